Context: an optimization exercise on an open-source flow, tuned for small area, a short achievable clock period and few clock cycles per item. The choices shown serve that exercise and are no tape-out recipe. RTL that was checked went through simulation tests only; none was proved equivalent to the original. Order is by start time. A run may have started before the one above it ended, and the first run may already hold edits. Some runs may be left out. An edit can pass the tests and still lose a function that they never use. Function not checked in runs 3 to 12, 19, 20 and 25: the RTL went through the layout flow alone. Power and IR drop assume default switching activity.

--- design/flow/run.sh ---
#!/bin/bash
# synth_recipe.tcl (not shown) runs the flow's synth.tcl, then flattens the netlist and writes it again
# the make line also repeats each setting of config.mk as NAME=value (left out here)
make -C /OpenROAD-flow-scripts/flow DESIGN_CONFIG=/design/flow/config.mk WORK_HOME=/design/flow/orfs CLKGATE_MAP_FILE= SYNTH_SCRIPT=/design/flow/synth_recipe.tcl finish
--- design/flow/config.mk ---
export PLATFORM = sky130hd
export DESIGN_NAME = rgb_to_hsv_pixel_top
export DESIGN_NICKNAME = rgb_to_hsv_pixel_top
export VERILOG_FILES = /design/flow/design.v
export SDC_FILE = /design/flow/constraint.sdc
export NUM_CORES = 4
export LEC_CHECK = 0
export CAP_MARGIN = 20
export CORE_MARGIN = 2
export CORE_UTILIZATION = 40
export SLEW_MARGIN = 20
--- design/flow/design.v ---
module rthsv_front #(
   parameter int COMPONENT_BITS = 8,
   parameter int HUE_FRAC_BITS  = 6,
   parameter int QB             = 12
) (
   input  logic                           clock,
   input  logic                           reset,
   input  logic                           pix_valid,
   output logic                           pix_ready,
   input  logic [COMPONENT_BITS-1:0]      pix_red,
   input  logic [COMPONENT_BITS-1:0]      pix_green,
   input  logic [COMPONENT_BITS-1:0]      pix_blue,
   output logic                           out_valid,
   input  logic                           out_ready,
   output logic [COMPONENT_BITS+QB-1:0]   sat_word,
   output logic [COMPONENT_BITS+QB-1:0]   hue_word,
   output logic [COMPONENT_BITS-1:0]      max_val,
   output logic [COMPONENT_BITS-1:0]      delta_val,
   output logic [3:0]                     ctrl
);
   localparam int N  = COMPONENT_BITS;
   localparam int DW = N + QB;
   localparam int SB = HUE_FRAC_BITS + 6;
   localparam logic [SB-1:0] SIXTY_FIX = SB'(60 << HUE_FRAC_BITS);
   logic              valid_ff, valid_in;
   logic [DW-1:0]     sat_word_ff, sat_word_in;
   logic [DW-1:0]     hue_word_ff, hue_word_in;
   logic [N-1:0]      max_ff, max_in;
   logic [N-1:0]      delta_ff, delta_in;
   logic [3:0]        ctrl_ff, ctrl_in;
   logic [N-1:0]      min_val, diff_a, diff_b, diff_mag;
   logic [N+SB-1:0]   hue_prod;
   logic [2*N-1:0]    sat_prod;
   logic              take;
   assign pix_ready = !valid_ff || out_ready;
   assign take      = pix_valid && pix_ready;
   always_comb begin
      ctrl_in = '0;
      if (pix_red >= pix_green && pix_red >= pix_blue) begin
         ctrl_in[1:0] = 2'd0;
         max_in       = pix_red;
         diff_a       = pix_green;
         diff_b       = pix_blue;
      end else if (pix_green >= pix_blue) begin
         ctrl_in[1:0] = 2'd1;
         max_in       = pix_green;
         diff_a       = pix_blue;
         diff_b       = pix_red;
      end else begin
         ctrl_in[1:0] = 2'd2;
         max_in       = pix_blue;
         diff_a       = pix_red;
         diff_b       = pix_green;
      end
      min_val = pix_red;
      if (pix_green < min_val) min_val = pix_green;
      if (pix_blue < min_val)  min_val = pix_blue;
      delta_in   = max_in - min_val;
      ctrl_in[3] = (delta_in == '0);
      ctrl_in[2] = diff_a < diff_b;
      diff_mag   = ctrl_in[2] ? diff_b - diff_a : diff_a - diff_b;
      sat_prod    = {delta_in, {N{1'b0}}} - (2*N)'(delta_in);
      hue_prod    = diff_mag * SIXTY_FIX;
      sat_word_in = DW'(sat_prod);
      hue_word_in = DW'(hue_prod);
   end
   always_comb begin
      valid_in = valid_ff;
      if (pix_ready) valid_in = pix_valid;
   end
   always_ff @(posedge clock) begin
      if (reset) begin
         valid_ff <= 1'b0;
      end else begin
         valid_ff <= valid_in;
      end
   end
   always_ff @(posedge clock) begin
      if (take) begin
         sat_word_ff <= sat_word_in;
         hue_word_ff <= hue_word_in;
         max_ff      <= max_in;
         delta_ff    <= delta_in;
         ctrl_ff     <= ctrl_in;
      end
   end
   assign out_valid = valid_ff;
   assign sat_word  = sat_word_ff;
   assign hue_word  = hue_word_ff;
   assign max_val   = max_ff;
   assign delta_val = delta_ff;
   assign ctrl      = ctrl_ff;
endmodule
module rthsv_div_cell #(
   parameter int COMPONENT_BITS = 8,
   parameter int QB             = 12
) (
   input  logic                           clock,
   input  logic                           reset,
   input  logic                           in_valid,
   output logic                           in_ready,
   input  logic [COMPONENT_BITS+QB-1:0]   in_sat_word,
   input  logic [COMPONENT_BITS+QB-1:0]   in_hue_word,
   input  logic [COMPONENT_BITS-1:0]      in_max,
   input  logic [COMPONENT_BITS-1:0]      in_delta,
   input  logic [3:0]                     in_ctrl,
   output logic                           out_valid,
   input  logic                           out_ready,
   output logic [COMPONENT_BITS+QB-1:0]   out_sat_word,
   output logic [COMPONENT_BITS+QB-1:0]   out_hue_word,
   output logic [COMPONENT_BITS-1:0]      out_max,
   output logic [COMPONENT_BITS-1:0]      out_delta,
   output logic [3:0]                     out_ctrl
);
   localparam int N  = COMPONENT_BITS;
   localparam int DW = N + QB;
   logic          valid_ff, valid_in;
   logic [DW-1:0] sat_word_ff, sat_word_in;
   logic [DW-1:0] hue_word_ff, hue_word_in;
   logic [N-1:0]  max_ff;
   logic [N-1:0]  delta_ff;
   logic [3:0]    ctrl_ff;
   logic [N:0]    sat_trial, hue_trial;
   logic [N+1:0]  sat_sub, hue_sub;
   logic          sat_ge, hue_ge;
   logic          take;
   assign in_ready = !valid_ff || out_ready;
   assign take     = in_valid && in_ready;
   always_comb begin
      sat_trial   = in_sat_word[DW-1:QB-1];
      sat_sub     = {1'b0, sat_trial} - {2'b00, in_max};
      sat_ge      = !sat_sub[N+1];
      sat_word_in = {(sat_ge ? sat_sub[N-1:0] : sat_trial[N-1:0]),
                     in_sat_word[QB-2:0], sat_ge};
      hue_trial   = in_hue_word[DW-1:QB-1];
      hue_sub     = {1'b0, hue_trial} - {2'b00, in_delta};
      hue_ge      = !hue_sub[N+1];
      hue_word_in = {(hue_ge ? hue_sub[N-1:0] : hue_trial[N-1:0]),
                     in_hue_word[QB-2:0], hue_ge};
   end
   always_comb begin
      valid_in = valid_ff;
      if (in_ready) valid_in = in_valid;
   end
   always_ff @(posedge clock) begin
      if (reset) begin
         valid_ff <= 1'b0;
      end else begin
         valid_ff <= valid_in;
      end
   end
   always_ff @(posedge clock) begin
      if (take) begin
         sat_word_ff <= sat_word_in;
         hue_word_ff <= hue_word_in;
         max_ff      <= in_max;
         delta_ff    <= in_delta;
         ctrl_ff     <= in_ctrl;
      end
   end
   assign out_valid    = valid_ff;
   assign out_sat_word = sat_word_ff;
   assign out_hue_word = hue_word_ff;
   assign out_max      = max_ff;
   assign out_delta    = delta_ff;
   assign out_ctrl     = ctrl_ff;
endmodule
module rthsv_back #(
   parameter int COMPONENT_BITS = 8,
   parameter int HUE_FRAC_BITS  = 6,
   parameter int QB             = 12,
   parameter int HB             = 15
) (
   input  logic                           clock,
   input  logic                           reset,
   input  logic                           in_valid,
   output logic                           in_ready,
   input  logic [COMPONENT_BITS+QB-1:0]   in_sat_word,
   input  logic [COMPONENT_BITS+QB-1:0]   in_hue_word,
   input  logic [COMPONENT_BITS-1:0]      in_max,
   input  logic [3:0]                     in_ctrl,
   output logic                           hsv_valid,
   input  logic                           hsv_ready,
   output logic [HB-1:0]                  hsv_hue,
   output logic [COMPONENT_BITS-1:0]      hsv_saturation,
   output logic [COMPONENT_BITS-1:0]      hsv_brightness,
   output logic                           hsv_is_gray
);
   localparam int N   = COMPONENT_BITS;
   localparam int HW  = HB + 1;
   localparam int SB  = HUE_FRAC_BITS + 6;
   localparam logic [HW-1:0] OFF_GREEN = HW'(120 << HUE_FRAC_BITS);
   localparam logic [HW-1:0] OFF_BLUE  = HW'(240 << HUE_FRAC_BITS);
   localparam logic [HW-1:0] FULL_TURN = HW'(360 << HUE_FRAC_BITS);
   logic          valid_ff, valid_in;
   logic [HB-1:0] hue_ff, hue_in;
   logic [N-1:0]  sat_ff, sat_in;
   logic [N-1:0]  bright_ff;
   logic          gray_ff;
   logic [HW-1:0] offset, quot, hue_full;
   logic          take;
   assign in_ready = !valid_ff || hsv_ready;
   assign take     = in_valid && in_ready;
   always_comb begin
      case (in_ctrl[1:0])
         2'd0:    offset = '0;
         2'd1:    offset = OFF_GREEN;
         2'd2:    offset = OFF_BLUE;
         default: offset = '0;
      endcase
      quot = HW'(in_hue_word[SB-1:0]);
      if (!in_ctrl[2]) begin
         hue_full = offset + quot;
      end else if (offset >= quot) begin
         hue_full = offset - quot;
      end else begin
         hue_full = offset + FULL_TURN - quot;
      end
      hue_in = in_ctrl[3] ? '0 : hue_full[HB-1:0];
      sat_in = in_ctrl[3] ? '0 : in_sat_word[N-1:0];
   end
   always_comb begin
      valid_in = valid_ff;
      if (in_ready) valid_in = in_valid;
   end
   always_ff @(posedge clock) begin
      if (reset) begin
         valid_ff <= 1'b0;
      end else begin
         valid_ff <= valid_in;
      end
   end
   always_ff @(posedge clock) begin
      if (take) begin
         hue_ff    <= hue_in;
         sat_ff    <= sat_in;
         bright_ff <= in_max;
         gray_ff   <= in_ctrl[3];
      end
   end
   assign hsv_valid      = valid_ff;
   assign hsv_hue        = hue_ff;
   assign hsv_saturation = sat_ff;
   assign hsv_brightness = bright_ff;
   assign hsv_is_gray    = gray_ff;
endmodule
module rgb_to_hsv_pixel_top #(
   parameter int COMPONENT_BITS = 8,
   parameter int HUE_FRAC_BITS  = 6,
   parameter int HUE_BITS       = $clog2(360 << HUE_FRAC_BITS)
) (
   input  logic                      clock,
   input  logic                      reset,
   input  logic                      pix_valid,
   output logic                      pix_ready,
   input  logic [COMPONENT_BITS-1:0] pix_red,
   input  logic [COMPONENT_BITS-1:0] pix_green,
   input  logic [COMPONENT_BITS-1:0] pix_blue,
   output logic                      hsv_valid,
   input  logic                      hsv_ready,
   output logic [HUE_BITS-1:0]       hsv_hue,
   output logic [COMPONENT_BITS-1:0] hsv_saturation,
   output logic [COMPONENT_BITS-1:0] hsv_brightness,
   output logic                      hsv_is_gray
);
   localparam int N  = COMPONENT_BITS;
   localparam int QB = (COMPONENT_BITS > HUE_FRAC_BITS + 6) ? COMPONENT_BITS : HUE_FRAC_BITS + 6;
   localparam int DW = N + QB;
   logic          st_valid [QB+1];
   logic          st_ready [QB+1];
   logic [DW-1:0] st_sat   [QB+1];
   logic [DW-1:0] st_hue   [QB+1];
   logic [N-1:0]  st_max   [QB+1];
   logic [N-1:0]  st_delta [QB+1];
   logic [3:0]    st_ctrl  [QB+1];
   rthsv_front #(
      .COMPONENT_BITS (COMPONENT_BITS),
      .HUE_FRAC_BITS  (HUE_FRAC_BITS),
      .QB             (QB)
   ) u_front (
      .clock     (clock),
      .reset     (reset),
      .pix_valid (pix_valid),
      .pix_ready (pix_ready),
      .pix_red   (pix_red),
      .pix_green (pix_green),
      .pix_blue  (pix_blue),
      .out_valid (st_valid[0]),
      .out_ready (st_ready[0]),
      .sat_word  (st_sat[0]),
      .hue_word  (st_hue[0]),
      .max_val   (st_max[0]),
      .delta_val (st_delta[0]),
      .ctrl      (st_ctrl[0])
   );
   for (genvar k = 0; k < QB; k++) begin : g_cell
      rthsv_div_cell #(
         .COMPONENT_BITS (COMPONENT_BITS),
         .QB             (QB)
      ) u_cell (
         .clock        (clock),
         .reset        (reset),
         .in_valid     (st_valid[k]),
         .in_ready     (st_ready[k]),
         .in_sat_word  (st_sat[k]),
         .in_hue_word  (st_hue[k]),
         .in_max       (st_max[k]),
         .in_delta     (st_delta[k]),
         .in_ctrl      (st_ctrl[k]),
         .out_valid    (st_valid[k+1]),
         .out_ready    (st_ready[k+1]),
         .out_sat_word (st_sat[k+1]),
         .out_hue_word (st_hue[k+1]),
         .out_max      (st_max[k+1]),
         .out_delta    (st_delta[k+1]),
         .out_ctrl     (st_ctrl[k+1])
      );
   end
   rthsv_back #(
      .COMPONENT_BITS (COMPONENT_BITS),
      .HUE_FRAC_BITS  (HUE_FRAC_BITS),
      .QB             (QB),
      .HB             (HUE_BITS)
   ) u_back (
      .clock          (clock),
      .reset          (reset),
      .in_valid       (st_valid[QB]),
      .in_ready       (st_ready[QB]),
      .in_sat_word    (st_sat[QB]),
      .in_hue_word    (st_hue[QB]),
      .in_max         (st_max[QB]),
      .in_ctrl        (st_ctrl[QB]),
      .hsv_valid      (hsv_valid),
      .hsv_ready      (hsv_ready),
      .hsv_hue        (hsv_hue),
      .hsv_saturation (hsv_saturation),
      .hsv_brightness (hsv_brightness),
      .hsv_is_gray    (hsv_is_gray)
   );
endmodule
--- design/flow/constraint.sdc ---
create_clock -name core_clock -period 8.5 [get_ports {clock}]
set_input_delay 1.7000 -clock core_clock [delete_from_list [all_inputs] [get_ports {clock}]]
set_output_delay 1.7000 -clock core_clock [all_outputs]
set_load 0.01 [all_outputs]
==> impl_results.md, run 1 <==
* Most common cell after layout, fill and taps aside: edfxtp_1
* Clock latency on the worst-skew pair at roughly 0.6 ns
* Pwr dens at 271 mW/mm²
* Fillcell total at 7221
* Synthesized Nets at around 3000
* Largest net degree at the start of global routing at 55
* Reg2reg start: g_cell[11].u_cell.valid_ff
* Initial antenna violation count at 0
* CP startpoint: pix_red[0]
* Total gr overflow at 0
* CP arrival at 8.25 ns
* Drc violations at 0
* Achievable frequency at 127 MHz
* Bufs and invs on worst path at 8
* Count of different cell masters after synthesis at 67
* Yosys Warn Count at 11
* Max Slew Vio Count at 0
* CP top delay family: compound AO/OA/AOI/OAI gates
* Dominant cell type by area after synthesis: edfxtp_1
* Post-Syn Instances at 2673
* Vias per Instance at 4.86
* Via count at 19400
* Rel. slew slack at 29.8%
* Synth top area share at 59.6%
* Port Buffers at between 60 and 70
* Hold-fix buffers, CTS at 0
* Worst vdd ir at 0.503 mV
* Post-synthesis sequential area ratio at 60.4%
* Share of cells above drive strength 1 at 9.52%
* Status: no timing/DRC/antenna violations
* Crit end category: flop
* Initial Utilization at 40.5%
* Vias in the first global route at 20000
* Biggest cell delay along the critical path at 0.51 ns
* Reg clk slew, reported paths at 0.06 ns
* Endpoints failing setup at 0
* Hold_sp: g_cell[4].u_cell.sat_word_ff[0]
* Crit start category: input port
* First-pass GRT wire length at about 90 mm
* Post-synth EDFFs at 662
* Die area at 0.0857 mm²
* Pre-CTS WS at -0.189 ns
* Crit path max fanout at 13
* Ys flop type: edfxtp_1
* Drt first-iter violations at 775
* Final #Nets at ~3200
* Final setup TNS at 0 ns
* # IOs at 62
* Core Region at 0.0824 mm²
* Slew at the pin closest to its max-slew limit at roughly 1.1 ns
* Inst Count DP at 3879
* Crit Path Class: input port to flop
* CTS Buffer Depth at 3
* R2R setup slack at ~4.7 ns
* GP Congestion at 0.843
* Leakage at 15.0 nW
* Syn_area_per_cell at 12.5 µm²
* Final Critical Period at 7.90 ns
* Max-cap violations at 0
* GRT Total Usage at 12.6%
* ANT cells at 0
* Final period util at 92.9%
* CTS Sinks at 676
* Hold WS at 0.400 ns
* Post-Syn Area at 0.0334 mm²
* Final design utilization at 46.6%
* Post-synthesis register bit count at 676
* Crit-path slowest cell: fa_1
* Inserted Clock Buffers at 69
* Root Buffer: clkbuf_16
* Drt first pass iters at 5
* Ys async rst share at 0%
* DP HPWL at 40.4 mm
* Die Wd at 293 µm
* Routed Antenna Nets at 0
* Area growth syn-to-layout at 15.0%
* Die Ht at 293 µm
* Depth of the CTS H-tree at 3
* Worst Hold Class: flop to flop
* Top cells by area, synth: edfxtp_1, ha_1, inv_1, a21oi_1, xnor2_1
* Row count at 105
* Most frequent cells in the layout: edfxtp_1, inv_1, ha_1
* Hold Vio Cnt, Final at 0
* Worst Skew at 0.0273 ns
* Routed WL at 52.8 mm
* Avg WL per Cell at 13.2 µm
* Post-route setup slack at 0.600 ns
* CTS tree: done
* Worst Path Required at ~8.9 ns
* Non-Filler Instances at 4002
* Unrepaired setup endpoints after global routing: no
-- power breakdown --
group	switching, mW	internal (mW)
registers	0.0822	4.03
clock network	1.22	1.63
logic	1.63	1.81
-- worst paths after layout --
check,to,cells after the start
max,u_front.hue_word_ff[19],34
min reg2reg,g_cell[5].u_cell.sat_word_ff[1],0
max reg2reg,g_cell[1].u_cell.sat_word_ff[9],10
min,g_cell[5].u_cell.sat_word_ff[1],0
-- worst reg2reg max path, stage by stage, from the launching register on --
cell     delay, ns
dfxtp_1       0.44
nand4_1       0.11
nor3b_1       0.50
and2_0        0.58
nand2_1       0.15
nor3_1        0.17
buf_4         0.19
and3_1        0.26
and2_0        0.53
nor2b_4       0.26
buf_4         0.31
-- area by class of cell --
type,count,area [µm²],area share (%)
clock buffers,86,1820,4.74
flip-flops and latches,676,20200,52.5
multi-input cells,1610,11900,31.1
inverters,346,1300,3.38
well taps,1070,1340,3.49
repair buffers,179,1520,3.95
clock inverters,35,315,0.822
-- through the flow --
stage / instance area (µm²) / total power, mW
after floorplan: 33400 / 6.44
after global placement: 36200 / 7.57
after detailed placement: 36200 / 7.66
after CTS: 38300 / 10.5
after global routing: 38400 / 11.2
final: 38400 / 10.4
-- layer usage --
layer	share of wire, %	global-route usage [%]
met4	2.5	4.75
met1	40	13.5
met2	54	24.5
met5	0	0
met3	3.3	2.14
-- registers in the layout, indices dropped and copies added (netlist names), 4 cells and up --
signal / count
u_front.max_ff: 8
u_back.sat_ff: 8
g_cell.u_cell.max_ff: 96
u_front.delta_ff: 8
g_cell.u_cell.delta_ff: 88
g_cell.u_cell.valid_ff: 12
u_front.hue_word_ff: 12
g_cell.u_cell.hue_word_ff: 172
g_cell.u_cell.sat_word_ff: 179
u_front.ctrl_ff: 4
u_back.bright_ff: 8
g_cell.u_cell.ctrl_ff: 48
u_back.hue_ff: 15
u_front.sat_word_ff: 15
-- Yosys cell counts (16+ instances only) --
library cell / n
edfxtp_1: 662
inv_1: 344
ha_1: 267
a21oi_1: 247
nor2_1: 213
o21ai_0: 129
xnor2_1: 102
nor3_1: 99
nand2_1: 82
nor2b_1: 64
nand2b_1: 58
clkbuf_1: 37
fa_1: 37
xor2_1: 36
a21boi_0: 33
a21o_1: 33
a211oi_1: 29
mux2_2: 29
mux2i_1: 23
nand3_1: 18
o21bai_1: 16
-- logic make-up (layout without fill, tap and decap cells) --
kind of cell,after synthesis,after routing,share of synthesized area [%]
other,1,1,0.0112
buffers and inverters,387,646,4.37
AO/OA/AOI/OAI,541,541,9.45
AND/OR/NAND/NOR,572,572,8.15
flip-flops,676,676,60.4
XOR/XNOR,139,139,3.67
multiplexers,52,52,1.67
adder cells (fa/ha/maj),305,305,12.3
-- timing repair --
action | 4_1_cts | 5_1_grt
setup buffers | 0 | 0
resized for setup | 0 | 4
endpoints found under the setup margin | 0 | 2
Testbench counts, summed over its fixed seeds: cycles 16,112, items 16,000.
==> inputs of run 2 (changes only) <==
==> design/flow/design.v (replaced) <==
module rgb_to_hsv_pixel_top (
   input  logic        clock,
   input  logic        reset,
   input  logic        pix_valid,
   output logic        pix_ready,
   input  logic [7:0]  pix_red,
   input  logic [7:0]  pix_green,
   input  logic [7:0]  pix_blue,
   output logic        hsv_valid,
   input  logic        hsv_ready,
   output logic [14:0] hsv_hue,
   output logic [7:0]  hsv_saturation,
   output logic [7:0]  hsv_brightness,
   output logic        hsv_is_gray
);
   logic [0:0] rg_1;
   logic [0:0] rb_2;
   logic [0:0] gb_3;
   logic [0:0] isr_4;
   logic [0:0] isg_5;
   logic [1:0] sec_6;
   logic [7:0] mx_7;
   logic [7:0] mn_8;
   logic [7:0] dl_9;
   logic [7:0] da_10;
   logic [7:0] db_11;
   logic [0:0] neg_12;
   logic [7:0] d_13;
   logic [11:0] d15_14;
   logic [7:0] hR_15;
   logic [3:0] hL_16;
   logic v1;
   logic [1:0] s1_sec;
   logic [7:0] s1_mx;
   logic [7:0] s1_dl;
   logic [0:0] s1_neg;
   logic [7:0] s1_hR;
   logic [3:0] s1_hL;
   logic [2:0] hL_17;
   logic [8:0] hT_18;
   logic [9:0] hD_19;
   logic [0:0] hge_20;
   logic [7:0] hR_21;
   logic [0:0] hQ_22;
   logic [1:0] hL_23;
   logic [8:0] hT_24;
   logic [9:0] hD_25;
   logic [0:0] hge_26;
   logic [7:0] hR_27;
   logic [1:0] hQ_28;
   logic v2;
   logic [1:0] s2_sec;
   logic [7:0] s2_mx;
   logic [7:0] s2_dl;
   logic [0:0] s2_neg;
   logic [7:0] s2_hR;
   logic [1:0] s2_hL;
   logic [1:0] s2_hQ;
   logic [0:0] hL_29;
   logic [8:0] hT_30;
   logic [9:0] hD_31;
   logic [0:0] hge_32;
   logic [7:0] hR_33;
   logic [2:0] hQ_34;
   logic [8:0] hT_35;
   logic [9:0] hD_36;
   logic [0:0] hge_37;
   logic [7:0] hR_38;
   logic [3:0] hQ_39;
   logic v3;
   logic [1:0] s3_sec;
   logic [7:0] s3_mx;
   logic [7:0] s3_dl;
   logic [0:0] s3_neg;
   logic [7:0] s3_hR;
   logic [3:0] s3_hQ;
   logic [7:0] sR_40;
   logic [7:0] sL_41;
   logic [8:0] hT_42;
   logic [9:0] hD_43;
   logic [0:0] hge_44;
   logic [7:0] hR_45;
   logic [4:0] hQ_46;
   logic [6:0] sL_47;
   logic [8:0] sT_48;
   logic [9:0] sD_49;
   logic [0:0] sge_50;
   logic [7:0] sR_51;
   logic [0:0] sQ_52;
   logic [8:0] hT_53;
   logic [9:0] hD_54;
   logic [0:0] hge_55;
   logic [7:0] hR_56;
   logic [5:0] hQ_57;
   logic [5:0] sL_58;
   logic [8:0] sT_59;
   logic [9:0] sD_60;
   logic [0:0] sge_61;
   logic [7:0] sR_62;
   logic [1:0] sQ_63;
   logic v4;
   logic [1:0] s4_sec;
   logic [7:0] s4_mx;
   logic [7:0] s4_dl;
   logic [0:0] s4_neg;
   logic [7:0] s4_hR;
   logic [5:0] s4_hQ;
   logic [7:0] s4_sR;
   logic [5:0] s4_sL;
   logic [1:0] s4_sQ;
   logic [8:0] hT_64;
   logic [9:0] hD_65;
   logic [0:0] hge_66;
   logic [7:0] hR_67;
   logic [6:0] hQ_68;
   logic [4:0] sL_69;
   logic [8:0] sT_70;
   logic [9:0] sD_71;
   logic [0:0] sge_72;
   logic [7:0] sR_73;
   logic [2:0] sQ_74;
   logic [8:0] hT_75;
   logic [9:0] hD_76;
   logic [0:0] hge_77;
   logic [7:0] hR_78;
   logic [7:0] hQ_79;
   logic [3:0] sL_80;
   logic [8:0] sT_81;
   logic [9:0] sD_82;
   logic [0:0] sge_83;
   logic [7:0] sR_84;
   logic [3:0] sQ_85;
   logic v5;
   logic [1:0] s5_sec;
   logic [7:0] s5_mx;
   logic [7:0] s5_dl;
   logic [0:0] s5_neg;
   logic [7:0] s5_hR;
   logic [7:0] s5_hQ;
   logic [7:0] s5_sR;
   logic [3:0] s5_sL;
   logic [3:0] s5_sQ;
   logic [8:0] hT_86;
   logic [9:0] hD_87;
   logic [0:0] hge_88;
   logic [7:0] hR_89;
   logic [8:0] hQ_90;
   logic [2:0] sL_91;
   logic [8:0] sT_92;
   logic [9:0] sD_93;
   logic [0:0] sge_94;
   logic [7:0] sR_95;
   logic [4:0] sQ_96;
   logic [8:0] hT_97;
   logic [9:0] hD_98;
   logic [0:0] hge_99;
   logic [7:0] hR_100;
   logic [9:0] hQ_101;
   logic [1:0] sL_102;
   logic [8:0] sT_103;
   logic [9:0] sD_104;
   logic [0:0] sge_105;
   logic [7:0] sR_106;
   logic [5:0] sQ_107;
   logic v6;
   logic [1:0] s6_sec;
   logic [7:0] s6_mx;
   logic [7:0] s6_dl;
   logic [0:0] s6_neg;
   logic [7:0] s6_hR;
   logic [9:0] s6_hQ;
   logic [7:0] s6_sR;
   logic [1:0] s6_sL;
   logic [5:0] s6_sQ;
   logic [8:0] hT_108;
   logic [9:0] hD_109;
   logic [0:0] hge_110;
   logic [7:0] hR_111;
   logic [10:0] hQ_112;
   logic [0:0] sL_113;
   logic [8:0] sT_114;
   logic [9:0] sD_115;
   logic [0:0] sge_116;
   logic [7:0] sR_117;
   logic [6:0] sQ_118;
   logic [8:0] hT_119;
   logic [9:0] hD_120;
   logic [0:0] hge_121;
   logic [7:0] hR_122;
   logic [11:0] hQ_123;
   logic [8:0] sT_124;
   logic [9:0] sD_125;
   logic [0:0] sge_126;
   logic [7:0] sR_127;
   logic [7:0] sQ_128;
   logic [0:0] gray_129;
   logic v7;
   logic [1:0] s7_sec;
   logic [7:0] s7_mx;
   logic [0:0] s7_neg;
   logic [11:0] s7_hQ;
   logic [7:0] s7_sQ;
   logic [0:0] s7_gray;
   logic [14:0] base_130;
   logic [14:0] sq_131;
   logic [14:0] hue_132;
   logic [7:0] sat_133;
   logic [31:0] res_134;
   logic en;
   logic o_valid;
   logic [31:0] o_res;
   assign rg_1 = pix_red >= pix_green;
   assign rb_2 = pix_red >= pix_blue;
   assign gb_3 = pix_green >= pix_blue;
   assign isr_4 = rg_1 & rb_2;
   assign isg_5 = ~isr_4 & gb_3;
   assign sec_6 = {~isr_4 & ~isg_5, isg_5};
   assign mx_7 = isr_4 ? pix_red : (isg_5 ? pix_green : pix_blue);
   assign mn_8 = rg_1 ? (gb_3 ? pix_blue : pix_green) : (rb_2 ? pix_blue : pix_red);
   assign dl_9 = mx_7 - mn_8;
   assign da_10 = isr_4 ? pix_green : (isg_5 ? pix_blue : pix_red);
   assign db_11 = isr_4 ? pix_blue : (isg_5 ? pix_red : pix_green);
   assign neg_12 = da_10 < db_11;
   assign d_13 = neg_12 ? db_11 - da_10 : da_10 - db_11;
   assign d15_14 = {d_13, 4'b0000} - {4'b0000, d_13};
   assign hR_15 = d15_14[11:4];
   assign hL_16 = d15_14[3:0];
   assign hL_17 = s1_hL[2:0];
   assign hT_18 = {s1_hR, s1_hL[3]};
   assign hD_19 = {1'b0, hT_18} - {2'b00, s1_dl};
   assign hge_20 = ~hD_19[9];
   assign hR_21 = hge_20 ? hD_19[7:0] : hT_18[7:0];
   assign hQ_22 = hge_20;
   assign hL_23 = hL_17[1:0];
   assign hT_24 = {hR_21, hL_17[2]};
   assign hD_25 = {1'b0, hT_24} - {2'b00, s1_dl};
   assign hge_26 = ~hD_25[9];
   assign hR_27 = hge_26 ? hD_25[7:0] : hT_24[7:0];
   assign hQ_28 = {hQ_22, hge_26};
   assign hL_29 = s2_hL[0:0];
   assign hT_30 = {s2_hR, s2_hL[1]};
   assign hD_31 = {1'b0, hT_30} - {2'b00, s2_dl};
   assign hge_32 = ~hD_31[9];
   assign hR_33 = hge_32 ? hD_31[7:0] : hT_30[7:0];
   assign hQ_34 = {s2_hQ, hge_32};
   assign hT_35 = {hR_33, hL_29[0]};
   assign hD_36 = {1'b0, hT_35} - {2'b00, s2_dl};
   assign hge_37 = ~hD_36[9];
   assign hR_38 = hge_37 ? hD_36[7:0] : hT_35[7:0];
   assign hQ_39 = {hQ_34, hge_37};
   assign sR_40 = s3_dl - 8'd1;
   assign sL_41 = 8'd0 - s3_dl;
   assign hT_42 = {s3_hR, 1'b0};
   assign hD_43 = {1'b0, hT_42} - {2'b00, s3_dl};
   assign hge_44 = ~hD_43[9];
   assign hR_45 = hge_44 ? hD_43[7:0] : hT_42[7:0];
   assign hQ_46 = {s3_hQ, hge_44};
   assign sL_47 = sL_41[6:0];
   assign sT_48 = {sR_40, sL_41[7]};
   assign sD_49 = {1'b0, sT_48} - {2'b00, s3_mx};
   assign sge_50 = ~sD_49[9];
   assign sR_51 = sge_50 ? sD_49[7:0] : sT_48[7:0];
   assign sQ_52 = sge_50;
   assign hT_53 = {hR_45, 1'b0};
   assign hD_54 = {1'b0, hT_53} - {2'b00, s3_dl};
   assign hge_55 = ~hD_54[9];
   assign hR_56 = hge_55 ? hD_54[7:0] : hT_53[7:0];
   assign hQ_57 = {hQ_46, hge_55};
   assign sL_58 = sL_47[5:0];
   assign sT_59 = {sR_51, sL_47[6]};
   assign sD_60 = {1'b0, sT_59} - {2'b00, s3_mx};
   assign sge_61 = ~sD_60[9];
   assign sR_62 = sge_61 ? sD_60[7:0] : sT_59[7:0];
   assign sQ_63 = {sQ_52, sge_61};
   assign hT_64 = {s4_hR, 1'b0};
   assign hD_65 = {1'b0, hT_64} - {2'b00, s4_dl};
   assign hge_66 = ~hD_65[9];
   assign hR_67 = hge_66 ? hD_65[7:0] : hT_64[7:0];
   assign hQ_68 = {s4_hQ, hge_66};
   assign sL_69 = s4_sL[4:0];
   assign sT_70 = {s4_sR, s4_sL[5]};
   assign sD_71 = {1'b0, sT_70} - {2'b00, s4_mx};
   assign sge_72 = ~sD_71[9];
   assign sR_73 = sge_72 ? sD_71[7:0] : sT_70[7:0];
   assign sQ_74 = {s4_sQ, sge_72};
   assign hT_75 = {hR_67, 1'b0};
   assign hD_76 = {1'b0, hT_75} - {2'b00, s4_dl};
   assign hge_77 = ~hD_76[9];
   assign hR_78 = hge_77 ? hD_76[7:0] : hT_75[7:0];
   assign hQ_79 = {hQ_68, hge_77};
   assign sL_80 = sL_69[3:0];
   assign sT_81 = {sR_73, sL_69[4]};
   assign sD_82 = {1'b0, sT_81} - {2'b00, s4_mx};
   assign sge_83 = ~sD_82[9];
   assign sR_84 = sge_83 ? sD_82[7:0] : sT_81[7:0];
   assign sQ_85 = {sQ_74, sge_83};
   assign hT_86 = {s5_hR, 1'b0};
   assign hD_87 = {1'b0, hT_86} - {2'b00, s5_dl};
   assign hge_88 = ~hD_87[9];
   assign hR_89 = hge_88 ? hD_87[7:0] : hT_86[7:0];
   assign hQ_90 = {s5_hQ, hge_88};
   assign sL_91 = s5_sL[2:0];
   assign sT_92 = {s5_sR, s5_sL[3]};
   assign sD_93 = {1'b0, sT_92} - {2'b00, s5_mx};
   assign sge_94 = ~sD_93[9];
   assign sR_95 = sge_94 ? sD_93[7:0] : sT_92[7:0];
   assign sQ_96 = {s5_sQ, sge_94};
   assign hT_97 = {hR_89, 1'b0};
   assign hD_98 = {1'b0, hT_97} - {2'b00, s5_dl};
   assign hge_99 = ~hD_98[9];
   assign hR_100 = hge_99 ? hD_98[7:0] : hT_97[7:0];
   assign hQ_101 = {hQ_90, hge_99};
   assign sL_102 = sL_91[1:0];
   assign sT_103 = {sR_95, sL_91[2]};
   assign sD_104 = {1'b0, sT_103} - {2'b00, s5_mx};
   assign sge_105 = ~sD_104[9];
   assign sR_106 = sge_105 ? sD_104[7:0] : sT_103[7:0];
   assign sQ_107 = {sQ_96, sge_105};
   assign hT_108 = {s6_hR, 1'b0};
   assign hD_109 = {1'b0, hT_108} - {2'b00, s6_dl};
   assign hge_110 = ~hD_109[9];
   assign hR_111 = hge_110 ? hD_109[7:0] : hT_108[7:0];
   assign hQ_112 = {s6_hQ, hge_110};
   assign sL_113 = s6_sL[0:0];
   assign sT_114 = {s6_sR, s6_sL[1]};
   assign sD_115 = {1'b0, sT_114} - {2'b00, s6_mx};
   assign sge_116 = ~sD_115[9];
   assign sR_117 = sge_116 ? sD_115[7:0] : sT_114[7:0];
   assign sQ_118 = {s6_sQ, sge_116};
   assign hT_119 = {hR_111, 1'b0};
   assign hD_120 = {1'b0, hT_119} - {2'b00, s6_dl};
   assign hge_121 = ~hD_120[9];
   assign hR_122 = hge_121 ? hD_120[7:0] : hT_119[7:0];
   assign hQ_123 = {hQ_112, hge_121};
   assign sT_124 = {sR_117, sL_113[0]};
   assign sD_125 = {1'b0, sT_124} - {2'b00, s6_mx};
   assign sge_126 = ~sD_125[9];
   assign sR_127 = sge_126 ? sD_125[7:0] : sT_124[7:0];
   assign sQ_128 = {sQ_118, sge_126};
   assign gray_129 = ~|s6_dl;
   assign base_130 = (s7_sec == 2'd1) ? 15'd7680 : (s7_sec == 2'd2) ? 15'd15360 : ((s7_neg && |s7_hQ) ? 15'd23040 : 15'd0);
   assign sq_131 = s7_neg ? (15'd0 - {3'b000, s7_hQ}) : {3'b000, s7_hQ};
   assign hue_132 = s7_gray ? 15'd0 : (base_130 + sq_131);
   assign sat_133 = s7_gray ? 8'd0 : s7_sQ;
   assign res_134 = {hue_132, sat_133, s7_mx, s7_gray};
   always_ff @(posedge clock) begin
      if (reset) v1 <= 1'b0;
      else if (en) v1 <= pix_valid;
   end
   always_ff @(posedge clock) begin
      if (en) begin
         s1_sec <= sec_6;
         s1_mx <= mx_7;
         s1_dl <= dl_9;
         s1_neg <= neg_12;
         s1_hR <= hR_15;
         s1_hL <= hL_16;
      end
   end
   always_ff @(posedge clock) begin
      if (reset) v2 <= 1'b0;
      else if (en) v2 <= v1;
   end
   always_ff @(posedge clock) begin
      if (en) begin
         s2_sec <= s1_sec;
         s2_mx <= s1_mx;
         s2_dl <= s1_dl;
         s2_neg <= s1_neg;
         s2_hR <= hR_27;
         s2_hL <= hL_23;
         s2_hQ <= hQ_28;
      end
   end
   always_ff @(posedge clock) begin
      if (reset) v3 <= 1'b0;
      else if (en) v3 <= v2;
   end
   always_ff @(posedge clock) begin
      if (en) begin
         s3_sec <= s2_sec;
         s3_mx <= s2_mx;
         s3_dl <= s2_dl;
         s3_neg <= s2_neg;
         s3_hR <= hR_38;
         s3_hQ <= hQ_39;
      end
   end
   always_ff @(posedge clock) begin
      if (reset) v4 <= 1'b0;
      else if (en) v4 <= v3;
   end
   always_ff @(posedge clock) begin
      if (en) begin
         s4_sec <= s3_sec;
         s4_mx <= s3_mx;
         s4_dl <= s3_dl;
         s4_neg <= s3_neg;
         s4_hR <= hR_56;
         s4_hQ <= hQ_57;
         s4_sR <= sR_62;
         s4_sL <= sL_58;
         s4_sQ <= sQ_63;
      end
   end
   always_ff @(posedge clock) begin
      if (reset) v5 <= 1'b0;
      else if (en) v5 <= v4;
   end
   always_ff @(posedge clock) begin
      if (en) begin
         s5_sec <= s4_sec;
         s5_mx <= s4_mx;
         s5_dl <= s4_dl;
         s5_neg <= s4_neg;
         s5_hR <= hR_78;
         s5_hQ <= hQ_79;
         s5_sR <= sR_84;
         s5_sL <= sL_80;
         s5_sQ <= sQ_85;
      end
   end
   always_ff @(posedge clock) begin
      if (reset) v6 <= 1'b0;
      else if (en) v6 <= v5;
   end
   always_ff @(posedge clock) begin
      if (en) begin
         s6_sec <= s5_sec;
         s6_mx <= s5_mx;
         s6_dl <= s5_dl;
         s6_neg <= s5_neg;
         s6_hR <= hR_100;
         s6_hQ <= hQ_101;
         s6_sR <= sR_106;
         s6_sL <= sL_102;
         s6_sQ <= sQ_107;
      end
   end
   always_ff @(posedge clock) begin
      if (reset) v7 <= 1'b0;
      else if (en) v7 <= v6;
   end
   always_ff @(posedge clock) begin
      if (en) begin
         s7_sec <= s6_sec;
         s7_mx <= s6_mx;
         s7_neg <= s6_neg;
         s7_hQ <= hQ_123;
         s7_sQ <= sQ_128;
         s7_gray <= gray_129;
      end
   end
   logic k_valid;
   logic [31:0] k_res;
   assign en = ~k_valid;
   always_ff @(posedge clock) begin
      if (reset) begin
         o_valid <= 1'b0;
         k_valid <= 1'b0;
      end else begin
         if (~o_valid | hsv_ready) o_valid <= k_valid | v7;
         if (k_valid) k_valid <= ~hsv_ready;
         else         k_valid <= v7 & o_valid & ~hsv_ready;
      end
   end
   always_ff @(posedge clock) begin
      if (~o_valid | hsv_ready) o_res <= k_valid ? k_res : res_134;
      if (~k_valid) k_res <= res_134;
   end
   assign pix_ready      = en;
   assign hsv_valid      = o_valid;
   assign hsv_hue        = o_res[31:17];
   assign hsv_saturation = o_res[16:9];
   assign hsv_brightness = o_res[8:1];
   assign hsv_is_gray    = o_res[0];
endmodule
==> run 2 against run 1 <==
  * Non-clock buffer count fell by 97
  * Critical endpoint is now s1_hR[7]
  * Still clean
  * Synthesized cell count down 30%
  * Clock skew fell by 0.013 ns
  * Critical path depth fell by 8
  * Maximum frequency is 5.4% higher
  * Final area fell by 38%
==> impl_results.md, run 2 <==
* CTS Buffer Depth at 3
* Hold-fix buffers, CTS at 0
* Crit end category: flop
* Area growth syn-to-layout at 13.2%
* Dominant cell type by area after synthesis: edfxtp_1
* Drc violations at 0
* Worst Skew at 0.0147 ns
* CTS tree: done
* Reg clk slew, reported paths at 0.06 ns
* ANT cells at 0
* Post-synthesis register bit count at 348
* Slew at the pin closest to its max-slew limit at 0.968 ns
* Routed WL at 39.5 mm
* Final #Nets at 2207
* Top cells by area, synth: edfxtp_1, ha_1, mux2_2, inv_1, dfxtp_1
* Drt first pass iters at 5
* CP most frequent cell: nor2_1
* Endpoints failing setup at 0
* Ys flop type: edfxtp_1
* Post-synth EDFFs at 307
* Largest net degree at the start of global routing at ~140
* Yosys Warn Count at 1
* GRT Total Usage at 14.9%
* R2R setup slack at ~1.8 ns
* Row count at 83
* Largest regs: k_res x32, o_res x32, s7_hQ x12
* Unrepaired setup endpoints after global routing: no
* Bufs and invs on worst path at 4
* Post-Syn Instances at approximately 1900
* Port Buffers at 61
* Root Buffer: clkbuf_16
* Vias per Instance at 5.10
* DP HPWL at 30.2 mm
* Drt first-iter violations at around 630
* Final period util at 88.2%
* Die area at 0.0542 mm²
* Crit path max fanout at 15
* Biggest cell delay along the critical path at approximately 0.64 ns
* Synthesized Nets at between 2000 and 2500
* Die Wd at ~230 µm
* Share of cells above drive strength 1 at 8.99%
* Final Critical Period at 7.49 ns
* Routed Antenna Nets at 0
* Avg WL per Cell at between 10 and 15 µm
* Crit-path slowest cell: clkdlybuf4s50_1
* Post-CTS Resized at 0
* Core Region at 0.0515 mm²
* Reg-to-Reg End: s4_sR[7]
* Post-Syn Area at 0.0210 mm²
* Count of different cell masters after synthesis at 74
* Clock latency on the worst-skew pair at 0.52 ns
* Most frequent cells in the layout: edfxtp_1, inv_1, ha_1
* Cell count along the critical path at 26
* Worst Reg-to-Reg Cells at 24
* Initial antenna violation count at 0
* Inserted Clock Buffers at 37
* Worst setup endpoint: s1_hR[7]
* Crit start category: input port
* Worst Hold Class: flop to flop
* Crit Path Class: input port to flop
* Synth top area share at 44.0%
* Via count at 13600
* Depth of the CTS H-tree at 2
* Worst Path Required at 8.76 ns
* Most common library cells after synthesis: edfxtp_1, inv_1, ha_1
* GP Congestion at slightly below 0.9
* # IOs at just over 60
* First-pass GRT wire length at 66.5 mm
* Most common cell in the netlist: edfxtp_1
* Most common cell after layout, fill and taps aside: edfxtp_1
* Max-cap violations at 0
* Total gr overflow at 0
* Post-synthesis sequential area ratio at 47.9%
* Vias in the first global route at 14000
* Post-CTS repair timing setup buffer count at 0
* Final setup TNS at 0 ns
* CP startpoint: pix_green[0]
* Hold Vio Cnt, Final at 0
* Die Ht at roughly 230 µm
* Ys async rst share at 0%
* Rel. slew slack at 35.5%
* Max Slew Vio Count at 0
* Reg2reg start: s3_dl[0]
* Initial Utilization at 40.7%
* Status: no timing/DRC/antenna violations
* Achievable frequency at 133 MHz
* CP top delay family: compound AO/OA/AOI/OAI gates
* CTS Sinks at around 350
* Syn_area_per_cell at 11.2 µm²
* CP arrival at 7.75 ns
[run 2: cell count changes in the layout (fill, tap and decap cells not counted), moves of 31 or more]
| cell | previous run | this run |
|---|---|---|
| buf_4 | 116 | 21 |
| nand2_1 | 82 | 113 |
| ha_1 | 267 | 208 |
| inv_1 | 344 | 227 |
| mux2_2 | 29 | 82 |
| edfxtp_1 | 662 | 307 |
| nor3_1 | 99 | 13 |
| a21oi_1 | 239 | 95 |
| mux2i_1 | 23 | 54 |
| nor2_1 | 212 | 102 |
[run 2: worst reg2reg max path, delay by kind of cell (launching register included)]
kind | cells | cell delay (ns)
flops | 1 | 0.58
simple gates | 5 | 1.06
fa+ha+maj | 2 | 0.65
xor+xnor | 1 | 0.41
mux | 2 | 0.68
compound gates | 14 | 3.07
[run 2: per-layer routing]
| metal | GRT usage [%] | wire [µm] | vias up |
|---|---|---|---|
| met1 | 17.0 | 16800 | 6424 |
| met3 | 1.99 | 1350 | 82 |
| met2 | 28.1 | 20100 | 208 |
| met5 | 0 | 0 | - |
| met4 | 5.41 | 1260 | 0 |
| li1 | - | - | 6847 |
[run 2: worst min path at each step]
| stage | start | to | slack (ns) | depth (start not counted) |
|---|---|---|---|---|
| floorplan | s1_hL[0] | s2_hL[0] | 0.40 | 0 |
| global placement | s2_mx[6] | s3_mx[6] | 0.40 | 0 |
| detailed placement | s1_mx[1] | s2_mx[1] | 0.40 | 0 |
| CTS | s6_sQ[3] | s7_sQ[5] | 0.41 | 0 |
| global route | s6_sQ[5] | s7_sQ[7] | 0.42 | 0 |
| finish | s6_sQ[3] | s7_sQ[5] | 0.41 | 0 |
[run 2: cells by family after synthesis]
family / after synthesis / share of synthesized area [%]
buffers and inverters: 265 / 4.80
adders and majority gates: 228 / 14.3
and+or+nand+nor: 362 / 8.28
xor gates and xnor gates: 122 / 5.10
muxes: 136 / 6.99
DFF: 348 / 47.9
AOI/OAI and AO/OA: 407 / 12.6
[run 2: cell type report]
type / count / area [µm²]
multi-input combinational: 1255 / 9930
timing repair buffer: 82 / 768
clock inverter: 18 / 184
sequential: 348 / 10000
inverter: 228 / 863
tap: 680 / 851
clock buffer: 49 / 1090
fill: 4702 / 27800
[run 2: metrics by stage]
| stage | cell area [µm²] | setup slack (ns) | util, % | hold WS (ns) | std cells |
|---|---|---|---|---|---|
| 2_1_floorplan | 21000 | 0.760 | - | 0.400 | 1868 |
| 3_3_place_gp | 22400 | 0.387 | 43.6 | 0.402 | 2593 |
| 3_5_place_dp | 22400 | 0.519 | 43.6 | 0.405 | 2593 |
| 4_1_cts | 23700 | 1.08 | 46.0 | 0.410 | 2660 |
| 5_1_grt | 23700 | 0.464 | 46.0 | 0.421 | 2660 |
| 6_report | 23700 | 1.01 | 46.0 | 0.409 | 2660 |
Testbench counts for the RTL of run 2, summed over its fixed seeds: cycles 16,064, items 16,000.
Power of run 2 is not shown: default switching activity piles up to over one toggle a cycle in this logic, so the estimate is an artifact.
==> inputs of run 3 (changes only) <==
==> design/flow/design.v (replaced) <==
module rgb_to_hsv_pixel_top (
   input  logic        clock,
   input  logic        reset,
   input  logic        pix_valid,
   output logic        pix_ready,
   input  logic [7:0]  pix_red,
   input  logic [7:0]  pix_green,
   input  logic [7:0]  pix_blue,
   output logic        hsv_valid,
   input  logic        hsv_ready,
   output logic [14:0] hsv_hue,
   output logic [7:0]  hsv_saturation,
   output logic [7:0]  hsv_brightness,
   output logic        hsv_is_gray
);
   logic v1;
   logic [7:0] s1_pr;
   logic [7:0] s1_pg;
   logic [7:0] s1_pb;
   logic [0:0] rg_1;
   logic [0:0] rb_2;
   logic [0:0] gb_3;
   logic [0:0] isr_4;
   logic [0:0] isg_5;
   logic [1:0] sec_6;
   logic [7:0] mx_7;
   logic [7:0] mn_8;
   logic [7:0] dl_9;
   logic [7:0] da_10;
   logic [7:0] db_11;
   logic [0:0] neg_12;
   logic [7:0] d_13;
   logic [11:0] d15_14;
   logic [7:0] hR_15;
   logic [3:0] hL_16;
   logic v2;
   logic [1:0] s2_sec;
   logic [7:0] s2_mx;
   logic [7:0] s2_dl;
   logic [0:0] s2_neg;
   logic [7:0] s2_hR;
   logic [3:0] s2_hL;
   logic [2:0] hL_17;
   logic [8:0] hT_18;
   logic [9:0] hD_19;
   logic [0:0] hge_20;
   logic [7:0] hR_21;
   logic [0:0] hQ_22;
   logic [1:0] hL_23;
   logic [8:0] hT_24;
   logic [9:0] hD_25;
   logic [0:0] hge_26;
   logic [7:0] hR_27;
   logic [1:0] hQ_28;
   logic [0:0] hL_29;
   logic [8:0] hT_30;
   logic [9:0] hD_31;
   logic [0:0] hge_32;
   logic [7:0] hR_33;
   logic [2:0] hQ_34;
   logic v3;
   logic [1:0] s3_sec;
   logic [7:0] s3_mx;
   logic [7:0] s3_dl;
   logic [0:0] s3_neg;
   logic [7:0] s3_hR;
   logic [0:0] s3_hL;
   logic [2:0] s3_hQ;
   logic [8:0] hT_35;
   logic [9:0] hD_36;
   logic [0:0] hge_37;
   logic [7:0] hR_38;
   logic [3:0] hQ_39;
   logic [7:0] nd_40;
   logic [7:0] sR_41;
   logic [8:0] hT_42;
   logic [9:0] hD_43;
   logic [0:0] hge_44;
   logic [7:0] hR_45;
   logic [4:0] hQ_46;
   logic [8:0] sT_47;
   logic [9:0] sD_48;
   logic [0:0] sge_49;
   logic [7:0] sR_50;
   logic [0:0] sQ_51;
   logic [8:0] hT_52;
   logic [9:0] hD_53;
   logic [0:0] hge_54;
   logic [7:0] hR_55;
   logic [5:0] hQ_56;
   logic [8:0] sT_57;
   logic [9:0] sD_58;
   logic [0:0] sge_59;
   logic [7:0] sR_60;
   logic [1:0] sQ_61;
   logic v4;
   logic [1:0] s4_sec;
   logic [7:0] s4_mx;
   logic [7:0] s4_dl;
   logic [0:0] s4_neg;
   logic [7:0] s4_hR;
   logic [5:0] s4_hQ;
   logic [7:0] s4_sR;
   logic [1:0] s4_sQ;
   logic [7:0] nd_62;
   logic [8:0] hT_63;
   logic [9:0] hD_64;
   logic [0:0] hge_65;
   logic [7:0] hR_66;
   logic [6:0] hQ_67;
   logic [8:0] sT_68;
   logic [9:0] sD_69;
   logic [0:0] sge_70;
   logic [7:0] sR_71;
   logic [2:0] sQ_72;
   logic [8:0] hT_73;
   logic [9:0] hD_74;
   logic [0:0] hge_75;
   logic [7:0] hR_76;
   logic [7:0] hQ_77;
   logic [8:0] sT_78;
   logic [9:0] sD_79;
   logic [0:0] sge_80;
   logic [7:0] sR_81;
   logic [3:0] sQ_82;
   logic [8:0] hT_83;
   logic [9:0] hD_84;
   logic [0:0] hge_85;
   logic [7:0] hR_86;
   logic [8:0] hQ_87;
   logic [8:0] sT_88;
   logic [9:0] sD_89;
   logic [0:0] sge_90;
   logic [7:0] sR_91;
   logic [4:0] sQ_92;
   logic v5;
   logic [1:0] s5_sec;
   logic [7:0] s5_mx;
   logic [7:0] s5_dl;
   logic [0:0] s5_neg;
   logic [7:0] s5_hR;
   logic [8:0] s5_hQ;
   logic [7:0] s5_sR;
   logic [4:0] s5_sQ;
   logic [7:0] nd_93;
   logic [8:0] hT_94;
   logic [9:0] hD_95;
   logic [0:0] hge_96;
   logic [7:0] hR_97;
   logic [9:0] hQ_98;
   logic [8:0] sT_99;
   logic [9:0] sD_100;
   logic [0:0] sge_101;
   logic [7:0] sR_102;
   logic [5:0] sQ_103;
   logic [8:0] hT_104;
   logic [9:0] hD_105;
   logic [0:0] hge_106;
   logic [7:0] hR_107;
   logic [10:0] hQ_108;
   logic [8:0] sT_109;
   logic [9:0] sD_110;
   logic [0:0] sge_111;
   logic [7:0] sR_112;
   logic [6:0] sQ_113;
   logic [8:0] hT_114;
   logic [9:0] hD_115;
   logic [0:0] hge_116;
   logic [7:0] hR_117;
   logic [11:0] hQ_118;
   logic [8:0] sT_119;
   logic [9:0] sD_120;
   logic [0:0] sge_121;
   logic [7:0] sR_122;
   logic [7:0] sQ_123;
   logic [0:0] gray_124;
   logic v6;
   logic [1:0] s6_sec;
   logic [7:0] s6_mx;
   logic [0:0] s6_neg;
   logic [11:0] s6_hQ;
   logic [7:0] s6_sQ;
   logic [0:0] s6_gray;
   logic [14:0] base_125;
   logic [14:0] sq_126;
   logic [14:0] hue_127;
   logic [7:0] sat_128;
   logic [31:0] res_129;
   logic en;
   logic o_valid;
   logic [31:0] o_res;
   assign rg_1 = s1_pr >= s1_pg;
   assign rb_2 = s1_pr >= s1_pb;
   assign gb_3 = s1_pg >= s1_pb;
   assign isr_4 = rg_1 & rb_2;
   assign isg_5 = ~isr_4 & gb_3;
   assign sec_6 = {~isr_4 & ~isg_5, isg_5};
   assign mx_7 = isr_4 ? s1_pr : (isg_5 ? s1_pg : s1_pb);
   assign mn_8 = rg_1 ? (gb_3 ? s1_pb : s1_pg) : (rb_2 ? s1_pb : s1_pr);
   assign dl_9 = mx_7 - mn_8;
   assign da_10 = isr_4 ? s1_pg : (isg_5 ? s1_pb : s1_pr);
   assign db_11 = isr_4 ? s1_pb : (isg_5 ? s1_pr : s1_pg);
   assign neg_12 = da_10 < db_11;
   assign d_13 = neg_12 ? db_11 - da_10 : da_10 - db_11;
   assign d15_14 = {d_13, 4'b0000} - {4'b0000, d_13};
   assign hR_15 = d15_14[11:4];
   assign hL_16 = d15_14[3:0];
   assign hL_17 = s2_hL[2:0];
   assign hT_18 = {s2_hR, s2_hL[3]};
   assign hD_19 = {1'b0, hT_18} - {2'b00, s2_dl};
   assign hge_20 = ~hD_19[9];
   assign hR_21 = hge_20 ? hD_19[7:0] : hT_18[7:0];
   assign hQ_22 = hge_20;
   assign hL_23 = hL_17[1:0];
   assign hT_24 = {hR_21, hL_17[2]};
   assign hD_25 = {1'b0, hT_24} - {2'b00, s2_dl};
   assign hge_26 = ~hD_25[9];
   assign hR_27 = hge_26 ? hD_25[7:0] : hT_24[7:0];
   assign hQ_28 = {hQ_22, hge_26};
   assign hL_29 = hL_23[0:0];
   assign hT_30 = {hR_27, hL_23[1]};
   assign hD_31 = {1'b0, hT_30} - {2'b00, s2_dl};
   assign hge_32 = ~hD_31[9];
   assign hR_33 = hge_32 ? hD_31[7:0] : hT_30[7:0];
   assign hQ_34 = {hQ_28, hge_32};
   assign hT_35 = {s3_hR, s3_hL[0]};
   assign hD_36 = {1'b0, hT_35} - {2'b00, s3_dl};
   assign hge_37 = ~hD_36[9];
   assign hR_38 = hge_37 ? hD_36[7:0] : hT_35[7:0];
   assign hQ_39 = {s3_hQ, hge_37};
   assign nd_40 = 8'd0 - s3_dl;
   assign sR_41 = ~nd_40;
   assign hT_42 = {hR_38, 1'b0};
   assign hD_43 = {1'b0, hT_42} - {2'b00, s3_dl};
   assign hge_44 = ~hD_43[9];
   assign hR_45 = hge_44 ? hD_43[7:0] : hT_42[7:0];
   assign hQ_46 = {hQ_39, hge_44};
   assign sT_47 = {sR_41, nd_40[7]};
   assign sD_48 = {1'b0, sT_47} - {2'b00, s3_mx};
   assign sge_49 = ~sD_48[9];
   assign sR_50 = sge_49 ? sD_48[7:0] : sT_47[7:0];
   assign sQ_51 = sge_49;
   assign hT_52 = {hR_45, 1'b0};
   assign hD_53 = {1'b0, hT_52} - {2'b00, s3_dl};
   assign hge_54 = ~hD_53[9];
   assign hR_55 = hge_54 ? hD_53[7:0] : hT_52[7:0];
   assign hQ_56 = {hQ_46, hge_54};
   assign sT_57 = {sR_50, nd_40[6]};
   assign sD_58 = {1'b0, sT_57} - {2'b00, s3_mx};
   assign sge_59 = ~sD_58[9];
   assign sR_60 = sge_59 ? sD_58[7:0] : sT_57[7:0];
   assign sQ_61 = {sQ_51, sge_59};
   assign nd_62 = 8'd0 - s4_dl;
   assign hT_63 = {s4_hR, 1'b0};
   assign hD_64 = {1'b0, hT_63} - {2'b00, s4_dl};
   assign hge_65 = ~hD_64[9];
   assign hR_66 = hge_65 ? hD_64[7:0] : hT_63[7:0];
   assign hQ_67 = {s4_hQ, hge_65};
   assign sT_68 = {s4_sR, nd_62[5]};
   assign sD_69 = {1'b0, sT_68} - {2'b00, s4_mx};
   assign sge_70 = ~sD_69[9];
   assign sR_71 = sge_70 ? sD_69[7:0] : sT_68[7:0];
   assign sQ_72 = {s4_sQ, sge_70};
   assign hT_73 = {hR_66, 1'b0};
   assign hD_74 = {1'b0, hT_73} - {2'b00, s4_dl};
   assign hge_75 = ~hD_74[9];
   assign hR_76 = hge_75 ? hD_74[7:0] : hT_73[7:0];
   assign hQ_77 = {hQ_67, hge_75};
   assign sT_78 = {sR_71, nd_62[4]};
   assign sD_79 = {1'b0, sT_78} - {2'b00, s4_mx};
   assign sge_80 = ~sD_79[9];
   assign sR_81 = sge_80 ? sD_79[7:0] : sT_78[7:0];
   assign sQ_82 = {sQ_72, sge_80};
   assign hT_83 = {hR_76, 1'b0};
   assign hD_84 = {1'b0, hT_83} - {2'b00, s4_dl};
   assign hge_85 = ~hD_84[9];
   assign hR_86 = hge_85 ? hD_84[7:0] : hT_83[7:0];
   assign hQ_87 = {hQ_77, hge_85};
   assign sT_88 = {sR_81, nd_62[3]};
   assign sD_89 = {1'b0, sT_88} - {2'b00, s4_mx};
   assign sge_90 = ~sD_89[9];
   assign sR_91 = sge_90 ? sD_89[7:0] : sT_88[7:0];
   assign sQ_92 = {sQ_82, sge_90};
   assign nd_93 = 8'd0 - s5_dl;
   assign hT_94 = {s5_hR, 1'b0};
   assign hD_95 = {1'b0, hT_94} - {2'b00, s5_dl};
   assign hge_96 = ~hD_95[9];
   assign hR_97 = hge_96 ? hD_95[7:0] : hT_94[7:0];
   assign hQ_98 = {s5_hQ, hge_96};
   assign sT_99 = {s5_sR, nd_93[2]};
   assign sD_100 = {1'b0, sT_99} - {2'b00, s5_mx};
   assign sge_101 = ~sD_100[9];
   assign sR_102 = sge_101 ? sD_100[7:0] : sT_99[7:0];
   assign sQ_103 = {s5_sQ, sge_101};
   assign hT_104 = {hR_97, 1'b0};
   assign hD_105 = {1'b0, hT_104} - {2'b00, s5_dl};
   assign hge_106 = ~hD_105[9];
   assign hR_107 = hge_106 ? hD_105[7:0] : hT_104[7:0];
   assign hQ_108 = {hQ_98, hge_106};
   assign sT_109 = {sR_102, nd_93[1]};
   assign sD_110 = {1'b0, sT_109} - {2'b00, s5_mx};
   assign sge_111 = ~sD_110[9];
   assign sR_112 = sge_111 ? sD_110[7:0] : sT_109[7:0];
   assign sQ_113 = {sQ_103, sge_111};
   assign hT_114 = {hR_107, 1'b0};
   assign hD_115 = {1'b0, hT_114} - {2'b00, s5_dl};
   assign hge_116 = ~hD_115[9];
   assign hR_117 = hge_116 ? hD_115[7:0] : hT_114[7:0];
   assign hQ_118 = {hQ_108, hge_116};
   assign sT_119 = {sR_112, nd_93[0]};
   assign sD_120 = {1'b0, sT_119} - {2'b00, s5_mx};
   assign sge_121 = ~sD_120[9];
   assign sR_122 = sge_121 ? sD_120[7:0] : sT_119[7:0];
   assign sQ_123 = {sQ_113, sge_121};
   assign gray_124 = ~|s5_dl;
   assign base_125 = (s6_sec == 2'd1) ? 15'd7680 : (s6_sec == 2'd2) ? 15'd15360 : ((s6_neg && |s6_hQ) ? 15'd23040 : 15'd0);
   assign sq_126 = s6_neg ? (15'd0 - {3'b000, s6_hQ}) : {3'b000, s6_hQ};
   assign hue_127 = s6_gray ? 15'd0 : (base_125 + sq_126);
   assign sat_128 = s6_gray ? 8'd0 : s6_sQ;
   assign res_129 = {hue_127, sat_128, s6_mx, s6_gray};
   always_ff @(posedge clock) begin
      if (reset) v1 <= 1'b0;
      else if (en) v1 <= pix_valid;
   end
   always_ff @(posedge clock) begin
      if (en) begin
         s1_pr <= pix_red;
         s1_pg <= pix_green;
         s1_pb <= pix_blue;
      end
   end
   always_ff @(posedge clock) begin
      if (reset) v2 <= 1'b0;
      else if (en) v2 <= v1;
   end
   always_ff @(posedge clock) begin
      if (en) begin
         s2_sec <= sec_6;
         s2_mx <= mx_7;
         s2_dl <= dl_9;
         s2_neg <= neg_12;
         s2_hR <= hR_15;
         s2_hL <= hL_16;
      end
   end
   always_ff @(posedge clock) begin
      if (reset) v3 <= 1'b0;
      else if (en) v3 <= v2;
   end
   always_ff @(posedge clock) begin
      if (en) begin
         s3_sec <= s2_sec;
         s3_mx <= s2_mx;
         s3_dl <= s2_dl;
         s3_neg <= s2_neg;
         s3_hR <= hR_33;
         s3_hL <= hL_29;
         s3_hQ <= hQ_34;
      end
   end
   always_ff @(posedge clock) begin
      if (reset) v4 <= 1'b0;
      else if (en) v4 <= v3;
   end
   always_ff @(posedge clock) begin
      if (en) begin
         s4_sec <= s3_sec;
         s4_mx <= s3_mx;
         s4_dl <= s3_dl;
         s4_neg <= s3_neg;
         s4_hR <= hR_55;
         s4_hQ <= hQ_56;
         s4_sR <= sR_60;
         s4_sQ <= sQ_61;
      end
   end
   always_ff @(posedge clock) begin
      if (reset) v5 <= 1'b0;
      else if (en) v5 <= v4;
   end
   always_ff @(posedge clock) begin
      if (en) begin
         s5_sec <= s4_sec;
         s5_mx <= s4_mx;
         s5_dl <= s4_dl;
         s5_neg <= s4_neg;
         s5_hR <= hR_86;
         s5_hQ <= hQ_87;
         s5_sR <= sR_91;
         s5_sQ <= sQ_92;
      end
   end
   always_ff @(posedge clock) begin
      if (reset) v6 <= 1'b0;
      else if (en) v6 <= v5;
   end
   always_ff @(posedge clock) begin
      if (en) begin
         s6_sec <= s5_sec;
         s6_mx <= s5_mx;
         s6_neg <= s5_neg;
         s6_hQ <= hQ_118;
         s6_sQ <= sQ_123;
         s6_gray <= gray_124;
      end
   end
   logic k_valid;
   logic [31:0] k_res;
   assign en = ~k_valid;
   always_ff @(posedge clock) begin
      if (reset) begin
         o_valid <= 1'b0;
         k_valid <= 1'b0;
      end else begin
         if (~o_valid | hsv_ready) o_valid <= k_valid | v6;
         if (k_valid) k_valid <= ~hsv_ready;
         else         k_valid <= v6 & o_valid & ~hsv_ready;
      end
   end
   always_ff @(posedge clock) begin
      if (~o_valid | hsv_ready) o_res <= k_valid ? k_res : res_129;
      if (~k_valid) k_res <= res_129;
   end
   assign pix_ready      = en;
   assign hsv_valid      = o_valid;
   assign hsv_hue        = o_res[31:17];
   assign hsv_saturation = o_res[16:9];
   assign hsv_brightness = o_res[8:1];
   assign hsv_is_gray    = o_res[0];
endmodule
--- a/design/flow/config.mk
+++ b/design/flow/config.mk
@@ -6,6 +6,8 @@
 export NUM_CORES = 4
 export LEC_CHECK = 0
+export ABC_CLOCK_PERIOD_IN_PS = 4000
 export CAP_MARGIN = 20
 export CORE_MARGIN = 2
 export CORE_UTILIZATION = 40
+export SETUP_SLACK_MARGIN = 4.5
 export SLEW_MARGIN = 20
==> run 3 against run 2 <==
  * Still clean on timing, DRC and antenna
  * Highest routed layer unchanged
  * Worst setup slack better by 1.1 ns
  * Clock-buffer cell count down 6
  * Wire length up 15%
  * Register-to-register slack better by 0.28 ns
  * Flip-flop and latch count down 66
  * Non-clock buffer count up 241
  * Final area up 6.8%
==> impl_results.md, run 3 <==
* Status: no timing/DRC/antenna violations
* Worst Reg-to-Reg Cells at 32
* Die area at 0.0495 mm²
* Post-Syn Area at 0.0191 mm²
* Crit path max fanout at 5
* Synthesized Nets at 2036
* Vias per Instance at between 5 and 6
* Crit start category: flop
* Achievable frequency at 156 MHz
* Worst Path Required at 8.85 ns
* First-pass GRT wire length at 72.7 mm
* CP most frequent cell: o21ai_1
* Dominant cell type by area after synthesis: edfxtp_1
* Die Ht at between 200 and 250 µm
* Most common cell after layout, fill and taps aside: edfxtp_1
* Hold WS at approximately 0.41 ns
* Crit end category: flop
* Ys flop type: edfxtp_1
* Reg clk slew, reported paths at around 0.06 ns
* Post-synth EDFFs at 242
* Final Critical Period at about 6.4 ns
* Ys async rst share at 0%
* Worst Hold Class: flop to flop
* Area growth syn-to-layout at 32.6%
* Syn_area_per_cell at 10.7 µm²
* Drt first-iter violations at 617
* Area of the multi-input gates at about 0.012 mm²
* Max-cap violations at 0
* GRT Total Usage at between 10% and 20%
* Drt first pass iters at 5
* Post-synthesis register bit count at 282
* CTS tree: done
* Register area at 0.00807 mm²
* Avg WL per Cell at between 15 and 20 µm
* Synth top area share at 38.0%
* Initial antenna violation count at 0
* Yosys Warn Count at 1
* Crit-path slowest cell: edfxtp_1
* Hold depth at 0
* Share of cells above drive strength 1 at between 30% and 40%
* Count of different cell masters after synthesis at 90
* Largest net degree at the start of global routing at 73
* Most common cell in the netlist: edfxtp_1
* Cell count along the critical path at 32
* Crit Path Class: flop to flop
* Max Slew Vio Count at 0
* Die Wd at roughly 220 µm
* Routed WL at 45.6 mm
* Inserted Clock Buffers at 31
* Routed Antenna Nets at 0
* Endpoints failing setup at 0
* ANT cells at 0
* Final period util at between 70% and 80%
* GP Congestion at 0.826
* # IOs at 62
* Most common library cells after synthesis: edfxtp_1, ha_1, inv_1
* Drc violations at 0
* Final setup TNS at 0 ns
* Root Buffer: clkbuf_16
* Rel. slew slack at 38.9%
* Top cells by area, synth: edfxtp_1, ha_1, mux2_2, dfxtp_1, inv_1
* Row count at 80
* Port Buffers at 61
* Final design utilization at 53.4%
* Bufs and invs on worst path at 1
* Via count at 14400
* Fillcell total at 4065
* Initial Utilization at approximately two fifths
* Final #Nets at 2360
* Largest regs: k_res x32, o_res x32, s6_hQ x12
* Clock latency on the worst-skew pair at 0.59 ns
* CTS Buffer Depth at 3
* Depth of the CTS H-tree at 1
* Biggest cell delay along the critical path at 0.45 ns
* Unrepaired setup endpoints after global routing: yes
* Hold Vio Cnt, Final at 0
* Vias in the first global route at 14600
* DP HPWL at 30.2 mm
* CTS Sinks at 282
* Worst Skew at approximately 0.0088 ns
* Post-Syn Instances at 1780
* Post-synthesis sequential area ratio at 42.2%
* Core Region at 0.0474 mm²
* Total gr overflow at 0
* CP arrival at 6.77 ns
* CP top delay family: compound AO/OA/AOI/OAI gates
* Most frequent cells in the layout: edfxtp_1, buf_4, ha_1
* Slew at the pin closest to its max-slew limit at between 0.9 and 1 ns
## run 3: worst paths after layout
check / from / slack, ns / endpoint
worst max register to register: s4_dl[2] / 2.08 / s5_sR[6]
worst min-delay path: s5_sec[1] / 0.41 / s6_sec[1]
worst min register to register: s5_sec[1] / 0.41 / s6_sec[1]
worst max-delay path: s4_dl[2] / 2.08 / s5_sR[6]
## run 3: routing by layer
| layer | track usage, % | vias up | wire (µm) | share of wire (%) |
|---|---|---|---|---|
| met5 | 0 | - | 0 | 0 |
| met1 | 21.1 | 6973 | 19100 | 42 |
| li1 | - | 7079 | - | - |
| met3 | 2.29 | 87 | 1310 | 2.9 |
| met4 | 5.09 | 0 | 1320 | 2.9 |
| met2 | 33.6 | 230 | 23900 | 52 |
## run 3: cells by family (layout without fill, tap and decap cells)
| family | after synthesis | in the layout | share of synthesized area, % |
|---|---|---|---|
| and+or+nand+nor | 368 | 369 | 9.03 |
| adders and majority gates | 228 | 228 | 15.6 |
| buffers and inverters | 221 | 568 | 4.50 |
| DFF | 282 | 282 | 42.2 |
| xor gates and xnor gates | 121 | 121 | 5.63 |
| muxes | 135 | 135 | 7.68 |
| AOI/OAI and AO/OA | 425 | 426 | 15.3 |
## run 3: worst reg2reg max path: cells and delay by family (launching register included)
kind                       cells  cell delay [ns]
xor gates and xnor gates       1             0.22
and+or+nand+nor                6             0.88
DFF                            1             0.45
adders and majority gates      3             0.72
muxes                          3             0.89
buffers and inverters          1             0.07
AOI/OAI and AO/OA             18             2.99
## run 3: timing repair
action                     in CTS  in global routing
hold buffers                    0                  0
gates resized for setup       181                103
cloned                          6                  0
pin swaps                     139                132
setup buffers                 177                 74
setup endpoints to repair      71                 65
## run 3: cell type report
type / instances / share of cell area, %
clock buffers: 43 / 3.52
clock inverters: 15 / 0.627
inverters: 186 / 2.87
multi-input cells: 1279 / 46.6
flip-flops and latches: 282 / 31.8
well taps: 615 / 3.04
repair buffers: 323 / 11.5
repair inverters: 1 / 0.0198
## run 3: metrics by stage
stage	setup WS (ns)	instance area, µm²	instances
floorplan	2.40	19800	1780
global placement	1.53	21000	2429
detailed placement	1.35	21000	2429
CTS	2.12	24300	2670
global route	1.67	25300	2744
finish	2.08	25300	2744
Power of run 3 is left out for the same reason.
==> inputs of run 4 (changes only) <==
==> design/flow/design.v (replaced) <==
module rgb_to_hsv_pixel_top (
   input  logic        clock,
   input  logic        reset,
   input  logic        pix_valid,
   output logic        pix_ready,
   input  logic [7:0]  pix_red,
   input  logic [7:0]  pix_green,
   input  logic [7:0]  pix_blue,
   output logic        hsv_valid,
   input  logic        hsv_ready,
   output logic [14:0] hsv_hue,
   output logic [7:0]  hsv_saturation,
   output logic [7:0]  hsv_brightness,
   output logic        hsv_is_gray
);
   logic v1;
   logic [7:0] s1_pr;
   logic [7:0] s1_pg;
   logic [7:0] s1_pb;
   logic [0:0] rg_1;
   logic [0:0] rb_2;
   logic [0:0] gb_3;
   logic [0:0] isr_4;
   logic [0:0] isg_5;
   logic [1:0] sec_6;
   logic [7:0] mx_7;
   logic [7:0] mn_8;
   logic [7:0] dl_9;
   logic [7:0] da_10;
   logic [7:0] db_11;
   logic [0:0] neg_12;
   logic [7:0] d_13;
   logic [11:0] d15_14;
   logic [7:0] hR_15;
   logic [3:0] hL_16;
   logic v2;
   logic [1:0] s2_sec;
   logic [7:0] s2_mx;
   logic [7:0] s2_dl;
   logic [0:0] s2_neg;
   logic [7:0] s2_hR;
   logic [3:0] s2_hL;
   logic [2:0] hL_17;
   logic [8:0] hT_18;
   logic [9:0] hD_19;
   logic [0:0] hge_20;
   logic [7:0] hR_21;
   logic [0:0] hQ_22;
   logic [1:0] hL_23;
   logic [8:0] hT_24;
   logic [9:0] hD_25;
   logic [0:0] hge_26;
   logic [7:0] hR_27;
   logic [1:0] hQ_28;
   logic v3;
   logic [1:0] s3_sec;
   logic [7:0] s3_mx;
   logic [7:0] s3_dl;
   logic [0:0] s3_neg;
   logic [7:0] s3_hR;
   logic [1:0] s3_hL;
   logic [1:0] s3_hQ;
   logic [0:0] hL_29;
   logic [8:0] hT_30;
   logic [9:0] hD_31;
   logic [0:0] hge_32;
   logic [7:0] hR_33;
   logic [2:0] hQ_34;
   logic [8:0] hT_35;
   logic [9:0] hD_36;
   logic [0:0] hge_37;
   logic [7:0] hR_38;
   logic [3:0] hQ_39;
   logic v4;
   logic [1:0] s4_sec;
   logic [7:0] s4_mx;
   logic [7:0] s4_dl;
   logic [0:0] s4_neg;
   logic [7:0] s4_hR;
   logic [3:0] s4_hQ;
   logic [7:0] nd_40;
   logic [7:0] sR_41;
   logic [8:0] hT_42;
   logic [9:0] hD_43;
   logic [0:0] hge_44;
   logic [7:0] hR_45;
   logic [4:0] hQ_46;
   logic [8:0] sT_47;
   logic [9:0] sD_48;
   logic [0:0] sge_49;
   logic [7:0] sR_50;
   logic [0:0] sQ_51;
   logic [8:0] hT_52;
   logic [9:0] hD_53;
   logic [0:0] hge_54;
   logic [7:0] hR_55;
   logic [5:0] hQ_56;
   logic [8:0] sT_57;
   logic [9:0] sD_58;
   logic [0:0] sge_59;
   logic [7:0] sR_60;
   logic [1:0] sQ_61;
   logic v5;
   logic [1:0] s5_sec;
   logic [7:0] s5_mx;
   logic [7:0] s5_dl;
   logic [0:0] s5_neg;
   logic [7:0] s5_hR;
   logic [5:0] s5_hQ;
   logic [7:0] s5_sR;
   logic [1:0] s5_sQ;
   logic [7:0] nd_62;
   logic [8:0] hT_63;
   logic [9:0] hD_64;
   logic [0:0] hge_65;
   logic [7:0] hR_66;
   logic [6:0] hQ_67;
   logic [8:0] sT_68;
   logic [9:0] sD_69;
   logic [0:0] sge_70;
   logic [7:0] sR_71;
   logic [2:0] sQ_72;
   logic [8:0] hT_73;
   logic [9:0] hD_74;
   logic [0:0] hge_75;
   logic [7:0] hR_76;
   logic [7:0] hQ_77;
   logic [8:0] sT_78;
   logic [9:0] sD_79;
   logic [0:0] sge_80;
   logic [7:0] sR_81;
   logic [3:0] sQ_82;
   logic v6;
   logic [1:0] s6_sec;
   logic [7:0] s6_mx;
   logic [7:0] s6_dl;
   logic [0:0] s6_neg;
   logic [7:0] s6_hR;
   logic [7:0] s6_hQ;
   logic [7:0] s6_sR;
   logic [3:0] s6_sQ;
   logic [7:0] nd_83;
   logic [8:0] hT_84;
   logic [9:0] hD_85;
   logic [0:0] hge_86;
   logic [7:0] hR_87;
   logic [8:0] hQ_88;
   logic [8:0] sT_89;
   logic [9:0] sD_90;
   logic [0:0] sge_91;
   logic [7:0] sR_92;
   logic [4:0] sQ_93;
   logic [8:0] hT_94;
   logic [9:0] hD_95;
   logic [0:0] hge_96;
   logic [7:0] hR_97;
   logic [9:0] hQ_98;
   logic [8:0] sT_99;
   logic [9:0] sD_100;
   logic [0:0] sge_101;
   logic [7:0] sR_102;
   logic [5:0] sQ_103;
   logic v7;
   logic [1:0] s7_sec;
   logic [7:0] s7_mx;
   logic [7:0] s7_dl;
   logic [0:0] s7_neg;
   logic [7:0] s7_hR;
   logic [9:0] s7_hQ;
   logic [7:0] s7_sR;
   logic [5:0] s7_sQ;
   logic [7:0] nd_104;
   logic [8:0] hT_105;
   logic [9:0] hD_106;
   logic [0:0] hge_107;
   logic [7:0] hR_108;
   logic [10:0] hQ_109;
   logic [8:0] sT_110;
   logic [9:0] sD_111;
   logic [0:0] sge_112;
   logic [7:0] sR_113;
   logic [6:0] sQ_114;
   logic [8:0] hT_115;
   logic [9:0] hD_116;
   logic [0:0] hge_117;
   logic [7:0] hR_118;
   logic [11:0] hQ_119;
   logic [8:0] sT_120;
   logic [9:0] sD_121;
   logic [0:0] sge_122;
   logic [7:0] sR_123;
   logic [7:0] sQ_124;
   logic [0:0] gray_125;
   logic v8;
   logic [1:0] s8_sec;
   logic [7:0] s8_mx;
   logic [0:0] s8_neg;
   logic [11:0] s8_hQ;
   logic [7:0] s8_sQ;
   logic [0:0] s8_gray;
   logic [14:0] base_126;
   logic [14:0] sq_127;
   logic [14:0] hue_128;
   logic [7:0] sat_129;
   logic [31:0] res_130;
   logic en;
   logic o_valid;
   logic [31:0] o_res;
   assign rg_1 = s1_pr >= s1_pg;
   assign rb_2 = s1_pr >= s1_pb;
   assign gb_3 = s1_pg >= s1_pb;
   assign isr_4 = rg_1 & rb_2;
   assign isg_5 = ~isr_4 & gb_3;
   assign sec_6 = {~isr_4 & ~isg_5, isg_5};
   assign mx_7 = isr_4 ? s1_pr : (isg_5 ? s1_pg : s1_pb);
   assign mn_8 = rg_1 ? (gb_3 ? s1_pb : s1_pg) : (rb_2 ? s1_pb : s1_pr);
   assign dl_9 = mx_7 - mn_8;
   assign da_10 = isr_4 ? s1_pg : (isg_5 ? s1_pb : s1_pr);
   assign db_11 = isr_4 ? s1_pb : (isg_5 ? s1_pr : s1_pg);
   assign neg_12 = da_10 < db_11;
   assign d_13 = neg_12 ? db_11 - da_10 : da_10 - db_11;
   assign d15_14 = {d_13, 4'b0000} - {4'b0000, d_13};
   assign hR_15 = d15_14[11:4];
   assign hL_16 = d15_14[3:0];
   assign hL_17 = s2_hL[2:0];
   assign hT_18 = {s2_hR, s2_hL[3]};
   assign hD_19 = {1'b0, hT_18} - {2'b00, s2_dl};
   assign hge_20 = ~hD_19[9];
   assign hR_21 = hge_20 ? hD_19[7:0] : hT_18[7:0];
   assign hQ_22 = hge_20;
   assign hL_23 = hL_17[1:0];
   assign hT_24 = {hR_21, hL_17[2]};
   assign hD_25 = {1'b0, hT_24} - {2'b00, s2_dl};
   assign hge_26 = ~hD_25[9];
   assign hR_27 = hge_26 ? hD_25[7:0] : hT_24[7:0];
   assign hQ_28 = {hQ_22, hge_26};
   assign hL_29 = s3_hL[0:0];
   assign hT_30 = {s3_hR, s3_hL[1]};
   assign hD_31 = {1'b0, hT_30} - {2'b00, s3_dl};
   assign hge_32 = ~hD_31[9];
   assign hR_33 = hge_32 ? hD_31[7:0] : hT_30[7:0];
   assign hQ_34 = {s3_hQ, hge_32};
   assign hT_35 = {hR_33, hL_29[0]};
   assign hD_36 = {1'b0, hT_35} - {2'b00, s3_dl};
   assign hge_37 = ~hD_36[9];
   assign hR_38 = hge_37 ? hD_36[7:0] : hT_35[7:0];
   assign hQ_39 = {hQ_34, hge_37};
   assign nd_40 = 8'd0 - s4_dl;
   assign sR_41 = ~nd_40;
   assign hT_42 = {s4_hR, 1'b0};
   assign hD_43 = {1'b0, hT_42} - {2'b00, s4_dl};
   assign hge_44 = ~hD_43[9];
   assign hR_45 = hge_44 ? hD_43[7:0] : hT_42[7:0];
   assign hQ_46 = {s4_hQ, hge_44};
   assign sT_47 = {sR_41, nd_40[7]};
   assign sD_48 = {1'b0, sT_47} - {2'b00, s4_mx};
   assign sge_49 = ~sD_48[9];
   assign sR_50 = sge_49 ? sD_48[7:0] : sT_47[7:0];
   assign sQ_51 = sge_49;
   assign hT_52 = {hR_45, 1'b0};
   assign hD_53 = {1'b0, hT_52} - {2'b00, s4_dl};
   assign hge_54 = ~hD_53[9];
   assign hR_55 = hge_54 ? hD_53[7:0] : hT_52[7:0];
   assign hQ_56 = {hQ_46, hge_54};
   assign sT_57 = {sR_50, nd_40[6]};
   assign sD_58 = {1'b0, sT_57} - {2'b00, s4_mx};
   assign sge_59 = ~sD_58[9];
   assign sR_60 = sge_59 ? sD_58[7:0] : sT_57[7:0];
   assign sQ_61 = {sQ_51, sge_59};
   assign nd_62 = 8'd0 - s5_dl;
   assign hT_63 = {s5_hR, 1'b0};
   assign hD_64 = {1'b0, hT_63} - {2'b00, s5_dl};
   assign hge_65 = ~hD_64[9];
   assign hR_66 = hge_65 ? hD_64[7:0] : hT_63[7:0];
   assign hQ_67 = {s5_hQ, hge_65};
   assign sT_68 = {s5_sR, nd_62[5]};
   assign sD_69 = {1'b0, sT_68} - {2'b00, s5_mx};
   assign sge_70 = ~sD_69[9];
   assign sR_71 = sge_70 ? sD_69[7:0] : sT_68[7:0];
   assign sQ_72 = {s5_sQ, sge_70};
   assign hT_73 = {hR_66, 1'b0};
   assign hD_74 = {1'b0, hT_73} - {2'b00, s5_dl};
   assign hge_75 = ~hD_74[9];
   assign hR_76 = hge_75 ? hD_74[7:0] : hT_73[7:0];
   assign hQ_77 = {hQ_67, hge_75};
   assign sT_78 = {sR_71, nd_62[4]};
   assign sD_79 = {1'b0, sT_78} - {2'b00, s5_mx};
   assign sge_80 = ~sD_79[9];
   assign sR_81 = sge_80 ? sD_79[7:0] : sT_78[7:0];
   assign sQ_82 = {sQ_72, sge_80};
   assign nd_83 = 8'd0 - s6_dl;
   assign hT_84 = {s6_hR, 1'b0};
   assign hD_85 = {1'b0, hT_84} - {2'b00, s6_dl};
   assign hge_86 = ~hD_85[9];
   assign hR_87 = hge_86 ? hD_85[7:0] : hT_84[7:0];
   assign hQ_88 = {s6_hQ, hge_86};
   assign sT_89 = {s6_sR, nd_83[3]};
   assign sD_90 = {1'b0, sT_89} - {2'b00, s6_mx};
   assign sge_91 = ~sD_90[9];
   assign sR_92 = sge_91 ? sD_90[7:0] : sT_89[7:0];
   assign sQ_93 = {s6_sQ, sge_91};
   assign hT_94 = {hR_87, 1'b0};
   assign hD_95 = {1'b0, hT_94} - {2'b00, s6_dl};
   assign hge_96 = ~hD_95[9];
   assign hR_97 = hge_96 ? hD_95[7:0] : hT_94[7:0];
   assign hQ_98 = {hQ_88, hge_96};
   assign sT_99 = {sR_92, nd_83[2]};
   assign sD_100 = {1'b0, sT_99} - {2'b00, s6_mx};
   assign sge_101 = ~sD_100[9];
   assign sR_102 = sge_101 ? sD_100[7:0] : sT_99[7:0];
   assign sQ_103 = {sQ_93, sge_101};
   assign nd_104 = 8'd0 - s7_dl;
   assign hT_105 = {s7_hR, 1'b0};
   assign hD_106 = {1'b0, hT_105} - {2'b00, s7_dl};
   assign hge_107 = ~hD_106[9];
   assign hR_108 = hge_107 ? hD_106[7:0] : hT_105[7:0];
   assign hQ_109 = {s7_hQ, hge_107};
   assign sT_110 = {s7_sR, nd_104[1]};
   assign sD_111 = {1'b0, sT_110} - {2'b00, s7_mx};
   assign sge_112 = ~sD_111[9];
   assign sR_113 = sge_112 ? sD_111[7:0] : sT_110[7:0];
   assign sQ_114 = {s7_sQ, sge_112};
   assign hT_115 = {hR_108, 1'b0};
   assign hD_116 = {1'b0, hT_115} - {2'b00, s7_dl};
   assign hge_117 = ~hD_116[9];
   assign hR_118 = hge_117 ? hD_116[7:0] : hT_115[7:0];
   assign hQ_119 = {hQ_109, hge_117};
   assign sT_120 = {sR_113, nd_104[0]};
   assign sD_121 = {1'b0, sT_120} - {2'b00, s7_mx};
   assign sge_122 = ~sD_121[9];
   assign sR_123 = sge_122 ? sD_121[7:0] : sT_120[7:0];
   assign sQ_124 = {sQ_114, sge_122};
   assign gray_125 = ~|s7_dl;
   assign base_126 = (s8_sec == 2'd1) ? 15'd7680 : (s8_sec == 2'd2) ? 15'd15360 : ((s8_neg && |s8_hQ) ? 15'd23040 : 15'd0);
   assign sq_127 = s8_neg ? (15'd0 - {3'b000, s8_hQ}) : {3'b000, s8_hQ};
   assign hue_128 = s8_gray ? 15'd0 : (base_126 + sq_127);
   assign sat_129 = s8_gray ? 8'd0 : s8_sQ;
   assign res_130 = {hue_128, sat_129, s8_mx, s8_gray};
   always_ff @(posedge clock) begin
      if (reset) v1 <= 1'b0;
      else if (en) v1 <= pix_valid;
   end
   always_ff @(posedge clock) begin
      if (en) begin
         s1_pr <= pix_red;
         s1_pg <= pix_green;
         s1_pb <= pix_blue;
      end
   end
   always_ff @(posedge clock) begin
      if (reset) v2 <= 1'b0;
      else if (en) v2 <= v1;
   end
   always_ff @(posedge clock) begin
      if (en) begin
         s2_sec <= sec_6;
         s2_mx <= mx_7;
         s2_dl <= dl_9;
         s2_neg <= neg_12;
         s2_hR <= hR_15;
         s2_hL <= hL_16;
      end
   end
   always_ff @(posedge clock) begin
      if (reset) v3 <= 1'b0;
      else if (en) v3 <= v2;
   end
   always_ff @(posedge clock) begin
      if (en) begin
         s3_sec <= s2_sec;
         s3_mx <= s2_mx;
         s3_dl <= s2_dl;
         s3_neg <= s2_neg;
         s3_hR <= hR_27;
         s3_hL <= hL_23;
         s3_hQ <= hQ_28;
      end
   end
   always_ff @(posedge clock) begin
      if (reset) v4 <= 1'b0;
      else if (en) v4 <= v3;
   end
   always_ff @(posedge clock) begin
      if (en) begin
         s4_sec <= s3_sec;
         s4_mx <= s3_mx;
         s4_dl <= s3_dl;
         s4_neg <= s3_neg;
         s4_hR <= hR_38;
         s4_hQ <= hQ_39;
      end
   end
   always_ff @(posedge clock) begin
      if (reset) v5 <= 1'b0;
      else if (en) v5 <= v4;
   end
   always_ff @(posedge clock) begin
      if (en) begin
         s5_sec <= s4_sec;
         s5_mx <= s4_mx;
         s5_dl <= s4_dl;
         s5_neg <= s4_neg;
         s5_hR <= hR_55;
         s5_hQ <= hQ_56;
         s5_sR <= sR_60;
         s5_sQ <= sQ_61;
      end
   end
   always_ff @(posedge clock) begin
      if (reset) v6 <= 1'b0;
      else if (en) v6 <= v5;
   end
   always_ff @(posedge clock) begin
      if (en) begin
         s6_sec <= s5_sec;
         s6_mx <= s5_mx;
         s6_dl <= s5_dl;
         s6_neg <= s5_neg;
         s6_hR <= hR_76;
         s6_hQ <= hQ_77;
         s6_sR <= sR_81;
         s6_sQ <= sQ_82;
      end
   end
   always_ff @(posedge clock) begin
      if (reset) v7 <= 1'b0;
      else if (en) v7 <= v6;
   end
   always_ff @(posedge clock) begin
      if (en) begin
         s7_sec <= s6_sec;
         s7_mx <= s6_mx;
         s7_dl <= s6_dl;
         s7_neg <= s6_neg;
         s7_hR <= hR_97;
         s7_hQ <= hQ_98;
         s7_sR <= sR_102;
         s7_sQ <= sQ_103;
      end
   end
   always_ff @(posedge clock) begin
      if (reset) v8 <= 1'b0;
      else if (en) v8 <= v7;
   end
   always_ff @(posedge clock) begin
      if (en) begin
         s8_sec <= s7_sec;
         s8_mx <= s7_mx;
         s8_neg <= s7_neg;
         s8_hQ <= hQ_119;
         s8_sQ <= sQ_124;
         s8_gray <= gray_125;
      end
   end
   logic k_valid;
   logic [31:0] k_res;
   assign en = ~k_valid;
   always_ff @(posedge clock) begin
      if (reset) begin
         o_valid <= 1'b0;
         k_valid <= 1'b0;
      end else begin
         if (~o_valid | hsv_ready) o_valid <= k_valid | v8;
         if (k_valid) k_valid <= ~hsv_ready;
         else         k_valid <= v8 & o_valid & ~hsv_ready;
      end
   end
   always_ff @(posedge clock) begin
      if (~o_valid | hsv_ready) o_res <= k_valid ? k_res : res_130;
      if (~k_valid) k_res <= res_130;
   end
   assign pix_ready      = en;
   assign hsv_valid      = o_valid;
   assign hsv_hue        = o_res[31:17];
   assign hsv_saturation = o_res[16:9];
   assign hsv_brightness = o_res[8:1];
   assign hsv_is_gray    = o_res[0];
endmodule
--- a/design/flow/config.mk
+++ b/design/flow/config.mk
@@ -6,8 +6,8 @@
 export NUM_CORES = 4
 export LEC_CHECK = 0
-export ABC_CLOCK_PERIOD_IN_PS = 4000
+export ABC_CLOCK_PERIOD_IN_PS = 3000
 export CAP_MARGIN = 20
 export CORE_MARGIN = 2
 export CORE_UTILIZATION = 40
-export SETUP_SLACK_MARGIN = 4.5
+export SETUP_SLACK_MARGIN = 5
 export SLEW_MARGIN = 20
==> run 4 against run 3 <==
  * Cell count grew 8.3%
  * Register-to-register slack gained 1.3 ns
  * Via count grew 4.2%
  * Maximum frequency grew 26%
==> impl_results.md, run 4 <==
* Status: no timing/DRC/antenna violations
* Drt first pass iters at 5
* Post-Syn Area at 0.0214 mm²
* Max Slew Vio Count at 0
* Most common cell after layout, fill and taps aside: edfxtp_1
* Share of cells above drive strength 1 at 32.8%
* Avg WL per Cell at 15.9 µm
* Routed Antenna Nets at 0
* Hold depth at 0
* Worst Path Required at 8.83 ns
* Depth of the CTS H-tree at 2
* Port Buffers at between 60 and 70
* Crit-path slowest cell: edfxtp_1
* Complex-gate fraction of the synthesized area at 11.6%
* Achievable frequency at 196 MHz
* Ys flop type: edfxtp_1
* Initial Utilization at between 40% and 50%
* Post-synthesis simple-gate area fraction at 8.40%
* Core Region at 0.0528 mm²
* Area growth syn-to-layout at 33.8%
* Die Wd at 236 µm
* Row count at 84
* Routed WL at approximately 47 mm
* Vias in the first global route at ~16000
* Vias per Instance at 5.04
* Die area at roughly 0.055 mm²
* Most frequent cells in the layout: edfxtp_1, buf_4, ha_1
* CP most frequent cell: nor2_1
* Inserted Clock Buffers at 42
* Final setup TNS at 0 ns
* Most common cell in the netlist: edfxtp_1
* Yosys Warn Count at 1
* Post-synthesis sequential area ratio at 49.0%
* Clock latency on the worst-skew pair at 0.57 ns
* Crit path max fanout at 5
* Crit end category: flop
* Top cells by area, synth: edfxtp_1, ha_1, mux2_2, dfxtp_1, inv_1
* Xor/xnor cell area share of the yosys netlist at between 5 and 6%
* Reg clk slew, reported paths at 0.06 ns
* Fillcell total at 4347
* Max-cap violations at 0
* Cell count along the critical path at 26
* Post-synthesis register bit count at 364
* Largest family of logic cells by synthesized area: adder cells
* Biggest cell delay along the critical path at 0.42 ns
* Root Buffer: clkbuf_16
* Largest regs: k_res x32, o_res x32, s8_hQ x12
* Ys async rst share at 0%
* Pre-CTS WS at 2.24 ns
* CP arrival at 5.44 ns
* Hold-fix buffers, CTS at 0
* Die Ht at between 200 and 250 µm
* Final #Nets at 2507
* Rel. slew slack at about two fifths
* Post-synth EDFFs at approximately 320
* Initial antenna violation count at 0
* Unrepaired setup endpoints after global routing: yes
* Crit Path Class: flop to flop
* Drt first-iter violations at 628
* Via count at 15000
* Slew at the pin closest to its max-slew limit at between 0.9 and 1 ns
* Count of different cell masters after synthesis at 76
* GP Congestion at 0.854
* Largest net degree at the start of global routing at 157
* GRT Total Usage at around 17%
* Worst Skew at ~0.0093 ns
* CTS Sinks at 364
* Final period util at about 60%
* Total gr overflow at 0
* First-pass GRT wire length at 75.9 mm
* Post-Syn Instances at 1868
* CTS Buffer Depth at 3
* CTS tree: done
* Synth top area share at 45.1%
* DP HPWL at roughly 31 mm
* Drc violations at 0
* CP top delay family: compound AO/OA/AOI/OAI gates
* Synthesized Nets at 2125
* Adder-Cell Fraction of Synth Area at 14.0%
* ANT cells at 0
* Worst Hold Class: flop to flop
* Dominant cell type by area after synthesis: edfxtp_1
* Syn_area_per_cell at ~11 µm²
* Post-route setup slack at 3.39 ns
* # IOs at 62
* Endpoints failing setup at 0
* Post-synthesis mux area share at 7.62%
* Most common library cells after synthesis: edfxtp_1, ha_1, inv_1
* Final Critical Period at 5.11 ns
* Bufs and invs on worst path at 5
* Hold Vio Cnt, Final at 0
* Worst Reg-to-Reg Cells at 26
* Crit start category: flop
## run 4: cell families (layout without fill, tap and decap cells)
group / count (synthesis) / after routing
flip-flops: 364 / 364
buffers and inverters: 239 / 652
adder cells (fa/ha/maj): 229 / 229
XOR/XNOR: 122 / 122
AO/OA/AOI/OAI: 381 / 383
multiplexers: 150 / 150
AND/OR/NAND/NOR: 383 / 383
## run 4: path summary, 6_finish.rpt
check,startpoint,end,slack [ns]
setup reg to reg,s1_pg[0],s2_hR[6],3.39
hold / removal,s7_hQ[6],s8_hQ[8],0.41
hold reg to reg,s7_hQ[6],s8_hQ[8],0.41
setup / recovery,s1_pg[0],s2_hR[6],3.39
## run 4: stage by stage
stage | std cells | hold slack, ns | util, % | cell area (µm²)
2_1_floorplan | 1868 | 0.400 | - | 22200
3_3_place_gp | 2591 | 0.401 | 44.4 | 23500
3_5_place_dp | 2591 | 0.405 | 44.4 | 23500
4_1_cts | 2898 | 0.412 | 52.4 | 27600
5_1_grt | 2971 | 0.424 | 54.4 | 28700
6_report | 2971 | 0.414 | 54.4 | 28700
## run 4: cell type report
type	count	area, µm²	share of cell area (%)
multi-input combinational	1267	11800	41.0
clock buffer	51	1130	3.93
clock inverter	26	288	1.00
inverter	206	792	2.76
timing repair inverter	2	13.8	0.0480
timing repair buffer	367	3330	11.6
tap	688	861	3.00
sequential	364	10500	36.6
## run 4: timing repair
action | in CTS | in global routing
endpoints found under the setup margin | 96 | 95
gates resized for setup | 207 | 111
setup buffers | 222 | 72
pin swaps | 151 | 96
cloned | 8 | 1
## run 4: per-layer routing
| layer | routed length [µm] | global-route usage, % |
|---|---|---|
| met5 | 0 | 0 |
| met4 | 1790 | 6.97 |
| met3 | 1480 | 3.01 |
| met2 | 25300 | 32.1 |
| met1 | 18800 | 18.0 |
Power of run 4 is left out for the same reason.
==> run 5: too many edits to list; what changed since run 4 <==
design/flow/design.v: 478 -> 1704 lines; modules unchanged: 0
  rgb_to_hsv_pixel_top: edited, 478 -> 1704 lines, shown in part
==> module rgb_to_hsv_pixel_top, changes in run 5, first 79 of 1914 lines <==
@@ -14,11 +14,14 @@
    output logic        hsv_is_gray
 );
-   logic v1;
-   logic [7:0] s1_pr;
-   logic [7:0] s1_pg;
-   logic [7:0] s1_pb;
    logic [0:0] rg_1;
    logic [0:0] rb_2;
    logic [0:0] gb_3;
+   logic v1;
+   logic [7:0] s1_r;
+   logic [7:0] s1_g;
+   logic [7:0] s1_b;
+   logic [0:0] s1_rg;
+   logic [0:0] s1_rb;
+   logic [0:0] s1_gb;
    logic [0:0] isr_4;
    logic [0:0] isg_5;
@@ -26,8 +29,8 @@
    logic [7:0] mx_7;
    logic [7:0] mn_8;
-   logic [7:0] dl_9;
-   logic [7:0] da_10;
-   logic [7:0] db_11;
-   logic [0:0] neg_12;
+   logic [7:0] da_9;
+   logic [7:0] db_10;
+   logic [0:0] neg_11;
+   logic [7:0] dl_12;
    logic [7:0] d_13;
    logic [11:0] d15_14;
@@ -37,159 +40,769 @@
    logic [1:0] s2_sec;
    logic [7:0] s2_mx;
-   logic [7:0] s2_dl;
    logic [0:0] s2_neg;
+   logic [7:0] s2_dl;
    logic [7:0] s2_hR;
    logic [3:0] s2_hL;
    logic [2:0] hL_17;
    logic [8:0] hT_18;
-   logic [9:0] hD_19;
-   logic [0:0] hge_20;
-   logic [7:0] hR_21;
-   logic [0:0] hQ_22;
-   logic [1:0] hL_23;
-   logic [8:0] hT_24;
-   logic [9:0] hD_25;
-   logic [0:0] hge_26;
-   logic [7:0] hR_27;
-   logic [1:0] hQ_28;
+   logic [8:0] hnD_19;
+   logic [8:0] hg_20;
+   logic [8:0] ht_21;
+   logic [8:0] hx_22;
+   logic [0:0] hG_23;
+   logic [0:0] hP_24;
+   logic [0:0] hG_25;
+   logic [0:0] hP_26;
+   logic [0:0] hG_27;
+   logic [0:0] hP_28;
+   logic [0:0] hG_29;
+   logic [0:0] hP_30;
+   logic [0:0] hG_31;
+   logic [0:0] hP_32;
+   logic [0:0] hG_33;
+   logic [0:0] hP_34;
+   logic [0:0] hG_35;
+   logic [0:0] hP_36;
+   logic [0:0] hG_37;
+   logic [0:0] hP_38;
+   logic [0:0] hG_39;
+   logic [0:0] hP_40;
+   logic [0:0] hG_41;
+   logic [0:0] hP_42;
+   logic [0:0] hG_43;
+   logic [0:0] hP_44;
+   logic [0:0] hG_45;
--- a/design/flow/config.mk
+++ b/design/flow/config.mk
@@ -6,5 +6,5 @@
 export NUM_CORES = 4
 export LEC_CHECK = 0
-export ABC_CLOCK_PERIOD_IN_PS = 3000
+export ABC_CLOCK_PERIOD_IN_PS = 3500
 export CAP_MARGIN = 20
 export CORE_MARGIN = 2
==> run 5 against run 4 <==
  * Maximum frequency rose by 9.5%
  * Sequential share of layout area fell by 0.59 points
  * Core utilization fell by 2.1 points
  * Cell count rose by 2.7%
  * Clock-buffer cell count rose by 5
  * Synthesized cell count rose by 2.9%
  * Critical path depth fell by 5
  * Critical endpoint is now s6_sR[1]
  * Highest routed layer unchanged
==> impl_results.md, run 5 <==
* Final Cell Area at 0.0294 mm²
* First-pass GRT wire length at 72.5 mm
* Most common cell after layout, fill and taps aside: edfxtp_1
* Drt first pass iters at 5
* CP Cell Sequence: or4_4 -> nor2_4 -> xnor2_4 -> ha_2 -> inv_2 -> fa_2 -> nand2b_4 -> a21oi_4 -> o21bai_4 -> a211oi_4 -> nor3_4 -> mux2i_2 -> ha_2 -> nor2_4 -> a2bb2oi_4 -> buf_6 -> o311ai_2 -> o2111ai_2 -> a31oi_4 -> o21ai_4 -> mux2_4
* Crit start category: flop
* Worst Skew at 0.0198 ns
* Crit end category: flop
* Row count at 87
* Top cells by area, synth: edfxtp_1, ha_1, inv_1, fa_1, mux2i_1
* Hold-fix buffers, CTS at 0
* GRT Total Usage at 14.9%
* Die area at 0.0587 mm²
* Vias in the first global route at 15200
* Dominant cell type by area after synthesis: edfxtp_1
* CTS Buffer Depth at 3
* Crit Path Class: flop to flop
* Hold WS at 0.411 ns
* Syn_area_per_cell at 11.8 µm²
* Post-synthesis register bit count at 367
* Die Ht at 242 µm
* Biggest cell delay along the critical path at 0.57 ns
* Bufs and invs on worst path at 2
* Final setup TNS at 0 ns
* Fillcell total at 4760
* Crit-path slowest cell: or4_4
* Most frequent cells in the layout: edfxtp_1, inv_1, ha_1
* Crit path max fanout at 6
* Max-cap violations at 0
* Initial antenna violation count at 0
* Total gr overflow at 0
* Inserted Clock Buffers at 42
* Area growth syn-to-layout at 29.5%
* Worst Path Required at 8.82 ns
* Drc violations at 0
* Post-synth EDFFs at 325
* ANT cells at 0
* Post-Syn Instances at 1923
* Placed cell area at ~0.025 mm²
* Status: no timing/DRC/antenna violations
* Ys async rst share at 0%
* Core Region at 0.0563 mm²
* DP HPWL at 29.9 mm
* Root Buffer: clkbuf_16
* Drt first-iter violations at 620
* Routed WL at about 45 mm
* CP arrival at 4.99 ns
* Endpoints failing setup at 0
* CTS tree: done
* Most common cell in the netlist: edfxtp_1
* Register area at ~0.011 mm²
* Max Slew Vio Count at 0
* Depth of the CTS H-tree at 2
* # IOs at 62
* Yosys Warn Count at 1
* Count of different cell masters after synthesis at 85
* Clock latency on the worst-skew pair at 0.57 ns
* Post-Syn Area at 0.0227 mm²
* Ys flop type: edfxtp_1
* Routed Antenna Nets at 0
* Post-synthesis sequential area ratio at 46.7%
* Worst Hold Class: flop to flop
* Hold Vio Cnt, Final at 0
* Final #Nets at 2630
* Largest regs: k_res x32, o_res x32, s8_hQ x12
* Most common library cells after synthesis: edfxtp_1, inv_1, ha_1
* Final period util at 54.9%
* Rel. slew slack at 28.0%
* Slew at the pin closest to its max-slew limit at roughly 1.1 ns
* Port Buffers at 61
* Largest net degree at the start of global routing at 191
* Via count at around 15000
* Vias per Instance at 4.83
* Final Critical Period at 4.67 ns
* Reg clk slew, reported paths at roughly 0.060 ns
* Achievable frequency at between 200 and 250 MHz
* Synthesized Nets at 2292
* Share of cells above drive strength 1 at 28.9%
* Die Wd at 242 µm
* Synth top area share at 43.0%
* Unrepaired setup endpoints after global routing: yes
* Avg WL per Cell at about 15 µm
* CTS Sinks at ~370
* CP top delay family: compound AO/OA/AOI/OAI gates
* Initial Utilization at 40.4%
* GP Congestion at about 0.85
* Area of the multi-input gates at 0.0124 mm²
run 5: routing by layer:
layer  part of all wire [%]  GRT usage [%]  vias up
met3                    3.0           2.22      103
li1                       -              -     7336
met2                     54           29.1      252
met5                      0              0        -
met4                    3.8           5.94        0
met1                     39           15.8     7029
run 5: final cells by class:
type                            count  share of cell area (%)
Clock buffer                       56                    4.18
Clock inverter                     21                   0.519
Inverter                          314                    4.12
Multi-Input combinational cell   1216                    42.1
Sequential cell                   367                    36.1
Tap cell                          756                    3.22
Timing Repair Buffer              319                    9.77
Timing Repair inverter              1                  0.0170
run 5: cells by family after synthesis:
group / synth area share (%)
buffers and inverters: 5.82
multiplexers: 6.16
AO/OA/AOI/OAI: 9.74
AND/OR/NAND/NOR: 6.09
flip-flops: 46.7
XOR/XNOR: 4.78
adder cells (fa/ha/maj): 20.7
run 5: metrics by stage:
step                      instances  utilization [%]  setup WS [ns]
after global placement         2716             44.1           3.06
after detailed placement       2717             44.1           2.95
after CTS                      2985             50.4           3.94
after global routing           3050             52.2           3.62
after floorplan                1923                -           2.97
final                          3050             52.2           3.83
run 5: timing repair:
item	in CTS	in global routing
setup buffers	182	64
cloned	9	1
pin swaps	104	80
setup endpoints to repair	90	89
resized for setup	148	131
run 5: worst paths after layout:
path                                from        to  slack, ns  cells after the start
worst min-delay path            s4_hQ[2]  s5_hQ[4]       0.41                      0
worst max-delay path            s5_dl[2]  s6_sR[1]       3.83                     21
worst max register to register  s5_dl[2]  s6_sR[1]       3.83                     21
worst min register to register  s4_hQ[2]  s5_hQ[4]       0.41                      0
Power of run 5 is left out for the same reason.
==> inputs of run 6 (changes only) <==
==> design/flow/design.v (replaced) <==
module rgb_to_hsv_pixel_top (
   input  logic        clock,
   input  logic        reset,
   input  logic        pix_valid,
   output logic        pix_ready,
   input  logic [7:0]  pix_red,
   input  logic [7:0]  pix_green,
   input  logic [7:0]  pix_blue,
   output logic        hsv_valid,
   input  logic        hsv_ready,
   output logic [14:0] hsv_hue,
   output logic [7:0]  hsv_saturation,
   output logic [7:0]  hsv_brightness,
   output logic        hsv_is_gray
);
   logic [0:0] rg_1;
   logic [0:0] rb_2;
   logic [0:0] gb_3;
   logic v1;
   logic [7:0] s1_r;
   logic [7:0] s1_g;
   logic [7:0] s1_b;
   logic [0:0] s1_rg;
   logic [0:0] s1_rb;
   logic [0:0] s1_gb;
   logic [0:0] isr_4;
   logic [0:0] isg_5;
   logic [1:0] sec_6;
   logic [7:0] mx_7;
   logic [7:0] mn_8;
   logic [7:0] da_9;
   logic [7:0] db_10;
   logic [0:0] neg_11;
   logic [7:0] dl_12;
   logic [7:0] d_13;
   logic [11:0] d15_14;
   logic [7:0] hR_15;
   logic [3:0] hL_16;
   logic v2;
   logic [1:0] s2_sec;
   logic [7:0] s2_mx;
   logic [0:0] s2_neg;
   logic [7:0] s2_dl;
   logic [7:0] s2_hR;
   logic [3:0] s2_hL;
   logic [2:0] hL_17;
   logic [8:0] hT_18;
   logic [9:0] hD_19;
   logic [0:0] hge_20;
   logic [7:0] hR_21;
   logic [0:0] hQ_22;
   logic [1:0] hL_23;
   logic [8:0] hT_24;
   logic [9:0] hD_25;
   logic [0:0] hge_26;
   logic [7:0] hR_27;
   logic [1:0] hQ_28;
   logic v3;
   logic [1:0] s3_sec;
   logic [7:0] s3_mx;
   logic [0:0] s3_neg;
   logic [7:0] s3_dl;
   logic [7:0] s3_hR;
   logic [1:0] s3_hL;
   logic [1:0] s3_hQ;
   logic [0:0] hL_29;
   logic [8:0] hT_30;
   logic [9:0] hD_31;
   logic [0:0] hge_32;
   logic [7:0] hR_33;
   logic [2:0] hQ_34;
   logic [8:0] hT_35;
   logic [9:0] hD_36;
   logic [0:0] hge_37;
   logic [7:0] hR_38;
   logic [3:0] hQ_39;
   logic v4;
   logic [1:0] s4_sec;
   logic [7:0] s4_mx;
   logic [0:0] s4_neg;
   logic [7:0] s4_dl;
   logic [7:0] s4_hR;
   logic [3:0] s4_hQ;
   logic [7:0] nd_40;
   logic [7:0] sR_41;
   logic [8:0] hT_42;
   logic [9:0] hD_43;
   logic [0:0] hge_44;
   logic [7:0] hR_45;
   logic [4:0] hQ_46;
   logic [8:0] sT_47;
   logic [9:0] sD_48;
   logic [0:0] sge_49;
   logic [7:0] sR_50;
   logic [0:0] sQ_51;
   logic [8:0] hT_52;
   logic [9:0] hD_53;
   logic [0:0] hge_54;
   logic [7:0] hR_55;
   logic [5:0] hQ_56;
   logic [8:0] sT_57;
   logic [9:0] sD_58;
   logic [0:0] sge_59;
   logic [7:0] sR_60;
   logic [1:0] sQ_61;
   logic v5;
   logic [1:0] s5_sec;
   logic [7:0] s5_mx;
   logic [0:0] s5_neg;
   logic [7:0] s5_dl;
   logic [7:0] s5_hR;
   logic [5:0] s5_hQ;
   logic [7:0] s5_sR;
   logic [1:0] s5_sQ;
   logic [7:0] nd_62;
   logic [8:0] hT_63;
   logic [9:0] hD_64;
   logic [0:0] hge_65;
   logic [7:0] hR_66;
   logic [6:0] hQ_67;
   logic [8:0] sT_68;
   logic [9:0] sD_69;
   logic [0:0] sge_70;
   logic [7:0] sR_71;
   logic [2:0] sQ_72;
   logic [8:0] hT_73;
   logic [9:0] hD_74;
   logic [0:0] hge_75;
   logic [7:0] hR_76;
   logic [7:0] hQ_77;
   logic [8:0] sT_78;
   logic [9:0] sD_79;
   logic [0:0] sge_80;
   logic [7:0] sR_81;
   logic [3:0] sQ_82;
   logic v6;
   logic [1:0] s6_sec;
   logic [7:0] s6_mx;
   logic [0:0] s6_neg;
   logic [7:0] s6_dl;
   logic [7:0] s6_hR;
   logic [7:0] s6_hQ;
   logic [7:0] s6_sR;
   logic [3:0] s6_sQ;
   logic [7:0] nd_83;
   logic [8:0] hT_84;
   logic [9:0] hD_85;
   logic [0:0] hge_86;
   logic [7:0] hR_87;
   logic [8:0] hQ_88;
   logic [8:0] sT_89;
   logic [9:0] sD_90;
   logic [0:0] sge_91;
   logic [7:0] sR_92;
   logic [4:0] sQ_93;
   logic [8:0] hT_94;
   logic [9:0] hD_95;
   logic [0:0] hge_96;
   logic [7:0] hR_97;
   logic [9:0] hQ_98;
   logic [8:0] sT_99;
   logic [9:0] sD_100;
   logic [0:0] sge_101;
   logic [7:0] sR_102;
   logic [5:0] sQ_103;
   logic v7;
   logic [1:0] s7_sec;
   logic [7:0] s7_mx;
   logic [0:0] s7_neg;
   logic [7:0] s7_dl;
   logic [7:0] s7_hR;
   logic [9:0] s7_hQ;
   logic [7:0] s7_sR;
   logic [5:0] s7_sQ;
   logic [7:0] nd_104;
   logic [8:0] hT_105;
   logic [9:0] hD_106;
   logic [0:0] hge_107;
   logic [7:0] hR_108;
   logic [10:0] hQ_109;
   logic [8:0] sT_110;
   logic [9:0] sD_111;
   logic [0:0] sge_112;
   logic [7:0] sR_113;
   logic [6:0] sQ_114;
   logic [8:0] hT_115;
   logic [9:0] hD_116;
   logic [0:0] hge_117;
   logic [7:0] hR_118;
   logic [11:0] hQ_119;
   logic [8:0] sT_120;
   logic [9:0] sD_121;
   logic [0:0] sge_122;
   logic [7:0] sR_123;
   logic [7:0] sQ_124;
   logic [0:0] gray_125;
   logic v8;
   logic [1:0] s8_sec;
   logic [7:0] s8_mx;
   logic [0:0] s8_neg;
   logic [11:0] s8_hQ;
   logic [7:0] s8_sQ;
   logic [0:0] s8_gray;
   logic [14:0] base_126;
   logic [14:0] sq_127;
   logic [14:0] hue_128;
   logic [7:0] sat_129;
   logic [31:0] res_130;
   logic en;
   logic o_valid;
   logic [31:0] o_res;
   assign rg_1 = pix_red >= pix_green;
   assign rb_2 = pix_red >= pix_blue;
   assign gb_3 = pix_green >= pix_blue;
   assign isr_4 = s1_rg & s1_rb;
   assign isg_5 = ~isr_4 & s1_gb;
   assign sec_6 = {~isr_4 & ~isg_5, isg_5};
   assign mx_7 = isr_4 ? s1_r : (isg_5 ? s1_g : s1_b);
   assign mn_8 = s1_rg ? (s1_gb ? s1_b : s1_g) : (s1_rb ? s1_b : s1_r);
   assign da_9 = isr_4 ? s1_g : (isg_5 ? s1_b : s1_r);
   assign db_10 = isr_4 ? s1_b : (isg_5 ? s1_r : s1_g);
   assign neg_11 = isr_4 ? ~s1_gb : (isg_5 ? s1_rb : ~s1_rg);
   assign dl_12 = mx_7 - mn_8;
   assign d_13 = neg_11 ? db_10 - da_9 : da_9 - db_10;
   assign d15_14 = {d_13, 4'b0000} - {4'b0000, d_13};
   assign hR_15 = d15_14[11:4];
   assign hL_16 = d15_14[3:0];
   assign hL_17 = s2_hL[2:0];
   assign hT_18 = {s2_hR, s2_hL[3]};
   assign hD_19 = {1'b0, hT_18} - {2'b00, s2_dl};
   assign hge_20 = ~hD_19[9];
   assign hR_21 = hge_20 ? hD_19[7:0] : hT_18[7:0];
   assign hQ_22 = hge_20;
   assign hL_23 = hL_17[1:0];
   assign hT_24 = {hR_21, hL_17[2]};
   assign hD_25 = {1'b0, hT_24} - {2'b00, s2_dl};
   assign hge_26 = ~hD_25[9];
   assign hR_27 = hge_26 ? hD_25[7:0] : hT_24[7:0];
   assign hQ_28 = {hQ_22, hge_26};
   assign hL_29 = s3_hL[0:0];
   assign hT_30 = {s3_hR, s3_hL[1]};
   assign hD_31 = {1'b0, hT_30} - {2'b00, s3_dl};
   assign hge_32 = ~hD_31[9];
   assign hR_33 = hge_32 ? hD_31[7:0] : hT_30[7:0];
   assign hQ_34 = {s3_hQ, hge_32};
   assign hT_35 = {hR_33, hL_29[0]};
   assign hD_36 = {1'b0, hT_35} - {2'b00, s3_dl};
   assign hge_37 = ~hD_36[9];
   assign hR_38 = hge_37 ? hD_36[7:0] : hT_35[7:0];
   assign hQ_39 = {hQ_34, hge_37};
   assign nd_40 = 8'd0 - s4_dl;
   assign sR_41 = ~nd_40;
   assign hT_42 = {s4_hR, 1'b0};
   assign hD_43 = {1'b0, hT_42} - {2'b00, s4_dl};
   assign hge_44 = ~hD_43[9];
   assign hR_45 = hge_44 ? hD_43[7:0] : hT_42[7:0];
   assign hQ_46 = {s4_hQ, hge_44};
   assign sT_47 = {sR_41, nd_40[7]};
   assign sD_48 = {1'b0, sT_47} - {2'b00, s4_mx};
   assign sge_49 = ~sD_48[9];
   assign sR_50 = sge_49 ? sD_48[7:0] : sT_47[7:0];
   assign sQ_51 = sge_49;
   assign hT_52 = {hR_45, 1'b0};
   assign hD_53 = {1'b0, hT_52} - {2'b00, s4_dl};
   assign hge_54 = ~hD_53[9];
   assign hR_55 = hge_54 ? hD_53[7:0] : hT_52[7:0];
   assign hQ_56 = {hQ_46, hge_54};
   assign sT_57 = {sR_50, nd_40[6]};
   assign sD_58 = {1'b0, sT_57} - {2'b00, s4_mx};
   assign sge_59 = ~sD_58[9];
   assign sR_60 = sge_59 ? sD_58[7:0] : sT_57[7:0];
   assign sQ_61 = {sQ_51, sge_59};
   assign nd_62 = 8'd0 - s5_dl;
   assign hT_63 = {s5_hR, 1'b0};
   assign hD_64 = {1'b0, hT_63} - {2'b00, s5_dl};
   assign hge_65 = ~hD_64[9];
   assign hR_66 = hge_65 ? hD_64[7:0] : hT_63[7:0];
   assign hQ_67 = {s5_hQ, hge_65};
   assign sT_68 = {s5_sR, nd_62[5]};
   assign sD_69 = {1'b0, sT_68} - {2'b00, s5_mx};
   assign sge_70 = ~sD_69[9];
   assign sR_71 = sge_70 ? sD_69[7:0] : sT_68[7:0];
   assign sQ_72 = {s5_sQ, sge_70};
   assign hT_73 = {hR_66, 1'b0};
   assign hD_74 = {1'b0, hT_73} - {2'b00, s5_dl};
   assign hge_75 = ~hD_74[9];
   assign hR_76 = hge_75 ? hD_74[7:0] : hT_73[7:0];
   assign hQ_77 = {hQ_67, hge_75};
   assign sT_78 = {sR_71, nd_62[4]};
   assign sD_79 = {1'b0, sT_78} - {2'b00, s5_mx};
   assign sge_80 = ~sD_79[9];
   assign sR_81 = sge_80 ? sD_79[7:0] : sT_78[7:0];
   assign sQ_82 = {sQ_72, sge_80};
   assign nd_83 = 8'd0 - s6_dl;
   assign hT_84 = {s6_hR, 1'b0};
   assign hD_85 = {1'b0, hT_84} - {2'b00, s6_dl};
   assign hge_86 = ~hD_85[9];
   assign hR_87 = hge_86 ? hD_85[7:0] : hT_84[7:0];
   assign hQ_88 = {s6_hQ, hge_86};
   assign sT_89 = {s6_sR, nd_83[3]};
   assign sD_90 = {1'b0, sT_89} - {2'b00, s6_mx};
   assign sge_91 = ~sD_90[9];
   assign sR_92 = sge_91 ? sD_90[7:0] : sT_89[7:0];
   assign sQ_93 = {s6_sQ, sge_91};
   assign hT_94 = {hR_87, 1'b0};
   assign hD_95 = {1'b0, hT_94} - {2'b00, s6_dl};
   assign hge_96 = ~hD_95[9];
   assign hR_97 = hge_96 ? hD_95[7:0] : hT_94[7:0];
   assign hQ_98 = {hQ_88, hge_96};
   assign sT_99 = {sR_92, nd_83[2]};
   assign sD_100 = {1'b0, sT_99} - {2'b00, s6_mx};
   assign sge_101 = ~sD_100[9];
   assign sR_102 = sge_101 ? sD_100[7:0] : sT_99[7:0];
   assign sQ_103 = {sQ_93, sge_101};
   assign nd_104 = 8'd0 - s7_dl;
   assign hT_105 = {s7_hR, 1'b0};
   assign hD_106 = {1'b0, hT_105} - {2'b00, s7_dl};
   assign hge_107 = ~hD_106[9];
   assign hR_108 = hge_107 ? hD_106[7:0] : hT_105[7:0];
   assign hQ_109 = {s7_hQ, hge_107};
   assign sT_110 = {s7_sR, nd_104[1]};
   assign sD_111 = {1'b0, sT_110} - {2'b00, s7_mx};
   assign sge_112 = ~sD_111[9];
   assign sR_113 = sge_112 ? sD_111[7:0] : sT_110[7:0];
   assign sQ_114 = {s7_sQ, sge_112};
   assign hT_115 = {hR_108, 1'b0};
   assign hD_116 = {1'b0, hT_115} - {2'b00, s7_dl};
   assign hge_117 = ~hD_116[9];
   assign hR_118 = hge_117 ? hD_116[7:0] : hT_115[7:0];
   assign hQ_119 = {hQ_109, hge_117};
   assign sT_120 = {sR_113, nd_104[0]};
   assign sD_121 = {1'b0, sT_120} - {2'b00, s7_mx};
   assign sge_122 = ~sD_121[9];
   assign sR_123 = sge_122 ? sD_121[7:0] : sT_120[7:0];
   assign sQ_124 = {sQ_114, sge_122};
   assign gray_125 = ~|s7_dl;
   assign base_126 = (s8_sec == 2'd1) ? 15'd7680 : (s8_sec == 2'd2) ? 15'd15360 : ((s8_neg && |s8_hQ) ? 15'd23040 : 15'd0);
   assign sq_127 = s8_neg ? (15'd0 - {3'b000, s8_hQ}) : {3'b000, s8_hQ};
   assign hue_128 = s8_gray ? 15'd0 : (base_126 + sq_127);
   assign sat_129 = s8_gray ? 8'd0 : s8_sQ;
   assign res_130 = {hue_128, sat_129, s8_mx, s8_gray};
   always_ff @(posedge clock) begin
      if (reset) v1 <= 1'b0;
      else if (en) v1 <= pix_valid;
   end
   always_ff @(posedge clock) begin
      if (en) begin
         s1_r <= pix_red;
         s1_g <= pix_green;
         s1_b <= pix_blue;
         s1_rg <= rg_1;
         s1_rb <= rb_2;
         s1_gb <= gb_3;
      end
   end
   always_ff @(posedge clock) begin
      if (reset) v2 <= 1'b0;
      else if (en) v2 <= v1;
   end
   always_ff @(posedge clock) begin
      if (en) begin
         s2_sec <= sec_6;
         s2_mx <= mx_7;
         s2_neg <= neg_11;
         s2_dl <= dl_12;
         s2_hR <= hR_15;
         s2_hL <= hL_16;
      end
   end
   always_ff @(posedge clock) begin
      if (reset) v3 <= 1'b0;
      else if (en) v3 <= v2;
   end
   always_ff @(posedge clock) begin
      if (en) begin
         s3_sec <= s2_sec;
         s3_mx <= s2_mx;
         s3_neg <= s2_neg;
         s3_dl <= s2_dl;
         s3_hR <= hR_27;
         s3_hL <= hL_23;
         s3_hQ <= hQ_28;
      end
   end
   always_ff @(posedge clock) begin
      if (reset) v4 <= 1'b0;
      else if (en) v4 <= v3;
   end
   always_ff @(posedge clock) begin
      if (en) begin
         s4_sec <= s3_sec;
         s4_mx <= s3_mx;
         s4_neg <= s3_neg;
         s4_dl <= s3_dl;
         s4_hR <= hR_38;
         s4_hQ <= hQ_39;
      end
   end
   always_ff @(posedge clock) begin
      if (reset) v5 <= 1'b0;
      else if (en) v5 <= v4;
   end
   always_ff @(posedge clock) begin
      if (en) begin
         s5_sec <= s4_sec;
         s5_mx <= s4_mx;
         s5_neg <= s4_neg;
         s5_dl <= s4_dl;
         s5_hR <= hR_55;
         s5_hQ <= hQ_56;
         s5_sR <= sR_60;
         s5_sQ <= sQ_61;
      end
   end
   always_ff @(posedge clock) begin
      if (reset) v6 <= 1'b0;
      else if (en) v6 <= v5;
   end
   always_ff @(posedge clock) begin
      if (en) begin
         s6_sec <= s5_sec;
         s6_mx <= s5_mx;
         s6_neg <= s5_neg;
         s6_dl <= s5_dl;
         s6_hR <= hR_76;
         s6_hQ <= hQ_77;
         s6_sR <= sR_81;
         s6_sQ <= sQ_82;
      end
   end
   always_ff @(posedge clock) begin
      if (reset) v7 <= 1'b0;
      else if (en) v7 <= v6;
   end
   always_ff @(posedge clock) begin
      if (en) begin
         s7_sec <= s6_sec;
         s7_mx <= s6_mx;
         s7_neg <= s6_neg;
         s7_dl <= s6_dl;
         s7_hR <= hR_97;
         s7_hQ <= hQ_98;
         s7_sR <= sR_102;
         s7_sQ <= sQ_103;
      end
   end
   always_ff @(posedge clock) begin
      if (reset) v8 <= 1'b0;
      else if (en) v8 <= v7;
   end
   always_ff @(posedge clock) begin
      if (en) begin
         s8_sec <= s7_sec;
         s8_mx <= s7_mx;
         s8_neg <= s7_neg;
         s8_hQ <= hQ_119;
         s8_sQ <= sQ_124;
         s8_gray <= gray_125;
      end
   end
   logic k_valid;
   logic [31:0] k_res;
   assign en = ~k_valid;
   always_ff @(posedge clock) begin
      if (reset) begin
         o_valid <= 1'b0;
         k_valid <= 1'b0;
      end else begin
         if (~o_valid | hsv_ready) o_valid <= k_valid | v8;
         if (k_valid) k_valid <= ~hsv_ready;
         else         k_valid <= v8 & o_valid & ~hsv_ready;
      end
   end
   always_ff @(posedge clock) begin
      if (~o_valid | hsv_ready) o_res <= k_valid ? k_res : res_130;
      if (~k_valid) k_res <= res_130;
   end
   assign pix_ready      = en;
   assign hsv_valid      = o_valid;
   assign hsv_hue        = o_res[31:17];
   assign hsv_saturation = o_res[16:9];
   assign hsv_brightness = o_res[8:1];
   assign hsv_is_gray    = o_res[0];
endmodule
==> run 6 against run 5 <==
  * Still clean on timing, DRC and antenna
  * Maximum frequency up 9.1%
  * Global-route usage up 1.5 points
  * Register-to-register slack better by 0.39 ns
  * Final area down 3.2%
  * Synthesized cell count down 1.6%
  * Clock-buffer cell count down 2
  * Clock skew down 0.0069 ns
  * Critical endpoint is now s6_sR[5]
==> impl_results.md, run 6 <==
* Status: no timing/DRC/antenna violations
* Routed Antenna Nets at 0
* Crit start category: flop
* First-pass GRT wire length at 75.4 mm
* Area growth syn-to-layout at 31.2%
* Drt first-iter violations at 607
* Yosys Warn Count at 1
* Synthesized Nets at 2152
* Post-synth EDFFs at 325
* Worst setup endpoint: s6_sR[5]
* Post-synthesis register bit count at 367
* Drt first pass iters at 6
* Reg-to-Reg End: s6_sR[5]
* Worst Path Required at 8.82 ns
* Die Wd at roughly 240 µm
* Most common cell after layout, fill and taps aside: edfxtp_1
* Most frequent cells in the layout: edfxtp_1, buf_4, inv_1
* Top cells by area, synth: edfxtp_1, ha_1, dfxtp_1, inv_1, xnor2_1
* Inserted Clock Buffers at 42
* Clock latency on the worst-skew pair at 0.57 ns
* Hold-fix buffers, CTS at 0
* Max Slew Vio Count at 0
* # IOs at 62
* GRT Total Usage at between 10% and 20%
* Synth top area share at 45.0%
* Ys flop type: edfxtp_1
* Dominant cell type by area after synthesis: edfxtp_1
* Worst Reg-to-Reg Cells at 20
* Rel. slew slack at a little under two fifths
* Reg clk slew, reported paths at 0.06 ns
* Depth of the CTS H-tree at 2
* GP Congestion at about 0.84
* Largest net degree at the start of global routing at around 150
* Routed WL at 47.6 mm
* CTS Buffer Depth at 3
* Most common library cells after synthesis: edfxtp_1, ha_1, inv_1
* Die area at 0.0561 mm²
* DP HPWL at 30.6 mm
* Vias in the first global route at 15700
* Final setup TNS at 0 ns
* Core Region at 0.0537 mm²
* Final Critical Period at 4.28 ns
* Crit Path Class: flop to flop
* Slew at the pin closest to its max-slew limit at 0.944 ns
* Achievable frequency at 234 MHz
* Avg WL per Cell at around 16 µm
* Port Buffers at just over 60
* Largest regs: k_res x32, o_res x32, s8_hQ x12
* Final period util at 50.3%
* Vias per Instance at ~5.1
* Ys async rst share at 0%
* CP startpoint: s5_dl[3]
* Most common cell in the netlist: edfxtp_1
* Crit end category: flop
* Register area at 0.0106 mm²
* Crit path max fanout at 6
* Row count at 85
* Total gr overflow at 0
* Root Buffer: clkbuf_16
* Unrepaired setup endpoints after global routing: yes
* Reg2reg start: s5_dl[3]
* Die Ht at approximately 240 µm
* Initial Utilization at roughly 40%
* Hold Vio Cnt, Final at 0
* Post-Syn Area at approximately 0.022 mm²
* CTS tree: done
* Fillcell total at 4421
* Post-synthesis sequential area ratio at 48.9%
* Worst Hold Class: flop to flop
* Share of cells above drive strength 1 at 31.6%
* Max-cap violations at 0
* CTS Sinks at approximately 370
* Area of the multi-input gates at 0.0119 mm²
* Count of different cell masters after synthesis at 78
* Initial antenna violation count at 0
* CP arrival at 4.59 ns
* Drc violations at 0
* Syn_area_per_cell at between 10 and 15 µm²
* Via count at 15100
* Endpoints failing setup at 0
* Final #Nets at between 2000 and 2500
* R2R setup slack at ~4.2 ns
* Worst Skew at around 0.013 ns
* Post-Syn Instances at 1892
==> run 6: final cells by class <==
type / instances / share of cell area, %
well taps: 696 / 3.06
repair buffers: 310 / 9.65
diodes: 1 / 0.00879
clock buffers: 54 / 4.14
multi-input cells: 1289 / 42.0
clock inverters: 24 / 1.08
flip-flops and latches: 367 / 37.3
inverters: 206 / 2.83
==> run 6: metrics by stage <==
| step | hold WS (ns) | utilization (%) | worst slack, ns | area, µm² | cells |
|---|---|---|---|---|---|
| 2_1_floorplan | 0.400 | - | 2.95 | 22100 | 1892 |
| 3_5_place_dp | 0.405 | 43.6 | 3.60 | 23400 | 2625 |
| 4_1_cts | 0.416 | 50.8 | 4.16 | 27300 | 2879 |
| 6_report | 0.416 | 53.0 | 4.22 | 28500 | 2947 |
| 3_3_place_gp | 0.400 | 43.6 | 3.69 | 23400 | 2625 |
| 5_1_grt | 0.423 | 53.0 | 4.01 | 28500 | 2946 |
==> run 6: worst min path at each step <==
stage              start         to  slack (ns)  cells past startpoint
2_1_floorplan   s2_hL[0]   s3_hL[0]        0.40                      0
5_1_grt         s5_hQ[3]   s6_hQ[5]        0.42                      0
3_5_place_dp      s5_neg     s6_neg        0.40                      0
6_report        s3_mx[4]   s4_mx[4]        0.42                      0
3_3_place_gp   s2_sec[1]  s3_sec[1]        0.40                      0
4_1_cts         s3_mx[4]   s4_mx[4]        0.42                      0
==> run 6: timing repair <==
| action | in CTS | in global routing |
|---|---|---|
| endpoints found under the setup margin | 85 | 84 |
| setup buffers | 173 | 65 |
| pin swaps | 138 | 116 |
| cloned | 3 | 2 |
| resized for setup | 214 | 158 |
==> run 6: logic make-up after synthesis <==
group                    Yosys count  synth area share, %
AO/OA/AOI/OAI                    417                 12.5
buffers and inverters            238                 4.29
XOR/XNOR                         124                 5.01
multiplexers                     141                 7.15
AND/OR/NAND/NOR                  373                 8.19
flip-flops                       367                 48.9
adder cells (fa/ha/maj)          232                 14.0
==> run 6: routing by layer <==
metal,global-route usage (%),vias to the layer above,share of wire [%]
met2,31.2,245,53
met4,6.62,0,3.6
met3,2.89,106,3.0
met5,0,-,0
met1,17.8,7257,40
li1,-,7447,-
==> run 6: critical path, stage by stage (launching register included) <==
cell and delay (ns):
edfxtp_1 0.39, or4_4 0.56, nor2_4 0.15, xnor2_4 0.14
ha_2 0.20, nor2b_1 0.05, o21a_1 0.19, o21a_1 0.18
o211ai_1 0.23, nand2_2 0.16, buf_6 0.17, nor2_4 0.07
a21oi_2 0.04, ha_1 0.39, o21ai_2 0.10, a21oi_2 0.18
o21ai_2 0.08, a21oi_2 0.21, o21ai_4 0.09, nand2_4 0.12
mux2_4 0.31
Power of run 6 is left out for the same reason.
==> inputs of run 7 (changes only) <==
==> design/flow/design.v (replaced) <==
module rgb_to_hsv_pixel_top (
   input  logic        clock,
   input  logic        reset,
   input  logic        pix_valid,
   output logic        pix_ready,
   input  logic [7:0]  pix_red,
   input  logic [7:0]  pix_green,
   input  logic [7:0]  pix_blue,
   output logic        hsv_valid,
   input  logic        hsv_ready,
   output logic [14:0] hsv_hue,
   output logic [7:0]  hsv_saturation,
   output logic [7:0]  hsv_brightness,
   output logic        hsv_is_gray
);
   logic [0:0] rg_1;
   logic [0:0] rb_2;
   logic [0:0] gb_3;
   logic v1;
   logic [7:0] s1_r;
   logic [7:0] s1_g;
   logic [7:0] s1_b;
   logic [0:0] s1_rg;
   logic [0:0] s1_rb;
   logic [0:0] s1_gb;
   logic [0:0] isr_4;
   logic [0:0] isg_5;
   logic [1:0] sec_6;
   logic [7:0] mx_7;
   logic [7:0] mn_8;
   logic [7:0] da_9;
   logic [7:0] db_10;
   logic [0:0] neg_11;
   logic [7:0] dl_12;
   logic [7:0] d_13;
   logic [11:0] d15_14;
   logic [7:0] hR_15;
   logic [3:0] hL_16;
   logic v2;
   logic [1:0] s2_sec;
   logic [7:0] s2_mx;
   logic [0:0] s2_neg;
   logic [7:0] s2_dl;
   logic [7:0] s2_hR;
   logic [3:0] s2_hL;
   logic [2:0] hL_17;
   logic [8:0] hT_18;
   logic [9:0] hD_19;
   logic [0:0] hge_20;
   logic [7:0] hR_21;
   logic [0:0] hQ_22;
   logic [1:0] hL_23;
   logic [8:0] hT_24;
   logic [9:0] hD_25;
   logic [0:0] hge_26;
   logic [7:0] hR_27;
   logic [1:0] hQ_28;
   logic [0:0] hL_29;
   logic [8:0] hT_30;
   logic [9:0] hD_31;
   logic [0:0] hge_32;
   logic [7:0] hR_33;
   logic [2:0] hQ_34;
   logic v3;
   logic [1:0] s3_sec;
   logic [7:0] s3_mx;
   logic [0:0] s3_neg;
   logic [7:0] s3_dl;
   logic [7:0] s3_hR;
   logic [0:0] s3_hL;
   logic [2:0] s3_hQ;
   logic [8:0] hT_35;
   logic [9:0] hD_36;
   logic [0:0] hge_37;
   logic [7:0] hR_38;
   logic [3:0] hQ_39;
   logic [7:0] nd_40;
   logic [7:0] sR_41;
   logic [8:0] hT_42;
   logic [9:0] hD_43;
   logic [0:0] hge_44;
   logic [7:0] hR_45;
   logic [4:0] hQ_46;
   logic [8:0] sT_47;
   logic [9:0] sD_48;
   logic [0:0] sge_49;
   logic [7:0] sR_50;
   logic [0:0] sQ_51;
   logic [8:0] hT_52;
   logic [9:0] hD_53;
   logic [0:0] hge_54;
   logic [7:0] hR_55;
   logic [5:0] hQ_56;
   logic [8:0] sT_57;
   logic [9:0] sD_58;
   logic [0:0] sge_59;
   logic [7:0] sR_60;
   logic [1:0] sQ_61;
   logic v4;
   logic [1:0] s4_sec;
   logic [7:0] s4_mx;
   logic [0:0] s4_neg;
   logic [7:0] s4_dl;
   logic [7:0] s4_hR;
   logic [5:0] s4_hQ;
   logic [7:0] s4_sR;
   logic [1:0] s4_sQ;
   logic [7:0] nd_62;
   logic [8:0] hT_63;
   logic [9:0] hD_64;
   logic [0:0] hge_65;
   logic [7:0] hR_66;
   logic [6:0] hQ_67;
   logic [8:0] sT_68;
   logic [9:0] sD_69;
   logic [0:0] sge_70;
   logic [7:0] sR_71;
   logic [2:0] sQ_72;
   logic [8:0] hT_73;
   logic [9:0] hD_74;
   logic [0:0] hge_75;
   logic [7:0] hR_76;
   logic [7:0] hQ_77;
   logic [8:0] sT_78;
   logic [9:0] sD_79;
   logic [0:0] sge_80;
   logic [7:0] sR_81;
   logic [3:0] sQ_82;
   logic [8:0] hT_83;
   logic [9:0] hD_84;
   logic [0:0] hge_85;
   logic [7:0] hR_86;
   logic [8:0] hQ_87;
   logic [8:0] sT_88;
   logic [9:0] sD_89;
   logic [0:0] sge_90;
   logic [7:0] sR_91;
   logic [4:0] sQ_92;
   logic v5;
   logic [1:0] s5_sec;
   logic [7:0] s5_mx;
   logic [0:0] s5_neg;
   logic [7:0] s5_dl;
   logic [7:0] s5_hR;
   logic [8:0] s5_hQ;
   logic [7:0] s5_sR;
   logic [4:0] s5_sQ;
   logic [7:0] nd_93;
   logic [8:0] hT_94;
   logic [9:0] hD_95;
   logic [0:0] hge_96;
   logic [7:0] hR_97;
   logic [9:0] hQ_98;
   logic [8:0] sT_99;
   logic [9:0] sD_100;
   logic [0:0] sge_101;
   logic [7:0] sR_102;
   logic [5:0] sQ_103;
   logic [8:0] hT_104;
   logic [9:0] hD_105;
   logic [0:0] hge_106;
   logic [7:0] hR_107;
   logic [10:0] hQ_108;
   logic [8:0] sT_109;
   logic [9:0] sD_110;
   logic [0:0] sge_111;
   logic [7:0] sR_112;
   logic [6:0] sQ_113;
   logic [8:0] hT_114;
   logic [9:0] hD_115;
   logic [0:0] hge_116;
   logic [7:0] hR_117;
   logic [11:0] hQ_118;
   logic [8:0] sT_119;
   logic [9:0] sD_120;
   logic [0:0] sge_121;
   logic [7:0] sR_122;
   logic [7:0] sQ_123;
   logic [0:0] gray_124;
   logic v6;
   logic [1:0] s6_sec;
   logic [7:0] s6_mx;
   logic [0:0] s6_neg;
   logic [11:0] s6_hQ;
   logic [7:0] s6_sQ;
   logic [0:0] s6_gray;
   logic [14:0] base_125;
   logic [14:0] sq_126;
   logic [14:0] hue_127;
   logic [7:0] sat_128;
   logic [31:0] res_129;
   logic en;
   logic o_valid;
   logic [31:0] o_res;
   assign rg_1 = pix_red >= pix_green;
   assign rb_2 = pix_red >= pix_blue;
   assign gb_3 = pix_green >= pix_blue;
   assign isr_4 = s1_rg & s1_rb;
   assign isg_5 = ~isr_4 & s1_gb;
   assign sec_6 = {~isr_4 & ~isg_5, isg_5};
   assign mx_7 = isr_4 ? s1_r : (isg_5 ? s1_g : s1_b);
   assign mn_8 = s1_rg ? (s1_gb ? s1_b : s1_g) : (s1_rb ? s1_b : s1_r);
   assign da_9 = isr_4 ? s1_g : (isg_5 ? s1_b : s1_r);
   assign db_10 = isr_4 ? s1_b : (isg_5 ? s1_r : s1_g);
   assign neg_11 = isr_4 ? ~s1_gb : (isg_5 ? s1_rb : ~s1_rg);
   assign dl_12 = mx_7 - mn_8;
   assign d_13 = neg_11 ? db_10 - da_9 : da_9 - db_10;
   assign d15_14 = {d_13, 4'b0000} - {4'b0000, d_13};
   assign hR_15 = d15_14[11:4];
   assign hL_16 = d15_14[3:0];
   assign hL_17 = s2_hL[2:0];
   assign hT_18 = {s2_hR, s2_hL[3]};
   assign hD_19 = {1'b0, hT_18} - {2'b00, s2_dl};
   assign hge_20 = ~hD_19[9];
   assign hR_21 = hge_20 ? hD_19[7:0] : hT_18[7:0];
   assign hQ_22 = hge_20;
   assign hL_23 = hL_17[1:0];
   assign hT_24 = {hR_21, hL_17[2]};
   assign hD_25 = {1'b0, hT_24} - {2'b00, s2_dl};
   assign hge_26 = ~hD_25[9];
   assign hR_27 = hge_26 ? hD_25[7:0] : hT_24[7:0];
   assign hQ_28 = {hQ_22, hge_26};
   assign hL_29 = hL_23[0:0];
   assign hT_30 = {hR_27, hL_23[1]};
   assign hD_31 = {1'b0, hT_30} - {2'b00, s2_dl};
   assign hge_32 = ~hD_31[9];
   assign hR_33 = hge_32 ? hD_31[7:0] : hT_30[7:0];
   assign hQ_34 = {hQ_28, hge_32};
   assign hT_35 = {s3_hR, s3_hL[0]};
   assign hD_36 = {1'b0, hT_35} - {2'b00, s3_dl};
   assign hge_37 = ~hD_36[9];
   assign hR_38 = hge_37 ? hD_36[7:0] : hT_35[7:0];
   assign hQ_39 = {s3_hQ, hge_37};
   assign nd_40 = {s3_dl[7] ^ (|s3_dl[6:0]), s3_dl[6] ^ (|s3_dl[5:0]), s3_dl[5] ^ (|s3_dl[4:0]), s3_dl[4] ^ (|s3_dl[3:0]), s3_dl[3] ^ (|s3_dl[2:0]), s3_dl[2] ^ (|s3_dl[1:0]), s3_dl[1] ^ (|s3_dl[0:0]), s3_dl[0]};
   assign sR_41 = ~nd_40;
   assign hT_42 = {hR_38, 1'b0};
   assign hD_43 = {1'b0, hT_42} - {2'b00, s3_dl};
   assign hge_44 = ~hD_43[9];
   assign hR_45 = hge_44 ? hD_43[7:0] : hT_42[7:0];
   assign hQ_46 = {hQ_39, hge_44};
   assign sT_47 = {sR_41, nd_40[7]};
   assign sD_48 = {1'b0, sT_47} - {2'b00, s3_mx};
   assign sge_49 = ~sD_48[9];
   assign sR_50 = sge_49 ? sD_48[7:0] : sT_47[7:0];
   assign sQ_51 = sge_49;
   assign hT_52 = {hR_45, 1'b0};
   assign hD_53 = {1'b0, hT_52} - {2'b00, s3_dl};
   assign hge_54 = ~hD_53[9];
   assign hR_55 = hge_54 ? hD_53[7:0] : hT_52[7:0];
   assign hQ_56 = {hQ_46, hge_54};
   assign sT_57 = {sR_50, nd_40[6]};
   assign sD_58 = {1'b0, sT_57} - {2'b00, s3_mx};
   assign sge_59 = ~sD_58[9];
   assign sR_60 = sge_59 ? sD_58[7:0] : sT_57[7:0];
   assign sQ_61 = {sQ_51, sge_59};
   assign nd_62 = {s4_dl[7] ^ (|s4_dl[6:0]), s4_dl[6] ^ (|s4_dl[5:0]), s4_dl[5] ^ (|s4_dl[4:0]), s4_dl[4] ^ (|s4_dl[3:0]), s4_dl[3] ^ (|s4_dl[2:0]), s4_dl[2] ^ (|s4_dl[1:0]), s4_dl[1] ^ (|s4_dl[0:0]), s4_dl[0]};
   assign hT_63 = {s4_hR, 1'b0};
   assign hD_64 = {1'b0, hT_63} - {2'b00, s4_dl};
   assign hge_65 = ~hD_64[9];
   assign hR_66 = hge_65 ? hD_64[7:0] : hT_63[7:0];
   assign hQ_67 = {s4_hQ, hge_65};
   assign sT_68 = {s4_sR, nd_62[5]};
   assign sD_69 = {1'b0, sT_68} - {2'b00, s4_mx};
   assign sge_70 = ~sD_69[9];
   assign sR_71 = sge_70 ? sD_69[7:0] : sT_68[7:0];
   assign sQ_72 = {s4_sQ, sge_70};
   assign hT_73 = {hR_66, 1'b0};
   assign hD_74 = {1'b0, hT_73} - {2'b00, s4_dl};
   assign hge_75 = ~hD_74[9];
   assign hR_76 = hge_75 ? hD_74[7:0] : hT_73[7:0];
   assign hQ_77 = {hQ_67, hge_75};
   assign sT_78 = {sR_71, nd_62[4]};
   assign sD_79 = {1'b0, sT_78} - {2'b00, s4_mx};
   assign sge_80 = ~sD_79[9];
   assign sR_81 = sge_80 ? sD_79[7:0] : sT_78[7:0];
   assign sQ_82 = {sQ_72, sge_80};
   assign hT_83 = {hR_76, 1'b0};
   assign hD_84 = {1'b0, hT_83} - {2'b00, s4_dl};
   assign hge_85 = ~hD_84[9];
   assign hR_86 = hge_85 ? hD_84[7:0] : hT_83[7:0];
   assign hQ_87 = {hQ_77, hge_85};
   assign sT_88 = {sR_81, nd_62[3]};
   assign sD_89 = {1'b0, sT_88} - {2'b00, s4_mx};
   assign sge_90 = ~sD_89[9];
   assign sR_91 = sge_90 ? sD_89[7:0] : sT_88[7:0];
   assign sQ_92 = {sQ_82, sge_90};
   assign nd_93 = {s5_dl[7] ^ (|s5_dl[6:0]), s5_dl[6] ^ (|s5_dl[5:0]), s5_dl[5] ^ (|s5_dl[4:0]), s5_dl[4] ^ (|s5_dl[3:0]), s5_dl[3] ^ (|s5_dl[2:0]), s5_dl[2] ^ (|s5_dl[1:0]), s5_dl[1] ^ (|s5_dl[0:0]), s5_dl[0]};
   assign hT_94 = {s5_hR, 1'b0};
   assign hD_95 = {1'b0, hT_94} - {2'b00, s5_dl};
   assign hge_96 = ~hD_95[9];
   assign hR_97 = hge_96 ? hD_95[7:0] : hT_94[7:0];
   assign hQ_98 = {s5_hQ, hge_96};
   assign sT_99 = {s5_sR, nd_93[2]};
   assign sD_100 = {1'b0, sT_99} - {2'b00, s5_mx};
   assign sge_101 = ~sD_100[9];
   assign sR_102 = sge_101 ? sD_100[7:0] : sT_99[7:0];
   assign sQ_103 = {s5_sQ, sge_101};
   assign hT_104 = {hR_97, 1'b0};
   assign hD_105 = {1'b0, hT_104} - {2'b00, s5_dl};
   assign hge_106 = ~hD_105[9];
   assign hR_107 = hge_106 ? hD_105[7:0] : hT_104[7:0];
   assign hQ_108 = {hQ_98, hge_106};
   assign sT_109 = {sR_102, nd_93[1]};
   assign sD_110 = {1'b0, sT_109} - {2'b00, s5_mx};
   assign sge_111 = ~sD_110[9];
   assign sR_112 = sge_111 ? sD_110[7:0] : sT_109[7:0];
   assign sQ_113 = {sQ_103, sge_111};
   assign hT_114 = {hR_107, 1'b0};
   assign hD_115 = {1'b0, hT_114} - {2'b00, s5_dl};
   assign hge_116 = ~hD_115[9];
   assign hR_117 = hge_116 ? hD_115[7:0] : hT_114[7:0];
   assign hQ_118 = {hQ_108, hge_116};
   assign sT_119 = {sR_112, nd_93[0]};
   assign sD_120 = {1'b0, sT_119} - {2'b00, s5_mx};
   assign sge_121 = ~sD_120[9];
   assign sR_122 = sge_121 ? sD_120[7:0] : sT_119[7:0];
   assign sQ_123 = {sQ_113, sge_121};
   assign gray_124 = ~|s5_dl;
   assign base_125 = (s6_sec == 2'd1) ? 15'd7680 : (s6_sec == 2'd2) ? 15'd15360 : ((s6_neg && |s6_hQ) ? 15'd23040 : 15'd0);
   assign sq_126 = s6_neg ? (15'd0 - {3'b000, s6_hQ}) : {3'b000, s6_hQ};
   assign hue_127 = s6_gray ? 15'd0 : (base_125 + sq_126);
   assign sat_128 = s6_gray ? 8'd0 : s6_sQ;
   assign res_129 = {hue_127, sat_128, s6_mx, s6_gray};
   always_ff @(posedge clock) begin
      if (reset) v1 <= 1'b0;
      else if (en) v1 <= pix_valid;
   end
   always_ff @(posedge clock) begin
      if (en) begin
         s1_r <= pix_red;
         s1_g <= pix_green;
         s1_b <= pix_blue;
         s1_rg <= rg_1;
         s1_rb <= rb_2;
         s1_gb <= gb_3;
      end
   end
   always_ff @(posedge clock) begin
      if (reset) v2 <= 1'b0;
      else if (en) v2 <= v1;
   end
   always_ff @(posedge clock) begin
      if (en) begin
         s2_sec <= sec_6;
         s2_mx <= mx_7;
         s2_neg <= neg_11;
         s2_dl <= dl_12;
         s2_hR <= hR_15;
         s2_hL <= hL_16;
      end
   end
   always_ff @(posedge clock) begin
      if (reset) v3 <= 1'b0;
      else if (en) v3 <= v2;
   end
   always_ff @(posedge clock) begin
      if (en) begin
         s3_sec <= s2_sec;
         s3_mx <= s2_mx;
         s3_neg <= s2_neg;
         s3_dl <= s2_dl;
         s3_hR <= hR_33;
         s3_hL <= hL_29;
         s3_hQ <= hQ_34;
      end
   end
   always_ff @(posedge clock) begin
      if (reset) v4 <= 1'b0;
      else if (en) v4 <= v3;
   end
   always_ff @(posedge clock) begin
      if (en) begin
         s4_sec <= s3_sec;
         s4_mx <= s3_mx;
         s4_neg <= s3_neg;
         s4_dl <= s3_dl;
         s4_hR <= hR_55;
         s4_hQ <= hQ_56;
         s4_sR <= sR_60;
         s4_sQ <= sQ_61;
      end
   end
   always_ff @(posedge clock) begin
      if (reset) v5 <= 1'b0;
      else if (en) v5 <= v4;
   end
   always_ff @(posedge clock) begin
      if (en) begin
         s5_sec <= s4_sec;
         s5_mx <= s4_mx;
         s5_neg <= s4_neg;
         s5_dl <= s4_dl;
         s5_hR <= hR_86;
         s5_hQ <= hQ_87;
         s5_sR <= sR_91;
         s5_sQ <= sQ_92;
      end
   end
   always_ff @(posedge clock) begin
      if (reset) v6 <= 1'b0;
      else if (en) v6 <= v5;
   end
   always_ff @(posedge clock) begin
      if (en) begin
         s6_sec <= s5_sec;
         s6_mx <= s5_mx;
         s6_neg <= s5_neg;
         s6_hQ <= hQ_118;
         s6_sQ <= sQ_123;
         s6_gray <= gray_124;
      end
   end
   assign en = ~o_valid | hsv_ready;
   always_ff @(posedge clock) begin
      if (reset) o_valid <= 1'b0;
      else if (en) o_valid <= v6;
   end
   always_ff @(posedge clock) begin
      if (en) o_res <= res_129;
   end
   assign pix_ready      = en;
   assign hsv_valid      = o_valid;
   assign hsv_hue        = o_res[31:17];
   assign hsv_saturation = o_res[16:9];
   assign hsv_brightness = o_res[8:1];
   assign hsv_is_gray    = o_res[0];
endmodule
==> run 7 against run 6 <==
  * Final area is 15% lower
  * Core utilization rose by 0.63 points
  * Sequential share of layout area fell by 6.4 points
  * Synthesized cell count is 8.4% lower
  * Wire length shrank 13%
==> impl_results.md, run 7 <==
* Status: no timing/DRC/antenna violations
* CP top delay family: compound AO/OA/AOI/OAI gates
* Worst Path Required at 8.81 ns
* Initial Utilization at 40.4%
* Most frequent cells in the layout: edfxtp_1, buf_4, ha_1
* Reg clk slew, reported paths at 0.06 ns
* Share of cells above drive strength 1 at between 30% and 40%
* Total gr overflow at 0
* Row count at 78
* Die Ht at 218 µm
* Crit start category: flop
* Worst Hold End: s3_mx[7]
* Slew at the pin closest to its max-slew limit at 1.04 ns
* Post-synthesis register bit count at between 200 and 300
* Syn_area_per_cell at between 10 and 15 µm²
* First-pass GRT wire length at 67.0 mm
* Rel. slew slack at 30.2%
* Root Buffer: clkbuf_16
* CP arrival at 6.25 ns
* Dominant cell type by area after synthesis: edfxtp_1
* Largest regs: o_res x32, s6_hQ x12, s5_hQ x9
* Crit end category: flop
* Max Slew Vio Count at 0
* Worst Reg-to-Reg Cells at 33
* Crit Path Class: flop to flop
* Biggest cell delay along the critical path at a little over 0.4 ns
* Most common library cells after synthesis: edfxtp_1, ha_1, inv_1
* Ys flop type: edfxtp_1
* Final #Nets at 2291
* Final Critical Period at 5.94 ns
* CTS Buffer Depth at 3
* Initial antenna violation count at 0
* CTS tree: done
* Synth top area share at around 40%
* Hold Vio Cnt, Final at 0
* Synthesized Nets at about 2000
* Final period util at between 60% and 70%
* R2R setup slack at around 2.6 ns
* Clock latency on the worst-skew pair at 0.57 ns
* Most common cell in the netlist: edfxtp_1
* Post-synthesis sequential area ratio at 40.9%
* GP Congestion at 0.804
* Die area at ~0.048 mm²
* Most flop-heavy register: o_res
* # IOs at 62
* Post-synth EDFFs at around 250
* Crit path max fanout at 5
* Bufs and invs on worst path at 9
* Unrepaired setup endpoints after global routing: yes
* Top cells by area, synth: edfxtp_1, ha_1, mux2_2, inv_1, a21oi_1
* Largest register FFs at 32
* Via count at 13700
* Vias per Instance at 5.16
* Port Buffers at 61
* Ys async rst share at 0%
* Area growth syn-to-layout at 32.5%
* Routed WL at 41.6 mm
* Achievable frequency at 168 MHz
* Inserted Clock Buffers at 30
* Depth of the CTS H-tree at 1
* Drt first-iter violations at 597
* Post-Syn Area at 0.0183 mm²
* Drt first pass iters at 6
* Hold_sp: s2_mx[7]
* DP HPWL at 28.5 mm
* Core Region at 0.0453 mm²
* Reg-to-Reg End: s5_sR[3]
* Drc violations at 0
* Post-Syn Instances at 1733
* Reg2reg start: s4_dl[0]
* Count of different cell masters after synthesis at 77
* Max-cap violations at 0
* Yosys Warn Count at 1
* Worst Skew at 0.0148 ns
* Final setup TNS at 0 ns
* Most common cell after layout, fill and taps aside: edfxtp_1
* GRT Total Usage at 17.1%
* Largest net degree at the start of global routing at 86
* Die Wd at 218 µm
* Avg WL per Cell at 15.7 µm
* Worst Hold Class: flop to flop
* CTS Sinks at 252
* Routed Antenna Nets at 0
* CP most frequent cell: buf_4
* ANT cells at 0
* Hold depth at 0
* Fillcell total at 3905
* Endpoints failing setup at 0
* Vias in the first global route at around 14000
* Crit-path slowest cell: edfxtp_1
-- run 7: routing by layer --
| layer | wire length (µm) | GRT usage [%] | part of all wire, % |
|---|---|---|---|
| met4 | 1060 | 4.92 | 2.5 |
| met5 | 0 | 0 | 0 |
| met2 | 21400 | 31.7 | 51 |
| met3 | 1210 | 2.44 | 2.9 |
| met1 | 18000 | 20.4 | 43 |
-- run 7: final cells by class --
class / instances / area, µm² / area share (%)
Clock buffer: 37 / 828 / 3.41
Inverter: 171 / 704 / 2.90
Tap cell: 600 / 751 / 3.09
Sequential cell: 252 / 7500 / 30.9
Multi-Input combinational cell: 1290 / 11800 / 48.7
Timing Repair Buffer: 284 / 2530 / 10.4
Timing Repair inverter: 1 / 5.00 / 0.0206
Clock inverter: 19 / 135 / 0.557
-- run 7: what timing repair did --
item                                    4_1_cts  5_1_grt
hold buffers                                  0        0
setup buffers                               149       66
endpoints found under the setup margin      283      128
cloned                                        7        0
endpoints found under the hold margin         0        0
pin swaps                                    77       69
resized for setup                           173      134
-- run 7: kinds of logic after synthesis --
group	Yosys count	share of synthesized area [%]
buffers and inverters	194	4.01
flip-flops	252	40.9
AND/OR/NAND/NOR	400	10.7
AO/OA/AOI/OAI	399	13.9
XOR/XNOR	119	5.69
multiplexers	136	8.08
adder cells (fa/ha/maj)	233	16.7
-- run 7: worst max path at each step --
stage                     startpoint  slack [ns]  cells after the start         to
after floorplan            hsv_ready        2.07                      3  pix_ready
after global placement      s4_dl[0]        1.21                     26   s5_sR[2]
after detailed placement    s4_dl[0]        1.08                     26   s5_sR[4]
after CTS                   s4_dl[0]        2.60                     27   s5_sR[1]
after global routing        s4_dl[0]        2.33                     33   s5_sR[3]
final                       s4_dl[0]        2.56                     33   s5_sR[3]
-- run 7: metrics by stage --
stage	hold WS, ns	area (µm²)	utilization, %	std cells	worst slack (ns)
4_1_cts	0.415	23200	51.3	2588	2.60
6_report	0.415	24300	53.6	2654	2.56
3_3_place_gp	0.401	20200	44.7	2376	1.21
2_1_floorplan	0.400	19000	-	1733	2.07
5_1_grt	0.420	24300	53.6	2654	2.33
3_5_place_dp	0.405	20200	44.7	2376	1.08
Power of run 7 is left out for the same reason.
==> inputs of run 8 (changes only) <==
==> design/flow/design.v (replaced) <==
module rgb_to_hsv_pixel_top (
   input  logic        clock,
   input  logic        reset,
   input  logic        pix_valid,
   output logic        pix_ready,
   input  logic [7:0]  pix_red,
   input  logic [7:0]  pix_green,
   input  logic [7:0]  pix_blue,
   output logic        hsv_valid,
   input  logic        hsv_ready,
   output logic [14:0] hsv_hue,
   output logic [7:0]  hsv_saturation,
   output logic [7:0]  hsv_brightness,
   output logic        hsv_is_gray
);
   logic [0:0] rg_1;
   logic [0:0] rb_2;
   logic [0:0] gb_3;
   logic v1;
   logic [7:0] s1_r;
   logic [7:0] s1_g;
   logic [7:0] s1_b;
   logic [0:0] s1_rg;
   logic [0:0] s1_rb;
   logic [0:0] s1_gb;
   logic [0:0] isr_4;
   logic [0:0] isg_5;
   logic [1:0] sec_6;
   logic [7:0] mx_7;
   logic [7:0] mn_8;
   logic [7:0] da_9;
   logic [7:0] db_10;
   logic [0:0] neg_11;
   logic [7:0] dl_12;
   logic [7:0] d_13;
   logic [11:0] d15_14;
   logic [7:0] hR_15;
   logic [3:0] hL_16;
   logic v2;
   logic [1:0] s2_sec;
   logic [7:0] s2_mx;
   logic [0:0] s2_neg;
   logic [7:0] s2_dl;
   logic [7:0] s2_hR;
   logic [3:0] s2_hL;
   logic [2:0] hL_17;
   logic [8:0] hT_18;
   logic [9:0] hD_19;
   logic [0:0] hge_20;
   logic [7:0] hR_21;
   logic [0:0] hQ_22;
   logic [1:0] hL_23;
   logic [8:0] hT_24;
   logic [9:0] hD_25;
   logic [0:0] hge_26;
   logic [7:0] hR_27;
   logic [1:0] hQ_28;
   logic v3;
   logic [1:0] s3_sec;
   logic [7:0] s3_mx;
   logic [0:0] s3_neg;
   logic [7:0] s3_dl;
   logic [7:0] s3_hR;
   logic [1:0] s3_hL;
   logic [1:0] s3_hQ;
   logic [0:0] hL_29;
   logic [8:0] hT_30;
   logic [9:0] hD_31;
   logic [0:0] hge_32;
   logic [7:0] hR_33;
   logic [2:0] hQ_34;
   logic [8:0] hT_35;
   logic [9:0] hD_36;
   logic [0:0] hge_37;
   logic [7:0] hR_38;
   logic [3:0] hQ_39;
   logic v4;
   logic [1:0] s4_sec;
   logic [7:0] s4_mx;
   logic [0:0] s4_neg;
   logic [7:0] s4_dl;
   logic [7:0] s4_hR;
   logic [3:0] s4_hQ;
   logic [7:0] nd_40;
   logic [7:0] sR_41;
   logic [8:0] hT_42;
   logic [9:0] hD_43;
   logic [0:0] hge_44;
   logic [7:0] hR_45;
   logic [4:0] hQ_46;
   logic [8:0] sT_47;
   logic [9:0] sD_48;
   logic [0:0] sge_49;
   logic [7:0] sR_50;
   logic [0:0] sQ_51;
   logic [8:0] hT_52;
   logic [9:0] hD_53;
   logic [0:0] hge_54;
   logic [7:0] hR_55;
   logic [5:0] hQ_56;
   logic [8:0] sT_57;
   logic [9:0] sD_58;
   logic [0:0] sge_59;
   logic [7:0] sR_60;
   logic [1:0] sQ_61;
   logic v5;
   logic [1:0] s5_sec;
   logic [7:0] s5_mx;
   logic [0:0] s5_neg;
   logic [7:0] s5_dl;
   logic [7:0] s5_hR;
   logic [5:0] s5_hQ;
   logic [7:0] s5_sR;
   logic [1:0] s5_sQ;
   logic [7:0] nd_62;
   logic [8:0] hT_63;
   logic [9:0] hD_64;
   logic [0:0] hge_65;
   logic [7:0] hR_66;
   logic [6:0] hQ_67;
   logic [8:0] sT_68;
   logic [9:0] sD_69;
   logic [0:0] sge_70;
   logic [7:0] sR_71;
   logic [2:0] sQ_72;
   logic [8:0] hT_73;
   logic [9:0] hD_74;
   logic [0:0] hge_75;
   logic [7:0] hR_76;
   logic [7:0] hQ_77;
   logic [8:0] sT_78;
   logic [9:0] sD_79;
   logic [0:0] sge_80;
   logic [7:0] sR_81;
   logic [3:0] sQ_82;
   logic v6;
   logic [1:0] s6_sec;
   logic [7:0] s6_mx;
   logic [0:0] s6_neg;
   logic [7:0] s6_dl;
   logic [7:0] s6_hR;
   logic [7:0] s6_hQ;
   logic [7:0] s6_sR;
   logic [3:0] s6_sQ;
   logic [7:0] nd_83;
   logic [8:0] hT_84;
   logic [9:0] hD_85;
   logic [0:0] hge_86;
   logic [7:0] hR_87;
   logic [8:0] hQ_88;
   logic [8:0] sT_89;
   logic [9:0] sD_90;
   logic [0:0] sge_91;
   logic [7:0] sR_92;
   logic [4:0] sQ_93;
   logic [8:0] hT_94;
   logic [9:0] hD_95;
   logic [0:0] hge_96;
   logic [7:0] hR_97;
   logic [9:0] hQ_98;
   logic [8:0] sT_99;
   logic [9:0] sD_100;
   logic [0:0] sge_101;
   logic [7:0] sR_102;
   logic [5:0] sQ_103;
   logic v7;
   logic [1:0] s7_sec;
   logic [7:0] s7_mx;
   logic [0:0] s7_neg;
   logic [7:0] s7_dl;
   logic [7:0] s7_hR;
   logic [9:0] s7_hQ;
   logic [7:0] s7_sR;
   logic [5:0] s7_sQ;
   logic [7:0] nd_104;
   logic [8:0] hT_105;
   logic [9:0] hD_106;
   logic [0:0] hge_107;
   logic [7:0] hR_108;
   logic [10:0] hQ_109;
   logic [8:0] sT_110;
   logic [9:0] sD_111;
   logic [0:0] sge_112;
   logic [7:0] sR_113;
   logic [6:0] sQ_114;
   logic [8:0] hT_115;
   logic [9:0] hD_116;
   logic [0:0] hge_117;
   logic [7:0] hR_118;
   logic [11:0] hQ_119;
   logic [8:0] sT_120;
   logic [9:0] sD_121;
   logic [0:0] sge_122;
   logic [7:0] sR_123;
   logic [7:0] sQ_124;
   logic [0:0] gray_125;
   logic v8;
   logic [1:0] s8_sec;
   logic [7:0] s8_mx;
   logic [0:0] s8_neg;
   logic [11:0] s8_hQ;
   logic [7:0] s8_sQ;
   logic [0:0] s8_gray;
   logic [14:0] base_126;
   logic [14:0] sq_127;
   logic [14:0] hue_128;
   logic [7:0] sat_129;
   logic [31:0] res_130;
   logic en;
   logic o_valid;
   logic [31:0] o_res;
   assign rg_1 = pix_red >= pix_green;
   assign rb_2 = pix_red >= pix_blue;
   assign gb_3 = pix_green >= pix_blue;
   assign isr_4 = s1_rg & s1_rb;
   assign isg_5 = ~isr_4 & s1_gb;
   assign sec_6 = {~isr_4 & ~isg_5, isg_5};
   assign mx_7 = isr_4 ? s1_r : (isg_5 ? s1_g : s1_b);
   assign mn_8 = s1_rg ? (s1_gb ? s1_b : s1_g) : (s1_rb ? s1_b : s1_r);
   assign da_9 = isr_4 ? s1_g : (isg_5 ? s1_b : s1_r);
   assign db_10 = isr_4 ? s1_b : (isg_5 ? s1_r : s1_g);
   assign neg_11 = isr_4 ? ~s1_gb : (isg_5 ? s1_rb : ~s1_rg);
   assign dl_12 = mx_7 - mn_8;
   assign d_13 = neg_11 ? db_10 - da_9 : da_9 - db_10;
   assign d15_14 = {d_13, 4'b0000} - {4'b0000, d_13};
   assign hR_15 = d15_14[11:4];
   assign hL_16 = d15_14[3:0];
   assign hL_17 = s2_hL[2:0];
   assign hT_18 = {s2_hR, s2_hL[3]};
   assign hD_19 = {1'b0, hT_18} - {2'b00, s2_dl};
   assign hge_20 = ~hD_19[9];
   assign hR_21 = hge_20 ? hD_19[7:0] : hT_18[7:0];
   assign hQ_22 = hge_20;
   assign hL_23 = hL_17[1:0];
   assign hT_24 = {hR_21, hL_17[2]};
   assign hD_25 = {1'b0, hT_24} - {2'b00, s2_dl};
   assign hge_26 = ~hD_25[9];
   assign hR_27 = hge_26 ? hD_25[7:0] : hT_24[7:0];
   assign hQ_28 = {hQ_22, hge_26};
   assign hL_29 = s3_hL[0:0];
   assign hT_30 = {s3_hR, s3_hL[1]};
   assign hD_31 = {1'b0, hT_30} - {2'b00, s3_dl};
   assign hge_32 = ~hD_31[9];
   assign hR_33 = hge_32 ? hD_31[7:0] : hT_30[7:0];
   assign hQ_34 = {s3_hQ, hge_32};
   assign hT_35 = {hR_33, hL_29[0]};
   assign hD_36 = {1'b0, hT_35} - {2'b00, s3_dl};
   assign hge_37 = ~hD_36[9];
   assign hR_38 = hge_37 ? hD_36[7:0] : hT_35[7:0];
   assign hQ_39 = {hQ_34, hge_37};
   assign nd_40 = {s4_dl[7] ^ (|s4_dl[6:0]), s4_dl[6] ^ (|s4_dl[5:0]), s4_dl[5] ^ (|s4_dl[4:0]), s4_dl[4] ^ (|s4_dl[3:0]), s4_dl[3] ^ (|s4_dl[2:0]), s4_dl[2] ^ (|s4_dl[1:0]), s4_dl[1] ^ (|s4_dl[0:0]), s4_dl[0]};
   assign sR_41 = ~nd_40;
   assign hT_42 = {s4_hR, 1'b0};
   assign hD_43 = {1'b0, hT_42} - {2'b00, s4_dl};
   assign hge_44 = ~hD_43[9];
   assign hR_45 = hge_44 ? hD_43[7:0] : hT_42[7:0];
   assign hQ_46 = {s4_hQ, hge_44};
   assign sT_47 = {sR_41, nd_40[7]};
   assign sD_48 = {1'b0, sT_47} - {2'b00, s4_mx};
   assign sge_49 = ~sD_48[9];
   assign sR_50 = sge_49 ? sD_48[7:0] : sT_47[7:0];
   assign sQ_51 = sge_49;
   assign hT_52 = {hR_45, 1'b0};
   assign hD_53 = {1'b0, hT_52} - {2'b00, s4_dl};
   assign hge_54 = ~hD_53[9];
   assign hR_55 = hge_54 ? hD_53[7:0] : hT_52[7:0];
   assign hQ_56 = {hQ_46, hge_54};
   assign sT_57 = {sR_50, nd_40[6]};
   assign sD_58 = {1'b0, sT_57} - {2'b00, s4_mx};
   assign sge_59 = ~sD_58[9];
   assign sR_60 = sge_59 ? sD_58[7:0] : sT_57[7:0];
   assign sQ_61 = {sQ_51, sge_59};
   assign nd_62 = {s5_dl[7] ^ (|s5_dl[6:0]), s5_dl[6] ^ (|s5_dl[5:0]), s5_dl[5] ^ (|s5_dl[4:0]), s5_dl[4] ^ (|s5_dl[3:0]), s5_dl[3] ^ (|s5_dl[2:0]), s5_dl[2] ^ (|s5_dl[1:0]), s5_dl[1] ^ (|s5_dl[0:0]), s5_dl[0]};
   assign hT_63 = {s5_hR, 1'b0};
   assign hD_64 = {1'b0, hT_63} - {2'b00, s5_dl};
   assign hge_65 = ~hD_64[9];
   assign hR_66 = hge_65 ? hD_64[7:0] : hT_63[7:0];
   assign hQ_67 = {s5_hQ, hge_65};
   assign sT_68 = {s5_sR, nd_62[5]};
   assign sD_69 = {1'b0, sT_68} - {2'b00, s5_mx};
   assign sge_70 = ~sD_69[9];
   assign sR_71 = sge_70 ? sD_69[7:0] : sT_68[7:0];
   assign sQ_72 = {s5_sQ, sge_70};
   assign hT_73 = {hR_66, 1'b0};
   assign hD_74 = {1'b0, hT_73} - {2'b00, s5_dl};
   assign hge_75 = ~hD_74[9];
   assign hR_76 = hge_75 ? hD_74[7:0] : hT_73[7:0];
   assign hQ_77 = {hQ_67, hge_75};
   assign sT_78 = {sR_71, nd_62[4]};
   assign sD_79 = {1'b0, sT_78} - {2'b00, s5_mx};
   assign sge_80 = ~sD_79[9];
   assign sR_81 = sge_80 ? sD_79[7:0] : sT_78[7:0];
   assign sQ_82 = {sQ_72, sge_80};
   assign nd_83 = {s6_dl[7] ^ (|s6_dl[6:0]), s6_dl[6] ^ (|s6_dl[5:0]), s6_dl[5] ^ (|s6_dl[4:0]), s6_dl[4] ^ (|s6_dl[3:0]), s6_dl[3] ^ (|s6_dl[2:0]), s6_dl[2] ^ (|s6_dl[1:0]), s6_dl[1] ^ (|s6_dl[0:0]), s6_dl[0]};
   assign hT_84 = {s6_hR, 1'b0};
   assign hD_85 = {1'b0, hT_84} - {2'b00, s6_dl};
   assign hge_86 = ~hD_85[9];
   assign hR_87 = hge_86 ? hD_85[7:0] : hT_84[7:0];
   assign hQ_88 = {s6_hQ, hge_86};
   assign sT_89 = {s6_sR, nd_83[3]};
   assign sD_90 = {1'b0, sT_89} - {2'b00, s6_mx};
   assign sge_91 = ~sD_90[9];
   assign sR_92 = sge_91 ? sD_90[7:0] : sT_89[7:0];
   assign sQ_93 = {s6_sQ, sge_91};
   assign hT_94 = {hR_87, 1'b0};
   assign hD_95 = {1'b0, hT_94} - {2'b00, s6_dl};
   assign hge_96 = ~hD_95[9];
   assign hR_97 = hge_96 ? hD_95[7:0] : hT_94[7:0];
   assign hQ_98 = {hQ_88, hge_96};
   assign sT_99 = {sR_92, nd_83[2]};
   assign sD_100 = {1'b0, sT_99} - {2'b00, s6_mx};
   assign sge_101 = ~sD_100[9];
   assign sR_102 = sge_101 ? sD_100[7:0] : sT_99[7:0];
   assign sQ_103 = {sQ_93, sge_101};
   assign nd_104 = {s7_dl[7] ^ (|s7_dl[6:0]), s7_dl[6] ^ (|s7_dl[5:0]), s7_dl[5] ^ (|s7_dl[4:0]), s7_dl[4] ^ (|s7_dl[3:0]), s7_dl[3] ^ (|s7_dl[2:0]), s7_dl[2] ^ (|s7_dl[1:0]), s7_dl[1] ^ (|s7_dl[0:0]), s7_dl[0]};
   assign hT_105 = {s7_hR, 1'b0};
   assign hD_106 = {1'b0, hT_105} - {2'b00, s7_dl};
   assign hge_107 = ~hD_106[9];
   assign hR_108 = hge_107 ? hD_106[7:0] : hT_105[7:0];
   assign hQ_109 = {s7_hQ, hge_107};
   assign sT_110 = {s7_sR, nd_104[1]};
   assign sD_111 = {1'b0, sT_110} - {2'b00, s7_mx};
   assign sge_112 = ~sD_111[9];
   assign sR_113 = sge_112 ? sD_111[7:0] : sT_110[7:0];
   assign sQ_114 = {s7_sQ, sge_112};
   assign hT_115 = {hR_108, 1'b0};
   assign hD_116 = {1'b0, hT_115} - {2'b00, s7_dl};
   assign hge_117 = ~hD_116[9];
   assign hR_118 = hge_117 ? hD_116[7:0] : hT_115[7:0];
   assign hQ_119 = {hQ_109, hge_117};
   assign sT_120 = {sR_113, nd_104[0]};
   assign sD_121 = {1'b0, sT_120} - {2'b00, s7_mx};
   assign sge_122 = ~sD_121[9];
   assign sR_123 = sge_122 ? sD_121[7:0] : sT_120[7:0];
   assign sQ_124 = {sQ_114, sge_122};
   assign gray_125 = ~|s7_dl;
   assign base_126 = (s8_sec == 2'd1) ? 15'd7680 : (s8_sec == 2'd2) ? 15'd15360 : ((s8_neg && |s8_hQ) ? 15'd23040 : 15'd0);
   assign sq_127 = s8_neg ? (15'd0 - {3'b000, s8_hQ}) : {3'b000, s8_hQ};
   assign hue_128 = s8_gray ? 15'd0 : (base_126 + sq_127);
   assign sat_129 = s8_gray ? 8'd0 : s8_sQ;
   assign res_130 = {hue_128, sat_129, s8_mx, s8_gray};
   always_ff @(posedge clock) begin
      if (reset) v1 <= 1'b0;
      else if (en) v1 <= pix_valid;
   end
   always_ff @(posedge clock) begin
      if (en) begin
         s1_r <= pix_red;
         s1_g <= pix_green;
         s1_b <= pix_blue;
         s1_rg <= rg_1;
         s1_rb <= rb_2;
         s1_gb <= gb_3;
      end
   end
   always_ff @(posedge clock) begin
      if (reset) v2 <= 1'b0;
      else if (en) v2 <= v1;
   end
   always_ff @(posedge clock) begin
      if (en) begin
         s2_sec <= sec_6;
         s2_mx <= mx_7;
         s2_neg <= neg_11;
         s2_dl <= dl_12;
         s2_hR <= hR_15;
         s2_hL <= hL_16;
      end
   end
   always_ff @(posedge clock) begin
      if (reset) v3 <= 1'b0;
      else if (en) v3 <= v2;
   end
   always_ff @(posedge clock) begin
      if (en) begin
         s3_sec <= s2_sec;
         s3_mx <= s2_mx;
         s3_neg <= s2_neg;
         s3_dl <= s2_dl;
         s3_hR <= hR_27;
         s3_hL <= hL_23;
         s3_hQ <= hQ_28;
      end
   end
   always_ff @(posedge clock) begin
      if (reset) v4 <= 1'b0;
      else if (en) v4 <= v3;
   end
   always_ff @(posedge clock) begin
      if (en) begin
         s4_sec <= s3_sec;
         s4_mx <= s3_mx;
         s4_neg <= s3_neg;
         s4_dl <= s3_dl;
         s4_hR <= hR_38;
         s4_hQ <= hQ_39;
      end
   end
   always_ff @(posedge clock) begin
      if (reset) v5 <= 1'b0;
      else if (en) v5 <= v4;
   end
   always_ff @(posedge clock) begin
      if (en) begin
         s5_sec <= s4_sec;
         s5_mx <= s4_mx;
         s5_neg <= s4_neg;
         s5_dl <= s4_dl;
         s5_hR <= hR_55;
         s5_hQ <= hQ_56;
         s5_sR <= sR_60;
         s5_sQ <= sQ_61;
      end
   end
   always_ff @(posedge clock) begin
      if (reset) v6 <= 1'b0;
      else if (en) v6 <= v5;
   end
   always_ff @(posedge clock) begin
      if (en) begin
         s6_sec <= s5_sec;
         s6_mx <= s5_mx;
         s6_neg <= s5_neg;
         s6_dl <= s5_dl;
         s6_hR <= hR_76;
         s6_hQ <= hQ_77;
         s6_sR <= sR_81;
         s6_sQ <= sQ_82;
      end
   end
   always_ff @(posedge clock) begin
      if (reset) v7 <= 1'b0;
      else if (en) v7 <= v6;
   end
   always_ff @(posedge clock) begin
      if (en) begin
         s7_sec <= s6_sec;
         s7_mx <= s6_mx;
         s7_neg <= s6_neg;
         s7_dl <= s6_dl;
         s7_hR <= hR_97;
         s7_hQ <= hQ_98;
         s7_sR <= sR_102;
         s7_sQ <= sQ_103;
      end
   end
   always_ff @(posedge clock) begin
      if (reset) v8 <= 1'b0;
      else if (en) v8 <= v7;
   end
   always_ff @(posedge clock) begin
      if (en) begin
         s8_sec <= s7_sec;
         s8_mx <= s7_mx;
         s8_neg <= s7_neg;
         s8_hQ <= hQ_119;
         s8_sQ <= sQ_124;
         s8_gray <= gray_125;
      end
   end
   logic k_valid;
   logic [31:0] k_res;
   assign en = ~k_valid;
   always_ff @(posedge clock) begin
      if (reset) begin
         o_valid <= 1'b0;
         k_valid <= 1'b0;
      end else begin
         if (~o_valid | hsv_ready) o_valid <= k_valid | v8;
         if (k_valid) k_valid <= ~hsv_ready;
         else         k_valid <= v8 & o_valid & ~hsv_ready;
      end
   end
   always_ff @(posedge clock) begin
      if (~o_valid | hsv_ready) o_res <= k_valid ? k_res : res_130;
      if (~k_valid) k_res <= res_130;
   end
   assign pix_ready      = en;
   assign hsv_valid      = o_valid;
   assign hsv_hue        = o_res[31:17];
   assign hsv_saturation = o_res[16:9];
   assign hsv_brightness = o_res[8:1];
   assign hsv_is_gray    = o_res[0];
endmodule
==> run 8 against run 7 <==
  * Still clean on timing, DRC and antenna
  * Via count is 5.1% higher
  * Clock-buffer cell count grew 11
  * Final area grew 14%
  * Critical path depth fell by 13
  * Maximum frequency is 37% higher
  * Global-route usage fell by 1.4 points
  * Wire length is 9.0% higher
  * Highest routed layer unchanged
==> impl_results.md, run 8 <==
* Post-synthesis sequential area ratio at 49.4%
* Achievable frequency at 231 MHz
* Die area at ~0.056 mm²
* GP Congestion at 0.863
* Drc violations at 0
* Max Slew Vio Count at 0
* Crit end category: flop
* CTS Sinks at between 300 and 400
* Reg clk slew, reported paths at 0.06 ns
* Placed cell area at 0.0233 mm²
* Yosys Warn Count at 1
* Vias per Instance at 5.07
* Dominant cell type by area after synthesis: edfxtp_1
* Initial Utilization at 40.7%
* Root Buffer: clkbuf_16
* CTS Buffer Depth at 3
* Final design utilization at 52.5%
* Pre-CTS WS at approximately 3.8 ns
* Hold Vio Cnt, Final at 0
* Largest regs: k_res x32, o_res x32, s8_hQ x12
* Total gr overflow at 0
* Clock latency on the worst-skew pair at ~0.57 ns
* Syn_area_per_cell at 11.6 µm²
* Share of cells above drive strength 1 at between 20% and 30%
* GRT Total Usage at 15.7%
* Post-Syn Area at 0.0215 mm²
* Met1 usage at 17.1%
* Count of different cell masters after synthesis at 70
* Met3 Usage GRT at 3.08%
* Ys flop type: edfxtp_1
* Core Region at 0.0528 mm²
* Crit Path Class: flop to flop
* Via count at 14400
* Synthesized Nets at 2107
* Vias in the first global route at 14600
* CP arrival at 4.65 ns
* Area growth syn-to-layout at 28.9%
* Final Cell Area at 0.0277 mm²
* Routed WL at 45.4 mm
* Unrepaired setup endpoints after global routing: yes
* Met2 Track Usage GR at between 20% and 30%
* Routed Antenna Nets at 0
* Synth top area share at around 45%
* Worst Skew at 0.0131 ns
* Reg2reg start: s4_dl[0]
* Slew at the pin closest to its max-slew limit at 0.759 ns
* Largest net degree at the start of global routing at 125
* Crit start category: flop
* Final #Nets at 2384
* Die Ht at roughly 240 µm
* CP startpoint: s4_dl[0]
* Top cells by area, synth: edfxtp_1, ha_1, dfxtp_1, mux2_2, inv_1
* Port Buffers at 61
* GRT busiest layer: met2
* Inserted Clock Buffers at 42
* Crit path max fanout at 7
* Most common library cells after synthesis: edfxtp_1, ha_1, inv_1
* Worst Path Required at about 9 ns
* Row count at 84
* First-pass GRT wire length at a little over 70 mm
* Post-synthesis register bit count at 367
* Status: no timing/DRC/antenna violations
* Max-cap violations at 0
* Drt first-iter violations at 576
* Most common cell after layout, fill and taps aside: edfxtp_1
* Final Critical Period at roughly 4.3 ns
* ANT cells at 0
* Die Wd at 236 µm
* Worst Hold Class: flop to flop
* Final setup TNS at 0 ns
* Rel. slew slack at 49.4%
* Post-route setup slack at around 4.2 ns
* Hold_sp: s4_sec[0]
* Initial antenna violation count at 0
* Post-Syn Instances at 1845
* DP HPWL at 29.5 mm
* Depth of the CTS H-tree at 2
* Post-synth EDFFs at 325
* Most frequent cells in the layout: edfxtp_1, inv_1, ha_1
* CTS tree: done
* Final period util at 50.9%
* Ys async rst share at 0%
* Avg WL per Cell at between 15 and 20 µm
* Drt first pass iters at 7
* # IOs at just over 60
* Most common cell in the netlist: edfxtp_1
* Endpoints failing setup at 0
-- run 8: changes by cell type in the layout (fill, tap and decap cells not counted), sizes merged, moves of 20 or more --
| cell | previous run | this run |
|---|---|---|
| a22o | 0 | 20 |
| buf | 223 | 192 |
| dfxtp | 7 | 42 |
| edfxtp | 245 | 325 |
| inv | 168 | 194 |
| nor2b | 55 | 33 |
-- run 8: cell families (layout without fill, tap and decap cells) --
| logic type | Yosys count | after routing | share of synthesized area, % |
|---|---|---|---|
| AND/OR/NAND/NOR | 356 | 359 | 8.07 |
| AO/OA/AOI/OAI | 391 | 391 | 11.6 |
| XOR/XNOR | 123 | 123 | 5.05 |
| multiplexers | 151 | 151 | 7.70 |
| adder cells (fa/ha/maj) | 234 | 234 | 14.3 |
| buffers and inverters | 223 | 530 | 3.91 |
| flip-flops | 367 | 367 | 49.4 |
-- run 8: critical path, stage by stage, from the launching register on --
cell and delay [ns]:
edfxtp_1 0.44, inv_2 0.11, ha_4 0.13, or3b_4 0.40
nor4_4 0.31, xnor2_2 0.11, ha_2 0.20, nor2b_1 0.12
o21a_1 0.18, o21ai_2 0.08, a21oi_2 0.17, nand2_2 0.09
nand2_4 0.14, mux2i_4 0.28, ha_4 0.24, a21boi_2 0.17
o21ai_2 0.17, a21oi_2 0.10, o21ai_4 0.19, nand2_4 0.13
mux2_4 0.32
-- run 8: cell type report --
class | instances | area (µm²)
clock inverters | 29 | 350
fillers | 4397 | 25100
flip-flops and latches | 367 | 10600
well taps | 688 | 861
inverters | 194 | 739
repair buffers | 259 | 2430
clock buffers | 48 | 1090
multi-input cells | 1258 | 11600
-- run 8: worst paths after layout --
path / depth (start not counted) / to / slack [ns]
worst max-delay path: 20 / s5_sR[6] / 4.17
worst min-delay path: 0 / s5_sec[0] / 0.41
worst max register to register: 20 / s5_sR[6] / 4.17
worst min register to register: 0 / s5_sec[0] / 0.41
-- run 8: routing by layer --
| metal | up-vias | share of wire, % |
|---|---|---|
| li1 | 7216 | - |
| met1 | 6859 | 40 |
| met2 | 217 | 53 |
| met3 | 115 | 3.4 |
| met4 | 0 | 4.0 |
| met5 | - | 0 |
-- run 8: timing repair --
item,in CTS,in global routing
gates resized for setup,144,131
cloned,9,0
setup endpoints to repair,88,87
endpoints found under the hold margin,0,0
pin swaps,80,128
hold buffers,0,0
setup buffers,117,68
-- run 8: stage by stage --
| stage | hold WS, ns | cells |
|---|---|---|
| 6_report | 0.408 | 2843 |
| 5_1_grt | 0.417 | 2843 |
| 4_1_cts | 0.403 | 2775 |
| 3_5_place_dp | 0.405 | 2572 |
| 3_3_place_gp | 0.402 | 2572 |
| 2_1_floorplan | 0.400 | 1845 |
Power of run 8 is left out for the same reason.
==> inputs of run 9 (changes only) <==
==> design/flow/design.v (replaced) <==
module rgb_to_hsv_pixel_top (
   input  logic        clock,
   input  logic        reset,
   input  logic        pix_valid,
   output logic        pix_ready,
   input  logic [7:0]  pix_red,
   input  logic [7:0]  pix_green,
   input  logic [7:0]  pix_blue,
   output logic        hsv_valid,
   input  logic        hsv_ready,
   output logic [14:0] hsv_hue,
   output logic [7:0]  hsv_saturation,
   output logic [7:0]  hsv_brightness,
   output logic        hsv_is_gray
);
   logic [0:0] rg_1;
   logic [0:0] rb_2;
   logic [0:0] gb_3;
   logic v1;
   logic [7:0] s1_r;
   logic [7:0] s1_g;
   logic [7:0] s1_b;
   logic [0:0] s1_rg;
   logic [0:0] s1_rb;
   logic [0:0] s1_gb;
   logic [0:0] isr_4;
   logic [0:0] isg_5;
   logic [1:0] sec_6;
   logic [7:0] mx_7;
   logic [7:0] mn_8;
   logic [7:0] da_9;
   logic [7:0] db_10;
   logic [0:0] neg_11;
   logic [7:0] dl_12;
   logic [7:0] d_13;
   logic [11:0] d15_14;
   logic [7:0] hR_15;
   logic [3:0] hL_16;
   logic v2;
   logic [1:0] s2_sec;
   logic [7:0] s2_mx;
   logic [0:0] s2_neg;
   logic [7:0] s2_dl;
   logic [7:0] s2_hR;
   logic [3:0] s2_hL;
   logic [2:0] hL_17;
   logic [8:0] hT_18;
   logic [9:0] hD_19;
   logic [0:0] hge_20;
   logic [7:0] hR_21;
   logic [0:0] hQ_22;
   logic [1:0] hL_23;
   logic [8:0] hT_24;
   logic [9:0] hD_25;
   logic [0:0] hge_26;
   logic [7:0] hR_27;
   logic [1:0] hQ_28;
   logic v3;
   logic [1:0] s3_sec;
   logic [7:0] s3_mx;
   logic [0:0] s3_neg;
   logic [7:0] s3_dl;
   logic [7:0] s3_hR;
   logic [1:0] s3_hL;
   logic [1:0] s3_hQ;
   logic [0:0] hL_29;
   logic [8:0] hT_30;
   logic [9:0] hD_31;
   logic [0:0] hge_32;
   logic [7:0] hR_33;
   logic [2:0] hQ_34;
   logic [8:0] hT_35;
   logic [9:0] hD_36;
   logic [0:0] hge_37;
   logic [7:0] hR_38;
   logic [3:0] hQ_39;
   logic [0:0] sb_40;
   logic [7:0] sR_41;
   logic v4;
   logic [1:0] s4_sec;
   logic [7:0] s4_mx;
   logic [0:0] s4_neg;
   logic [7:0] s4_dl;
   logic [7:0] s4_hR;
   logic [3:0] s4_hQ;
   logic [0:0] s4_sb;
   logic [7:0] s4_sR;
   logic [8:0] hT_42;
   logic [9:0] hD_43;
   logic [0:0] hge_44;
   logic [7:0] hR_45;
   logic [4:0] hQ_46;
   logic [8:0] sT_47;
   logic [9:0] sD_48;
   logic [0:0] sge_49;
   logic [7:0] sR_50;
   logic [0:0] sQ_51;
   logic [0:0] sb_52;
   logic [8:0] hT_53;
   logic [9:0] hD_54;
   logic [0:0] hge_55;
   logic [7:0] hR_56;
   logic [5:0] hQ_57;
   logic [8:0] sT_58;
   logic [9:0] sD_59;
   logic [0:0] sge_60;
   logic [7:0] sR_61;
   logic [1:0] sQ_62;
   logic [0:0] sb_63;
   logic v5;
   logic [1:0] s5_sec;
   logic [7:0] s5_mx;
   logic [0:0] s5_neg;
   logic [7:0] s5_dl;
   logic [7:0] s5_hR;
   logic [5:0] s5_hQ;
   logic [0:0] s5_sb;
   logic [7:0] s5_sR;
   logic [1:0] s5_sQ;
   logic [8:0] hT_64;
   logic [9:0] hD_65;
   logic [0:0] hge_66;
   logic [7:0] hR_67;
   logic [6:0] hQ_68;
   logic [8:0] sT_69;
   logic [9:0] sD_70;
   logic [0:0] sge_71;
   logic [7:0] sR_72;
   logic [2:0] sQ_73;
   logic [0:0] sb_74;
   logic [8:0] hT_75;
   logic [9:0] hD_76;
   logic [0:0] hge_77;
   logic [7:0] hR_78;
   logic [7:0] hQ_79;
   logic [8:0] sT_80;
   logic [9:0] sD_81;
   logic [0:0] sge_82;
   logic [7:0] sR_83;
   logic [3:0] sQ_84;
   logic [0:0] sb_85;
   logic v6;
   logic [1:0] s6_sec;
   logic [7:0] s6_mx;
   logic [0:0] s6_neg;
   logic [7:0] s6_dl;
   logic [7:0] s6_hR;
   logic [7:0] s6_hQ;
   logic [0:0] s6_sb;
   logic [7:0] s6_sR;
   logic [3:0] s6_sQ;
   logic [8:0] hT_86;
   logic [9:0] hD_87;
   logic [0:0] hge_88;
   logic [7:0] hR_89;
   logic [8:0] hQ_90;
   logic [8:0] sT_91;
   logic [9:0] sD_92;
   logic [0:0] sge_93;
   logic [7:0] sR_94;
   logic [4:0] sQ_95;
   logic [0:0] sb_96;
   logic [8:0] hT_97;
   logic [9:0] hD_98;
   logic [0:0] hge_99;
   logic [7:0] hR_100;
   logic [9:0] hQ_101;
   logic [8:0] sT_102;
   logic [9:0] sD_103;
   logic [0:0] sge_104;
   logic [7:0] sR_105;
   logic [5:0] sQ_106;
   logic [0:0] sb_107;
   logic v7;
   logic [1:0] s7_sec;
   logic [7:0] s7_mx;
   logic [0:0] s7_neg;
   logic [7:0] s7_dl;
   logic [7:0] s7_hR;
   logic [9:0] s7_hQ;
   logic [0:0] s7_sb;
   logic [7:0] s7_sR;
   logic [5:0] s7_sQ;
   logic [8:0] hT_108;
   logic [9:0] hD_109;
   logic [0:0] hge_110;
   logic [7:0] hR_111;
   logic [10:0] hQ_112;
   logic [8:0] sT_113;
   logic [9:0] sD_114;
   logic [0:0] sge_115;
   logic [7:0] sR_116;
   logic [6:0] sQ_117;
   logic [0:0] sb_118;
   logic [8:0] hT_119;
   logic [9:0] hD_120;
   logic [0:0] hge_121;
   logic [7:0] hR_122;
   logic [11:0] hQ_123;
   logic [8:0] sT_124;
   logic [9:0] sD_125;
   logic [0:0] sge_126;
   logic [7:0] sR_127;
   logic [7:0] sQ_128;
   logic [0:0] gray_129;
   logic v8;
   logic [1:0] s8_sec;
   logic [7:0] s8_mx;
   logic [0:0] s8_neg;
   logic [11:0] s8_hQ;
   logic [7:0] s8_sQ;
   logic [0:0] s8_gray;
   logic [14:0] base_130;
   logic [14:0] sq_131;
   logic [14:0] hue_132;
   logic [7:0] sat_133;
   logic [31:0] res_134;
   logic en;
   logic o_valid;
   logic [31:0] o_res;
   assign rg_1 = pix_red >= pix_green;
   assign rb_2 = pix_red >= pix_blue;
   assign gb_3 = pix_green >= pix_blue;
   assign isr_4 = s1_rg & s1_rb;
   assign isg_5 = ~isr_4 & s1_gb;
   assign sec_6 = {~isr_4 & ~isg_5, isg_5};
   assign mx_7 = isr_4 ? s1_r : (isg_5 ? s1_g : s1_b);
   assign mn_8 = s1_rg ? (s1_gb ? s1_b : s1_g) : (s1_rb ? s1_b : s1_r);
   assign da_9 = isr_4 ? s1_g : (isg_5 ? s1_b : s1_r);
   assign db_10 = isr_4 ? s1_b : (isg_5 ? s1_r : s1_g);
   assign neg_11 = isr_4 ? ~s1_gb : (isg_5 ? s1_rb : ~s1_rg);
   assign dl_12 = mx_7 - mn_8;
   assign d_13 = neg_11 ? db_10 - da_9 : da_9 - db_10;
   assign d15_14 = {d_13, 4'b0000} - {4'b0000, d_13};
   assign hR_15 = d15_14[11:4];
   assign hL_16 = d15_14[3:0];
   assign hL_17 = s2_hL[2:0];
   assign hT_18 = {s2_hR, s2_hL[3]};
   assign hD_19 = {1'b0, hT_18} - {2'b00, s2_dl};
   assign hge_20 = ~hD_19[9];
   assign hR_21 = hge_20 ? hD_19[7:0] : hT_18[7:0];
   assign hQ_22 = hge_20;
   assign hL_23 = hL_17[1:0];
   assign hT_24 = {hR_21, hL_17[2]};
   assign hD_25 = {1'b0, hT_24} - {2'b00, s2_dl};
   assign hge_26 = ~hD_25[9];
   assign hR_27 = hge_26 ? hD_25[7:0] : hT_24[7:0];
   assign hQ_28 = {hQ_22, hge_26};
   assign hL_29 = s3_hL[0:0];
   assign hT_30 = {s3_hR, s3_hL[1]};
   assign hD_31 = {1'b0, hT_30} - {2'b00, s3_dl};
   assign hge_32 = ~hD_31[9];
   assign hR_33 = hge_32 ? hD_31[7:0] : hT_30[7:0];
   assign hQ_34 = {s3_hQ, hge_32};
   assign hT_35 = {hR_33, hL_29[0]};
   assign hD_36 = {1'b0, hT_35} - {2'b00, s3_dl};
   assign hge_37 = ~hD_36[9];
   assign hR_38 = hge_37 ? hD_36[7:0] : hT_35[7:0];
   assign hQ_39 = {hQ_34, hge_37};
   assign sb_40 = (s3_dl[7] ^ (|s3_dl[6:0]));
   assign sR_41 = {~(s3_dl[7] ^ (|s3_dl[6:0])), ~(s3_dl[6] ^ (|s3_dl[5:0])), ~(s3_dl[5] ^ (|s3_dl[4:0])), ~(s3_dl[4] ^ (|s3_dl[3:0])), ~(s3_dl[3] ^ (|s3_dl[2:0])), ~(s3_dl[2] ^ (|s3_dl[1:0])), ~(s3_dl[1] ^ (|s3_dl[0:0])), ~s3_dl[0]};
   assign hT_42 = {s4_hR, 1'b0};
   assign hD_43 = {1'b0, hT_42} - {2'b00, s4_dl};
   assign hge_44 = ~hD_43[9];
   assign hR_45 = hge_44 ? hD_43[7:0] : hT_42[7:0];
   assign hQ_46 = {s4_hQ, hge_44};
   assign sT_47 = {s4_sR, s4_sb};
   assign sD_48 = {1'b0, sT_47} - {2'b00, s4_mx};
   assign sge_49 = ~sD_48[9];
   assign sR_50 = sge_49 ? sD_48[7:0] : sT_47[7:0];
   assign sQ_51 = sge_49;
   assign sb_52 = (s4_dl[6] ^ (|s4_dl[5:0]));
   assign hT_53 = {hR_45, 1'b0};
   assign hD_54 = {1'b0, hT_53} - {2'b00, s4_dl};
   assign hge_55 = ~hD_54[9];
   assign hR_56 = hge_55 ? hD_54[7:0] : hT_53[7:0];
   assign hQ_57 = {hQ_46, hge_55};
   assign sT_58 = {sR_50, sb_52};
   assign sD_59 = {1'b0, sT_58} - {2'b00, s4_mx};
   assign sge_60 = ~sD_59[9];
   assign sR_61 = sge_60 ? sD_59[7:0] : sT_58[7:0];
   assign sQ_62 = {sQ_51, sge_60};
   assign sb_63 = (s4_dl[5] ^ (|s4_dl[4:0]));
   assign hT_64 = {s5_hR, 1'b0};
   assign hD_65 = {1'b0, hT_64} - {2'b00, s5_dl};
   assign hge_66 = ~hD_65[9];
   assign hR_67 = hge_66 ? hD_65[7:0] : hT_64[7:0];
   assign hQ_68 = {s5_hQ, hge_66};
   assign sT_69 = {s5_sR, s5_sb};
   assign sD_70 = {1'b0, sT_69} - {2'b00, s5_mx};
   assign sge_71 = ~sD_70[9];
   assign sR_72 = sge_71 ? sD_70[7:0] : sT_69[7:0];
   assign sQ_73 = {s5_sQ, sge_71};
   assign sb_74 = (s5_dl[4] ^ (|s5_dl[3:0]));
   assign hT_75 = {hR_67, 1'b0};
   assign hD_76 = {1'b0, hT_75} - {2'b00, s5_dl};
   assign hge_77 = ~hD_76[9];
   assign hR_78 = hge_77 ? hD_76[7:0] : hT_75[7:0];
   assign hQ_79 = {hQ_68, hge_77};
   assign sT_80 = {sR_72, sb_74};
   assign sD_81 = {1'b0, sT_80} - {2'b00, s5_mx};
   assign sge_82 = ~sD_81[9];
   assign sR_83 = sge_82 ? sD_81[7:0] : sT_80[7:0];
   assign sQ_84 = {sQ_73, sge_82};
   assign sb_85 = (s5_dl[3] ^ (|s5_dl[2:0]));
   assign hT_86 = {s6_hR, 1'b0};
   assign hD_87 = {1'b0, hT_86} - {2'b00, s6_dl};
   assign hge_88 = ~hD_87[9];
   assign hR_89 = hge_88 ? hD_87[7:0] : hT_86[7:0];
   assign hQ_90 = {s6_hQ, hge_88};
   assign sT_91 = {s6_sR, s6_sb};
   assign sD_92 = {1'b0, sT_91} - {2'b00, s6_mx};
   assign sge_93 = ~sD_92[9];
   assign sR_94 = sge_93 ? sD_92[7:0] : sT_91[7:0];
   assign sQ_95 = {s6_sQ, sge_93};
   assign sb_96 = (s6_dl[2] ^ (|s6_dl[1:0]));
   assign hT_97 = {hR_89, 1'b0};
   assign hD_98 = {1'b0, hT_97} - {2'b00, s6_dl};
   assign hge_99 = ~hD_98[9];
   assign hR_100 = hge_99 ? hD_98[7:0] : hT_97[7:0];
   assign hQ_101 = {hQ_90, hge_99};
   assign sT_102 = {sR_94, sb_96};
   assign sD_103 = {1'b0, sT_102} - {2'b00, s6_mx};
   assign sge_104 = ~sD_103[9];
   assign sR_105 = sge_104 ? sD_103[7:0] : sT_102[7:0];
   assign sQ_106 = {sQ_95, sge_104};
   assign sb_107 = (s6_dl[1] ^ (|s6_dl[0:0]));
   assign hT_108 = {s7_hR, 1'b0};
   assign hD_109 = {1'b0, hT_108} - {2'b00, s7_dl};
   assign hge_110 = ~hD_109[9];
   assign hR_111 = hge_110 ? hD_109[7:0] : hT_108[7:0];
   assign hQ_112 = {s7_hQ, hge_110};
   assign sT_113 = {s7_sR, s7_sb};
   assign sD_114 = {1'b0, sT_113} - {2'b00, s7_mx};
   assign sge_115 = ~sD_114[9];
   assign sR_116 = sge_115 ? sD_114[7:0] : sT_113[7:0];
   assign sQ_117 = {s7_sQ, sge_115};
   assign sb_118 = s7_dl[0];
   assign hT_119 = {hR_111, 1'b0};
   assign hD_120 = {1'b0, hT_119} - {2'b00, s7_dl};
   assign hge_121 = ~hD_120[9];
   assign hR_122 = hge_121 ? hD_120[7:0] : hT_119[7:0];
   assign hQ_123 = {hQ_112, hge_121};
   assign sT_124 = {sR_116, sb_118};
   assign sD_125 = {1'b0, sT_124} - {2'b00, s7_mx};
   assign sge_126 = ~sD_125[9];
   assign sR_127 = sge_126 ? sD_125[7:0] : sT_124[7:0];
   assign sQ_128 = {sQ_117, sge_126};
   assign gray_129 = ~|s7_dl;
   assign base_130 = (s8_sec == 2'd1) ? 15'd7680 : (s8_sec == 2'd2) ? 15'd15360 : ((s8_neg && |s8_hQ) ? 15'd23040 : 15'd0);
   assign sq_131 = s8_neg ? (15'd0 - {3'b000, s8_hQ}) : {3'b000, s8_hQ};
   assign hue_132 = s8_gray ? 15'd0 : (base_130 + sq_131);
   assign sat_133 = s8_gray ? 8'd0 : s8_sQ;
   assign res_134 = {hue_132, sat_133, s8_mx, s8_gray};
   always_ff @(posedge clock) begin
      if (reset) v1 <= 1'b0;
      else if (en) v1 <= pix_valid;
   end
   always_ff @(posedge clock) begin
      if (en) begin
         s1_r <= pix_red;
         s1_g <= pix_green;
         s1_b <= pix_blue;
         s1_rg <= rg_1;
         s1_rb <= rb_2;
         s1_gb <= gb_3;
      end
   end
   always_ff @(posedge clock) begin
      if (reset) v2 <= 1'b0;
      else if (en) v2 <= v1;
   end
   always_ff @(posedge clock) begin
      if (en) begin
         s2_sec <= sec_6;
         s2_mx <= mx_7;
         s2_neg <= neg_11;
         s2_dl <= dl_12;
         s2_hR <= hR_15;
         s2_hL <= hL_16;
      end
   end
   always_ff @(posedge clock) begin
      if (reset) v3 <= 1'b0;
      else if (en) v3 <= v2;
   end
   always_ff @(posedge clock) begin
      if (en) begin
         s3_sec <= s2_sec;
         s3_mx <= s2_mx;
         s3_neg <= s2_neg;
         s3_dl <= s2_dl;
         s3_hR <= hR_27;
         s3_hL <= hL_23;
         s3_hQ <= hQ_28;
      end
   end
   always_ff @(posedge clock) begin
      if (reset) v4 <= 1'b0;
      else if (en) v4 <= v3;
   end
   always_ff @(posedge clock) begin
      if (en) begin
         s4_sec <= s3_sec;
         s4_mx <= s3_mx;
         s4_neg <= s3_neg;
         s4_dl <= s3_dl;
         s4_hR <= hR_38;
         s4_hQ <= hQ_39;
         s4_sb <= sb_40;
         s4_sR <= sR_41;
      end
   end
   always_ff @(posedge clock) begin
      if (reset) v5 <= 1'b0;
      else if (en) v5 <= v4;
   end
   always_ff @(posedge clock) begin
      if (en) begin
         s5_sec <= s4_sec;
         s5_mx <= s4_mx;
         s5_neg <= s4_neg;
         s5_dl <= s4_dl;
         s5_hR <= hR_56;
         s5_hQ <= hQ_57;
         s5_sb <= sb_63;
         s5_sR <= sR_61;
         s5_sQ <= sQ_62;
      end
   end
   always_ff @(posedge clock) begin
      if (reset) v6 <= 1'b0;
      else if (en) v6 <= v5;
   end
   always_ff @(posedge clock) begin
      if (en) begin
         s6_sec <= s5_sec;
         s6_mx <= s5_mx;
         s6_neg <= s5_neg;
         s6_dl <= s5_dl;
         s6_hR <= hR_78;
         s6_hQ <= hQ_79;
         s6_sb <= sb_85;
         s6_sR <= sR_83;
         s6_sQ <= sQ_84;
      end
   end
   always_ff @(posedge clock) begin
      if (reset) v7 <= 1'b0;
      else if (en) v7 <= v6;
   end
   always_ff @(posedge clock) begin
      if (en) begin
         s7_sec <= s6_sec;
         s7_mx <= s6_mx;
         s7_neg <= s6_neg;
         s7_dl <= s6_dl;
         s7_hR <= hR_100;
         s7_hQ <= hQ_101;
         s7_sb <= sb_107;
         s7_sR <= sR_105;
         s7_sQ <= sQ_106;
      end
   end
   always_ff @(posedge clock) begin
      if (reset) v8 <= 1'b0;
      else if (en) v8 <= v7;
   end
   always_ff @(posedge clock) begin
      if (en) begin
         s8_sec <= s7_sec;
         s8_mx <= s7_mx;
         s8_neg <= s7_neg;
         s8_hQ <= hQ_123;
         s8_sQ <= sQ_128;
         s8_gray <= gray_129;
      end
   end
   logic k_valid;
   logic [31:0] k_res;
   assign en = ~k_valid;
   always_ff @(posedge clock) begin
      if (reset) begin
         o_valid <= 1'b0;
         k_valid <= 1'b0;
      end else begin
         if (~o_valid | hsv_ready) o_valid <= k_valid | v8;
         if (k_valid) k_valid <= ~hsv_ready;
         else         k_valid <= v8 & o_valid & ~hsv_ready;
      end
   end
   always_ff @(posedge clock) begin
      if (~o_valid | hsv_ready) o_res <= k_valid ? k_res : res_134;
      if (~k_valid) k_res <= res_134;
   end
   assign pix_ready      = en;
   assign hsv_valid      = o_valid;
   assign hsv_hue        = o_res[31:17];
   assign hsv_saturation = o_res[16:9];
   assign hsv_brightness = o_res[8:1];
   assign hsv_is_gray    = o_res[0];
endmodule
==> run 9 against run 8 <==
  * Clock skew is 0.0053 ns higher
  * Non-clock buffer count is 36 higher
  * Highest routed layer unchanged
  * Area after synthesis is 4.1% higher
  * Synthesized cell count is 4.9% higher
  * Wire length is 2.8% higher
  * Flip-flop and latch count is 12 higher
  * Cell count is 6.4% higher
  * Worst setup slack better by 0.25 ns
==> impl_results.md, run 9 <==
* Routed WL at 46.6 mm
* Non-Filler Instances at ~3000
* Largest net degree at the start of global routing at 179
* Post-synthesis sequential area ratio at between 40% and 50%
* Port Buffers at around 60
* CTS Buffer Depth at 3
* Routed Antenna Nets at 0
* Most common cell after layout, fill and taps aside: edfxtp_1
* Post-synthesis register bit count at between 300 and 400
* Drt first-iter violations at roughly 550
* Inst Count DP at 2719
* Area growth syn-to-layout at 29.4%
* Root Buffer: clkbuf_16
* CTS tree: done
* Largest regs: k_res x32, o_res x32, s8_hQ x12
* Total gr overflow at 0
* Rel. slew slack at 36.6%
* Slew at the pin closest to its max-slew limit at 0.950 ns
* Achievable frequency at 245 MHz
* Inserted Clock Buffers at 44
* Biggest cell delay along the critical path at between 0.4 and 0.5 ns
* Crit-path slowest cell: edfxtp_1
* Post-Syn Area at approximately 0.022 mm²
* Die Ht at 240 µm
* Row count at 86
* Die area at approximately 0.058 mm²
* Yosys Warn Count at 1
* Core Region at between 0.05 and 0.06 mm²
* Count of different cell masters after synthesis at 86
* Final #Nets at 2502
* DP HPWL at a little over 30 mm
* Endpoints failing setup at 0
* CTS Sinks at between 300 and 400
* Post-synth EDFFs at 337
* Crit start category: flop
* Final setup TNS at 0 ns
* Vias in the first global route at 15900
* ANT cells at 0
* Drc violations at 0
* Synth top area share at 45.3%
* Syn_area_per_cell at 11.5 µm²
* Final Critical Period at 4.08 ns
* Max Slew Vio Count at 0
* Post-Syn Instances at ~1900
* Depth of the CTS H-tree at 2
* Ys flop type: edfxtp_1
* Most frequent cells in the layout: edfxtp_1, inv_1, buf_4
* # IOs at 62
* Avg WL per Cell at approximately 15 µm
* Synthesized Nets at 2192
* Drt first pass iters at 5
* Worst Hold Class: flop to flop
* Crit end category: flop
* Worst Path Required at about 8.8 ns
* Crit Path Class: flop to flop
* CP most frequent cell: buf_6
* CP top delay family: compound AO/OA/AOI/OAI gates
* Worst Skew at 0.0183 ns
* Share of cells above drive strength 1 at 29.8%
* Status: no timing/DRC/antenna violations
* R2R setup slack at between 4 and 5 ns
* First-pass GRT wire length at approximately 76 mm
* Vias per Instance at 5.05
* GP Congestion at just under 0.8
* Hold WS at 0.409 ns
* Clock latency on the worst-skew pair at 0.58 ns
* Initial Utilization at 40.5%
* Die Wd at 240 µm
* Crit path max fanout at 5
* CP arrival at 4.39 ns
* Most common cell in the netlist: edfxtp_1
* Hold-fix buffers, CTS at 0
* Final period util at 48.0%
* Unrepaired setup endpoints after global routing: yes
* Bufs and invs on worst path at 10
* Ys async rst share at 0%
* Top cells by area, synth: edfxtp_1, ha_1, mux2_2, inv_1, dfxtp_1
* Max-cap violations at 0
* Via count at about 15000
* GRT Total Usage at 16.2%
* Final design utilization at 52.4%
* Hold Vio Cnt, Final at 0
* Dominant cell type by area after synthesis: edfxtp_1
* Reg clk slew, reported paths at ~0.06 ns
* Initial antenna violation count at 0
* Most common library cells after synthesis: edfxtp_1, inv_1, ha_1
[run 9: cell count changes after synthesis, sizes merged, moves of 7 or more]
| cell | before | now |
|---|---|---|
| edfxtp | 325 | 337 |
| and3 | 1 | 9 |
| xnor2 | 84 | 71 |
| o21ai | 96 | 106 |
| nand2b | 32 | 18 |
| inv | 194 | 229 |
| nor3 | 16 | 34 |
| a21oi | 126 | 93 |
| nand2 | 86 | 104 |
| a21boi | 11 | 27 |
| and2 | 3 | 10 |
| mux2 | 98 | 113 |
[run 9: final cells by class]
cell class	count	area, µm²
sequential	379	11000
tap	748	936
inverter	230	871
fill	4722	26300
timing repair buffer	295	2690
multi-input combinational	1295	12000
clock buffer	57	1200
clock inverter	22	310
[run 9: what timing repair did]
item,in CTS,in global routing
resized for setup,182,119
pin swaps,126,99
setup endpoints to repair,90,86
setup buffers,167,57
gates cloned,4,0
[run 9: kinds of logic (layout without fill, tap and decap cells)]
| group | count (synthesis) | count (layout) | share of synthesized area [%] |
|---|---|---|---|
| mux | 163 | 163 | 8.14 |
| flops | 379 | 379 | 49.1 |
| buf+inv | 262 | 604 | 4.56 |
| xor+xnor | 107 | 107 | 4.23 |
| fa+ha+maj | 230 | 230 | 13.5 |
| compound gates | 403 | 403 | 12.3 |
| simple gates | 391 | 392 | 8.25 |
[run 9: final timing paths]
kind	cells after the start	to	start
setup / recovery	25	s4_hR[3]	s3_hR[0]
hold / removal	0	s8_neg	s7_neg
setup reg to reg	25	s4_hR[3]	s3_hR[0]
hold reg to reg	0	s8_neg	s7_neg
[run 9: worst register-to-register path: stages, from the launching register on]
cell,delay [ns]
edfxtp_1,0.41
ha_1,0.31
nor2b_4,0.15
o21ai_2,0.08
a21boi_2,0.16
o21ai_2,0.08
a21o_1,0.19
o21ai_4,0.27
mux2i_4,0.32
ha_4,0.22
nor2b_4,0.12
o21ai_2,0.13
buf_4,0.13
buf_6,0.08
buf_6,0.08
buf_6,0.08
buf_6,0.08
buf_6,0.08
buf_6,0.08
buf_6,0.08
buf_6,0.08
buf_6,0.08
nand2_2,0.06
nor2_2,0.15
nor2_1,0.07
mux2_4,0.27
[run 9: stage by stage]
step,instance area (µm²),setup WS [ns]
floorplan,22900,2.83
finish,28900,4.42
global placement,24200,3.86
detailed placement,24200,3.69
global route,28900,4.26
CTS,28000,4.45
[run 9: routing by layer]
| layer | vias up | GRT usage (%) | routed length [µm] |
|---|---|---|---|
| met4 | 0 | 6.31 | 1610 |
| met1 | 7339 | 18.1 | 19100 |
| met5 | - | 0 | 0 |
| met3 | 96 | 2.94 | 1490 |
| met2 | 219 | 30.3 | 24500 |
| li1 | 7619 | - | - |
Power of run 9 is left out for the same reason.
==> inputs of run 10 (changes only) <==
--- a/design/flow/config.mk
+++ b/design/flow/config.mk
@@ -9,5 +9,5 @@
 export CAP_MARGIN = 20
 export CORE_MARGIN = 2
-export CORE_UTILIZATION = 40
+export CORE_UTILIZATION = 65
 export SETUP_SLACK_MARGIN = 5
 export SLEW_MARGIN = 20
==> run 10 against run 9 <==
  * Final area is 1.7% lower
  * Die area is 38% lower
  * Largest cell class unchanged
  * Hold slack lost 0.010 ns
  * Cell count down 9.8%
  * Global-route usage rose by 11 points
==> impl_results.md, run 10 <==
* Die Ht at between 150 and 200 µm
* CTS Sinks at ~380
* Most common library cells after synthesis: edfxtp_1, inv_1, ha_1
* Final design utilization at 84.3%
* Most common cell in the netlist: edfxtp_1
* Via count at 15800
* Adder-Cell Fraction of Synth Area at 13.5%
* GP Congestion at approximately 0.86
* Routed Antenna Nets at 0
* Final Critical Period at 4.11 ns
* Fillcell total at 1730
* Depth of the CTS H-tree at 2
* Port Buffers at 61
* Synthesized Nets at roughly 2200
* Final #Nets at between 2000 and 3000
* Most frequent cells in the layout: edfxtp_1, buf_4, inv_1
* Die area at approximately 0.036 mm²
* Initial antenna violation count at 0
* Final setup TNS at 0 ns
* Largest family of logic cells by synthesized area: adder cells
* CTS Buffer Depth at 3
* Inserted Clock Buffers at 41
* Row count at 67
* Worst Path Required at roughly 9 ns
* Crit path max fanout at 7
* Ys async rst share at 0%
* Drt first-iter violations at approximately 800
* Slew at the pin closest to its max-slew limit at 0.972 ns
* Post-Syn Area at 0.0223 mm²
* DP HPWL at just over 30 mm
* Most common cell after layout, fill and taps aside: edfxtp_1
* Share of cells above drive strength 1 at 30.0%
* Post-synthesis simple-gate area fraction at 8.25%
* Post-synthesis sequential area ratio at 49.1%
* Max-cap violations at 0
* # IOs at 62
* Post-Syn Instances at 1935
* ANT cells at 0
* GRT Total Usage at 26.7%
* Complex-gate fraction of the synthesized area at 12.3%
* Drc violations at 0
* CTS tree: done
* Clock latency on the worst-skew pair at 0.56 ns
* Crit end category: flop
* Achievable frequency at 244 MHz
* Yosys Warn Count at 1
* Avg WL per Cell at 18.6 µm
* Synth top area share at 45.3%
* Area of the multi-input gates at 0.0120 mm²
* Post-synth EDFFs at about 340
* Count of different cell masters after synthesis at 86
* Crit start category: flop
* Unrepaired setup endpoints after global routing: yes
* Worst Skew at around 0.023 ns
* Final period util at about half
* First-pass GRT wire length at a little under 80 mm
* Largest net degree at the start of global routing at around 180
* Rel. slew slack at 35.2%
* CP arrival at 4.41 ns
* Vias per Instance at 5.79
* Ys flop type: edfxtp_1
* Hold Vio Cnt, Final at 0
* Register area at approximately 0.011 mm²
* Die Wd at approximately 190 µm
* Largest regs: k_res x32, o_res x32, s8_hQ x12
* R2R setup slack at 4.39 ns
* Reg clk slew, reported paths at 0.07 ns
* Initial Utilization at 66.3%
* Max Slew Vio Count at 0
* Xor/xnor cell area share of the yosys netlist at 4.23%
* Post-Route M1 WL at ~19 mm
* Drt first pass iters at 5
* Top cells by area, synth: edfxtp_1, ha_1, mux2_2, inv_1, dfxtp_1
* Vias in the first global route at 16200
* Syn_area_per_cell at 11.5 µm²
* Status: no timing/DRC/antenna violations
* Area growth syn-to-layout at 27.2%
* Crit Path Class: flop to flop
* Dominant cell type by area after synthesis: edfxtp_1
* Core Region at 0.0337 mm²
* Post-synthesis register bit count at 379
* Uppermost layer routed: met4
* Hold-fix buffers, CTS at 0
* Root Buffer: clkbuf_16
* Routed WL at 50.7 mm
* Worst Hold Class: flop to flop
* Met3 wire length at ~1.8 mm
* Endpoints failing setup at 0
* Met2 wire length at 27.5 mm
* Total gr overflow at 0
* Post-synthesis mux area share at 8.14%
## run 10: cell counts after synthesis
Identical to the previous run, type by type.
## run 10: path summary, 6_finish.rpt
check / startpoint / end / cells after the start
max: s5_mx[1] / s6_sR[6] / 19
min: s5_hQ[2] / s6_hQ[4] / 0
max reg2reg: s5_mx[1] / s6_sR[6] / 19
min reg2reg: s5_hQ[2] / s6_hQ[4] / 0
## run 10: cell families (layout without fill, tap and decap cells)
kind of cell,Yosys count,after routing
AO/OA/AOI/OAI,403,403
buffers and inverters,262,607
flip-flops,379,379
AND/OR/NAND/NOR,391,392
multiplexers,163,163
XOR/XNOR,107,107
adder cells (fa/ha/maj),230,230
## run 10: routing by layer
metal / GRT usage (%) / up-vias
li1: - / 7612
met1: 28.4 / 7588
met5: 0 / -
met2: 52.3 / 429
met4: 11.8 / 0
met3: 3.48 / 175
## run 10: through the flow
step / cell area (µm²) / worst slack (ns) / std cells / hold WS (ns)
global route: 28400 / 4.30 / 2729 / 0.404
detailed placement: 23800 / 3.73 / 2420 / 0.405
global placement: 23800 / 3.86 / 2420 / 0.400
finish: 28400 / 4.39 / 2729 / 0.398
CTS: 27300 / 4.44 / 2659 / 0.406
floorplan: 22900 / 2.83 / 1935 / 0.400
## run 10: timing repair
item,CTS,global route
hold endpoints to repair,0,0
resized for setup,166,128
cloned,2,1
pin swaps,119,100
setup buffers,162,69
endpoints found under the setup margin,90,88
## run 10: worst max-delay path: stages, from the launching register on
cell	delay (ns)
edfxtp_1	0.43
inv_2	0.12
ha_4	0.21
nor2b_4	0.13
o21ai_2	0.14
a21boi_2	0.09
o21ai_2	0.20
a21oi_2	0.10
a21boi_4	0.28
mux2i_4	0.32
ha_4	0.24
nor2b_4	0.13
o21ai_4	0.20
a21boi_4	0.11
o21ai_4	0.15
a21oi_2	0.09
o31a_1	0.29
nor2_4	0.16
buf_12	0.15
mux2_4	0.30
## run 10: final cells by class
type,instances,area share [%]
clock buffer,55,4.16
multi-input combinational,1295,42.1
timing repair buffer,302,9.36
sequential,379,38.6
inverter,230,3.06
tap,448,1.97
clock inverter,20,0.731
Power of run 10 is left out for the same reason.
==> inputs of run 11 (changes only) <==
--- a/design/flow/config.mk
+++ b/design/flow/config.mk
@@ -9,5 +9,5 @@
 export CAP_MARGIN = 20
 export CORE_MARGIN = 2
-export CORE_UTILIZATION = 65
-export SETUP_SLACK_MARGIN = 5
+export CORE_UTILIZATION = 40
+export SETUP_SLACK_MARGIN = 4.5
 export SLEW_MARGIN = 20
==> run 11 against run 10 <==
  * Synthesized cell count unchanged
  * Die area is 61% higher
  * Critical path depth is 4 higher
  * Clock-buffer cell count shrank 3
  * Via count shrank 4.8%
  * Non-clock buffer count down 40
  * Clock skew shrank 0.0037 ns
  * First-iteration DRC count down 27%
  * Critical path type unchanged
  * Highest routed layer unchanged
==> impl_results.md, run 11 <==
* Slew at the pin closest to its max-slew limit at 0.912 ns
* Drt first pass iters at 5
* Row count at 86
* Post-route setup slack at 4.48 ns
* Pre-CTS WS at 3.52 ns
* CP arrival at 4.32 ns
* Hold_sp: s6_hQ[7]
* Vias in the first global route at 15300
* Hold-fix buffers, CTS at 0
* Die Ht at 240 µm
* Vias per Instance at 5.03
* Post-Syn Area at about 0.022 mm²
* Synthesized Nets at 2192
* Unrepaired setup endpoints after global routing: yes
* Max-cap violations at 0
* Core Region at 0.0552 mm²
* Final setup TNS at 0 ns
* Biggest cell delay along the critical path at slightly above 0.4 ns
* ANT cells at 0
* Crit start category: flop
* Via count at 15000
* Crit-path slowest cell: edfxtp_1
* Hold Vio Cnt, Final at 0
* Status: no timing/DRC/antenna violations
* Syn_area_per_cell at 11.5 µm²
* Inserted Clock Buffers at between 40 and 50
* CTS Buffer Depth at 3
* Final #Nets at 2467
* Drt first-iter violations at 589
* Total gr overflow at 0
* Most common library cells after synthesis: edfxtp_1, inv_1, ha_1
* CP startpoint: s3_hR[0]
* Dominant cell type by area after synthesis: edfxtp_1
* CTS tree: done
* Most common cell after layout, fill and taps aside: edfxtp_1
* Port Buffers at between 60 and 70
* Area growth syn-to-layout at 25.6%
* Fillcell total at 4705
* Depth of the CTS H-tree at 2
* Largest net degree at the start of global routing at 176
* Worst Hold Class: flop to flop
* GP Congestion at 0.788
* GRT Total Usage at 15.7%
* Crit end category: flop
* Synth top area share at 45.3%
* DP HPWL at 31.0 mm
* Post-Syn Instances at roughly 1900
* Rel. slew slack at 39.2%
* # IOs at 62
* Ys async rst share at 0%
* CP Cell Sequence: ha_1 -> nor2b_4 -> o21ai_2 -> a21boi_2 -> o21ai_2 -> a21o_1 -> o21ai_4 -> buf_6 -> mux2_2 -> ha_4 -> o21ai_2 -> a21boi_2 -> o21ai_2 -> buf_4 -> buf_6 -> buf_6 -> buf_6 -> buf_6 -> buf_6 -> nand2_2 -> nor2_1 -> nor2_1 -> mux2_4
* Initial Utilization at 40.5%
* Drc violations at 0
* Worst Path Required at 8.80 ns
* Top cells by area, synth: edfxtp_1, ha_1, mux2_2, inv_1, dfxtp_1
* Largest regs: k_res x32, o_res x32, s8_hQ x12
* Ys flop type: edfxtp_1
* Routed WL at 46.0 mm
* Most common cell in the netlist: edfxtp_1
* Die area at 0.0578 mm²
* Most frequent cells in the layout: edfxtp_1, inv_1, ha_1
* Yosys Warn Count at 1
* Post-synthesis register bit count at 379
* First-pass GRT wire length at between 70 and 80 mm
* Share of cells above drive strength 1 at 26.4%
* Die Wd at 240 µm
* Achievable frequency at 249 MHz
* CP most frequent cell: buf_6
* CTS Sinks at 379
* Clock latency on the worst-skew pair at approximately 0.57 ns
* Initial antenna violation count at 0
* Post-synth EDFFs at 337
* Final Critical Period at 4.02 ns
* Root Buffer: clkbuf_16
* Crit Path Class: flop to flop
* Reg2reg start: s3_hR[0]
* Reg clk slew, reported paths at 0.07 ns
* Count of different cell masters after synthesis at 86
* Post-synthesis sequential area ratio at between 40 and 50%
* Routed Antenna Nets at 0
* Max Slew Vio Count at 0
* Endpoints failing setup at 0
* Crit path max fanout at 4
* Worst Skew at 0.0191 ns
* Final period util at 47.2%
* Avg WL per Cell at 15.4 µm
-- run 11: cell counts after synthesis --
Identical to the previous run, type by type.
-- run 11: logic make-up after synthesis --
kind of cell,synth area share [%]
AO/OA/AOI/OAI,12.3
XOR/XNOR,4.23
adder cells (fa/ha/maj),13.5
buffers and inverters,4.56
flip-flops,49.1
multiplexers,8.14
AND/OR/NAND/NOR,8.25
-- run 11: metrics by stage --
| stage | util (%) | hold WS [ns] | cells | instance area (µm²) |
|---|---|---|---|---|
| 2_1_floorplan | - | 0.400 | 1935 | 22500 |
| 3_3_place_gp | 43.4 | 0.401 | 2721 | 24000 |
| 3_5_place_dp | 43.4 | 0.405 | 2721 | 24000 |
| 4_1_cts | 48.9 | 0.401 | 2920 | 27000 |
| 5_1_grt | 50.8 | 0.413 | 2989 | 28100 |
| 6_report | 50.8 | 0.407 | 2989 | 28100 |
-- run 11: final timing paths --
| kind | slack [ns] | cells after the start | end |
|---|---|---|---|
| worst max-delay path | 4.48 | 23 | s4_hR[5] |
| worst min-delay path | 0.41 | 0 | s7_hQ[9] |
| worst max register to register | 4.48 | 23 | s4_hR[5] |
| worst min register to register | 0.41 | 0 | s7_hQ[9] |
-- run 11: layout make-up --
class / count / area, µm² / area share, %
multi-input combinational: 1295 / 11600 / 41.2
timing repair buffer: 262 / 2340 / 8.34
clock buffer: 52 / 1170 / 4.17
inverter: 230 / 868 / 3.09
sequential: 379 / 11000 / 39.1
clock inverter: 23 / 223 / 0.793
tap: 748 / 936 / 3.33
-- run 11: layer usage --
metal,GRT usage (%),share of wire (%)
met1,17.6,41
met5,0,0
met4,5.08,2.9
met3,2.82,3.3
met2,29.9,52
-- run 11: what timing repair did --
action                                  in CTS  in global routing
pin swaps                                   78                112
setup buffers                              123                 66
gates resized for setup                    150                124
endpoints found under the setup margin      80                 71
cloned                                       1                  3
-- run 11: worst max-delay path: cells and delay by family, from the launching register on --
kind                     cells  cell delay [ns]
adder cells (fa/ha/maj)      2             0.55
flip-flops                   1             0.41
AND/OR/NAND/NOR              4             0.35
AO/OA/AOI/OAI                8             1.14
buffers and inverters        7             0.68
multiplexers                 2             0.62
Power of run 11 is left out for the same reason.
==> inputs of run 12 (changes only) <==
--- a/design/flow/config.mk
+++ b/design/flow/config.mk
@@ -10,4 +10,5 @@
 export CORE_MARGIN = 2
 export CORE_UTILIZATION = 40
-export SETUP_SLACK_MARGIN = 4.5
+export SETUP_SLACK_MARGIN = 5
 export SLEW_MARGIN = 20
+export TNS_END_PERCENT = 10
==> run 12 against run 11 <==
  * Die area unchanged
  * First-iteration DRC count up 26%
  * Register-to-register slack worse by 0.09 ns
  * Hold slack better by 0.0019 ns
  * Maximum frequency down 2.3%
  * Largest cell class unchanged
==> impl_results.md, run 12 <==
* Post-synthesis mux area share at 8.14%
* Reg clk slew, reported paths at 0.06 ns
* Slew at the pin closest to its max-slew limit at between 1 and 1.5 ns
* DP HPWL at 31.5 mm
* Initial Utilization at between 40% and 50%
* Achievable frequency at ~240 MHz
* Final period util at 48.3%
* Worst Reg-to-Reg Cells at 17
* Top cells by area, synth: edfxtp_1, ha_1, mux2_2, inv_1, dfxtp_1
* Synth top area share at approximately 45%
* Drt first pass iters at 4
* Post-Syn Instances at 1935
* Inserted Clock Buffers at 43
* Hold Vio Cnt, Final at 0
* Pre-CTS WS at 3.28 ns
* Die Ht at 240 µm
* Most common cell after layout, fill and taps aside: edfxtp_1
* Port Buffers at 61
* Most common cell in the netlist: edfxtp_1
* CTS tree: done
* Synthesized Nets at 2192
* Final Critical Period at 4.11 ns
* Post-synthesis sequential area ratio at 49.1%
* Status: no timing/DRC/antenna violations
* Area of the multi-input gates at 0.0112 mm²
* Crit path max fanout at 7
* Routed Antenna Nets at 0
* Worst Skew at 0.0130 ns
* Post-synth EDFFs at 337
* Crit end category: flop
* Register area at 0.0110 mm²
* Die area at 0.0578 mm²
* Avg WL per Cell at 15.6 µm
* Drt first-iter violations at ~740
* Ys async rst share at 0%
* Post-route setup slack at 4.39 ns
* Routed WL at between 40 and 50 mm
* CP arrival at between 4 and 5 ns
* Clock latency on the worst-skew pair at a little under 0.6 ns
* Syn_area_per_cell at 11.5 µm²
* Area growth syn-to-layout at 21.3%
* Yosys Warn Count at 1
* CP startpoint: s3_hR[0]
* Rel. slew slack at 31.8%
* Adder-Cell Fraction of Synth Area at 13.5%
* Most common library cells after synthesis: edfxtp_1, inv_1, ha_1
* Post-synthesis register bit count at 379
* Worst Path Required at 8.83 ns
* Hold-fix buffers, CTS at 0
* Post-Syn Area at around 0.022 mm²
* Reg2reg start: s3_hR[0]
* Depth of the CTS H-tree at 2
* Complex-gate fraction of the synthesized area at between 10% and 20%
* Worst Hold Class: flop to flop
* Drc violations at 0
* Initial antenna violation count at 0
* GRT Total Usage at 15.7%
* Via count at 14800
* Worst setup endpoint: s4_hR[1]
* Vias per Instance at 5.06
* Vias in the first global route at 15200
* Largest net degree at the start of global routing at 167
* Ys flop type: edfxtp_1
* Largest family of logic cells by synthesized area: adder cells
* R2R setup slack at 4.39 ns
* Die Wd at 240 µm
* Root Buffer: clkbuf_16
* First-pass GRT wire length at 73.7 mm
* Row count at 86
* CTS Buffer Depth at 3
* ANT cells at 0
* Total gr overflow at 0
* Post-synthesis simple-gate area fraction at under 10%
* Fillcell total at 4838
* Xor/xnor cell area share of the yosys netlist at 4.23%
* # IOs at 62
* Unrepaired setup endpoints after global routing: yes
* CTS Sinks at approximately 380
* Max-cap violations at 0
* Hold_sp: s7_sec[0]
* Share of cells above drive strength 1 at 20.9%
* Dominant cell type by area after synthesis: edfxtp_1
* Endpoints failing setup at 0
* Crit start category: flop
* Final #Nets at 2391
* Largest regs: k_res x32, o_res x32, s8_hQ x12
* Reg-to-Reg End: s4_hR[1]
* Final setup TNS at 0 ns
* Final design utilization at roughly 49%
* Count of different cell masters after synthesis at 86
* Core Region at 0.0552 mm²
* Max Slew Vio Count at 0
* Hold WS at 0.409 ns
* GP Congestion at 0.834
* Most frequent cells in the layout: edfxtp_1, inv_1, ha_1
* Crit Path Class: flop to flop
-- run 12: cell count changes in the layout (fill, tap and decap cells not counted), moves of 9 or more --
cell / delta
o21ai_1: +9
o21ai_2: -13
inv_1: +10
inv_2: -11
buf_4: -54
ha_4: -16
buf_6: -17
ha_1: +17
a21boi_2: -9
-- run 12: cell families (layout without fill, tap and decap cells) --
logic type	Yosys count	after routing
and+or+nand+nor	391	392
AOI/OAI and AO/OA	403	403
DFF	379	379
buffers and inverters	262	495
xor gates and xnor gates	107	107
muxes	163	163
adders and majority gates	230	230
-- run 12: layer usage --
| metal | track usage (%) | part of all wire, % | routed length [µm] | vias up |
|---|---|---|---|---|
| met5 | 0 | 0 | 0 | - |
| met4 | 4.91 | 2.7 | 1210 | 0 |
| met3 | 3.01 | 3.6 | 1630 | 82 |
| met2 | 29.3 | 51 | 23300 | 204 |
| met1 | 18.0 | 43 | 19300 | 7084 |
| li1 | - | - | - | 7396 |
-- run 12: layout make-up --
class / count / area share (%)
Sequential cell: 379 / 40.4
Tap cell: 748 / 3.45
Clock buffer: 56 / 4.61
Multi-Input combinational cell: 1295 / 41.2
Inverter: 230 / 3.21
Clock inverter: 24 / 1.11
Timing Repair Buffer: 185 / 5.99
-- run 12: worst min-delay path by stage --
| stage | end | cells past startpoint |
|---|---|---|
| CTS | s6_sQ[2] | 0 |
| floorplan | s3_hL[0] | 0 |
| global route | s6_sQ[2] | 0 |
| finish | s8_sec[0] | 0 |
| global placement | s7_hQ[8] | 0 |
| detailed placement | s3_mx[6] | 0 |
-- run 12: critical path, cell delays in order, from the launching register on --
cell and delay [ns]:
edfxtp_1 0.44, ha_4 0.29, nor2b_4 0.12, o21ai_2 0.07, a21boi_2 0.17, o21ai_2 0.09, a21o_1 0.20, o21ai_4 0.26
mux2i_4 0.29, ha_1 0.25, nor2b_2 0.16, o21ai_2 0.14, a21boi_1 0.10, o21ai_1 0.21, a21boi_2 0.10, o31a_1 0.33
nor2b_4 0.29, mux2_4 0.33
-- run 12: repair_timing --
action                                  in CTS  in global routing
endpoints found under the setup margin      93                 90
pin swaps                                   51                 59
resized for setup                          139                 78
endpoints found under the hold margin        0                  0
cloned                                       1                  1
setup buffers                               75                 41
-- run 12: through the flow --
stage,instances,cell area [µm²]
finish,2917,27100
global route,2917,27100
CTS,2875,26400
detailed placement,2719,23800
global placement,2719,23800
floorplan,1935,22400
Power of run 12 is left out for the same reason.
==> inputs of run 13 (changes only) <==
--- a/design/flow/design.v
+++ b/design/flow/design.v
@@ -204,16 +204,15 @@
    logic [7:0] sQ_128;
    logic [0:0] gray_129;
-   logic v8;
-   logic [1:0] s8_sec;
-   logic [7:0] s8_mx;
-   logic [0:0] s8_neg;
-   logic [11:0] s8_hQ;
-   logic [7:0] s8_sQ;
-   logic [0:0] s8_gray;
-   logic [14:0] base_130;
-   logic [14:0] sq_131;
-   logic [14:0] hue_132;
-   logic [7:0] sat_133;
-   logic [31:0] res_134;
+   logic [5:0] bh_130;
+   logic [5:0] hp_131;
+   logic [5:0] hn_132;
+   logic [5:0] hn1_133;
+   logic [0:0] nz_134;
+   logic [8:0] lo_135;
+   logic [5:0] hi_136;
+   logic [0:0] z_137;
+   logic [14:0] hue_138;
+   logic [7:0] sat_139;
+   logic [31:0] res_140;
    logic en;
    logic o_valid;
@@ -348,9 +347,15 @@
    assign sQ_128 = {sQ_117, sge_126};
    assign gray_129 = ~|s7_dl;
-   assign base_130 = (s8_sec == 2'd1) ? 15'd7680 : (s8_sec == 2'd2) ? 15'd15360 : ((s8_neg && |s8_hQ) ? 15'd23040 : 15'd0);
-   assign sq_131 = s8_neg ? (15'd0 - {3'b000, s8_hQ}) : {3'b000, s8_hQ};
-   assign hue_132 = s8_gray ? 15'd0 : (base_130 + sq_131);
-   assign sat_133 = s8_gray ? 8'd0 : s8_sQ;
-   assign res_134 = {hue_132, sat_133, s8_mx, s8_gray};
+   assign bh_130 = (s7_sec == 2'd1) ? 6'd15 : (s7_sec == 2'd2) ? 6'd30 : (s7_neg ? 6'd45 : 6'd0);
+   assign hp_131 = bh_130 + {3'b000, hQ_123[11:9]};
+   assign hn_132 = bh_130 - {3'b000, hQ_123[11:9]};
+   assign hn1_133 = bh_130 - {3'b000, hQ_123[11:9]} - 6'd1;
+   assign nz_134 = |hQ_123[8:0];
+   assign lo_135 = {hQ_123[8] ^ (s7_neg & (|hQ_123[7:0])), hQ_123[7] ^ (s7_neg & (|hQ_123[6:0])), hQ_123[6] ^ (s7_neg & (|hQ_123[5:0])), hQ_123[5] ^ (s7_neg & (|hQ_123[4:0])), hQ_123[4] ^ (s7_neg & (|hQ_123[3:0])), hQ_123[3] ^ (s7_neg & (|hQ_123[2:0])), hQ_123[2] ^ (s7_neg & (|hQ_123[1:0])), hQ_123[1] ^ (s7_neg & (|hQ_123[0:0])), hQ_123[0]};
+   assign hi_136 = s7_neg ? (nz_134 ? hn1_133 : hn_132) : hp_131;
+   assign z_137 = gray_129 | (((s7_sec == 2'd0) & s7_neg) & ~nz_134 & ~|hQ_123[11:9]);
+   assign hue_138 = z_137 ? 15'd0 : {hi_136, lo_135};
+   assign sat_139 = gray_129 ? 8'd0 : sQ_128;
+   assign res_140 = {hue_138, sat_139, s7_mx, gray_129};
    always_ff @(posedge clock) begin
       if (reset) v1 <= 1'b0;
@@ -463,34 +468,11 @@
       end
    end
+   assign en = ~o_valid | hsv_ready;
    always_ff @(posedge clock) begin
-      if (reset) v8 <= 1'b0;
-      else if (en) v8 <= v7;
+      if (reset) o_valid <= 1'b0;
+      else if (en) o_valid <= v7;
    end
    always_ff @(posedge clock) begin
-      if (en) begin
-         s8_sec <= s7_sec;
-         s8_mx <= s7_mx;
-         s8_neg <= s7_neg;
-         s8_hQ <= hQ_123;
-         s8_sQ <= sQ_128;
-         s8_gray <= gray_129;
-      end
-   end
-   logic k_valid;
-   logic [31:0] k_res;
-   assign en = ~k_valid;
-   always_ff @(posedge clock) begin
-      if (reset) begin
-         o_valid <= 1'b0;
-         k_valid <= 1'b0;
-      end else begin
-         if (~o_valid | hsv_ready) o_valid <= k_valid | v8;
-         if (k_valid) k_valid <= ~hsv_ready;
-         else         k_valid <= v8 & o_valid & ~hsv_ready;
-      end
-   end
-   always_ff @(posedge clock) begin
-      if (~o_valid | hsv_ready) o_res <= k_valid ? k_res : res_134;
-      if (~k_valid) k_res <= res_134;
+      if (en) o_res <= res_140;
    end
    assign pix_ready      = en;
--- a/design/flow/config.mk
+++ b/design/flow/config.mk
@@ -10,5 +10,5 @@
 export CORE_MARGIN = 2
 export CORE_UTILIZATION = 40
-export SETUP_SLACK_MARGIN = 5
+export SETUP_SLACK_MARGIN = 4.5
 export SLEW_MARGIN = 20
 export TNS_END_PERCENT = 10
==> run 13 against run 12 <==
  * First-iteration DRC count decreased by 38%
  * Maximum frequency increased by 1.6%
  * Wire length decreased by 9.1%
  * Clock skew increased by 0.0011 ns
  * Clock-buffer cell count decreased by 7
  * Area after synthesis decreased by 8.5%
  * Cell count decreased by 4.6%
  * Critical path depth decreased by 12
  * Via count decreased by 5.0%
  * Hold slack improved by 0.0082 ns
  * Critical endpoint is now pix_ready
==> impl_results.md, run 13 <==
* Total gr overflow at 0
* Yosys Warn Count at 1
* Crit start category: input port
* Post-synth EDFFs at 305
* Status: no timing/DRC/antenna violations
* Most frequent cells in the layout: edfxtp_1, ha_1, inv_1
* Final #Nets at 2345
* Depth of the CTS H-tree at 2
* Routed WL at 41.3 mm
* Final design utilization at 49.5%
* Core Region at a little over 0.05 mm²
* GRT Total Usage at 15.6%
* Achievable frequency at ~250 MHz
* Via count at 14000
* CP arrival at 2.35 ns
* CTS tree: done
* Synth top area share at about 45%
* Hold depth at 0
* DP HPWL at 28.1 mm
* Most common cell in the netlist: edfxtp_1
* Most common cell after layout, fill and taps aside: edfxtp_1
* Dominant cell type by area after synthesis: edfxtp_1
* Worst Skew at 0.0141 ns
* Post-synthesis sequential area ratio at a little under half
* Ys async rst share at 0%
* Post-synthesis register bit count at 313
* Post-Syn Instances at about 1900
* Slew at the pin closest to its max-slew limit at 1.03 ns
* Worst Path Required at 6.80 ns
* Initial Utilization at 40.7%
* Max Slew Vio Count at 0
* Die Wd at 230 µm
* First-pass GRT wire length at 68.4 mm
* Most flop-heavy register: o_res
* Top cells by area, synth: edfxtp_1, ha_1, mux2_2, inv_1, nor2_1
* Die area at 0.0529 mm²
* Unrepaired setup endpoints after global routing: yes
* Share of cells above drive strength 1 at 19.8%
* Endpoints failing setup at 0
* Worst Hold Class: flop to flop
* Drc violations at 0
* Clock latency on the worst-skew pair at 0.56 ns
* Final period util at 47.6%
* Vias per Instance at 5.04
* Inserted Clock Buffers at 40
* Syn_area_per_cell at 10.9 µm²
* # IOs at 62
* Max-cap violations at 0
* Final setup TNS at 0 ns
* Avg WL per Cell at between 10 and 15 µm
* Routed Antenna Nets at 0
* Largest regs: o_res x32, s7_hQ x10
* CTS Sinks at 313
* Crit end category: output pin
* Largest net degree at the start of global routing at 182
* Synthesized Nets at between 2000 and 2500
* Ys flop type: edfxtp_1
* Hold Vio Cnt, Final at 0
* CTS Buffer Depth at 3
* Vias in the first global route at 14500
* Initial antenna violation count at 0
* Drt first-iter violations at 465
* Port Buffers at between 60 and 70
* Root Buffer: clkbuf_16
* ANT cells at 0
* Count of different cell masters after synthesis at 75
* GP Congestion at 0.822
* Crit path max fanout at 2
* Rel. slew slack at roughly 31%
* Drt first pass iters at 4
* Row count at 82
* Post-Syn Area at 0.0204 mm²
* Most common library cells after synthesis: edfxtp_1, ha_1, inv_1
* Reg clk slew, reported paths at approximately 0.05 ns
* Die Ht at 230 µm
* Area growth syn-to-layout at 21.6%
* Fillcell total at 4464
* Worst Reg-to-Reg Cells at 17
* Crit Path Class: input port to output pin
* Largest register FFs at 32
* Final Critical Period at 4.05 ns
[run 13: layer usage]
layer	vias to the layer above	track usage, %	wire (µm)
li1	7112	-	-
met1	6634	17.5	16900
met2	178	29.4	21700
met3	98	2.23	1150
met4	0	6.55	1500
met5	-	0	0
[run 13: final cells by class]
class	instances	area [µm²]	share of cell area, %
repair inverters	3	48.8	0.196
flip-flops and latches	313	9320	37.5
repair buffers	181	1660	6.67
clock buffers	49	1060	4.25
multi-input cells	1326	10900	43.7
clock inverters	24	240	0.966
inverters	215	833	3.35
well taps	672	841	3.38
[run 13: worst max-delay path, stage by stage]
cell             delay, ns
clkdlybuf4s15_2       0.20
nor2b_4               0.13
buf_12                0.14
clkinv_16             0.06
buf_6                 0.11
[run 13: what timing repair did]
action	CTS	global route
setup buffers	56	52
endpoints found under the setup margin	96	87
resized for setup	100	80
pin swaps	27	68
gates cloned	4	3
hold buffers	0	0
[run 13: metrics by stage]
stage	hold WS, ns	cells	cell area (µm²)	worst slack (ns)
floorplan	0.400	1880	20500	4.34
global placement	0.403	2595	21900	3.25
detailed placement	0.405	2595	21900	3.21
CTS	0.418	2728	24000	4.46
global route	0.422	2783	24900	4.36
finish	0.417	2783	24900	4.45
[run 13: path summary, 6_finish.rpt]
| path | from | slack (ns) | end |
|---|---|---|---|
| worst max-delay path | hsv_ready | 4.45 | pix_ready |
| worst min-delay path | s6_hQ[3] | 0.42 | s7_hQ[5] |
| worst max register to register | s1_gb | 4.53 | s2_hR[7] |
| worst min register to register | s6_hQ[3] | 0.42 | s7_hQ[5] |
[run 13: cell families after synthesis]
kind of cell             Yosys count  share of synthesized area [%]
flip-flops                       313                           45.6
XOR/XNOR                         116                           5.13
multiplexers                     122                           6.60
adder cells (fa/ha/maj)          237                           15.2
AND/OR/NAND/NOR                  438                           10.0
AO/OA/AOI/OAI                    412                           12.9
buffers and inverters            242                           4.55
Testbench counts for the RTL of run 13, summed over its fixed seeds: cycles 16,064, items 16,000.
Power of run 13 is left out for the same reason.
==> inputs of run 14 (changes only) <==
==> design/flow/design.v (replaced) <==
module rgb_to_hsv_pixel_top (
   input  logic        clock,
   input  logic        reset,
   input  logic        pix_valid,
   output logic        pix_ready,
   input  logic [7:0]  pix_red,
   input  logic [7:0]  pix_green,
   input  logic [7:0]  pix_blue,
   output logic        hsv_valid,
   input  logic        hsv_ready,
   output logic [14:0] hsv_hue,
   output logic [7:0]  hsv_saturation,
   output logic [7:0]  hsv_brightness,
   output logic        hsv_is_gray
);
   logic [0:0] rg_1;
   logic [0:0] rb_2;
   logic [0:0] gb_3;
   logic v1;
   logic [7:0] s1_r;
   logic [7:0] s1_g;
   logic [7:0] s1_b;
   logic [0:0] s1_rg;
   logic [0:0] s1_rb;
   logic [0:0] s1_gb;
   logic [0:0] isr_4;
   logic [0:0] isg_5;
   logic [1:0] sec_6;
   logic [7:0] mx_7;
   logic [7:0] md_8;
   logic [7:0] mn_9;
   logic [0:0] neg_10;
   logic [7:0] dl_11;
   logic [7:0] d_12;
   logic [11:0] d15_13;
   logic [7:0] hR_14;
   logic [3:0] hL_15;
   logic v2;
   logic [1:0] s2_sec;
   logic [7:0] s2_mx;
   logic [0:0] s2_neg;
   logic [7:0] s2_dl;
   logic [7:0] s2_hR;
   logic [3:0] s2_hL;
   logic [2:0] hL_16;
   logic [8:0] hT_17;
   logic [9:0] hD_18;
   logic [0:0] hge_19;
   logic [7:0] hR_20;
   logic [0:0] hQ_21;
   logic [1:0] hL_22;
   logic [8:0] hT_23;
   logic [9:0] hD_24;
   logic [0:0] hge_25;
   logic [7:0] hR_26;
   logic [1:0] hQ_27;
   logic v3;
   logic [1:0] s3_sec;
   logic [7:0] s3_mx;
   logic [0:0] s3_neg;
   logic [7:0] s3_dl;
   logic [7:0] s3_hR;
   logic [1:0] s3_hL;
   logic [1:0] s3_hQ;
   logic [0:0] hL_28;
   logic [8:0] hT_29;
   logic [9:0] hD_30;
   logic [0:0] hge_31;
   logic [7:0] hR_32;
   logic [2:0] hQ_33;
   logic [8:0] hT_34;
   logic [9:0] hD_35;
   logic [0:0] hge_36;
   logic [7:0] hR_37;
   logic [3:0] hQ_38;
   logic [0:0] sb_39;
   logic [7:0] sR_40;
   logic v4;
   logic [1:0] s4_sec;
   logic [7:0] s4_mx;
   logic [0:0] s4_neg;
   logic [7:0] s4_dl;
   logic [7:0] s4_hR;
   logic [3:0] s4_hQ;
   logic [0:0] s4_sb;
   logic [7:0] s4_sR;
   logic [8:0] hT_41;
   logic [9:0] hD_42;
   logic [0:0] hge_43;
   logic [7:0] hR_44;
   logic [4:0] hQ_45;
   logic [8:0] sT_46;
   logic [9:0] sD_47;
   logic [0:0] sge_48;
   logic [7:0] sR_49;
   logic [0:0] sQ_50;
   logic [0:0] sb_51;
   logic [8:0] hT_52;
   logic [9:0] hD_53;
   logic [0:0] hge_54;
   logic [7:0] hR_55;
   logic [5:0] hQ_56;
   logic [8:0] sT_57;
   logic [9:0] sD_58;
   logic [0:0] sge_59;
   logic [7:0] sR_60;
   logic [1:0] sQ_61;
   logic [0:0] sb_62;
   logic v5;
   logic [1:0] s5_sec;
   logic [7:0] s5_mx;
   logic [0:0] s5_neg;
   logic [7:0] s5_dl;
   logic [7:0] s5_hR;
   logic [5:0] s5_hQ;
   logic [0:0] s5_sb;
   logic [7:0] s5_sR;
   logic [1:0] s5_sQ;
   logic [8:0] hT_63;
   logic [9:0] hD_64;
   logic [0:0] hge_65;
   logic [7:0] hR_66;
   logic [6:0] hQ_67;
   logic [8:0] sT_68;
   logic [9:0] sD_69;
   logic [0:0] sge_70;
   logic [7:0] sR_71;
   logic [2:0] sQ_72;
   logic [0:0] sb_73;
   logic [8:0] hT_74;
   logic [9:0] hD_75;
   logic [0:0] hge_76;
   logic [7:0] hR_77;
   logic [7:0] hQ_78;
   logic [8:0] sT_79;
   logic [9:0] sD_80;
   logic [0:0] sge_81;
   logic [7:0] sR_82;
   logic [3:0] sQ_83;
   logic [0:0] sb_84;
   logic v6;
   logic [1:0] s6_sec;
   logic [7:0] s6_mx;
   logic [0:0] s6_neg;
   logic [7:0] s6_dl;
   logic [7:0] s6_hR;
   logic [7:0] s6_hQ;
   logic [0:0] s6_sb;
   logic [7:0] s6_sR;
   logic [3:0] s6_sQ;
   logic [8:0] hT_85;
   logic [9:0] hD_86;
   logic [0:0] hge_87;
   logic [7:0] hR_88;
   logic [8:0] hQ_89;
   logic [8:0] sT_90;
   logic [9:0] sD_91;
   logic [0:0] sge_92;
   logic [7:0] sR_93;
   logic [4:0] sQ_94;
   logic [0:0] sb_95;
   logic [8:0] hT_96;
   logic [9:0] hD_97;
   logic [0:0] hge_98;
   logic [7:0] hR_99;
   logic [9:0] hQ_100;
   logic [8:0] sT_101;
   logic [9:0] sD_102;
   logic [0:0] sge_103;
   logic [7:0] sR_104;
   logic [5:0] sQ_105;
   logic [0:0] sb_106;
   logic v7;
   logic [1:0] s7_sec;
   logic [7:0] s7_mx;
   logic [0:0] s7_neg;
   logic [7:0] s7_dl;
   logic [7:0] s7_hR;
   logic [9:0] s7_hQ;
   logic [0:0] s7_sb;
   logic [7:0] s7_sR;
   logic [5:0] s7_sQ;
   logic [8:0] hT_107;
   logic [9:0] hD_108;
   logic [0:0] hge_109;
   logic [7:0] hR_110;
   logic [10:0] hQ_111;
   logic [8:0] sT_112;
   logic [9:0] sD_113;
   logic [0:0] sge_114;
   logic [7:0] sR_115;
   logic [6:0] sQ_116;
   logic [0:0] sb_117;
   logic [8:0] hT_118;
   logic [9:0] hD_119;
   logic [0:0] hge_120;
   logic [7:0] hR_121;
   logic [11:0] hQ_122;
   logic [8:0] sT_123;
   logic [9:0] sD_124;
   logic [0:0] sge_125;
   logic [7:0] sR_126;
   logic [7:0] sQ_127;
   logic [0:0] gray_128;
   logic [5:0] bh_129;
   logic [5:0] hp_130;
   logic [5:0] hn_131;
   logic [5:0] hn1_132;
   logic [0:0] nz_133;
   logic [8:0] lo_134;
   logic [5:0] hi_135;
   logic [0:0] z_136;
   logic [14:0] hue_137;
   logic [7:0] sat_138;
   logic [31:0] res_139;
   logic en;
   logic o_valid;
   logic [31:0] o_res;
   assign rg_1 = pix_red >= pix_green;
   assign rb_2 = pix_red >= pix_blue;
   assign gb_3 = pix_green >= pix_blue;
   assign isr_4 = s1_rg & s1_rb;
   assign isg_5 = ~isr_4 & s1_gb;
   assign sec_6 = {~isr_4 & ~isg_5, isg_5};
   assign mx_7 = isr_4 ? s1_r : (isg_5 ? s1_g : s1_b);
   assign md_8 = isr_4 ? (s1_gb ? s1_g : s1_b) : (isg_5 ? (s1_rb ? s1_r : s1_b) : (s1_rg ? s1_r : s1_g));
   assign mn_9 = isr_4 ? (s1_gb ? s1_b : s1_g) : (isg_5 ? (s1_rb ? s1_b : s1_r) : (s1_rg ? s1_g : s1_r));
   assign neg_10 = isr_4 ? ~s1_gb : (isg_5 ? s1_rb : ~s1_rg);
   assign dl_11 = mx_7 - mn_9;
   assign d_12 = md_8 - mn_9;
   assign d15_13 = {d_12, 4'b0000} - {4'b0000, d_12};
   assign hR_14 = d15_13[11:4];
   assign hL_15 = d15_13[3:0];
   assign hL_16 = s2_hL[2:0];
   assign hT_17 = {s2_hR, s2_hL[3]};
   assign hD_18 = {1'b0, hT_17} - {2'b00, s2_dl};
   assign hge_19 = ~hD_18[9];
   assign hR_20 = hge_19 ? hD_18[7:0] : hT_17[7:0];
   assign hQ_21 = hge_19;
   assign hL_22 = hL_16[1:0];
   assign hT_23 = {hR_20, hL_16[2]};
   assign hD_24 = {1'b0, hT_23} - {2'b00, s2_dl};
   assign hge_25 = ~hD_24[9];
   assign hR_26 = hge_25 ? hD_24[7:0] : hT_23[7:0];
   assign hQ_27 = {hQ_21, hge_25};
   assign hL_28 = s3_hL[0:0];
   assign hT_29 = {s3_hR, s3_hL[1]};
   assign hD_30 = {1'b0, hT_29} - {2'b00, s3_dl};
   assign hge_31 = ~hD_30[9];
   assign hR_32 = hge_31 ? hD_30[7:0] : hT_29[7:0];
   assign hQ_33 = {s3_hQ, hge_31};
   assign hT_34 = {hR_32, hL_28[0]};
   assign hD_35 = {1'b0, hT_34} - {2'b00, s3_dl};
   assign hge_36 = ~hD_35[9];
   assign hR_37 = hge_36 ? hD_35[7:0] : hT_34[7:0];
   assign hQ_38 = {hQ_33, hge_36};
   assign sb_39 = (s3_dl[7] ^ (|s3_dl[6:0]));
   assign sR_40 = {~(s3_dl[7] ^ (|s3_dl[6:0])), ~(s3_dl[6] ^ (|s3_dl[5:0])), ~(s3_dl[5] ^ (|s3_dl[4:0])), ~(s3_dl[4] ^ (|s3_dl[3:0])), ~(s3_dl[3] ^ (|s3_dl[2:0])), ~(s3_dl[2] ^ (|s3_dl[1:0])), ~(s3_dl[1] ^ (|s3_dl[0:0])), ~s3_dl[0]};
   assign hT_41 = {s4_hR, 1'b0};
   assign hD_42 = {1'b0, hT_41} - {2'b00, s4_dl};
   assign hge_43 = ~hD_42[9];
   assign hR_44 = hge_43 ? hD_42[7:0] : hT_41[7:0];
   assign hQ_45 = {s4_hQ, hge_43};
   assign sT_46 = {s4_sR, s4_sb};
   assign sD_47 = {1'b0, sT_46} - {2'b00, s4_mx};
   assign sge_48 = ~sD_47[9];
   assign sR_49 = sge_48 ? sD_47[7:0] : sT_46[7:0];
   assign sQ_50 = sge_48;
   assign sb_51 = (s4_dl[6] ^ (|s4_dl[5:0]));
   assign hT_52 = {hR_44, 1'b0};
   assign hD_53 = {1'b0, hT_52} - {2'b00, s4_dl};
   assign hge_54 = ~hD_53[9];
   assign hR_55 = hge_54 ? hD_53[7:0] : hT_52[7:0];
   assign hQ_56 = {hQ_45, hge_54};
   assign sT_57 = {sR_49, sb_51};
   assign sD_58 = {1'b0, sT_57} - {2'b00, s4_mx};
   assign sge_59 = ~sD_58[9];
   assign sR_60 = sge_59 ? sD_58[7:0] : sT_57[7:0];
   assign sQ_61 = {sQ_50, sge_59};
   assign sb_62 = (s4_dl[5] ^ (|s4_dl[4:0]));
   assign hT_63 = {s5_hR, 1'b0};
   assign hD_64 = {1'b0, hT_63} - {2'b00, s5_dl};
   assign hge_65 = ~hD_64[9];
   assign hR_66 = hge_65 ? hD_64[7:0] : hT_63[7:0];
   assign hQ_67 = {s5_hQ, hge_65};
   assign sT_68 = {s5_sR, s5_sb};
   assign sD_69 = {1'b0, sT_68} - {2'b00, s5_mx};
   assign sge_70 = ~sD_69[9];
   assign sR_71 = sge_70 ? sD_69[7:0] : sT_68[7:0];
   assign sQ_72 = {s5_sQ, sge_70};
   assign sb_73 = (s5_dl[4] ^ (|s5_dl[3:0]));
   assign hT_74 = {hR_66, 1'b0};
   assign hD_75 = {1'b0, hT_74} - {2'b00, s5_dl};
   assign hge_76 = ~hD_75[9];
   assign hR_77 = hge_76 ? hD_75[7:0] : hT_74[7:0];
   assign hQ_78 = {hQ_67, hge_76};
   assign sT_79 = {sR_71, sb_73};
   assign sD_80 = {1'b0, sT_79} - {2'b00, s5_mx};
   assign sge_81 = ~sD_80[9];
   assign sR_82 = sge_81 ? sD_80[7:0] : sT_79[7:0];
   assign sQ_83 = {sQ_72, sge_81};
   assign sb_84 = (s5_dl[3] ^ (|s5_dl[2:0]));
   assign hT_85 = {s6_hR, 1'b0};
   assign hD_86 = {1'b0, hT_85} - {2'b00, s6_dl};
   assign hge_87 = ~hD_86[9];
   assign hR_88 = hge_87 ? hD_86[7:0] : hT_85[7:0];
   assign hQ_89 = {s6_hQ, hge_87};
   assign sT_90 = {s6_sR, s6_sb};
   assign sD_91 = {1'b0, sT_90} - {2'b00, s6_mx};
   assign sge_92 = ~sD_91[9];
   assign sR_93 = sge_92 ? sD_91[7:0] : sT_90[7:0];
   assign sQ_94 = {s6_sQ, sge_92};
   assign sb_95 = (s6_dl[2] ^ (|s6_dl[1:0]));
   assign hT_96 = {hR_88, 1'b0};
   assign hD_97 = {1'b0, hT_96} - {2'b00, s6_dl};
   assign hge_98 = ~hD_97[9];
   assign hR_99 = hge_98 ? hD_97[7:0] : hT_96[7:0];
   assign hQ_100 = {hQ_89, hge_98};
   assign sT_101 = {sR_93, sb_95};
   assign sD_102 = {1'b0, sT_101} - {2'b00, s6_mx};
   assign sge_103 = ~sD_102[9];
   assign sR_104 = sge_103 ? sD_102[7:0] : sT_101[7:0];
   assign sQ_105 = {sQ_94, sge_103};
   assign sb_106 = (s6_dl[1] ^ (|s6_dl[0:0]));
   assign hT_107 = {s7_hR, 1'b0};
   assign hD_108 = {1'b0, hT_107} - {2'b00, s7_dl};
   assign hge_109 = ~hD_108[9];
   assign hR_110 = hge_109 ? hD_108[7:0] : hT_107[7:0];
   assign hQ_111 = {s7_hQ, hge_109};
   assign sT_112 = {s7_sR, s7_sb};
   assign sD_113 = {1'b0, sT_112} - {2'b00, s7_mx};
   assign sge_114 = ~sD_113[9];
   assign sR_115 = sge_114 ? sD_113[7:0] : sT_112[7:0];
   assign sQ_116 = {s7_sQ, sge_114};
   assign sb_117 = s7_dl[0];
   assign hT_118 = {hR_110, 1'b0};
   assign hD_119 = {1'b0, hT_118} - {2'b00, s7_dl};
   assign hge_120 = ~hD_119[9];
   assign hR_121 = hge_120 ? hD_119[7:0] : hT_118[7:0];
   assign hQ_122 = {hQ_111, hge_120};
   assign sT_123 = {sR_115, sb_117};
   assign sD_124 = {1'b0, sT_123} - {2'b00, s7_mx};
   assign sge_125 = ~sD_124[9];
   assign sR_126 = sge_125 ? sD_124[7:0] : sT_123[7:0];
   assign sQ_127 = {sQ_116, sge_125};
   assign gray_128 = ~|s7_dl;
   assign bh_129 = (s7_sec == 2'd1) ? 6'd15 : (s7_sec == 2'd2) ? 6'd30 : (s7_neg ? 6'd45 : 6'd0);
   assign hp_130 = bh_129 + {3'b000, hQ_122[11:9]};
   assign hn_131 = bh_129 - {3'b000, hQ_122[11:9]};
   assign hn1_132 = bh_129 - {3'b000, hQ_122[11:9]} - 6'd1;
   assign nz_133 = |hQ_122[8:0];
   assign lo_134 = {hQ_122[8] ^ (s7_neg & (|hQ_122[7:0])), hQ_122[7] ^ (s7_neg & (|hQ_122[6:0])), hQ_122[6] ^ (s7_neg & (|hQ_122[5:0])), hQ_122[5] ^ (s7_neg & (|hQ_122[4:0])), hQ_122[4] ^ (s7_neg & (|hQ_122[3:0])), hQ_122[3] ^ (s7_neg & (|hQ_122[2:0])), hQ_122[2] ^ (s7_neg & (|hQ_122[1:0])), hQ_122[1] ^ (s7_neg & (|hQ_122[0:0])), hQ_122[0]};
   assign hi_135 = s7_neg ? (nz_133 ? hn1_132 : hn_131) : hp_130;
   assign z_136 = gray_128 | (((s7_sec == 2'd0) & s7_neg) & ~nz_133 & ~|hQ_122[11:9]);
   assign hue_137 = z_136 ? 15'd0 : {hi_135, lo_134};
   assign sat_138 = gray_128 ? 8'd0 : sQ_127;
   assign res_139 = {hue_137, sat_138, s7_mx, gray_128};
   always_ff @(posedge clock) begin
      if (reset) v1 <= 1'b0;
      else if (en) v1 <= pix_valid;
   end
   always_ff @(posedge clock) begin
      if (en) begin
         s1_r <= pix_red;
         s1_g <= pix_green;
         s1_b <= pix_blue;
         s1_rg <= rg_1;
         s1_rb <= rb_2;
         s1_gb <= gb_3;
      end
   end
   always_ff @(posedge clock) begin
      if (reset) v2 <= 1'b0;
      else if (en) v2 <= v1;
   end
   always_ff @(posedge clock) begin
      if (en) begin
         s2_sec <= sec_6;
         s2_mx <= mx_7;
         s2_neg <= neg_10;
         s2_dl <= dl_11;
         s2_hR <= hR_14;
         s2_hL <= hL_15;
      end
   end
   always_ff @(posedge clock) begin
      if (reset) v3 <= 1'b0;
      else if (en) v3 <= v2;
   end
   always_ff @(posedge clock) begin
      if (en) begin
         s3_sec <= s2_sec;
         s3_mx <= s2_mx;
         s3_neg <= s2_neg;
         s3_dl <= s2_dl;
         s3_hR <= hR_26;
         s3_hL <= hL_22;
         s3_hQ <= hQ_27;
      end
   end
   always_ff @(posedge clock) begin
      if (reset) v4 <= 1'b0;
      else if (en) v4 <= v3;
   end
   always_ff @(posedge clock) begin
      if (en) begin
         s4_sec <= s3_sec;
         s4_mx <= s3_mx;
         s4_neg <= s3_neg;
         s4_dl <= s3_dl;
         s4_hR <= hR_37;
         s4_hQ <= hQ_38;
         s4_sb <= sb_39;
         s4_sR <= sR_40;
      end
   end
   always_ff @(posedge clock) begin
      if (reset) v5 <= 1'b0;
      else if (en) v5 <= v4;
   end
   always_ff @(posedge clock) begin
      if (en) begin
         s5_sec <= s4_sec;
         s5_mx <= s4_mx;
         s5_neg <= s4_neg;
         s5_dl <= s4_dl;
         s5_hR <= hR_55;
         s5_hQ <= hQ_56;
         s5_sb <= sb_62;
         s5_sR <= sR_60;
         s5_sQ <= sQ_61;
      end
   end
   always_ff @(posedge clock) begin
      if (reset) v6 <= 1'b0;
      else if (en) v6 <= v5;
   end
   always_ff @(posedge clock) begin
      if (en) begin
         s6_sec <= s5_sec;
         s6_mx <= s5_mx;
         s6_neg <= s5_neg;
         s6_dl <= s5_dl;
         s6_hR <= hR_77;
         s6_hQ <= hQ_78;
         s6_sb <= sb_84;
         s6_sR <= sR_82;
         s6_sQ <= sQ_83;
      end
   end
   always_ff @(posedge clock) begin
      if (reset) v7 <= 1'b0;
      else if (en) v7 <= v6;
   end
   always_ff @(posedge clock) begin
      if (en) begin
         s7_sec <= s6_sec;
         s7_mx <= s6_mx;
         s7_neg <= s6_neg;
         s7_dl <= s6_dl;
         s7_hR <= hR_99;
         s7_hQ <= hQ_100;
         s7_sb <= sb_106;
         s7_sR <= sR_104;
         s7_sQ <= sQ_105;
      end
   end
   assign en = ~o_valid | hsv_ready;
   always_ff @(posedge clock) begin
      if (reset) o_valid <= 1'b0;
      else if (en) o_valid <= v7;
   end
   always_ff @(posedge clock) begin
      if (en) o_res <= res_139;
   end
   assign pix_ready      = en;
   assign hsv_valid      = o_valid;
   assign hsv_hue        = o_res[31:17];
   assign hsv_saturation = o_res[16:9];
   assign hsv_brightness = o_res[8:1];
   assign hsv_is_gray    = o_res[0];
endmodule
--- a/design/flow/config.mk
+++ b/design/flow/config.mk
@@ -10,4 +10,6 @@
 export CORE_MARGIN = 2
 export CORE_UTILIZATION = 40
+export CTS_CLUSTER_DIAMETER = 80
+export CTS_CLUSTER_SIZE = 24
 export SETUP_SLACK_MARGIN = 4.5
 export SLEW_MARGIN = 20
==> run 14 against run 13 <==
  * Maximum frequency up 1.0%
  * Register-to-register slack about the same
  * Clock-buffer cell count down 25
  * Non-clock buffer count down 30
  * Wire length down 0.22%
  * Final area down 5.4%
  * Area after synthesis down 1.8%
  * Via count down 2.4%
  * Critical path type unchanged
  * Flip-flop and latch count unchanged
  * Die area down 1.8%
  * Hold slack better by 0.00076 ns
==> impl_results.md, run 14 <==
* Largest regs: o_res x32, s7_hQ x10
* Most common cell in the netlist: edfxtp_1
* Dominant cell type by area after synthesis: edfxtp_1
* Avg WL per Cell at 15.6 µm
* Inserted Clock Buffers at 21
* Post-Syn Instances at between 1500 and 2000
* Final Critical Period at 4.00 ns
* Initial Utilization at 40.3%
* Port Buffers at 61
* Max-cap violations at 0
* Met3 Usage GRT at ~1.8%
* Via count at 13700
* Total gr overflow at 0
* Reg2reg start: s1_gb
* CP arrival at 2.30 ns
* Unrepaired setup endpoints after global routing: yes
* Reg-to-Reg End: s2_hR[6]
* Max Slew Vio Count at 0
* Achievable frequency at 250 MHz
* Worst Hold Class: flop to flop
* Die Wd at ~230 µm
* ANT cells at 0
* Worst Skew at around 0.015 ns
* Row count at 82
* Most common library cells after synthesis: edfxtp_1, ha_1, inv_1
* Count of different cell masters after synthesis at 71
* Core Region at 0.0499 mm²
* Drc violations at 0
* CTS tree: done
* Worst Hold End: s3_hL[1]
* Largest net degree at the start of global routing at 80
* Die Ht at 228 µm
* Most flop-heavy register: o_res
* Routed WL at 41.2 mm
* Crit start category: input port
* Met1 usage at 17.0%
* Status: no timing/DRC/antenna violations
* CTS Sinks at around 310
* Hold_sp: s2_hL[1]
* First-pass GRT wire length at 66.2 mm
* Vias in the first global route at about 14000
* Final setup TNS at 0 ns
* Final period util at a little under half
* Routed Antenna Nets at 0
* Endpoints failing setup at 0
* # IOs at 62
* Share of cells above drive strength 1 at 16.8%
* Yosys Warn Count at 1
* Drt first-iter violations at about 580
* Post-synthesis mux area share at 6.09%
* Hold depth at 0
* Met2 Track Usage GR at about 29%
* Ys flop type: edfxtp_1
* Largest family of logic cells by synthesized area: adder cells
* Largest register FFs at 32
* Slew at the pin closest to its max-slew limit at around 0.97 ns
* Worst Reg-to-Reg Cells at 18
* Initial antenna violation count at 0
* Complex-gate fraction of the synthesized area at 13.8%
* Area growth syn-to-layout at 17.1%
* Synthesized Nets at a little over 2000
* DP HPWL at 29.2 mm
* Post-synthesis sequential area ratio at between 40% and 50%
* Drt first pass iters at 5
* Fillcell total at roughly 4600
* Most frequent cells in the layout: edfxtp_1, ha_1, inv_1
* Clock latency on the worst-skew pair at between 0.5 and 0.6 ns
* Most common cell after layout, fill and taps aside: edfxtp_1
* Crit Path Class: input port to output pin
* Xor/xnor cell area share of the yosys netlist at approximately 5%
* Post-Syn Area at 0.0201 mm²
* Post-synthesis register bit count at between 300 and 400
* Root Buffer: clkbuf_16
* Rel. slew slack at 35.4%
* Crit end category: output pin
* Synth top area share at roughly 46%
* Syn_area_per_cell at 11.1 µm²
* Adder-Cell Fraction of Synth Area at 15.0%
* Vias per Instance at between 5 and 6
* Ys async rst share at 0%
* GP Congestion at 0.846
* R2R setup slack at 4.54 ns
* Post-synth EDFFs at 305
* Reg clk slew, reported paths at 0.09 ns
* CTS Buffer Depth at 3
* Crit path max fanout at 2
* Depth of the CTS H-tree at 1
* Worst Path Required at 6.80 ns
* Top cells by area, synth: edfxtp_1, ha_1, mux2_2, a21oi_1, xnor2_1
* Post-synthesis simple-gate area fraction at roughly 9.7%
* GRT busiest layer: met2
* GRT Total Usage at 15.3%
* Hold Vio Cnt, Final at 0
* Final #Nets at 2215
* Die area at 0.0520 mm²
==> run 14: area by class of cell <==
class	count	area, µm²	area share, %
Clock inverter	14	158	0.670
Timing Repair Buffer	151	1360	5.79
Clock buffer	24	537	2.28
Tap cell	672	841	3.58
Sequential cell	313	9320	39.6
Timing Repair inverter	3	48.8	0.207
Inverter	175	709	3.02
Multi-Input combinational cell	1293	10500	44.8
==> run 14: per-stage QoR <==
step	setup WS (ns)	area [µm²]	hold WS [ns]	utilization (%)	cells
floorplan	4.34	20200	0.400	-	1811
global placement	3.32	21500	0.400	43.0	2519
detailed placement	3.16	21500	0.405	43.0	2519
CTS	4.44	22700	0.416	45.6	2596
global route	4.39	23500	0.419	47.2	2645
finish	4.50	23500	0.418	47.2	2645
==> run 14: cells by family (layout without fill, tap and decap cells) <==
logic type,Yosys count,count (layout)
multiplexers,110,110
AND/OR/NAND/NOR,406,406
adder cells (fa/ha/maj),229,229
XOR/XNOR,115,115
buffers and inverters,205,367
flip-flops,313,313
AO/OA/AOI/OAI,433,433
==> run 14: worst max-delay path, stage by stage <==
cell       delay (ns)
buf_6            0.10
nor2b_4          0.26
clkinv_16        0.10
buf_6            0.13
==> run 14: repair_timing <==
item	CTS	global route
gates cloned	4	0
endpoints found under the setup margin	171	81
setup buffers	35	49
resized for setup	75	88
hold buffers	0	0
pin swaps	10	45
==> run 14: per-layer routing <==
| metal | up-vias | part of all wire [%] |
|---|---|---|
| li1 | 6886 | - |
| met1 | 6541 | 41 |
| met2 | 175 | 52 |
| met3 | 82 | 2.4 |
| met4 | 0 | 4.0 |
| met5 | - | 0 |
==> run 14: how the worst max path moves through the flow <==
| stage | startpoint | to | slack (ns) | cells past startpoint |
|---|---|---|---|---|
| after floorplan | hsv_ready | pix_ready | 4.34 | 3 |
| after global placement | s1_gb | s2_hR[6] | 3.32 | 18 |
| after detailed placement | s1_gb | s2_hR[6] | 3.16 | 18 |
| after CTS | s3_dl[6] | s4_hR[2] | 4.44 | 15 |
| after global routing | s7_hR[4] | o_res[25] | 4.39 | 15 |
| final | hsv_ready | pix_ready | 4.50 | 4 |
Testbench counts for the RTL of run 14, summed over its fixed seeds: cycles 16,064, items 16,000.
Power of run 14 is left out for the same reason.
==> inputs of run 15 (changes only) <==
==> design/flow/config.mk (replaced) <==
export PLATFORM = sky130hd
export DESIGN_NAME = rgb_to_hsv_pixel_top
export DESIGN_NICKNAME = rgb_to_hsv_pixel_top
export VERILOG_FILES = /design/flow/design.v
export SDC_FILE = /design/flow/constraint.sdc
export NUM_CORES = 4
export LEC_CHECK = 0
export ABC_AREA = 1
export CAP_MARGIN = 20
export CORE_MARGIN = 2
export CORE_UTILIZATION = 40
export CTS_CLUSTER_DIAMETER = 100
export CTS_CLUSTER_SIZE = 32
export SETUP_SLACK_MARGIN = 4.6
export SLEW_MARGIN = 20
export TNS_END_PERCENT = 10
==> run 15 against run 14 <==
  * Still clean
  * Non-clock buffer count decreased by 58
  * Final area decreased by 1.9%
  * Clock skew increased by 0.016 ns
  * Area after synthesis increased by 2.5%
  * Largest cell class unchanged
==> impl_results.md, run 15 <==
* Worst Path Required at 6.80 ns
* Most flop-heavy register: o_res
* Synth top area share at 44.5%
* Inserted Clock Buffers at 16
* Row count at 83
* Die area at 0.0533 mm²
* Dominant cell type by area after synthesis: edfxtp_1
* Synthesized Nets at 2494
* Rel. slew slack at 41.7%
* ANT cells at 0
* Crit end category: output pin
* Largest regs: o_res x32, s7_hQ x10
* Endpoints failing setup at 0
* GRT Total Usage at 16.3%
* Core Region at 0.0511 mm²
* Initial Utilization at 40.3%
* Reg clk slew, reported paths at 0.11 ns
* CTS Buffer Depth at 3
* Max-cap violations at 0
* Drt first pass iters at 8
* CP arrival at about 2.3 ns
* Hold Vio Cnt, Final at 0
* Total gr overflow at 0
* Vias per Instance at 5.01
* Most common cell in the netlist: nand2_1
* Drc violations at 0
* Top cells by area, synth: edfxtp_1, ha_1, nand2_1, inv_1, a21oi_1
* Max Slew Vio Count at 0
* Clock latency on the worst-skew pair at about 0.54 ns
* Slew at the pin closest to its max-slew limit at 0.874 ns
* Unrepaired setup endpoints after global routing: yes
* Root Buffer: clkbuf_16
* Depth of the CTS H-tree at 1
* Avg WL per Cell at between 10 and 15 µm
* Largest net degree at the start of global routing at approximately 150
* Routed WL at roughly 43 mm
* Post-synthesis sequential area ratio at 45.3%
* Final period util at 46.5%
* GP Congestion at 0.885
* Achievable frequency at around 250 MHz
* Crit path max fanout at 3
* Die Ht at 231 µm
* Most frequent cells in the layout: nand2_1, edfxtp_1, inv_1
* Initial antenna violation count at 0
* Post-synth EDFFs at 305
* Ys flop type: edfxtp_1
* CTS Sinks at 313
* Status: no timing/DRC/antenna violations
* Final Critical Period at 3.95 ns
* Crit Path Class: input port to output pin
* Syn_area_per_cell at 9.21 µm²
* Most common library cells after synthesis: nand2_1, edfxtp_1, inv_1
* Share of cells above drive strength 1 at ~7.5%
* Worst Hold Class: flop to flop
* Vias in the first global route at 15200
* Final setup TNS at 0 ns
* First-pass GRT wire length at roughly 72 mm
* Largest register FFs at 32
* Routed Antenna Nets at 0
* Yosys Warn Count at 1
* Area growth syn-to-layout at 12.0%
* Worst Skew at 0.0310 ns
* CTS tree: done
* Die Wd at 231 µm
* Count of different cell masters after synthesis at 58
* Drt first-iter violations at 895
* DP HPWL at 32.0 mm
* # IOs at 62
* Port Buffers at 61
* Post-Syn Area at 0.0206 mm²
* Ys async rst share at 0%
* Final #Nets at around 2600
* Most common cell after layout, fill and taps aside: nand2_1
* Post-Syn Instances at 2236
* Hold-fix buffers, CTS at 0
* Via count at 15100
* Post-synthesis register bit count at 313
* Crit start category: input port
[run 15: cell types whose count changed in the layout (fill, tap and decap cells not counted), moves of 29 or more]
cell,change
nand2_1,+425
inv_1,+139
nand3_1,+73
mux2_2,-69
a21oi_1,+78
o21ai_0,+47
o21a_1,-41
mux2i_1,-29
buf_4,-57
nor2b_1,-35
[run 15: area by class of cell]
cell class	count	area, µm²
Clock buffer	17	425
Clock inverter	9	151
Fill cell	4904	28000
Inverter	316	1240
Multi-Input combinational cell	1580	10100
Sequential cell	313	9320
Tap cell	680	851
Timing Repair Buffer	93	910
Timing Repair inverter	4	56.3
[run 15: final timing paths]
path | start | to | slack (ns) | cells past startpoint
worst min-delay path | s4_hQ[1] | s5_hQ[3] | 0.42 | 0
worst max-delay path | hsv_ready | pix_ready | 4.55 | 5
worst max register to register | s1_rb | s2_hR[6] | 4.70 | 16
worst min register to register | s4_hQ[1] | s5_hQ[3] | 0.42 | 0
[run 15: per-stage QoR]
stage / worst slack, ns / std cells / utilization (%) / hold slack [ns] / area, µm²
2_1_floorplan: 4.21 / 2236 / - / 0.400 / 20600
3_3_place_gp: 3.34 / 2950 / 42.9 / 0.401 / 21900
3_5_place_dp: 3.31 / 2950 / 42.9 / 0.405 / 21900
4_1_cts: 4.55 / 2996 / 44.6 / 0.412 / 22800
5_1_grt: 4.49 / 3012 / 45.1 / 0.433 / 23100
6_report: 4.55 / 3012 / 45.1 / 0.417 / 23100
[run 15: per-layer routing]
metal  share of wire, %  GRT usage [%]
met4                3.0           4.98
met3                2.8           1.72
met5                  0              0
met1                 43           19.4
met2                 51           30.8
[run 15: what timing repair did]
action | CTS | global route
cloned | 5 | 1
gates resized for setup | 26 | 38
setup buffers | 15 | 15
pin swaps | 3 | 10
endpoints found under the setup margin | 81 | 66
[run 15: worst max-delay path, stage by stage]
cell and delay [ns]:
buf_6 0.10, nor2_4 0.12, buf_12 0.14, clkinv_16 0.06, buf_6 0.12
[run 15: kinds of logic after synthesis]
kind of cell             synth area share, %
AND/OR/NAND/NOR                         17.0
AO/OA/AOI/OAI                           11.1
buffers and inverters                   6.60
flip-flops                              45.3
adder cells (fa/ha/maj)                 14.7
XOR/XNOR                                5.22
multiplexers                          0.0547
Power of run 15 is left out for the same reason.
==> inputs of run 16 (changes only) <==
==> design/flow/config.mk (replaced) <==
export PLATFORM = sky130hd
export DESIGN_NAME = rgb_to_hsv_pixel_top
export DESIGN_NICKNAME = rgb_to_hsv_pixel_top
export VERILOG_FILES = /design/flow/design.v
export SDC_FILE = /design/flow/constraint.sdc
export NUM_CORES = 4
export LEC_CHECK = 0
export ABC_AREA = 1
export CAP_MARGIN = 5
export CORE_MARGIN = 2
export CORE_UTILIZATION = 40
export CTS_CLUSTER_DIAMETER = 80
export CTS_CLUSTER_SIZE = 24
export SETUP_SLACK_MARGIN = 4.5
export SLEW_MARGIN = 5
export TNS_END_PERCENT = 5
==> run 16 against run 15 <==
  * Critical path depth did not move
  * Sequential share of layout area fell by 0.16 points
  * Maximum frequency fell by 0.25%
  * Highest routed layer unchanged
==> impl_results.md, run 16 <==
* First-pass GRT wire length at between 70 and 80 mm
* Post-synth EDFFs at between 300 and 400
* Register area at 0.00932 mm²
* Met2 Track Usage GR at 30.9%
* Syn_area_per_cell at 9.21 µm²
* Hold Vio Cnt, Final at 0
* Avg WL per Cell at 14.3 µm
* Status: no timing/DRC/antenna violations
* Area of the multi-input gates at 0.0101 mm²
* Most frequent cells in the layout: nand2_1, edfxtp_1, inv_1
* Final period util at 46.6%
* CP arrival at between 2 and 2.5 ns
* CTS Buffer Depth at 3
* Crit Path Class: input port to output pin
* Vias per Instance at 4.98
* Ys flop type: edfxtp_1
* Crit path max fanout at 2
* Via count at 15000
* Routed WL at around 43 mm
* Post-synthesis register bit count at around 310
* # IOs at 62
* ANT cells at 0
* GRT Total Usage at 16.4%
* Port Buffers at 61
* Drt first pass iters at 5
* Drc violations at 0
* Routed Antenna Nets at 0
* Ys async rst share at 0%
* Post-Syn Area at 0.0206 mm²
* Worst Skew at 0.0243 ns
* Initial antenna violation count at 0
* Largest regs: o_res x32, s7_hQ x10
* Initial Utilization at between 40 and 50%
* Hold depth at 0
* Dominant cell type by area after synthesis: edfxtp_1
* Hold-fix buffers, CTS at 0
* Final #Nets at 2583
* Achievable frequency at ~250 MHz
* Vias in the first global route at 15300
* DP HPWL at 32.0 mm
* Crit start category: input port
* Endpoints failing setup at 0
* Max Slew Vio Count at 0
* Met3 Usage GRT at about 2.0%
* Most flop-heavy register: o_res
* Post-Syn Instances at 2236
* Slew at the pin closest to its max-slew limit at 0.885 ns
* Synthesized Nets at about 2500
* Area growth syn-to-layout at 12.5%
* GRT busiest layer: met2
* Total gr overflow at 0
* Most common cell in the netlist: nand2_1
* Drt first-iter violations at 843
* Yosys Warn Count at 1
* Post-synthesis sequential area ratio at 45.3%
* Largest register FFs at 32
* Share of cells above drive strength 1 at 7.69%
* Met1 usage at about a fifth
* Inserted Clock Buffers at 22
* Final Critical Period at 3.96 ns
* Final setup TNS at 0 ns
* Most common library cells after synthesis: nand2_1, edfxtp_1, inv_1
* Worst Path Required at 6.80 ns
* Die Wd at 231 µm
* Root Buffer: clkbuf_16
* Core Region at between 0.05 and 0.06 mm²
* Worst Hold Class: flop to flop
* Fillcell total at 4894
* Depth of the CTS H-tree at 1
* Largest net degree at the start of global routing at 149
* Die area at approximately 0.053 mm²
* Most common cell after layout, fill and taps aside: nand2_1
* Clock latency on the worst-skew pair at 0.57 ns
* Max-cap violations at 0
* Crit end category: output pin
* Rel. slew slack at 41.0%
* CTS Sinks at 313
* Unrepaired setup endpoints after global routing: yes
* CTS tree: done
* Count of different cell masters after synthesis at 58
* Reg clk slew, reported paths at 0.09 ns
* GP Congestion at ~0.9
* Die Ht at 231 µm
* Top cells by area, synth: edfxtp_1, ha_1, nand2_1, inv_1, a21oi_1
* Row count at 83
* Worst Reg-to-Reg Cells at 19
* Synth top area share at around 44%
-- run 16: cell count changes in the layout (fill, tap and decap cells not counted), moves of 2 or more --
cell	previous run	this run
nand2_4	5	2
inv_6	2	4
a21oi_1	201	203
a21oi_2	12	10
buf_6	7	3
clkbuf_16	17	22
clkinv_8	4	7
-- run 16: cell families after synthesis --
group | Yosys count | synth area share, %
AOI/OAI and AO/OA | 414 | 11.1
xor gates and xnor gates | 121 | 5.22
adders and majority gates | 230 | 14.7
buffers and inverters | 345 | 6.60
DFF | 313 | 45.3
muxes | 1 | 0.0547
and+or+nand+nor | 812 | 17.0
-- run 16: per-stage QoR --
stage	instance area [µm²]	setup WS (ns)	util [%]	hold WS [ns]	std cells
2_1_floorplan	20600	4.21	-	0.400	2236
3_3_place_gp	21900	3.34	42.9	0.401	2950
3_5_place_dp	21900	3.31	42.9	0.405	2950
4_1_cts	22900	4.45	44.8	0.411	3004
5_1_grt	23200	4.36	45.3	0.433	3020
6_report	23200	4.54	45.3	0.406	3020
-- run 16: worst paths after layout --
kind / start / end / slack (ns)
worst max-delay path: hsv_ready / pix_ready / 4.54
worst min-delay path: s4_sec[0] / s5_sec[0] / 0.41
worst max register to register: s1_rg / s2_hR[7] / 4.70
worst min register to register: s4_sec[0] / s5_sec[0] / 0.41
-- run 16: what timing repair did --
| item | in CTS | in global routing |
|---|---|---|
| cloned | 3 | 1 |
| endpoints found under the setup margin | 9 | 51 |
| gates resized for setup | 13 | 37 |
| setup buffers | 12 | 15 |
| pin swaps | 2 | 5 |
-- run 16: final cells by class --
class	instances	area share (%)
Clock buffer	22	2.38
Inverter	316	5.33
Timing Repair Buffer	90	3.70
Multi-Input combinational cell	1578	43.5
Clock inverter	17	0.935
Sequential cell	313	40.3
Timing Repair inverter	4	0.243
Tap cell	680	3.68
-- run 16: metal layers --
metal / share of wire, % / up-vias
met1: 43 / 6937
met3: 3.0 / 82
met5: 0 / -
met2: 51 / 233
met4: 3.5 / 0
li1: - / 7789
-- run 16: worst max-delay path, cell delays in order --
cell and delay, ns:
buf_2 0.11, nor2_4 0.12, buf_12 0.14, clkinv_16 0.07, buf_6 0.12
Power of run 16 is left out for the same reason.
==> inputs of run 17 (changes only) <==
--- a/design/flow/config.mk
+++ b/design/flow/config.mk
@@ -7,5 +7,5 @@
 export LEC_CHECK = 0
 export ABC_AREA = 1
-export CAP_MARGIN = 5
+export CAP_MARGIN = 20
 export CORE_MARGIN = 2
 export CORE_UTILIZATION = 40
@@ -13,4 +13,4 @@
 export CTS_CLUSTER_SIZE = 24
 export SETUP_SLACK_MARGIN = 4.5
-export SLEW_MARGIN = 5
-export TNS_END_PERCENT = 5
+export SLEW_MARGIN = 20
+export TNS_END_PERCENT = 10
==> run 17 against run 16 <==
  * Non-clock buffer count is the same
  * Global-route usage unchanged
  * Hold slack did not move
  * Die area unchanged
  * Maximum frequency unchanged
  * Critical endpoint unchanged
  * Wire length is the same
  * Cell count did not move
  * Still clean
  * First-iteration DRC count did not move
  * Critical path depth unchanged
  * Clock skew unchanged
  * Worst setup slack did not move
==> impl_results.md, run 17 <==
* Drc violations at 0
* Achievable frequency at 252 MHz
* Crit start category: input port
* Post-synthesis sequential area ratio at 45.3%
* Via count at 15000
* Yosys Warn Count at 1
* GP Congestion at 0.885
* Routed Antenna Nets at 0
* Most frequent cells in the layout: nand2_1, edfxtp_1, inv_1
* CTS Buffer Depth at 3
* Non-Filler Instances at ~3000
* Hold Vio Cnt, Final at 0
* Worst Path Required at 6.80 ns
* Largest regs: o_res x32, s7_hQ x10
* Share of cells above drive strength 1 at 7.69%
* Vias in the first global route at around 15000
* Bufs and invs on worst path at 4
* Most common library cells after synthesis: nand2_1, edfxtp_1, inv_1
* Final Critical Period at 3.96 ns
* Port Buffers at approximately 60
* Final #Nets at 2583
* Die Wd at 231 µm
* Max Slew Vio Count at 0
* CTS tree: done
* Post-synth EDFFs at 305
* Initial Utilization at just over 40%
* Vias per Instance at 4.98
* Final setup TNS at 0 ns
* First-pass GRT wire length at just over 70 mm
* GRT Total Usage at between 10% and 20%
* Unrepaired setup endpoints after global routing: yes
* Depth of the CTS H-tree at 1
* DP HPWL at ~32 mm
* Count of different cell masters after synthesis at 58
* Final period util at 46.6%
* Reg clk slew, reported paths at approximately 0.090 ns
* Routed WL at 43.1 mm
* Inserted Clock Buffers at 22
* Clock latency on the worst-skew pair at between 0.5 and 0.6 ns
* CP Cell Sequence: buf_2 -> nor2_4 -> buf_12 -> clkinv_16 -> buf_6
* # IOs at 62
* Synth top area share at between 40% and 50%
* Avg WL per Cell at 14.3 µm
* Hold WS at 0.406 ns
* ANT cells at 0
* Slew at the pin closest to its max-slew limit at 0.885 ns
* Max-cap violations at 0
* Most common cell in the netlist: nand2_1
* Root Buffer: clkbuf_16
* Die Ht at 231 µm
* Endpoints failing setup at 0
* Most flop-heavy register: o_res
* Final design utilization at a little under half
* Worst Hold Class: flop to flop
* Dominant cell type by area after synthesis: edfxtp_1
* Largest register FFs at 32
* Post-Syn Instances at 2236
* Die area at around 0.053 mm²
* Post-Syn Area at slightly above 0.02 mm²
* Synthesized Nets at 2494
* Row count at 83
* Crit path max fanout at 2
* CTS Sinks at roughly 310
* Rel. slew slack at 41.0%
* Syn_area_per_cell at approximately 9.2 µm²
* Most common cell after layout, fill and taps aside: nand2_1
* Crit end category: output pin
* Ys async rst share at 0%
* Drt first pass iters at 5
* Initial antenna violation count at 0
* Area growth syn-to-layout at 12.5%
* Total gr overflow at 0
* Fillcell total at just under 5000
* Biggest cell delay along the critical path at approximately 0.14 ns
* Ys flop type: edfxtp_1
* Worst Skew at 0.0243 ns
* CP arrival at 2.26 ns
* Drt first-iter violations at 843
* Crit Path Class: input port to output pin
* Status: no timing/DRC/antenna violations
* Inst Count DP at 2950
* Post-synthesis register bit count at 313
* Top cells by area, synth: edfxtp_1, ha_1, nand2_1, inv_1, a21oi_1
* Crit-path slowest cell: buf_12
* Largest net degree at the start of global routing at 149
* CP top delay family: buffers and inverters
* Core Region at a little over 0.05 mm²
run 17: cell counts after synthesis:
Identical to the previous run, type by type.
run 17: final timing paths:
check	startpoint	to	slack [ns]	cells past startpoint
setup reg to reg	s1_rg	s2_hR[7]	4.70	19
hold / removal	s4_sec[0]	s5_sec[0]	0.41	0
setup / recovery	hsv_ready	pix_ready	4.54	5
hold reg to reg	s4_sec[0]	s5_sec[0]	0.41	0
run 17: what timing repair did:
item                                    4_1_cts  5_1_grt
endpoints found under the hold margin         0        0
hold buffers                                  0        0
resized for setup                            13       37
endpoints found under the setup margin        9       51
pin swaps                                     2        5
setup buffers                                12       15
cloned                                        3        1
run 17: stage by stage:
stage               worst slack, ns  instance area, µm²
detailed placement             3.31               21900
global route                   4.36               23200
CTS                            4.45               22900
finish                         4.54               23200
floorplan                      4.21               20600
global placement               3.34               21900
run 17: kinds of logic after synthesis:
group	Yosys count	synth area share (%)
DFF	313	45.3
buffers and inverters	345	6.60
and+or+nand+nor	812	17.0
AOI/OAI and AO/OA	414	11.1
xor gates and xnor gates	121	5.22
muxes	1	0.0547
adders and majority gates	230	14.7
run 17: area by class of cell:
| class | instances | area [µm²] | area share [%] |
|---|---|---|---|
| clock buffer | 22 | 551 | 2.38 |
| timing repair inverter | 4 | 56.3 | 0.243 |
| tap | 680 | 851 | 3.68 |
| inverter | 316 | 1230 | 5.33 |
| sequential | 313 | 9320 | 40.3 |
| multi-input combinational | 1578 | 10100 | 43.5 |
| timing repair buffer | 90 | 857 | 3.70 |
| clock inverter | 17 | 216 | 0.935 |
run 17: per-layer routing:
layer	GRT usage, %	wire [µm]
met3	1.99	1290
met5	0	0
met4	5.75	1530
met1	19.0	18400
met2	30.9	22000
Power of run 17 is left out for the same reason.
==> inputs of run 18 (changes only) <==
==> design/flow/flow/run.sh (new file) <==
#!/bin/bash
# Standard layout, with clock tree synthesis told not to add dummy loads.
cat standard.sh > standard_script_copy.log
export CTS_ARGS="-sink_clustering_enable -repair_clock_nets -sink_clustering_size 24 -sink_clustering_max_diameter 80 -dont_use_dummy_load"
bash standard.sh > standard.log 2>&1
==> design/flow/standard.sh (new file) <==
#!/bin/bash
# synth_recipe.tcl (not shown) runs the flow's synth.tcl, then flattens the netlist and writes it again
# the make line also repeats each setting of config.mk as NAME=value (left out here)
make -C /OpenROAD-flow-scripts/flow DESIGN_CONFIG=/design/flow/config.mk WORK_HOME=/design/flow/orfs CLKGATE_MAP_FILE= SYNTH_SCRIPT=/design/flow/synth_recipe.tcl "${@:-finish}"
removed: design/flow/run.sh
==> run 18 against run 17 <==
  * Area after synthesis did not move
  * Non-clock buffer count rose by 4
  * Hold slack got worse by 0.013 ns
  * Cell count fell by 0.43%
  * Clock skew rose by 0.024 ns
==> impl_results.md, run 18 <==
* Syn_area_per_cell at 9.21 µm²
* Post-Syn Instances at approximately 2200
* Crit Path Class: input port to output pin
* Hold-fix buffers, CTS at 0
* Final Cell Area at 0.0230 mm²
* Final Critical Period at 3.97 ns
* Crit path max fanout at 2
* Final design utilization at between 40% and 50%
* Xor/xnor cell area share of the yosys netlist at under 10%
* Post-synthesis register bit count at about 310
* Largest family of logic cells by synthesized area: simple AND/OR/NAND/NOR gates
* Hold Vio Cnt, Final at 0
* Depth of the CTS H-tree at 1
* Inserted Clock Buffers at 22
* DP HPWL at between 30 and 40 mm
* Vias in the first global route at 15200
* Top cells by area, synth: edfxtp_1, ha_1, nand2_1, inv_1, a21oi_1
* Slew at the pin closest to its max-slew limit at between 0.8 and 0.9 ns
* Row count at a little over 80
* Ys async rst share at 0%
* Post-synthesis mux area share at 0.0547%
* Largest regs: o_res x32, s7_hQ x10
* Area of the multi-input gates at 0.0101 mm²
* Synthesized Nets at 2494
* Routed WL at 43.3 mm
* Initial Utilization at 40.3%
* Final #Nets at 2587
* Worst Hold Class: flop to flop
* Register area at 0.00932 mm²
* Count of different cell masters after synthesis at 58
* # IOs at 62
* Final setup TNS at 0 ns
* Share of cells above drive strength 1 at 7.31%
* GRT Total Usage at 16.4%
* Most flop-heavy register: o_res
* Max-cap violations at 0
* CTS tree: done
* GP Congestion at 0.885
* Largest register FFs at 32
* Achievable frequency at 252 MHz
* Rel. slew slack at between 40% and 50%
* Post-synthesis sequential area ratio at 45.3%
* Die Ht at about 230 µm
* Routed Antenna Nets at 0
* Fillcell total at 4902
* Port Buffers at 61
* Vias per Instance at about 5.0
* CP arrival at around 2.3 ns
* Drt first-iter violations at 914
* Crit start category: input port
* Max Slew Vio Count at 0
* Core Region at 0.0511 mm²
* CTS Buffer Depth at 3
* Adder-Cell Fraction of Synth Area at 14.7%
* Worst Path Required at 6.80 ns
* CTS Sinks at approximately 310
* Ys flop type: edfxtp_1
* Total gr overflow at 0
* ANT cells at 0
* Most common cell in the netlist: nand2_1
* Reg clk slew, reported paths at 0.09 ns
* Most frequent cells in the layout: nand2_1, edfxtp_1, inv_1
* Initial antenna violation count at 0
* Post-synthesis simple-gate area fraction at 17.0%
* Drt first pass iters at 5
* Most common library cells after synthesis: nand2_1, edfxtp_1, inv_1
* Crit-path slowest cell: buf_12
* First-pass GRT wire length at 72.2 mm
* Avg WL per Cell at 14.4 µm
* Placed cell area at about 0.022 mm²
* Final period util at 46.7%
* Die Wd at 231 µm
* Synth top area share at 44.5%
* Most common cell after layout, fill and taps aside: nand2_1
* Drc violations at 0
* CP Cell Sequence: buf_2 -> nor2_4 -> buf_12 -> clkinv_16 -> buf_6
* Complex-gate fraction of the synthesized area at between 10 and 15%
* Clock latency on the worst-skew pair at roughly 0.56 ns
* Endpoints failing setup at 0
* Yosys Warn Count at 1
* Post-route setup slack at 4.53 ns
* Unrepaired setup endpoints after global routing: yes
* Largest net degree at the start of global routing at 149
* Area growth syn-to-layout at 11.6%
* Root Buffer: clkbuf_16
* Crit end category: output pin
* Status: no timing/DRC/antenna violations
* Post-synth EDFFs at 305
* Via count at 15100
* Post-Syn Area at 0.0206 mm²
* Dominant cell type by area after synthesis: edfxtp_1
* Die area at 0.0533 mm²
* Worst Skew at around 0.048 ns
* Pre-CTS WS at around 3.3 ns
* Biggest cell delay along the critical path at 0.14 ns
run 18: area by class of cell:
cell class                 count  area share, %
clock buffer                  22           2.40
multi-input combinational   1579           43.8
timing repair inverter         3          0.212
tap                          680           3.70
timing repair buffer          94           3.91
sequential                   313           40.6
inverter                     316           5.37
run 18: final timing paths:
path | from | to | slack [ns] | cells after the start
hold reg to reg | s5_hQ[3] | s6_hQ[5] | 0.39 | 0
setup / recovery | hsv_ready | pix_ready | 4.53 | 5
setup reg to reg | s1_rb | s2_hR[7] | 4.56 | 20
hold / removal | s5_hQ[3] | s6_hQ[5] | 0.39 | 0
run 18: cells by family after synthesis:
logic type / Yosys count
XOR/XNOR: 121
AND/OR/NAND/NOR: 812
adder cells (fa/ha/maj): 230
AO/OA/AOI/OAI: 414
buffers and inverters: 345
multiplexers: 1
flip-flops: 313
run 18: critical path, delay by kind of cell:
family | cells | cell delay, ns
AND/OR/NAND/NOR | 1 | 0.12
buffers and inverters | 4 | 0.43
run 18: metal layers:
metal | share of wire (%) | vias up | wire, µm | GRT usage (%)
met5 | 0 | - | 0 | 0
met4 | 3.8 | 0 | 1640 | 5.95
met3 | 2.6 | 85 | 1120 | 1.78
met2 | 51 | 237 | 21900 | 30.8
met1 | 43 | 6970 | 18600 | 19.1
li1 | - | 7788 | - | -
run 18: per-stage QoR:
step | hold slack (ns) | std cells
6_report | 0.393 | 3007
5_1_grt | 0.411 | 3007
4_1_cts | 0.393 | 2987
3_5_place_dp | 0.405 | 2950
3_3_place_gp | 0.401 | 2950
2_1_floorplan | 0.400 | 2236
run 18: repair_timing:
action / 4_1_cts / 5_1_grt
pin swaps: 2 / 6
resized for setup: 13 / 38
endpoints found under the setup margin: 9 / 52
gates cloned: 3 / 1
setup buffers: 12 / 19
Power of run 18 is left out for the same reason.
==> inputs of run 19 (changes only) <==
--- a/design/flow/design.v
+++ b/design/flow/design.v
@@ -471,8 +471,8 @@
       else if (en) o_valid <= v7;
    end
+   assign pix_ready = en;
    always_ff @(posedge clock) begin
       if (en) o_res <= res_139;
    end
-   assign pix_ready      = en;
    assign hsv_valid      = o_valid;
    assign hsv_hue        = o_res[31:17];
==> design/flow/run.sh (new file) <==
#!/bin/bash
# synth_recipe.tcl (not shown) runs the flow's synth.tcl, then flattens the netlist and writes it again
# the make line also repeats each setting of config.mk as NAME=value (left out here)
make -C /OpenROAD-flow-scripts/flow DESIGN_CONFIG=/design/flow/config.mk WORK_HOME=/design/flow/orfs CLKGATE_MAP_FILE= SYNTH_SCRIPT=/design/flow/synth_recipe.tcl finish
--- a/design/flow/config.mk
+++ b/design/flow/config.mk
@@ -12,5 +12,5 @@
 export CTS_CLUSTER_DIAMETER = 80
 export CTS_CLUSTER_SIZE = 24
-export SETUP_SLACK_MARGIN = 4.5
+export SETUP_SLACK_MARGIN = 4.75
 export SLEW_MARGIN = 20
 export TNS_END_PERCENT = 10
removed: design/flow/flow/run.sh
removed: design/flow/standard.sh
==> run 19 against run 18 <==
  * Global-route usage grew 0.14 points
  * Maximum frequency rose by 1.3%
  * Cell count increased by 1.0%
  * Critical path depth unchanged
  * Core utilization increased by 0.84 points
  * Worst setup slack better by 0.052 ns
  * First-iteration DRC count is 4.4% higher
  * Final area rose by 1.9%
  * Register-to-register slack improved by 0.22 ns
  * Clock skew shrank 0.025 ns
  * Hold slack improved by 0.013 ns
  * Via count is 0.42% higher
  * Largest cell class unchanged
  * Highest routed layer is now met5
==> impl_results.md, run 19 <==
* Final setup TNS at 0 ns
* Die Ht at approximately 230 µm
* Register area at 0.00932 mm²
* Final #Nets at 2600
* Drt first pass iters at 5
* Routed Antenna Nets at 0
* # IOs at 62
* Most common library cells after synthesis: nand2_1, edfxtp_1, inv_1
* Die area at about 0.053 mm²
* CP most frequent cell: buf_6
* Hold WS at 0.407 ns
* Most common cell in the netlist: nand2_1
* Worst Hold Class: flop to flop
* Inserted Clock Buffers at 22
* Yosys Warn Count at 1
* Status: no timing/DRC/antenna violations
* Post-synth EDFFs at approximately 310
* Largest regs: o_res x32, s7_hQ x10
* Worst Reg-to-Reg Cells at 21
* Ys async rst share at 0%
* Hold Vio Cnt, Final at 0
* DP HPWL at 32.0 mm
* GRT busiest layer: met2
* Hold depth at 0
* Die Wd at ~230 µm
* Share of cells above drive strength 1 at 9.16%
* Crit-path slowest cell: buf_12
* Crit start category: input port
* Reg clk slew, reported paths at 0.09 ns
* Crit end category: output pin
* Synth top area share at 44.5%
* Depth of the CTS H-tree at 1
* Post-Syn Area at 0.0206 mm²
* Row count at just over 80
* Largest register FFs at 32
* Routed WL at 44.0 mm
* Achievable frequency at about 250 MHz
* Worst Path Required at slightly below 7 ns
* CP arrival at 2.22 ns
* ANT cells at 0
* Initial antenna violation count at 1
* Ys flop type: edfxtp_1
* Clock latency on the worst-skew pair at 0.57 ns
* Cell count along the critical path at 5
* Most frequent cells in the layout: nand2_1, edfxtp_1, inv_1
* Port Buffers at between 60 and 70
* Slew at the pin closest to its max-slew limit at 0.864 ns
* Root Buffer: clkbuf_16
* Endpoints failing setup at 0
* Final period util at 46.1%
* Most common cell after layout, fill and taps aside: nand2_1
* Largest net degree at the start of global routing at about 150
* Max-cap violations at 0
* Synthesized Nets at 2494
* Drc violations at 0
* Reg2reg start: s1_rg
* Syn_area_per_cell at between 9 and 10 µm²
* Initial Utilization at 40.3%
* Crit path max fanout at 2
* Vias per Instance at 4.99
* Drt first-iter violations at between 900 and 1000
* CTS tree: done
* Met3 Usage GRT at about 2.3%
* Post-Syn Instances at 2236
* CP Cell Sequence: buf_6 -> nor2_4 -> buf_12 -> clkinv_16 -> buf_6
* Hold-fix buffers, CTS at 0
* Worst Skew at 0.0230 ns
* CP startpoint: hsv_ready
* Count of different cell masters after synthesis at 58
* Unrepaired setup endpoints after global routing: yes
* Area of the multi-input gates at 0.0102 mm²
* Most flop-heavy register: o_res
* Core Region at 0.0511 mm²
* Avg WL per Cell at approximately 14 µm
* Biggest cell delay along the critical path at 0.14 ns
* Bufs and invs on worst path at 4
* Dominant cell type by area after synthesis: edfxtp_1
* First-pass GRT wire length at between 70 and 80 mm
* Total gr overflow at 0
* Vias in the first global route at 15400
* Max Slew Vio Count at 0
* GRT Total Usage at between 15 and 20%
* Area growth syn-to-layout at 13.7%
* Rel. slew slack at 41.7%
* Post-synthesis sequential area ratio at 45.3%
* CTS Buffer Depth at 3
* Crit Path Class: input port to output pin
* Post-synthesis register bit count at 313
* Met2 Track Usage GR at 30.7%
* Final Critical Period at between 3 and 4 ns
* Via count at 15100
* Met1 usage at 18.9%
* CTS Sinks at around 310
* Hold_sp: s4_sec[0]
* GP Congestion at 0.885
* CP top delay family: buffers and inverters
* Fillcell total at 4876
* Top cells by area, synth: edfxtp_1, ha_1, nand2_1, inv_1, a21oi_1
==> run 19: per-layer routing <==
layer / share of wire [%] / vias to the layer above
met3: 3.1 / 96
met1: 42 / 6963
li1: - / 7834
met5: 0.030 / -
met2: 50 / 248
met4: 4.3 / 2
==> run 19: worst register-to-register path, stage by stage (launching register included) <==
cell      delay (ns)
edfxtp_1        0.48
nand2_4         0.13
inv_8           0.08
nor2_8          0.15
clkinv_4        0.12
a21oi_1         0.19
a211oi_2        0.09
ha_1            0.38
nand2_1         0.11
or2_2           0.33
nand3_1         0.07
nand2_1         0.05
nand2_1         0.18
ha_4            0.25
nand2_1         0.06
inv_1           0.05
a221oi_2        0.20
o21ai_1         0.12
nand2_1         0.12
nand3_2         0.10
o21ai_2         0.14
nand2_1         0.06
==> run 19: what timing repair did <==
| item | in CTS | in global routing |
|---|---|---|
| pin swaps | 9 | 10 |
| endpoints found under the setup margin | 107 | 91 |
| setup buffers | 28 | 11 |
| gates resized for setup | 40 | 49 |
| cloned | 5 | 4 |
==> run 19: logic make-up (layout without fill, tap and decap cells) <==
group / count (synthesis) / in the layout / synth area share (%)
AO/OA/AOI/OAI: 414 / 414 / 11.1
AND/OR/NAND/NOR: 812 / 817 / 17.0
adder cells (fa/ha/maj): 230 / 230 / 14.7
flip-flops: 313 / 313 / 45.3
XOR/XNOR: 121 / 121 / 5.22
multiplexers: 1 / 1 / 0.0547
buffers and inverters: 345 / 461 / 6.60
==> run 19: cell type report <==
type,instances,area share [%]
clock buffers,22,2.35
clock inverters,17,0.925
inverters,316,5.30
multi-input cells,1583,43.6
flip-flops and latches,313,39.8
well taps,680,3.63
repair buffers,102,4.14
repair inverters,4,0.241
==> run 19: final timing paths <==
kind / to / slack (ns)
min: s5_sec[0] / 0.41
max reg2reg: s2_hR[7] / 4.78
max: pix_ready / 4.58
min reg2reg: s5_sec[0] / 0.41
==> run 19: metrics by stage <==
stage / utilization, % / cells / area (µm²) / setup WS (ns)
2_1_floorplan: - / 2236 / 20600 / 4.21
3_3_place_gp: 42.9 / 2950 / 21900 / 3.34
3_5_place_dp: 42.9 / 2950 / 21900 / 3.31
4_1_cts: 45.3 / 3022 / 23100 / 4.56
5_1_grt: 45.8 / 3037 / 23400 / 4.55
6_report: 45.8 / 3037 / 23400 / 4.58
Power of run 19 is left out for the same reason.
==> inputs of run 20 (changes only) <==
--- a/design/flow/config.mk
+++ b/design/flow/config.mk
@@ -12,5 +12,5 @@
 export CTS_CLUSTER_DIAMETER = 80
 export CTS_CLUSTER_SIZE = 24
-export SETUP_SLACK_MARGIN = 4.75
+export SETUP_SLACK_MARGIN = 4.3
 export SLEW_MARGIN = 20
 export TNS_END_PERCENT = 10
==> run 20 against run 19 <==
  * Still clean on timing, DRC and antenna
  * Hold slack better by 0.0025 ns
  * Wire length is 3.2% lower
  * Clock skew down 0.0023 ns
  * Register-to-register slack got worse by 0.23 ns
  * Worst setup slack worse by 0.29 ns
  * Area after synthesis did not move
  * Core utilization is 0.80 points lower
  * Die area is the same
  * Flip-flop and latch count unchanged
==> impl_results.md, run 20 <==
* Status: no timing/DRC/antenna violations
* Largest regs: o_res x32, s7_hQ x10
* Final setup TNS at 0 ns
* Post-synthesis sequential area ratio at 45.3%
* Reg2reg start: s1_rg
* Initial Utilization at a little over 40%
* Avg WL per Cell at 14.1 µm
* Hold_sp: s4_sec[0]
* CTS Sinks at 313
* DP HPWL at between 30 and 40 mm
* Final period util at 49.5%
* CP arrival at 2.51 ns
* Worst Skew at approximately 0.021 ns
* Post-synth EDFFs at 305
* Syn_area_per_cell at 9.21 µm²
* Crit end category: output pin
* Dominant cell type by area after synthesis: edfxtp_1
* Rel. slew slack at 42.1%
* Crit path max fanout at 24
* Port Buffers at 61
* Die area at about 0.053 mm²
* Most common cell after layout, fill and taps aside: nand2_1
* First-pass GRT wire length at 71.6 mm
* Share of cells above drive strength 1 at 6.68%
* CTS tree: done
* Endpoints failing setup at 0
* Max-cap violations at 0
* Total gr overflow at 0
* GRT Total Usage at 16.2%
* Post-Syn Instances at about 2200
* Reg clk slew, reported paths at 0.09 ns
* Max Slew Vio Count at 0
* Post-synthesis register bit count at 313
* Routed WL at 42.6 mm
* Slew at the pin closest to its max-slew limit at slightly below 0.9 ns
* Via count at 15000
* Drt first-iter violations at 931
* Vias in the first global route at 15200
* Post-Syn Area at 0.0206 mm²
* Final #Nets at 2578
* Die Ht at 231 µm
* Inserted Clock Buffers at 22
* Crit Path Class: input port to output pin
* Row count at between 80 and 90
* Core Region at between 0.05 and 0.06 mm²
* Achievable frequency at 238 MHz
* Area growth syn-to-layout at 11.7%
* Drc violations at 0
* Initial antenna violation count at 0
* Drt first pass iters at 5
* Yosys Warn Count at 1
* CP startpoint: hsv_ready
* ANT cells at 0
* Die Wd at ~230 µm
* Most flop-heavy register: o_res
* # IOs at 62
* Final Critical Period at 4.21 ns
* Most frequent cells in the layout: nand2_1, edfxtp_1, inv_1
* Largest net degree at the start of global routing at 149
* Crit start category: input port
* Ys async rst share at 0%
* GP Congestion at 0.885
* Largest register FFs at 32
* Top cells by area, synth: edfxtp_1, ha_1, nand2_1, inv_1, a21oi_1
* Root Buffer: clkbuf_16
* Hold-fix buffers, CTS at 0
* Worst Path Required at approximately 6.8 ns
* Vias per Instance at 4.96
* Unrepaired setup endpoints after global routing: yes
* Clock latency on the worst-skew pair at 0.56 ns
* Count of different cell masters after synthesis at 58
* Synthesized Nets at 2494
* Most common cell in the netlist: nand2_1
* Routed Antenna Nets at 0
* Ys flop type: edfxtp_1
* Depth of the CTS H-tree at 1
* Synth top area share at 44.5%
* Most common library cells after synthesis: nand2_1, edfxtp_1, inv_1
* Hold Vio Cnt, Final at 0
* CTS Buffer Depth at 3
* Worst Hold Class: flop to flop
==> run 20: path summary, 6_finish.rpt <==
check | end | slack (ns) | cells after the start
setup reg to reg | s2_hR[7] | 4.55 | 22
setup / recovery | pix_ready | 4.29 | 5
hold reg to reg | s5_sec[0] | 0.41 | 0
hold / removal | s5_sec[0] | 0.41 | 0
==> run 20: area by class of cell <==
cell class | count | area [µm²]
flip-flops and latches | 313 | 9320
multi-input cells | 1578 | 9970
repair buffers | 86 | 823
fillers | 4905 | 28100
clock buffers | 22 | 551
inverters | 316 | 1230
clock inverters | 17 | 216
repair inverters | 3 | 40.0
well taps | 680 | 851
==> run 20: critical path, cell delays in order <==
cell and delay, ns:
dlygate4sd2_1 0.26, nor2_4 0.13, buf_12 0.14, clkinv_16 0.09, buf_6 0.15
==> run 20: cells by family after synthesis <==
group           after synthesis  synth area share, %
flops                       313                 45.3
xor+xnor                    121                 5.22
fa+ha+maj                   230                 14.7
simple gates                812                 17.0
compound gates              414                 11.1
buf+inv                     345                 6.60
mux                           1               0.0547
==> run 20: layer usage <==
| metal | global-route usage (%) | vias up | wire length, µm | share of wire (%) |
|---|---|---|---|---|
| li1 | - | 7772 | - | - |
| met1 | 18.8 | 6894 | 18200 | 43 |
| met2 | 30.5 | 212 | 21800 | 51 |
| met3 | 1.79 | 77 | 1140 | 2.7 |
| met4 | 5.93 | 0 | 1460 | 3.4 |
| met5 | 0 | - | 0 | 0 |
==> run 20: per-stage QoR <==
stage / setup WS, ns / area [µm²] / hold slack, ns / cells / util [%]
after floorplan: 4.21 / 20600 / 0.400 / 2236 / -
after global placement: 3.34 / 21900 / 0.401 / 2950 / 42.9
after detailed placement: 3.31 / 21900 / 0.405 / 2950 / 42.9
after CTS: 4.12 / 22800 / 0.411 / 3000 / 44.7
after global routing: 4.25 / 23000 / 0.433 / 3015 / 45.0
final: 4.29 / 23000 / 0.409 / 3015 / 45.0
==> run 20: repair_timing <==
| action | 4_1_cts | 5_1_grt |
|---|---|---|
| resized for setup | 7 | 17 |
| cloned | 2 | 1 |
| endpoints found under the setup margin | 9 | 27 |
| pin swaps | 1 | 5 |
| setup buffers | 9 | 14 |
Power of run 20 is left out for the same reason.
==> inputs of run 21 (changes only) <==
--- a/design/flow/design.v
+++ b/design/flow/design.v
@@ -358,5 +358,5 @@
    always_ff @(posedge clock) begin
       if (reset) v1 <= 1'b0;
-      else if (en) v1 <= pix_valid;
+      else if (en) v1 <= (pix_valid & pix_ready);
    end
    always_ff @(posedge clock) begin
@@ -466,12 +466,12 @@
       end
    end
-   assign en = ~o_valid | hsv_ready;
+   assign pix_ready = ~o_valid | hsv_ready;
+   assign en = pix_ready | ~v7;
    always_ff @(posedge clock) begin
       if (reset) o_valid <= 1'b0;
-      else if (en) o_valid <= v7;
+      else if (pix_ready) o_valid <= v7;
    end
-   assign pix_ready = en;
    always_ff @(posedge clock) begin
-      if (en) o_res <= res_139;
+      if (pix_ready & v7) o_res <= res_139;
    end
    assign hsv_valid      = o_valid;
--- a/design/flow/config.mk
+++ b/design/flow/config.mk
@@ -12,5 +12,5 @@
 export CTS_CLUSTER_DIAMETER = 80
 export CTS_CLUSTER_SIZE = 24
-export SETUP_SLACK_MARGIN = 4.3
+export SETUP_SLACK_MARGIN = 4.6
 export SLEW_MARGIN = 20
 export TNS_END_PERCENT = 10
==> run 21 against run 20 <==
  * Still clean on timing, DRC and antenna
  * Global-route usage shrank 0.21 points
  * Critical path depth shrank 1
  * Area after synthesis is essentially flat
  * Register-to-register slack gained 0.12 ns
  * Die area is essentially flat
==> impl_results.md, run 21 <==
* Crit-path slowest cell: dlygate4sd2_1
* Most frequent cells in the layout: nand2_1, edfxtp_1, inv_1
* CTS Buffer Depth at 3
* Final Critical Period at 3.97 ns
* Post-synthesis register bit count at between 300 and 400
* Routed Antenna Nets at 0
* Synthesized Nets at 2488
* Vias in the first global route at between 10000 and 15000
* First-pass GRT wire length at 71.2 mm
* Worst Hold Class: flop to flop
* Via count at 15100
* Final #Nets at about 2600
* Ys async rst share at 0%
* Port Buffers at 61
* Clock latency on the worst-skew pair at 0.55 ns
* Largest family of logic cells by synthesized area: simple AND/OR/NAND/NOR gates
* Avg WL per Cell at 14.2 µm
* Synth top area share at 44.5%
* Max Slew Vio Count at 0
* CTS Sinks at 313
* Initial antenna violation count at 0
* Adder-Cell Fraction of Synth Area at 14.7%
* CTS tree: done
* Crit path max fanout at 2
* Unrepaired setup endpoints after global routing: yes
* CP Cell Sequence: dlygate4sd2_1 -> nor2_4 -> inv_4 -> buf_6
* Worst Skew at 0.0259 ns
* Crit Path Class: input port to output pin
* Drt first-iter violations at 874
* Largest net degree at the start of global routing at 196
* Inserted Clock Buffers at 21
* Dominant cell type by area after synthesis: edfxtp_1
* Pre-CTS WS at 2.97 ns
* Achievable frequency at 252 MHz
* Hold-fix buffers, CTS at 0
* Syn_area_per_cell at roughly 9.2 µm²
* Root Buffer: clkbuf_16
* Most flop-heavy register: o_res
* Post-Syn Area at just over 0.02 mm²
* Largest register FFs at 32
* Complex-gate fraction of the synthesized area at 11.3%
* CP arrival at 2.27 ns
* Vias per Instance at 5.00
* Post-synth EDFFs at 305
* Row count at 83
* Die area at 0.0533 mm²
* Crit start category: input port
* Top cells by area, synth: edfxtp_1, ha_1, nand2_1, inv_1, a21oi_1
* Hold Vio Cnt, Final at 0
* Core Region at 0.0511 mm²
* Endpoints failing setup at 0
* # IOs at 62
* Area growth syn-to-layout at 12.7%
* Most common cell after layout, fill and taps aside: nand2_1
* Xor/xnor cell area share of the yosys netlist at 5.23%
* Die Wd at around 230 µm
* Yosys Warn Count at 1
* ANT cells at 0
* Status: no timing/DRC/antenna violations
* Post-synthesis sequential area ratio at 45.2%
* Max-cap violations at 0
* Share of cells above drive strength 1 at 9.07%
* DP HPWL at 32.4 mm
* Rel. slew slack at 30.6%
* Crit end category: output pin
* Post-route setup slack at 4.53 ns
* Final period util at 46.7%
* Drt first pass iters at 6
* Total gr overflow at 0
* Ys flop type: edfxtp_1
* Routed WL at 42.8 mm
* Drc violations at 0
* Initial Utilization at 40.3%
* Final setup TNS at 0 ns
* GRT Total Usage at 16.0%
* Count of different cell masters after synthesis at 56
* Largest regs: o_res x32, s7_hQ x10
* Die Ht at between 200 and 250 µm
* Depth of the CTS H-tree at 1
* Most common library cells after synthesis: nand2_1, edfxtp_1, inv_1
* Reg clk slew, reported paths at roughly 0.09 ns
* Post-Syn Instances at 2230
* Slew at the pin closest to its max-slew limit at 1.04 ns
* Most common cell in the netlist: nand2_1
* Post-synthesis mux area share at 0.0547%
* Worst Path Required at 6.80 ns
* Biggest cell delay along the critical path at 0.26 ns
* GP Congestion at between 0.8 and 0.9
* Post-synthesis simple-gate area fraction at 16.8%
[run 21: changes by cell type after synthesis, sizes merged, moves of 3 or more]
cell	previous run	this run
nor2	140	144
xnor2	53	48
nand3	91	86
inv	314	321
nand2	514	503
clkbuf	11	14
o21ai	142	139
xor2	68	75
[run 21: final timing paths]
check                           startpoint   endpoint  slack (ns)  cells after the start
worst max-delay path             hsv_ready  pix_ready        4.53                      4
worst min-delay path                s4_neg     s5_neg        0.41                      0
worst max register to register       s1_rb   s2_hR[7]        4.67                     21
worst min register to register      s4_neg     s5_neg        0.41                      0
[run 21: layer usage]
metal	wire length, µm	global-route usage [%]	vias up	part of all wire (%)
met3	1070	1.64	59	2.5
met2	22200	30.7	230	52
li1	-	-	7748	-
met5	0	0	-	0
met1	18500	18.8	7050	43
met4	1050	4.19	0	2.5
[run 21: what timing repair did]
action,4_1_cts,5_1_grt
pin swaps,2,19
setup buffers,14,21
gates resized for setup,23,56
endpoints found under the setup margin,19,59
cloned,1,0
[run 21: final cells by class]
type,count,area [µm²]
clock inverters,13,156
well taps,680,851
fillers,4824,27900
flip-flops and latches,313,9320
repair buffers,99,923
multi-input cells,1564,10200
clock buffers,25,562
repair inverters,1,6.26
inverters,322,1240
[run 21: through the flow]
stage | utilization (%) | area (µm²) | instances | hold WS [ns]
after detailed placement | 43.0 | 21900 | 2943 | 0.405
after CTS | 44.7 | 22900 | 2996 | 0.408
after global routing | 45.4 | 23200 | 3017 | 0.419
after global placement | 42.9 | 21900 | 2942 | 0.402
after floorplan | - | 20600 | 2230 | 0.400
final | 45.4 | 23200 | 3017 | 0.412
[run 21: cells by family after synthesis]
kind of cell	after synthesis
muxes	1
buffers and inverters	353
DFF	313
AOI/OAI and AO/OA	412
adders and majority gates	230
and+or+nand+nor	798
xor gates and xnor gates	123
[run 21: critical path, delay by kind of cell]
family                 cells  cell delay (ns)
and+or+nand+nor            1             0.16
buffers and inverters      3             0.41
Testbench counts for the RTL of run 21, summed over its fixed seeds: cycles 16,064, items 16,000.
Power of run 21 is left out for the same reason.
==> inputs of run 22 (changes only) <==
--- a/design/flow/config.mk
+++ b/design/flow/config.mk
@@ -12,5 +12,5 @@
 export CTS_CLUSTER_DIAMETER = 80
 export CTS_CLUSTER_SIZE = 24
-export SETUP_SLACK_MARGIN = 4.6
+export SETUP_SLACK_MARGIN = 4.75
 export SLEW_MARGIN = 20
 export TNS_END_PERCENT = 10
==> run 22 against run 21 <==
  * Wire length up 1.0%
  * Sequential share of layout area fell by 0.36 points
  * Maximum frequency up 4.0%
  * Cell count is 0.33% higher
  * Clock skew barely moved
  * First-iteration DRC count is 2.9% higher
  * Highest routed layer unchanged
  * Critical endpoint unchanged
==> impl_results.md, run 22 <==
* Status: no timing/DRC/antenna violations
* Post-Syn Instances at 2230
* CP Cell Sequence: buf_2 -> nor2_4 -> inv_4 -> buf_6
* Root Buffer: clkbuf_16
* Crit Path Class: input port to output pin
* Hold Vio Cnt, Final at 0
* Non-Filler Instances at 3027
* Worst Path Required at 6.80 ns
* Achievable frequency at 262 MHz
* Max Slew Vio Count at 0
* Fillcell total at 4811
* Vias per Instance at 4.99
* Die area at 0.0533 mm²
* Largest regs: o_res x32, s7_hQ x10
* Avg WL per Cell at between 10 and 15 µm
* Crit start category: input port
* Yosys Warn Count at 1
* Reg2reg start: s1_rb
* Hold_sp: s4_neg
* Post-synthesis register bit count at 313
* Most common cell in the netlist: nand2_1
* Post-route setup slack at 4.68 ns
* Post-synth EDFFs at 305
* First-pass GRT wire length at 71.3 mm
* Pre-CTS WS at 2.97 ns
* Via count at 15100
* CTS tree: done
* Die Wd at 231 µm
* Count of different cell masters after synthesis at 56
* Drt first-iter violations at 899
* Rel. slew slack at between 20% and 30%
* Syn_area_per_cell at 9.24 µm²
* Most common library cells after synthesis: nand2_1, edfxtp_1, inv_1
* Most frequent cells in the layout: nand2_1, edfxtp_1, inv_1
* Core Region at 0.0511 mm²
* Final period util at around 45%
* Largest register FFs at 32
* Depth of the CTS H-tree at 1
* # IOs at 62
* Worst Skew at 0.0262 ns
* GP Congestion at just under 0.9
* Top cells by area, synth: edfxtp_1, ha_1, nand2_1, inv_1, a21oi_1
* Worst Hold Class: flop to flop
* Initial antenna violation count at 0
* Post-synthesis sequential area ratio at 45.2%
* Max-cap violations at 0
* Crit path max fanout at 2
* Largest net degree at the start of global routing at around 200
* Inst Count DP at 2943
* Most common cell after layout, fill and taps aside: nand2_1
* Area growth syn-to-layout at 13.7%
* Routed WL at 43.2 mm
* Initial Utilization at 40.3%
* Ys async rst share at 0%
* Final Critical Period at 3.82 ns
* Row count at 83
* Crit end category: output pin
* Drt first pass iters at 5
* Unrepaired setup endpoints after global routing: yes
* Ys flop type: edfxtp_1
* ANT cells at 0
* Die Ht at between 200 and 250 µm
* Synth top area share at 44.5%
* Synthesized Nets at 2488
* Vias in the first global route at 15000
* CP arrival at 2.12 ns
* Final setup TNS at 0 ns
* Biggest cell delay along the critical path at about 0.15 ns
* DP HPWL at roughly 32 mm
* CP startpoint: hsv_ready
* Routed Antenna Nets at 0
* Drc violations at 0
* Inserted Clock Buffers at 21
* Most flop-heavy register: o_res
* Reg clk slew, reported paths at roughly 0.09 ns
* Total gr overflow at 0
* Port Buffers at 61
* Clock latency on the worst-skew pair at 0.55 ns
* Post-Syn Area at 0.0206 mm²
* Endpoints failing setup at 0
* Slew at the pin closest to its max-slew limit at about 1.1 ns
* GRT Total Usage at 16.0%
* CTS Buffer Depth at 3
* Final #Nets at 2590
* Share of cells above drive strength 1 at 10.7%
* CTS Sinks at 313
* Crit-path slowest cell: nor2_4
* Dominant cell type by area after synthesis: edfxtp_1
[run 22: path summary, 6_finish.rpt]
check                           slack, ns         to  depth (start not counted)
worst max-delay path                 4.68  pix_ready                          4
worst min-delay path                 0.41     s5_neg                          0
worst max register to register       4.71   s2_hR[6]                         18
worst min register to register       0.41     s5_neg                          0
[run 22: logic make-up (layout without fill, tap and decap cells)]
kind of cell	count (synthesis)	in the layout	share of synthesized area, %
xor+xnor	123	123	5.23
buf+inv	353	469	6.75
fa+ha+maj	230	230	14.7
flops	313	313	45.2
simple gates	798	799	16.8
compound gates	412	412	11.3
mux	1	1	0.0547
[run 22: metrics by stage]
step / hold WS, ns / area (µm²) / utilization (%)
2_1_floorplan: 0.400 / 20600 / -
3_3_place_gp: 0.402 / 21900 / 42.9
3_5_place_dp: 0.405 / 21900 / 43.0
4_1_cts: 0.408 / 22900 / 44.9
5_1_grt: 0.419 / 23400 / 45.8
6_report: 0.414 / 23400 / 45.8
[run 22: worst max-delay path: cells and delay by family]
family	cells	cell delay [ns]
buf+inv	3	0.26
simple gates	1	0.15
[run 22: layout make-up]
type | count | area (µm²) | area share, %
well taps | 680 | 851 | 3.63
repair inverters | 1 | 6.26 | 0.0267
clock inverters | 13 | 156 | 0.668
flip-flops and latches | 313 | 9320 | 39.8
inverters | 322 | 1250 | 5.32
clock buffers | 25 | 562 | 2.40
multi-input cells | 1565 | 10300 | 43.9
repair buffers | 108 | 1010 | 4.29
[run 22: per-layer routing]
| metal | GRT usage [%] | vias to the layer above | wire (µm) |
|---|---|---|---|
| li1 | - | 7773 | - |
| met1 | 18.7 | 7057 | 18600 |
| met2 | 30.7 | 214 | 22500 |
| met3 | 1.67 | 60 | 1040 |
| met4 | 4.38 | 0 | 1110 |
| met5 | 0 | - | 0 |
[run 22: repair_timing]
action,CTS,global route
resized for setup,36,92
gates cloned,1,1
setup buffers,21,23
pin swaps,7,39
setup endpoints to repair,37,79
hold buffers,0,0
Power of run 22 is left out for the same reason.
==> inputs of run 23 (changes only) <==
--- a/design/flow/design.v
+++ b/design/flow/design.v
@@ -17,11 +17,4 @@
    logic [0:0] rb_2;
    logic [0:0] gb_3;
-   logic v1;
-   logic [7:0] s1_r;
-   logic [7:0] s1_g;
-   logic [7:0] s1_b;
-   logic [0:0] s1_rg;
-   logic [0:0] s1_rb;
-   logic [0:0] s1_gb;
    logic [0:0] isr_4;
    logic [0:0] isg_5;
@@ -31,4 +24,10 @@
    logic [7:0] mn_9;
    logic [0:0] neg_10;
+   logic v1;
+   logic [1:0] s1_sec;
+   logic [7:0] s1_mx;
+   logic [7:0] s1_md;
+   logic [7:0] s1_mn;
+   logic [0:0] s1_neg;
    logic [7:0] dl_11;
    logic [7:0] d_12;
@@ -220,13 +219,13 @@
    assign rb_2 = pix_red >= pix_blue;
    assign gb_3 = pix_green >= pix_blue;
-   assign isr_4 = s1_rg & s1_rb;
-   assign isg_5 = ~isr_4 & s1_gb;
+   assign isr_4 = rg_1 & rb_2;
+   assign isg_5 = ~isr_4 & gb_3;
    assign sec_6 = {~isr_4 & ~isg_5, isg_5};
-   assign mx_7 = isr_4 ? s1_r : (isg_5 ? s1_g : s1_b);
-   assign md_8 = isr_4 ? (s1_gb ? s1_g : s1_b) : (isg_5 ? (s1_rb ? s1_r : s1_b) : (s1_rg ? s1_r : s1_g));
-   assign mn_9 = isr_4 ? (s1_gb ? s1_b : s1_g) : (isg_5 ? (s1_rb ? s1_b : s1_r) : (s1_rg ? s1_g : s1_r));
-   assign neg_10 = isr_4 ? ~s1_gb : (isg_5 ? s1_rb : ~s1_rg);
-   assign dl_11 = mx_7 - mn_9;
-   assign d_12 = md_8 - mn_9;
+   assign mx_7 = isr_4 ? pix_red : (isg_5 ? pix_green : pix_blue);
+   assign md_8 = isr_4 ? (gb_3 ? pix_green : pix_blue) : (isg_5 ? (rb_2 ? pix_red : pix_blue) : (rg_1 ? pix_red : pix_green));
+   assign mn_9 = isr_4 ? (gb_3 ? pix_blue : pix_green) : (isg_5 ? (rb_2 ? pix_blue : pix_red) : (rg_1 ? pix_green : pix_red));
+   assign neg_10 = isr_4 ? ~gb_3 : (isg_5 ? rb_2 : ~rg_1);
+   assign dl_11 = s1_mx - s1_mn;
+   assign d_12 = s1_md - s1_mn;
    assign d15_13 = {d_12, 4'b0000} - {4'b0000, d_12};
    assign hR_14 = d15_13[11:4];
@@ -362,10 +361,9 @@
    always_ff @(posedge clock) begin
       if (en) begin
-         s1_r <= pix_red;
-         s1_g <= pix_green;
-         s1_b <= pix_blue;
-         s1_rg <= rg_1;
-         s1_rb <= rb_2;
-         s1_gb <= gb_3;
+         s1_sec <= sec_6;
+         s1_mx <= mx_7;
+         s1_md <= md_8;
+         s1_mn <= mn_9;
+         s1_neg <= neg_10;
       end
    end
@@ -376,7 +374,7 @@
    always_ff @(posedge clock) begin
       if (en) begin
-         s2_sec <= sec_6;
-         s2_mx <= mx_7;
-         s2_neg <= neg_10;
+         s2_sec <= s1_sec;
+         s2_mx <= s1_mx;
+         s2_neg <= s1_neg;
          s2_dl <= dl_11;
          s2_hR <= hR_14;
--- a/design/flow/config.mk
+++ b/design/flow/config.mk
@@ -12,5 +12,5 @@
 export CTS_CLUSTER_DIAMETER = 80
 export CTS_CLUSTER_SIZE = 24
-export SETUP_SLACK_MARGIN = 4.75
+export SETUP_SLACK_MARGIN = 4.7
 export SLEW_MARGIN = 20
 export TNS_END_PERCENT = 10
==> run 23 against run 22 <==
  * Still clean
  * Clock skew down 0.0085 ns
  * Clock-buffer cell count fell by 2
  * Non-clock buffer count shrank 12
  * Worst setup slack worse by 0.043 ns
  * Wire length decreased by 5.0%
  * Global-route usage down 0.74 points
  * Maximum frequency decreased by 1.1%
  * Synthesized cell count down 2.5%
  * Critical path depth did not move
  * Critical path type unchanged
  * Highest routed layer unchanged
==> impl_results.md, run 23 <==
* Root Buffer: clkbuf_16
* GP Congestion at 0.868
* Synth top area share at roughly 45%
* Slew at the pin closest to its max-slew limit at 0.948 ns
* Most common library cells after synthesis: nand2_1, edfxtp_1, inv_1
* ANT cells at 0
* Post-Syn Area at ~0.02 mm²
* Post-synthesis register bit count at 313
* Endpoints failing setup at 0
* Post-Syn Instances at 2175
* Port Buffers at 61
* Core Region at 0.0503 mm²
* Synthesized Nets at ~2400
* Crit start category: input port
* Inserted Clock Buffers at 20
* Die Ht at 230 µm
* First-pass GRT wire length at 68.3 mm
* Ys flop type: edfxtp_1
* Status: no timing/DRC/antenna violations
* Achievable frequency at around 260 MHz
* Drt first-iter violations at 760
* Drt first pass iters at 5
* Largest register FFs at 32
* Area growth syn-to-layout at 12.7%
* Initial Utilization at 40.6%
* Count of different cell masters after synthesis at 56
* Final Critical Period at 3.86 ns
* CTS tree: done
* Yosys Warn Count at 1
* Largest regs: o_res x32, s7_hQ x10
* Worst Hold Class: flop to flop
* Xor/xnor cell area share of the yosys netlist at 5.61%
* Ys async rst share at 0%
* Reg clk slew, reported paths at about 0.10 ns
* Vias per Instance at 5.00
* Avg WL per Cell at around 14 µm
* Post-synthesis simple-gate area fraction at ~16%
* Share of cells above drive strength 1 at 9.60%
* Worst Path Required at 6.80 ns
* Drc violations at 0
* Rel. slew slack at roughly 37%
* GRT Total Usage at around 15%
* Via count at ~15000
* # IOs at between 60 and 70
* Final #Nets at 2526
* Row count at 82
* CP arrival at 2.16 ns
* Total gr overflow at 0
* Depth of the CTS H-tree at 1
* CTS Sinks at 313
* Post-synthesis mux area share at 0.110%
* Die Wd at ~230 µm
* Largest net degree at the start of global routing at 155
* Most frequent cells in the layout: nand2_1, edfxtp_1, inv_1
* Post-synth EDFFs at 305
* Syn_area_per_cell at 9.39 µm²
* Final period util at ~45%
* Final setup TNS at 0 ns
* Largest family of logic cells by synthesized area: simple AND/OR/NAND/NOR gates
* Most common cell in the netlist: nand2_1
* Unrepaired setup endpoints after global routing: yes
* Initial antenna violation count at 0
* Clock latency on the worst-skew pair at 0.55 ns
* Crit path max fanout at 2
* Crit Path Class: input port to output pin
* Complex-gate fraction of the synthesized area at 11.2%
* Worst Skew at 0.0177 ns
* Most common cell after layout, fill and taps aside: nand2_1
* Adder-Cell Fraction of Synth Area at 14.8%
* Vias in the first global route at 14800
* Routed WL at 41.1 mm
* Hold Vio Cnt, Final at 0
* Crit end category: output pin
* Most flop-heavy register: o_res
* CTS Buffer Depth at 3
* Die area at 0.0529 mm²
* Max-cap violations at 0
* DP HPWL at 30.9 mm
* Max Slew Vio Count at 0
* Routed Antenna Nets at 0
* Dominant cell type by area after synthesis: edfxtp_1
* Post-synthesis sequential area ratio at a little under half
* Top cells by area, synth: edfxtp_1, ha_1, nand2_1, inv_1, a21oi_1
[run 23: cell types whose count changed in the layout (fill, tap and decap cells not counted), moves of 7 or more]
cell / delta
nand3_1: +9
ha_1: +7
or2_2: -10
a211oi_2: -9
nand2_1: -10
nor2_1: -27
o21ai_0: +15
o21ai_2: +11
a21oi_1: -17
buf_4: -10
inv_1: -16
[run 23: path summary, 6_finish.rpt]
check,startpoint,cells past startpoint,slack (ns),endpoint
worst min register to register,s6_hQ[5],0,0.42,s7_hQ[7]
worst max-delay path,hsv_ready,4,4.64,pix_ready
worst min-delay path,s6_hQ[5],0,0.42,s7_hQ[7]
worst max register to register,s7_dl[7],19,4.86,o_res[29]
[run 23: repair_timing]
action                                 4_1_cts  5_1_grt
cloned                                       1        7
setup buffers                               10       21
endpoints found under the hold margin        0        0
hold buffers                                 0        0
pin swaps                                    7       17
setup endpoints to repair                   68      112
gates resized for setup                     20       44
[run 23: cells by family (layout without fill, tap and decap cells)]
logic type               after synthesis  in the layout
adder cells (fa/ha/maj)              230            230
flip-flops                           313            313
XOR/XNOR                             129            129
AND/OR/NAND/NOR                      764            772
buffers and inverters                333            431
AO/OA/AOI/OAI                        404            404
multiplexers                           2              2
[run 23: through the flow]
step | hold WS [ns] | std cells | instance area, µm² | utilization [%] | worst slack (ns)
3_3_place_gp | 0.402 | 2879 | 21800 | 43.3 | 3.12
4_1_cts | 0.424 | 2925 | 22600 | 45.0 | 4.60
5_1_grt | 0.429 | 2953 | 23000 | 45.8 | 4.58
2_1_floorplan | 0.400 | 2175 | 20400 | - | 1.91
6_report | 0.418 | 2953 | 23000 | 45.8 | 4.64
3_5_place_dp | 0.405 | 2879 | 21800 | 43.3 | 3.05
[run 23: critical path, stage by stage]
cell and delay, ns:
clkdlybuf4s15_2 0.19, nor2_4 0.12, inv_4 0.04, buf_6 0.11
[run 23: area by class of cell]
cell class              instances  area (µm²)
multi-input cells            1537       10100
clock buffers                  23         533
well taps                     672         841
flip-flops and latches        313        9320
inverters                     300        1150
clock inverters                12         158
fillers                      4733       27300
repair buffers                 96         951
[run 23: routing by layer]
layer / part of all wire [%] / vias up / global-route usage, %
li1: - / 7595 / -
met1: 42 / 6836 / 18.0
met2: 52 / 269 / 28.9
met3: 2.9 / 66 / 1.41
met4: 2.8 / 0 / 4.96
met5: 0 / - / 0
Testbench counts for the RTL of run 23, summed over its fixed seeds: cycles 16,064, items 16,000.
Power of run 23 is left out for the same reason.
==> inputs of run 24 (changes only) <==
--- a/design/flow/config.mk
+++ b/design/flow/config.mk
@@ -12,5 +12,5 @@
 export CTS_CLUSTER_DIAMETER = 80
 export CTS_CLUSTER_SIZE = 24
-export SETUP_SLACK_MARGIN = 4.7
+export SETUP_SLACK_MARGIN = 4.75
 export SLEW_MARGIN = 20
 export TNS_END_PERCENT = 10
==> run 24 against run 23 <==
  * Still clean on timing, DRC and antenna
  * Core utilization barely moved
  * Final area about the same
  * Hold slack improved by 0.00075 ns
  * Via count increased by 0.13%
  * Worst setup slack gained 0.064 ns
  * Global-route usage hardly changed
  * Sequential share of layout area is essentially flat
  * Flip-flop and latch count is the same
  * Maximum frequency increased by 1.7%
  * Clock-buffer cell count unchanged
  * Register-to-register slack improved by 0.07 ns
  * Wire length about the same
  * Largest cell class unchanged
==> impl_results.md, run 24 <==
* Status: no timing/DRC/antenna violations
* Max Slew Vio Count at 0
* Achievable frequency at ~260 MHz
* Drt first pass iters at 5
* Clock latency on the worst-skew pair at ~0.55 ns
* Area of the multi-input gates at roughly 0.010 mm²
* Dominant cell type by area after synthesis: edfxtp_1
* Die area at approximately 0.053 mm²
* Synthesized Nets at between 2000 and 2500
* Worst Path Required at 6.80 ns
* DP HPWL at 30.9 mm
* Biggest cell delay along the critical path at 0.14 ns
* Synth top area share at between 40 and 50%
* Worst Reg-to-Reg Cells at 19
* Die Wd at 230 µm
* CTS tree: done
* Routed WL at roughly 40 mm
* Via count at between 10000 and 15000
* Endpoints failing setup at 0
* Routed Antenna Nets at 0
* Top cells by area, synth: edfxtp_1, ha_1, nand2_1, inv_1, a21oi_1
* Post-synth EDFFs at 305
* Final #Nets at 2529
* Post-synthesis register bit count at 313
* Ys flop type: edfxtp_1
* Hold Vio Cnt, Final at 0
* GP Congestion at 0.868
* CTS Buffer Depth at 3
* GRT Total Usage at 15.3%
* Drc violations at 0
* Largest regs: o_res x32, s7_hQ x10
* Most common library cells after synthesis: nand2_1, edfxtp_1, inv_1
* Hold WS at 0.419 ns
* Crit-path slowest cell: nor2_4
* Fillcell total at 4737
* Final setup TNS at 0 ns
* Final period util at 44.7%
* Count of different cell masters after synthesis at 56
* Root Buffer: clkbuf_16
* Initial antenna violation count at 0
* Row count at 82
* Core Region at 0.0503 mm²
* Register area at about 0.0093 mm²
* Share of cells above drive strength 1 at 10.2%
* Vias per Instance at 5.00
* Most common cell after layout, fill and taps aside: nand2_1
* Most common cell in the netlist: nand2_1
* Post-synthesis sequential area ratio at 45.6%
* Port Buffers at 61
* Worst Skew at ~0.018 ns
* Die Ht at 230 µm
* ANT cells at 0
* Post-Syn Instances at 2175
* Hold depth at 0
* Drt first-iter violations at between 700 and 800
* Unrepaired setup endpoints after global routing: yes
* Max-cap violations at 0
* Crit path max fanout at 2
* Post-Syn Area at 0.0204 mm²
* Final Critical Period at 3.80 ns
* Most frequent cells in the layout: nand2_1, edfxtp_1, inv_1
* Inserted Clock Buffers at 20
* Initial Utilization at 40.6%
* Reg clk slew, reported paths at 0.10 ns
* # IOs at between 60 and 70
* Largest net degree at the start of global routing at 155
* Yosys Warn Count at 1
* CP Cell Sequence: buf_2 -> nor2_4 -> inv_4 -> buf_6
* Hold-fix buffers, CTS at 0
* Area growth syn-to-layout at 12.7%
* Crit Path Class: input port to output pin
* Crit end category: output pin
* Total gr overflow at 0
* Rel. slew slack at a little over a third
* First-pass GRT wire length at 68.3 mm
* Ys async rst share at 0%
* Most flop-heavy register: o_res
* Largest register FFs at 32
* Avg WL per Cell at 13.9 µm
* Vias in the first global route at approximately 15000
* CP arrival at 2.10 ns
* Worst Hold Class: flop to flop
* Slew at the pin closest to its max-slew limit at between 0.9 and 1 ns
* Depth of the CTS H-tree at 1
* Syn_area_per_cell at 9.39 µm²
* Crit start category: input port
* CTS Sinks at ~310
## run 24: cell counts after synthesis
No cell type changed its count.
## run 24: logic make-up after synthesis
group           synth area share, %
buf+inv                        6.49
xor+xnor                       5.61
fa+ha+maj                      14.8
simple gates                   16.2
compound gates                 11.2
mux                           0.110
flops                          45.6
## run 24: critical path, delay by kind of cell
family        cells  cell delay (ns)
buf+inv           3             0.26
simple gates      1             0.14
## run 24: routing by layer
metal  GRT usage (%)  vias to the layer above  wire length [µm]
li1                -                     7604                 -
met4            5.16                        0              1230
met1            18.1                     6857             17200
met2            28.8                      253             21500
met3            1.41                       71              1170
met5               0                        -                 0
## run 24: final timing paths
path | from | end | slack (ns)
setup / recovery | hsv_ready | pix_ready | 4.70
hold / removal | s6_hQ[5] | s7_hQ[7] | 0.42
setup reg to reg | s7_dl[7] | o_res[29] | 4.93
hold reg to reg | s6_hQ[5] | s7_hQ[7] | 0.42
## run 24: repair_timing
item | in CTS | in global routing
cloned | 1 | 6
gates resized for setup | 26 | 49
pin swaps | 7 | 23
setup buffers | 10 | 25
endpoints found under the setup margin | 144 | 114
## run 24: through the flow
step           std cells  instance area [µm²]  setup slack (ns)  utilization, %
6_report            2956                23000              4.70            45.8
5_1_grt             2956                23000              4.66            45.8
4_1_cts             2925                22600              4.69            45.0
3_5_place_dp        2879                21800              3.05            43.3
3_3_place_gp        2879                21800              3.12            43.3
2_1_floorplan       2175                20400              1.91               -
## run 24: cell type report
| cell class | count | share of cell area (%) |
|---|---|---|
| timing repair buffer | 100 | 4.18 |
| clock buffer | 23 | 2.32 |
| tap | 672 | 3.65 |
| sequential | 313 | 40.5 |
| clock inverter | 12 | 0.685 |
| multi-input combinational | 1536 | 43.7 |
| inverter | 300 | 4.99 |
Power of run 24 is left out for the same reason.
==> inputs of run 25 (changes only) <==
--- a/design/flow/design.v
+++ b/design/flow/design.v
@@ -35,11 +35,4 @@
    logic [7:0] hR_14;
    logic [3:0] hL_15;
-   logic v2;
-   logic [1:0] s2_sec;
-   logic [7:0] s2_mx;
-   logic [0:0] s2_neg;
-   logic [7:0] s2_dl;
-   logic [7:0] s2_hR;
-   logic [3:0] s2_hL;
    logic [2:0] hL_16;
    logic [8:0] hT_17;
@@ -48,4 +41,12 @@
    logic [7:0] hR_20;
    logic [0:0] hQ_21;
+   logic v2;
+   logic [1:0] s2_sec;
+   logic [7:0] s2_mx;
+   logic [0:0] s2_neg;
+   logic [7:0] s2_dl;
+   logic [7:0] s2_hR;
+   logic [2:0] s2_hL;
+   logic [0:0] s2_hQ;
    logic [1:0] hL_22;
    logic [8:0] hT_23;
@@ -54,12 +55,4 @@
    logic [7:0] hR_26;
    logic [1:0] hQ_27;
-   logic v3;
-   logic [1:0] s3_sec;
-   logic [7:0] s3_mx;
-   logic [0:0] s3_neg;
-   logic [7:0] s3_dl;
-   logic [7:0] s3_hR;
-   logic [1:0] s3_hL;
-   logic [1:0] s3_hQ;
    logic [0:0] hL_28;
    logic [8:0] hT_29;
@@ -68,4 +61,12 @@
    logic [7:0] hR_32;
    logic [2:0] hQ_33;
+   logic v3;
+   logic [1:0] s3_sec;
+   logic [7:0] s3_mx;
+   logic [0:0] s3_neg;
+   logic [7:0] s3_dl;
+   logic [7:0] s3_hR;
+   logic [0:0] s3_hL;
+   logic [2:0] s3_hQ;
    logic [8:0] hT_34;
    logic [9:0] hD_35;
@@ -75,13 +76,4 @@
    logic [0:0] sb_39;
    logic [7:0] sR_40;
-   logic v4;
-   logic [1:0] s4_sec;
-   logic [7:0] s4_mx;
-   logic [0:0] s4_neg;
-   logic [7:0] s4_dl;
-   logic [7:0] s4_hR;
-   logic [3:0] s4_hQ;
-   logic [0:0] s4_sb;
-   logic [7:0] s4_sR;
    logic [8:0] hT_41;
    logic [9:0] hD_42;
@@ -95,4 +87,14 @@
    logic [0:0] sQ_50;
    logic [0:0] sb_51;
+   logic v4;
+   logic [1:0] s4_sec;
+   logic [7:0] s4_mx;
+   logic [0:0] s4_neg;
+   logic [7:0] s4_dl;
+   logic [7:0] s4_hR;
+   logic [4:0] s4_hQ;
+   logic [0:0] s4_sb;
+   logic [7:0] s4_sR;
+   logic [0:0] s4_sQ;
    logic [8:0] hT_52;
    logic [9:0] hD_53;
@@ -106,14 +108,4 @@
    logic [1:0] sQ_61;
    logic [0:0] sb_62;
-   logic v5;
-   logic [1:0] s5_sec;
-   logic [7:0] s5_mx;
-   logic [0:0] s5_neg;
-   logic [7:0] s5_dl;
-   logic [7:0] s5_hR;
-   logic [5:0] s5_hQ;
-   logic [0:0] s5_sb;
-   logic [7:0] s5_sR;
-   logic [1:0] s5_sQ;
    logic [8:0] hT_63;
    logic [9:0] hD_64;
@@ -127,4 +119,14 @@
    logic [2:0] sQ_72;
    logic [0:0] sb_73;
+   logic v5;
+   logic [1:0] s5_sec;
+   logic [7:0] s5_mx;
+   logic [0:0] s5_neg;
+   logic [7:0] s5_dl;
+   logic [7:0] s5_hR;
+   logic [6:0] s5_hQ;
+   logic [0:0] s5_sb;
+   logic [7:0] s5_sR;
+   logic [2:0] s5_sQ;
    logic [8:0] hT_74;
    logic [9:0] hD_75;
@@ -138,14 +140,4 @@
    logic [3:0] sQ_83;
    logic [0:0] sb_84;
-   logic v6;
-   logic [1:0] s6_sec;
-   logic [7:0] s6_mx;
-   logic [0:0] s6_neg;
-   logic [7:0] s6_dl;
-   logic [7:0] s6_hR;
-   logic [7:0] s6_hQ;
-   logic [0:0] s6_sb;
-   logic [7:0] s6_sR;
-   logic [3:0] s6_sQ;
    logic [8:0] hT_85;
    logic [9:0] hD_86;
@@ -159,4 +151,14 @@
    logic [4:0] sQ_94;
    logic [0:0] sb_95;
+   logic v6;
+   logic [1:0] s6_sec;
+   logic [7:0] s6_mx;
+   logic [0:0] s6_neg;
+   logic [7:0] s6_dl;
+   logic [7:0] s6_hR;
+   logic [8:0] s6_hQ;
+   logic [0:0] s6_sb;
+   logic [7:0] s6_sR;
+   logic [4:0] s6_sQ;
    logic [8:0] hT_96;
    logic [9:0] hD_97;
@@ -170,14 +172,4 @@
    logic [5:0] sQ_105;
    logic [0:0] sb_106;
-   logic v7;
-   logic [1:0] s7_sec;
-   logic [7:0] s7_mx;
-   logic [0:0] s7_neg;
-   logic [7:0] s7_dl;
-   logic [7:0] s7_hR;
-   logic [9:0] s7_hQ;
-   logic [0:0] s7_sb;
-   logic [7:0] s7_sR;
-   logic [5:0] s7_sQ;
    logic [8:0] hT_107;
    logic [9:0] hD_108;
@@ -191,4 +183,14 @@
    logic [6:0] sQ_116;
    logic [0:0] sb_117;
+   logic v7;
+   logic [1:0] s7_sec;
+   logic [7:0] s7_mx;
+   logic [0:0] s7_neg;
+   logic [7:0] s7_dl;
+   logic [7:0] s7_hR;
+   logic [10:0] s7_hQ;
+   logic [0:0] s7_sb;
+   logic [7:0] s7_sR;
+   logic [6:0] s7_sQ;
    logic [8:0] hT_118;
    logic [9:0] hD_119;
@@ -231,116 +233,116 @@
    assign hR_14 = d15_13[11:4];
    assign hL_15 = d15_13[3:0];
-   assign hL_16 = s2_hL[2:0];
-   assign hT_17 = {s2_hR, s2_hL[3]};
-   assign hD_18 = {1'b0, hT_17} - {2'b00, s2_dl};
+   assign hL_16 = hL_15[2:0];
+   assign hT_17 = {hR_14, hL_15[3]};
+   assign hD_18 = {1'b0, hT_17} - {2'b00, dl_11};
    assign hge_19 = ~hD_18[9];
    assign hR_20 = hge_19 ? hD_18[7:0] : hT_17[7:0];
    assign hQ_21 = hge_19;
-   assign hL_22 = hL_16[1:0];
-   assign hT_23 = {hR_20, hL_16[2]};
+   assign hL_22 = s2_hL[1:0];
+   assign hT_23 = {s2_hR, s2_hL[2]};
    assign hD_24 = {1'b0, hT_23} - {2'b00, s2_dl};
    assign hge_25 = ~hD_24[9];
    assign hR_26 = hge_25 ? hD_24[7:0] : hT_23[7:0];
-   assign hQ_27 = {hQ_21, hge_25};
-   assign hL_28 = s3_hL[0:0];
-   assign hT_29 = {s3_hR, s3_hL[1]};
-   assign hD_30 = {1'b0, hT_29} - {2'b00, s3_dl};
+   assign hQ_27 = {s2_hQ, hge_25};
+   assign hL_28 = hL_22[0:0];
+   assign hT_29 = {hR_26, hL_22[1]};
+   assign hD_30 = {1'b0, hT_29} - {2'b00, s2_dl};
    assign hge_31 = ~hD_30[9];
    assign hR_32 = hge_31 ? hD_30[7:0] : hT_29[7:0];
-   assign hQ_33 = {s3_hQ, hge_31};
-   assign hT_34 = {hR_32, hL_28[0]};
+   assign hQ_33 = {hQ_27, hge_31};
+   assign hT_34 = {s3_hR, s3_hL[0]};
    assign hD_35 = {1'b0, hT_34} - {2'b00, s3_dl};
    assign hge_36 = ~hD_35[9];
    assign hR_37 = hge_36 ? hD_35[7:0] : hT_34[7:0];
-   assign hQ_38 = {hQ_33, hge_36};
+   assign hQ_38 = {s3_hQ, hge_36};
    assign sb_39 = (s3_dl[7] ^ (|s3_dl[6:0]));
    assign sR_40 = {~(s3_dl[7] ^ (|s3_dl[6:0])), ~(s3_dl[6] ^ (|s3_dl[5:0])), ~(s3_dl[5] ^ (|s3_dl[4:0])), ~(s3_dl[4] ^ (|s3_dl[3:0])), ~(s3_dl[3] ^ (|s3_dl[2:0])), ~(s3_dl[2] ^ (|s3_dl[1:0])), ~(s3_dl[1] ^ (|s3_dl[0:0])), ~s3_dl[0]};
-   assign hT_41 = {s4_hR, 1'b0};
-   assign hD_42 = {1'b0, hT_41} - {2'b00, s4_dl};
+   assign hT_41 = {hR_37, 1'b0};
+   assign hD_42 = {1'b0, hT_41} - {2'b00, s3_dl};
    assign hge_43 = ~hD_42[9];
    assign hR_44 = hge_43 ? hD_42[7:0] : hT_41[7:0];
-   assign hQ_45 = {s4_hQ, hge_43};
-   assign sT_46 = {s4_sR, s4_sb};
-   assign sD_47 = {1'b0, sT_46} - {2'b00, s4_mx};
+   assign hQ_45 = {hQ_38, hge_43};
+   assign sT_46 = {sR_40, sb_39};
+   assign sD_47 = {1'b0, sT_46} - {2'b00, s3_mx};
    assign sge_48 = ~sD_47[9];
    assign sR_49 = sge_48 ? sD_47[7:0] : sT_46[7:0];
    assign sQ_50 = sge_48;
-   assign sb_51 = (s4_dl[6] ^ (|s4_dl[5:0]));
-   assign hT_52 = {hR_44, 1'b0};
+   assign sb_51 = (s3_dl[6] ^ (|s3_dl[5:0]));
+   assign hT_52 = {s4_hR, 1'b0};
    assign hD_53 = {1'b0, hT_52} - {2'b00, s4_dl};
    assign hge_54 = ~hD_53[9];
    assign hR_55 = hge_54 ? hD_53[7:0] : hT_52[7:0];
-   assign hQ_56 = {hQ_45, hge_54};
-   assign sT_57 = {sR_49, sb_51};
+   assign hQ_56 = {s4_hQ, hge_54};
+   assign sT_57 = {s4_sR, s4_sb};
    assign sD_58 = {1'b0, sT_57} - {2'b00, s4_mx};
    assign sge_59 = ~sD_58[9];
    assign sR_60 = sge_59 ? sD_58[7:0] : sT_57[7:0];
-   assign sQ_61 = {sQ_50, sge_59};
+   assign sQ_61 = {s4_sQ, sge_59};
    assign sb_62 = (s4_dl[5] ^ (|s4_dl[4:0]));
-   assign hT_63 = {s5_hR, 1'b0};
-   assign hD_64 = {1'b0, hT_63} - {2'b00, s5_dl};
+   assign hT_63 = {hR_55, 1'b0};
+   assign hD_64 = {1'b0, hT_63} - {2'b00, s4_dl};
    assign hge_65 = ~hD_64[9];
    assign hR_66 = hge_65 ? hD_64[7:0] : hT_63[7:0];
-   assign hQ_67 = {s5_hQ, hge_65};
-   assign sT_68 = {s5_sR, s5_sb};
-   assign sD_69 = {1'b0, sT_68} - {2'b00, s5_mx};
+   assign hQ_67 = {hQ_56, hge_65};
+   assign sT_68 = {sR_60, sb_62};
+   assign sD_69 = {1'b0, sT_68} - {2'b00, s4_mx};
    assign sge_70 = ~sD_69[9];
    assign sR_71 = sge_70 ? sD_69[7:0] : sT_68[7:0];
-   assign sQ_72 = {s5_sQ, sge_70};
-   assign sb_73 = (s5_dl[4] ^ (|s5_dl[3:0]));
-   assign hT_74 = {hR_66, 1'b0};
+   assign sQ_72 = {sQ_61, sge_70};
+   assign sb_73 = (s4_dl[4] ^ (|s4_dl[3:0]));
+   assign hT_74 = {s5_hR, 1'b0};
    assign hD_75 = {1'b0, hT_74} - {2'b00, s5_dl};
    assign hge_76 = ~hD_75[9];
    assign hR_77 = hge_76 ? hD_75[7:0] : hT_74[7:0];
-   assign hQ_78 = {hQ_67, hge_76};
-   assign sT_79 = {sR_71, sb_73};
+   assign hQ_78 = {s5_hQ, hge_76};
+   assign sT_79 = {s5_sR, s5_sb};
    assign sD_80 = {1'b0, sT_79} - {2'b00, s5_mx};
    assign sge_81 = ~sD_80[9];
    assign sR_82 = sge_81 ? sD_80[7:0] : sT_79[7:0];
-   assign sQ_83 = {sQ_72, sge_81};
+   assign sQ_83 = {s5_sQ, sge_81};
    assign sb_84 = (s5_dl[3] ^ (|s5_dl[2:0]));
-   assign hT_85 = {s6_hR, 1'b0};
-   assign hD_86 = {1'b0, hT_85} - {2'b00, s6_dl};
+   assign hT_85 = {hR_77, 1'b0};
+   assign hD_86 = {1'b0, hT_85} - {2'b00, s5_dl};
    assign hge_87 = ~hD_86[9];
    assign hR_88 = hge_87 ? hD_86[7:0] : hT_85[7:0];
-   assign hQ_89 = {s6_hQ, hge_87};
-   assign sT_90 = {s6_sR, s6_sb};
-   assign sD_91 = {1'b0, sT_90} - {2'b00, s6_mx};
+   assign hQ_89 = {hQ_78, hge_87};
+   assign sT_90 = {sR_82, sb_84};
+   assign sD_91 = {1'b0, sT_90} - {2'b00, s5_mx};
    assign sge_92 = ~sD_91[9];
    assign sR_93 = sge_92 ? sD_91[7:0] : sT_90[7:0];
-   assign sQ_94 = {s6_sQ, sge_92};
-   assign sb_95 = (s6_dl[2] ^ (|s6_dl[1:0]));
-   assign hT_96 = {hR_88, 1'b0};
+   assign sQ_94 = {sQ_83, sge_92};
+   assign sb_95 = (s5_dl[2] ^ (|s5_dl[1:0]));
+   assign hT_96 = {s6_hR, 1'b0};
    assign hD_97 = {1'b0, hT_96} - {2'b00, s6_dl};
    assign hge_98 = ~hD_97[9];
    assign hR_99 = hge_98 ? hD_97[7:0] : hT_96[7:0];
-   assign hQ_100 = {hQ_89, hge_98};
-   assign sT_101 = {sR_93, sb_95};
+   assign hQ_100 = {s6_hQ, hge_98};
+   assign sT_101 = {s6_sR, s6_sb};
    assign sD_102 = {1'b0, sT_101} - {2'b00, s6_mx};
    assign sge_103 = ~sD_102[9];
    assign sR_104 = sge_103 ? sD_102[7:0] : sT_101[7:0];
-   assign sQ_105 = {sQ_94, sge_103};
+   assign sQ_105 = {s6_sQ, sge_103};
    assign sb_106 = (s6_dl[1] ^ (|s6_dl[0:0]));
-   assign hT_107 = {s7_hR, 1'b0};
-   assign hD_108 = {1'b0, hT_107} - {2'b00, s7_dl};
+   assign hT_107 = {hR_99, 1'b0};
+   assign hD_108 = {1'b0, hT_107} - {2'b00, s6_dl};
    assign hge_109 = ~hD_108[9];
    assign hR_110 = hge_109 ? hD_108[7:0] : hT_107[7:0];
-   assign hQ_111 = {s7_hQ, hge_109};
-   assign sT_112 = {s7_sR, s7_sb};
-   assign sD_113 = {1'b0, sT_112} - {2'b00, s7_mx};
+   assign hQ_111 = {hQ_100, hge_109};
+   assign sT_112 = {sR_104, sb_106};
+   assign sD_113 = {1'b0, sT_112} - {2'b00, s6_mx};
    assign sge_114 = ~sD_113[9];
    assign sR_115 = sge_114 ? sD_113[7:0] : sT_112[7:0];
-   assign sQ_116 = {s7_sQ, sge_114};
-   assign sb_117 = s7_dl[0];
-   assign hT_118 = {hR_110, 1'b0};
+   assign sQ_116 = {sQ_105, sge_114};
+   assign sb_117 = s6_dl[0];
+   assign hT_118 = {s7_hR, 1'b0};
    assign hD_119 = {1'b0, hT_118} - {2'b00, s7_dl};
    assign hge_120 = ~hD_119[9];
    assign hR_121 = hge_120 ? hD_119[7:0] : hT_118[7:0];
-   assign hQ_122 = {hQ_111, hge_120};
-   assign sT_123 = {sR_115, sb_117};
+   assign hQ_122 = {s7_hQ, hge_120};
+   assign sT_123 = {s7_sR, s7_sb};
    assign sD_124 = {1'b0, sT_123} - {2'b00, s7_mx};
    assign sge_125 = ~sD_124[9];
    assign sR_126 = sge_125 ? sD_124[7:0] : sT_123[7:0];
-   assign sQ_127 = {sQ_116, sge_125};
+   assign sQ_127 = {s7_sQ, sge_125};
    assign gray_128 = ~|s7_dl;
    assign bh_129 = (s7_sec == 2'd1) ? 6'd15 : (s7_sec == 2'd2) ? 6'd30 : (s7_neg ? 6'd45 : 6'd0);
@@ -357,5 +359,5 @@
    always_ff @(posedge clock) begin
       if (reset) v1 <= 1'b0;
-      else if (en) v1 <= (pix_valid & pix_ready);
+      else if (en) v1 <= pix_valid;
    end
    always_ff @(posedge clock) begin
@@ -378,6 +380,7 @@
          s2_neg <= s1_neg;
          s2_dl <= dl_11;
-         s2_hR <= hR_14;
-         s2_hL <= hL_15;
+         s2_hR <= hR_20;
+         s2_hL <= hL_16;
+         s2_hQ <= hQ_21;
       end
    end
@@ -392,7 +395,7 @@
          s3_neg <= s2_neg;
          s3_dl <= s2_dl;
-         s3_hR <= hR_26;
-         s3_hL <= hL_22;
-         s3_hQ <= hQ_27;
+         s3_hR <= hR_32;
+         s3_hL <= hL_28;
+         s3_hQ <= hQ_33;
       end
    end
@@ -407,8 +410,9 @@
          s4_neg <= s3_neg;
          s4_dl <= s3_dl;
-         s4_hR <= hR_37;
-         s4_hQ <= hQ_38;
-         s4_sb <= sb_39;
-         s4_sR <= sR_40;
+         s4_hR <= hR_44;
+         s4_hQ <= hQ_45;
+         s4_sb <= sb_51;
+         s4_sR <= sR_49;
+         s4_sQ <= sQ_50;
       end
    end
@@ -423,9 +427,9 @@
          s5_neg <= s4_neg;
          s5_dl <= s4_dl;
-         s5_hR <= hR_55;
-         s5_hQ <= hQ_56;
-         s5_sb <= sb_62;
-         s5_sR <= sR_60;
-         s5_sQ <= sQ_61;
+         s5_hR <= hR_66;
+         s5_hQ <= hQ_67;
+         s5_sb <= sb_73;
+         s5_sR <= sR_71;
+         s5_sQ <= sQ_72;
       end
    end
@@ -440,9 +444,9 @@
          s6_neg <= s5_neg;
          s6_dl <= s5_dl;
-         s6_hR <= hR_77;
-         s6_hQ <= hQ_78;
-         s6_sb <= sb_84;
-         s6_sR <= sR_82;
-         s6_sQ <= sQ_83;
+         s6_hR <= hR_88;
+         s6_hQ <= hQ_89;
+         s6_sb <= sb_95;
+         s6_sR <= sR_93;
+         s6_sQ <= sQ_94;
       end
    end
@@ -457,20 +461,29 @@
          s7_neg <= s6_neg;
          s7_dl <= s6_dl;
-         s7_hR <= hR_99;
-         s7_hQ <= hQ_100;
-         s7_sb <= sb_106;
-         s7_sR <= sR_104;
-         s7_sQ <= sQ_105;
+         s7_hR <= hR_110;
+         s7_hQ <= hQ_111;
+         s7_sb <= sb_117;
+         s7_sR <= sR_115;
+         s7_sQ <= sQ_116;
       end
    end
-   assign pix_ready = ~o_valid | hsv_ready;
-   assign en = pix_ready | ~v7;
-   always_ff @(posedge clock) begin
-      if (reset) o_valid <= 1'b0;
-      else if (pix_ready) o_valid <= v7;
+   logic k_valid;
+   logic [31:0] k_res;
+   assign en = ~k_valid;
+   always_ff @(posedge clock) begin
+      if (reset) begin
+         o_valid <= 1'b0;
+         k_valid <= 1'b0;
+      end else begin
+         if (~o_valid | hsv_ready) o_valid <= k_valid | v7;
+         if (k_valid) k_valid <= ~hsv_ready;
+         else         k_valid <= v7 & o_valid & ~hsv_ready;
+      end
    end
    always_ff @(posedge clock) begin
-      if (pix_ready & v7) o_res <= res_139;
+      if (~o_valid | hsv_ready) o_res <= k_valid ? k_res : res_139;
+      if (~k_valid) k_res <= res_139;
    end
+   assign pix_ready = en;
    assign hsv_valid      = o_valid;
    assign hsv_hue        = o_res[31:17];
--- a/design/flow/config.mk
+++ b/design/flow/config.mk
@@ -12,5 +12,5 @@
 export CTS_CLUSTER_DIAMETER = 80
 export CTS_CLUSTER_SIZE = 24
-export SETUP_SLACK_MARGIN = 4.75
+export SETUP_SLACK_MARGIN = 5
 export SLEW_MARGIN = 20
 export TNS_END_PERCENT = 10
==> run 25 against run 24 <==
  * Core utilization increased by 1.5 points
  * Die area increased by 5.2%
  * Area after synthesis increased by 5.3%
  * Sequential share of layout area increased by 0.25 points
  * Hold slack got worse by 0.017 ns
  * Cell count increased by 4.8%
  * Highest routed layer unchanged
==> impl_results.md, run 25 <==
* Inst Count DP at about 3000
* Rel. slew slack at 32.0%
* Post-synth EDFFs at 312
* Share of cells above drive strength 1 at 13.3%
* Yosys Warn Count at 1
* Worst Path Required at 8.81 ns
* Top cells by area, synth: edfxtp_1, ha_1, nand2_1, inv_1, a21oi_1
* Vias in the first global route at approximately 16000
* Slew at the pin closest to its max-slew limit at 1.02 ns
* Drt first pass iters at 5
* Worst Skew at around 0.024 ns
* # IOs at 62
* Post-Syn Instances at 2256
* Ys flop type: edfxtp_1
* Most common cell in the netlist: nand2_1
* Final setup TNS at 0 ns
* Largest net degree at the start of global routing at 85
* Hold Vio Cnt, Final at 0
* First-pass GRT wire length at about 74 mm
* Core Region at 0.0529 mm²
* Avg WL per Cell at 14.7 µm
* Hold-fix buffers, CTS at 0
* Initial Utilization at 40.7%
* CTS Sinks at 353
* Max-cap violations at 0
* Post-synthesis register bit count at roughly 350
* Synthesized Nets at 2515
* Achievable frequency at 273 MHz
* Post-Syn Area at about 0.022 mm²
* Hold WS at 0.402 ns
* Reg clk slew, reported paths at approximately 0.090 ns
* Most frequent cells in the layout: nand2_1, edfxtp_1, inv_1
* Endpoints failing setup at 0
* DP HPWL at 33.5 mm
* Worst Hold Class: flop to flop
* Drt first-iter violations at between 800 and 900
* Root Buffer: clkbuf_16
* Final period util at around 43%
* Synth top area share at a little over two fifths
* Via count at 15600
* Dominant cell type by area after synthesis: edfxtp_1
* Inserted Clock Buffers at 22
* Status: no timing/DRC/antenna violations
* Syn_area_per_cell at 9.53 µm²
* Die Wd at 236 µm
* Die area at roughly 0.056 mm²
* Crit path max fanout at 3
* Clock latency on the worst-skew pair at between 0.5 and 0.6 ns
* Depth of the CTS H-tree at 1
* CP arrival at 3.97 ns
* Port Buffers at 61
* Crit start category: flop
* Fillcell total at approximately 4800
* Die Ht at 236 µm
* Max Slew Vio Count at 0
* CTS tree: done
* GRT Total Usage at 15.8%
* Final Critical Period at 3.67 ns
* Most common library cells after synthesis: nand2_1, edfxtp_1, inv_1
* ANT cells at 0
* Routed Antenna Nets at 0
* Most common cell after layout, fill and taps aside: nand2_1
* Post-synthesis sequential area ratio at 47.4%
* GP Congestion at 0.872
* CTS Buffer Depth at 3
* Row count at 84
* Crit end category: flop
* Ys async rst share at 0%
* Largest regs: k_res x32, o_res x32, s7_hQ x11
* Vias per Instance at 5.05
* Non-Filler Instances at 3098
* Final #Nets at 2654
* Unrepaired setup endpoints after global routing: yes
* Total gr overflow at 0
* Initial antenna violation count at 0
* Drc violations at 0
* Crit Path Class: flop to flop
* Area growth syn-to-layout at 16.3%
* Count of different cell masters after synthesis at 56
* Routed WL at 45.4 mm
run 25: cell count changes after synthesis, moves of 8 or more:
| cell | delta |
|---|---|
| o21ai_2 | -10 |
| a22o_1 | +8 |
| o21ai_0 | +37 |
| inv_1 | +27 |
| nand3_2 | +8 |
| inv_2 | -8 |
| a21oi_2 | -10 |
| dfxtp_1 | +33 |
| nand2_1 | -43 |
| nor2_1 | +13 |
| xor2_1 | -8 |
run 25: cell families (layout without fill, tap and decap cells):
group / Yosys count / in the layout / share of synthesized area (%)
buffers and inverters: 358 / 505 / 6.56
DFF: 353 / 353 / 47.4
AOI/OAI and AO/OA: 442 / 442 / 11.5
and+or+nand+nor: 756 / 763 / 15.6
muxes: 1 / 1 / 0.0524
xor gates and xnor gates: 115 / 115 / 4.75
adders and majority gates: 231 / 231 / 14.1
run 25: cell type report:
cell class	instances	area [µm²]	area share, %
clock buffers	28	594	2.38
clock inverters	11	160	0.640
inverters	320	1240	4.95
multi-input cells	1552	10700	42.6
flip-flops and latches	353	10200	40.7
well taps	688	861	3.44
repair buffers	146	1310	5.25
run 25: timing repair:
| item | 4_1_cts | 5_1_grt |
|---|---|---|
| setup buffers | 20 | 57 |
| setup endpoints to repair | 101 | 117 |
| gates cloned | 2 | 5 |
| pin swaps | 28 | 49 |
| endpoints found under the hold margin | 0 | 0 |
| resized for setup | 56 | 111 |
run 25: critical path, stage by stage, from the launching register on:
cell and delay, ns:
edfxtp_1 0.44, ha_4 0.20, fa_2 0.37, inv_2 0.08, nand3_2 0.07, nand3b_1 0.10
nand2_2 0.08, ha_4 0.30, nand3_4 0.09, o21ai_4 0.08, xnor2_2 0.15, ha_4 0.25
a21oi_4 0.11, o21ai_2 0.08, buf_4 0.14, buf_4 0.12, buf_4 0.12, buf_4 0.12
buf_4 0.12, buf_4 0.12, xor2_1 0.13, nand2_1 0.06, nand2_1 0.05
run 25: final timing paths:
path	startpoint	endpoint	slack, ns	cells after the start
max	s1_mn[0]	s2_hR[3]	4.84	22
min reg2reg	s4_hQ[1]	s5_hQ[3]	0.40	0
min	s4_hQ[1]	s5_hQ[3]	0.40	0
max reg2reg	s1_mn[0]	s2_hR[3]	4.84	22
run 25: layer usage:
| layer | track usage (%) | up-vias | wire length (µm) |
|---|---|---|---|
| met2 | 30.3 | 232 | 23700 |
| li1 | - | 8001 | - |
| met3 | 1.74 | 73 | 1110 |
| met5 | 0 | - | 0 |
| met1 | 18.4 | 7343 | 19200 |
| met4 | 4.79 | 0 | 1320 |
run 25: metrics by stage:
stage / utilization (%) / cell area (µm²) / setup WS (ns)
after CTS: 45.4 / 24000 / 4.73
after global routing: 47.3 / 25000 / 4.68
after global placement: 43.2 / 22800 / 3.95
after detailed placement: 43.2 / 22800 / 3.91
final: 47.3 / 25000 / 4.84
after floorplan: - / 21500 / 4.83
Power of run 25 is left out for the same reason.
==> inputs of run 26 (changes only) <==
==> design/flow/design.v: back to that of run 23 <==
--- a/design/flow/config.mk
+++ b/design/flow/config.mk
@@ -12,5 +12,6 @@
 export CTS_CLUSTER_DIAMETER = 80
 export CTS_CLUSTER_SIZE = 24
-export SETUP_SLACK_MARGIN = 5
+export PLACE_DENSITY = 0.7
+export SETUP_SLACK_MARGIN = 4.75
 export SLEW_MARGIN = 20
 export TNS_END_PERCENT = 10
==> run 26 against run 25 <==
  * Still clean
  * Via count shrank 4.9%
  * Wire length shrank 13%
  * Clock-buffer cell count shrank 5
  * Critical path depth shrank 18
  * Final area shrank 8.7%
  * Critical endpoint is now pix_ready
  * Largest cell class unchanged
==> impl_results.md, run 26 <==
* Status: no timing/DRC/antenna violations
* Crit start category: input port
* Worst Path Required at ~6.8 ns
* Largest register FFs at 32
* Post-synthesis register bit count at 313
* Clock latency on the worst-skew pair at about 0.52 ns
* Synthesized Nets at 2433
* Post-synth EDFFs at 305
* Row count at 82
* Vias in the first global route at 14700
* Achievable frequency at 265 MHz
* Root Buffer: clkbuf_16
* Routed WL at 39.5 mm
* ANT cells at 0
* Total gr overflow at 0
* Synth top area share at 44.8%
* Fillcell total at 4637
* Crit end category: output pin
* Ys flop type: edfxtp_1
* GP Congestion at 0.874
* Largest net degree at the start of global routing at 172
* CP arrival at 2.08 ns
* Die Ht at 230 µm
* Share of cells above drive strength 1 at 9.07%
* Final Critical Period at 3.78 ns
* Drc violations at 0
* GRT Total Usage at 14.6%
* Reg clk slew, reported paths at ~0.090 ns
* Endpoints failing setup at 0
* Initial antenna violation count at 0
* DP HPWL at about 30 mm
* Most flop-heavy register: o_res
* Port Buffers at 61
* Area of the multi-input gates at 0.00998 mm²
* Most common library cells after synthesis: nand2_1, edfxtp_1, inv_1
* Syn_area_per_cell at 9.39 µm²
* Count of different cell masters after synthesis at 56
* Post-Syn Instances at 2175
* Die area at 0.0529 mm²
* Met3 Usage GRT at 1.39%
* Dominant cell type by area after synthesis: edfxtp_1
* Drt first pass iters at 7
* Post-synthesis sequential area ratio at 45.6%
* Initial Utilization at between 40% and 50%
* Worst Hold Class: flop to flop
* Depth of the CTS H-tree at 1
* Largest regs: o_res x32, s7_hQ x10
* Top cells by area, synth: edfxtp_1, ha_1, nand2_1, inv_1, a21oi_1
* Met2 Track Usage GR at 27.5%
* # IOs at 62
* Max Slew Vio Count at 0
* Unrepaired setup endpoints after global routing: yes
* Most common cell after layout, fill and taps aside: nand2_1
* Crit Path Class: input port to output pin
* Avg WL per Cell at 13.4 µm
* Yosys Warn Count at 1
* CTS Sinks at between 300 and 400
* Die Wd at approximately 230 µm
* Via count at 14900
* Hold Vio Cnt, Final at 0
* Drt first-iter violations at 808
* Worst Skew at 0.0226 ns
* Final period util at 44.5%
* Met1 usage at 16.8%
* Max-cap violations at 0
* Most common cell in the netlist: nand2_1
* Slew at the pin closest to its max-slew limit at about 0.99 ns
* CTS Buffer Depth at 3
* Crit path max fanout at 4
* Core Region at 0.0503 mm²
* Post-Syn Area at 0.0204 mm²
* Inserted Clock Buffers at 19
* Most frequent cells in the layout: nand2_1, edfxtp_1, inv_1
* Vias per Instance at 5.05
* GRT busiest layer: met2
* Final #Nets at 2518
* CTS tree: done
* Ys async rst share at 0%
* Register area at 0.00932 mm²
* Rel. slew slack at 34.0%
* Routed Antenna Nets at 0
* First-pass GRT wire length at 66.2 mm
* Final setup TNS at 0 ns
* Area growth syn-to-layout at 11.8%
run 26: per-layer routing:
layer / vias up / share of wire [%] / wire (µm)
met4: 0 / 3.6 / 1440
met5: - / 0 / 0
met1: 6931 / 42 / 16600
li1: 7568 / - / -
met3: 89 / 3.1 / 1230
met2: 288 / 51 / 20200
run 26: worst max-delay path, stage by stage:
cell and delay [ns]:
clkbuf_2 0.10, nor2_4 0.11, inv_4 0.06, buf_6 0.11
run 26: final cells by class:
| type | instances | area share (%) |
|---|---|---|
| Clock buffer | 23 | 2.19 |
| Clock inverter | 10 | 0.537 |
| Inverter | 300 | 5.01 |
| Multi-Input combinational cell | 1533 | 43.7 |
| Sequential cell | 313 | 40.8 |
| Tap cell | 672 | 3.68 |
| Timing Repair Buffer | 93 | 4.11 |
run 26: timing repair:
action / in CTS / in global routing
setup endpoints to repair: 74 / 116
hold buffers: 0 / 0
resized for setup: 12 / 48
setup buffers: 9 / 18
cloned: 0 / 5
endpoints found under the hold margin: 0 / 0
pin swaps: 3 / 17
run 26: final timing paths:
path / startpoint / depth (start not counted) / slack (ns) / end
worst max-delay path: hsv_ready / 4 / 4.72 / pix_ready
worst min register to register: s3_mx[7] / 0 / 0.41 / s4_mx[7]
worst max register to register: s7_dl[5] / 19 / 4.88 / o_res[18]
worst min-delay path: s3_mx[7] / 0 / 0.41 / s4_mx[7]
run 26: metrics by stage:
step | setup slack (ns) | hold WS [ns] | area, µm² | cells | utilization, %
2_1_floorplan | 1.91 | 0.400 | 20400 | 2175 | -
3_3_place_gp | 3.85 | 0.405 | 21800 | 2879 | 43.3
3_5_place_dp | 3.76 | 0.405 | 21800 | 2879 | 43.3
4_1_cts | 4.58 | 0.420 | 22500 | 2921 | 44.7
5_1_grt | 4.59 | 0.421 | 22800 | 2944 | 45.4
6_report | 4.72 | 0.415 | 22800 | 2944 | 45.4
run 26: logic make-up (layout without fill, tap and decap cells):
group,after synthesis,in the layout,share of synthesized area (%)
fa+ha+maj,230,230,14.8
xor+xnor,129,129,5.61
flops,313,313,45.6
compound gates,404,404,11.2
mux,2,2,0.110
buf+inv,333,426,6.49
simple gates,764,768,16.2
Testbench counts for the RTL of run 26, summed over its fixed seeds: cycles 16,064, items 16,000.
Power of run 26 is left out for the same reason.
==> inputs of run 27 (changes only) <==
--- a/design/flow/config.mk
+++ b/design/flow/config.mk
@@ -9,8 +9,8 @@
 export CAP_MARGIN = 20
 export CORE_MARGIN = 2
-export CORE_UTILIZATION = 40
+export CORE_UTILIZATION = 55
 export CTS_CLUSTER_DIAMETER = 80
 export CTS_CLUSTER_SIZE = 24
-export PLACE_DENSITY = 0.7
+export PLACE_DENSITY = 0.75
 export SETUP_SLACK_MARGIN = 4.75
 export SLEW_MARGIN = 20
==> run 27 against run 26 <==
  * Synthesized cell count unchanged
  * Sequential share of layout area rose by 0.62 points
  * Register-to-register slack got worse by 0.07 ns
  * Still clean on timing, DRC and antenna
  * Critical path type unchanged
  * Critical endpoint unchanged
==> impl_results.md, run 27 <==
* Status: no timing/DRC/antenna violations
* Root Buffer: clkbuf_16
* Final setup TNS at 0 ns
* Final Critical Period at 3.80 ns
* Most common cell in the netlist: nand2_1
* Final #Nets at 2525
* Synth top area share at 44.8%
* Post-Syn Area at 0.0204 mm²
* Vias per Instance at around 5.4
* Initial Utilization at 55.8%
* Largest regs: o_res x32, s7_hQ x10
* GP Congestion at 0.907
* Inserted Clock Buffers at 18
* CP arrival at 2.10 ns
* Drt first-iter violations at just under 800
* Crit end category: output pin
* Unrepaired setup endpoints after global routing: yes
* CP Cell Sequence: buf_2 -> nor2_4 -> inv_4 -> buf_6
* Drc violations at 0
* Bufs and invs on worst path at 3
* Hold-fix buffers, CTS at 0
* Initial antenna violation count at 0
* Xor/xnor cell area share of the yosys netlist at 5.61%
* Drt first pass iters at 5
* Post-synthesis sequential area ratio at 45.6%
* Slew at the pin closest to its max-slew limit at 1.22 ns
* Port Buffers at 61
* Post-Syn Instances at 2175
* Post-synthesis register bit count at 313
* Row count at 70
* Crit start category: input port
* Met1 usage at between 20% and 30%
* Ys async rst share at 0%
* Most common library cells after synthesis: nand2_1, edfxtp_1, inv_1
* Yosys Warn Count at 1
* CTS Sinks at 313
* Post-synthesis mux area share at 0.110%
* Area of the multi-input gates at 0.00993 mm²
* Register area at 0.00932 mm²
* Rel. slew slack at roughly a fifth
* Final Cell Area at 0.0225 mm²
* Ys flop type: edfxtp_1
* CTS tree: done
* Endpoints failing setup at 0
* Post-synthesis simple-gate area fraction at about 16%
* Max Slew Vio Count at 0
* Largest net degree at the start of global routing at 211
* Die area at 0.0387 mm²
* Worst Path Required at around 7 ns
* Synthesized Nets at 2433
* Met3 Usage GRT at 2.14%
* Max-cap violations at 0
* Die Ht at 197 µm
* Crit-path slowest cell: nor2_4
* Final period util at 44.7%
* DP HPWL at about 30 mm
* Die Wd at 197 µm
* Most common cell after layout, fill and taps aside: nand2_1
* ANT cells at 0
* Syn_area_per_cell at 9.39 µm²
* Reg clk slew, reported paths at 0.09 ns
* Dominant cell type by area after synthesis: edfxtp_1
* GRT busiest layer: met2
* # IOs at a little over 60
* Routed WL at 40.1 mm
* First-pass GRT wire length at about 66 mm
* Top cells by area, synth: edfxtp_1, ha_1, nand2_1, inv_1, a21oi_1
* Largest register FFs at 32
* Most frequent cells in the layout: nand2_1, edfxtp_1, inv_1
* Post-synth EDFFs at 305
* Fillcell total at 2937
* Crit path max fanout at 2
* Clock latency on the worst-skew pair at 0.51 ns
* CTS Buffer Depth at 3
* Avg WL per Cell at 14.6 µm
* Total gr overflow at 0
* Share of cells above drive strength 1 at 9.22%
* Hold Vio Cnt, Final at 0
* Routed Antenna Nets at 0
* Vias in the first global route at 14700
* Adder-Cell Fraction of Synth Area at 14.8%
* Worst Hold Class: flop to flop
* GRT Total Usage at 20.5%
* Biggest cell delay along the critical path at about 0.13 ns
* Met2 Track Usage GR at 39.4%
* Crit Path Class: input port to output pin
* Core Region at 0.0366 mm²
* Via count at 14900
* Count of different cell masters after synthesis at 56
* CP top delay family: buffers and inverters
* Area growth syn-to-layout at 10.2%
* Achievable frequency at 263 MHz
* Most flop-heavy register: o_res
* Largest family of logic cells by synthesized area: simple AND/OR/NAND/NOR gates
* R2R setup slack at 4.81 ns
* Complex-gate fraction of the synthesized area at 11.2%
* Worst Skew at 0.0115 ns
* Depth of the CTS H-tree at 1
* Placed cell area at 0.0215 mm²
==> run 27: cell count changes in the layout (fill, tap and decap cells not counted), sizes merged <==
cell      before  now
buf           32   42
clkinv         6    4
clkinvlp       1    3
inv          302  300
bufinv         1    0
clkbuf        25   24
nand2        495  494
==> run 27: kinds of logic (layout without fill, tap and decap cells) <==
| family | Yosys count | after routing |
|---|---|---|
| fa+ha+maj | 230 | 230 |
| buf+inv | 333 | 432 |
| simple gates | 764 | 767 |
| compound gates | 404 | 404 |
| flops | 313 | 313 |
| xor+xnor | 129 | 129 |
| mux | 2 | 2 |
==> run 27: timing repair <==
item | CTS | global route
pin swaps | 6 | 14
resized for setup | 17 | 37
endpoints found under the setup margin | 275 | 324
setup buffers | 17 | 18
cloned | 0 | 4
==> run 27: layout make-up <==
| type | instances | area share (%) |
|---|---|---|
| repair buffers | 101 | 4.25 |
| flip-flops and latches | 313 | 41.4 |
| inverters | 300 | 5.10 |
| multi-input cells | 1532 | 44.1 |
| clock inverters | 6 | 0.284 |
| clock buffers | 24 | 2.20 |
| repair inverters | 1 | 0.0222 |
| well taps | 468 | 2.60 |
==> run 27: per-layer routing <==
metal	up-vias	share of wire (%)
met4	0	3.7
met3	93	3.4
met1	6948	40
met2	331	53
li1	7568	-
met5	-	0
==> run 27: worst register-to-register path: cells and delay by family (launching register included) <==
| kind | cells | cell delay (ns) |
|---|---|---|
| flip-flops | 1 | 0.37 |
| AO/OA/AOI/OAI | 4 | 0.60 |
| multiplexers | 1 | 0.39 |
| buffers and inverters | 3 | 0.37 |
| adder cells (fa/ha/maj) | 2 | 0.63 |
| AND/OR/NAND/NOR | 9 | 1.09 |
==> run 27: worst paths after layout <==
check	start	end	cells past startpoint
max reg2reg	s7_dl[7]	o_res[18]	19
min	s6_hQ[1]	s7_hQ[3]	0
min reg2reg	s6_hQ[1]	s7_hQ[3]	0
max	hsv_ready	pix_ready	4
==> run 27: through the flow <==
stage          setup WS, ns  std cells  hold WS (ns)  utilization (%)
6_report               4.70       2745         0.421             61.5
5_1_grt                4.54       2745         0.427             61.5
4_1_cts                4.64       2723         0.421             60.8
3_5_place_dp           3.86       2676         0.405             58.7
3_3_place_gp           3.92       2676         0.401             58.7
2_1_floorplan          1.91       2175         0.400                -
Power of run 27 is left out for the same reason.
==> inputs of run 28 (changes only) <==
--- a/design/flow/config.mk
+++ b/design/flow/config.mk
@@ -9,8 +9,8 @@
 export CAP_MARGIN = 20
 export CORE_MARGIN = 2
-export CORE_UTILIZATION = 55
+export CORE_UTILIZATION = 40
 export CTS_CLUSTER_DIAMETER = 80
 export CTS_CLUSTER_SIZE = 24
-export PLACE_DENSITY = 0.75
+export GPL_TIMING_DRIVEN = 0
 export SETUP_SLACK_MARGIN = 4.75
 export SLEW_MARGIN = 20
==> run 28 against run 27 <==
  * Still clean on timing, DRC and antenna
  * Clock skew increased by 0.025 ns
  * Wire length up 5.1%
  * Global-route usage is 4.6 points lower
  * Die area grew 37%
  * Flip-flop and latch count is the same
  * Register-to-register slack improved by 0.10 ns
  * Clock-buffer cell count increased by 1
  * Critical endpoint unchanged
==> impl_results.md, run 28 <==
* Status: no timing/DRC/antenna violations
* Root Buffer: clkbuf_16
* CP Cell Sequence: clkbuf_2 -> nor2_4 -> inv_4 -> buf_6
* Dominant cell type by area after synthesis: edfxtp_1
* Most common cell after layout, fill and taps aside: nand2_1
* Largest register FFs at 32
* Ys flop type: edfxtp_1
* CP startpoint: hsv_ready
* Post-synthesis register bit count at roughly 310
* Row count at 82
* Max Slew Vio Count at 0
* Post-Syn Instances at ~2200
* Largest net degree at the start of global routing at 38
* R2R setup slack at 4.91 ns
* Vias per Instance at 4.96
* Count of different cell masters after synthesis at 56
* Vias in the first global route at roughly 15000
* Yosys Warn Count at 1
* Hold_sp: s3_mx[2]
* Max-cap violations at 0
* Unrepaired setup endpoints after global routing: yes
* Endpoints failing setup at 0
* Largest regs: o_res x32, s7_hQ x10
* Biggest cell delay along the critical path at 0.11 ns
* Routed WL at 42.1 mm
* Final period util at 44.2%
* Crit start category: input port
* DP HPWL at 32.9 mm
* Drt first-iter violations at 702
* Crit-path slowest cell: nor2_4
* Post-synthesis sequential area ratio at 45.6%
* Worst Path Required at 6.80 ns
* Worst Hold End: s4_mx[2]
* CTS tree: done
* Routed Antenna Nets at 0
* Most common library cells after synthesis: nand2_1, edfxtp_1, inv_1
* Reg clk slew, reported paths at approximately 0.09 ns
* Drt first pass iters at 7
* Post-Syn Area at 0.0204 mm²
* Most flop-heavy register: o_res
* GP Congestion at around 0.9
* Slew at the pin closest to its max-slew limit at roughly 0.61 ns
* Area growth syn-to-layout at 15.6%
* Die Ht at 230 µm
* Worst Reg-to-Reg Cells at 21
* Worst Skew at 0.0360 ns
* Ys async rst share at 0%
* Hold Vio Cnt, Final at 0
* Avg WL per Cell at around 14 µm
* Via count at 14800
* Synth top area share at 44.8%
* Crit path max fanout at 2
* Total gr overflow at 0
* Final #Nets at 2557
* Syn_area_per_cell at between 9 and 10 µm²
* Post-synth EDFFs at between 300 and 400
* Share of cells above drive strength 1 at between 10% and 20%
* Drc violations at 0
* Clock latency on the worst-skew pair at 0.56 ns
* Die Wd at 230 µm
* Core Region at 0.0503 mm²
* Rel. slew slack at between 50% and 60%
* Port Buffers at 60
* Final design utilization at roughly 47%
* GRT Total Usage at 15.9%
* CTS Buffer Depth at 3
* Most frequent cells in the layout: nand2_1, edfxtp_1, inv_1
* Achievable frequency at 266 MHz
* Reg2reg start: s7_dl[7]
* Worst Hold Class: flop to flop
* Initial antenna violation count at 0
* Crit end category: output pin
* Hold-fix buffers, CTS at 0
* Synthesized Nets at 2433
* Hold depth at 0
* CP arrival at a little over 2 ns
* Reg-to-Reg End: o_res[19]
* Top cells by area, synth: edfxtp_1, ha_1, nand2_1, inv_1, a21oi_1
* CTS Sinks at 313
* Crit Path Class: input port to output pin
* Initial Utilization at 40.6%
* ANT cells at 0
* First-pass GRT wire length at 70.2 mm
* Fillcell total at 4708
* Final Critical Period at 3.76 ns
* Most common cell in the netlist: nand2_1
* Inserted Clock Buffers at 22
* Die area at 0.0529 mm²
* # IOs at 62
* Depth of the CTS H-tree at 1
-- run 28: how the worst max path moves through the flow --
stage	to	slack, ns	depth (start not counted)
after floorplan	s1_md[0]	1.91	4
after global placement	s3_hQ[1]	-0.22	5
after detailed placement	s1_mn[0]	3.75	13
after CTS	s3_hR[7]	4.60	18
after global routing	o_res[31]	4.62	24
final	pix_ready	4.74	4
-- run 28: worst max-delay path, delay by kind of cell --
kind | cells | cell delay [ns]
buffers and inverters | 3 | 0.25
AND/OR/NAND/NOR | 1 | 0.11
-- run 28: layout make-up --
class | instances | area [µm²] | share of cell area, %
flip-flops and latches | 313 | 9320 | 39.5
clock inverters | 15 | 209 | 0.885
multi-input cells | 1529 | 10200 | 43.3
clock buffers | 25 | 593 | 2.51
repair buffers | 100 | 1040 | 4.41
plain buffers | 33 | 246 | 1.04
inverters | 300 | 1150 | 4.86
well taps | 672 | 841 | 3.56
-- run 28: what timing repair did --
action | CTS | global route
pin swaps | 5 | 18
hold endpoints to repair | 0 | 0
gates cloned | 0 | 1
gates resized for setup | 22 | 114
setup buffers | 8 | 22
setup endpoints to repair | 111 | 147
-- run 28: cells by family (layout without fill, tap and decap cells) --
| logic type | Yosys count | in the layout | share of synthesized area, % |
|---|---|---|---|
| AO/OA/AOI/OAI | 404 | 404 | 11.2 |
| XOR/XNOR | 129 | 129 | 5.61 |
| adder cells (fa/ha/maj) | 230 | 230 | 14.8 |
| buffers and inverters | 333 | 473 | 6.49 |
| flip-flops | 313 | 313 | 45.6 |
| multiplexers | 2 | 2 | 0.110 |
| AND/OR/NAND/NOR | 764 | 764 | 16.2 |
-- run 28: routing by layer --
metal,track usage (%),part of all wire (%)
met1,18.0,42
met3,1.39,2.6
met5,0,0
met4,6.77,3.6
met2,30.2,52
-- run 28: metrics by stage --
stage               hold slack (ns)  setup slack [ns]  std cells  cell area, µm²  setup TNS (ns)
floorplan                     0.400              1.91       2175           20400               0
global placement              0.401            -0.221       2907           21900          -52.35
detailed placement            0.405              3.75       2916           22100               0
CTS                           0.414              4.60       2964           23000               0
global route                  0.426              4.62       2987           23600               0
finish                        0.412              4.74       2987           23600               0
Power of run 28 is left out for the same reason.
==> inputs of run 29 (changes only) <==
==> design/flow/flow/run.sh (new file) <==
#!/bin/bash
# The standard layout (standard.sh, unchanged synthesis) with two
# changes: port buffers use the small sky130_fd_sc_hd__buf_2 cell, and clock
# tree synthesis adds no dummy loads. Every port still gets its buffer.
export BUFFER_PORTS_ARGS="-buffer_cell sky130_fd_sc_hd__buf_2"
export CTS_ARGS="-sink_clustering_enable -repair_clock_nets -sink_clustering_size 24 -sink_clustering_max_diameter 80 -dont_use_dummy_load"
bash standard.sh > standard.log 2>&1
==> design/flow/standard.sh (new file) <==
#!/bin/bash
# synth_recipe.tcl (not shown) runs the flow's synth.tcl, then flattens the netlist and writes it again
# the make line also repeats each setting of config.mk as NAME=value (left out here)
make -C /OpenROAD-flow-scripts/flow DESIGN_CONFIG=/design/flow/config.mk WORK_HOME=/design/flow/orfs CLKGATE_MAP_FILE= SYNTH_SCRIPT=/design/flow/synth_recipe.tcl "${@:-finish}"
--- a/design/flow/config.mk
+++ b/design/flow/config.mk
@@ -12,5 +12,4 @@
 export CTS_CLUSTER_DIAMETER = 80
 export CTS_CLUSTER_SIZE = 24
-export GPL_TIMING_DRIVEN = 0
 export SETUP_SLACK_MARGIN = 4.75
 export SLEW_MARGIN = 20
removed: design/flow/run.sh
==> run 29 against run 28 <==
  * Via count fell by 1.3%
  * Flip-flop and latch count did not move
  * Clock-buffer cell count fell by 6
  * First-iteration DRC count fell by 5.0%
  * Synthesized cell count did not move
  * Cell count fell by 2.4%
  * Non-clock buffer count fell by 54
  * Critical path type unchanged
  * Critical endpoint unchanged
==> impl_results.md, run 29 <==
* GP Congestion at about 0.86
* Post-synthesis sequential area ratio at between 40% and 50%
* Count of different cell masters after synthesis at 56
* Endpoints failing setup at 0
* Non-Filler Instances at approximately 2900
* Die Wd at 230 µm
* Via count at 14600
* First-pass GRT wire length at 67.4 mm
* Top cells by area, synth: edfxtp_1, ha_1, nand2_1, inv_1, a21oi_1
* Final design utilization at 44.2%
* Clock latency on the worst-skew pair at ~0.52 ns
* Fillcell total at 4749
* Reg2reg start: s7_dl[7]
* Max-cap violations at 0
* Area growth syn-to-layout at 8.88%
* Final Critical Period at 3.85 ns
* Pre-CTS WS at 4.17 ns
* Crit-path slowest cell: nor2_4
* Routed WL at between 40 and 50 mm
* Core Region at 0.0503 mm²
* Worst Reg-to-Reg Cells at 19
* CP Cell Sequence: buf_2 -> nor2_4 -> inv_4 -> buf_2
* Most frequent cells in the layout: nand2_1, edfxtp_1, inv_1
* Post-route setup slack at 4.65 ns
* Most common cell after layout, fill and taps aside: nand2_1
* Syn_area_per_cell at 9.39 µm²
* Crit path max fanout at 4
* Rel. slew slack at 33.5%
* # IOs at 62
* Largest register FFs at 32
* CP startpoint: hsv_ready
* Total gr overflow at 0
* Post-Syn Area at 0.0204 mm²
* ANT cells at 0
* Initial antenna violation count at 0
* Post-Syn Instances at 2175
* Slew at the pin closest to its max-slew limit at 0.995 ns
* Routed Antenna Nets at 0
* Ys async rst share at 0%
* CP most frequent cell: buf_2
* Achievable frequency at about 260 MHz
* Reg-to-Reg End: o_res[23]
* Row count at 82
* Worst Path Required at 6.80 ns
* Drt first-iter violations at 667
* GRT Total Usage at between 10% and 20%
* Hold Vio Cnt, Final at 0
* Inst Count DP at 2879
* Post-synthesis register bit count at 313
* Unrepaired setup endpoints after global routing: yes
* Drc violations at 0
* Crit end category: output pin
* Final setup TNS at 0 ns
* Ys flop type: edfxtp_1
* Yosys Warn Count at 1
* Crit start category: input port
* Dominant cell type by area after synthesis: edfxtp_1
* Final #Nets at 2502
* Register area at 0.00932 mm²
* Inserted Clock Buffers at 19
* Max Slew Vio Count at 0
* Biggest cell delay along the critical path at 0.14 ns
* Final period util at 45.3%
* Worst Skew at about 0.037 ns
* Share of cells above drive strength 1 at about a tenth
* DP HPWL at 31.0 mm
* Largest regs: o_res x32, s7_hQ x10
* Most common library cells after synthesis: nand2_1, edfxtp_1, inv_1
* Reg clk slew, reported paths at roughly 0.08 ns
* Worst Hold Class: flop to flop
* CTS Buffer Depth at 3
* Vias in the first global route at around 14000
* Status: no timing/DRC/antenna violations
* Avg WL per Cell at 13.8 µm
* Most flop-heavy register: o_res
* Depth of the CTS H-tree at 1
* Initial Utilization at 40.6%
* Synth top area share at ~45%
* CTS tree: done
* Most common cell in the netlist: nand2_1
* CTS Sinks at 313
* Synthesized Nets at 2433
* Root Buffer: clkbuf_16
* Post-synth EDFFs at 305
* Largest net degree at the start of global routing at 189
* Port Buffers at 61
* Worst setup endpoint: pix_ready
* Crit Path Class: input port to output pin
* Vias per Instance at 5.02
* Area of the multi-input gates at 0.00995 mm²
* R2R setup slack at 4.81 ns
* CP arrival at 2.15 ns
* Die area at 0.0529 mm²
* Drt first pass iters at 5
* Die Ht at 230 µm
[run 29: cell counts after synthesis]
No cell type changed its count.
[run 29: critical path: cells and delay by family]
kind          cells  cell delay (ns)
buf+inv           3             0.31
simple gates      1             0.14
[run 29: cell type report]
type	count	share of cell area, %
inverters	300	5.11
clock buffers	19	2.14
repair buffers	79	2.30
multi-input cells	1531	44.8
well taps	672	3.78
flip-flops and latches	313	41.9
[run 29: how the worst min path moves through the flow]
stage                     cells after the start  slack [ns]      start        end
after global routing                          0        0.40  s3_sec[0]  s4_sec[0]
after CTS                                     0        0.39  s3_sec[0]  s4_sec[0]
final                                         0        0.40  s3_sec[0]  s4_sec[0]
after floorplan                               0        0.40     s1_neg     s2_neg
after global placement                        0        0.40   s3_mx[4]   s4_mx[4]
after detailed placement                      0        0.40   s2_hL[0]   s3_hL[0]
[run 29: routing by layer]
metal / vias to the layer above / wire length (µm) / global-route usage (%)
li1: 7523 / - / -
met3: 79 / 1250 / 1.44
met4: 0 / 1320 / 5.06
met5: - / 0 / 0
met1: 6766 / 16800 / 17.3
met2: 255 / 20800 / 28.9
[run 29: logic make-up after synthesis]
logic type	share of synthesized area [%]
AO/OA/AOI/OAI	11.2
XOR/XNOR	5.61
buffers and inverters	6.49
adder cells (fa/ha/maj)	14.8
multiplexers	0.110
flip-flops	45.6
AND/OR/NAND/NOR	16.2
[run 29: stage by stage]
step	hold WS, ns	cell area (µm²)
global route	0.397	22200
finish	0.396	22200
global placement	0.401	21400
floorplan	0.400	20400
CTS	0.393	22000
detailed placement	0.405	21400
[run 29: what timing repair did]
action / CTS / global route
setup buffers: 5 / 8
pin swaps: 2 / 10
hold buffers: 0 / 0
cloned: 0 / 2
gates resized for setup: 8 / 33
setup endpoints to repair: 177 / 107
Power of run 29 is left out for the same reason.
==> inputs of run 30 (changes only) <==
--- a/design/flow/config.mk
+++ b/design/flow/config.mk
@@ -12,4 +12,5 @@
 export CTS_CLUSTER_DIAMETER = 80
 export CTS_CLUSTER_SIZE = 24
+export PLACE_DENSITY = 0.7
 export SETUP_SLACK_MARGIN = 4.75
 export SLEW_MARGIN = 20
==> run 30 against run 29 <==
  * Die area is the same
  * Register-to-register slack about the same
  * Largest cell class unchanged
  * Synthesized cell count unchanged
  * Core utilization up 0.12 points
  * Worst setup slack improved by 0.036 ns
  * Flip-flop and latch count is the same
  * Hold slack improved by 0.013 ns
  * Cell count hardly changed
  * Non-clock buffer count is 2 higher
  * Critical path depth unchanged
  * Wire length shrank 1.0%
  * Sequential share of layout area is 0.12 points lower
  * Still clean
==> impl_results.md, run 30 <==
* Status: no timing/DRC/antenna violations
* Endpoints failing setup at 0
* Die Ht at ~230 µm
* CTS Sinks at 313
* Routed Antenna Nets at 0
* Reg2reg start: s7_mx[2]
* Final design utilization at 44.4%
* Avg WL per Cell at 13.6 µm
* Worst Hold Class: flop to flop
* Via count at 14800
* Die area at roughly 0.053 mm²
* Drc violations at 0
* CTS tree: done
* Synthesized Nets at approximately 2400
* Ys async rst share at 0%
* Post-synthesis sequential area ratio at between 40% and 50%
* GRT Total Usage at roughly 15%
* ANT cells at 0
* Max-cap violations at 0
* Unrepaired setup endpoints after global routing: yes
* Largest register FFs at 32
* First-pass GRT wire length at 66.4 mm
* Die Wd at 230 µm
* Crit start category: input port
* DP HPWL at 30.4 mm
* Worst Skew at approximately 0.054 ns
* Most common library cells after synthesis: nand2_1, edfxtp_1, inv_1
* Most frequent cells in the layout: nand2_1, edfxtp_1, inv_1
* Crit Path Class: input port to output pin
* Routed WL at slightly below 40 mm
* Share of cells above drive strength 1 at 10.9%
* Depth of the CTS H-tree at 1
* Slew at the pin closest to its max-slew limit at approximately 1.0 ns
* Dominant cell type by area after synthesis: edfxtp_1
* Area growth syn-to-layout at 9.18%
* Post-synth EDFFs at 305
* Vias per Instance at 5.06
* Top cells by area, synth: edfxtp_1, ha_1, nand2_1, inv_1, a21oi_1
* Crit end category: output pin
* Initial Utilization at 40.6%
* CP startpoint: hsv_ready
* Port Buffers at 61
* Core Region at 0.0503 mm²
* Total gr overflow at 0
* Most flop-heavy register: o_res
* Final Critical Period at approximately 3.8 ns
* Fillcell total at 4682
* Largest regs: o_res x32, s7_hQ x10
* Count of different cell masters after synthesis at 56
* Root Buffer: clkbuf_16
* Drt first-iter violations at between 900 and 1000
* Syn_area_per_cell at 9.39 µm²
* Post-Syn Instances at 2175
* Drt first pass iters at 7
* Worst Path Required at between 6 and 7 ns
* Final setup TNS at 0 ns
* Hold_sp: s6_hQ[0]
* Post-Syn Area at 0.0204 mm²
* Ys flop type: edfxtp_1
* Row count at 82
* Final period util at 44.9%
* Final #Nets at between 2000 and 3000
* Clock latency on the worst-skew pair at 0.51 ns
* Reg clk slew, reported paths at 0.09 ns
* # IOs at 62
* Most common cell after layout, fill and taps aside: nand2_1
* Largest net degree at the start of global routing at 185
* Vias in the first global route at 14600
* Max Slew Vio Count at 0
* Yosys Warn Count at 1
* CP arrival at about 2.1 ns
* Initial antenna violation count at 0
* GP Congestion at about 0.86
* Post-synthesis register bit count at 313
* CTS Buffer Depth at 3
* Most common cell in the netlist: nand2_1
* Synth top area share at 44.8%
* Rel. slew slack at 32.2%
* Achievable frequency at 262 MHz
* Crit path max fanout at 4
* Hold Vio Cnt, Final at 0
* Inserted Clock Buffers at 18
run 30: worst max-delay path, stage by stage:
cell	delay, ns
buf_2	0.11
nor2_4	0.13
inv_4	0.06
buf_6	0.11
run 30: kinds of logic (layout without fill, tap and decap cells):
group / after synthesis / in the layout / synth area share, %
AND/OR/NAND/NOR: 764 / 767 / 16.2
AO/OA/AOI/OAI: 404 / 404 / 11.2
buffers and inverters: 333 / 399 / 6.49
flip-flops: 313 / 313 / 45.6
adder cells (fa/ha/maj): 230 / 230 / 14.8
XOR/XNOR: 129 / 129 / 5.61
multiplexers: 2 / 2 / 0.110
run 30: repair_timing:
| action | in CTS | in global routing |
|---|---|---|
| endpoints found under the setup margin | 74 | 107 |
| resized for setup | 11 | 40 |
| setup buffers | 6 | 11 |
| pin swaps | 3 | 9 |
| hold buffers | 0 | 0 |
| cloned | 0 | 3 |
run 30: routing by layer:
metal | global-route usage, % | wire length (µm) | vias to the layer above | share of wire, %
li1 | - | - | 7532 | -
met1 | 17.1 | 16600 | 6856 | 42
met2 | 28.0 | 20600 | 288 | 52
met3 | 1.64 | 1280 | 76 | 3.2
met4 | 4.82 | 1200 | 0 | 3.0
met5 | 0 | 0 | - | 0
run 30: layout make-up:
class                      instances  area (µm²)  area share (%)
multi-input combinational       1532       10000            45.1
sequential                       313        9320            41.8
inverter                         300        1140            5.10
tap                              672         841            3.77
timing repair buffer              81         503            2.26
clock buffer                      18         450            2.02
run 30: path summary, 6_finish.rpt:
path | slack [ns] | cells after the start | endpoint
setup reg to reg | 4.82 | 20 | o_res[9]
hold / removal | 0.41 | 0 | s7_hQ[2]
hold reg to reg | 0.41 | 0 | s7_hQ[2]
setup / recovery | 4.69 | 4 | pix_ready
run 30: per-stage QoR:
stage	hold slack, ns	instances	setup slack, ns	area, µm²
6_report	0.409	2916	4.69	22300
5_1_grt	0.422	2916	4.57	22300
4_1_cts	0.410	2902	4.68	22000
3_5_place_dp	0.405	2878	3.58	21400
3_3_place_gp	0.402	2878	3.61	21400
2_1_floorplan	0.400	2175	1.91	20400
Power of run 30 is left out for the same reason.

separate check: timing with driven ports:
The flow's constraints put no driver on any port. The routed layouts listed below were extracted and timed again, unchanged, in two steps. Step 1 assumes that a clkbuf_16 drives the clock port and a buf_2 every other input. Step 2 also shifts input and output timing later by t, the mid clock arrival at the registers, as if the neighbouring blocks saw the same clock. Three values: ideal, step 1, step 2; two values: the first two.
| run | t (ns) | setup WS [ns] | hold slack, ns |
|---|---|---|---|
| run 1 | 0.658 | 0.600 / 0.640 / -0.018 | 0.400 / 0.400 / 0.400 |
| run 2 | 0.565 | 1.005 / 1.031 / 0.466 | 0.409 / 0.409 / 0.409 |
| run 3 | 0.647 | 2.077 / 2.077 / 2.077 | 0.415 / 0.415 / 0.415 |
| run 4 | 0.624 | 3.389 / 3.389 / 3.389 | 0.414 / 0.414 / 0.414 |
| run 5 | 0.617 | 3.834 / 3.834 / 3.834 | 0.411 / 0.411 / 0.411 |
| run 6 | 0.625 | 4.224 / 4.224 / 4.224 | 0.416 / 0.416 / 0.416 |
| run 7 | 0.615 | 2.557 / 2.557 / 2.557 | 0.415 / 0.415 / 0.415 |
| run 8 | 0.629 | 4.169 / 4.169 / 4.169 | 0.408 / 0.408 / 0.408 |
| run 9 | 0.625 | 4.424 / 4.424 / 4.424 | 0.409 / 0.409 / 0.409 |
| run 10 | 0.607 | 4.393 / 4.393 / 4.393 | 0.398 / 0.398 / 0.398 |
| run 11 | 0.616 | 4.485 / 4.485 / 4.330 | 0.407 / 0.407 / 0.407 |
| run 12 | 0.631 | 4.391 / 4.391 / 4.301 | 0.409 / 0.409 / 0.409 |
| run 13 | 0.605 | 4.455 / 4.434 / 4.434 | 0.417 / 0.417 / 0.417 |
| run 14 | 0.593 | 4.496 / 4.464 / 4.236 | 0.418 / 0.418 / 0.418 |
| run 15 | 0.579 | 4.547 / 4.516 / 4.516 | 0.417 / 0.417 / 0.417 |
| run 16 | 0.609 | 4.537 / 4.517 / 4.305 | 0.406 / 0.406 / 0.406 |
| run 17 | 0.609 | 4.537 / 4.517 / 4.305 | 0.406 / 0.406 / 0.406 |
| run 18 | 0.588 | 4.527 / 4.507 / 4.319 | 0.393 / 0.393 / 0.393 |
| run 19 | 0.611 | 4.578 / 4.548 / 4.335 | 0.407 / 0.407 / 0.407 |
| run 20 | 0.608 | 4.293 / 4.275 / 4.275 | 0.409 / 0.409 / 0.409 |
| run 21 | 0.596 | 4.527 / 4.502 / 4.502 | 0.412 / 0.412 / 0.412 |
| run 22 | 0.596 | 4.679 / 4.652 / 4.652 | 0.414 / 0.414 / 0.414 |
| run 23 | 0.596 | 4.636 / 4.613 / 4.178 | 0.418 / 0.418 / 0.418 |
| run 24 | 0.597 | 4.700 / 4.680 / 4.223 | 0.419 / 0.419 / 0.419 |
| run 25 | 0.609 | 4.835 / 4.835 / 4.298 | 0.402 / 0.402 / 0.402 |
| run 26 | 0.559 | 4.720 / 4.696 / 4.191 | 0.415 / 0.415 / 0.415 |
| run 27 | 0.559 | 4.702 / 4.677 / 4.178 | 0.421 / 0.421 / 0.421 |
| run 28 | 0.596 | 4.742 / 4.717 / 4.207 | 0.412 / 0.412 / 0.412 |
| run 29 | 0.557 | 4.650 / 4.626 / 4.346 | 0.396 / 0.396 / 0.396 |
| run 30 | 0.533 | 4.686 / 4.667 / 4.292 | 0.409 / 0.409 / 0.409 |
With both steps, setup timing fails in run 1, where it was met with ideal ports. For run 1, which loses most, drivers alone change the setup slack by +0.040 ns; drivers and shift together by -0.618 ns.
